From an optimization exercise on the open Yosys and OpenROAD flow, aimed at a short achievable clock period and few clock cycles per item; shortcuts taken in it are not production practice.
Only simulation tests tie the RTL to the original design; equivalence was not proved.
The runs stand in the order in which they began. Some may have run side by side, so a run need not build on the results above it, and the first need not be the original design.
Some runs may be left out. An edit can pass the tests and still lose a function that they never use.
Power and IR drop assume default switching activity.

## design.v

```verilog
package pfxc_pkg;
   localparam logic [1:0] FUNC_KEY = 2'd0;
   localparam logic [1:0] FUNC_ENC = 2'd1;
   localparam logic [1:0] FUNC_DEC = 2'd2;
   localparam logic [7:0] KEY_MUL_LO = 8'h97;    
   localparam logic [7:0] KEY_ADD_LO = 8'hB9;    
   localparam int POS_W = 9;
endpackage
module pfxc_ram
(
   input  logic         clock,
   input  logic         upd,       
   input  logic         fill,      
   input  logic         wr_ok,     
   input  logic [255:0] th,        
   input  logic [7:0]   wdata,     
   input  logic [7:0]   rd_addr,
   output logic [7:0]   rd_data
);
   logic [2047:0] tab;
   logic [2047:0] nxt;
   assign rd_data = tab[{rd_addr, 3'b000} +: 8];
   assign nxt[7:0] = (fill || (wr_ok && (th[1]))) ? wdata
                    : ({8{(1'b1)}} & tab[7:0]);
   assign nxt[15:8] = (fill || (wr_ok && (th[2]))) ? wdata
                    : ({8{(1'b1)}} & tab[15:8]);
   assign nxt[23:16] = (fill || (wr_ok && (th[1] | !th[2] & th[3]))) ? wdata
                    : ({8{(th[3])}} & tab[7:0])
                    | ({8{(!th[2])}} & tab[23:16]);
   assign nxt[31:24] = (fill || (wr_ok && (th[2] | !th[3] & th[4]))) ? wdata
                    : ({8{(th[4])}} & tab[7:0])
                    | ({8{(!th[3])}} & tab[31:24]);
   assign nxt[39:32] = (fill || (wr_ok && (th[1] | !th[4] & th[5]))) ? wdata
                    : ({8{(th[2]) | (!th[3] & th[5])}} & tab[7:0])
                    | ({8{(!th[2] & th[3])}} & tab[15:8])
                    | ({8{(!th[4])}} & tab[39:32]);
   assign nxt[47:40] = (fill || (wr_ok && (th[3] | !th[5] & th[6]))) ? wdata
                    : ({8{(!th[4] & th[6])}} & tab[7:0])
                    | ({8{(th[4])}} & tab[15:8])
                    | ({8{(!th[5])}} & tab[47:40]);
   assign nxt[55:48] = (fill || (wr_ok && (th[1] | !th[6] & th[7]))) ? wdata
                    : ({8{(th[3]) | (!th[5] & th[7])}} & tab[7:0])
                    | ({8{(!th[4] & th[5])}} & tab[15:8])
                    | ({8{(!th[3] & th[4])}} & tab[23:16])
                    | ({8{(!th[6])}} & tab[55:48]);
   assign nxt[63:56] = (fill || (wr_ok && (th[2] | !th[3] & th[4] | !th[7] & th[8]))) ? wdata
                    : ({8{(!th[6] & th[8])}} & tab[7:0])
                    | ({8{(th[4]) | (!th[5] & th[6])}} & tab[15:8])
                    | ({8{(!th[3] & th[5])}} & tab[23:16])
                    | ({8{(!th[7])}} & tab[63:56]);
   assign nxt[71:64] = (fill || (wr_ok && (th[1] | !th[2] & th[3] | !th[8] & th[9]))) ? wdata
                    : ({8{(th[4]) | (!th[7] & th[9])}} & tab[7:0])
                    | ({8{(!th[6] & th[7])}} & tab[15:8])
                    | ({8{(!th[5] & th[6])}} & tab[23:16])
                    | ({8{(!th[4] & th[5])}} & tab[31:24])
                    | ({8{(!th[8])}} & tab[71:64]);
   assign nxt[79:72] = (fill || (wr_ok && (th[2] | !th[4] & th[5] | !th[9] & th[10]))) ? wdata
                    : ({8{(th[3]) | (!th[8] & th[10])}} & tab[7:0])
                    | ({8{(!th[3] & th[5]) | (!th[7] & th[8])}} & tab[15:8])
                    | ({8{(!th[6] & th[7])}} & tab[23:16])
                    | ({8{(!th[4] & th[6])}} & tab[31:24])
                    | ({8{(!th[9])}} & tab[79:72]);
   assign nxt[87:80] = (fill || (wr_ok && (th[1] | !th[10] & th[11]))) ? wdata
                    : ({8{(th[2]) | (!th[4] & th[5]) | (!th[9] & th[11])}} & tab[7:0])
                    | ({8{(!th[2] & th[3]) | (!th[8] & th[9])}} & tab[15:8])
                    | ({8{(!th[3] & th[4]) | (!th[7] & th[8])}} & tab[23:16])
                    | ({8{(!th[6] & th[7])}} & tab[31:24])
                    | ({8{(!th[5] & th[6])}} & tab[39:32])
                    | ({8{(!th[10])}} & tab[87:80]);
   assign nxt[95:88] = (fill || (wr_ok && (th[4] | !th[5] & th[6] | !th[11] & th[12]))) ? wdata
                    : ({8{(!th[10] & th[12])}} & tab[7:0])
                    | ({8{(th[6]) | (!th[9] & th[10])}} & tab[15:8])
                    | ({8{(!th[8] & th[9])}} & tab[23:16])
                    | ({8{(!th[7] & th[8])}} & tab[31:24])
                    | ({8{(!th[5] & th[7])}} & tab[39:32])
                    | ({8{(!th[11])}} & tab[95:88]);
   assign nxt[103:96] = (fill || (wr_ok && (th[1] | !th[12] & th[13]))) ? wdata
                    : ({8{(th[4]) | (!th[5] & th[6]) | (!th[11] & th[13])}} & tab[7:0])
                    | ({8{(!th[10] & th[11])}} & tab[15:8])
                    | ({8{(!th[4] & th[5]) | (!th[9] & th[10])}} & tab[23:16])
                    | ({8{(!th[8] & th[9])}} & tab[31:24])
                    | ({8{(!th[7] & th[8])}} & tab[39:32])
                    | ({8{(!th[6] & th[7])}} & tab[47:40])
                    | ({8{(!th[12])}} & tab[103:96]);
   assign nxt[111:104] = (fill || (wr_ok && (th[2] | !th[6] & th[7] | !th[13] & th[14]))) ? wdata
                    : ({8{(!th[12] & th[14])}} & tab[7:0])
                    | ({8{(th[4]) | (!th[5] & th[7]) | (!th[11] & th[12])}} & tab[15:8])
                    | ({8{(!th[10] & th[11])}} & tab[23:16])
                    | ({8{(!th[4] & th[5]) | (!th[9] & th[10])}} & tab[31:24])
                    | ({8{(!th[8] & th[9])}} & tab[39:32])
                    | ({8{(!th[6] & th[8])}} & tab[47:40])
                    | ({8{(!th[13])}} & tab[111:104]);
   assign nxt[119:112] = (fill || (wr_ok && (th[1] | !th[2] & th[3] | !th[4] & th[5] | !th[14] & th[15]))) ? wdata
                    : ({8{(th[3]) | (!th[6] & th[7]) | (!th[13] & th[15])}} & tab[7:0])
                    | ({8{(!th[12] & th[13])}} & tab[15:8])
                    | ({8{(!th[2] & th[6]) | (!th[11] & th[12])}} & tab[23:16])
                    | ({8{(!th[10] & th[11])}} & tab[31:24])
                    | ({8{(!th[9] & th[10])}} & tab[39:32])
                    | ({8{(!th[8] & th[9])}} & tab[47:40])
                    | ({8{(!th[7] & th[8])}} & tab[55:48])
                    | ({8{(!th[14])}} & tab[119:112]);
   assign nxt[127:120] = (fill || (wr_ok && (th[2] | !th[3] & th[4] | !th[7] & th[8] | !th[15] & th[16]))) ? wdata
                    : ({8{(th[5]) | (!th[14] & th[16])}} & tab[7:0])
                    | ({8{(!th[6] & th[8]) | (!th[13] & th[14])}} & tab[15:8])
                    | ({8{(!th[12] & th[13])}} & tab[23:16])
                    | ({8{(!th[5] & th[6]) | (!th[11] & th[12])}} & tab[31:24])
                    | ({8{(!th[10] & th[11])}} & tab[39:32])
                    | ({8{(!th[9] & th[10])}} & tab[47:40])
                    | ({8{(!th[7] & th[9])}} & tab[55:48])
                    | ({8{(!th[15])}} & tab[127:120]);
   assign nxt[135:128] = (fill || (wr_ok && (th[1] | !th[16] & th[17]))) ? wdata
                    : ({8{(th[2]) | (!th[3] & th[4]) | (!th[7] & th[8]) | (!th[15] & th[17])}} & tab[7:0])
                    | ({8{(!th[2] & th[3]) | (!th[4] & th[5]) | (!th[14] & th[15])}} & tab[15:8])
                    | ({8{(!th[6] & th[7]) | (!th[13] & th[14])}} & tab[23:16])
                    | ({8{(!th[12] & th[13])}} & tab[31:24])
                    | ({8{(!th[5] & th[6]) | (!th[11] & th[12])}} & tab[39:32])
                    | ({8{(!th[10] & th[11])}} & tab[47:40])
                    | ({8{(!th[9] & th[10])}} & tab[55:48])
                    | ({8{(!th[8] & th[9])}} & tab[63:56])
                    | ({8{(!th[16])}} & tab[135:128]);
   assign nxt[143:136] = (fill || (wr_ok && (th[3] | !th[5] & th[6] | !th[8] & th[9] | !th[17] & th[18]))) ? wdata
                    : ({8{(th[4]) | (!th[7] & th[9]) | (!th[15] & th[16])}} & tab[15:8])
                    | ({8{(!th[4] & th[6]) | (!th[14] & th[15])}} & tab[23:16])
                    | ({8{(!th[5] & th[7]) | (!th[13] & th[14])}} & tab[31:24])
                    | ({8{(!th[12] & th[13])}} & tab[39:32])
                    | ({8{(!th[11] & th[12])}} & tab[47:40])
                    | ({8{(!th[10] & th[11])}} & tab[55:48])
                    | ({8{(!th[8] & th[10])}} & tab[63:56])
                    | ({8{(!th[16] & th[18])}} & tab[135:128])
                    | ({8{(!th[17])}} & tab[143:136]);
   assign nxt[151:144] = (fill || (wr_ok && (th[1] | !th[18] & th[19]))) ? wdata
                    : ({8{(th[3]) | (!th[5] & th[6]) | (!th[8] & th[9])}} & tab[7:0])
                    | ({8{(!th[3] & th[4]) | (!th[7] & th[8]) | (!th[15] & th[16])}} & tab[23:16])
                    | ({8{(!th[4] & th[5]) | (!th[14] & th[15])}} & tab[31:24])
                    | ({8{(!th[6] & th[7]) | (!th[13] & th[14])}} & tab[39:32])
                    | ({8{(!th[12] & th[13])}} & tab[47:40])
                    | ({8{(!th[11] & th[12])}} & tab[55:48])
                    | ({8{(!th[10] & th[11])}} & tab[63:56])
                    | ({8{(!th[9] & th[10])}} & tab[71:64])
                    | ({8{(!th[16] & th[19])}} & tab[143:136])
                    | ({8{(!th[18])}} & tab[151:144]);
   assign nxt[159:152] = (fill || (wr_ok && (th[2] | !th[3] & th[5] | !th[9] & th[10] | !th[19] & th[20]))) ? wdata
                    : ({8{(th[6]) | (!th[8] & th[10])}} & tab[15:8])
                    | ({8{(!th[7] & th[8]) | (!th[15] & th[16])}} & tab[31:24])
                    | ({8{(!th[14] & th[15])}} & tab[39:32])
                    | ({8{(!th[6] & th[7]) | (!th[13] & th[14])}} & tab[47:40])
                    | ({8{(!th[12] & th[13])}} & tab[55:48])
                    | ({8{(!th[11] & th[12])}} & tab[63:56])
                    | ({8{(!th[9] & th[11])}} & tab[71:64])
                    | ({8{(!th[16] & th[20])}} & tab[151:144])
                    | ({8{(!th[19])}} & tab[159:152]);
   assign nxt[167:160] = (fill || (wr_ok && (th[1] | !th[2] & th[3] | !th[6] & th[7] | !th[20] & th[21]))) ? wdata
                    : ({8{(th[5]) | (!th[9] & th[10])}} & tab[7:0])
                    | ({8{(!th[5] & th[7]) | (!th[8] & th[9])}} & tab[23:16])
                    | ({8{(!th[6] & th[8]) | (!th[15] & th[16])}} & tab[39:32])
                    | ({8{(!th[14] & th[15])}} & tab[47:40])
                    | ({8{(!th[13] & th[14])}} & tab[55:48])
                    | ({8{(!th[12] & th[13])}} & tab[63:56])
                    | ({8{(!th[11] & th[12])}} & tab[71:64])
                    | ({8{(!th[10] & th[11])}} & tab[79:72])
                    | ({8{(!th[16] & th[21])}} & tab[159:152])
                    | ({8{(!th[20])}} & tab[167:160]);
   assign nxt[175:168] = (fill || (wr_ok && (th[2] | !th[10] & th[11] | !th[21] & th[22]))) ? wdata
                    : ({8{(th[3]) | (!th[6] & th[7])}} & tab[7:0])
                    | ({8{(!th[3] & th[5]) | (!th[9] & th[11])}} & tab[15:8])
                    | ({8{(!th[5] & th[6]) | (!th[8] & th[9])}} & tab[31:24])
                    | ({8{(!th[7] & th[8]) | (!th[15] & th[16])}} & tab[47:40])
                    | ({8{(!th[14] & th[15])}} & tab[55:48])
                    | ({8{(!th[13] & th[14])}} & tab[63:56])
                    | ({8{(!th[12] & th[13])}} & tab[71:64])
                    | ({8{(!th[10] & th[12])}} & tab[79:72])
                    | ({8{(!th[16] & th[22])}} & tab[167:160])
                    | ({8{(!th[21])}} & tab[175:168]);
   assign nxt[183:176] = (fill || (wr_ok && (th[1] | !th[22] & th[23]))) ? wdata
                    : ({8{(th[2]) | (!th[10] & th[11])}} & tab[7:0])
                    | ({8{(!th[2] & th[3]) | (!th[6] & th[7])}} & tab[15:8])
                    | ({8{(!th[3] & th[5]) | (!th[9] & th[10])}} & tab[23:16])
                    | ({8{(!th[5] & th[6]) | (!th[8] & th[9])}} & tab[39:32])
                    | ({8{(!th[7] & th[8]) | (!th[15] & th[16])}} & tab[55:48])
                    | ({8{(!th[14] & th[15])}} & tab[63:56])
                    | ({8{(!th[13] & th[14])}} & tab[71:64])
                    | ({8{(!th[12] & th[13])}} & tab[79:72])
                    | ({8{(!th[11] & th[12])}} & tab[87:80])
                    | ({8{(!th[16] & th[23])}} & tab[175:168])
                    | ({8{(!th[22])}} & tab[183:176]);
   assign nxt[191:184] = (fill || (wr_ok && (th[4] | !th[5] & th[6] | !th[7] & th[8] | !th[11] & th[12] | !th[23] & th[24]))) ? wdata
                    : ({8{(!th[10] & th[12])}} & tab[15:8])
                    | ({8{(!th[5] & th[8])}} & tab[23:16])
                    | ({8{(th[6]) | (!th[9] & th[10])}} & tab[31:24])
                    | ({8{(!th[7] & th[9])}} & tab[47:40])
                    | ({8{(!th[15] & th[16])}} & tab[63:56])
                    | ({8{(!th[14] & th[15])}} & tab[71:64])
                    | ({8{(!th[13] & th[14])}} & tab[79:72])
                    | ({8{(!th[11] & th[13])}} & tab[87:80])
                    | ({8{(!th[16] & th[24])}} & tab[183:176])
                    | ({8{(!th[23])}} & tab[191:184]);
   assign nxt[199:192] = (fill || (wr_ok && (th[1] | !th[4] & th[5] | !th[24] & th[25]))) ? wdata
                    : ({8{(th[6]) | (!th[7] & th[8]) | (!th[11] & th[12])}} & tab[7:0])
                    | ({8{(!th[10] & th[11])}} & tab[23:16])
                    | ({8{(!th[6] & th[7])}} & tab[31:24])
                    | ({8{(!th[9] & th[10])}} & tab[39:32])
                    | ({8{(!th[8] & th[9])}} & tab[55:48])
                    | ({8{(!th[15] & th[16])}} & tab[71:64])
                    | ({8{(!th[14] & th[15])}} & tab[79:72])
                    | ({8{(!th[13] & th[14])}} & tab[87:80])
                    | ({8{(!th[12] & th[13])}} & tab[95:88])
                    | ({8{(!th[16] & th[25])}} & tab[191:184])
                    | ({8{(!th[24])}} & tab[199:192]);
   assign nxt[207:200] = (fill || (wr_ok && (th[2] | !th[12] & th[13] | !th[25] & th[26]))) ? wdata
                    : ({8{(!th[4] & th[5])}} & tab[7:0])
                    | ({8{(th[4]) | (!th[5] & th[6]) | (!th[7] & th[8]) | (!th[11] & th[13])}} & tab[15:8])
                    | ({8{(!th[10] & th[11])}} & tab[31:24])
                    | ({8{(!th[6] & th[7])}} & tab[39:32])
                    | ({8{(!th[9] & th[10])}} & tab[47:40])
                    | ({8{(!th[8] & th[9])}} & tab[63:56])
                    | ({8{(!th[15] & th[16])}} & tab[79:72])
                    | ({8{(!th[14] & th[15])}} & tab[87:80])
                    | ({8{(!th[12] & th[14])}} & tab[95:88])
                    | ({8{(!th[16] & th[26])}} & tab[199:192])
                    | ({8{(!th[25])}} & tab[207:200]);
   assign nxt[215:208] = (fill || (wr_ok && (th[1] | !th[2] & th[3] | !th[8] & th[9] | !th[26] & th[27]))) ? wdata
                    : ({8{(th[3]) | (!th[12] & th[13])}} & tab[7:0])
                    | ({8{(!th[4] & th[5])}} & tab[15:8])
                    | ({8{(!th[2] & th[4]) | (!th[5] & th[6]) | (!th[7] & th[9]) | (!th[11] & th[12])}} & tab[23:16])
                    | ({8{(!th[10] & th[11])}} & tab[39:32])
                    | ({8{(!th[6] & th[7])}} & tab[47:40])
                    | ({8{(!th[8] & th[10])}} & tab[55:48])
                    | ({8{(!th[15] & th[16])}} & tab[87:80])
                    | ({8{(!th[14] & th[15])}} & tab[95:88])
                    | ({8{(!th[13] & th[14])}} & tab[103:96])
                    | ({8{(!th[16] & th[27])}} & tab[207:200])
                    | ({8{(!th[26])}} & tab[215:208]);
   assign nxt[223:216] = (fill || (wr_ok && (th[2] | !th[3] & th[4] | !th[6] & th[7] | !th[13] & th[14] | !th[27] & th[28]))) ? wdata
                    : ({8{(th[4]) | (!th[8] & th[9])}} & tab[7:0])
                    | ({8{(!th[12] & th[14])}} & tab[15:8])
                    | ({8{(!th[3] & th[5])}} & tab[23:16])
                    | ({8{(!th[5] & th[8]) | (!th[11] & th[12])}} & tab[31:24])
                    | ({8{(!th[10] & th[11])}} & tab[47:40])
                    | ({8{(!th[9] & th[10])}} & tab[63:56])
                    | ({8{(!th[15] & th[16])}} & tab[95:88])
                    | ({8{(!th[13] & th[15])}} & tab[103:96])
                    | ({8{(!th[16] & th[28])}} & tab[215:208])
                    | ({8{(!th[27])}} & tab[223:216]);
   assign nxt[231:224] = (fill || (wr_ok && (th[1] | !th[28] & th[29]))) ? wdata
                    : ({8{(th[2]) | (!th[3] & th[4]) | (!th[6] & th[7]) | (!th[13] & th[14])}} & tab[7:0])
                    | ({8{(!th[2] & th[3]) | (!th[8] & th[9])}} & tab[15:8])
                    | ({8{(!th[12] & th[13])}} & tab[23:16])
                    | ({8{(!th[4] & th[5])}} & tab[31:24])
                    | ({8{(!th[5] & th[6]) | (!th[7] & th[8]) | (!th[11] & th[12])}} & tab[39:32])
                    | ({8{(!th[10] & th[11])}} & tab[55:48])
                    | ({8{(!th[9] & th[10])}} & tab[71:64])
                    | ({8{(!th[15] & th[16])}} & tab[103:96])
                    | ({8{(!th[14] & th[15])}} & tab[111:104])
                    | ({8{(!th[16] & th[29])}} & tab[223:216])
                    | ({8{(!th[28])}} & tab[231:224]);
   assign nxt[239:232] = (fill || (wr_ok && (th[3] | !th[4] & th[6] | !th[9] & th[10] | !th[14] & th[15] | !th[29] & th[30]))) ? wdata
                    : ({8{(th[7]) | (!th[13] & th[15])}} & tab[15:8])
                    | ({8{(!th[8] & th[10])}} & tab[23:16])
                    | ({8{(!th[12] & th[13])}} & tab[31:24])
                    | ({8{(!th[7] & th[8]) | (!th[11] & th[12])}} & tab[47:40])
                    | ({8{(!th[9] & th[11])}} & tab[63:56])
                    | ({8{(!th[14] & th[16])}} & tab[111:104])
                    | ({8{(!th[16] & th[30])}} & tab[231:224])
                    | ({8{(!th[29])}} & tab[239:232]);
   assign nxt[247:240] = (fill || (wr_ok && (th[1] | !th[30] & th[31]))) ? wdata
                    : ({8{(th[3]) | (!th[4] & th[6]) | (!th[9] & th[10]) | (!th[14] & th[15])}} & tab[7:0])
                    | ({8{(!th[3] & th[4]) | (!th[6] & th[7]) | (!th[13] & th[14])}} & tab[23:16])
                    | ({8{(!th[8] & th[9])}} & tab[31:24])
                    | ({8{(!th[12] & th[13])}} & tab[39:32])
                    | ({8{(!th[7] & th[8]) | (!th[11] & th[12])}} & tab[55:48])
                    | ({8{(!th[10] & th[11])}} & tab[71:64])
                    | ({8{(!th[15] & th[16])}} & tab[119:112])
                    | ({8{(!th[16] & th[31])}} & tab[239:232])
                    | ({8{(!th[30])}} & tab[247:240]);
   assign nxt[255:248] = (fill || (wr_ok && (th[2] | !th[3] & th[4] | !th[7] & th[8] | !th[15] & th[16] | !th[31] & th[32]))) ? wdata
                    : ({8{(th[6]) | (!th[9] & th[10]) | (!th[14] & th[16])}} & tab[15:8])
                    | ({8{(!th[6] & th[8]) | (!th[13] & th[14])}} & tab[31:24])
                    | ({8{(!th[7] & th[9])}} & tab[39:32])
                    | ({8{(!th[12] & th[13])}} & tab[47:40])
                    | ({8{(!th[11] & th[12])}} & tab[63:56])
                    | ({8{(!th[10] & th[11])}} & tab[79:72])
                    | ({8{(!th[15] & th[32])}} & tab[247:240])
                    | ({8{(!th[31])}} & tab[255:248]);
   assign nxt[263:256] = (fill || (wr_ok && (th[1] | !th[2] & th[3] | !th[10] & th[11] | !th[32] & th[33]))) ? wdata
                    : ({8{(th[4]) | (!th[7] & th[8]) | (!th[15] & th[16])}} & tab[7:0])
                    | ({8{(!th[4] & th[6]) | (!th[9] & th[11]) | (!th[14] & th[15])}} & tab[23:16])
                    | ({8{(!th[6] & th[7]) | (!th[13] & th[14])}} & tab[39:32])
                    | ({8{(!th[8] & th[9])}} & tab[47:40])
                    | ({8{(!th[12] & th[13])}} & tab[55:48])
                    | ({8{(!th[10] & th[12])}} & tab[71:64])
                    | ({8{(!th[16] & th[33])}} & tab[255:248])
                    | ({8{(!th[32])}} & tab[263:256]);
   assign nxt[271:264] = (fill || (wr_ok && (th[2] | !th[16] & th[17] | !th[33] & th[34]))) ? wdata
                    : ({8{(th[3]) | (!th[10] & th[11])}} & tab[7:0])
                    | ({8{(!th[3] & th[4]) | (!th[7] & th[8]) | (!th[15] & th[17])}} & tab[15:8])
                    | ({8{(!th[4] & th[6]) | (!th[9] & th[10]) | (!th[14] & th[15])}} & tab[31:24])
                    | ({8{(!th[6] & th[7]) | (!th[13] & th[14])}} & tab[47:40])
                    | ({8{(!th[8] & th[9])}} & tab[55:48])
                    | ({8{(!th[12] & th[13])}} & tab[63:56])
                    | ({8{(!th[11] & th[12])}} & tab[79:72])
                    | ({8{(!th[16] & th[34])}} & tab[263:256])
                    | ({8{(!th[33])}} & tab[271:264]);
   assign nxt[279:272] = (fill || (wr_ok && (th[1] | !th[4] & th[5] | !th[6] & th[7] | !th[34] & th[35]))) ? wdata
                    : ({8{(th[2])}} & tab[7:0])
                    | ({8{(!th[2] & th[3]) | (!th[10] & th[11])}} & tab[15:8])
                    | ({8{(!th[3] & th[5]) | (!th[6] & th[8]) | (!th[15] & th[16])}} & tab[23:16])
                    | ({8{(!th[4] & th[7]) | (!th[9] & th[10]) | (!th[14] & th[15])}} & tab[39:32])
                    | ({8{(!th[13] & th[14])}} & tab[55:48])
                    | ({8{(!th[8] & th[9])}} & tab[63:56])
                    | ({8{(!th[12] & th[13])}} & tab[71:64])
                    | ({8{(!th[11] & th[12])}} & tab[87:80])
                    | ({8{(!th[16] & th[17])}} & tab[263:256])
                    | ({8{(!th[17] & th[35])}} & tab[271:264])
                    | ({8{(!th[34])}} & tab[279:272]);
   assign nxt[287:280] = (fill || (wr_ok && (th[4] | !th[5] & th[6] | !th[8] & th[9] | !th[11] & th[12] | !th[17] & th[18] | !th[35] & th[36]))) ? wdata
                    : ({8{(th[7])}} & tab[7:0])
                    | ({8{(!th[10] & th[12])}} & tab[23:16])
                    | ({8{(!th[7] & th[9]) | (!th[15] & th[16])}} & tab[31:24])
                    | ({8{(!th[8] & th[10]) | (!th[14] & th[15])}} & tab[47:40])
                    | ({8{(!th[13] & th[14])}} & tab[63:56])
                    | ({8{(!th[11] & th[13])}} & tab[79:72])
                    | ({8{(!th[16] & th[18])}} & tab[271:264])
                    | ({8{(!th[17] & th[36])}} & tab[279:272])
                    | ({8{(!th[35])}} & tab[287:280]);
   assign nxt[295:288] = (fill || (wr_ok && (th[1] | !th[36] & th[37]))) ? wdata
                    : ({8{(th[4]) | (!th[5] & th[6]) | (!th[8] & th[9]) | (!th[11] & th[12])}} & tab[7:0])
                    | ({8{(!th[4] & th[5]) | (!th[6] & th[7])}} & tab[15:8])
                    | ({8{(!th[10] & th[11])}} & tab[31:24])
                    | ({8{(!th[7] & th[8]) | (!th[15] & th[16])}} & tab[39:32])
                    | ({8{(!th[9] & th[10]) | (!th[14] & th[15])}} & tab[55:48])
                    | ({8{(!th[13] & th[14])}} & tab[71:64])
                    | ({8{(!th[12] & th[13])}} & tab[87:80])
                    | ({8{(!th[16] & th[18])}} & tab[279:272])
                    | ({8{(!th[18] & th[37])}} & tab[287:280])
                    | ({8{(!th[36])}} & tab[295:288]);
   assign nxt[303:296] = (fill || (wr_ok && (th[2] | !th[18] & th[19] | !th[37] & th[38]))) ? wdata
                    : ({8{(th[4]) | (!th[5] & th[6]) | (!th[8] & th[9]) | (!th[11] & th[12])}} & tab[15:8])
                    | ({8{(!th[4] & th[5]) | (!th[6] & th[7])}} & tab[23:16])
                    | ({8{(!th[10] & th[11])}} & tab[39:32])
                    | ({8{(!th[7] & th[8]) | (!th[15] & th[16])}} & tab[47:40])
                    | ({8{(!th[9] & th[10]) | (!th[14] & th[15])}} & tab[63:56])
                    | ({8{(!th[13] & th[14])}} & tab[79:72])
                    | ({8{(!th[12] & th[13])}} & tab[95:88])
                    | ({8{(!th[16] & th[19])}} & tab[287:280])
                    | ({8{(!th[18] & th[38])}} & tab[295:288])
                    | ({8{(!th[37])}} & tab[303:296]);
   assign nxt[311:304] = (fill || (wr_ok && (th[1] | !th[2] & th[3] | !th[12] & th[13] | !th[38] & th[39]))) ? wdata
                    : ({8{(th[3])}} & tab[7:0])
                    | ({8{(!th[2] & th[4]) | (!th[5] & th[6]) | (!th[8] & th[9]) | (!th[11] & th[13])}} & tab[23:16])
                    | ({8{(!th[4] & th[5]) | (!th[6] & th[7])}} & tab[31:24])
                    | ({8{(!th[10] & th[11])}} & tab[47:40])
                    | ({8{(!th[7] & th[8]) | (!th[15] & th[16])}} & tab[55:48])
                    | ({8{(!th[9] & th[10]) | (!th[14] & th[15])}} & tab[71:64])
                    | ({8{(!th[12] & th[14])}} & tab[87:80])
                    | ({8{(!th[16] & th[19])}} & tab[295:288])
                    | ({8{(!th[19] & th[39])}} & tab[303:296])
                    | ({8{(!th[38])}} & tab[311:304]);
   assign nxt[319:312] = (fill || (wr_ok && (th[2] | !th[3] & th[5] | !th[7] & th[8] | !th[9] & th[10] | !th[19] & th[20] | !th[39] & th[40]))) ? wdata
                    : ({8{(th[5]) | (!th[12] & th[13])}} & tab[7:0])
                    | ({8{(!th[3] & th[6]) | (!th[7] & th[10]) | (!th[11] & th[12])}} & tab[31:24])
                    | ({8{(!th[6] & th[8])}} & tab[39:32])
                    | ({8{(!th[9] & th[11])}} & tab[55:48])
                    | ({8{(!th[15] & th[16])}} & tab[63:56])
                    | ({8{(!th[14] & th[15])}} & tab[79:72])
                    | ({8{(!th[13] & th[14])}} & tab[95:88])
                    | ({8{(!th[16] & th[20])}} & tab[303:296])
                    | ({8{(!th[19] & th[40])}} & tab[311:304])
                    | ({8{(!th[39])}} & tab[319:312]);
   assign nxt[327:320] = (fill || (wr_ok && (th[1] | !th[40] & th[41]))) ? wdata
                    : ({8{(th[2]) | (!th[3] & th[5]) | (!th[7] & th[8]) | (!th[9] & th[10])}} & tab[7:0])
                    | ({8{(!th[2] & th[3]) | (!th[12] & th[13])}} & tab[15:8])
                    | ({8{(!th[5] & th[6]) | (!th[8] & th[9]) | (!th[11] & th[12])}} & tab[39:32])
                    | ({8{(!th[6] & th[7])}} & tab[47:40])
                    | ({8{(!th[10] & th[11])}} & tab[63:56])
                    | ({8{(!th[15] & th[16])}} & tab[71:64])
                    | ({8{(!th[14] & th[15])}} & tab[87:80])
                    | ({8{(!th[13] & th[14])}} & tab[103:96])
                    | ({8{(!th[16] & th[20])}} & tab[311:304])
                    | ({8{(!th[20] & th[41])}} & tab[319:312])
                    | ({8{(!th[40])}} & tab[327:320]);
   assign nxt[335:328] = (fill || (wr_ok && (th[3] | !th[5] & th[7] | !th[13] & th[14] | !th[20] & th[21] | !th[41] & th[42]))) ? wdata
                    : ({8{(th[8]) | (!th[9] & th[10])}} & tab[15:8])
                    | ({8{(!th[12] & th[14])}} & tab[23:16])
                    | ({8{(!th[8] & th[9]) | (!th[11] & th[12])}} & tab[47:40])
                    | ({8{(!th[10] & th[11])}} & tab[71:64])
                    | ({8{(!th[15] & th[16])}} & tab[79:72])
                    | ({8{(!th[13] & th[15])}} & tab[95:88])
                    | ({8{(!th[16] & th[21])}} & tab[319:312])
                    | ({8{(!th[20] & th[42])}} & tab[327:320])
                    | ({8{(!th[41])}} & tab[335:328]);
   assign nxt[343:336] = (fill || (wr_ok && (th[1] | !th[42] & th[43]))) ? wdata
                    : ({8{(th[3]) | (!th[5] & th[7]) | (!th[13] & th[14])}} & tab[7:0])
                    | ({8{(!th[3] & th[5]) | (!th[7] & th[8]) | (!th[9] & th[10])}} & tab[23:16])
                    | ({8{(!th[12] & th[13])}} & tab[31:24])
                    | ({8{(!th[8] & th[9]) | (!th[11] & th[12])}} & tab[55:48])
                    | ({8{(!th[10] & th[11])}} & tab[79:72])
                    | ({8{(!th[15] & th[16])}} & tab[87:80])
                    | ({8{(!th[14] & th[15])}} & tab[103:96])
                    | ({8{(!th[16] & th[21])}} & tab[327:320])
                    | ({8{(!th[21] & th[43])}} & tab[335:328])
                    | ({8{(!th[42])}} & tab[343:336]);
   assign nxt[351:344] = (fill || (wr_ok && (th[2] | !th[3] & th[4] | !th[10] & th[11] | !th[21] & th[22] | !th[43] & th[44]))) ? wdata
                    : ({8{(th[4]) | (!th[5] & th[7]) | (!th[13] & th[14])}} & tab[15:8])
                    | ({8{(!th[3] & th[5]) | (!th[7] & th[8]) | (!th[9] & th[11])}} & tab[31:24])
                    | ({8{(!th[12] & th[13])}} & tab[39:32])
                    | ({8{(!th[8] & th[9]) | (!th[10] & th[12])}} & tab[63:56])
                    | ({8{(!th[15] & th[16])}} & tab[95:88])
                    | ({8{(!th[14] & th[15])}} & tab[111:104])
                    | ({8{(!th[16] & th[22])}} & tab[335:328])
                    | ({8{(!th[21] & th[44])}} & tab[343:336])
                    | ({8{(!th[43])}} & tab[351:344]);
   assign nxt[359:352] = (fill || (wr_ok && (th[1] | !th[2] & th[3] | !th[4] & th[5] | !th[8] & th[9] | !th[14] & th[15] | !th[44] & th[45]))) ? wdata
                    : ({8{(th[5]) | (!th[10] & th[11])}} & tab[7:0])
                    | ({8{(!th[4] & th[7]) | (!th[13] & th[15])}} & tab[23:16])
                    | ({8{(!th[7] & th[10])}} & tab[39:32])
                    | ({8{(!th[12] & th[13])}} & tab[47:40])
                    | ({8{(!th[11] & th[12])}} & tab[71:64])
                    | ({8{(!th[14] & th[16])}} & tab[103:96])
                    | ({8{(!th[16] & th[22])}} & tab[343:336])
                    | ({8{(!th[22] & th[45])}} & tab[351:344])
                    | ({8{(!th[44])}} & tab[359:352]);
   assign nxt[367:360] = (fill || (wr_ok && (th[2] | !th[22] & th[23] | !th[45] & th[46]))) ? wdata
                    : ({8{(th[3]) | (!th[4] & th[5]) | (!th[8] & th[9]) | (!th[14] & th[15])}} & tab[7:0])
                    | ({8{(!th[3] & th[4]) | (!th[10] & th[11])}} & tab[15:8])
                    | ({8{(!th[5] & th[7]) | (!th[13] & th[14])}} & tab[31:24])
                    | ({8{(!th[7] & th[8]) | (!th[9] & th[10])}} & tab[47:40])
                    | ({8{(!th[12] & th[13])}} & tab[55:48])
                    | ({8{(!th[11] & th[12])}} & tab[79:72])
                    | ({8{(!th[15] & th[16])}} & tab[111:104])
                    | ({8{(!th[16] & th[23])}} & tab[351:344])
                    | ({8{(!th[22] & th[46])}} & tab[359:352])
                    | ({8{(!th[45])}} & tab[367:360]);
   assign nxt[375:368] = (fill || (wr_ok && (th[1] | !th[46] & th[47]))) ? wdata
                    : ({8{(th[2])}} & tab[7:0])
                    | ({8{(!th[2] & th[3]) | (!th[4] & th[5]) | (!th[8] & th[9]) | (!th[14] & th[15])}} & tab[15:8])
                    | ({8{(!th[3] & th[4]) | (!th[10] & th[11])}} & tab[23:16])
                    | ({8{(!th[5] & th[7]) | (!th[13] & th[14])}} & tab[39:32])
                    | ({8{(!th[7] & th[8]) | (!th[9] & th[10])}} & tab[55:48])
                    | ({8{(!th[12] & th[13])}} & tab[63:56])
                    | ({8{(!th[11] & th[12])}} & tab[87:80])
                    | ({8{(!th[15] & th[16])}} & tab[119:112])
                    | ({8{(!th[16] & th[23])}} & tab[359:352])
                    | ({8{(!th[23] & th[47])}} & tab[367:360])
                    | ({8{(!th[46])}} & tab[375:368]);
   assign nxt[383:376] = (fill || (wr_ok && (th[4] | !th[5] & th[6] | !th[7] & th[8] | !th[11] & th[12] | !th[15] & th[16] | !th[23] & th[24] | !th[47] & th[48]))) ? wdata
                    : ({8{(th[6]) | (!th[7] & th[9]) | (!th[14] & th[16])}} & tab[23:16])
                    | ({8{(!th[10] & th[12])}} & tab[31:24])
                    | ({8{(!th[5] & th[8]) | (!th[13] & th[14])}} & tab[47:40])
                    | ({8{(!th[9] & th[10])}} & tab[63:56])
                    | ({8{(!th[11] & th[13])}} & tab[71:64])
                    | ({8{(!th[15] & th[24])}} & tab[367:360])
                    | ({8{(!th[23] & th[48])}} & tab[375:368])
                    | ({8{(!th[47])}} & tab[383:376]);
   assign nxt[391:384] = (fill || (wr_ok && (th[1] | !th[6] & th[7] | !th[48] & th[49]))) ? wdata
                    : ({8{(th[4]) | (!th[5] & th[8]) | (!th[11] & th[12]) | (!th[15] & th[16])}} & tab[7:0])
                    | ({8{(!th[4] & th[5]) | (!th[8] & th[9]) | (!th[14] & th[15])}} & tab[31:24])
                    | ({8{(!th[10] & th[11])}} & tab[39:32])
                    | ({8{(!th[13] & th[14])}} & tab[55:48])
                    | ({8{(!th[9] & th[10])}} & tab[71:64])
                    | ({8{(!th[12] & th[13])}} & tab[79:72])
                    | ({8{(!th[16] & th[24])}} & tab[375:368])
                    | ({8{(!th[24] & th[49])}} & tab[383:376])
                    | ({8{(!th[48])}} & tab[391:384]);
   assign nxt[399:392] = (fill || (wr_ok && (th[2] | !th[4] & th[5] | !th[9] & th[10] | !th[24] & th[25] | !th[49] & th[50]))) ? wdata
                    : ({8{(!th[6] & th[7])}} & tab[7:0])
                    | ({8{(th[6]) | (!th[7] & th[8]) | (!th[11] & th[12]) | (!th[15] & th[16])}} & tab[15:8])
                    | ({8{(!th[8] & th[10]) | (!th[14] & th[15])}} & tab[39:32])
                    | ({8{(!th[9] & th[11])}} & tab[47:40])
                    | ({8{(!th[13] & th[14])}} & tab[63:56])
                    | ({8{(!th[12] & th[13])}} & tab[87:80])
                    | ({8{(!th[16] & th[25])}} & tab[383:376])
                    | ({8{(!th[24] & th[50])}} & tab[391:384])
                    | ({8{(!th[49])}} & tab[399:392]);
   assign nxt[407:400] = (fill || (wr_ok && (th[1] | !th[2] & th[3] | !th[16] & th[17] | !th[50] & th[51]))) ? wdata
                    : ({8{(th[3]) | (!th[4] & th[5]) | (!th[9] & th[10])}} & tab[7:0])
                    | ({8{(!th[6] & th[7])}} & tab[15:8])
                    | ({8{(!th[2] & th[4]) | (!th[5] & th[6]) | (!th[7] & th[8]) | (!th[11] & th[12]) | (!th[15] & th[17])}} & tab[23:16])
                    | ({8{(!th[8] & th[9]) | (!th[14] & th[15])}} & tab[47:40])
                    | ({8{(!th[10] & th[11])}} & tab[55:48])
                    | ({8{(!th[13] & th[14])}} & tab[71:64])
                    | ({8{(!th[12] & th[13])}} & tab[95:88])
                    | ({8{(!th[16] & th[25])}} & tab[391:384])
                    | ({8{(!th[25] & th[51])}} & tab[399:392])
                    | ({8{(!th[50])}} & tab[407:400]);
   assign nxt[415:408] = (fill || (wr_ok && (th[2] | !th[3] & th[4] | !th[12] & th[13] | !th[25] & th[26] | !th[51] & th[52]))) ? wdata
                    : ({8{(th[4])}} & tab[7:0])
                    | ({8{(!th[3] & th[5]) | (!th[9] & th[10])}} & tab[15:8])
                    | ({8{(!th[6] & th[7])}} & tab[23:16])
                    | ({8{(!th[5] & th[6]) | (!th[7] & th[8]) | (!th[11] & th[13]) | (!th[15] & th[16])}} & tab[31:24])
                    | ({8{(!th[8] & th[9]) | (!th[14] & th[15])}} & tab[55:48])
                    | ({8{(!th[10] & th[11])}} & tab[63:56])
                    | ({8{(!th[12] & th[14])}} & tab[79:72])
                    | ({8{(!th[16] & th[17])}} & tab[391:384])
                    | ({8{(!th[17] & th[26])}} & tab[399:392])
                    | ({8{(!th[25] & th[52])}} & tab[407:400])
                    | ({8{(!th[51])}} & tab[415:408]);
   assign nxt[423:416] = (fill || (wr_ok && (th[1] | !th[52] & th[53]))) ? wdata
                    : ({8{(th[2]) | (!th[3] & th[4]) | (!th[12] & th[13])}} & tab[7:0])
                    | ({8{(!th[2] & th[3])}} & tab[15:8])
                    | ({8{(!th[4] & th[5]) | (!th[9] & th[10])}} & tab[23:16])
                    | ({8{(!th[6] & th[7])}} & tab[31:24])
                    | ({8{(!th[5] & th[6]) | (!th[7] & th[8]) | (!th[11] & th[12]) | (!th[15] & th[16])}} & tab[39:32])
                    | ({8{(!th[8] & th[9]) | (!th[14] & th[15])}} & tab[63:56])
                    | ({8{(!th[10] & th[11])}} & tab[71:64])
                    | ({8{(!th[13] & th[14])}} & tab[87:80])
                    | ({8{(!th[16] & th[17])}} & tab[399:392])
                    | ({8{(!th[17] & th[26])}} & tab[407:400])
                    | ({8{(!th[26] & th[53])}} & tab[415:408])
                    | ({8{(!th[52])}} & tab[423:416]);
   assign nxt[431:424] = (fill || (wr_ok && (th[3] | !th[5] & th[6] | !th[8] & th[9] | !th[17] & th[18] | !th[26] & th[27] | !th[53] & th[54]))) ? wdata
                    : ({8{(th[4]) | (!th[12] & th[13])}} & tab[15:8])
                    | ({8{(!th[4] & th[6]) | (!th[8] & th[10])}} & tab[31:24])
                    | ({8{(!th[5] & th[7])}} & tab[39:32])
                    | ({8{(!th[7] & th[9]) | (!th[11] & th[12]) | (!th[15] & th[16])}} & tab[47:40])
                    | ({8{(!th[14] & th[15])}} & tab[71:64])
                    | ({8{(!th[10] & th[11])}} & tab[79:72])
                    | ({8{(!th[13] & th[14])}} & tab[95:88])
                    | ({8{(!th[16] & th[18])}} & tab[407:400])
                    | ({8{(!th[17] & th[27])}} & tab[415:408])
                    | ({8{(!th[26] & th[54])}} & tab[423:416])
                    | ({8{(!th[53])}} & tab[431:424]);
   assign nxt[439:432] = (fill || (wr_ok && (th[1] | !th[4] & th[5] | !th[10] & th[11] | !th[54] & th[55]))) ? wdata
                    : ({8{(th[3]) | (!th[4] & th[6]) | (!th[8] & th[9])}} & tab[7:0])
                    | ({8{(!th[3] & th[5]) | (!th[12] & th[13])}} & tab[23:16])
                    | ({8{(!th[9] & th[11])}} & tab[39:32])
                    | ({8{(!th[6] & th[7])}} & tab[47:40])
                    | ({8{(!th[7] & th[8]) | (!th[10] & th[12]) | (!th[15] & th[16])}} & tab[55:48])
                    | ({8{(!th[14] & th[15])}} & tab[79:72])
                    | ({8{(!th[13] & th[14])}} & tab[103:96])
                    | ({8{(!th[16] & th[18])}} & tab[415:408])
                    | ({8{(!th[18] & th[27])}} & tab[423:416])
                    | ({8{(!th[27] & th[55])}} & tab[431:424])
                    | ({8{(!th[54])}} & tab[439:432]);
   assign nxt[447:440] = (fill || (wr_ok && (th[2] | !th[3] & th[4] | !th[6] & th[8] | !th[13] & th[14] | !th[27] & th[28] | !th[55] & th[56]))) ? wdata
                    : ({8{(!th[3] & th[5]) | (!th[10] & th[11])}} & tab[7:0])
                    | ({8{(th[4]) | (!th[5] & th[9])}} & tab[15:8])
                    | ({8{(!th[12] & th[14])}} & tab[31:24])
                    | ({8{(!th[9] & th[10])}} & tab[47:40])
                    | ({8{(!th[11] & th[12]) | (!th[15] & th[16])}} & tab[63:56])
                    | ({8{(!th[13] & th[15])}} & tab[87:80])
                    | ({8{(!th[16] & th[18])}} & tab[423:416])
                    | ({8{(!th[18] & th[28])}} & tab[431:424])
                    | ({8{(!th[27] & th[56])}} & tab[439:432])
                    | ({8{(!th[55])}} & tab[447:440]);
   assign nxt[455:448] = (fill || (wr_ok && (th[1] | !th[2] & th[3] | !th[18] & th[19] | !th[56] & th[57]))) ? wdata
                    : ({8{(th[4]) | (!th[6] & th[8]) | (!th[13] & th[14])}} & tab[7:0])
                    | ({8{(!th[4] & th[5]) | (!th[10] & th[11])}} & tab[15:8])
                    | ({8{(!th[5] & th[6]) | (!th[8] & th[9])}} & tab[23:16])
                    | ({8{(!th[12] & th[13])}} & tab[39:32])
                    | ({8{(!th[9] & th[10])}} & tab[55:48])
                    | ({8{(!th[11] & th[12]) | (!th[15] & th[16])}} & tab[71:64])
                    | ({8{(!th[14] & th[15])}} & tab[95:88])
                    | ({8{(!th[16] & th[19])}} & tab[431:424])
                    | ({8{(!th[18] & th[28])}} & tab[439:432])
                    | ({8{(!th[28] & th[57])}} & tab[447:440])
                    | ({8{(!th[56])}} & tab[455:448]);
   assign nxt[463:456] = (fill || (wr_ok && (th[2] | !th[28] & th[29] | !th[57] & th[58]))) ? wdata
                    : ({8{(th[3])}} & tab[7:0])
                    | ({8{(!th[3] & th[4]) | (!th[6] & th[8]) | (!th[13] & th[14])}} & tab[15:8])
                    | ({8{(!th[4] & th[5]) | (!th[10] & th[11])}} & tab[23:16])
                    | ({8{(!th[5] & th[6]) | (!th[8] & th[9])}} & tab[31:24])
                    | ({8{(!th[12] & th[13])}} & tab[47:40])
                    | ({8{(!th[9] & th[10])}} & tab[63:56])
                    | ({8{(!th[11] & th[12]) | (!th[15] & th[16])}} & tab[79:72])
                    | ({8{(!th[14] & th[15])}} & tab[103:96])
                    | ({8{(!th[16] & th[19])}} & tab[439:432])
                    | ({8{(!th[19] & th[29])}} & tab[447:440])
                    | ({8{(!th[28] & th[58])}} & tab[455:448])
                    | ({8{(!th[57])}} & tab[463:456]);
   assign nxt[471:464] = (fill || (wr_ok && (th[1] | !th[58] & th[59]))) ? wdata
                    : ({8{(th[2])}} & tab[7:0])
                    | ({8{(!th[2] & th[3])}} & tab[15:8])
                    | ({8{(!th[3] & th[4]) | (!th[6] & th[8]) | (!th[13] & th[14])}} & tab[23:16])
                    | ({8{(!th[4] & th[5]) | (!th[10] & th[11])}} & tab[31:24])
                    | ({8{(!th[5] & th[6]) | (!th[8] & th[9])}} & tab[39:32])
                    | ({8{(!th[12] & th[13])}} & tab[55:48])
                    | ({8{(!th[9] & th[10])}} & tab[71:64])
                    | ({8{(!th[11] & th[12]) | (!th[15] & th[16])}} & tab[87:80])
                    | ({8{(!th[14] & th[15])}} & tab[111:104])
                    | ({8{(!th[16] & th[19])}} & tab[447:440])
                    | ({8{(!th[19] & th[29])}} & tab[455:448])
                    | ({8{(!th[29] & th[59])}} & tab[463:456])
                    | ({8{(!th[58])}} & tab[471:464]);
   assign nxt[479:472] = (fill || (wr_ok && (th[6] | !th[9] & th[10] | !th[11] & th[12] | !th[14] & th[15] | !th[19] & th[20] | !th[29] & th[30] | !th[59] & th[60]))) ? wdata
                    : ({8{(th[8]) | (!th[13] & th[15])}} & tab[31:24])
                    | ({8{(!th[9] & th[12])}} & tab[39:32])
                    | ({8{(!th[8] & th[10])}} & tab[47:40])
                    | ({8{(!th[11] & th[13])}} & tab[63:56])
                    | ({8{(!th[14] & th[16])}} & tab[95:88])
                    | ({8{(!th[16] & th[20])}} & tab[455:448])
                    | ({8{(!th[19] & th[30])}} & tab[463:456])
                    | ({8{(!th[29] & th[60])}} & tab[471:464])
                    | ({8{(!th[59])}} & tab[479:472]);
   assign nxt[487:480] = (fill || (wr_ok && (th[1] | !th[60] & th[61]))) ? wdata
                    : ({8{(th[6]) | (!th[9] & th[10]) | (!th[11] & th[12]) | (!th[14] & th[15])}} & tab[7:0])
                    | ({8{(!th[6] & th[8]) | (!th[13] & th[14])}} & tab[39:32])
                    | ({8{(!th[10] & th[11])}} & tab[47:40])
                    | ({8{(!th[8] & th[9])}} & tab[55:48])
                    | ({8{(!th[12] & th[13])}} & tab[71:64])
                    | ({8{(!th[15] & th[16])}} & tab[103:96])
                    | ({8{(!th[16] & th[20])}} & tab[463:456])
                    | ({8{(!th[20] & th[30])}} & tab[471:464])
                    | ({8{(!th[30] & th[61])}} & tab[479:472])
                    | ({8{(!th[60])}} & tab[487:480]);
   assign nxt[495:488] = (fill || (wr_ok && (th[2] | !th[30] & th[31] | !th[61] & th[62]))) ? wdata
                    : ({8{(th[6]) | (!th[9] & th[10]) | (!th[11] & th[12]) | (!th[14] & th[15])}} & tab[15:8])
                    | ({8{(!th[6] & th[8]) | (!th[13] & th[14])}} & tab[47:40])
                    | ({8{(!th[10] & th[11])}} & tab[55:48])
                    | ({8{(!th[8] & th[9])}} & tab[63:56])
                    | ({8{(!th[12] & th[13])}} & tab[79:72])
                    | ({8{(!th[15] & th[16])}} & tab[111:104])
                    | ({8{(!th[16] & th[20])}} & tab[471:464])
                    | ({8{(!th[20] & th[31])}} & tab[479:472])
                    | ({8{(!th[30] & th[62])}} & tab[487:480])
                    | ({8{(!th[61])}} & tab[495:488]);
   assign nxt[503:496] = (fill || (wr_ok && (th[1] | !th[2] & th[3] | !th[6] & th[7] | !th[8] & th[9] | !th[20] & th[21] | !th[62] & th[63]))) ? wdata
                    : ({8{(th[3])}} & tab[7:0])
                    | ({8{(!th[2] & th[7]) | (!th[8] & th[10]) | (!th[11] & th[12]) | (!th[14] & th[15])}} & tab[23:16])
                    | ({8{(!th[6] & th[9]) | (!th[13] & th[14])}} & tab[55:48])
                    | ({8{(!th[10] & th[11])}} & tab[63:56])
                    | ({8{(!th[12] & th[13])}} & tab[87:80])
                    | ({8{(!th[15] & th[16])}} & tab[119:112])
                    | ({8{(!th[16] & th[21])}} & tab[479:472])
                    | ({8{(!th[20] & th[31])}} & tab[487:480])
                    | ({8{(!th[31] & th[63])}} & tab[495:488])
                    | ({8{(!th[62])}} & tab[503:496]);
   assign nxt[511:504] = (fill || (wr_ok && (th[2] | !th[3] & th[4] | !th[7] & th[8] | !th[15] & th[16] | !th[31] & th[32] | !th[63] & th[64]))) ? wdata
                    : ({8{(th[4]) | (!th[6] & th[9])}} & tab[7:0])
                    | ({8{(!th[3] & th[6]) | (!th[9] & th[10]) | (!th[11] & th[12]) | (!th[14] & th[16])}} & tab[31:24])
                    | ({8{(!th[13] & th[14])}} & tab[63:56])
                    | ({8{(!th[10] & th[11])}} & tab[71:64])
                    | ({8{(!th[12] & th[13])}} & tab[95:88])
                    | ({8{(!th[15] & th[21])}} & tab[487:480])
                    | ({8{(!th[21] & th[32])}} & tab[495:488])
                    | ({8{(!th[31] & th[64])}} & tab[503:496])
                    | ({8{(!th[63])}} & tab[511:504]);
   assign nxt[519:512] = (fill || (wr_ok && (th[1] | !th[4] & th[5] | !th[12] & th[13] | !th[64] & th[65]))) ? wdata
                    : ({8{(th[2]) | (!th[3] & th[5]) | (!th[7] & th[8]) | (!th[15] & th[16])}} & tab[7:0])
                    | ({8{(!th[2] & th[3]) | (!th[6] & th[7]) | (!th[8] & th[9])}} & tab[15:8])
                    | ({8{(!th[4] & th[6]) | (!th[9] & th[10]) | (!th[11] & th[13]) | (!th[14] & th[15])}} & tab[39:32])
                    | ({8{(!th[12] & th[14])}} & tab[71:64])
                    | ({8{(!th[10] & th[11])}} & tab[79:72])
                    | ({8{(!th[16] & th[21])}} & tab[495:488])
                    | ({8{(!th[21] & th[32])}} & tab[503:496])
                    | ({8{(!th[32] & th[65])}} & tab[511:504])
                    | ({8{(!th[64])}} & tab[519:512]);
   assign nxt[527:520] = (fill || (wr_ok && (th[3] | !th[5] & th[6] | !th[10] & th[11] | !th[21] & th[22] | !th[32] & th[33] | !th[65] & th[66]))) ? wdata
                    : ({8{(!th[4] & th[6]) | (!th[12] & th[13])}} & tab[7:0])
                    | ({8{(th[4]) | (!th[7] & th[8]) | (!th[15] & th[16])}} & tab[15:8])
                    | ({8{(!th[5] & th[7]) | (!th[8] & th[9])}} & tab[23:16])
                    | ({8{(!th[9] & th[12]) | (!th[14] & th[15])}} & tab[47:40])
                    | ({8{(!th[13] & th[14])}} & tab[79:72])
                    | ({8{(!th[16] & th[22])}} & tab[503:496])
                    | ({8{(!th[21] & th[33])}} & tab[511:504])
                    | ({8{(!th[32] & th[66])}} & tab[519:512])
                    | ({8{(!th[65])}} & tab[527:520]);
   assign nxt[535:528] = (fill || (wr_ok && (th[1] | !th[66] & th[67]))) ? wdata
                    : ({8{(th[3]) | (!th[5] & th[6]) | (!th[10] & th[11])}} & tab[7:0])
                    | ({8{(!th[4] & th[5]) | (!th[12] & th[13])}} & tab[15:8])
                    | ({8{(!th[3] & th[4]) | (!th[7] & th[8]) | (!th[15] & th[16])}} & tab[23:16])
                    | ({8{(!th[6] & th[7]) | (!th[8] & th[9])}} & tab[31:24])
                    | ({8{(!th[9] & th[10]) | (!th[11] & th[12]) | (!th[14] & th[15])}} & tab[55:48])
                    | ({8{(!th[13] & th[14])}} & tab[87:80])
                    | ({8{(!th[16] & th[22])}} & tab[511:504])
                    | ({8{(!th[22] & th[33])}} & tab[519:512])
                    | ({8{(!th[33] & th[67])}} & tab[527:520])
                    | ({8{(!th[66])}} & tab[535:528]);
   assign nxt[543:536] = (fill || (wr_ok && (th[2] | !th[3] & th[4] | !th[16] & th[17] | !th[33] & th[34] | !th[67] & th[68]))) ? wdata
                    : ({8{(th[4]) | (!th[5] & th[6]) | (!th[10] & th[11])}} & tab[15:8])
                    | ({8{(!th[3] & th[5]) | (!th[12] & th[13])}} & tab[23:16])
                    | ({8{(!th[7] & th[8]) | (!th[15] & th[17])}} & tab[31:24])
                    | ({8{(!th[6] & th[7]) | (!th[8] & th[9])}} & tab[39:32])
                    | ({8{(!th[9] & th[10]) | (!th[11] & th[12]) | (!th[14] & th[15])}} & tab[63:56])
                    | ({8{(!th[13] & th[14])}} & tab[95:88])
                    | ({8{(!th[16] & th[22])}} & tab[519:512])
                    | ({8{(!th[22] & th[34])}} & tab[527:520])
                    | ({8{(!th[33] & th[68])}} & tab[535:528])
                    | ({8{(!th[67])}} & tab[543:536]);
   assign nxt[551:544] = (fill || (wr_ok && (th[1] | !th[2] & th[3] | !th[22] & th[23] | !th[68] & th[69]))) ? wdata
                    : ({8{(th[4])}} & tab[7:0])
                    | ({8{(!th[5] & th[6]) | (!th[10] & th[11])}} & tab[23:16])
                    | ({8{(!th[4] & th[5]) | (!th[12] & th[13])}} & tab[31:24])
                    | ({8{(!th[7] & th[8]) | (!th[15] & th[16])}} & tab[39:32])
                    | ({8{(!th[6] & th[7]) | (!th[8] & th[9])}} & tab[47:40])
                    | ({8{(!th[9] & th[10]) | (!th[11] & th[12]) | (!th[14] & th[15])}} & tab[71:64])
                    | ({8{(!th[13] & th[14])}} & tab[103:96])
                    | ({8{(!th[16] & th[17])}} & tab[519:512])
                    | ({8{(!th[17] & th[23])}} & tab[527:520])
                    | ({8{(!th[22] & th[34])}} & tab[535:528])
                    | ({8{(!th[34] & th[69])}} & tab[543:536])
                    | ({8{(!th[68])}} & tab[551:544]);
   assign nxt[559:552] = (fill || (wr_ok && (th[2] | !th[4] & th[5] | !th[6] & th[7] | !th[9] & th[10] | !th[13] & th[14] | !th[34] & th[35] | !th[69] & th[70]))) ? wdata
                    : ({8{(th[3])}} & tab[7:0])
                    | ({8{(!th[3] & th[5])}} & tab[15:8])
                    | ({8{(!th[4] & th[7]) | (!th[9] & th[11])}} & tab[31:24])
                    | ({8{(!th[12] & th[14])}} & tab[39:32])
                    | ({8{(!th[6] & th[8]) | (!th[15] & th[16])}} & tab[47:40])
                    | ({8{(!th[8] & th[10])}} & tab[55:48])
                    | ({8{(!th[11] & th[12]) | (!th[13] & th[15])}} & tab[79:72])
                    | ({8{(!th[16] & th[17])}} & tab[527:520])
                    | ({8{(!th[17] & th[23])}} & tab[535:528])
                    | ({8{(!th[23] & th[35])}} & tab[543:536])
                    | ({8{(!th[34] & th[70])}} & tab[551:544])
                    | ({8{(!th[69])}} & tab[559:552]);
   assign nxt[567:560] = (fill || (wr_ok && (th[1] | !th[70] & th[71]))) ? wdata
                    : ({8{(th[2]) | (!th[4] & th[5]) | (!th[6] & th[7]) | (!th[9] & th[10]) | (!th[13] & th[14])}} & tab[7:0])
                    | ({8{(!th[2] & th[3])}} & tab[15:8])
                    | ({8{(!th[3] & th[4])}} & tab[23:16])
                    | ({8{(!th[5] & th[6]) | (!th[10] & th[11])}} & tab[39:32])
                    | ({8{(!th[12] & th[13])}} & tab[47:40])
                    | ({8{(!th[7] & th[8]) | (!th[15] & th[16])}} & tab[55:48])
                    | ({8{(!th[8] & th[9])}} & tab[63:56])
                    | ({8{(!th[11] & th[12]) | (!th[14] & th[15])}} & tab[87:80])
                    | ({8{(!th[16] & th[17])}} & tab[535:528])
                    | ({8{(!th[17] & th[23])}} & tab[543:536])
                    | ({8{(!th[23] & th[35])}} & tab[551:544])
                    | ({8{(!th[35] & th[71])}} & tab[559:552])
                    | ({8{(!th[70])}} & tab[567:560]);
   assign nxt[575:568] = (fill || (wr_ok && (th[4] | !th[5] & th[6] | !th[7] & th[9] | !th[11] & th[12] | !th[17] & th[18] | !th[23] & th[24] | !th[35] & th[36] | !th[71] & th[72]))) ? wdata
                    : ({8{(th[10]) | (!th[13] & th[14])}} & tab[15:8])
                    | ({8{(!th[10] & th[12])}} & tab[47:40])
                    | ({8{(!th[11] & th[13])}} & tab[55:48])
                    | ({8{(!th[15] & th[16])}} & tab[63:56])
                    | ({8{(!th[14] & th[15])}} & tab[95:88])
                    | ({8{(!th[16] & th[18])}} & tab[543:536])
                    | ({8{(!th[17] & th[24])}} & tab[551:544])
                    | ({8{(!th[23] & th[36])}} & tab[559:552])
                    | ({8{(!th[35] & th[72])}} & tab[567:560])
                    | ({8{(!th[71])}} & tab[575:568]);
   assign nxt[583:576] = (fill || (wr_ok && (th[1] | !th[72] & th[73]))) ? wdata
                    : ({8{(th[4]) | (!th[5] & th[6]) | (!th[7] & th[9]) | (!th[11] & th[12])}} & tab[7:0])
                    | ({8{(!th[4] & th[5]) | (!th[6] & th[7]) | (!th[9] & th[10]) | (!th[13] & th[14])}} & tab[23:16])
                    | ({8{(!th[10] & th[11])}} & tab[55:48])
                    | ({8{(!th[12] & th[13])}} & tab[63:56])
                    | ({8{(!th[15] & th[16])}} & tab[71:64])
                    | ({8{(!th[14] & th[15])}} & tab[103:96])
                    | ({8{(!th[16] & th[18])}} & tab[551:544])
                    | ({8{(!th[18] & th[24])}} & tab[559:552])
                    | ({8{(!th[24] & th[36])}} & tab[567:560])
                    | ({8{(!th[36] & th[73])}} & tab[575:568])
                    | ({8{(!th[72])}} & tab[583:576]);
   assign nxt[591:584] = (fill || (wr_ok && (th[2] | !th[36] & th[37] | !th[73] & th[74]))) ? wdata
                    : ({8{(th[4]) | (!th[5] & th[6]) | (!th[7] & th[9]) | (!th[11] & th[12])}} & tab[15:8])
                    | ({8{(!th[4] & th[5]) | (!th[6] & th[7]) | (!th[9] & th[10]) | (!th[13] & th[14])}} & tab[31:24])
                    | ({8{(!th[10] & th[11])}} & tab[63:56])
                    | ({8{(!th[12] & th[13])}} & tab[71:64])
                    | ({8{(!th[15] & th[16])}} & tab[79:72])
                    | ({8{(!th[14] & th[15])}} & tab[111:104])
                    | ({8{(!th[16] & th[18])}} & tab[559:552])
                    | ({8{(!th[18] & th[24])}} & tab[567:560])
                    | ({8{(!th[24] & th[37])}} & tab[575:568])
                    | ({8{(!th[36] & th[74])}} & tab[583:576])
                    | ({8{(!th[73])}} & tab[591:584]);
   assign nxt[599:592] = (fill || (wr_ok && (th[1] | !th[2] & th[3] | !th[4] & th[5] | !th[14] & th[15] | !th[24] & th[25] | !th[74] & th[75]))) ? wdata
                    : ({8{(th[3])}} & tab[7:0])
                    | ({8{(!th[2] & th[6]) | (!th[7] & th[9]) | (!th[11] & th[12])}} & tab[23:16])
                    | ({8{(!th[6] & th[7]) | (!th[9] & th[10]) | (!th[13] & th[15])}} & tab[39:32])
                    | ({8{(!th[10] & th[11])}} & tab[71:64])
                    | ({8{(!th[12] & th[13])}} & tab[79:72])
                    | ({8{(!th[14] & th[16])}} & tab[87:80])
                    | ({8{(!th[16] & th[18])}} & tab[567:560])
                    | ({8{(!th[18] & th[25])}} & tab[575:568])
                    | ({8{(!th[24] & th[37])}} & tab[583:576])
                    | ({8{(!th[37] & th[75])}} & tab[591:584])
                    | ({8{(!th[74])}} & tab[599:592]);
   assign nxt[607:600] = (fill || (wr_ok && (th[2] | !th[3] & th[4] | !th[18] & th[19] | !th[37] & th[38] | !th[75] & th[76]))) ? wdata
                    : ({8{(th[5]) | (!th[14] & th[15])}} & tab[7:0])
                    | ({8{(!th[5] & th[6]) | (!th[7] & th[9]) | (!th[11] & th[12])}} & tab[31:24])
                    | ({8{(!th[6] & th[7]) | (!th[9] & th[10]) | (!th[13] & th[14])}} & tab[47:40])
                    | ({8{(!th[10] & th[11])}} & tab[79:72])
                    | ({8{(!th[12] & th[13])}} & tab[87:80])
                    | ({8{(!th[15] & th[16])}} & tab[95:88])
                    | ({8{(!th[16] & th[19])}} & tab[575:568])
                    | ({8{(!th[18] & th[25])}} & tab[583:576])
                    | ({8{(!th[25] & th[38])}} & tab[591:584])
                    | ({8{(!th[37] & th[76])}} & tab[599:592])
                    | ({8{(!th[75])}} & tab[607:600]);
   assign nxt[615:608] = (fill || (wr_ok && (th[1] | !th[6] & th[7] | !th[10] & th[11] | !th[76] & th[77]))) ? wdata
                    : ({8{(th[2]) | (!th[3] & th[4])}} & tab[7:0])
                    | ({8{(!th[2] & th[3]) | (!th[4] & th[5]) | (!th[14] & th[15])}} & tab[15:8])
                    | ({8{(!th[5] & th[9]) | (!th[10] & th[12])}} & tab[39:32])
                    | ({8{(!th[9] & th[11]) | (!th[13] & th[14])}} & tab[55:48])
                    | ({8{(!th[12] & th[13])}} & tab[95:88])
                    | ({8{(!th[15] & th[16])}} & tab[103:96])
                    | ({8{(!th[16] & th[19])}} & tab[583:576])
                    | ({8{(!th[19] & th[25])}} & tab[591:584])
                    | ({8{(!th[25] & th[38])}} & tab[599:592])
                    | ({8{(!th[38] & th[77])}} & tab[607:600])
                    | ({8{(!th[76])}} & tab[615:608]);
   assign nxt[623:616] = (fill || (wr_ok && (th[3] | !th[5] & th[6] | !th[12] & th[13] | !th[25] & th[26] | !th[38] & th[39] | !th[77] & th[78]))) ? wdata
                    : ({8{(!th[5] & th[7]) | (!th[10] & th[11])}} & tab[7:0])
                    | ({8{(th[4])}} & tab[15:8])
                    | ({8{(!th[4] & th[6]) | (!th[14] & th[15])}} & tab[23:16])
                    | ({8{(!th[7] & th[9]) | (!th[11] & th[13])}} & tab[47:40])
                    | ({8{(!th[9] & th[10]) | (!th[12] & th[14])}} & tab[63:56])
                    | ({8{(!th[15] & th[16])}} & tab[111:104])
                    | ({8{(!th[16] & th[19])}} & tab[591:584])
                    | ({8{(!th[19] & th[26])}} & tab[599:592])
                    | ({8{(!th[25] & th[39])}} & tab[607:600])
                    | ({8{(!th[38] & th[78])}} & tab[615:608])
                    | ({8{(!th[77])}} & tab[623:616]);
   assign nxt[631:624] = (fill || (wr_ok && (th[1] | !th[78] & th[79]))) ? wdata
                    : ({8{(th[3]) | (!th[5] & th[6]) | (!th[12] & th[13])}} & tab[7:0])
                    | ({8{(!th[6] & th[7]) | (!th[10] & th[11])}} & tab[15:8])
                    | ({8{(!th[3] & th[4])}} & tab[23:16])
                    | ({8{(!th[4] & th[5]) | (!th[14] & th[15])}} & tab[31:24])
                    | ({8{(!th[7] & th[9]) | (!th[11] & th[12])}} & tab[55:48])
                    | ({8{(!th[9] & th[10]) | (!th[13] & th[14])}} & tab[71:64])
                    | ({8{(!th[15] & th[16])}} & tab[119:112])
                    | ({8{(!th[16] & th[19])}} & tab[599:592])
                    | ({8{(!th[19] & th[26])}} & tab[607:600])
                    | ({8{(!th[26] & th[39])}} & tab[615:608])
                    | ({8{(!th[39] & th[79])}} & tab[623:616])
                    | ({8{(!th[78])}} & tab[631:624]);
   assign nxt[639:632] = (fill || (wr_ok && (th[2] | !th[3] & th[5] | !th[7] & th[8] | !th[9] & th[10] | !th[15] & th[16] | !th[19] & th[20] | !th[39] & th[40] | !th[79] & th[80]))) ? wdata
                    : ({8{(th[6]) | (!th[12] & th[13])}} & tab[15:8])
                    | ({8{(!th[6] & th[8]) | (!th[9] & th[11])}} & tab[23:16])
                    | ({8{(!th[14] & th[16])}} & tab[39:32])
                    | ({8{(!th[7] & th[10]) | (!th[11] & th[12])}} & tab[63:56])
                    | ({8{(!th[13] & th[14])}} & tab[79:72])
                    | ({8{(!th[15] & th[20])}} & tab[607:600])
                    | ({8{(!th[19] & th[26])}} & tab[615:608])
                    | ({8{(!th[26] & th[40])}} & tab[623:616])
                    | ({8{(!th[39] & th[80])}} & tab[631:624])
                    | ({8{(!th[79])}} & tab[639:632]);
   assign nxt[647:640] = (fill || (wr_ok && (th[1] | !th[2] & th[3] | !th[8] & th[9] | !th[26] & th[27] | !th[80] & th[81]))) ? wdata
                    : ({8{(th[5]) | (!th[7] & th[10]) | (!th[15] & th[16])}} & tab[7:0])
                    | ({8{(!th[5] & th[6]) | (!th[12] & th[13])}} & tab[23:16])
                    | ({8{(!th[6] & th[7]) | (!th[10] & th[11])}} & tab[31:24])
                    | ({8{(!th[14] & th[15])}} & tab[47:40])
                    | ({8{(!th[11] & th[12])}} & tab[71:64])
                    | ({8{(!th[13] & th[14])}} & tab[87:80])
                    | ({8{(!th[16] & th[20])}} & tab[615:608])
                    | ({8{(!th[20] & th[27])}} & tab[623:616])
                    | ({8{(!th[26] & th[40])}} & tab[631:624])
                    | ({8{(!th[40] & th[81])}} & tab[639:632])
                    | ({8{(!th[80])}} & tab[647:640]);
   assign nxt[655:648] = (fill || (wr_ok && (th[2] | !th[40] & th[41] | !th[81] & th[82]))) ? wdata
                    : ({8{(th[3]) | (!th[8] & th[9])}} & tab[7:0])
                    | ({8{(!th[3] & th[5]) | (!th[7] & th[8]) | (!th[9] & th[10]) | (!th[15] & th[16])}} & tab[15:8])
                    | ({8{(!th[5] & th[6]) | (!th[12] & th[13])}} & tab[31:24])
                    | ({8{(!th[6] & th[7]) | (!th[10] & th[11])}} & tab[39:32])
                    | ({8{(!th[14] & th[15])}} & tab[55:48])
                    | ({8{(!th[11] & th[12])}} & tab[79:72])
                    | ({8{(!th[13] & th[14])}} & tab[95:88])
                    | ({8{(!th[16] & th[20])}} & tab[623:616])
                    | ({8{(!th[20] & th[27])}} & tab[631:624])
                    | ({8{(!th[27] & th[41])}} & tab[639:632])
                    | ({8{(!th[40] & th[82])}} & tab[647:640])
                    | ({8{(!th[81])}} & tab[655:648]);
   assign nxt[663:656] = (fill || (wr_ok && (th[1] | !th[82] & th[83]))) ? wdata
                    : ({8{(th[2])}} & tab[7:0])
                    | ({8{(!th[2] & th[3]) | (!th[8] & th[9])}} & tab[15:8])
                    | ({8{(!th[3] & th[5]) | (!th[7] & th[8]) | (!th[9] & th[10]) | (!th[15] & th[16])}} & tab[23:16])
                    | ({8{(!th[5] & th[6]) | (!th[12] & th[13])}} & tab[39:32])
                    | ({8{(!th[6] & th[7]) | (!th[10] & th[11])}} & tab[47:40])
                    | ({8{(!th[14] & th[15])}} & tab[63:56])
                    | ({8{(!th[11] & th[12])}} & tab[87:80])
                    | ({8{(!th[13] & th[14])}} & tab[103:96])
                    | ({8{(!th[16] & th[20])}} & tab[631:624])
                    | ({8{(!th[20] & th[27])}} & tab[639:632])
                    | ({8{(!th[27] & th[41])}} & tab[647:640])
                    | ({8{(!th[41] & th[83])}} & tab[655:648])
                    | ({8{(!th[82])}} & tab[663:656]);
   assign nxt[671:664] = (fill || (wr_ok && (th[4] | !th[5] & th[7] | !th[11] & th[12] | !th[13] & th[14] | !th[20] & th[21] | !th[27] & th[28] | !th[41] & th[42] | !th[83] & th[84]))) ? wdata
                    : ({8{(!th[8] & th[9])}} & tab[23:16])
                    | ({8{(th[8]) | (!th[9] & th[10]) | (!th[15] & th[16])}} & tab[31:24])
                    | ({8{(!th[11] & th[14])}} & tab[47:40])
                    | ({8{(!th[10] & th[12])}} & tab[55:48])
                    | ({8{(!th[13] & th[15])}} & tab[71:64])
                    | ({8{(!th[16] & th[21])}} & tab[639:632])
                    | ({8{(!th[20] & th[28])}} & tab[647:640])
                    | ({8{(!th[27] & th[42])}} & tab[655:648])
                    | ({8{(!th[41] & th[84])}} & tab[663:656])
                    | ({8{(!th[83])}} & tab[671:664]);
   assign nxt[679:672] = (fill || (wr_ok && (th[1] | !th[4] & th[5] | !th[16] & th[17] | !th[84] & th[85]))) ? wdata
                    : ({8{(th[7]) | (!th[11] & th[12]) | (!th[13] & th[14])}} & tab[7:0])
                    | ({8{(!th[8] & th[9])}} & tab[31:24])
                    | ({8{(!th[7] & th[8]) | (!th[9] & th[10]) | (!th[15] & th[17])}} & tab[39:32])
                    | ({8{(!th[12] & th[13])}} & tab[55:48])
                    | ({8{(!th[10] & th[11])}} & tab[63:56])
                    | ({8{(!th[14] & th[15])}} & tab[79:72])
                    | ({8{(!th[16] & th[21])}} & tab[647:640])
                    | ({8{(!th[21] & th[28])}} & tab[655:648])
                    | ({8{(!th[28] & th[42])}} & tab[663:656])
                    | ({8{(!th[42] & th[85])}} & tab[671:664])
                    | ({8{(!th[84])}} & tab[679:672]);
   assign nxt[687:680] = (fill || (wr_ok && (th[2] | !th[42] & th[43] | !th[85] & th[86]))) ? wdata
                    : ({8{(!th[4] & th[5])}} & tab[7:0])
                    | ({8{(th[4]) | (!th[5] & th[7]) | (!th[11] & th[12]) | (!th[13] & th[14])}} & tab[15:8])
                    | ({8{(!th[8] & th[9])}} & tab[39:32])
                    | ({8{(!th[7] & th[8]) | (!th[9] & th[10]) | (!th[15] & th[16])}} & tab[47:40])
                    | ({8{(!th[12] & th[13])}} & tab[63:56])
                    | ({8{(!th[10] & th[11])}} & tab[71:64])
                    | ({8{(!th[14] & th[15])}} & tab[87:80])
                    | ({8{(!th[16] & th[17])}} & tab[647:640])
                    | ({8{(!th[17] & th[21])}} & tab[655:648])
                    | ({8{(!th[21] & th[28])}} & tab[663:656])
                    | ({8{(!th[28] & th[43])}} & tab[671:664])
                    | ({8{(!th[42] & th[86])}} & tab[679:672])
                    | ({8{(!th[85])}} & tab[687:680]);
   assign nxt[695:688] = (fill || (wr_ok && (th[1] | !th[2] & th[3] | !th[28] & th[29] | !th[86] & th[87]))) ? wdata
                    : ({8{(th[3])}} & tab[7:0])
                    | ({8{(!th[4] & th[5])}} & tab[15:8])
                    | ({8{(!th[2] & th[4]) | (!th[5] & th[7]) | (!th[11] & th[12]) | (!th[13] & th[14])}} & tab[23:16])
                    | ({8{(!th[8] & th[9])}} & tab[47:40])
                    | ({8{(!th[7] & th[8]) | (!th[9] & th[10]) | (!th[15] & th[16])}} & tab[55:48])
                    | ({8{(!th[12] & th[13])}} & tab[71:64])
                    | ({8{(!th[10] & th[11])}} & tab[79:72])
                    | ({8{(!th[14] & th[15])}} & tab[95:88])
                    | ({8{(!th[16] & th[17])}} & tab[655:648])
                    | ({8{(!th[17] & th[21])}} & tab[663:656])
                    | ({8{(!th[21] & th[29])}} & tab[671:664])
                    | ({8{(!th[28] & th[43])}} & tab[679:672])
                    | ({8{(!th[43] & th[87])}} & tab[687:680])
                    | ({8{(!th[86])}} & tab[695:688]);
   assign nxt[703:696] = (fill || (wr_ok && (th[2] | !th[3] & th[4] | !th[7] & th[8] | !th[10] & th[11] | !th[21] & th[22] | !th[43] & th[44] | !th[87] & th[88]))) ? wdata
                    : ({8{(th[4])}} & tab[7:0])
                    | ({8{(!th[3] & th[5])}} & tab[23:16])
                    | ({8{(!th[5] & th[8]) | (!th[10] & th[12]) | (!th[13] & th[14])}} & tab[31:24])
                    | ({8{(!th[7] & th[9])}} & tab[55:48])
                    | ({8{(!th[9] & th[11]) | (!th[15] & th[16])}} & tab[63:56])
                    | ({8{(!th[12] & th[13])}} & tab[79:72])
                    | ({8{(!th[14] & th[15])}} & tab[103:96])
                    | ({8{(!th[16] & th[17])}} & tab[663:656])
                    | ({8{(!th[17] & th[22])}} & tab[671:664])
                    | ({8{(!th[21] & th[29])}} & tab[679:672])
                    | ({8{(!th[29] & th[44])}} & tab[687:680])
                    | ({8{(!th[43] & th[88])}} & tab[695:688])
                    | ({8{(!th[87])}} & tab[703:696]);
   assign nxt[711:704] = (fill || (wr_ok && (th[1] | !th[88] & th[89]))) ? wdata
                    : ({8{(th[2]) | (!th[3] & th[4]) | (!th[7] & th[8]) | (!th[10] & th[11])}} & tab[7:0])
                    | ({8{(!th[2] & th[3])}} & tab[15:8])
                    | ({8{(!th[4] & th[5])}} & tab[31:24])
                    | ({8{(!th[5] & th[7]) | (!th[11] & th[12]) | (!th[13] & th[14])}} & tab[39:32])
                    | ({8{(!th[8] & th[9])}} & tab[63:56])
                    | ({8{(!th[9] & th[10]) | (!th[15] & th[16])}} & tab[71:64])
                    | ({8{(!th[12] & th[13])}} & tab[87:80])
                    | ({8{(!th[14] & th[15])}} & tab[111:104])
                    | ({8{(!th[16] & th[17])}} & tab[671:664])
                    | ({8{(!th[17] & th[22])}} & tab[679:672])
                    | ({8{(!th[22] & th[29])}} & tab[687:680])
                    | ({8{(!th[29] & th[44])}} & tab[695:688])
                    | ({8{(!th[44] & th[89])}} & tab[703:696])
                    | ({8{(!th[88])}} & tab[711:704]);
   assign nxt[719:712] = (fill || (wr_ok && (th[3] | !th[4] & th[6] | !th[8] & th[10] | !th[14] & th[15] | !th[17] & th[18] | !th[29] & th[30] | !th[44] & th[45] | !th[89] & th[90]))) ? wdata
                    : ({8{(th[6]) | (!th[7] & th[11])}} & tab[15:8])
                    | ({8{(!th[4] & th[7]) | (!th[11] & th[12]) | (!th[13] & th[15])}} & tab[47:40])
                    | ({8{(!th[14] & th[16])}} & tab[79:72])
                    | ({8{(!th[12] & th[13])}} & tab[95:88])
                    | ({8{(!th[16] & th[18])}} & tab[679:672])
                    | ({8{(!th[17] & th[22])}} & tab[687:680])
                    | ({8{(!th[22] & th[30])}} & tab[695:688])
                    | ({8{(!th[29] & th[45])}} & tab[703:696])
                    | ({8{(!th[44] & th[90])}} & tab[711:704])
                    | ({8{(!th[89])}} & tab[719:712]);
   assign nxt[727:720] = (fill || (wr_ok && (th[1] | !th[6] & th[7] | !th[12] & th[13] | !th[90] & th[91]))) ? wdata
                    : ({8{(th[3]) | (!th[4] & th[7]) | (!th[8] & th[10]) | (!th[14] & th[15])}} & tab[7:0])
                    | ({8{(!th[3] & th[4]) | (!th[6] & th[8]) | (!th[10] & th[11])}} & tab[23:16])
                    | ({8{(!th[11] & th[14])}} & tab[55:48])
                    | ({8{(!th[15] & th[16])}} & tab[87:80])
                    | ({8{(!th[16] & th[18])}} & tab[687:680])
                    | ({8{(!th[18] & th[22])}} & tab[695:688])
                    | ({8{(!th[22] & th[30])}} & tab[703:696])
                    | ({8{(!th[30] & th[45])}} & tab[711:704])
                    | ({8{(!th[45] & th[91])}} & tab[719:712])
                    | ({8{(!th[90])}} & tab[727:720]);
   assign nxt[735:728] = (fill || (wr_ok && (th[2] | !th[3] & th[4] | !th[22] & th[23] | !th[45] & th[46] | !th[91] & th[92]))) ? wdata
                    : ({8{(!th[6] & th[7]) | (!th[12] & th[13])}} & tab[7:0])
                    | ({8{(th[6]) | (!th[8] & th[10]) | (!th[14] & th[15])}} & tab[15:8])
                    | ({8{(!th[7] & th[8]) | (!th[10] & th[11])}} & tab[31:24])
                    | ({8{(!th[11] & th[12]) | (!th[13] & th[14])}} & tab[63:56])
                    | ({8{(!th[15] & th[16])}} & tab[95:88])
                    | ({8{(!th[16] & th[18])}} & tab[695:688])
                    | ({8{(!th[18] & th[23])}} & tab[703:696])
                    | ({8{(!th[22] & th[30])}} & tab[711:704])
                    | ({8{(!th[30] & th[46])}} & tab[719:712])
                    | ({8{(!th[45] & th[92])}} & tab[727:720])
                    | ({8{(!th[91])}} & tab[735:728]);
   assign nxt[743:736] = (fill || (wr_ok && (th[1] | !th[2] & th[3] | !th[30] & th[31] | !th[92] & th[93]))) ? wdata
                    : ({8{(th[4])}} & tab[7:0])
                    | ({8{(!th[6] & th[7]) | (!th[12] & th[13])}} & tab[15:8])
                    | ({8{(!th[4] & th[6]) | (!th[8] & th[10]) | (!th[14] & th[15])}} & tab[23:16])
                    | ({8{(!th[7] & th[8]) | (!th[10] & th[11])}} & tab[39:32])
                    | ({8{(!th[11] & th[12]) | (!th[13] & th[14])}} & tab[71:64])
                    | ({8{(!th[15] & th[16])}} & tab[103:96])
                    | ({8{(!th[16] & th[18])}} & tab[703:696])
                    | ({8{(!th[18] & th[23])}} & tab[711:704])
                    | ({8{(!th[23] & th[31])}} & tab[719:712])
                    | ({8{(!th[30] & th[46])}} & tab[727:720])
                    | ({8{(!th[46] & th[93])}} & tab[735:728])
                    | ({8{(!th[92])}} & tab[743:736]);
   assign nxt[751:744] = (fill || (wr_ok && (th[2] | !th[46] & th[47] | !th[93] & th[94]))) ? wdata
                    : ({8{(th[3])}} & tab[7:0])
                    | ({8{(!th[3] & th[4])}} & tab[15:8])
                    | ({8{(!th[6] & th[7]) | (!th[12] & th[13])}} & tab[23:16])
                    | ({8{(!th[4] & th[6]) | (!th[8] & th[10]) | (!th[14] & th[15])}} & tab[31:24])
                    | ({8{(!th[7] & th[8]) | (!th[10] & th[11])}} & tab[47:40])
                    | ({8{(!th[11] & th[12]) | (!th[13] & th[14])}} & tab[79:72])
                    | ({8{(!th[15] & th[16])}} & tab[111:104])
                    | ({8{(!th[16] & th[18])}} & tab[711:704])
                    | ({8{(!th[18] & th[23])}} & tab[719:712])
                    | ({8{(!th[23] & th[31])}} & tab[727:720])
                    | ({8{(!th[31] & th[47])}} & tab[735:728])
                    | ({8{(!th[46] & th[94])}} & tab[743:736])
                    | ({8{(!th[93])}} & tab[751:744]);
   assign nxt[759:752] = (fill || (wr_ok && (th[1] | !th[4] & th[5] | !th[18] & th[19] | !th[94] & th[95]))) ? wdata
                    : ({8{(th[2])}} & tab[7:0])
                    | ({8{(!th[2] & th[3])}} & tab[15:8])
                    | ({8{(!th[3] & th[5])}} & tab[23:16])
                    | ({8{(!th[6] & th[7]) | (!th[12] & th[13])}} & tab[31:24])
                    | ({8{(!th[4] & th[6]) | (!th[8] & th[10]) | (!th[14] & th[15])}} & tab[39:32])
                    | ({8{(!th[7] & th[8]) | (!th[10] & th[11])}} & tab[55:48])
                    | ({8{(!th[11] & th[12]) | (!th[13] & th[14])}} & tab[87:80])
                    | ({8{(!th[15] & th[16])}} & tab[119:112])
                    | ({8{(!th[16] & th[19])}} & tab[719:712])
                    | ({8{(!th[18] & th[23])}} & tab[727:720])
                    | ({8{(!th[23] & th[31])}} & tab[735:728])
                    | ({8{(!th[31] & th[47])}} & tab[743:736])
                    | ({8{(!th[47] & th[95])}} & tab[751:744])
                    | ({8{(!th[94])}} & tab[759:752]);
   assign nxt[767:760] = (fill || (wr_ok && (th[4] | !th[5] & th[6] | !th[7] & th[8] | !th[11] & th[12] | !th[15] & th[16] | !th[23] & th[24] | !th[31] & th[32] | !th[47] & th[48] | !th[95] & th[96]))) ? wdata
                    : ({8{(th[6])}} & tab[7:0])
                    | ({8{(!th[5] & th[8]) | (!th[11] & th[13])}} & tab[39:32])
                    | ({8{(!th[7] & th[10]) | (!th[14] & th[16])}} & tab[47:40])
                    | ({8{(!th[10] & th[12])}} & tab[63:56])
                    | ({8{(!th[13] & th[14])}} & tab[95:88])
                    | ({8{(!th[15] & th[19])}} & tab[727:720])
                    | ({8{(!th[19] & th[24])}} & tab[735:728])
                    | ({8{(!th[23] & th[32])}} & tab[743:736])
                    | ({8{(!th[31] & th[48])}} & tab[751:744])
                    | ({8{(!th[47] & th[96])}} & tab[759:752])
                    | ({8{(!th[95])}} & tab[767:760]);
   assign nxt[775:768] = (fill || (wr_ok && (th[1] | !th[96] & th[97]))) ? wdata
                    : ({8{(th[4]) | (!th[5] & th[6]) | (!th[7] & th[8]) | (!th[11] & th[12]) | (!th[15] & th[16])}} & tab[7:0])
                    | ({8{(!th[4] & th[5])}} & tab[15:8])
                    | ({8{(!th[6] & th[7]) | (!th[12] & th[13])}} & tab[47:40])
                    | ({8{(!th[8] & th[10]) | (!th[14] & th[15])}} & tab[55:48])
                    | ({8{(!th[10] & th[11])}} & tab[71:64])
                    | ({8{(!th[13] & th[14])}} & tab[103:96])
                    | ({8{(!th[16] & th[19])}} & tab[735:728])
                    | ({8{(!th[19] & th[24])}} & tab[743:736])
                    | ({8{(!th[24] & th[32])}} & tab[751:744])
                    | ({8{(!th[32] & th[48])}} & tab[759:752])
                    | ({8{(!th[48] & th[97])}} & tab[767:760])
                    | ({8{(!th[96])}} & tab[775:768]);
   assign nxt[783:776] = (fill || (wr_ok && (th[2] | !th[6] & th[7] | !th[13] & th[14] | !th[48] & th[49] | !th[97] & th[98]))) ? wdata
                    : ({8{(th[4]) | (!th[5] & th[8]) | (!th[11] & th[12]) | (!th[15] & th[16])}} & tab[15:8])
                    | ({8{(!th[4] & th[5])}} & tab[23:16])
                    | ({8{(!th[12] & th[14])}} & tab[55:48])
                    | ({8{(!th[8] & th[10]) | (!th[13] & th[15])}} & tab[63:56])
                    | ({8{(!th[10] & th[11])}} & tab[79:72])
                    | ({8{(!th[16] & th[19])}} & tab[743:736])
                    | ({8{(!th[19] & th[24])}} & tab[751:744])
                    | ({8{(!th[24] & th[32])}} & tab[759:752])
                    | ({8{(!th[32] & th[49])}} & tab[767:760])
                    | ({8{(!th[48] & th[98])}} & tab[775:768])
                    | ({8{(!th[97])}} & tab[783:776]);
   assign nxt[791:784] = (fill || (wr_ok && (th[1] | !th[2] & th[3] | !th[8] & th[9] | !th[10] & th[11] | !th[32] & th[33] | !th[98] & th[99]))) ? wdata
                    : ({8{(th[3]) | (!th[6] & th[7]) | (!th[13] & th[14])}} & tab[7:0])
                    | ({8{(!th[2] & th[4]) | (!th[5] & th[6]) | (!th[7] & th[9]) | (!th[10] & th[12]) | (!th[15] & th[16])}} & tab[23:16])
                    | ({8{(!th[4] & th[5])}} & tab[31:24])
                    | ({8{(!th[12] & th[13])}} & tab[63:56])
                    | ({8{(!th[8] & th[11]) | (!th[14] & th[15])}} & tab[71:64])
                    | ({8{(!th[16] & th[19])}} & tab[751:744])
                    | ({8{(!th[19] & th[24])}} & tab[759:752])
                    | ({8{(!th[24] & th[33])}} & tab[767:760])
                    | ({8{(!th[32] & th[49])}} & tab[775:768])
                    | ({8{(!th[49] & th[99])}} & tab[783:776])
                    | ({8{(!th[98])}} & tab[791:784]);
   assign nxt[799:792] = (fill || (wr_ok && (th[2] | !th[3] & th[5] | !th[9] & th[10] | !th[19] & th[20] | !th[24] & th[25] | !th[49] & th[50] | !th[99] & th[100]))) ? wdata
                    : ({8{(th[5]) | (!th[8] & th[11])}} & tab[7:0])
                    | ({8{(!th[6] & th[7]) | (!th[13] & th[14])}} & tab[15:8])
                    | ({8{(!th[3] & th[6]) | (!th[7] & th[8]) | (!th[11] & th[12]) | (!th[15] & th[16])}} & tab[31:24])
                    | ({8{(!th[12] & th[13])}} & tab[71:64])
                    | ({8{(!th[14] & th[15])}} & tab[79:72])
                    | ({8{(!th[16] & th[20])}} & tab[759:752])
                    | ({8{(!th[19] & th[25])}} & tab[767:760])
                    | ({8{(!th[24] & th[33])}} & tab[775:768])
                    | ({8{(!th[33] & th[50])}} & tab[783:776])
                    | ({8{(!th[49] & th[100])}} & tab[791:784])
                    | ({8{(!th[99])}} & tab[799:792]);
   assign nxt[807:800] = (fill || (wr_ok && (th[1] | !th[100] & th[101]))) ? wdata
                    : ({8{(th[2]) | (!th[3] & th[5]) | (!th[9] & th[10])}} & tab[7:0])
                    | ({8{(!th[2] & th[3]) | (!th[8] & th[9]) | (!th[10] & th[11])}} & tab[15:8])
                    | ({8{(!th[6] & th[7]) | (!th[13] & th[14])}} & tab[23:16])
                    | ({8{(!th[5] & th[6]) | (!th[7] & th[8]) | (!th[11] & th[12]) | (!th[15] & th[16])}} & tab[39:32])
                    | ({8{(!th[12] & th[13])}} & tab[79:72])
                    | ({8{(!th[14] & th[15])}} & tab[87:80])
                    | ({8{(!th[16] & th[20])}} & tab[767:760])
                    | ({8{(!th[20] & th[25])}} & tab[775:768])
                    | ({8{(!th[25] & th[33])}} & tab[783:776])
                    | ({8{(!th[33] & th[50])}} & tab[791:784])
                    | ({8{(!th[50] & th[101])}} & tab[799:792])
                    | ({8{(!th[100])}} & tab[807:800]);
   assign nxt[815:808] = (fill || (wr_ok && (th[3] | !th[5] & th[6] | !th[16] & th[17] | !th[33] & th[34] | !th[50] & th[51] | !th[101] & th[102]))) ? wdata
                    : ({8{(th[6]) | (!th[9] & th[10])}} & tab[15:8])
                    | ({8{(!th[8] & th[9]) | (!th[10] & th[11])}} & tab[23:16])
                    | ({8{(!th[5] & th[7]) | (!th[13] & th[14])}} & tab[31:24])
                    | ({8{(!th[7] & th[8]) | (!th[11] & th[12]) | (!th[15] & th[17])}} & tab[47:40])
                    | ({8{(!th[12] & th[13])}} & tab[87:80])
                    | ({8{(!th[14] & th[15])}} & tab[95:88])
                    | ({8{(!th[16] & th[20])}} & tab[775:768])
                    | ({8{(!th[20] & th[25])}} & tab[783:776])
                    | ({8{(!th[25] & th[34])}} & tab[791:784])
                    | ({8{(!th[33] & th[51])}} & tab[799:792])
                    | ({8{(!th[50] & th[102])}} & tab[807:800])
                    | ({8{(!th[101])}} & tab[815:808]);
   assign nxt[823:816] = (fill || (wr_ok && (th[1] | !th[102] & th[103]))) ? wdata
                    : ({8{(th[3]) | (!th[5] & th[6])}} & tab[7:0])
                    | ({8{(!th[3] & th[5]) | (!th[9] & th[10])}} & tab[23:16])
                    | ({8{(!th[8] & th[9]) | (!th[10] & th[11])}} & tab[31:24])
                    | ({8{(!th[6] & th[7]) | (!th[13] & th[14])}} & tab[39:32])
                    | ({8{(!th[7] & th[8]) | (!th[11] & th[12]) | (!th[15] & th[16])}} & tab[55:48])
                    | ({8{(!th[12] & th[13])}} & tab[95:88])
                    | ({8{(!th[14] & th[15])}} & tab[103:96])
                    | ({8{(!th[16] & th[17])}} & tab[775:768])
                    | ({8{(!th[17] & th[20])}} & tab[783:776])
                    | ({8{(!th[20] & th[25])}} & tab[791:784])
                    | ({8{(!th[25] & th[34])}} & tab[799:792])
                    | ({8{(!th[34] & th[51])}} & tab[807:800])
                    | ({8{(!th[51] & th[103])}} & tab[815:808])
                    | ({8{(!th[102])}} & tab[823:816]);
   assign nxt[831:824] = (fill || (wr_ok && (th[2] | !th[3] & th[4] | !th[7] & th[8] | !th[12] & th[13] | !th[25] & th[26] | !th[51] & th[52] | !th[103] & th[104]))) ? wdata
                    : ({8{(th[4]) | (!th[5] & th[6])}} & tab[15:8])
                    | ({8{(!th[3] & th[5]) | (!th[9] & th[10])}} & tab[31:24])
                    | ({8{(!th[7] & th[9]) | (!th[10] & th[11])}} & tab[39:32])
                    | ({8{(!th[6] & th[8]) | (!th[12] & th[14])}} & tab[47:40])
                    | ({8{(!th[11] & th[13]) | (!th[15] & th[16])}} & tab[63:56])
                    | ({8{(!th[14] & th[15])}} & tab[111:104])
                    | ({8{(!th[16] & th[17])}} & tab[783:776])
                    | ({8{(!th[17] & th[20])}} & tab[791:784])
                    | ({8{(!th[20] & th[26])}} & tab[799:792])
                    | ({8{(!th[25] & th[34])}} & tab[807:800])
                    | ({8{(!th[34] & th[52])}} & tab[815:808])
                    | ({8{(!th[51] & th[104])}} & tab[823:816])
                    | ({8{(!th[103])}} & tab[831:824]);
   assign nxt[839:832] = (fill || (wr_ok && (th[1] | !th[2] & th[3] | !th[4] & th[5] | !th[6] & th[7] | !th[14] & th[15] | !th[20] & th[21] | !th[34] & th[35] | !th[104] & th[105]))) ? wdata
                    : ({8{(th[5]) | (!th[6] & th[8]) | (!th[12] & th[13])}} & tab[7:0])
                    | ({8{(!th[4] & th[7])}} & tab[23:16])
                    | ({8{(!th[9] & th[10])}} & tab[39:32])
                    | ({8{(!th[8] & th[9]) | (!th[10] & th[11])}} & tab[47:40])
                    | ({8{(!th[13] & th[15])}} & tab[55:48])
                    | ({8{(!th[11] & th[12]) | (!th[14] & th[16])}} & tab[71:64])
                    | ({8{(!th[16] & th[17])}} & tab[791:784])
                    | ({8{(!th[17] & th[21])}} & tab[799:792])
                    | ({8{(!th[20] & th[26])}} & tab[807:800])
                    | ({8{(!th[26] & th[35])}} & tab[815:808])
                    | ({8{(!th[34] & th[52])}} & tab[823:816])
                    | ({8{(!th[52] & th[105])}} & tab[831:824])
                    | ({8{(!th[104])}} & tab[839:832]);
   assign nxt[847:840] = (fill || (wr_ok && (th[2] | !th[52] & th[53] | !th[105] & th[106]))) ? wdata
                    : ({8{(th[3]) | (!th[4] & th[5]) | (!th[6] & th[7]) | (!th[14] & th[15])}} & tab[7:0])
                    | ({8{(!th[3] & th[4]) | (!th[7] & th[8]) | (!th[12] & th[13])}} & tab[15:8])
                    | ({8{(!th[5] & th[6])}} & tab[31:24])
                    | ({8{(!th[9] & th[10])}} & tab[47:40])
                    | ({8{(!th[8] & th[9]) | (!th[10] & th[11])}} & tab[55:48])
                    | ({8{(!th[13] & th[14])}} & tab[63:56])
                    | ({8{(!th[11] & th[12]) | (!th[15] & th[16])}} & tab[79:72])
                    | ({8{(!th[16] & th[17])}} & tab[799:792])
                    | ({8{(!th[17] & th[21])}} & tab[807:800])
                    | ({8{(!th[21] & th[26])}} & tab[815:808])
                    | ({8{(!th[26] & th[35])}} & tab[823:816])
                    | ({8{(!th[35] & th[53])}} & tab[831:824])
                    | ({8{(!th[52] & th[106])}} & tab[839:832])
                    | ({8{(!th[105])}} & tab[847:840]);
   assign nxt[855:848] = (fill || (wr_ok && (th[1] | !th[106] & th[107]))) ? wdata
                    : ({8{(th[2])}} & tab[7:0])
                    | ({8{(!th[2] & th[3]) | (!th[4] & th[5]) | (!th[6] & th[7]) | (!th[14] & th[15])}} & tab[15:8])
                    | ({8{(!th[3] & th[4]) | (!th[7] & th[8]) | (!th[12] & th[13])}} & tab[23:16])
                    | ({8{(!th[5] & th[6])}} & tab[39:32])
                    | ({8{(!th[9] & th[10])}} & tab[55:48])
                    | ({8{(!th[8] & th[9]) | (!th[10] & th[11])}} & tab[63:56])
                    | ({8{(!th[13] & th[14])}} & tab[71:64])
                    | ({8{(!th[11] & th[12]) | (!th[15] & th[16])}} & tab[87:80])
                    | ({8{(!th[16] & th[17])}} & tab[807:800])
                    | ({8{(!th[17] & th[21])}} & tab[815:808])
                    | ({8{(!th[21] & th[26])}} & tab[823:816])
                    | ({8{(!th[26] & th[35])}} & tab[831:824])
                    | ({8{(!th[35] & th[53])}} & tab[839:832])
                    | ({8{(!th[53] & th[107])}} & tab[847:840])
                    | ({8{(!th[106])}} & tab[855:848]);
   assign nxt[863:856] = (fill || (wr_ok && (th[4] | !th[5] & th[6] | !th[8] & th[9] | !th[11] & th[12] | !th[17] & th[18] | !th[26] & th[27] | !th[35] & th[36] | !th[53] & th[54] | !th[107] & th[108]))) ? wdata
                    : ({8{(th[7]) | (!th[14] & th[15])}} & tab[23:16])
                    | ({8{(!th[7] & th[9]) | (!th[11] & th[13])}} & tab[31:24])
                    | ({8{(!th[8] & th[10])}} & tab[63:56])
                    | ({8{(!th[10] & th[12])}} & tab[71:64])
                    | ({8{(!th[13] & th[14])}} & tab[79:72])
                    | ({8{(!th[15] & th[16])}} & tab[95:88])
                    | ({8{(!th[16] & th[18])}} & tab[815:808])
                    | ({8{(!th[17] & th[21])}} & tab[823:816])
                    | ({8{(!th[21] & th[27])}} & tab[831:824])
                    | ({8{(!th[26] & th[36])}} & tab[839:832])
                    | ({8{(!th[35] & th[54])}} & tab[847:840])
                    | ({8{(!th[53] & th[108])}} & tab[855:848])
                    | ({8{(!th[107])}} & tab[863:856]);
   assign nxt[871:864] = (fill || (wr_ok && (th[1] | !th[108] & th[109]))) ? wdata
                    : ({8{(th[4]) | (!th[5] & th[6]) | (!th[8] & th[9]) | (!th[11] & th[12])}} & tab[7:0])
                    | ({8{(!th[4] & th[5]) | (!th[6] & th[7]) | (!th[14] & th[15])}} & tab[31:24])
                    | ({8{(!th[7] & th[8]) | (!th[12] & th[13])}} & tab[39:32])
                    | ({8{(!th[9] & th[10])}} & tab[71:64])
                    | ({8{(!th[10] & th[11])}} & tab[79:72])
                    | ({8{(!th[13] & th[14])}} & tab[87:80])
                    | ({8{(!th[15] & th[16])}} & tab[103:96])
                    | ({8{(!th[16] & th[18])}} & tab[823:816])
                    | ({8{(!th[18] & th[21])}} & tab[831:824])
                    | ({8{(!th[21] & th[27])}} & tab[839:832])
                    | ({8{(!th[27] & th[36])}} & tab[847:840])
                    | ({8{(!th[36] & th[54])}} & tab[855:848])
                    | ({8{(!th[54] & th[109])}} & tab[863:856])
                    | ({8{(!th[108])}} & tab[871:864]);
   assign nxt[879:872] = (fill || (wr_ok && (th[2] | !th[4] & th[5] | !th[9] & th[11] | !th[21] & th[22] | !th[54] & th[55] | !th[109] & th[110]))) ? wdata
                    : ({8{(th[6]) | (!th[8] & th[12])}} & tab[15:8])
                    | ({8{(!th[6] & th[7]) | (!th[14] & th[15])}} & tab[39:32])
                    | ({8{(!th[7] & th[8]) | (!th[12] & th[13])}} & tab[47:40])
                    | ({8{(!th[13] & th[14])}} & tab[95:88])
                    | ({8{(!th[15] & th[16])}} & tab[111:104])
                    | ({8{(!th[16] & th[18])}} & tab[831:824])
                    | ({8{(!th[18] & th[22])}} & tab[839:832])
                    | ({8{(!th[21] & th[27])}} & tab[847:840])
                    | ({8{(!th[27] & th[36])}} & tab[855:848])
                    | ({8{(!th[36] & th[55])}} & tab[863:856])
                    | ({8{(!th[54] & th[110])}} & tab[871:864])
                    | ({8{(!th[109])}} & tab[879:872]);
   assign nxt[887:880] = (fill || (wr_ok && (th[1] | !th[2] & th[3] | !th[36] & th[37] | !th[110] & th[111]))) ? wdata
                    : ({8{(th[3]) | (!th[4] & th[5]) | (!th[9] & th[11])}} & tab[7:0])
                    | ({8{(!th[2] & th[4]) | (!th[5] & th[6]) | (!th[8] & th[9]) | (!th[11] & th[12])}} & tab[23:16])
                    | ({8{(!th[6] & th[7]) | (!th[14] & th[15])}} & tab[47:40])
                    | ({8{(!th[7] & th[8]) | (!th[12] & th[13])}} & tab[55:48])
                    | ({8{(!th[13] & th[14])}} & tab[103:96])
                    | ({8{(!th[15] & th[16])}} & tab[119:112])
                    | ({8{(!th[16] & th[18])}} & tab[839:832])
                    | ({8{(!th[18] & th[22])}} & tab[847:840])
                    | ({8{(!th[22] & th[27])}} & tab[855:848])
                    | ({8{(!th[27] & th[37])}} & tab[863:856])
                    | ({8{(!th[36] & th[55])}} & tab[871:864])
                    | ({8{(!th[55] & th[111])}} & tab[879:872])
                    | ({8{(!th[110])}} & tab[887:880]);
   assign nxt[895:888] = (fill || (wr_ok && (th[2] | !th[3] & th[4] | !th[6] & th[8] | !th[13] & th[14] | !th[15] & th[16] | !th[27] & th[28] | !th[55] & th[56] | !th[111] & th[112]))) ? wdata
                    : ({8{(th[4])}} & tab[7:0])
                    | ({8{(!th[3] & th[5]) | (!th[9] & th[11])}} & tab[15:8])
                    | ({8{(!th[5] & th[9]) | (!th[11] & th[12])}} & tab[31:24])
                    | ({8{(!th[13] & th[16])}} & tab[55:48])
                    | ({8{(!th[12] & th[14])}} & tab[63:56])
                    | ({8{(!th[15] & th[18])}} & tab[847:840])
                    | ({8{(!th[18] & th[22])}} & tab[855:848])
                    | ({8{(!th[22] & th[28])}} & tab[863:856])
                    | ({8{(!th[27] & th[37])}} & tab[871:864])
                    | ({8{(!th[37] & th[56])}} & tab[879:872])
                    | ({8{(!th[55] & th[112])}} & tab[887:880])
                    | ({8{(!th[111])}} & tab[895:888]);
   assign nxt[903:896] = (fill || (wr_ok && (th[1] | !th[112] & th[113]))) ? wdata
                    : ({8{(th[2]) | (!th[3] & th[4]) | (!th[6] & th[8]) | (!th[13] & th[14]) | (!th[15] & th[16])}} & tab[7:0])
                    | ({8{(!th[2] & th[3])}} & tab[15:8])
                    | ({8{(!th[4] & th[5]) | (!th[9] & th[11])}} & tab[23:16])
                    | ({8{(!th[5] & th[6]) | (!th[8] & th[9]) | (!th[11] & th[12])}} & tab[39:32])
                    | ({8{(!th[14] & th[15])}} & tab[63:56])
                    | ({8{(!th[12] & th[13])}} & tab[71:64])
                    | ({8{(!th[16] & th[18])}} & tab[855:848])
                    | ({8{(!th[18] & th[22])}} & tab[863:856])
                    | ({8{(!th[22] & th[28])}} & tab[871:864])
                    | ({8{(!th[28] & th[37])}} & tab[879:872])
                    | ({8{(!th[37] & th[56])}} & tab[887:880])
                    | ({8{(!th[56] & th[113])}} & tab[895:888])
                    | ({8{(!th[112])}} & tab[903:896]);
   assign nxt[911:904] = (fill || (wr_ok && (th[3] | !th[5] & th[6] | !th[18] & th[19] | !th[37] & th[38] | !th[56] & th[57] | !th[113] & th[114]))) ? wdata
                    : ({8{(th[4]) | (!th[5] & th[8]) | (!th[13] & th[14]) | (!th[15] & th[16])}} & tab[15:8])
                    | ({8{(!th[4] & th[6]) | (!th[9] & th[11])}} & tab[31:24])
                    | ({8{(!th[8] & th[9]) | (!th[11] & th[12])}} & tab[47:40])
                    | ({8{(!th[14] & th[15])}} & tab[71:64])
                    | ({8{(!th[12] & th[13])}} & tab[79:72])
                    | ({8{(!th[16] & th[19])}} & tab[863:856])
                    | ({8{(!th[18] & th[22])}} & tab[871:864])
                    | ({8{(!th[22] & th[28])}} & tab[879:872])
                    | ({8{(!th[28] & th[38])}} & tab[887:880])
                    | ({8{(!th[37] & th[57])}} & tab[895:888])
                    | ({8{(!th[56] & th[114])}} & tab[903:896])
                    | ({8{(!th[113])}} & tab[911:904]);
   assign nxt[919:912] = (fill || (wr_ok && (th[1] | !th[4] & th[5] | !th[22] & th[23] | !th[114] & th[115]))) ? wdata
                    : ({8{(th[3]) | (!th[4] & th[6])}} & tab[7:0])
                    | ({8{(!th[3] & th[5]) | (!th[6] & th[8]) | (!th[13] & th[14]) | (!th[15] & th[16])}} & tab[23:16])
                    | ({8{(!th[9] & th[11])}} & tab[39:32])
                    | ({8{(!th[8] & th[9]) | (!th[11] & th[12])}} & tab[55:48])
                    | ({8{(!th[14] & th[15])}} & tab[79:72])
                    | ({8{(!th[12] & th[13])}} & tab[87:80])
                    | ({8{(!th[16] & th[19])}} & tab[871:864])
                    | ({8{(!th[19] & th[23])}} & tab[879:872])
                    | ({8{(!th[22] & th[28])}} & tab[887:880])
                    | ({8{(!th[28] & th[38])}} & tab[895:888])
                    | ({8{(!th[38] & th[57])}} & tab[903:896])
                    | ({8{(!th[57] & th[115])}} & tab[911:904])
                    | ({8{(!th[114])}} & tab[919:912]);
   assign nxt[927:920] = (fill || (wr_ok && (th[2] | !th[3] & th[4] | !th[28] & th[29] | !th[57] & th[58] | !th[115] & th[116]))) ? wdata
                    : ({8{(!th[3] & th[5])}} & tab[7:0])
                    | ({8{(th[4]) | (!th[5] & th[6])}} & tab[15:8])
                    | ({8{(!th[6] & th[8]) | (!th[13] & th[14]) | (!th[15] & th[16])}} & tab[31:24])
                    | ({8{(!th[9] & th[11])}} & tab[47:40])
                    | ({8{(!th[8] & th[9]) | (!th[11] & th[12])}} & tab[63:56])
                    | ({8{(!th[14] & th[15])}} & tab[87:80])
                    | ({8{(!th[12] & th[13])}} & tab[95:88])
                    | ({8{(!th[16] & th[19])}} & tab[879:872])
                    | ({8{(!th[19] & th[23])}} & tab[887:880])
                    | ({8{(!th[23] & th[29])}} & tab[895:888])
                    | ({8{(!th[28] & th[38])}} & tab[903:896])
                    | ({8{(!th[38] & th[58])}} & tab[911:904])
                    | ({8{(!th[57] & th[116])}} & tab[919:912])
                    | ({8{(!th[115])}} & tab[927:920]);
   assign nxt[935:928] = (fill || (wr_ok && (th[1] | !th[2] & th[3] | !th[8] & th[9] | !th[12] & th[13] | !th[38] & th[39] | !th[116] & th[117]))) ? wdata
                    : ({8{(th[4])}} & tab[7:0])
                    | ({8{(!th[4] & th[5])}} & tab[15:8])
                    | ({8{(!th[5] & th[6])}} & tab[23:16])
                    | ({8{(!th[6] & th[9]) | (!th[12] & th[14]) | (!th[15] & th[16])}} & tab[39:32])
                    | ({8{(!th[8] & th[11])}} & tab[55:48])
                    | ({8{(!th[11] & th[13])}} & tab[71:64])
                    | ({8{(!th[14] & th[15])}} & tab[95:88])
                    | ({8{(!th[16] & th[19])}} & tab[887:880])
                    | ({8{(!th[19] & th[23])}} & tab[895:888])
                    | ({8{(!th[23] & th[29])}} & tab[903:896])
                    | ({8{(!th[29] & th[39])}} & tab[911:904])
                    | ({8{(!th[38] & th[58])}} & tab[919:912])
                    | ({8{(!th[58] & th[117])}} & tab[927:920])
                    | ({8{(!th[116])}} & tab[935:928]);
   assign nxt[943:936] = (fill || (wr_ok && (th[2] | !th[58] & th[59] | !th[117] & th[118]))) ? wdata
                    : ({8{(th[3]) | (!th[8] & th[9]) | (!th[12] & th[13])}} & tab[7:0])
                    | ({8{(!th[3] & th[4])}} & tab[15:8])
                    | ({8{(!th[4] & th[5])}} & tab[23:16])
                    | ({8{(!th[5] & th[6])}} & tab[31:24])
                    | ({8{(!th[6] & th[8]) | (!th[13] & th[14]) | (!th[15] & th[16])}} & tab[47:40])
                    | ({8{(!th[9] & th[11])}} & tab[63:56])
                    | ({8{(!th[11] & th[12])}} & tab[79:72])
                    | ({8{(!th[14] & th[15])}} & tab[103:96])
                    | ({8{(!th[16] & th[19])}} & tab[895:888])
                    | ({8{(!th[19] & th[23])}} & tab[903:896])
                    | ({8{(!th[23] & th[29])}} & tab[911:904])
                    | ({8{(!th[29] & th[39])}} & tab[919:912])
                    | ({8{(!th[39] & th[59])}} & tab[927:920])
                    | ({8{(!th[58] & th[118])}} & tab[935:928])
                    | ({8{(!th[117])}} & tab[943:936]);
   assign nxt[951:944] = (fill || (wr_ok && (th[1] | !th[6] & th[7] | !th[16] & th[17] | !th[118] & th[119]))) ? wdata
                    : ({8{(th[2])}} & tab[7:0])
                    | ({8{(!th[2] & th[3]) | (!th[8] & th[9]) | (!th[12] & th[13])}} & tab[15:8])
                    | ({8{(!th[3] & th[4])}} & tab[23:16])
                    | ({8{(!th[4] & th[5])}} & tab[31:24])
                    | ({8{(!th[5] & th[7])}} & tab[39:32])
                    | ({8{(!th[6] & th[8]) | (!th[13] & th[14]) | (!th[15] & th[17])}} & tab[55:48])
                    | ({8{(!th[9] & th[11])}} & tab[71:64])
                    | ({8{(!th[11] & th[12])}} & tab[87:80])
                    | ({8{(!th[14] & th[15])}} & tab[111:104])
                    | ({8{(!th[16] & th[19])}} & tab[903:896])
                    | ({8{(!th[19] & th[23])}} & tab[911:904])
                    | ({8{(!th[23] & th[29])}} & tab[919:912])
                    | ({8{(!th[29] & th[39])}} & tab[927:920])
                    | ({8{(!th[39] & th[59])}} & tab[935:928])
                    | ({8{(!th[59] & th[119])}} & tab[943:936])
                    | ({8{(!th[118])}} & tab[951:944]);
   assign nxt[959:952] = (fill || (wr_ok && (th[6] | !th[7] & th[8] | !th[9] & th[10] | !th[11] & th[12] | !th[14] & th[15] | !th[19] & th[20] | !th[23] & th[24] | !th[29] & th[30] | !th[39] & th[40] | !th[59] & th[60] | !th[119] & th[120]))) ? wdata
                    : ({8{(th[8])}} & tab[7:0])
                    | ({8{(!th[7] & th[10]) | (!th[11] & th[13])}} & tab[23:16])
                    | ({8{(!th[13] & th[16])}} & tab[63:56])
                    | ({8{(!th[9] & th[12])}} & tab[79:72])
                    | ({8{(!th[16] & th[17])}} & tab[903:896])
                    | ({8{(!th[17] & th[20])}} & tab[911:904])
                    | ({8{(!th[19] & th[24])}} & tab[919:912])
                    | ({8{(!th[23] & th[30])}} & tab[927:920])
                    | ({8{(!th[29] & th[40])}} & tab[935:928])
                    | ({8{(!th[39] & th[60])}} & tab[943:936])
                    | ({8{(!th[59] & th[120])}} & tab[951:944])
                    | ({8{(!th[119])}} & tab[959:952]);
   assign nxt[967:960] = (fill || (wr_ok && (th[1] | !th[10] & th[11] | !th[120] & th[121]))) ? wdata
                    : ({8{(th[6]) | (!th[7] & th[8]) | (!th[9] & th[12]) | (!th[14] & th[15])}} & tab[7:0])
                    | ({8{(!th[6] & th[7])}} & tab[15:8])
                    | ({8{(!th[8] & th[9]) | (!th[12] & th[13])}} & tab[31:24])
                    | ({8{(!th[13] & th[14]) | (!th[15] & th[16])}} & tab[71:64])
                    | ({8{(!th[16] & th[17])}} & tab[911:904])
                    | ({8{(!th[17] & th[20])}} & tab[919:912])
                    | ({8{(!th[20] & th[24])}} & tab[927:920])
                    | ({8{(!th[24] & th[30])}} & tab[935:928])
                    | ({8{(!th[30] & th[40])}} & tab[943:936])
                    | ({8{(!th[40] & th[60])}} & tab[951:944])
                    | ({8{(!th[60] & th[121])}} & tab[959:952])
                    | ({8{(!th[120])}} & tab[967:960]);
   assign nxt[975:968] = (fill || (wr_ok && (th[2] | !th[60] & th[61] | !th[121] & th[122]))) ? wdata
                    : ({8{(!th[10] & th[11])}} & tab[7:0])
                    | ({8{(th[6]) | (!th[7] & th[8]) | (!th[9] & th[10]) | (!th[11] & th[12]) | (!th[14] & th[15])}} & tab[15:8])
                    | ({8{(!th[6] & th[7])}} & tab[23:16])
                    | ({8{(!th[8] & th[9]) | (!th[12] & th[13])}} & tab[39:32])
                    | ({8{(!th[13] & th[14]) | (!th[15] & th[16])}} & tab[79:72])
                    | ({8{(!th[16] & th[17])}} & tab[919:912])
                    | ({8{(!th[17] & th[20])}} & tab[927:920])
                    | ({8{(!th[20] & th[24])}} & tab[935:928])
                    | ({8{(!th[24] & th[30])}} & tab[943:936])
                    | ({8{(!th[30] & th[40])}} & tab[951:944])
                    | ({8{(!th[40] & th[61])}} & tab[959:952])
                    | ({8{(!th[60] & th[122])}} & tab[967:960])
                    | ({8{(!th[121])}} & tab[975:968]);
   assign nxt[983:976] = (fill || (wr_ok && (th[1] | !th[2] & th[3] | !th[40] & th[41] | !th[122] & th[123]))) ? wdata
                    : ({8{(th[3])}} & tab[7:0])
                    | ({8{(!th[10] & th[11])}} & tab[15:8])
                    | ({8{(!th[2] & th[6]) | (!th[7] & th[8]) | (!th[9] & th[10]) | (!th[11] & th[12]) | (!th[14] & th[15])}} & tab[23:16])
                    | ({8{(!th[6] & th[7])}} & tab[31:24])
                    | ({8{(!th[8] & th[9]) | (!th[12] & th[13])}} & tab[47:40])
                    | ({8{(!th[13] & th[14]) | (!th[15] & th[16])}} & tab[87:80])
                    | ({8{(!th[16] & th[17])}} & tab[927:920])
                    | ({8{(!th[17] & th[20])}} & tab[935:928])
                    | ({8{(!th[20] & th[24])}} & tab[943:936])
                    | ({8{(!th[24] & th[30])}} & tab[951:944])
                    | ({8{(!th[30] & th[41])}} & tab[959:952])
                    | ({8{(!th[40] & th[61])}} & tab[967:960])
                    | ({8{(!th[61] & th[123])}} & tab[975:968])
                    | ({8{(!th[122])}} & tab[983:976]);
   assign nxt[991:984] = (fill || (wr_ok && (th[2] | !th[3] & th[4] | !th[30] & th[31] | !th[61] & th[62] | !th[123] & th[124]))) ? wdata
                    : ({8{(th[4])}} & tab[7:0])
                    | ({8{(!th[10] & th[11])}} & tab[23:16])
                    | ({8{(!th[3] & th[6]) | (!th[7] & th[8]) | (!th[9] & th[10]) | (!th[11] & th[12]) | (!th[14] & th[15])}} & tab[31:24])
                    | ({8{(!th[6] & th[7])}} & tab[39:32])
                    | ({8{(!th[8] & th[9]) | (!th[12] & th[13])}} & tab[55:48])
                    | ({8{(!th[13] & th[14]) | (!th[15] & th[16])}} & tab[95:88])
                    | ({8{(!th[16] & th[17])}} & tab[935:928])
                    | ({8{(!th[17] & th[20])}} & tab[943:936])
                    | ({8{(!th[20] & th[24])}} & tab[951:944])
                    | ({8{(!th[24] & th[31])}} & tab[959:952])
                    | ({8{(!th[30] & th[41])}} & tab[967:960])
                    | ({8{(!th[41] & th[62])}} & tab[975:968])
                    | ({8{(!th[61] & th[124])}} & tab[983:976])
                    | ({8{(!th[123])}} & tab[991:984]);
   assign nxt[999:992] = (fill || (wr_ok && (th[1] | !th[4] & th[5] | !th[24] & th[25] | !th[124] & th[125]))) ? wdata
                    : ({8{(th[2]) | (!th[3] & th[5])}} & tab[7:0])
                    | ({8{(!th[2] & th[3])}} & tab[15:8])
                    | ({8{(!th[10] & th[11])}} & tab[31:24])
                    | ({8{(!th[4] & th[6]) | (!th[7] & th[8]) | (!th[9] & th[10]) | (!th[11] & th[12]) | (!th[14] & th[15])}} & tab[39:32])
                    | ({8{(!th[6] & th[7])}} & tab[47:40])
                    | ({8{(!th[8] & th[9]) | (!th[12] & th[13])}} & tab[63:56])
                    | ({8{(!th[13] & th[14]) | (!th[15] & th[16])}} & tab[103:96])
                    | ({8{(!th[16] & th[17])}} & tab[943:936])
                    | ({8{(!th[17] & th[20])}} & tab[951:944])
                    | ({8{(!th[20] & th[25])}} & tab[959:952])
                    | ({8{(!th[24] & th[31])}} & tab[967:960])
                    | ({8{(!th[31] & th[41])}} & tab[975:968])
                    | ({8{(!th[41] & th[62])}} & tab[983:976])
                    | ({8{(!th[62] & th[125])}} & tab[991:984])
                    | ({8{(!th[124])}} & tab[999:992]);
   assign nxt[1007:1000] = (fill || (wr_ok && (th[3] | !th[5] & th[7] | !th[8] & th[9] | !th[13] & th[14] | !th[17] & th[18] | !th[20] & th[21] | !th[41] & th[42] | !th[62] & th[63] | !th[125] & th[126]))) ? wdata
                    : ({8{(!th[4] & th[7])}} & tab[7:0])
                    | ({8{(th[4])}} & tab[15:8])
                    | ({8{(!th[10] & th[11])}} & tab[39:32])
                    | ({8{(!th[5] & th[10]) | (!th[11] & th[12]) | (!th[13] & th[15])}} & tab[47:40])
                    | ({8{(!th[12] & th[14])}} & tab[71:64])
                    | ({8{(!th[15] & th[16])}} & tab[111:104])
                    | ({8{(!th[16] & th[18])}} & tab[951:944])
                    | ({8{(!th[17] & th[21])}} & tab[959:952])
                    | ({8{(!th[20] & th[25])}} & tab[967:960])
                    | ({8{(!th[25] & th[31])}} & tab[975:968])
                    | ({8{(!th[31] & th[42])}} & tab[983:976])
                    | ({8{(!th[41] & th[63])}} & tab[991:984])
                    | ({8{(!th[62] & th[126])}} & tab[999:992])
                    | ({8{(!th[125])}} & tab[1007:1000]);
   assign nxt[1015:1008] = (fill || (wr_ok && (th[1] | !th[126] & th[127]))) ? wdata
                    : ({8{(th[3]) | (!th[5] & th[7]) | (!th[8] & th[9]) | (!th[13] & th[14])}} & tab[7:0])
                    | ({8{(!th[4] & th[5])}} & tab[15:8])
                    | ({8{(!th[3] & th[4])}} & tab[23:16])
                    | ({8{(!th[10] & th[11])}} & tab[47:40])
                    | ({8{(!th[7] & th[8]) | (!th[9] & th[10]) | (!th[11] & th[12]) | (!th[14] & th[15])}} & tab[55:48])
                    | ({8{(!th[12] & th[13])}} & tab[79:72])
                    | ({8{(!th[15] & th[16])}} & tab[119:112])
                    | ({8{(!th[16] & th[18])}} & tab[959:952])
                    | ({8{(!th[18] & th[21])}} & tab[967:960])
                    | ({8{(!th[21] & th[25])}} & tab[975:968])
                    | ({8{(!th[25] & th[31])}} & tab[983:976])
                    | ({8{(!th[31] & th[42])}} & tab[991:984])
                    | ({8{(!th[42] & th[63])}} & tab[999:992])
                    | ({8{(!th[63] & th[127])}} & tab[1007:1000])
                    | ({8{(!th[126])}} & tab[1015:1008]);
   assign nxt[1023:1016] = (fill || (wr_ok && (th[2] | !th[3] & th[4] | !th[7] & th[8] | !th[15] & th[16] | !th[31] & th[32] | !th[63] & th[64] | !th[127] & th[128]))) ? wdata
                    : ({8{(th[4]) | (!th[5] & th[9]) | (!th[13] & th[14])}} & tab[15:8])
                    | ({8{(!th[3] & th[5])}} & tab[23:16])
                    | ({8{(!th[10] & th[11])}} & tab[55:48])
                    | ({8{(!th[9] & th[10]) | (!th[11] & th[12]) | (!th[14] & th[16])}} & tab[63:56])
                    | ({8{(!th[12] & th[13])}} & tab[87:80])
                    | ({8{(!th[15] & th[18])}} & tab[967:960])
                    | ({8{(!th[18] & th[21])}} & tab[975:968])
                    | ({8{(!th[21] & th[25])}} & tab[983:976])
                    | ({8{(!th[25] & th[32])}} & tab[991:984])
                    | ({8{(!th[31] & th[42])}} & tab[999:992])
                    | ({8{(!th[42] & th[64])}} & tab[1007:1000])
                    | ({8{(!th[63] & th[128])}} & tab[1015:1008])
                    | ({8{(!th[127])}} & tab[1023:1016]);
   assign nxt[1031:1024] = (fill || (wr_ok && (th[1] | !th[2] & th[3] | !th[42] & th[43] | !th[128] & th[129]))) ? wdata
                    : ({8{(th[4]) | (!th[7] & th[8]) | (!th[15] & th[16])}} & tab[7:0])
                    | ({8{(!th[5] & th[7]) | (!th[8] & th[9]) | (!th[13] & th[14])}} & tab[23:16])
                    | ({8{(!th[4] & th[5])}} & tab[31:24])
                    | ({8{(!th[10] & th[11])}} & tab[63:56])
                    | ({8{(!th[9] & th[10]) | (!th[11] & th[12]) | (!th[14] & th[15])}} & tab[71:64])
                    | ({8{(!th[12] & th[13])}} & tab[95:88])
                    | ({8{(!th[16] & th[18])}} & tab[975:968])
                    | ({8{(!th[18] & th[21])}} & tab[983:976])
                    | ({8{(!th[21] & th[25])}} & tab[991:984])
                    | ({8{(!th[25] & th[32])}} & tab[999:992])
                    | ({8{(!th[32] & th[43])}} & tab[1007:1000])
                    | ({8{(!th[42] & th[64])}} & tab[1015:1008])
                    | ({8{(!th[64] & th[129])}} & tab[1023:1016])
                    | ({8{(!th[128])}} & tab[1031:1024]);
   assign nxt[1039:1032] = (fill || (wr_ok && (th[2] | !th[4] & th[5] | !th[9] & th[10] | !th[12] & th[13] | !th[25] & th[26] | !th[64] & th[65] | !th[129] & th[130]))) ? wdata
                    : ({8{(th[3])}} & tab[7:0])
                    | ({8{(!th[3] & th[5]) | (!th[7] & th[8]) | (!th[15] & th[16])}} & tab[15:8])
                    | ({8{(!th[4] & th[7]) | (!th[8] & th[10]) | (!th[12] & th[14])}} & tab[31:24])
                    | ({8{(!th[9] & th[11])}} & tab[71:64])
                    | ({8{(!th[11] & th[13]) | (!th[14] & th[15])}} & tab[79:72])
                    | ({8{(!th[16] & th[18])}} & tab[983:976])
                    | ({8{(!th[18] & th[21])}} & tab[991:984])
                    | ({8{(!th[21] & th[26])}} & tab[999:992])
                    | ({8{(!th[25] & th[32])}} & tab[1007:1000])
                    | ({8{(!th[32] & th[43])}} & tab[1015:1008])
                    | ({8{(!th[43] & th[65])}} & tab[1023:1016])
                    | ({8{(!th[64] & th[130])}} & tab[1031:1024])
                    | ({8{(!th[129])}} & tab[1039:1032]);
   assign nxt[1047:1040] = (fill || (wr_ok && (th[1] | !th[130] & th[131]))) ? wdata
                    : ({8{(th[2]) | (!th[4] & th[5]) | (!th[9] & th[10]) | (!th[12] & th[13])}} & tab[7:0])
                    | ({8{(!th[2] & th[3])}} & tab[15:8])
                    | ({8{(!th[3] & th[4]) | (!th[7] & th[8]) | (!th[15] & th[16])}} & tab[23:16])
                    | ({8{(!th[5] & th[7]) | (!th[8] & th[9]) | (!th[13] & th[14])}} & tab[39:32])
                    | ({8{(!th[10] & th[11])}} & tab[79:72])
                    | ({8{(!th[11] & th[12]) | (!th[14] & th[15])}} & tab[87:80])
                    | ({8{(!th[16] & th[18])}} & tab[991:984])
                    | ({8{(!th[18] & th[21])}} & tab[999:992])
                    | ({8{(!th[21] & th[26])}} & tab[1007:1000])
                    | ({8{(!th[26] & th[32])}} & tab[1015:1008])
                    | ({8{(!th[32] & th[43])}} & tab[1023:1016])
                    | ({8{(!th[43] & th[65])}} & tab[1031:1024])
                    | ({8{(!th[65] & th[131])}} & tab[1039:1032])
                    | ({8{(!th[130])}} & tab[1047:1040]);
   assign nxt[1055:1048] = (fill || (wr_ok && (th[4] | !th[5] & th[6] | !th[10] & th[12] | !th[21] & th[22] | !th[32] & th[33] | !th[43] & th[44] | !th[65] & th[66] | !th[131] & th[132]))) ? wdata
                    : ({8{(th[6]) | (!th[9] & th[13])}} & tab[15:8])
                    | ({8{(!th[7] & th[8]) | (!th[15] & th[16])}} & tab[31:24])
                    | ({8{(!th[5] & th[7]) | (!th[8] & th[9]) | (!th[13] & th[14])}} & tab[47:40])
                    | ({8{(!th[14] & th[15])}} & tab[95:88])
                    | ({8{(!th[16] & th[18])}} & tab[999:992])
                    | ({8{(!th[18] & th[22])}} & tab[1007:1000])
                    | ({8{(!th[21] & th[26])}} & tab[1015:1008])
                    | ({8{(!th[26] & th[33])}} & tab[1023:1016])
                    | ({8{(!th[32] & th[44])}} & tab[1031:1024])
                    | ({8{(!th[43] & th[66])}} & tab[1039:1032])
                    | ({8{(!th[65] & th[132])}} & tab[1047:1040])
                    | ({8{(!th[131])}} & tab[1055:1048]);
   assign nxt[1063:1056] = (fill || (wr_ok && (th[1] | !th[6] & th[7] | !th[18] & th[19] | !th[132] & th[133]))) ? wdata
                    : ({8{(th[4]) | (!th[5] & th[7]) | (!th[10] & th[12])}} & tab[7:0])
                    | ({8{(!th[4] & th[5]) | (!th[9] & th[10]) | (!th[12] & th[13])}} & tab[23:16])
                    | ({8{(!th[6] & th[8]) | (!th[15] & th[16])}} & tab[39:32])
                    | ({8{(!th[8] & th[9]) | (!th[13] & th[14])}} & tab[55:48])
                    | ({8{(!th[14] & th[15])}} & tab[103:96])
                    | ({8{(!th[16] & th[19])}} & tab[1007:1000])
                    | ({8{(!th[18] & th[22])}} & tab[1015:1008])
                    | ({8{(!th[22] & th[26])}} & tab[1023:1016])
                    | ({8{(!th[26] & th[33])}} & tab[1031:1024])
                    | ({8{(!th[33] & th[44])}} & tab[1039:1032])
                    | ({8{(!th[44] & th[66])}} & tab[1047:1040])
                    | ({8{(!th[66] & th[133])}} & tab[1055:1048])
                    | ({8{(!th[132])}} & tab[1063:1056]);
   assign nxt[1071:1064] = (fill || (wr_ok && (th[2] | !th[66] & th[67] | !th[133] & th[134]))) ? wdata
                    : ({8{(!th[6] & th[7])}} & tab[7:0])
                    | ({8{(th[4]) | (!th[5] & th[6]) | (!th[10] & th[12])}} & tab[15:8])
                    | ({8{(!th[4] & th[5]) | (!th[9] & th[10]) | (!th[12] & th[13])}} & tab[31:24])
                    | ({8{(!th[7] & th[8]) | (!th[15] & th[16])}} & tab[47:40])
                    | ({8{(!th[8] & th[9]) | (!th[13] & th[14])}} & tab[63:56])
                    | ({8{(!th[14] & th[15])}} & tab[111:104])
                    | ({8{(!th[16] & th[19])}} & tab[1015:1008])
                    | ({8{(!th[19] & th[22])}} & tab[1023:1016])
                    | ({8{(!th[22] & th[26])}} & tab[1031:1024])
                    | ({8{(!th[26] & th[33])}} & tab[1039:1032])
                    | ({8{(!th[33] & th[44])}} & tab[1047:1040])
                    | ({8{(!th[44] & th[67])}} & tab[1055:1048])
                    | ({8{(!th[66] & th[134])}} & tab[1063:1056])
                    | ({8{(!th[133])}} & tab[1071:1064]);
   assign nxt[1079:1072] = (fill || (wr_ok && (th[1] | !th[2] & th[3] | !th[4] & th[5] | !th[8] & th[9] | !th[14] & th[15] | !th[26] & th[27] | !th[44] & th[45] | !th[134] & th[135]))) ? wdata
                    : ({8{(th[3])}} & tab[7:0])
                    | ({8{(!th[6] & th[7])}} & tab[15:8])
                    | ({8{(!th[2] & th[6]) | (!th[10] & th[12])}} & tab[23:16])
                    | ({8{(!th[8] & th[10]) | (!th[12] & th[13])}} & tab[39:32])
                    | ({8{(!th[7] & th[9]) | (!th[14] & th[16])}} & tab[55:48])
                    | ({8{(!th[13] & th[15])}} & tab[71:64])
                    | ({8{(!th[16] & th[19])}} & tab[1023:1016])
                    | ({8{(!th[19] & th[22])}} & tab[1031:1024])
                    | ({8{(!th[22] & th[27])}} & tab[1039:1032])
                    | ({8{(!th[26] & th[33])}} & tab[1047:1040])
                    | ({8{(!th[33] & th[45])}} & tab[1055:1048])
                    | ({8{(!th[44] & th[67])}} & tab[1063:1056])
                    | ({8{(!th[67] & th[135])}} & tab[1071:1064])
                    | ({8{(!th[134])}} & tab[1079:1072]);
   assign nxt[1087:1080] = (fill || (wr_ok && (th[2] | !th[3] & th[4] | !th[7] & th[8] | !th[16] & th[17] | !th[33] & th[34] | !th[67] & th[68] | !th[135] & th[136]))) ? wdata
                    : ({8{(th[5]) | (!th[7] & th[9]) | (!th[14] & th[15])}} & tab[7:0])
                    | ({8{(!th[6] & th[8])}} & tab[23:16])
                    | ({8{(!th[5] & th[6]) | (!th[10] & th[12])}} & tab[31:24])
                    | ({8{(!th[9] & th[10]) | (!th[12] & th[13])}} & tab[47:40])
                    | ({8{(!th[15] & th[17])}} & tab[63:56])
                    | ({8{(!th[13] & th[14])}} & tab[79:72])
                    | ({8{(!th[16] & th[19])}} & tab[1031:1024])
                    | ({8{(!th[19] & th[22])}} & tab[1039:1032])
                    | ({8{(!th[22] & th[27])}} & tab[1047:1040])
                    | ({8{(!th[27] & th[34])}} & tab[1055:1048])
                    | ({8{(!th[33] & th[45])}} & tab[1063:1056])
                    | ({8{(!th[45] & th[68])}} & tab[1071:1064])
                    | ({8{(!th[67] & th[136])}} & tab[1079:1072])
                    | ({8{(!th[135])}} & tab[1087:1080]);
   assign nxt[1095:1088] = (fill || (wr_ok && (th[1] | !th[136] & th[137]))) ? wdata
                    : ({8{(th[2]) | (!th[3] & th[4]) | (!th[7] & th[8])}} & tab[7:0])
                    | ({8{(!th[2] & th[3]) | (!th[4] & th[5]) | (!th[8] & th[9]) | (!th[14] & th[15])}} & tab[15:8])
                    | ({8{(!th[6] & th[7])}} & tab[31:24])
                    | ({8{(!th[5] & th[6]) | (!th[10] & th[12])}} & tab[39:32])
                    | ({8{(!th[9] & th[10]) | (!th[12] & th[13])}} & tab[55:48])
                    | ({8{(!th[15] & th[16])}} & tab[71:64])
                    | ({8{(!th[13] & th[14])}} & tab[87:80])
                    | ({8{(!th[16] & th[17])}} & tab[1031:1024])
                    | ({8{(!th[17] & th[19])}} & tab[1039:1032])
                    | ({8{(!th[19] & th[22])}} & tab[1047:1040])
                    | ({8{(!th[22] & th[27])}} & tab[1055:1048])
                    | ({8{(!th[27] & th[34])}} & tab[1063:1056])
                    | ({8{(!th[34] & th[45])}} & tab[1071:1064])
                    | ({8{(!th[45] & th[68])}} & tab[1079:1072])
                    | ({8{(!th[68] & th[137])}} & tab[1087:1080])
                    | ({8{(!th[136])}} & tab[1095:1088]);
   assign nxt[1103:1096] = (fill || (wr_ok && (th[3] | !th[5] & th[6] | !th[22] & th[23] | !th[45] & th[46] | !th[68] & th[69] | !th[137] & th[138]))) ? wdata
                    : ({8{(th[4]) | (!th[7] & th[8])}} & tab[15:8])
                    | ({8{(!th[4] & th[6]) | (!th[8] & th[9]) | (!th[14] & th[15])}} & tab[23:16])
                    | ({8{(!th[5] & th[7])}} & tab[39:32])
                    | ({8{(!th[10] & th[12])}} & tab[47:40])
                    | ({8{(!th[9] & th[10]) | (!th[12] & th[13])}} & tab[63:56])
                    | ({8{(!th[15] & th[16])}} & tab[79:72])
                    | ({8{(!th[13] & th[14])}} & tab[95:88])
                    | ({8{(!th[16] & th[17])}} & tab[1039:1032])
                    | ({8{(!th[17] & th[19])}} & tab[1047:1040])
                    | ({8{(!th[19] & th[23])}} & tab[1055:1048])
                    | ({8{(!th[22] & th[27])}} & tab[1063:1056])
                    | ({8{(!th[27] & th[34])}} & tab[1071:1064])
                    | ({8{(!th[34] & th[46])}} & tab[1079:1072])
                    | ({8{(!th[45] & th[69])}} & tab[1087:1080])
                    | ({8{(!th[68] & th[138])}} & tab[1095:1088])
                    | ({8{(!th[137])}} & tab[1103:1096]);
   assign nxt[1111:1104] = (fill || (wr_ok && (th[1] | !th[138] & th[139]))) ? wdata
                    : ({8{(th[3]) | (!th[5] & th[6])}} & tab[7:0])
                    | ({8{(!th[3] & th[4]) | (!th[7] & th[8])}} & tab[23:16])
                    | ({8{(!th[4] & th[5]) | (!th[8] & th[9]) | (!th[14] & th[15])}} & tab[31:24])
                    | ({8{(!th[6] & th[7])}} & tab[47:40])
                    | ({8{(!th[10] & th[12])}} & tab[55:48])
                    | ({8{(!th[9] & th[10]) | (!th[12] & th[13])}} & tab[71:64])
                    | ({8{(!th[15] & th[16])}} & tab[87:80])
                    | ({8{(!th[13] & th[14])}} & tab[103:96])
                    | ({8{(!th[16] & th[17])}} & tab[1047:1040])
                    | ({8{(!th[17] & th[19])}} & tab[1055:1048])
                    | ({8{(!th[19] & th[23])}} & tab[1063:1056])
                    | ({8{(!th[23] & th[27])}} & tab[1071:1064])
                    | ({8{(!th[27] & th[34])}} & tab[1079:1072])
                    | ({8{(!th[34] & th[46])}} & tab[1087:1080])
                    | ({8{(!th[46] & th[69])}} & tab[1095:1088])
                    | ({8{(!th[69] & th[139])}} & tab[1103:1096])
                    | ({8{(!th[138])}} & tab[1111:1104]);
   assign nxt[1119:1112] = (fill || (wr_ok && (th[2] | !th[3] & th[5] | !th[6] & th[7] | !th[9] & th[10] | !th[13] & th[14] | !th[19] & th[20] | !th[27] & th[28] | !th[34] & th[35] | !th[69] & th[70] | !th[139] & th[140]))) ? wdata
                    : ({8{(th[7])}} & tab[15:8])
                    | ({8{(!th[6] & th[8])}} & tab[31:24])
                    | ({8{(!th[8] & th[10]) | (!th[13] & th[15])}} & tab[39:32])
                    | ({8{(!th[9] & th[12])}} & tab[63:56])
                    | ({8{(!th[12] & th[14])}} & tab[79:72])
                    | ({8{(!th[15] & th[16])}} & tab[95:88])
                    | ({8{(!th[16] & th[17])}} & tab[1055:1048])
                    | ({8{(!th[17] & th[20])}} & tab[1063:1056])
                    | ({8{(!th[19] & th[23])}} & tab[1071:1064])
                    | ({8{(!th[23] & th[28])}} & tab[1079:1072])
                    | ({8{(!th[27] & th[35])}} & tab[1087:1080])
                    | ({8{(!th[34] & th[46])}} & tab[1095:1088])
                    | ({8{(!th[46] & th[70])}} & tab[1103:1096])
                    | ({8{(!th[69] & th[140])}} & tab[1111:1104])
                    | ({8{(!th[139])}} & tab[1119:1112]);
   assign nxt[1127:1120] = (fill || (wr_ok && (th[1] | !th[2] & th[3] | !th[46] & th[47] | !th[140] & th[141]))) ? wdata
                    : ({8{(th[5]) | (!th[6] & th[7]) | (!th[9] & th[10]) | (!th[13] & th[14])}} & tab[7:0])
                    | ({8{(!th[5] & th[6])}} & tab[23:16])
                    | ({8{(!th[7] & th[8])}} & tab[39:32])
                    | ({8{(!th[8] & th[9]) | (!th[14] & th[15])}} & tab[47:40])
                    | ({8{(!th[10] & th[12])}} & tab[71:64])
                    | ({8{(!th[12] & th[13])}} & tab[87:80])
                    | ({8{(!th[15] & th[16])}} & tab[103:96])
                    | ({8{(!th[16] & th[17])}} & tab[1063:1056])
                    | ({8{(!th[17] & th[20])}} & tab[1071:1064])
                    | ({8{(!th[20] & th[23])}} & tab[1079:1072])
                    | ({8{(!th[23] & th[28])}} & tab[1087:1080])
                    | ({8{(!th[28] & th[35])}} & tab[1095:1088])
                    | ({8{(!th[35] & th[47])}} & tab[1103:1096])
                    | ({8{(!th[46] & th[70])}} & tab[1111:1104])
                    | ({8{(!th[70] & th[141])}} & tab[1119:1112])
                    | ({8{(!th[140])}} & tab[1127:1120]);
   assign nxt[1135:1128] = (fill || (wr_ok && (th[2] | !th[70] & th[71] | !th[141] & th[142]))) ? wdata
                    : ({8{(th[3])}} & tab[7:0])
                    | ({8{(!th[3] & th[5]) | (!th[6] & th[7]) | (!th[9] & th[10]) | (!th[13] & th[14])}} & tab[15:8])
                    | ({8{(!th[5] & th[6])}} & tab[31:24])
                    | ({8{(!th[7] & th[8])}} & tab[47:40])
                    | ({8{(!th[8] & th[9]) | (!th[14] & th[15])}} & tab[55:48])
                    | ({8{(!th[10] & th[12])}} & tab[79:72])
                    | ({8{(!th[12] & th[13])}} & tab[95:88])
                    | ({8{(!th[15] & th[16])}} & tab[111:104])
                    | ({8{(!th[16] & th[17])}} & tab[1071:1064])
                    | ({8{(!th[17] & th[20])}} & tab[1079:1072])
                    | ({8{(!th[20] & th[23])}} & tab[1087:1080])
                    | ({8{(!th[23] & th[28])}} & tab[1095:1088])
                    | ({8{(!th[28] & th[35])}} & tab[1103:1096])
                    | ({8{(!th[35] & th[47])}} & tab[1111:1104])
                    | ({8{(!th[47] & th[71])}} & tab[1119:1112])
                    | ({8{(!th[70] & th[142])}} & tab[1127:1120])
                    | ({8{(!th[141])}} & tab[1135:1128]);
   assign nxt[1143:1136] = (fill || (wr_ok && (th[1] | !th[10] & th[11] | !th[12] & th[13] | !th[142] & th[143]))) ? wdata
                    : ({8{(th[2])}} & tab[7:0])
                    | ({8{(!th[2] & th[3])}} & tab[15:8])
                    | ({8{(!th[3] & th[5]) | (!th[6] & th[7]) | (!th[9] & th[11]) | (!th[12] & th[14])}} & tab[23:16])
                    | ({8{(!th[5] & th[6])}} & tab[39:32])
                    | ({8{(!th[7] & th[8])}} & tab[55:48])
                    | ({8{(!th[8] & th[9]) | (!th[14] & th[15])}} & tab[63:56])
                    | ({8{(!th[10] & th[13])}} & tab[87:80])
                    | ({8{(!th[15] & th[16])}} & tab[119:112])
                    | ({8{(!th[16] & th[17])}} & tab[1079:1072])
                    | ({8{(!th[17] & th[20])}} & tab[1087:1080])
                    | ({8{(!th[20] & th[23])}} & tab[1095:1088])
                    | ({8{(!th[23] & th[28])}} & tab[1103:1096])
                    | ({8{(!th[28] & th[35])}} & tab[1111:1104])
                    | ({8{(!th[35] & th[47])}} & tab[1119:1112])
                    | ({8{(!th[47] & th[71])}} & tab[1127:1120])
                    | ({8{(!th[71] & th[143])}} & tab[1135:1128])
                    | ({8{(!th[142])}} & tab[1143:1136]);
   assign nxt[1151:1144] = (fill || (wr_ok && (th[4] | !th[5] & th[6] | !th[7] & th[9] | !th[11] & th[12] | !th[15] & th[16] | !th[17] & th[18] | !th[23] & th[24] | !th[35] & th[36] | !th[47] & th[48] | !th[71] & th[72] | !th[143] & th[144]))) ? wdata
                    : ({8{(!th[10] & th[13])}} & tab[7:0])
                    | ({8{(th[10]) | (!th[13] & th[14])}} & tab[31:24])
                    | ({8{(!th[14] & th[16])}} & tab[71:64])
                    | ({8{(!th[15] & th[18])}} & tab[1087:1080])
                    | ({8{(!th[17] & th[20])}} & tab[1095:1088])
                    | ({8{(!th[20] & th[24])}} & tab[1103:1096])
                    | ({8{(!th[23] & th[28])}} & tab[1111:1104])
                    | ({8{(!th[28] & th[36])}} & tab[1119:1112])
                    | ({8{(!th[35] & th[48])}} & tab[1127:1120])
                    | ({8{(!th[47] & th[72])}} & tab[1135:1128])
                    | ({8{(!th[71] & th[144])}} & tab[1143:1136])
                    | ({8{(!th[143])}} & tab[1151:1144]);
   assign nxt[1159:1152] = (fill || (wr_ok && (th[1] | !th[4] & th[5] | !th[28] & th[29] | !th[144] & th[145]))) ? wdata
                    : ({8{(th[6]) | (!th[7] & th[9]) | (!th[11] & th[12]) | (!th[15] & th[16])}} & tab[7:0])
                    | ({8{(!th[10] & th[11]) | (!th[12] & th[13])}} & tab[15:8])
                    | ({8{(!th[6] & th[7]) | (!th[9] & th[10]) | (!th[13] & th[14])}} & tab[39:32])
                    | ({8{(!th[14] & th[15])}} & tab[79:72])
                    | ({8{(!th[16] & th[18])}} & tab[1095:1088])
                    | ({8{(!th[18] & th[20])}} & tab[1103:1096])
                    | ({8{(!th[20] & th[24])}} & tab[1111:1104])
                    | ({8{(!th[24] & th[29])}} & tab[1119:1112])
                    | ({8{(!th[28] & th[36])}} & tab[1127:1120])
                    | ({8{(!th[36] & th[48])}} & tab[1135:1128])
                    | ({8{(!th[48] & th[72])}} & tab[1143:1136])
                    | ({8{(!th[72] & th[145])}} & tab[1151:1144])
                    | ({8{(!th[144])}} & tab[1159:1152]);
   assign nxt[1167:1160] = (fill || (wr_ok && (th[2] | !th[72] & th[73] | !th[145] & th[146]))) ? wdata
                    : ({8{(!th[4] & th[5])}} & tab[7:0])
                    | ({8{(th[4]) | (!th[5] & th[6]) | (!th[7] & th[9]) | (!th[11] & th[12]) | (!th[15] & th[16])}} & tab[15:8])
                    | ({8{(!th[10] & th[11]) | (!th[12] & th[13])}} & tab[23:16])
                    | ({8{(!th[6] & th[7]) | (!th[9] & th[10]) | (!th[13] & th[14])}} & tab[47:40])
                    | ({8{(!th[14] & th[15])}} & tab[87:80])
                    | ({8{(!th[16] & th[18])}} & tab[1103:1096])
                    | ({8{(!th[18] & th[20])}} & tab[1111:1104])
                    | ({8{(!th[20] & th[24])}} & tab[1119:1112])
                    | ({8{(!th[24] & th[29])}} & tab[1127:1120])
                    | ({8{(!th[29] & th[36])}} & tab[1135:1128])
                    | ({8{(!th[36] & th[48])}} & tab[1143:1136])
                    | ({8{(!th[48] & th[73])}} & tab[1151:1144])
                    | ({8{(!th[72] & th[146])}} & tab[1159:1152])
                    | ({8{(!th[145])}} & tab[1167:1160]);
   assign nxt[1175:1168] = (fill || (wr_ok && (th[1] | !th[2] & th[3] | !th[6] & th[7] | !th[20] & th[21] | !th[48] & th[49] | !th[146] & th[147]))) ? wdata
                    : ({8{(th[3])}} & tab[7:0])
                    | ({8{(!th[4] & th[5])}} & tab[15:8])
                    | ({8{(!th[2] & th[4]) | (!th[5] & th[9]) | (!th[11] & th[12]) | (!th[15] & th[16])}} & tab[23:16])
                    | ({8{(!th[10] & th[11]) | (!th[12] & th[13])}} & tab[31:24])
                    | ({8{(!th[9] & th[10]) | (!th[13] & th[14])}} & tab[55:48])
                    | ({8{(!th[14] & th[15])}} & tab[95:88])
                    | ({8{(!th[16] & th[18])}} & tab[1111:1104])
                    | ({8{(!th[18] & th[21])}} & tab[1119:1112])
                    | ({8{(!th[20] & th[24])}} & tab[1127:1120])
                    | ({8{(!th[24] & th[29])}} & tab[1135:1128])
                    | ({8{(!th[29] & th[36])}} & tab[1143:1136])
                    | ({8{(!th[36] & th[49])}} & tab[1151:1144])
                    | ({8{(!th[48] & th[73])}} & tab[1159:1152])
                    | ({8{(!th[73] & th[147])}} & tab[1167:1160])
                    | ({8{(!th[146])}} & tab[1175:1168]);
   assign nxt[1183:1176] = (fill || (wr_ok && (th[2] | !th[3] & th[4] | !th[36] & th[37] | !th[73] & th[74] | !th[147] & th[148]))) ? wdata
                    : ({8{(th[4]) | (!th[6] & th[7])}} & tab[7:0])
                    | ({8{(!th[3] & th[5])}} & tab[23:16])
                    | ({8{(!th[5] & th[6]) | (!th[7] & th[9]) | (!th[11] & th[12]) | (!th[15] & th[16])}} & tab[31:24])
                    | ({8{(!th[10] & th[11]) | (!th[12] & th[13])}} & tab[39:32])
                    | ({8{(!th[9] & th[10]) | (!th[13] & th[14])}} & tab[63:56])
                    | ({8{(!th[14] & th[15])}} & tab[103:96])
                    | ({8{(!th[16] & th[18])}} & tab[1119:1112])
                    | ({8{(!th[18] & th[21])}} & tab[1127:1120])
                    | ({8{(!th[21] & th[24])}} & tab[1135:1128])
                    | ({8{(!th[24] & th[29])}} & tab[1143:1136])
                    | ({8{(!th[29] & th[37])}} & tab[1151:1144])
                    | ({8{(!th[36] & th[49])}} & tab[1159:1152])
                    | ({8{(!th[49] & th[74])}} & tab[1167:1160])
                    | ({8{(!th[73] & th[148])}} & tab[1175:1168])
                    | ({8{(!th[147])}} & tab[1183:1176]);
   assign nxt[1191:1184] = (fill || (wr_ok && (th[1] | !th[148] & th[149]))) ? wdata
                    : ({8{(th[2]) | (!th[3] & th[4])}} & tab[7:0])
                    | ({8{(!th[2] & th[3]) | (!th[6] & th[7])}} & tab[15:8])
                    | ({8{(!th[4] & th[5])}} & tab[31:24])
                    | ({8{(!th[5] & th[6]) | (!th[7] & th[9]) | (!th[11] & th[12]) | (!th[15] & th[16])}} & tab[39:32])
                    | ({8{(!th[10] & th[11]) | (!th[12] & th[13])}} & tab[47:40])
                    | ({8{(!th[9] & th[10]) | (!th[13] & th[14])}} & tab[71:64])
                    | ({8{(!th[14] & th[15])}} & tab[111:104])
                    | ({8{(!th[16] & th[18])}} & tab[1127:1120])
                    | ({8{(!th[18] & th[21])}} & tab[1135:1128])
                    | ({8{(!th[21] & th[24])}} & tab[1143:1136])
                    | ({8{(!th[24] & th[29])}} & tab[1151:1144])
                    | ({8{(!th[29] & th[37])}} & tab[1159:1152])
                    | ({8{(!th[37] & th[49])}} & tab[1167:1160])
                    | ({8{(!th[49] & th[74])}} & tab[1175:1168])
                    | ({8{(!th[74] & th[149])}} & tab[1183:1176])
                    | ({8{(!th[148])}} & tab[1191:1184]);
   assign nxt[1199:1192] = (fill || (wr_ok && (th[3] | !th[4] & th[6] | !th[9] & th[10] | !th[14] & th[15] | !th[24] & th[25] | !th[29] & th[30] | !th[49] & th[50] | !th[74] & th[75] | !th[149] & th[150]))) ? wdata
                    : ({8{(th[6])}} & tab[15:8])
                    | ({8{(!th[4] & th[7])}} & tab[23:16])
                    | ({8{(!th[7] & th[10]) | (!th[11] & th[12]) | (!th[14] & th[16])}} & tab[47:40])
                    | ({8{(!th[9] & th[11]) | (!th[12] & th[13])}} & tab[55:48])
                    | ({8{(!th[13] & th[15])}} & tab[79:72])
                    | ({8{(!th[16] & th[18])}} & tab[1135:1128])
                    | ({8{(!th[18] & th[21])}} & tab[1143:1136])
                    | ({8{(!th[21] & th[25])}} & tab[1151:1144])
                    | ({8{(!th[24] & th[30])}} & tab[1159:1152])
                    | ({8{(!th[29] & th[37])}} & tab[1167:1160])
                    | ({8{(!th[37] & th[50])}} & tab[1175:1168])
                    | ({8{(!th[49] & th[75])}} & tab[1183:1176])
                    | ({8{(!th[74] & th[150])}} & tab[1191:1184])
                    | ({8{(!th[149])}} & tab[1199:1192]);
   assign nxt[1207:1200] = (fill || (wr_ok && (th[1] | !th[150] & th[151]))) ? wdata
                    : ({8{(th[3]) | (!th[4] & th[6]) | (!th[9] & th[10]) | (!th[14] & th[15])}} & tab[7:0])
                    | ({8{(!th[3] & th[4])}} & tab[23:16])
                    | ({8{(!th[6] & th[7])}} & tab[31:24])
                    | ({8{(!th[7] & th[9]) | (!th[11] & th[12]) | (!th[15] & th[16])}} & tab[55:48])
                    | ({8{(!th[10] & th[11]) | (!th[12] & th[13])}} & tab[63:56])
                    | ({8{(!th[13] & th[14])}} & tab[87:80])
                    | ({8{(!th[16] & th[18])}} & tab[1143:1136])
                    | ({8{(!th[18] & th[21])}} & tab[1151:1144])
                    | ({8{(!th[21] & th[25])}} & tab[1159:1152])
                    | ({8{(!th[25] & th[30])}} & tab[1167:1160])
                    | ({8{(!th[30] & th[37])}} & tab[1175:1168])
                    | ({8{(!th[37] & th[50])}} & tab[1183:1176])
                    | ({8{(!th[50] & th[75])}} & tab[1191:1184])
                    | ({8{(!th[75] & th[151])}} & tab[1199:1192])
                    | ({8{(!th[150])}} & tab[1207:1200]);
   assign nxt[1215:1208] = (fill || (wr_ok && (th[2] | !th[3] & th[4] | !th[7] & th[8] | !th[18] & th[19] | !th[37] & th[38] | !th[75] & th[76] | !th[151] & th[152]))) ? wdata
                    : ({8{(th[6]) | (!th[9] & th[10]) | (!th[14] & th[15])}} & tab[15:8])
                    | ({8{(!th[6] & th[8])}} & tab[39:32])
                    | ({8{(!th[7] & th[9]) | (!th[11] & th[12]) | (!th[15] & th[16])}} & tab[63:56])
                    | ({8{(!th[10] & th[11]) | (!th[12] & th[13])}} & tab[71:64])
                    | ({8{(!th[13] & th[14])}} & tab[95:88])
                    | ({8{(!th[16] & th[19])}} & tab[1151:1144])
                    | ({8{(!th[18] & th[21])}} & tab[1159:1152])
                    | ({8{(!th[21] & th[25])}} & tab[1167:1160])
                    | ({8{(!th[25] & th[30])}} & tab[1175:1168])
                    | ({8{(!th[30] & th[38])}} & tab[1183:1176])
                    | ({8{(!th[37] & th[50])}} & tab[1191:1184])
                    | ({8{(!th[50] & th[76])}} & tab[1199:1192])
                    | ({8{(!th[75] & th[152])}} & tab[1207:1200])
                    | ({8{(!th[151])}} & tab[1215:1208]);
   assign nxt[1223:1216] = (fill || (wr_ok && (th[1] | !th[2] & th[3] | !th[8] & th[9] | !th[16] & th[17] | !th[50] & th[51] | !th[152] & th[153]))) ? wdata
                    : ({8{(th[4]) | (!th[7] & th[9])}} & tab[7:0])
                    | ({8{(!th[4] & th[6]) | (!th[8] & th[10]) | (!th[14] & th[15])}} & tab[23:16])
                    | ({8{(!th[6] & th[7])}} & tab[47:40])
                    | ({8{(!th[11] & th[12]) | (!th[15] & th[17])}} & tab[71:64])
                    | ({8{(!th[10] & th[11]) | (!th[12] & th[13])}} & tab[79:72])
                    | ({8{(!th[13] & th[14])}} & tab[103:96])
                    | ({8{(!th[16] & th[19])}} & tab[1159:1152])
                    | ({8{(!th[19] & th[21])}} & tab[1167:1160])
                    | ({8{(!th[21] & th[25])}} & tab[1175:1168])
                    | ({8{(!th[25] & th[30])}} & tab[1183:1176])
                    | ({8{(!th[30] & th[38])}} & tab[1191:1184])
                    | ({8{(!th[38] & th[51])}} & tab[1199:1192])
                    | ({8{(!th[50] & th[76])}} & tab[1207:1200])
                    | ({8{(!th[76] & th[153])}} & tab[1215:1208])
                    | ({8{(!th[152])}} & tab[1223:1216]);
   assign nxt[1231:1224] = (fill || (wr_ok && (th[2] | !th[6] & th[7] | !th[10] & th[11] | !th[13] & th[14] | !th[21] & th[22] | !th[76] & th[77] | !th[153] & th[154]))) ? wdata
                    : ({8{(th[3]) | (!th[8] & th[9])}} & tab[7:0])
                    | ({8{(!th[3] & th[4]) | (!th[6] & th[8])}} & tab[15:8])
                    | ({8{(!th[4] & th[7]) | (!th[9] & th[11]) | (!th[13] & th[15])}} & tab[31:24])
                    | ({8{(!th[10] & th[12]) | (!th[15] & th[16])}} & tab[79:72])
                    | ({8{(!th[12] & th[14])}} & tab[87:80])
                    | ({8{(!th[16] & th[17])}} & tab[1159:1152])
                    | ({8{(!th[17] & th[19])}} & tab[1167:1160])
                    | ({8{(!th[19] & th[22])}} & tab[1175:1168])
                    | ({8{(!th[21] & th[25])}} & tab[1183:1176])
                    | ({8{(!th[25] & th[30])}} & tab[1191:1184])
                    | ({8{(!th[30] & th[38])}} & tab[1199:1192])
                    | ({8{(!th[38] & th[51])}} & tab[1207:1200])
                    | ({8{(!th[51] & th[77])}} & tab[1215:1208])
                    | ({8{(!th[76] & th[154])}} & tab[1223:1216])
                    | ({8{(!th[153])}} & tab[1231:1224]);
   assign nxt[1239:1232] = (fill || (wr_ok && (th[1] | !th[4] & th[5] | !th[30] & th[31] | !th[154] & th[155]))) ? wdata
                    : ({8{(th[2]) | (!th[6] & th[7]) | (!th[10] & th[11]) | (!th[13] & th[14])}} & tab[7:0])
                    | ({8{(!th[2] & th[3]) | (!th[8] & th[9])}} & tab[15:8])
                    | ({8{(!th[3] & th[5]) | (!th[7] & th[8])}} & tab[23:16])
                    | ({8{(!th[4] & th[6]) | (!th[9] & th[10]) | (!th[14] & th[15])}} & tab[39:32])
                    | ({8{(!th[11] & th[12]) | (!th[15] & th[16])}} & tab[87:80])
                    | ({8{(!th[12] & th[13])}} & tab[95:88])
                    | ({8{(!th[16] & th[17])}} & tab[1167:1160])
                    | ({8{(!th[17] & th[19])}} & tab[1175:1168])
                    | ({8{(!th[19] & th[22])}} & tab[1183:1176])
                    | ({8{(!th[22] & th[25])}} & tab[1191:1184])
                    | ({8{(!th[25] & th[31])}} & tab[1199:1192])
                    | ({8{(!th[30] & th[38])}} & tab[1207:1200])
                    | ({8{(!th[38] & th[51])}} & tab[1215:1208])
                    | ({8{(!th[51] & th[77])}} & tab[1223:1216])
                    | ({8{(!th[77] & th[155])}} & tab[1231:1224])
                    | ({8{(!th[154])}} & tab[1239:1232]);
   assign nxt[1247:1240] = (fill || (wr_ok && (th[4] | !th[5] & th[6] | !th[11] & th[13] | !th[25] & th[26] | !th[38] & th[39] | !th[51] & th[52] | !th[77] & th[78] | !th[155] & th[156]))) ? wdata
                    : ({8{(th[6])}} & tab[7:0])
                    | ({8{(!th[5] & th[7]) | (!th[10] & th[14])}} & tab[15:8])
                    | ({8{(!th[8] & th[9])}} & tab[23:16])
                    | ({8{(!th[7] & th[8])}} & tab[31:24])
                    | ({8{(!th[9] & th[10]) | (!th[14] & th[15])}} & tab[47:40])
                    | ({8{(!th[15] & th[16])}} & tab[95:88])
                    | ({8{(!th[16] & th[17])}} & tab[1175:1168])
                    | ({8{(!th[17] & th[19])}} & tab[1183:1176])
                    | ({8{(!th[19] & th[22])}} & tab[1191:1184])
                    | ({8{(!th[22] & th[26])}} & tab[1199:1192])
                    | ({8{(!th[25] & th[31])}} & tab[1207:1200])
                    | ({8{(!th[31] & th[39])}} & tab[1215:1208])
                    | ({8{(!th[38] & th[52])}} & tab[1223:1216])
                    | ({8{(!th[51] & th[78])}} & tab[1231:1224])
                    | ({8{(!th[77] & th[156])}} & tab[1239:1232])
                    | ({8{(!th[155])}} & tab[1247:1240]);
   assign nxt[1255:1248] = (fill || (wr_ok && (th[1] | !th[156] & th[157]))) ? wdata
                    : ({8{(th[4]) | (!th[5] & th[6]) | (!th[11] & th[13])}} & tab[7:0])
                    | ({8{(!th[4] & th[5])}} & tab[15:8])
                    | ({8{(!th[6] & th[7]) | (!th[10] & th[11]) | (!th[13] & th[14])}} & tab[23:16])
                    | ({8{(!th[8] & th[9])}} & tab[31:24])
                    | ({8{(!th[7] & th[8])}} & tab[39:32])
                    | ({8{(!th[9] & th[10]) | (!th[14] & th[15])}} & tab[55:48])
                    | ({8{(!th[15] & th[16])}} & tab[103:96])
                    | ({8{(!th[16] & th[17])}} & tab[1183:1176])
                    | ({8{(!th[17] & th[19])}} & tab[1191:1184])
                    | ({8{(!th[19] & th[22])}} & tab[1199:1192])
                    | ({8{(!th[22] & th[26])}} & tab[1207:1200])
                    | ({8{(!th[26] & th[31])}} & tab[1215:1208])
                    | ({8{(!th[31] & th[39])}} & tab[1223:1216])
                    | ({8{(!th[39] & th[52])}} & tab[1231:1224])
                    | ({8{(!th[52] & th[78])}} & tab[1239:1232])
                    | ({8{(!th[78] & th[157])}} & tab[1247:1240])
                    | ({8{(!th[156])}} & tab[1255:1248]);
   assign nxt[1263:1256] = (fill || (wr_ok && (th[2] | !th[78] & th[79] | !th[157] & th[158]))) ? wdata
                    : ({8{(th[4]) | (!th[5] & th[6]) | (!th[11] & th[13])}} & tab[15:8])
                    | ({8{(!th[4] & th[5])}} & tab[23:16])
                    | ({8{(!th[6] & th[7]) | (!th[10] & th[11]) | (!th[13] & th[14])}} & tab[31:24])
                    | ({8{(!th[8] & th[9])}} & tab[39:32])
                    | ({8{(!th[7] & th[8])}} & tab[47:40])
                    | ({8{(!th[9] & th[10]) | (!th[14] & th[15])}} & tab[63:56])
                    | ({8{(!th[15] & th[16])}} & tab[111:104])
                    | ({8{(!th[16] & th[17])}} & tab[1191:1184])
                    | ({8{(!th[17] & th[19])}} & tab[1199:1192])
                    | ({8{(!th[19] & th[22])}} & tab[1207:1200])
                    | ({8{(!th[22] & th[26])}} & tab[1215:1208])
                    | ({8{(!th[26] & th[31])}} & tab[1223:1216])
                    | ({8{(!th[31] & th[39])}} & tab[1231:1224])
                    | ({8{(!th[39] & th[52])}} & tab[1239:1232])
                    | ({8{(!th[52] & th[79])}} & tab[1247:1240])
                    | ({8{(!th[78] & th[158])}} & tab[1255:1248])
                    | ({8{(!th[157])}} & tab[1263:1256]);
   assign nxt[1271:1264] = (fill || (wr_ok && (th[1] | !th[2] & th[3] | !th[52] & th[53] | !th[158] & th[159]))) ? wdata
                    : ({8{(th[3])}} & tab[7:0])
                    | ({8{(!th[2] & th[4]) | (!th[5] & th[6]) | (!th[11] & th[13])}} & tab[23:16])
                    | ({8{(!th[4] & th[5])}} & tab[31:24])
                    | ({8{(!th[6] & th[7]) | (!th[10] & th[11]) | (!th[13] & th[14])}} & tab[39:32])
                    | ({8{(!th[8] & th[9])}} & tab[47:40])
                    | ({8{(!th[7] & th[8])}} & tab[55:48])
                    | ({8{(!th[9] & th[10]) | (!th[14] & th[15])}} & tab[71:64])
                    | ({8{(!th[15] & th[16])}} & tab[119:112])
                    | ({8{(!th[16] & th[17])}} & tab[1199:1192])
                    | ({8{(!th[17] & th[19])}} & tab[1207:1200])
                    | ({8{(!th[19] & th[22])}} & tab[1215:1208])
                    | ({8{(!th[22] & th[26])}} & tab[1223:1216])
                    | ({8{(!th[26] & th[31])}} & tab[1231:1224])
                    | ({8{(!th[31] & th[39])}} & tab[1239:1232])
                    | ({8{(!th[39] & th[53])}} & tab[1247:1240])
                    | ({8{(!th[52] & th[79])}} & tab[1255:1248])
                    | ({8{(!th[79] & th[159])}} & tab[1263:1256])
                    | ({8{(!th[158])}} & tab[1271:1264]);
   assign nxt[1279:1272] = (fill || (wr_ok && (th[2] | !th[3] & th[5] | !th[7] & th[8] | !th[9] & th[10] | !th[15] & th[16] | !th[19] & th[20] | !th[31] & th[32] | !th[39] & th[40] | !th[79] & th[80] | !th[159] & th[160]))) ? wdata
                    : ({8{(th[5])}} & tab[7:0])
                    | ({8{(!th[3] & th[6]) | (!th[11] & th[13])}} & tab[31:24])
                    | ({8{(!th[6] & th[8]) | (!th[9] & th[11]) | (!th[13] & th[14])}} & tab[47:40])
                    | ({8{(!th[7] & th[10])}} & tab[55:48])
                    | ({8{(!th[14] & th[16])}} & tab[79:72])
                    | ({8{(!th[15] & th[17])}} & tab[1207:1200])
                    | ({8{(!th[17] & th[20])}} & tab[1215:1208])
                    | ({8{(!th[19] & th[22])}} & tab[1223:1216])
                    | ({8{(!th[22] & th[26])}} & tab[1231:1224])
                    | ({8{(!th[26] & th[32])}} & tab[1239:1232])
                    | ({8{(!th[31] & th[40])}} & tab[1247:1240])
                    | ({8{(!th[39] & th[53])}} & tab[1255:1248])
                    | ({8{(!th[53] & th[80])}} & tab[1263:1256])
                    | ({8{(!th[79] & th[160])}} & tab[1271:1264])
                    | ({8{(!th[159])}} & tab[1279:1272]);
   assign nxt[1287:1280] = (fill || (wr_ok && (th[1] | !th[6] & th[7] | !th[22] & th[23] | !th[160] & th[161]))) ? wdata
                    : ({8{(th[2]) | (!th[3] & th[5]) | (!th[6] & th[8]) | (!th[9] & th[10]) | (!th[15] & th[16])}} & tab[7:0])
                    | ({8{(!th[2] & th[3])}} & tab[15:8])
                    | ({8{(!th[5] & th[7]) | (!th[11] & th[13])}} & tab[39:32])
                    | ({8{(!th[10] & th[11]) | (!th[13] & th[14])}} & tab[55:48])
                    | ({8{(!th[8] & th[9])}} & tab[63:56])
                    | ({8{(!th[14] & th[15])}} & tab[87:80])
                    | ({8{(!th[16] & th[17])}} & tab[1215:1208])
                    | ({8{(!th[17] & th[20])}} & tab[1223:1216])
                    | ({8{(!th[20] & th[23])}} & tab[1231:1224])
                    | ({8{(!th[22] & th[26])}} & tab[1239:1232])
                    | ({8{(!th[26] & th[32])}} & tab[1247:1240])
                    | ({8{(!th[32] & th[40])}} & tab[1255:1248])
                    | ({8{(!th[40] & th[53])}} & tab[1263:1256])
                    | ({8{(!th[53] & th[80])}} & tab[1271:1264])
                    | ({8{(!th[80] & th[161])}} & tab[1279:1272])
                    | ({8{(!th[160])}} & tab[1287:1280]);
   assign nxt[1295:1288] = (fill || (wr_ok && (th[3] | !th[5] & th[6] | !th[8] & th[9] | !th[17] & th[18] | !th[26] & th[27] | !th[53] & th[54] | !th[80] & th[81] | !th[161] & th[162]))) ? wdata
                    : ({8{(!th[5] & th[7])}} & tab[7:0])
                    | ({8{(th[6]) | (!th[7] & th[10]) | (!th[15] & th[16])}} & tab[15:8])
                    | ({8{(!th[11] & th[13])}} & tab[47:40])
                    | ({8{(!th[10] & th[11]) | (!th[13] & th[14])}} & tab[63:56])
                    | ({8{(!th[14] & th[15])}} & tab[95:88])
                    | ({8{(!th[16] & th[18])}} & tab[1223:1216])
                    | ({8{(!th[17] & th[20])}} & tab[1231:1224])
                    | ({8{(!th[20] & th[23])}} & tab[1239:1232])
                    | ({8{(!th[23] & th[27])}} & tab[1247:1240])
                    | ({8{(!th[26] & th[32])}} & tab[1255:1248])
                    | ({8{(!th[32] & th[40])}} & tab[1263:1256])
                    | ({8{(!th[40] & th[54])}} & tab[1271:1264])
                    | ({8{(!th[53] & th[81])}} & tab[1279:1272])
                    | ({8{(!th[80] & th[162])}} & tab[1287:1280])
                    | ({8{(!th[161])}} & tab[1295:1288]);
   assign nxt[1303:1296] = (fill || (wr_ok && (th[1] | !th[162] & th[163]))) ? wdata
                    : ({8{(th[3]) | (!th[5] & th[6]) | (!th[8] & th[9])}} & tab[7:0])
                    | ({8{(!th[6] & th[7])}} & tab[15:8])
                    | ({8{(!th[3] & th[5]) | (!th[7] & th[8]) | (!th[9] & th[10]) | (!th[15] & th[16])}} & tab[23:16])
                    | ({8{(!th[11] & th[13])}} & tab[55:48])
                    | ({8{(!th[10] & th[11]) | (!th[13] & th[14])}} & tab[71:64])
                    | ({8{(!th[14] & th[15])}} & tab[103:96])
                    | ({8{(!th[16] & th[18])}} & tab[1231:1224])
                    | ({8{(!th[18] & th[20])}} & tab[1239:1232])
                    | ({8{(!th[20] & th[23])}} & tab[1247:1240])
                    | ({8{(!th[23] & th[27])}} & tab[1255:1248])
                    | ({8{(!th[27] & th[32])}} & tab[1263:1256])
                    | ({8{(!th[32] & th[40])}} & tab[1271:1264])
                    | ({8{(!th[40] & th[54])}} & tab[1279:1272])
                    | ({8{(!th[54] & th[81])}} & tab[1287:1280])
                    | ({8{(!th[81] & th[163])}} & tab[1295:1288])
                    | ({8{(!th[162])}} & tab[1303:1296]);
   assign nxt[1311:1304] = (fill || (wr_ok && (th[2] | !th[3] & th[4] | !th[40] & th[41] | !th[81] & th[82] | !th[163] & th[164]))) ? wdata
                    : ({8{(th[4]) | (!th[5] & th[6]) | (!th[8] & th[9])}} & tab[15:8])
                    | ({8{(!th[6] & th[7])}} & tab[23:16])
                    | ({8{(!th[3] & th[5]) | (!th[7] & th[8]) | (!th[9] & th[10]) | (!th[15] & th[16])}} & tab[31:24])
                    | ({8{(!th[11] & th[13])}} & tab[63:56])
                    | ({8{(!th[10] & th[11]) | (!th[13] & th[14])}} & tab[79:72])
                    | ({8{(!th[14] & th[15])}} & tab[111:104])
                    | ({8{(!th[16] & th[18])}} & tab[1239:1232])
                    | ({8{(!th[18] & th[20])}} & tab[1247:1240])
                    | ({8{(!th[20] & th[23])}} & tab[1255:1248])
                    | ({8{(!th[23] & th[27])}} & tab[1263:1256])
                    | ({8{(!th[27] & th[32])}} & tab[1271:1264])
                    | ({8{(!th[32] & th[41])}} & tab[1279:1272])
                    | ({8{(!th[40] & th[54])}} & tab[1287:1280])
                    | ({8{(!th[54] & th[82])}} & tab[1295:1288])
                    | ({8{(!th[81] & th[164])}} & tab[1303:1296])
                    | ({8{(!th[163])}} & tab[1311:1304]);
   assign nxt[1319:1312] = (fill || (wr_ok && (th[1] | !th[2] & th[3] | !th[4] & th[5] | !th[10] & th[11] | !th[14] & th[15] | !th[32] & th[33] | !th[54] & th[55] | !th[164] & th[165]))) ? wdata
                    : ({8{(th[5])}} & tab[7:0])
                    | ({8{(!th[4] & th[6]) | (!th[8] & th[9])}} & tab[23:16])
                    | ({8{(!th[6] & th[7])}} & tab[31:24])
                    | ({8{(!th[7] & th[8]) | (!th[9] & th[11]) | (!th[14] & th[16])}} & tab[39:32])
                    | ({8{(!th[10] & th[13])}} & tab[71:64])
                    | ({8{(!th[13] & th[15])}} & tab[87:80])
                    | ({8{(!th[16] & th[18])}} & tab[1247:1240])
                    | ({8{(!th[18] & th[20])}} & tab[1255:1248])
                    | ({8{(!th[20] & th[23])}} & tab[1263:1256])
                    | ({8{(!th[23] & th[27])}} & tab[1271:1264])
                    | ({8{(!th[27] & th[33])}} & tab[1279:1272])
                    | ({8{(!th[32] & th[41])}} & tab[1287:1280])
                    | ({8{(!th[41] & th[55])}} & tab[1295:1288])
                    | ({8{(!th[54] & th[82])}} & tab[1303:1296])
                    | ({8{(!th[82] & th[165])}} & tab[1311:1304])
                    | ({8{(!th[164])}} & tab[1319:1312]);
   assign nxt[1327:1320] = (fill || (wr_ok && (th[2] | !th[82] & th[83] | !th[165] & th[166]))) ? wdata
                    : ({8{(th[3]) | (!th[4] & th[5]) | (!th[10] & th[11]) | (!th[14] & th[15])}} & tab[7:0])
                    | ({8{(!th[3] & th[4])}} & tab[15:8])
                    | ({8{(!th[5] & th[6]) | (!th[8] & th[9])}} & tab[31:24])
                    | ({8{(!th[6] & th[7])}} & tab[39:32])
                    | ({8{(!th[7] & th[8]) | (!th[9] & th[10]) | (!th[15] & th[16])}} & tab[47:40])
                    | ({8{(!th[11] & th[13])}} & tab[79:72])
                    | ({8{(!th[13] & th[14])}} & tab[95:88])
                    | ({8{(!th[16] & th[18])}} & tab[1255:1248])
                    | ({8{(!th[18] & th[20])}} & tab[1263:1256])
                    | ({8{(!th[20] & th[23])}} & tab[1271:1264])
                    | ({8{(!th[23] & th[27])}} & tab[1279:1272])
                    | ({8{(!th[27] & th[33])}} & tab[1287:1280])
                    | ({8{(!th[33] & th[41])}} & tab[1295:1288])
                    | ({8{(!th[41] & th[55])}} & tab[1303:1296])
                    | ({8{(!th[55] & th[83])}} & tab[1311:1304])
                    | ({8{(!th[82] & th[166])}} & tab[1319:1312])
                    | ({8{(!th[165])}} & tab[1327:1320]);
   assign nxt[1335:1328] = (fill || (wr_ok && (th[1] | !th[166] & th[167]))) ? wdata
                    : ({8{(th[2])}} & tab[7:0])
                    | ({8{(!th[2] & th[3]) | (!th[4] & th[5]) | (!th[10] & th[11]) | (!th[14] & th[15])}} & tab[15:8])
                    | ({8{(!th[3] & th[4])}} & tab[23:16])
                    | ({8{(!th[5] & th[6]) | (!th[8] & th[9])}} & tab[39:32])
                    | ({8{(!th[6] & th[7])}} & tab[47:40])
                    | ({8{(!th[7] & th[8]) | (!th[9] & th[10]) | (!th[15] & th[16])}} & tab[55:48])
                    | ({8{(!th[11] & th[13])}} & tab[87:80])
                    | ({8{(!th[13] & th[14])}} & tab[103:96])
                    | ({8{(!th[16] & th[18])}} & tab[1263:1256])
                    | ({8{(!th[18] & th[20])}} & tab[1271:1264])
                    | ({8{(!th[20] & th[23])}} & tab[1279:1272])
                    | ({8{(!th[23] & th[27])}} & tab[1287:1280])
                    | ({8{(!th[27] & th[33])}} & tab[1295:1288])
                    | ({8{(!th[33] & th[41])}} & tab[1303:1296])
                    | ({8{(!th[41] & th[55])}} & tab[1311:1304])
                    | ({8{(!th[55] & th[83])}} & tab[1319:1312])
                    | ({8{(!th[83] & th[167])}} & tab[1327:1320])
                    | ({8{(!th[166])}} & tab[1335:1328]);
   assign nxt[1343:1336] = (fill || (wr_ok && (th[4] | !th[5] & th[8] | !th[11] & th[12] | !th[13] & th[14] | !th[20] & th[21] | !th[23] & th[24] | !th[27] & th[28] | !th[41] & th[42] | !th[55] & th[56] | !th[83] & th[84] | !th[167] & th[168]))) ? wdata
                    : ({8{(th[8]) | (!th[10] & th[12]) | (!th[13] & th[15])}} & tab[23:16])
                    | ({8{(!th[5] & th[9])}} & tab[47:40])
                    | ({8{(!th[9] & th[10]) | (!th[15] & th[16])}} & tab[63:56])
                    | ({8{(!th[11] & th[14])}} & tab[95:88])
                    | ({8{(!th[16] & th[18])}} & tab[1271:1264])
                    | ({8{(!th[18] & th[21])}} & tab[1279:1272])
                    | ({8{(!th[20] & th[24])}} & tab[1287:1280])
                    | ({8{(!th[23] & th[28])}} & tab[1295:1288])
                    | ({8{(!th[27] & th[33])}} & tab[1303:1296])
                    | ({8{(!th[33] & th[42])}} & tab[1311:1304])
                    | ({8{(!th[41] & th[56])}} & tab[1319:1312])
                    | ({8{(!th[55] & th[84])}} & tab[1327:1320])
                    | ({8{(!th[83] & th[168])}} & tab[1335:1328])
                    | ({8{(!th[167])}} & tab[1343:1336]);
   assign nxt[1351:1344] = (fill || (wr_ok && (th[1] | !th[12] & th[13] | !th[168] & th[169]))) ? wdata
                    : ({8{(th[4]) | (!th[5] & th[8]) | (!th[11] & th[14])}} & tab[7:0])
                    | ({8{(!th[4] & th[5]) | (!th[10] & th[11]) | (!th[14] & th[15])}} & tab[31:24])
                    | ({8{(!th[8] & th[9])}} & tab[55:48])
                    | ({8{(!th[9] & th[10]) | (!th[15] & th[16])}} & tab[71:64])
                    | ({8{(!th[16] & th[18])}} & tab[1279:1272])
                    | ({8{(!th[18] & th[21])}} & tab[1287:1280])
                    | ({8{(!th[21] & th[24])}} & tab[1295:1288])
                    | ({8{(!th[24] & th[28])}} & tab[1303:1296])
                    | ({8{(!th[28] & th[33])}} & tab[1311:1304])
                    | ({8{(!th[33] & th[42])}} & tab[1319:1312])
                    | ({8{(!th[42] & th[56])}} & tab[1327:1320])
                    | ({8{(!th[56] & th[84])}} & tab[1335:1328])
                    | ({8{(!th[84] & th[169])}} & tab[1343:1336])
                    | ({8{(!th[168])}} & tab[1351:1344]);
   assign nxt[1359:1352] = (fill || (wr_ok && (th[2] | !th[4] & th[5] | !th[9] & th[10] | !th[16] & th[17] | !th[33] & th[34] | !th[84] & th[85] | !th[169] & th[170]))) ? wdata
                    : ({8{(!th[12] & th[13])}} & tab[7:0])
                    | ({8{(th[8]) | (!th[11] & th[12]) | (!th[13] & th[14])}} & tab[15:8])
                    | ({8{(!th[9] & th[11]) | (!th[14] & th[15])}} & tab[39:32])
                    | ({8{(!th[8] & th[10])}} & tab[63:56])
                    | ({8{(!th[15] & th[17])}} & tab[79:72])
                    | ({8{(!th[16] & th[18])}} & tab[1287:1280])
                    | ({8{(!th[18] & th[21])}} & tab[1295:1288])
                    | ({8{(!th[21] & th[24])}} & tab[1303:1296])
                    | ({8{(!th[24] & th[28])}} & tab[1311:1304])
                    | ({8{(!th[28] & th[34])}} & tab[1319:1312])
                    | ({8{(!th[33] & th[42])}} & tab[1327:1320])
                    | ({8{(!th[42] & th[56])}} & tab[1335:1328])
                    | ({8{(!th[56] & th[85])}} & tab[1343:1336])
                    | ({8{(!th[84] & th[170])}} & tab[1351:1344])
                    | ({8{(!th[169])}} & tab[1359:1352]);
   assign nxt[1367:1360] = (fill || (wr_ok && (th[1] | !th[2] & th[3] | !th[8] & th[9] | !th[18] & th[19] | !th[56] & th[57] | !th[170] & th[171]))) ? wdata
                    : ({8{(th[3]) | (!th[4] & th[5]) | (!th[8] & th[10])}} & tab[7:0])
                    | ({8{(!th[12] & th[13])}} & tab[15:8])
                    | ({8{(!th[2] & th[4]) | (!th[5] & th[9]) | (!th[11] & th[12]) | (!th[13] & th[14])}} & tab[23:16])
                    | ({8{(!th[10] & th[11]) | (!th[14] & th[15])}} & tab[47:40])
                    | ({8{(!th[15] & th[16])}} & tab[87:80])
                    | ({8{(!th[16] & th[17])}} & tab[1287:1280])
                    | ({8{(!th[17] & th[19])}} & tab[1295:1288])
                    | ({8{(!th[18] & th[21])}} & tab[1303:1296])
                    | ({8{(!th[21] & th[24])}} & tab[1311:1304])
                    | ({8{(!th[24] & th[28])}} & tab[1319:1312])
                    | ({8{(!th[28] & th[34])}} & tab[1327:1320])
                    | ({8{(!th[34] & th[42])}} & tab[1335:1328])
                    | ({8{(!th[42] & th[57])}} & tab[1343:1336])
                    | ({8{(!th[56] & th[85])}} & tab[1351:1344])
                    | ({8{(!th[85] & th[171])}} & tab[1359:1352])
                    | ({8{(!th[170])}} & tab[1367:1360]);
   assign nxt[1375:1368] = (fill || (wr_ok && (th[2] | !th[3] & th[4] | !th[42] & th[43] | !th[85] & th[86] | !th[171] & th[172]))) ? wdata
                    : ({8{(th[4]) | (!th[8] & th[9])}} & tab[7:0])
                    | ({8{(!th[3] & th[5]) | (!th[9] & th[10])}} & tab[15:8])
                    | ({8{(!th[12] & th[13])}} & tab[23:16])
                    | ({8{(!th[5] & th[8]) | (!th[11] & th[12]) | (!th[13] & th[14])}} & tab[31:24])
                    | ({8{(!th[10] & th[11]) | (!th[14] & th[15])}} & tab[55:48])
                    | ({8{(!th[15] & th[16])}} & tab[95:88])
                    | ({8{(!th[16] & th[17])}} & tab[1295:1288])
                    | ({8{(!th[17] & th[19])}} & tab[1303:1296])
                    | ({8{(!th[19] & th[21])}} & tab[1311:1304])
                    | ({8{(!th[21] & th[24])}} & tab[1319:1312])
                    | ({8{(!th[24] & th[28])}} & tab[1327:1320])
                    | ({8{(!th[28] & th[34])}} & tab[1335:1328])
                    | ({8{(!th[34] & th[43])}} & tab[1343:1336])
                    | ({8{(!th[42] & th[57])}} & tab[1351:1344])
                    | ({8{(!th[57] & th[86])}} & tab[1359:1352])
                    | ({8{(!th[85] & th[172])}} & tab[1367:1360])
                    | ({8{(!th[171])}} & tab[1375:1368]);
   assign nxt[1383:1376] = (fill || (wr_ok && (th[1] | !th[172] & th[173]))) ? wdata
                    : ({8{(th[2]) | (!th[3] & th[4])}} & tab[7:0])
                    | ({8{(!th[2] & th[3]) | (!th[8] & th[9])}} & tab[15:8])
                    | ({8{(!th[4] & th[5]) | (!th[9] & th[10])}} & tab[23:16])
                    | ({8{(!th[12] & th[13])}} & tab[31:24])
                    | ({8{(!th[5] & th[8]) | (!th[11] & th[12]) | (!th[13] & th[14])}} & tab[39:32])
                    | ({8{(!th[10] & th[11]) | (!th[14] & th[15])}} & tab[63:56])
                    | ({8{(!th[15] & th[16])}} & tab[103:96])
                    | ({8{(!th[16] & th[17])}} & tab[1303:1296])
                    | ({8{(!th[17] & th[19])}} & tab[1311:1304])
                    | ({8{(!th[19] & th[21])}} & tab[1319:1312])
                    | ({8{(!th[21] & th[24])}} & tab[1327:1320])
                    | ({8{(!th[24] & th[28])}} & tab[1335:1328])
                    | ({8{(!th[28] & th[34])}} & tab[1343:1336])
                    | ({8{(!th[34] & th[43])}} & tab[1351:1344])
                    | ({8{(!th[43] & th[57])}} & tab[1359:1352])
                    | ({8{(!th[57] & th[86])}} & tab[1367:1360])
                    | ({8{(!th[86] & th[173])}} & tab[1375:1368])
                    | ({8{(!th[172])}} & tab[1383:1376]);
   assign nxt[1391:1384] = (fill || (wr_ok && (th[3] | !th[5] & th[6] | !th[28] & th[29] | !th[57] & th[58] | !th[86] & th[87] | !th[173] & th[174]))) ? wdata
                    : ({8{(th[4])}} & tab[15:8])
                    | ({8{(!th[8] & th[9])}} & tab[23:16])
                    | ({8{(!th[4] & th[6]) | (!th[9] & th[10])}} & tab[31:24])
                    | ({8{(!th[12] & th[13])}} & tab[39:32])
                    | ({8{(!th[5] & th[8]) | (!th[11] & th[12]) | (!th[13] & th[14])}} & tab[47:40])
                    | ({8{(!th[10] & th[11]) | (!th[14] & th[15])}} & tab[71:64])
                    | ({8{(!th[15] & th[16])}} & tab[111:104])
                    | ({8{(!th[16] & th[17])}} & tab[1311:1304])
                    | ({8{(!th[17] & th[19])}} & tab[1319:1312])
                    | ({8{(!th[19] & th[21])}} & tab[1327:1320])
                    | ({8{(!th[21] & th[24])}} & tab[1335:1328])
                    | ({8{(!th[24] & th[29])}} & tab[1343:1336])
                    | ({8{(!th[28] & th[34])}} & tab[1351:1344])
                    | ({8{(!th[34] & th[43])}} & tab[1359:1352])
                    | ({8{(!th[43] & th[58])}} & tab[1367:1360])
                    | ({8{(!th[57] & th[87])}} & tab[1375:1368])
                    | ({8{(!th[86] & th[174])}} & tab[1383:1376])
                    | ({8{(!th[173])}} & tab[1391:1384]);
   assign nxt[1399:1392] = (fill || (wr_ok && (th[1] | !th[4] & th[5] | !th[6] & th[7] | !th[24] & th[25] | !th[34] & th[35] | !th[174] & th[175]))) ? wdata
                    : ({8{(th[3]) | (!th[4] & th[7])}} & tab[7:0])
                    | ({8{(!th[3] & th[5])}} & tab[23:16])
                    | ({8{(!th[8] & th[9])}} & tab[31:24])
                    | ({8{(!th[9] & th[10])}} & tab[39:32])
                    | ({8{(!th[12] & th[13])}} & tab[47:40])
                    | ({8{(!th[6] & th[8]) | (!th[11] & th[12]) | (!th[13] & th[14])}} & tab[55:48])
                    | ({8{(!th[10] & th[11]) | (!th[14] & th[15])}} & tab[79:72])
                    | ({8{(!th[15] & th[16])}} & tab[119:112])
                    | ({8{(!th[16] & th[17])}} & tab[1319:1312])
                    | ({8{(!th[17] & th[19])}} & tab[1327:1320])
                    | ({8{(!th[19] & th[21])}} & tab[1335:1328])
                    | ({8{(!th[21] & th[25])}} & tab[1343:1336])
                    | ({8{(!th[24] & th[29])}} & tab[1351:1344])
                    | ({8{(!th[29] & th[35])}} & tab[1359:1352])
                    | ({8{(!th[34] & th[43])}} & tab[1367:1360])
                    | ({8{(!th[43] & th[58])}} & tab[1375:1368])
                    | ({8{(!th[58] & th[87])}} & tab[1383:1376])
                    | ({8{(!th[87] & th[175])}} & tab[1391:1384])
                    | ({8{(!th[174])}} & tab[1399:1392]);
   assign nxt[1407:1400] = (fill || (wr_ok && (th[2] | !th[3] & th[4] | !th[7] & th[8] | !th[10] & th[11] | !th[15] & th[16] | !th[21] & th[22] | !th[43] & th[44] | !th[87] & th[88] | !th[175] & th[176]))) ? wdata
                    : ({8{(!th[3] & th[5]) | (!th[6] & th[8])}} & tab[7:0])
                    | ({8{(th[4]) | (!th[5] & th[6])}} & tab[15:8])
                    | ({8{(!th[7] & th[9])}} & tab[39:32])
                    | ({8{(!th[9] & th[11])}} & tab[47:40])
                    | ({8{(!th[12] & th[13])}} & tab[55:48])
                    | ({8{(!th[10] & th[12]) | (!th[13] & th[14])}} & tab[63:56])
                    | ({8{(!th[14] & th[16])}} & tab[87:80])
                    | ({8{(!th[15] & th[17])}} & tab[1327:1320])
                    | ({8{(!th[17] & th[19])}} & tab[1335:1328])
                    | ({8{(!th[19] & th[22])}} & tab[1343:1336])
                    | ({8{(!th[21] & th[25])}} & tab[1351:1344])
                    | ({8{(!th[25] & th[29])}} & tab[1359:1352])
                    | ({8{(!th[29] & th[35])}} & tab[1367:1360])
                    | ({8{(!th[35] & th[44])}} & tab[1375:1368])
                    | ({8{(!th[43] & th[58])}} & tab[1383:1376])
                    | ({8{(!th[58] & th[88])}} & tab[1391:1384])
                    | ({8{(!th[87] & th[176])}} & tab[1399:1392])
                    | ({8{(!th[175])}} & tab[1407:1400]);
   assign nxt[1415:1408] = (fill || (wr_ok && (th[1] | !th[2] & th[3] | !th[58] & th[59] | !th[176] & th[177]))) ? wdata
                    : ({8{(th[4]) | (!th[7] & th[8]) | (!th[10] & th[11]) | (!th[15] & th[16])}} & tab[7:0])
                    | ({8{(!th[4] & th[5]) | (!th[6] & th[7])}} & tab[15:8])
                    | ({8{(!th[5] & th[6])}} & tab[23:16])
                    | ({8{(!th[8] & th[9])}} & tab[47:40])
                    | ({8{(!th[9] & th[10])}} & tab[55:48])
                    | ({8{(!th[12] & th[13])}} & tab[63:56])
                    | ({8{(!th[11] & th[12]) | (!th[13] & th[14])}} & tab[71:64])
                    | ({8{(!th[14] & th[15])}} & tab[95:88])
                    | ({8{(!th[16] & th[17])}} & tab[1335:1328])
                    | ({8{(!th[17] & th[19])}} & tab[1343:1336])
                    | ({8{(!th[19] & th[22])}} & tab[1351:1344])
                    | ({8{(!th[22] & th[25])}} & tab[1359:1352])
                    | ({8{(!th[25] & th[29])}} & tab[1367:1360])
                    | ({8{(!th[29] & th[35])}} & tab[1375:1368])
                    | ({8{(!th[35] & th[44])}} & tab[1383:1376])
                    | ({8{(!th[44] & th[59])}} & tab[1391:1384])
                    | ({8{(!th[58] & th[88])}} & tab[1399:1392])
                    | ({8{(!th[88] & th[177])}} & tab[1407:1400])
                    | ({8{(!th[176])}} & tab[1415:1408]);
   assign nxt[1423:1416] = (fill || (wr_ok && (th[2] | !th[88] & th[89] | !th[177] & th[178]))) ? wdata
                    : ({8{(th[3])}} & tab[7:0])
                    | ({8{(!th[3] & th[4]) | (!th[7] & th[8]) | (!th[10] & th[11]) | (!th[15] & th[16])}} & tab[15:8])
                    | ({8{(!th[4] & th[5]) | (!th[6] & th[7])}} & tab[23:16])
                    | ({8{(!th[5] & th[6])}} & tab[31:24])
                    | ({8{(!th[8] & th[9])}} & tab[55:48])
                    | ({8{(!th[9] & th[10])}} & tab[63:56])
                    | ({8{(!th[12] & th[13])}} & tab[71:64])
                    | ({8{(!th[11] & th[12]) | (!th[13] & th[14])}} & tab[79:72])
                    | ({8{(!th[14] & th[15])}} & tab[103:96])
                    | ({8{(!th[16] & th[17])}} & tab[1343:1336])
                    | ({8{(!th[17] & th[19])}} & tab[1351:1344])
                    | ({8{(!th[19] & th[22])}} & tab[1359:1352])
                    | ({8{(!th[22] & th[25])}} & tab[1367:1360])
                    | ({8{(!th[25] & th[29])}} & tab[1375:1368])
                    | ({8{(!th[29] & th[35])}} & tab[1383:1376])
                    | ({8{(!th[35] & th[44])}} & tab[1391:1384])
                    | ({8{(!th[44] & th[59])}} & tab[1399:1392])
                    | ({8{(!th[59] & th[89])}} & tab[1407:1400])
                    | ({8{(!th[88] & th[178])}} & tab[1415:1408])
                    | ({8{(!th[177])}} & tab[1423:1416]);
   assign nxt[1431:1424] = (fill || (wr_ok && (th[1] | !th[178] & th[179]))) ? wdata
                    : ({8{(th[2])}} & tab[7:0])
                    | ({8{(!th[2] & th[3])}} & tab[15:8])
                    | ({8{(!th[3] & th[4]) | (!th[7] & th[8]) | (!th[10] & th[11]) | (!th[15] & th[16])}} & tab[23:16])
                    | ({8{(!th[4] & th[5]) | (!th[6] & th[7])}} & tab[31:24])
                    | ({8{(!th[5] & th[6])}} & tab[39:32])
                    | ({8{(!th[8] & th[9])}} & tab[63:56])
                    | ({8{(!th[9] & th[10])}} & tab[71:64])
                    | ({8{(!th[12] & th[13])}} & tab[79:72])
                    | ({8{(!th[11] & th[12]) | (!th[13] & th[14])}} & tab[87:80])
                    | ({8{(!th[14] & th[15])}} & tab[111:104])
                    | ({8{(!th[16] & th[17])}} & tab[1351:1344])
                    | ({8{(!th[17] & th[19])}} & tab[1359:1352])
                    | ({8{(!th[19] & th[22])}} & tab[1367:1360])
                    | ({8{(!th[22] & th[25])}} & tab[1375:1368])
                    | ({8{(!th[25] & th[29])}} & tab[1383:1376])
                    | ({8{(!th[29] & th[35])}} & tab[1391:1384])
                    | ({8{(!th[35] & th[44])}} & tab[1399:1392])
                    | ({8{(!th[44] & th[59])}} & tab[1407:1400])
                    | ({8{(!th[59] & th[89])}} & tab[1415:1408])
                    | ({8{(!th[89] & th[179])}} & tab[1423:1416])
                    | ({8{(!th[178])}} & tab[1431:1424]);
   assign nxt[1439:1432] = (fill || (wr_ok && (th[6] | !th[8] & th[10] | !th[11] & th[12] | !th[14] & th[15] | !th[17] & th[18] | !th[19] & th[20] | !th[29] & th[30] | !th[35] & th[36] | !th[44] & th[45] | !th[59] & th[60] | !th[89] & th[90] | !th[179] & th[180]))) ? wdata
                    : ({8{(!th[7] & th[12]) | (!th[14] & th[16])}} & tab[31:24])
                    | ({8{(th[7])}} & tab[39:32])
                    | ({8{(!th[11] & th[13])}} & tab[87:80])
                    | ({8{(!th[13] & th[15])}} & tab[95:88])
                    | ({8{(!th[16] & th[18])}} & tab[1359:1352])
                    | ({8{(!th[17] & th[20])}} & tab[1367:1360])
                    | ({8{(!th[19] & th[22])}} & tab[1375:1368])
                    | ({8{(!th[22] & th[25])}} & tab[1383:1376])
                    | ({8{(!th[25] & th[30])}} & tab[1391:1384])
                    | ({8{(!th[29] & th[36])}} & tab[1399:1392])
                    | ({8{(!th[35] & th[45])}} & tab[1407:1400])
                    | ({8{(!th[44] & th[60])}} & tab[1415:1408])
                    | ({8{(!th[59] & th[90])}} & tab[1423:1416])
                    | ({8{(!th[89] & th[180])}} & tab[1431:1424])
                    | ({8{(!th[179])}} & tab[1439:1432]);
   assign nxt[1447:1440] = (fill || (wr_ok && (th[1] | !th[180] & th[181]))) ? wdata
                    : ({8{(th[6]) | (!th[8] & th[10]) | (!th[11] & th[12]) | (!th[14] & th[15])}} & tab[7:0])
                    | ({8{(!th[7] & th[8]) | (!th[10] & th[11]) | (!th[15] & th[16])}} & tab[39:32])
                    | ({8{(!th[6] & th[7])}} & tab[47:40])
                    | ({8{(!th[12] & th[13])}} & tab[95:88])
                    | ({8{(!th[13] & th[14])}} & tab[103:96])
                    | ({8{(!th[16] & th[18])}} & tab[1367:1360])
                    | ({8{(!th[18] & th[20])}} & tab[1375:1368])
                    | ({8{(!th[20] & th[22])}} & tab[1383:1376])
                    | ({8{(!th[22] & th[25])}} & tab[1391:1384])
                    | ({8{(!th[25] & th[30])}} & tab[1399:1392])
                    | ({8{(!th[30] & th[36])}} & tab[1407:1400])
                    | ({8{(!th[36] & th[45])}} & tab[1415:1408])
                    | ({8{(!th[45] & th[60])}} & tab[1423:1416])
                    | ({8{(!th[60] & th[90])}} & tab[1431:1424])
                    | ({8{(!th[90] & th[181])}} & tab[1439:1432])
                    | ({8{(!th[180])}} & tab[1447:1440]);
   assign nxt[1455:1448] = (fill || (wr_ok && (th[2] | !th[6] & th[7] | !th[12] & th[14] | !th[25] & th[26] | !th[90] & th[91] | !th[181] & th[182]))) ? wdata
                    : ({8{(th[7]) | (!th[8] & th[10]) | (!th[11] & th[15])}} & tab[15:8])
                    | ({8{(!th[6] & th[8]) | (!th[10] & th[11]) | (!th[15] & th[16])}} & tab[47:40])
                    | ({8{(!th[16] & th[18])}} & tab[1375:1368])
                    | ({8{(!th[18] & th[20])}} & tab[1383:1376])
                    | ({8{(!th[20] & th[22])}} & tab[1391:1384])
                    | ({8{(!th[22] & th[26])}} & tab[1399:1392])
                    | ({8{(!th[25] & th[30])}} & tab[1407:1400])
                    | ({8{(!th[30] & th[36])}} & tab[1415:1408])
                    | ({8{(!th[36] & th[45])}} & tab[1423:1416])
                    | ({8{(!th[45] & th[60])}} & tab[1431:1424])
                    | ({8{(!th[60] & th[91])}} & tab[1439:1432])
                    | ({8{(!th[90] & th[182])}} & tab[1447:1440])
                    | ({8{(!th[181])}} & tab[1455:1448]);
   assign nxt[1463:1456] = (fill || (wr_ok && (th[1] | !th[2] & th[3] | !th[60] & th[61] | !th[182] & th[183]))) ? wdata
                    : ({8{(th[3]) | (!th[6] & th[7]) | (!th[12] & th[14])}} & tab[7:0])
                    | ({8{(!th[2] & th[6]) | (!th[8] & th[10]) | (!th[11] & th[12]) | (!th[14] & th[15])}} & tab[23:16])
                    | ({8{(!th[7] & th[8]) | (!th[10] & th[11]) | (!th[15] & th[16])}} & tab[55:48])
                    | ({8{(!th[16] & th[18])}} & tab[1383:1376])
                    | ({8{(!th[18] & th[20])}} & tab[1391:1384])
                    | ({8{(!th[20] & th[22])}} & tab[1399:1392])
                    | ({8{(!th[22] & th[26])}} & tab[1407:1400])
                    | ({8{(!th[26] & th[30])}} & tab[1415:1408])
                    | ({8{(!th[30] & th[36])}} & tab[1423:1416])
                    | ({8{(!th[36] & th[45])}} & tab[1431:1424])
                    | ({8{(!th[45] & th[61])}} & tab[1439:1432])
                    | ({8{(!th[60] & th[91])}} & tab[1447:1440])
                    | ({8{(!th[91] & th[183])}} & tab[1455:1448])
                    | ({8{(!th[182])}} & tab[1463:1456]);
   assign nxt[1471:1464] = (fill || (wr_ok && (th[2] | !th[3] & th[4] | !th[7] & th[8] | !th[22] & th[23] | !th[45] & th[46] | !th[91] & th[92] | !th[183] & th[184]))) ? wdata
                    : ({8{(th[4])}} & tab[7:0])
                    | ({8{(!th[6] & th[8]) | (!th[12] & th[14])}} & tab[15:8])
                    | ({8{(!th[3] & th[6]) | (!th[7] & th[10]) | (!th[11] & th[12]) | (!th[14] & th[15])}} & tab[31:24])
                    | ({8{(!th[10] & th[11]) | (!th[15] & th[16])}} & tab[63:56])
                    | ({8{(!th[16] & th[18])}} & tab[1391:1384])
                    | ({8{(!th[18] & th[20])}} & tab[1399:1392])
                    | ({8{(!th[20] & th[23])}} & tab[1407:1400])
                    | ({8{(!th[22] & th[26])}} & tab[1415:1408])
                    | ({8{(!th[26] & th[30])}} & tab[1423:1416])
                    | ({8{(!th[30] & th[36])}} & tab[1431:1424])
                    | ({8{(!th[36] & th[46])}} & tab[1439:1432])
                    | ({8{(!th[45] & th[61])}} & tab[1447:1440])
                    | ({8{(!th[61] & th[92])}} & tab[1455:1448])
                    | ({8{(!th[91] & th[184])}} & tab[1463:1456])
                    | ({8{(!th[183])}} & tab[1471:1464]);
   assign nxt[1479:1472] = (fill || (wr_ok && (th[1] | !th[4] & th[5] | !th[36] & th[37] | !th[184] & th[185]))) ? wdata
                    : ({8{(th[2]) | (!th[3] & th[5]) | (!th[7] & th[8])}} & tab[7:0])
                    | ({8{(!th[2] & th[3])}} & tab[15:8])
                    | ({8{(!th[6] & th[7]) | (!th[12] & th[14])}} & tab[23:16])
                    | ({8{(!th[4] & th[6]) | (!th[8] & th[10]) | (!th[11] & th[12]) | (!th[14] & th[15])}} & tab[39:32])
                    | ({8{(!th[10] & th[11]) | (!th[15] & th[16])}} & tab[71:64])
                    | ({8{(!th[16] & th[18])}} & tab[1399:1392])
                    | ({8{(!th[18] & th[20])}} & tab[1407:1400])
                    | ({8{(!th[20] & th[23])}} & tab[1415:1408])
                    | ({8{(!th[23] & th[26])}} & tab[1423:1416])
                    | ({8{(!th[26] & th[30])}} & tab[1431:1424])
                    | ({8{(!th[30] & th[37])}} & tab[1439:1432])
                    | ({8{(!th[36] & th[46])}} & tab[1447:1440])
                    | ({8{(!th[46] & th[61])}} & tab[1455:1448])
                    | ({8{(!th[61] & th[92])}} & tab[1463:1456])
                    | ({8{(!th[92] & th[185])}} & tab[1471:1464])
                    | ({8{(!th[184])}} & tab[1479:1472]);
   assign nxt[1487:1480] = (fill || (wr_ok && (th[3] | !th[5] & th[6] | !th[30] & th[31] | !th[61] & th[62] | !th[92] & th[93] | !th[185] & th[186]))) ? wdata
                    : ({8{(!th[4] & th[6])}} & tab[7:0])
                    | ({8{(th[4]) | (!th[7] & th[8])}} & tab[15:8])
                    | ({8{(!th[5] & th[7]) | (!th[12] & th[14])}} & tab[31:24])
                    | ({8{(!th[8] & th[10]) | (!th[11] & th[12]) | (!th[14] & th[15])}} & tab[47:40])
                    | ({8{(!th[10] & th[11]) | (!th[15] & th[16])}} & tab[79:72])
                    | ({8{(!th[16] & th[18])}} & tab[1407:1400])
                    | ({8{(!th[18] & th[20])}} & tab[1415:1408])
                    | ({8{(!th[20] & th[23])}} & tab[1423:1416])
                    | ({8{(!th[23] & th[26])}} & tab[1431:1424])
                    | ({8{(!th[26] & th[31])}} & tab[1439:1432])
                    | ({8{(!th[30] & th[37])}} & tab[1447:1440])
                    | ({8{(!th[37] & th[46])}} & tab[1455:1448])
                    | ({8{(!th[46] & th[62])}} & tab[1463:1456])
                    | ({8{(!th[61] & th[93])}} & tab[1471:1464])
                    | ({8{(!th[92] & th[186])}} & tab[1479:1472])
                    | ({8{(!th[185])}} & tab[1487:1480]);
   assign nxt[1495:1488] = (fill || (wr_ok && (th[1] | !th[10] & th[11] | !th[16] & th[17] | !th[186] & th[187]))) ? wdata
                    : ({8{(th[3]) | (!th[5] & th[6])}} & tab[7:0])
                    | ({8{(!th[4] & th[5])}} & tab[15:8])
                    | ({8{(!th[3] & th[4]) | (!th[7] & th[8])}} & tab[23:16])
                    | ({8{(!th[6] & th[7]) | (!th[12] & th[14])}} & tab[39:32])
                    | ({8{(!th[8] & th[12]) | (!th[14] & th[15])}} & tab[55:48])
                    | ({8{(!th[15] & th[17])}} & tab[87:80])
                    | ({8{(!th[16] & th[18])}} & tab[1415:1408])
                    | ({8{(!th[18] & th[20])}} & tab[1423:1416])
                    | ({8{(!th[20] & th[23])}} & tab[1431:1424])
                    | ({8{(!th[23] & th[26])}} & tab[1439:1432])
                    | ({8{(!th[26] & th[31])}} & tab[1447:1440])
                    | ({8{(!th[31] & th[37])}} & tab[1455:1448])
                    | ({8{(!th[37] & th[46])}} & tab[1463:1456])
                    | ({8{(!th[46] & th[62])}} & tab[1471:1464])
                    | ({8{(!th[62] & th[93])}} & tab[1479:1472])
                    | ({8{(!th[93] & th[187])}} & tab[1487:1480])
                    | ({8{(!th[186])}} & tab[1495:1488]);
   assign nxt[1503:1496] = (fill || (wr_ok && (th[2] | !th[3] & th[4] | !th[46] & th[47] | !th[93] & th[94] | !th[187] & th[188]))) ? wdata
                    : ({8{(!th[10] & th[11])}} & tab[7:0])
                    | ({8{(th[4]) | (!th[5] & th[6])}} & tab[15:8])
                    | ({8{(!th[3] & th[5])}} & tab[23:16])
                    | ({8{(!th[7] & th[8])}} & tab[31:24])
                    | ({8{(!th[6] & th[7]) | (!th[12] & th[14])}} & tab[47:40])
                    | ({8{(!th[8] & th[10]) | (!th[11] & th[12]) | (!th[14] & th[15])}} & tab[63:56])
                    | ({8{(!th[15] & th[16])}} & tab[95:88])
                    | ({8{(!th[16] & th[17])}} & tab[1415:1408])
                    | ({8{(!th[17] & th[18])}} & tab[1423:1416])
                    | ({8{(!th[18] & th[20])}} & tab[1431:1424])
                    | ({8{(!th[20] & th[23])}} & tab[1439:1432])
                    | ({8{(!th[23] & th[26])}} & tab[1447:1440])
                    | ({8{(!th[26] & th[31])}} & tab[1455:1448])
                    | ({8{(!th[31] & th[37])}} & tab[1463:1456])
                    | ({8{(!th[37] & th[47])}} & tab[1471:1464])
                    | ({8{(!th[46] & th[62])}} & tab[1479:1472])
                    | ({8{(!th[62] & th[94])}} & tab[1487:1480])
                    | ({8{(!th[93] & th[188])}} & tab[1495:1488])
                    | ({8{(!th[187])}} & tab[1503:1496]);
   assign nxt[1511:1504] = (fill || (wr_ok && (th[1] | !th[2] & th[3] | !th[6] & th[7] | !th[8] & th[9] | !th[20] & th[21] | !th[26] & th[27] | !th[62] & th[63] | !th[188] & th[189]))) ? wdata
                    : ({8{(th[4])}} & tab[7:0])
                    | ({8{(!th[10] & th[11])}} & tab[15:8])
                    | ({8{(!th[5] & th[7])}} & tab[23:16])
                    | ({8{(!th[4] & th[5])}} & tab[31:24])
                    | ({8{(!th[6] & th[9])}} & tab[39:32])
                    | ({8{(!th[12] & th[14])}} & tab[55:48])
                    | ({8{(!th[8] & th[10]) | (!th[11] & th[12]) | (!th[14] & th[15])}} & tab[71:64])
                    | ({8{(!th[15] & th[16])}} & tab[103:96])
                    | ({8{(!th[16] & th[17])}} & tab[1423:1416])
                    | ({8{(!th[17] & th[18])}} & tab[1431:1424])
                    | ({8{(!th[18] & th[21])}} & tab[1439:1432])
                    | ({8{(!th[20] & th[23])}} & tab[1447:1440])
                    | ({8{(!th[23] & th[27])}} & tab[1455:1448])
                    | ({8{(!th[26] & th[31])}} & tab[1463:1456])
                    | ({8{(!th[31] & th[37])}} & tab[1471:1464])
                    | ({8{(!th[37] & th[47])}} & tab[1479:1472])
                    | ({8{(!th[47] & th[63])}} & tab[1487:1480])
                    | ({8{(!th[62] & th[94])}} & tab[1495:1488])
                    | ({8{(!th[94] & th[189])}} & tab[1503:1496])
                    | ({8{(!th[188])}} & tab[1511:1504]);
   assign nxt[1519:1512] = (fill || (wr_ok && (th[2] | !th[4] & th[5] | !th[9] & th[10] | !th[18] & th[19] | !th[37] & th[38] | !th[94] & th[95] | !th[189] & th[190]))) ? wdata
                    : ({8{(th[3]) | (!th[6] & th[7]) | (!th[8] & th[10])}} & tab[7:0])
                    | ({8{(!th[3] & th[5])}} & tab[15:8])
                    | ({8{(!th[9] & th[11])}} & tab[23:16])
                    | ({8{(!th[4] & th[6])}} & tab[31:24])
                    | ({8{(!th[7] & th[8])}} & tab[47:40])
                    | ({8{(!th[12] & th[14])}} & tab[63:56])
                    | ({8{(!th[11] & th[12]) | (!th[14] & th[15])}} & tab[79:72])
                    | ({8{(!th[15] & th[16])}} & tab[111:104])
                    | ({8{(!th[16] & th[17])}} & tab[1431:1424])
                    | ({8{(!th[17] & th[19])}} & tab[1439:1432])
                    | ({8{(!th[18] & th[21])}} & tab[1447:1440])
                    | ({8{(!th[21] & th[23])}} & tab[1455:1448])
                    | ({8{(!th[23] & th[27])}} & tab[1463:1456])
                    | ({8{(!th[27] & th[31])}} & tab[1471:1464])
                    | ({8{(!th[31] & th[38])}} & tab[1479:1472])
                    | ({8{(!th[37] & th[47])}} & tab[1487:1480])
                    | ({8{(!th[47] & th[63])}} & tab[1495:1488])
                    | ({8{(!th[63] & th[95])}} & tab[1503:1496])
                    | ({8{(!th[94] & th[190])}} & tab[1511:1504])
                    | ({8{(!th[189])}} & tab[1519:1512]);
   assign nxt[1527:1520] = (fill || (wr_ok && (th[1] | !th[190] & th[191]))) ? wdata
                    : ({8{(th[2]) | (!th[4] & th[5]) | (!th[9] & th[10])}} & tab[7:0])
                    | ({8{(!th[2] & th[3]) | (!th[6] & th[7]) | (!th[8] & th[9])}} & tab[15:8])
                    | ({8{(!th[3] & th[4])}} & tab[23:16])
                    | ({8{(!th[10] & th[11])}} & tab[31:24])
                    | ({8{(!th[5] & th[6])}} & tab[39:32])
                    | ({8{(!th[7] & th[8])}} & tab[55:48])
                    | ({8{(!th[12] & th[14])}} & tab[71:64])
                    | ({8{(!th[11] & th[12]) | (!th[14] & th[15])}} & tab[87:80])
                    | ({8{(!th[15] & th[16])}} & tab[119:112])
                    | ({8{(!th[16] & th[17])}} & tab[1439:1432])
                    | ({8{(!th[17] & th[19])}} & tab[1447:1440])
                    | ({8{(!th[19] & th[21])}} & tab[1455:1448])
                    | ({8{(!th[21] & th[23])}} & tab[1463:1456])
                    | ({8{(!th[23] & th[27])}} & tab[1471:1464])
                    | ({8{(!th[27] & th[31])}} & tab[1479:1472])
                    | ({8{(!th[31] & th[38])}} & tab[1487:1480])
                    | ({8{(!th[38] & th[47])}} & tab[1495:1488])
                    | ({8{(!th[47] & th[63])}} & tab[1503:1496])
                    | ({8{(!th[63] & th[95])}} & tab[1511:1504])
                    | ({8{(!th[95] & th[191])}} & tab[1519:1512])
                    | ({8{(!th[190])}} & tab[1527:1520]);
   assign nxt[1535:1528] = (fill || (wr_ok && (th[4] | !th[5] & th[6] | !th[7] & th[8] | !th[11] & th[12] | !th[15] & th[16] | !th[23] & th[24] | !th[31] & th[32] | !th[47] & th[48] | !th[63] & th[64] | !th[95] & th[96] | !th[191] & th[192]))) ? wdata
                    : ({8{(th[6]) | (!th[9] & th[10])}} & tab[15:8])
                    | ({8{(!th[5] & th[9])}} & tab[23:16])
                    | ({8{(!th[10] & th[12])}} & tab[39:32])
                    | ({8{(!th[11] & th[14])}} & tab[79:72])
                    | ({8{(!th[14] & th[16])}} & tab[95:88])
                    | ({8{(!th[15] & th[17])}} & tab[1447:1440])
                    | ({8{(!th[17] & th[19])}} & tab[1455:1448])
                    | ({8{(!th[19] & th[21])}} & tab[1463:1456])
                    | ({8{(!th[21] & th[24])}} & tab[1471:1464])
                    | ({8{(!th[23] & th[27])}} & tab[1479:1472])
                    | ({8{(!th[27] & th[32])}} & tab[1487:1480])
                    | ({8{(!th[31] & th[38])}} & tab[1495:1488])
                    | ({8{(!th[38] & th[48])}} & tab[1503:1496])
                    | ({8{(!th[47] & th[64])}} & tab[1511:1504])
                    | ({8{(!th[63] & th[96])}} & tab[1519:1512])
                    | ({8{(!th[95] & th[192])}} & tab[1527:1520])
                    | ({8{(!th[191])}} & tab[1535:1528]);
   assign nxt[1543:1536] = (fill || (wr_ok && (th[1] | !th[192] & th[193]))) ? wdata
                    : ({8{(th[4]) | (!th[5] & th[6]) | (!th[7] & th[8]) | (!th[11] & th[12]) | (!th[15] & th[16])}} & tab[7:0])
                    | ({8{(!th[4] & th[5]) | (!th[9] & th[10])}} & tab[23:16])
                    | ({8{(!th[6] & th[7]) | (!th[8] & th[9])}} & tab[31:24])
                    | ({8{(!th[10] & th[11])}} & tab[47:40])
                    | ({8{(!th[12] & th[14])}} & tab[87:80])
                    | ({8{(!th[14] & th[15])}} & tab[103:96])
                    | ({8{(!th[16] & th[17])}} & tab[1455:1448])
                    | ({8{(!th[17] & th[19])}} & tab[1463:1456])
                    | ({8{(!th[19] & th[21])}} & tab[1471:1464])
                    | ({8{(!th[21] & th[24])}} & tab[1479:1472])
                    | ({8{(!th[24] & th[27])}} & tab[1487:1480])
                    | ({8{(!th[27] & th[32])}} & tab[1495:1488])
                    | ({8{(!th[32] & th[38])}} & tab[1503:1496])
                    | ({8{(!th[38] & th[48])}} & tab[1511:1504])
                    | ({8{(!th[48] & th[64])}} & tab[1519:1512])
                    | ({8{(!th[64] & th[96])}} & tab[1527:1520])
                    | ({8{(!th[96] & th[193])}} & tab[1535:1528])
                    | ({8{(!th[192])}} & tab[1543:1536]);
   assign nxt[1551:1544] = (fill || (wr_ok && (th[2] | !th[96] & th[97] | !th[193] & th[194]))) ? wdata
                    : ({8{(th[4]) | (!th[5] & th[6]) | (!th[7] & th[8]) | (!th[11] & th[12]) | (!th[15] & th[16])}} & tab[15:8])
                    | ({8{(!th[4] & th[5]) | (!th[9] & th[10])}} & tab[31:24])
                    | ({8{(!th[6] & th[7]) | (!th[8] & th[9])}} & tab[39:32])
                    | ({8{(!th[10] & th[11])}} & tab[55:48])
                    | ({8{(!th[12] & th[14])}} & tab[95:88])
                    | ({8{(!th[14] & th[15])}} & tab[111:104])
                    | ({8{(!th[16] & th[17])}} & tab[1463:1456])
                    | ({8{(!th[17] & th[19])}} & tab[1471:1464])
                    | ({8{(!th[19] & th[21])}} & tab[1479:1472])
                    | ({8{(!th[21] & th[24])}} & tab[1487:1480])
                    | ({8{(!th[24] & th[27])}} & tab[1495:1488])
                    | ({8{(!th[27] & th[32])}} & tab[1503:1496])
                    | ({8{(!th[32] & th[38])}} & tab[1511:1504])
                    | ({8{(!th[38] & th[48])}} & tab[1519:1512])
                    | ({8{(!th[48] & th[64])}} & tab[1527:1520])
                    | ({8{(!th[64] & th[97])}} & tab[1535:1528])
                    | ({8{(!th[96] & th[194])}} & tab[1543:1536])
                    | ({8{(!th[193])}} & tab[1551:1544]);
   assign nxt[1559:1552] = (fill || (wr_ok && (th[1] | !th[2] & th[3] | !th[4] & th[5] | !th[12] & th[13] | !th[14] & th[15] | !th[38] & th[39] | !th[64] & th[65] | !th[194] & th[195]))) ? wdata
                    : ({8{(th[3])}} & tab[7:0])
                    | ({8{(!th[2] & th[6]) | (!th[7] & th[8]) | (!th[11] & th[13]) | (!th[14] & th[16])}} & tab[23:16])
                    | ({8{(!th[9] & th[10])}} & tab[39:32])
                    | ({8{(!th[6] & th[7]) | (!th[8] & th[9])}} & tab[47:40])
                    | ({8{(!th[10] & th[11])}} & tab[63:56])
                    | ({8{(!th[12] & th[15])}} & tab[103:96])
                    | ({8{(!th[16] & th[17])}} & tab[1471:1464])
                    | ({8{(!th[17] & th[19])}} & tab[1479:1472])
                    | ({8{(!th[19] & th[21])}} & tab[1487:1480])
                    | ({8{(!th[21] & th[24])}} & tab[1495:1488])
                    | ({8{(!th[24] & th[27])}} & tab[1503:1496])
                    | ({8{(!th[27] & th[32])}} & tab[1511:1504])
                    | ({8{(!th[32] & th[39])}} & tab[1519:1512])
                    | ({8{(!th[38] & th[48])}} & tab[1527:1520])
                    | ({8{(!th[48] & th[65])}} & tab[1535:1528])
                    | ({8{(!th[64] & th[97])}} & tab[1543:1536])
                    | ({8{(!th[97] & th[195])}} & tab[1551:1544])
                    | ({8{(!th[194])}} & tab[1559:1552]);
   assign nxt[1567:1560] = (fill || (wr_ok && (th[2] | !th[3] & th[4] | !th[6] & th[7] | !th[13] & th[14] | !th[27] & th[28] | !th[48] & th[49] | !th[97] & th[98] | !th[195] & th[196]))) ? wdata
                    : ({8{(th[5]) | (!th[12] & th[15])}} & tab[7:0])
                    | ({8{(!th[5] & th[8]) | (!th[11] & th[12]) | (!th[15] & th[16])}} & tab[31:24])
                    | ({8{(!th[9] & th[10])}} & tab[47:40])
                    | ({8{(!th[8] & th[9])}} & tab[55:48])
                    | ({8{(!th[10] & th[11])}} & tab[71:64])
                    | ({8{(!th[16] & th[17])}} & tab[1479:1472])
                    | ({8{(!th[17] & th[19])}} & tab[1487:1480])
                    | ({8{(!th[19] & th[21])}} & tab[1495:1488])
                    | ({8{(!th[21] & th[24])}} & tab[1503:1496])
                    | ({8{(!th[24] & th[28])}} & tab[1511:1504])
                    | ({8{(!th[27] & th[32])}} & tab[1519:1512])
                    | ({8{(!th[32] & th[39])}} & tab[1527:1520])
                    | ({8{(!th[39] & th[49])}} & tab[1535:1528])
                    | ({8{(!th[48] & th[65])}} & tab[1543:1536])
                    | ({8{(!th[65] & th[98])}} & tab[1551:1544])
                    | ({8{(!th[97] & th[196])}} & tab[1559:1552])
                    | ({8{(!th[195])}} & tab[1567:1560]);
   assign nxt[1575:1568] = (fill || (wr_ok && (th[1] | !th[196] & th[197]))) ? wdata
                    : ({8{(th[2]) | (!th[3] & th[4]) | (!th[6] & th[7]) | (!th[13] & th[14])}} & tab[7:0])
                    | ({8{(!th[2] & th[3]) | (!th[4] & th[5]) | (!th[12] & th[13]) | (!th[14] & th[15])}} & tab[15:8])
                    | ({8{(!th[5] & th[6]) | (!th[7] & th[8]) | (!th[11] & th[12]) | (!th[15] & th[16])}} & tab[39:32])
                    | ({8{(!th[9] & th[10])}} & tab[55:48])
                    | ({8{(!th[8] & th[9])}} & tab[63:56])
                    | ({8{(!th[10] & th[11])}} & tab[79:72])
                    | ({8{(!th[16] & th[17])}} & tab[1487:1480])
                    | ({8{(!th[17] & th[19])}} & tab[1495:1488])
                    | ({8{(!th[19] & th[21])}} & tab[1503:1496])
                    | ({8{(!th[21] & th[24])}} & tab[1511:1504])
                    | ({8{(!th[24] & th[28])}} & tab[1519:1512])
                    | ({8{(!th[28] & th[32])}} & tab[1527:1520])
                    | ({8{(!th[32] & th[39])}} & tab[1535:1528])
                    | ({8{(!th[39] & th[49])}} & tab[1543:1536])
                    | ({8{(!th[49] & th[65])}} & tab[1551:1544])
                    | ({8{(!th[65] & th[98])}} & tab[1559:1552])
                    | ({8{(!th[98] & th[197])}} & tab[1567:1560])
                    | ({8{(!th[196])}} & tab[1575:1568]);
   assign nxt[1583:1576] = (fill || (wr_ok && (th[3] | !th[5] & th[6] | !th[8] & th[9] | !th[10] & th[11] | !th[17] & th[18] | !th[21] & th[22] | !th[32] & th[33] | !th[65] & th[66] | !th[98] & th[99] | !th[197] & th[198]))) ? wdata
                    : ({8{(th[4]) | (!th[5] & th[7]) | (!th[13] & th[14])}} & tab[15:8])
                    | ({8{(!th[4] & th[6]) | (!th[12] & th[13]) | (!th[14] & th[15])}} & tab[23:16])
                    | ({8{(!th[7] & th[9]) | (!th[10] & th[12]) | (!th[15] & th[16])}} & tab[47:40])
                    | ({8{(!th[8] & th[11])}} & tab[63:56])
                    | ({8{(!th[16] & th[18])}} & tab[1495:1488])
                    | ({8{(!th[17] & th[19])}} & tab[1503:1496])
                    | ({8{(!th[19] & th[22])}} & tab[1511:1504])
                    | ({8{(!th[21] & th[24])}} & tab[1519:1512])
                    | ({8{(!th[24] & th[28])}} & tab[1527:1520])
                    | ({8{(!th[28] & th[33])}} & tab[1535:1528])
                    | ({8{(!th[32] & th[39])}} & tab[1543:1536])
                    | ({8{(!th[39] & th[49])}} & tab[1551:1544])
                    | ({8{(!th[49] & th[66])}} & tab[1559:1552])
                    | ({8{(!th[65] & th[99])}} & tab[1567:1560])
                    | ({8{(!th[98] & th[198])}} & tab[1575:1568])
                    | ({8{(!th[197])}} & tab[1583:1576]);
   assign nxt[1591:1584] = (fill || (wr_ok && (th[1] | !th[198] & th[199]))) ? wdata
                    : ({8{(th[3]) | (!th[5] & th[6]) | (!th[8] & th[9]) | (!th[10] & th[11])}} & tab[7:0])
                    | ({8{(!th[3] & th[4]) | (!th[6] & th[7]) | (!th[13] & th[14])}} & tab[23:16])
                    | ({8{(!th[4] & th[5]) | (!th[12] & th[13]) | (!th[14] & th[15])}} & tab[31:24])
                    | ({8{(!th[7] & th[8]) | (!th[11] & th[12]) | (!th[15] & th[16])}} & tab[55:48])
                    | ({8{(!th[9] & th[10])}} & tab[71:64])
                    | ({8{(!th[16] & th[18])}} & tab[1503:1496])
                    | ({8{(!th[18] & th[19])}} & tab[1511:1504])
                    | ({8{(!th[19] & th[22])}} & tab[1519:1512])
                    | ({8{(!th[22] & th[24])}} & tab[1527:1520])
                    | ({8{(!th[24] & th[28])}} & tab[1535:1528])
                    | ({8{(!th[28] & th[33])}} & tab[1543:1536])
                    | ({8{(!th[33] & th[39])}} & tab[1551:1544])
                    | ({8{(!th[39] & th[49])}} & tab[1559:1552])
                    | ({8{(!th[49] & th[66])}} & tab[1567:1560])
                    | ({8{(!th[66] & th[99])}} & tab[1575:1568])
                    | ({8{(!th[99] & th[199])}} & tab[1583:1576])
                    | ({8{(!th[198])}} & tab[1591:1584]);
   assign nxt[1599:1592] = (fill || (wr_ok && (th[2] | !th[3] & th[5] | !th[7] & th[8] | !th[9] & th[10] | !th[19] & th[20] | !th[24] & th[25] | !th[39] & th[40] | !th[49] & th[50] | !th[99] & th[100] | !th[199] & th[200]))) ? wdata
                    : ({8{(th[6]) | (!th[7] & th[11])}} & tab[15:8])
                    | ({8{(!th[6] & th[8]) | (!th[13] & th[14])}} & tab[31:24])
                    | ({8{(!th[12] & th[13]) | (!th[14] & th[15])}} & tab[39:32])
                    | ({8{(!th[11] & th[12]) | (!th[15] & th[16])}} & tab[63:56])
                    | ({8{(!th[16] & th[18])}} & tab[1511:1504])
                    | ({8{(!th[18] & th[20])}} & tab[1519:1512])
                    | ({8{(!th[19] & th[22])}} & tab[1527:1520])
                    | ({8{(!th[22] & th[25])}} & tab[1535:1528])
                    | ({8{(!th[24] & th[28])}} & tab[1543:1536])
                    | ({8{(!th[28] & th[33])}} & tab[1551:1544])
                    | ({8{(!th[33] & th[40])}} & tab[1559:1552])
                    | ({8{(!th[39] & th[50])}} & tab[1567:1560])
                    | ({8{(!th[49] & th[66])}} & tab[1575:1568])
                    | ({8{(!th[66] & th[100])}} & tab[1583:1576])
                    | ({8{(!th[99] & th[200])}} & tab[1591:1584])
                    | ({8{(!th[199])}} & tab[1599:1592]);
   assign nxt[1607:1600] = (fill || (wr_ok && (th[1] | !th[2] & th[3] | !th[66] & th[67] | !th[200] & th[201]))) ? wdata
                    : ({8{(th[5]) | (!th[7] & th[8]) | (!th[9] & th[10])}} & tab[7:0])
                    | ({8{(!th[5] & th[6]) | (!th[8] & th[9]) | (!th[10] & th[11])}} & tab[23:16])
                    | ({8{(!th[6] & th[7]) | (!th[13] & th[14])}} & tab[39:32])
                    | ({8{(!th[12] & th[13]) | (!th[14] & th[15])}} & tab[47:40])
                    | ({8{(!th[11] & th[12]) | (!th[15] & th[16])}} & tab[71:64])
                    | ({8{(!th[16] & th[18])}} & tab[1519:1512])
                    | ({8{(!th[18] & th[20])}} & tab[1527:1520])
                    | ({8{(!th[20] & th[22])}} & tab[1535:1528])
                    | ({8{(!th[22] & th[25])}} & tab[1543:1536])
                    | ({8{(!th[25] & th[28])}} & tab[1551:1544])
                    | ({8{(!th[28] & th[33])}} & tab[1559:1552])
                    | ({8{(!th[33] & th[40])}} & tab[1567:1560])
                    | ({8{(!th[40] & th[50])}} & tab[1575:1568])
                    | ({8{(!th[50] & th[67])}} & tab[1583:1576])
                    | ({8{(!th[66] & th[100])}} & tab[1591:1584])
                    | ({8{(!th[100] & th[201])}} & tab[1599:1592])
                    | ({8{(!th[200])}} & tab[1607:1600]);
   assign nxt[1615:1608] = (fill || (wr_ok && (th[2] | !th[100] & th[101] | !th[201] & th[202]))) ? wdata
                    : ({8{(th[3])}} & tab[7:0])
                    | ({8{(!th[3] & th[5]) | (!th[7] & th[8]) | (!th[9] & th[10])}} & tab[15:8])
                    | ({8{(!th[5] & th[6]) | (!th[8] & th[9]) | (!th[10] & th[11])}} & tab[31:24])
                    | ({8{(!th[6] & th[7]) | (!th[13] & th[14])}} & tab[47:40])
                    | ({8{(!th[12] & th[13]) | (!th[14] & th[15])}} & tab[55:48])
                    | ({8{(!th[11] & th[12]) | (!th[15] & th[16])}} & tab[79:72])
                    | ({8{(!th[16] & th[18])}} & tab[1527:1520])
                    | ({8{(!th[18] & th[20])}} & tab[1535:1528])
                    | ({8{(!th[20] & th[22])}} & tab[1543:1536])
                    | ({8{(!th[22] & th[25])}} & tab[1551:1544])
                    | ({8{(!th[25] & th[28])}} & tab[1559:1552])
                    | ({8{(!th[28] & th[33])}} & tab[1567:1560])
                    | ({8{(!th[33] & th[40])}} & tab[1575:1568])
                    | ({8{(!th[40] & th[50])}} & tab[1583:1576])
                    | ({8{(!th[50] & th[67])}} & tab[1591:1584])
                    | ({8{(!th[67] & th[101])}} & tab[1599:1592])
                    | ({8{(!th[100] & th[202])}} & tab[1607:1600])
                    | ({8{(!th[201])}} & tab[1615:1608]);
   assign nxt[1623:1616] = (fill || (wr_ok && (th[1] | !th[6] & th[7] | !th[28] & th[29] | !th[202] & th[203]))) ? wdata
                    : ({8{(th[2])}} & tab[7:0])
                    | ({8{(!th[2] & th[3])}} & tab[15:8])
                    | ({8{(!th[3] & th[5]) | (!th[6] & th[8]) | (!th[9] & th[10])}} & tab[23:16])
                    | ({8{(!th[5] & th[7]) | (!th[8] & th[9]) | (!th[10] & th[11])}} & tab[39:32])
                    | ({8{(!th[13] & th[14])}} & tab[55:48])
                    | ({8{(!th[12] & th[13]) | (!th[14] & th[15])}} & tab[63:56])
                    | ({8{(!th[11] & th[12]) | (!th[15] & th[16])}} & tab[87:80])
                    | ({8{(!th[16] & th[18])}} & tab[1535:1528])
                    | ({8{(!th[18] & th[20])}} & tab[1543:1536])
                    | ({8{(!th[20] & th[22])}} & tab[1551:1544])
                    | ({8{(!th[22] & th[25])}} & tab[1559:1552])
                    | ({8{(!th[25] & th[29])}} & tab[1567:1560])
                    | ({8{(!th[28] & th[33])}} & tab[1575:1568])
                    | ({8{(!th[33] & th[40])}} & tab[1583:1576])
                    | ({8{(!th[40] & th[50])}} & tab[1591:1584])
                    | ({8{(!th[50] & th[67])}} & tab[1599:1592])
                    | ({8{(!th[67] & th[101])}} & tab[1607:1600])
                    | ({8{(!th[101] & th[203])}} & tab[1615:1608])
                    | ({8{(!th[202])}} & tab[1623:1616]);
   assign nxt[1631:1624] = (fill || (wr_ok && (th[4] | !th[5] & th[6] | !th[11] & th[12] | !th[16] & th[17] | !th[33] & th[34] | !th[50] & th[51] | !th[67] & th[68] | !th[101] & th[102] | !th[203] & th[204]))) ? wdata
                    : ({8{(!th[5] & th[7])}} & tab[7:0])
                    | ({8{(th[6]) | (!th[7] & th[8]) | (!th[9] & th[10])}} & tab[31:24])
                    | ({8{(!th[8] & th[9]) | (!th[10] & th[12])}} & tab[47:40])
                    | ({8{(!th[13] & th[14])}} & tab[63:56])
                    | ({8{(!th[11] & th[13]) | (!th[14] & th[15])}} & tab[71:64])
                    | ({8{(!th[15] & th[17])}} & tab[95:88])
                    | ({8{(!th[16] & th[18])}} & tab[1543:1536])
                    | ({8{(!th[18] & th[20])}} & tab[1551:1544])
                    | ({8{(!th[20] & th[22])}} & tab[1559:1552])
                    | ({8{(!th[22] & th[25])}} & tab[1567:1560])
                    | ({8{(!th[25] & th[29])}} & tab[1575:1568])
                    | ({8{(!th[29] & th[34])}} & tab[1583:1576])
                    | ({8{(!th[33] & th[40])}} & tab[1591:1584])
                    | ({8{(!th[40] & th[51])}} & tab[1599:1592])
                    | ({8{(!th[50] & th[68])}} & tab[1607:1600])
                    | ({8{(!th[67] & th[102])}} & tab[1615:1608])
                    | ({8{(!th[101] & th[204])}} & tab[1623:1616])
                    | ({8{(!th[203])}} & tab[1631:1624]);
   assign nxt[1639:1632] = (fill || (wr_ok && (th[1] | !th[4] & th[5] | !th[40] & th[41] | !th[204] & th[205]))) ? wdata
                    : ({8{(th[6]) | (!th[11] & th[12])}} & tab[7:0])
                    | ({8{(!th[6] & th[7])}} & tab[15:8])
                    | ({8{(!th[7] & th[8]) | (!th[9] & th[10])}} & tab[39:32])
                    | ({8{(!th[8] & th[9]) | (!th[10] & th[11])}} & tab[55:48])
                    | ({8{(!th[13] & th[14])}} & tab[71:64])
                    | ({8{(!th[12] & th[13]) | (!th[14] & th[15])}} & tab[79:72])
                    | ({8{(!th[15] & th[16])}} & tab[103:96])
                    | ({8{(!th[16] & th[17])}} & tab[1543:1536])
                    | ({8{(!th[17] & th[18])}} & tab[1551:1544])
                    | ({8{(!th[18] & th[20])}} & tab[1559:1552])
                    | ({8{(!th[20] & th[22])}} & tab[1567:1560])
                    | ({8{(!th[22] & th[25])}} & tab[1575:1568])
                    | ({8{(!th[25] & th[29])}} & tab[1583:1576])
                    | ({8{(!th[29] & th[34])}} & tab[1591:1584])
                    | ({8{(!th[34] & th[41])}} & tab[1599:1592])
                    | ({8{(!th[40] & th[51])}} & tab[1607:1600])
                    | ({8{(!th[51] & th[68])}} & tab[1615:1608])
                    | ({8{(!th[68] & th[102])}} & tab[1623:1616])
                    | ({8{(!th[102] & th[205])}} & tab[1631:1624])
                    | ({8{(!th[204])}} & tab[1639:1632]);
   assign nxt[1647:1640] = (fill || (wr_ok && (th[2] | !th[102] & th[103] | !th[205] & th[206]))) ? wdata
                    : ({8{(!th[4] & th[5])}} & tab[7:0])
                    | ({8{(th[4]) | (!th[5] & th[6]) | (!th[11] & th[12])}} & tab[15:8])
                    | ({8{(!th[6] & th[7])}} & tab[23:16])
                    | ({8{(!th[7] & th[8]) | (!th[9] & th[10])}} & tab[47:40])
                    | ({8{(!th[8] & th[9]) | (!th[10] & th[11])}} & tab[63:56])
                    | ({8{(!th[13] & th[14])}} & tab[79:72])
                    | ({8{(!th[12] & th[13]) | (!th[14] & th[15])}} & tab[87:80])
                    | ({8{(!th[15] & th[16])}} & tab[111:104])
                    | ({8{(!th[16] & th[17])}} & tab[1551:1544])
                    | ({8{(!th[17] & th[18])}} & tab[1559:1552])
                    | ({8{(!th[18] & th[20])}} & tab[1567:1560])
                    | ({8{(!th[20] & th[22])}} & tab[1575:1568])
                    | ({8{(!th[22] & th[25])}} & tab[1583:1576])
                    | ({8{(!th[25] & th[29])}} & tab[1591:1584])
                    | ({8{(!th[29] & th[34])}} & tab[1599:1592])
                    | ({8{(!th[34] & th[41])}} & tab[1607:1600])
                    | ({8{(!th[41] & th[51])}} & tab[1615:1608])
                    | ({8{(!th[51] & th[68])}} & tab[1623:1616])
                    | ({8{(!th[68] & th[103])}} & tab[1631:1624])
                    | ({8{(!th[102] & th[206])}} & tab[1639:1632])
                    | ({8{(!th[205])}} & tab[1647:1640]);
   assign nxt[1655:1648] = (fill || (wr_ok && (th[1] | !th[2] & th[3] | !th[8] & th[9] | !th[22] & th[23] | !th[68] & th[69] | !th[206] & th[207]))) ? wdata
                    : ({8{(th[3])}} & tab[7:0])
                    | ({8{(!th[4] & th[5])}} & tab[15:8])
                    | ({8{(!th[2] & th[4]) | (!th[5] & th[6]) | (!th[11] & th[12])}} & tab[23:16])
                    | ({8{(!th[6] & th[7])}} & tab[31:24])
                    | ({8{(!th[7] & th[10])}} & tab[55:48])
                    | ({8{(!th[10] & th[11])}} & tab[71:64])
                    | ({8{(!th[13] & th[14])}} & tab[87:80])
                    | ({8{(!th[12] & th[13]) | (!th[14] & th[15])}} & tab[95:88])
                    | ({8{(!th[15] & th[16])}} & tab[119:112])
                    | ({8{(!th[16] & th[17])}} & tab[1559:1552])
                    | ({8{(!th[17] & th[18])}} & tab[1567:1560])
                    | ({8{(!th[18] & th[20])}} & tab[1575:1568])
                    | ({8{(!th[20] & th[23])}} & tab[1583:1576])
                    | ({8{(!th[22] & th[25])}} & tab[1591:1584])
                    | ({8{(!th[25] & th[29])}} & tab[1599:1592])
                    | ({8{(!th[29] & th[34])}} & tab[1607:1600])
                    | ({8{(!th[34] & th[41])}} & tab[1615:1608])
                    | ({8{(!th[41] & th[51])}} & tab[1623:1616])
                    | ({8{(!th[51] & th[69])}} & tab[1631:1624])
                    | ({8{(!th[68] & th[103])}} & tab[1639:1632])
                    | ({8{(!th[103] & th[207])}} & tab[1647:1640])
                    | ({8{(!th[206])}} & tab[1655:1648]);
   assign nxt[1663:1656] = (fill || (wr_ok && (th[2] | !th[3] & th[4] | !th[7] & th[8] | !th[12] & th[13] | !th[15] & th[16] | !th[25] & th[26] | !th[51] & th[52] | !th[103] & th[104] | !th[207] & th[208]))) ? wdata
                    : ({8{(th[4]) | (!th[7] & th[9])}} & tab[7:0])
                    | ({8{(!th[3] & th[5])}} & tab[23:16])
                    | ({8{(!th[5] & th[6]) | (!th[11] & th[13])}} & tab[31:24])
                    | ({8{(!th[6] & th[8])}} & tab[39:32])
                    | ({8{(!th[9] & th[10])}} & tab[63:56])
                    | ({8{(!th[10] & th[11])}} & tab[79:72])
                    | ({8{(!th[12] & th[14])}} & tab[95:88])
                    | ({8{(!th[14] & th[16])}} & tab[103:96])
                    | ({8{(!th[15] & th[17])}} & tab[1567:1560])
                    | ({8{(!th[17] & th[18])}} & tab[1575:1568])
                    | ({8{(!th[18] & th[20])}} & tab[1583:1576])
                    | ({8{(!th[20] & th[23])}} & tab[1591:1584])
                    | ({8{(!th[23] & th[26])}} & tab[1599:1592])
                    | ({8{(!th[25] & th[29])}} & tab[1607:1600])
                    | ({8{(!th[29] & th[34])}} & tab[1615:1608])
                    | ({8{(!th[34] & th[41])}} & tab[1623:1616])
                    | ({8{(!th[41] & th[52])}} & tab[1631:1624])
                    | ({8{(!th[51] & th[69])}} & tab[1639:1632])
                    | ({8{(!th[69] & th[104])}} & tab[1647:1640])
                    | ({8{(!th[103] & th[208])}} & tab[1655:1648])
                    | ({8{(!th[207])}} & tab[1663:1656]);
   assign nxt[1671:1664] = (fill || (wr_ok && (th[1] | !th[10] & th[11] | !th[18] & th[19] | !th[208] & th[209]))) ? wdata
                    : ({8{(th[2]) | (!th[3] & th[4]) | (!th[7] & th[8]) | (!th[12] & th[13]) | (!th[15] & th[16])}} & tab[7:0])
                    | ({8{(!th[2] & th[3]) | (!th[8] & th[9])}} & tab[15:8])
                    | ({8{(!th[4] & th[5])}} & tab[31:24])
                    | ({8{(!th[5] & th[6]) | (!th[10] & th[12])}} & tab[39:32])
                    | ({8{(!th[6] & th[7])}} & tab[47:40])
                    | ({8{(!th[9] & th[11])}} & tab[71:64])
                    | ({8{(!th[13] & th[14])}} & tab[103:96])
                    | ({8{(!th[14] & th[15])}} & tab[111:104])
                    | ({8{(!th[16] & th[17])}} & tab[1575:1568])
                    | ({8{(!th[17] & th[19])}} & tab[1583:1576])
                    | ({8{(!th[18] & th[20])}} & tab[1591:1584])
                    | ({8{(!th[20] & th[23])}} & tab[1599:1592])
                    | ({8{(!th[23] & th[26])}} & tab[1607:1600])
                    | ({8{(!th[26] & th[29])}} & tab[1615:1608])
                    | ({8{(!th[29] & th[34])}} & tab[1623:1616])
                    | ({8{(!th[34] & th[41])}} & tab[1631:1624])
                    | ({8{(!th[41] & th[52])}} & tab[1639:1632])
                    | ({8{(!th[52] & th[69])}} & tab[1647:1640])
                    | ({8{(!th[69] & th[104])}} & tab[1655:1648])
                    | ({8{(!th[104] & th[209])}} & tab[1663:1656])
                    | ({8{(!th[208])}} & tab[1671:1664]);
   assign nxt[1679:1672] = (fill || (wr_ok && (th[3] | !th[4] & th[7] | !th[9] & th[10] | !th[13] & th[15] | !th[20] & th[21] | !th[29] & th[30] | !th[34] & th[35] | !th[41] & th[42] | !th[69] & th[70] | !th[104] & th[105] | !th[209] & th[210]))) ? wdata
                    : ({8{(!th[9] & th[11])}} & tab[7:0])
                    | ({8{(th[8]) | (!th[12] & th[16])}} & tab[15:8])
                    | ({8{(!th[8] & th[10])}} & tab[23:16])
                    | ({8{(!th[11] & th[12])}} & tab[47:40])
                    | ({8{(!th[16] & th[17])}} & tab[1583:1576])
                    | ({8{(!th[17] & th[19])}} & tab[1591:1584])
                    | ({8{(!th[19] & th[21])}} & tab[1599:1592])
                    | ({8{(!th[20] & th[23])}} & tab[1607:1600])
                    | ({8{(!th[23] & th[26])}} & tab[1615:1608])
                    | ({8{(!th[26] & th[30])}} & tab[1623:1616])
                    | ({8{(!th[29] & th[35])}} & tab[1631:1624])
                    | ({8{(!th[34] & th[42])}} & tab[1639:1632])
                    | ({8{(!th[41] & th[52])}} & tab[1647:1640])
                    | ({8{(!th[52] & th[70])}} & tab[1655:1648])
                    | ({8{(!th[69] & th[105])}} & tab[1663:1656])
                    | ({8{(!th[104] & th[210])}} & tab[1671:1664])
                    | ({8{(!th[209])}} & tab[1679:1672]);
   assign nxt[1687:1680] = (fill || (wr_ok && (th[1] | !th[210] & th[211]))) ? wdata
                    : ({8{(th[3]) | (!th[4] & th[7]) | (!th[9] & th[10]) | (!th[13] & th[15])}} & tab[7:0])
                    | ({8{(!th[10] & th[11])}} & tab[15:8])
                    | ({8{(!th[3] & th[4]) | (!th[7] & th[8]) | (!th[12] & th[13]) | (!th[15] & th[16])}} & tab[23:16])
                    | ({8{(!th[8] & th[9])}} & tab[31:24])
                    | ({8{(!th[11] & th[12])}} & tab[55:48])
                    | ({8{(!th[16] & th[17])}} & tab[1591:1584])
                    | ({8{(!th[17] & th[19])}} & tab[1599:1592])
                    | ({8{(!th[19] & th[21])}} & tab[1607:1600])
                    | ({8{(!th[21] & th[23])}} & tab[1615:1608])
                    | ({8{(!th[23] & th[26])}} & tab[1623:1616])
                    | ({8{(!th[26] & th[30])}} & tab[1631:1624])
                    | ({8{(!th[30] & th[35])}} & tab[1639:1632])
                    | ({8{(!th[35] & th[42])}} & tab[1647:1640])
                    | ({8{(!th[42] & th[52])}} & tab[1655:1648])
                    | ({8{(!th[52] & th[70])}} & tab[1663:1656])
                    | ({8{(!th[70] & th[105])}} & tab[1671:1664])
                    | ({8{(!th[105] & th[211])}} & tab[1679:1672])
                    | ({8{(!th[210])}} & tab[1687:1680]);
   assign nxt[1695:1688] = (fill || (wr_ok && (th[2] | !th[3] & th[4] | !th[52] & th[53] | !th[105] & th[106] | !th[211] & th[212]))) ? wdata
                    : ({8{(th[7]) | (!th[9] & th[10]) | (!th[13] & th[15])}} & tab[15:8])
                    | ({8{(!th[10] & th[11])}} & tab[23:16])
                    | ({8{(!th[7] & th[8]) | (!th[12] & th[13]) | (!th[15] & th[16])}} & tab[31:24])
                    | ({8{(!th[8] & th[9])}} & tab[39:32])
                    | ({8{(!th[11] & th[12])}} & tab[63:56])
                    | ({8{(!th[16] & th[17])}} & tab[1599:1592])
                    | ({8{(!th[17] & th[19])}} & tab[1607:1600])
                    | ({8{(!th[19] & th[21])}} & tab[1615:1608])
                    | ({8{(!th[21] & th[23])}} & tab[1623:1616])
                    | ({8{(!th[23] & th[26])}} & tab[1631:1624])
                    | ({8{(!th[26] & th[30])}} & tab[1639:1632])
                    | ({8{(!th[30] & th[35])}} & tab[1647:1640])
                    | ({8{(!th[35] & th[42])}} & tab[1655:1648])
                    | ({8{(!th[42] & th[53])}} & tab[1663:1656])
                    | ({8{(!th[52] & th[70])}} & tab[1671:1664])
                    | ({8{(!th[70] & th[106])}} & tab[1679:1672])
                    | ({8{(!th[105] & th[212])}} & tab[1687:1680])
                    | ({8{(!th[211])}} & tab[1695:1688]);
   assign nxt[1703:1696] = (fill || (wr_ok && (th[1] | !th[2] & th[3] | !th[70] & th[71] | !th[212] & th[213]))) ? wdata
                    : ({8{(th[4])}} & tab[7:0])
                    | ({8{(!th[4] & th[7]) | (!th[9] & th[10]) | (!th[13] & th[15])}} & tab[23:16])
                    | ({8{(!th[10] & th[11])}} & tab[31:24])
                    | ({8{(!th[7] & th[8]) | (!th[12] & th[13]) | (!th[15] & th[16])}} & tab[39:32])
                    | ({8{(!th[8] & th[9])}} & tab[47:40])
                    | ({8{(!th[11] & th[12])}} & tab[71:64])
                    | ({8{(!th[16] & th[17])}} & tab[1607:1600])
                    | ({8{(!th[17] & th[19])}} & tab[1615:1608])
                    | ({8{(!th[19] & th[21])}} & tab[1623:1616])
                    | ({8{(!th[21] & th[23])}} & tab[1631:1624])
                    | ({8{(!th[23] & th[26])}} & tab[1639:1632])
                    | ({8{(!th[26] & th[30])}} & tab[1647:1640])
                    | ({8{(!th[30] & th[35])}} & tab[1655:1648])
                    | ({8{(!th[35] & th[42])}} & tab[1663:1656])
                    | ({8{(!th[42] & th[53])}} & tab[1671:1664])
                    | ({8{(!th[53] & th[71])}} & tab[1679:1672])
                    | ({8{(!th[70] & th[106])}} & tab[1687:1680])
                    | ({8{(!th[106] & th[213])}} & tab[1695:1688])
                    | ({8{(!th[212])}} & tab[1703:1696]);
   assign nxt[1711:1704] = (fill || (wr_ok && (th[2] | !th[106] & th[107] | !th[213] & th[214]))) ? wdata
                    : ({8{(th[3])}} & tab[7:0])
                    | ({8{(!th[3] & th[4])}} & tab[15:8])
                    | ({8{(!th[4] & th[7]) | (!th[9] & th[10]) | (!th[13] & th[15])}} & tab[31:24])
                    | ({8{(!th[10] & th[11])}} & tab[39:32])
                    | ({8{(!th[7] & th[8]) | (!th[12] & th[13]) | (!th[15] & th[16])}} & tab[47:40])
                    | ({8{(!th[8] & th[9])}} & tab[55:48])
                    | ({8{(!th[11] & th[12])}} & tab[79:72])
                    | ({8{(!th[16] & th[17])}} & tab[1615:1608])
                    | ({8{(!th[17] & th[19])}} & tab[1623:1616])
                    | ({8{(!th[19] & th[21])}} & tab[1631:1624])
                    | ({8{(!th[21] & th[23])}} & tab[1639:1632])
                    | ({8{(!th[23] & th[26])}} & tab[1647:1640])
                    | ({8{(!th[26] & th[30])}} & tab[1655:1648])
                    | ({8{(!th[30] & th[35])}} & tab[1663:1656])
                    | ({8{(!th[35] & th[42])}} & tab[1671:1664])
                    | ({8{(!th[42] & th[53])}} & tab[1679:1672])
                    | ({8{(!th[53] & th[71])}} & tab[1687:1680])
                    | ({8{(!th[71] & th[107])}} & tab[1695:1688])
                    | ({8{(!th[106] & th[214])}} & tab[1703:1696])
                    | ({8{(!th[213])}} & tab[1711:1704]);
   assign nxt[1719:1712] = (fill || (wr_ok && (th[1] | !th[4] & th[5] | !th[42] & th[43] | !th[214] & th[215]))) ? wdata
                    : ({8{(th[2])}} & tab[7:0])
                    | ({8{(!th[2] & th[3])}} & tab[15:8])
                    | ({8{(!th[3] & th[5])}} & tab[23:16])
                    | ({8{(!th[4] & th[7]) | (!th[9] & th[10]) | (!th[13] & th[15])}} & tab[39:32])
                    | ({8{(!th[10] & th[11])}} & tab[47:40])
                    | ({8{(!th[7] & th[8]) | (!th[12] & th[13]) | (!th[15] & th[16])}} & tab[55:48])
                    | ({8{(!th[8] & th[9])}} & tab[63:56])
                    | ({8{(!th[11] & th[12])}} & tab[87:80])
                    | ({8{(!th[16] & th[17])}} & tab[1623:1616])
                    | ({8{(!th[17] & th[19])}} & tab[1631:1624])
                    | ({8{(!th[19] & th[21])}} & tab[1639:1632])
                    | ({8{(!th[21] & th[23])}} & tab[1647:1640])
                    | ({8{(!th[23] & th[26])}} & tab[1655:1648])
                    | ({8{(!th[26] & th[30])}} & tab[1663:1656])
                    | ({8{(!th[30] & th[35])}} & tab[1671:1664])
                    | ({8{(!th[35] & th[43])}} & tab[1679:1672])
                    | ({8{(!th[42] & th[53])}} & tab[1687:1680])
                    | ({8{(!th[53] & th[71])}} & tab[1695:1688])
                    | ({8{(!th[71] & th[107])}} & tab[1703:1696])
                    | ({8{(!th[107] & th[215])}} & tab[1711:1704])
                    | ({8{(!th[214])}} & tab[1719:1712]);
   assign nxt[1727:1720] = (fill || (wr_ok && (th[4] | !th[5] & th[6] | !th[7] & th[9] | !th[11] & th[12] | !th[17] & th[18] | !th[23] & th[24] | !th[26] & th[27] | !th[35] & th[36] | !th[53] & th[54] | !th[71] & th[72] | !th[107] & th[108] | !th[215] & th[216]))) ? wdata
                    : ({8{(th[6])}} & tab[7:0])
                    | ({8{(!th[5] & th[10]) | (!th[13] & th[15])}} & tab[47:40])
                    | ({8{(!th[10] & th[12])}} & tab[55:48])
                    | ({8{(!th[11] & th[13]) | (!th[15] & th[16])}} & tab[63:56])
                    | ({8{(!th[16] & th[18])}} & tab[1631:1624])
                    | ({8{(!th[17] & th[19])}} & tab[1639:1632])
                    | ({8{(!th[19] & th[21])}} & tab[1647:1640])
                    | ({8{(!th[21] & th[24])}} & tab[1655:1648])
                    | ({8{(!th[23] & th[27])}} & tab[1663:1656])
                    | ({8{(!th[26] & th[30])}} & tab[1671:1664])
                    | ({8{(!th[30] & th[36])}} & tab[1679:1672])
                    | ({8{(!th[35] & th[43])}} & tab[1687:1680])
                    | ({8{(!th[43] & th[54])}} & tab[1695:1688])
                    | ({8{(!th[53] & th[72])}} & tab[1703:1696])
                    | ({8{(!th[71] & th[108])}} & tab[1711:1704])
                    | ({8{(!th[107] & th[216])}} & tab[1719:1712])
                    | ({8{(!th[215])}} & tab[1727:1720]);
   assign nxt[1735:1728] = (fill || (wr_ok && (th[1] | !th[6] & th[7] | !th[30] & th[31] | !th[216] & th[217]))) ? wdata
                    : ({8{(th[4]) | (!th[5] & th[9]) | (!th[11] & th[12])}} & tab[7:0])
                    | ({8{(!th[4] & th[5])}} & tab[15:8])
                    | ({8{(!th[9] & th[10]) | (!th[13] & th[15])}} & tab[55:48])
                    | ({8{(!th[10] & th[11])}} & tab[63:56])
                    | ({8{(!th[12] & th[13]) | (!th[15] & th[16])}} & tab[71:64])
                    | ({8{(!th[16] & th[18])}} & tab[1639:1632])
                    | ({8{(!th[18] & th[19])}} & tab[1647:1640])
                    | ({8{(!th[19] & th[21])}} & tab[1655:1648])
                    | ({8{(!th[21] & th[24])}} & tab[1663:1656])
                    | ({8{(!th[24] & th[27])}} & tab[1671:1664])
                    | ({8{(!th[27] & th[31])}} & tab[1679:1672])
                    | ({8{(!th[30] & th[36])}} & tab[1687:1680])
                    | ({8{(!th[36] & th[43])}} & tab[1695:1688])
                    | ({8{(!th[43] & th[54])}} & tab[1703:1696])
                    | ({8{(!th[54] & th[72])}} & tab[1711:1704])
                    | ({8{(!th[72] & th[108])}} & tab[1719:1712])
                    | ({8{(!th[108] & th[217])}} & tab[1727:1720])
                    | ({8{(!th[216])}} & tab[1735:1728]);
   assign nxt[1743:1736] = (fill || (wr_ok && (th[2] | !th[108] & th[109] | !th[217] & th[218]))) ? wdata
                    : ({8{(!th[6] & th[7])}} & tab[7:0])
                    | ({8{(th[4]) | (!th[5] & th[6]) | (!th[7] & th[9]) | (!th[11] & th[12])}} & tab[15:8])
                    | ({8{(!th[4] & th[5])}} & tab[23:16])
                    | ({8{(!th[9] & th[10]) | (!th[13] & th[15])}} & tab[63:56])
                    | ({8{(!th[10] & th[11])}} & tab[71:64])
                    | ({8{(!th[12] & th[13]) | (!th[15] & th[16])}} & tab[79:72])
                    | ({8{(!th[16] & th[18])}} & tab[1647:1640])
                    | ({8{(!th[18] & th[19])}} & tab[1655:1648])
                    | ({8{(!th[19] & th[21])}} & tab[1663:1656])
                    | ({8{(!th[21] & th[24])}} & tab[1671:1664])
                    | ({8{(!th[24] & th[27])}} & tab[1679:1672])
                    | ({8{(!th[27] & th[31])}} & tab[1687:1680])
                    | ({8{(!th[31] & th[36])}} & tab[1695:1688])
                    | ({8{(!th[36] & th[43])}} & tab[1703:1696])
                    | ({8{(!th[43] & th[54])}} & tab[1711:1704])
                    | ({8{(!th[54] & th[72])}} & tab[1719:1712])
                    | ({8{(!th[72] & th[109])}} & tab[1727:1720])
                    | ({8{(!th[108] & th[218])}} & tab[1735:1728])
                    | ({8{(!th[217])}} & tab[1743:1736]);
   assign nxt[1751:1744] = (fill || (wr_ok && (th[1] | !th[2] & th[3] | !th[72] & th[73] | !th[218] & th[219]))) ? wdata
                    : ({8{(th[3])}} & tab[7:0])
                    | ({8{(!th[6] & th[7])}} & tab[15:8])
                    | ({8{(!th[2] & th[4]) | (!th[5] & th[6]) | (!th[7] & th[9]) | (!th[11] & th[12])}} & tab[23:16])
                    | ({8{(!th[4] & th[5])}} & tab[31:24])
                    | ({8{(!th[9] & th[10]) | (!th[13] & th[15])}} & tab[71:64])
                    | ({8{(!th[10] & th[11])}} & tab[79:72])
                    | ({8{(!th[12] & th[13]) | (!th[15] & th[16])}} & tab[87:80])
                    | ({8{(!th[16] & th[18])}} & tab[1655:1648])
                    | ({8{(!th[18] & th[19])}} & tab[1663:1656])
                    | ({8{(!th[19] & th[21])}} & tab[1671:1664])
                    | ({8{(!th[21] & th[24])}} & tab[1679:1672])
                    | ({8{(!th[24] & th[27])}} & tab[1687:1680])
                    | ({8{(!th[27] & th[31])}} & tab[1695:1688])
                    | ({8{(!th[31] & th[36])}} & tab[1703:1696])
                    | ({8{(!th[36] & th[43])}} & tab[1711:1704])
                    | ({8{(!th[43] & th[54])}} & tab[1719:1712])
                    | ({8{(!th[54] & th[73])}} & tab[1727:1720])
                    | ({8{(!th[72] & th[109])}} & tab[1735:1728])
                    | ({8{(!th[109] & th[219])}} & tab[1743:1736])
                    | ({8{(!th[218])}} & tab[1751:1744]);
   assign nxt[1759:1752] = (fill || (wr_ok && (th[2] | !th[3] & th[5] | !th[9] & th[11] | !th[19] & th[20] | !th[21] & th[22] | !th[43] & th[44] | !th[54] & th[55] | !th[109] & th[110] | !th[219] & th[220]))) ? wdata
                    : ({8{(th[5])}} & tab[7:0])
                    | ({8{(!th[6] & th[7])}} & tab[23:16])
                    | ({8{(!th[3] & th[6]) | (!th[7] & th[12])}} & tab[31:24])
                    | ({8{(!th[13] & th[15])}} & tab[79:72])
                    | ({8{(!th[12] & th[13]) | (!th[15] & th[16])}} & tab[95:88])
                    | ({8{(!th[16] & th[18])}} & tab[1663:1656])
                    | ({8{(!th[18] & th[20])}} & tab[1671:1664])
                    | ({8{(!th[19] & th[22])}} & tab[1679:1672])
                    | ({8{(!th[21] & th[24])}} & tab[1687:1680])
                    | ({8{(!th[24] & th[27])}} & tab[1695:1688])
                    | ({8{(!th[27] & th[31])}} & tab[1703:1696])
                    | ({8{(!th[31] & th[36])}} & tab[1711:1704])
                    | ({8{(!th[36] & th[44])}} & tab[1719:1712])
                    | ({8{(!th[43] & th[55])}} & tab[1727:1720])
                    | ({8{(!th[54] & th[73])}} & tab[1735:1728])
                    | ({8{(!th[73] & th[110])}} & tab[1743:1736])
                    | ({8{(!th[109] & th[220])}} & tab[1751:1744])
                    | ({8{(!th[219])}} & tab[1759:1752]);
   assign nxt[1767:1760] = (fill || (wr_ok && (th[1] | !th[12] & th[13] | !th[16] & th[17] | !th[220] & th[221]))) ? wdata
                    : ({8{(th[2]) | (!th[3] & th[5]) | (!th[9] & th[11])}} & tab[7:0])
                    | ({8{(!th[2] & th[3])}} & tab[15:8])
                    | ({8{(!th[6] & th[7])}} & tab[31:24])
                    | ({8{(!th[5] & th[6]) | (!th[7] & th[9]) | (!th[11] & th[13])}} & tab[39:32])
                    | ({8{(!th[12] & th[15])}} & tab[87:80])
                    | ({8{(!th[15] & th[17])}} & tab[103:96])
                    | ({8{(!th[16] & th[18])}} & tab[1671:1664])
                    | ({8{(!th[18] & th[20])}} & tab[1679:1672])
                    | ({8{(!th[20] & th[22])}} & tab[1687:1680])
                    | ({8{(!th[22] & th[24])}} & tab[1695:1688])
                    | ({8{(!th[24] & th[27])}} & tab[1703:1696])
                    | ({8{(!th[27] & th[31])}} & tab[1711:1704])
                    | ({8{(!th[31] & th[36])}} & tab[1719:1712])
                    | ({8{(!th[36] & th[44])}} & tab[1727:1720])
                    | ({8{(!th[44] & th[55])}} & tab[1735:1728])
                    | ({8{(!th[55] & th[73])}} & tab[1743:1736])
                    | ({8{(!th[73] & th[110])}} & tab[1751:1744])
                    | ({8{(!th[110] & th[221])}} & tab[1759:1752])
                    | ({8{(!th[220])}} & tab[1767:1760]);
   assign nxt[1775:1768] = (fill || (wr_ok && (th[3] | !th[5] & th[6] | !th[36] & th[37] | !th[73] & th[74] | !th[110] & th[111] | !th[221] & th[222]))) ? wdata
                    : ({8{(!th[12] & th[13])}} & tab[7:0])
                    | ({8{(th[6]) | (!th[9] & th[11])}} & tab[15:8])
                    | ({8{(!th[5] & th[7])}} & tab[39:32])
                    | ({8{(!th[7] & th[9]) | (!th[11] & th[12])}} & tab[47:40])
                    | ({8{(!th[13] & th[15])}} & tab[95:88])
                    | ({8{(!th[15] & th[16])}} & tab[111:104])
                    | ({8{(!th[16] & th[17])}} & tab[1671:1664])
                    | ({8{(!th[17] & th[18])}} & tab[1679:1672])
                    | ({8{(!th[18] & th[20])}} & tab[1687:1680])
                    | ({8{(!th[20] & th[22])}} & tab[1695:1688])
                    | ({8{(!th[22] & th[24])}} & tab[1703:1696])
                    | ({8{(!th[24] & th[27])}} & tab[1711:1704])
                    | ({8{(!th[27] & th[31])}} & tab[1719:1712])
                    | ({8{(!th[31] & th[37])}} & tab[1727:1720])
                    | ({8{(!th[36] & th[44])}} & tab[1735:1728])
                    | ({8{(!th[44] & th[55])}} & tab[1743:1736])
                    | ({8{(!th[55] & th[74])}} & tab[1751:1744])
                    | ({8{(!th[73] & th[111])}} & tab[1759:1752])
                    | ({8{(!th[110] & th[222])}} & tab[1767:1760])
                    | ({8{(!th[221])}} & tab[1775:1768]);
   assign nxt[1783:1776] = (fill || (wr_ok && (th[1] | !th[222] & th[223]))) ? wdata
                    : ({8{(th[3]) | (!th[5] & th[6])}} & tab[7:0])
                    | ({8{(!th[12] & th[13])}} & tab[15:8])
                    | ({8{(!th[3] & th[5]) | (!th[9] & th[11])}} & tab[23:16])
                    | ({8{(!th[6] & th[7])}} & tab[47:40])
                    | ({8{(!th[7] & th[9]) | (!th[11] & th[12])}} & tab[55:48])
                    | ({8{(!th[13] & th[15])}} & tab[103:96])
                    | ({8{(!th[15] & th[16])}} & tab[119:112])
                    | ({8{(!th[16] & th[17])}} & tab[1679:1672])
                    | ({8{(!th[17] & th[18])}} & tab[1687:1680])
                    | ({8{(!th[18] & th[20])}} & tab[1695:1688])
                    | ({8{(!th[20] & th[22])}} & tab[1703:1696])
                    | ({8{(!th[22] & th[24])}} & tab[1711:1704])
                    | ({8{(!th[24] & th[27])}} & tab[1719:1712])
                    | ({8{(!th[27] & th[31])}} & tab[1727:1720])
                    | ({8{(!th[31] & th[37])}} & tab[1735:1728])
                    | ({8{(!th[37] & th[44])}} & tab[1743:1736])
                    | ({8{(!th[44] & th[55])}} & tab[1751:1744])
                    | ({8{(!th[55] & th[74])}} & tab[1759:1752])
                    | ({8{(!th[74] & th[111])}} & tab[1767:1760])
                    | ({8{(!th[111] & th[223])}} & tab[1775:1768])
                    | ({8{(!th[222])}} & tab[1783:1776]);
   assign nxt[1791:1784] = (fill || (wr_ok && (th[2] | !th[3] & th[4] | !th[6] & th[8] | !th[13] & th[14] | !th[15] & th[16] | !th[27] & th[28] | !th[31] & th[32] | !th[55] & th[56] | !th[111] & th[112] | !th[223] & th[224]))) ? wdata
                    : ({8{(th[4]) | (!th[5] & th[8])}} & tab[15:8])
                    | ({8{(!th[12] & th[14])}} & tab[23:16])
                    | ({8{(!th[3] & th[5]) | (!th[9] & th[11])}} & tab[31:24])
                    | ({8{(!th[6] & th[9]) | (!th[11] & th[12])}} & tab[63:56])
                    | ({8{(!th[13] & th[16])}} & tab[111:104])
                    | ({8{(!th[15] & th[17])}} & tab[1687:1680])
                    | ({8{(!th[17] & th[18])}} & tab[1695:1688])
                    | ({8{(!th[18] & th[20])}} & tab[1703:1696])
                    | ({8{(!th[20] & th[22])}} & tab[1711:1704])
                    | ({8{(!th[22] & th[24])}} & tab[1719:1712])
                    | ({8{(!th[24] & th[28])}} & tab[1727:1720])
                    | ({8{(!th[27] & th[32])}} & tab[1735:1728])
                    | ({8{(!th[31] & th[37])}} & tab[1743:1736])
                    | ({8{(!th[37] & th[44])}} & tab[1751:1744])
                    | ({8{(!th[44] & th[56])}} & tab[1759:1752])
                    | ({8{(!th[55] & th[74])}} & tab[1767:1760])
                    | ({8{(!th[74] & th[112])}} & tab[1775:1768])
                    | ({8{(!th[111] & th[224])}} & tab[1783:1776])
                    | ({8{(!th[223])}} & tab[1791:1784]);
   assign nxt[1799:1792] = (fill || (wr_ok && (th[1] | !th[2] & th[3] | !th[4] & th[5] | !th[8] & th[9] | !th[14] & th[15] | !th[24] & th[25] | !th[44] & th[45] | !th[74] & th[75] | !th[224] & th[225]))) ? wdata
                    : ({8{(th[5]) | (!th[6] & th[9]) | (!th[13] & th[16])}} & tab[7:0])
                    | ({8{(!th[4] & th[6])}} & tab[23:16])
                    | ({8{(!th[12] & th[13])}} & tab[31:24])
                    | ({8{(!th[8] & th[11])}} & tab[39:32])
                    | ({8{(!th[11] & th[12])}} & tab[71:64])
                    | ({8{(!th[16] & th[17])}} & tab[1695:1688])
                    | ({8{(!th[17] & th[18])}} & tab[1703:1696])
                    | ({8{(!th[18] & th[20])}} & tab[1711:1704])
                    | ({8{(!th[20] & th[22])}} & tab[1719:1712])
                    | ({8{(!th[22] & th[25])}} & tab[1727:1720])
                    | ({8{(!th[24] & th[28])}} & tab[1735:1728])
                    | ({8{(!th[28] & th[32])}} & tab[1743:1736])
                    | ({8{(!th[32] & th[37])}} & tab[1751:1744])
                    | ({8{(!th[37] & th[45])}} & tab[1759:1752])
                    | ({8{(!th[44] & th[56])}} & tab[1767:1760])
                    | ({8{(!th[56] & th[75])}} & tab[1775:1768])
                    | ({8{(!th[74] & th[112])}} & tab[1783:1776])
                    | ({8{(!th[112] & th[225])}} & tab[1791:1784])
                    | ({8{(!th[224])}} & tab[1799:1792]);
   assign nxt[1807:1800] = (fill || (wr_ok && (th[2] | !th[112] & th[113] | !th[225] & th[226]))) ? wdata
                    : ({8{(th[3]) | (!th[4] & th[5]) | (!th[8] & th[9]) | (!th[14] & th[15])}} & tab[7:0])
                    | ({8{(!th[3] & th[4]) | (!th[6] & th[8]) | (!th[13] & th[14]) | (!th[15] & th[16])}} & tab[15:8])
                    | ({8{(!th[5] & th[6])}} & tab[31:24])
                    | ({8{(!th[12] & th[13])}} & tab[39:32])
                    | ({8{(!th[9] & th[11])}} & tab[47:40])
                    | ({8{(!th[11] & th[12])}} & tab[79:72])
                    | ({8{(!th[16] & th[17])}} & tab[1703:1696])
                    | ({8{(!th[17] & th[18])}} & tab[1711:1704])
                    | ({8{(!th[18] & th[20])}} & tab[1719:1712])
                    | ({8{(!th[20] & th[22])}} & tab[1727:1720])
                    | ({8{(!th[22] & th[25])}} & tab[1735:1728])
                    | ({8{(!th[25] & th[28])}} & tab[1743:1736])
                    | ({8{(!th[28] & th[32])}} & tab[1751:1744])
                    | ({8{(!th[32] & th[37])}} & tab[1759:1752])
                    | ({8{(!th[37] & th[45])}} & tab[1767:1760])
                    | ({8{(!th[45] & th[56])}} & tab[1775:1768])
                    | ({8{(!th[56] & th[75])}} & tab[1783:1776])
                    | ({8{(!th[75] & th[113])}} & tab[1791:1784])
                    | ({8{(!th[112] & th[226])}} & tab[1799:1792])
                    | ({8{(!th[225])}} & tab[1807:1800]);
   assign nxt[1815:1808] = (fill || (wr_ok && (th[1] | !th[226] & th[227]))) ? wdata
                    : ({8{(th[2])}} & tab[7:0])
                    | ({8{(!th[2] & th[3]) | (!th[4] & th[5]) | (!th[8] & th[9]) | (!th[14] & th[15])}} & tab[15:8])
                    | ({8{(!th[3] & th[4]) | (!th[6] & th[8]) | (!th[13] & th[14]) | (!th[15] & th[16])}} & tab[23:16])
                    | ({8{(!th[5] & th[6])}} & tab[39:32])
                    | ({8{(!th[12] & th[13])}} & tab[47:40])
                    | ({8{(!th[9] & th[11])}} & tab[55:48])
                    | ({8{(!th[11] & th[12])}} & tab[87:80])
                    | ({8{(!th[16] & th[17])}} & tab[1711:1704])
                    | ({8{(!th[17] & th[18])}} & tab[1719:1712])
                    | ({8{(!th[18] & th[20])}} & tab[1727:1720])
                    | ({8{(!th[20] & th[22])}} & tab[1735:1728])
                    | ({8{(!th[22] & th[25])}} & tab[1743:1736])
                    | ({8{(!th[25] & th[28])}} & tab[1751:1744])
                    | ({8{(!th[28] & th[32])}} & tab[1759:1752])
                    | ({8{(!th[32] & th[37])}} & tab[1767:1760])
                    | ({8{(!th[37] & th[45])}} & tab[1775:1768])
                    | ({8{(!th[45] & th[56])}} & tab[1783:1776])
                    | ({8{(!th[56] & th[75])}} & tab[1791:1784])
                    | ({8{(!th[75] & th[113])}} & tab[1799:1792])
                    | ({8{(!th[113] & th[227])}} & tab[1807:1800])
                    | ({8{(!th[226])}} & tab[1815:1808]);
   assign nxt[1823:1816] = (fill || (wr_ok && (th[4] | !th[5] & th[6] | !th[11] & th[12] | !th[18] & th[19] | !th[37] & th[38] | !th[56] & th[57] | !th[75] & th[76] | !th[113] & th[114] | !th[227] & th[228]))) ? wdata
                    : ({8{(th[6]) | (!th[8] & th[9]) | (!th[14] & th[15])}} & tab[23:16])
                    | ({8{(!th[5] & th[8]) | (!th[13] & th[14]) | (!th[15] & th[16])}} & tab[31:24])
                    | ({8{(!th[11] & th[13])}} & tab[55:48])
                    | ({8{(!th[9] & th[12])}} & tab[63:56])
                    | ({8{(!th[16] & th[17])}} & tab[1719:1712])
                    | ({8{(!th[17] & th[19])}} & tab[1727:1720])
                    | ({8{(!th[18] & th[20])}} & tab[1735:1728])
                    | ({8{(!th[20] & th[22])}} & tab[1743:1736])
                    | ({8{(!th[22] & th[25])}} & tab[1751:1744])
                    | ({8{(!th[25] & th[28])}} & tab[1759:1752])
                    | ({8{(!th[28] & th[32])}} & tab[1767:1760])
                    | ({8{(!th[32] & th[38])}} & tab[1775:1768])
                    | ({8{(!th[37] & th[45])}} & tab[1783:1776])
                    | ({8{(!th[45] & th[57])}} & tab[1791:1784])
                    | ({8{(!th[56] & th[76])}} & tab[1799:1792])
                    | ({8{(!th[75] & th[114])}} & tab[1807:1800])
                    | ({8{(!th[113] & th[228])}} & tab[1815:1808])
                    | ({8{(!th[227])}} & tab[1823:1816]);
   assign nxt[1831:1824] = (fill || (wr_ok && (th[1] | !th[228] & th[229]))) ? wdata
                    : ({8{(th[4]) | (!th[5] & th[6]) | (!th[11] & th[12])}} & tab[7:0])
                    | ({8{(!th[4] & th[5]) | (!th[8] & th[9]) | (!th[14] & th[15])}} & tab[31:24])
                    | ({8{(!th[6] & th[8]) | (!th[13] & th[14]) | (!th[15] & th[16])}} & tab[39:32])
                    | ({8{(!th[12] & th[13])}} & tab[63:56])
                    | ({8{(!th[9] & th[11])}} & tab[71:64])
                    | ({8{(!th[16] & th[17])}} & tab[1727:1720])
                    | ({8{(!th[17] & th[19])}} & tab[1735:1728])
                    | ({8{(!th[19] & th[20])}} & tab[1743:1736])
                    | ({8{(!th[20] & th[22])}} & tab[1751:1744])
                    | ({8{(!th[22] & th[25])}} & tab[1759:1752])
                    | ({8{(!th[25] & th[28])}} & tab[1767:1760])
                    | ({8{(!th[28] & th[32])}} & tab[1775:1768])
                    | ({8{(!th[32] & th[38])}} & tab[1783:1776])
                    | ({8{(!th[38] & th[45])}} & tab[1791:1784])
                    | ({8{(!th[45] & th[57])}} & tab[1799:1792])
                    | ({8{(!th[57] & th[76])}} & tab[1807:1800])
                    | ({8{(!th[76] & th[114])}} & tab[1815:1808])
                    | ({8{(!th[114] & th[229])}} & tab[1823:1816])
                    | ({8{(!th[228])}} & tab[1831:1824]);
   assign nxt[1839:1832] = (fill || (wr_ok && (th[2] | !th[4] & th[5] | !th[9] & th[10] | !th[22] & th[23] | !th[45] & th[46] | !th[114] & th[115] | !th[229] & th[230]))) ? wdata
                    : ({8{(th[6]) | (!th[11] & th[12])}} & tab[15:8])
                    | ({8{(!th[8] & th[10]) | (!th[14] & th[15])}} & tab[39:32])
                    | ({8{(!th[6] & th[8]) | (!th[13] & th[14]) | (!th[15] & th[16])}} & tab[47:40])
                    | ({8{(!th[12] & th[13])}} & tab[71:64])
                    | ({8{(!th[9] & th[11])}} & tab[79:72])
                    | ({8{(!th[16] & th[17])}} & tab[1735:1728])
                    | ({8{(!th[17] & th[19])}} & tab[1743:1736])
                    | ({8{(!th[19] & th[20])}} & tab[1751:1744])
                    | ({8{(!th[20] & th[23])}} & tab[1759:1752])
                    | ({8{(!th[22] & th[25])}} & tab[1767:1760])
                    | ({8{(!th[25] & th[28])}} & tab[1775:1768])
                    | ({8{(!th[28] & th[32])}} & tab[1783:1776])
                    | ({8{(!th[32] & th[38])}} & tab[1791:1784])
                    | ({8{(!th[38] & th[46])}} & tab[1799:1792])
                    | ({8{(!th[45] & th[57])}} & tab[1807:1800])
                    | ({8{(!th[57] & th[76])}} & tab[1815:1808])
                    | ({8{(!th[76] & th[115])}} & tab[1823:1816])
                    | ({8{(!th[114] & th[230])}} & tab[1831:1824])
                    | ({8{(!th[229])}} & tab[1839:1832]);
   assign nxt[1847:1840] = (fill || (wr_ok && (th[1] | !th[2] & th[3] | !th[6] & th[7] | !th[10] & th[11] | !th[20] & th[21] | !th[32] & th[33] | !th[76] & th[77] | !th[230] & th[231]))) ? wdata
                    : ({8{(th[3]) | (!th[4] & th[5]) | (!th[9] & th[11])}} & tab[7:0])
                    | ({8{(!th[2] & th[4]) | (!th[5] & th[7]) | (!th[10] & th[12])}} & tab[23:16])
                    | ({8{(!th[8] & th[9]) | (!th[14] & th[15])}} & tab[47:40])
                    | ({8{(!th[6] & th[8]) | (!th[13] & th[14]) | (!th[15] & th[16])}} & tab[55:48])
                    | ({8{(!th[12] & th[13])}} & tab[79:72])
                    | ({8{(!th[16] & th[17])}} & tab[1743:1736])
                    | ({8{(!th[17] & th[19])}} & tab[1751:1744])
                    | ({8{(!th[19] & th[21])}} & tab[1759:1752])
                    | ({8{(!th[20] & th[23])}} & tab[1767:1760])
                    | ({8{(!th[23] & th[25])}} & tab[1775:1768])
                    | ({8{(!th[25] & th[28])}} & tab[1783:1776])
                    | ({8{(!th[28] & th[33])}} & tab[1791:1784])
                    | ({8{(!th[32] & th[38])}} & tab[1799:1792])
                    | ({8{(!th[38] & th[46])}} & tab[1807:1800])
                    | ({8{(!th[46] & th[57])}} & tab[1815:1808])
                    | ({8{(!th[57] & th[77])}} & tab[1823:1816])
                    | ({8{(!th[76] & th[115])}} & tab[1831:1824])
                    | ({8{(!th[115] & th[231])}} & tab[1839:1832])
                    | ({8{(!th[230])}} & tab[1847:1840]);
   assign nxt[1855:1848] = (fill || (wr_ok && (th[2] | !th[3] & th[4] | !th[7] & th[8] | !th[28] & th[29] | !th[57] & th[58] | !th[115] & th[116] | !th[231] & th[232]))) ? wdata
                    : ({8{(th[4]) | (!th[6] & th[8]) | (!th[10] & th[11])}} & tab[7:0])
                    | ({8{(!th[3] & th[5]) | (!th[9] & th[10])}} & tab[15:8])
                    | ({8{(!th[5] & th[6]) | (!th[11] & th[12])}} & tab[31:24])
                    | ({8{(!th[7] & th[9]) | (!th[14] & th[15])}} & tab[55:48])
                    | ({8{(!th[13] & th[14]) | (!th[15] & th[16])}} & tab[63:56])
                    | ({8{(!th[12] & th[13])}} & tab[87:80])
                    | ({8{(!th[16] & th[17])}} & tab[1751:1744])
                    | ({8{(!th[17] & th[19])}} & tab[1759:1752])
                    | ({8{(!th[19] & th[21])}} & tab[1767:1760])
                    | ({8{(!th[21] & th[23])}} & tab[1775:1768])
                    | ({8{(!th[23] & th[25])}} & tab[1783:1776])
                    | ({8{(!th[25] & th[29])}} & tab[1791:1784])
                    | ({8{(!th[28] & th[33])}} & tab[1799:1792])
                    | ({8{(!th[33] & th[38])}} & tab[1807:1800])
                    | ({8{(!th[38] & th[46])}} & tab[1815:1808])
                    | ({8{(!th[46] & th[58])}} & tab[1823:1816])
                    | ({8{(!th[57] & th[77])}} & tab[1831:1824])
                    | ({8{(!th[77] & th[116])}} & tab[1839:1832])
                    | ({8{(!th[115] & th[232])}} & tab[1847:1840])
                    | ({8{(!th[231])}} & tab[1855:1848]);
   assign nxt[1863:1856] = (fill || (wr_ok && (th[1] | !th[232] & th[233]))) ? wdata
                    : ({8{(th[2]) | (!th[3] & th[4]) | (!th[7] & th[8])}} & tab[7:0])
                    | ({8{(!th[2] & th[3]) | (!th[6] & th[7]) | (!th[10] & th[11])}} & tab[15:8])
                    | ({8{(!th[4] & th[5]) | (!th[9] & th[10])}} & tab[23:16])
                    | ({8{(!th[5] & th[6]) | (!th[11] & th[12])}} & tab[39:32])
                    | ({8{(!th[8] & th[9]) | (!th[14] & th[15])}} & tab[63:56])
                    | ({8{(!th[13] & th[14]) | (!th[15] & th[16])}} & tab[71:64])
                    | ({8{(!th[12] & th[13])}} & tab[95:88])
                    | ({8{(!th[16] & th[17])}} & tab[1759:1752])
                    | ({8{(!th[17] & th[19])}} & tab[1767:1760])
                    | ({8{(!th[19] & th[21])}} & tab[1775:1768])
                    | ({8{(!th[21] & th[23])}} & tab[1783:1776])
                    | ({8{(!th[23] & th[25])}} & tab[1791:1784])
                    | ({8{(!th[25] & th[29])}} & tab[1799:1792])
                    | ({8{(!th[29] & th[33])}} & tab[1807:1800])
                    | ({8{(!th[33] & th[38])}} & tab[1815:1808])
                    | ({8{(!th[38] & th[46])}} & tab[1823:1816])
                    | ({8{(!th[46] & th[58])}} & tab[1831:1824])
                    | ({8{(!th[58] & th[77])}} & tab[1839:1832])
                    | ({8{(!th[77] & th[116])}} & tab[1847:1840])
                    | ({8{(!th[116] & th[233])}} & tab[1855:1848])
                    | ({8{(!th[232])}} & tab[1863:1856]);
   assign nxt[1871:1864] = (fill || (wr_ok && (th[3] | !th[5] & th[6] | !th[8] & th[9] | !th[12] & th[13] | !th[17] & th[18] | !th[25] & th[26] | !th[38] & th[39] | !th[77] & th[78] | !th[116] & th[117] | !th[233] & th[234]))) ? wdata
                    : ({8{(th[4]) | (!th[7] & th[9])}} & tab[15:8])
                    | ({8{(!th[5] & th[7]) | (!th[10] & th[11])}} & tab[23:16])
                    | ({8{(!th[4] & th[6]) | (!th[8] & th[10])}} & tab[31:24])
                    | ({8{(!th[11] & th[13])}} & tab[47:40])
                    | ({8{(!th[14] & th[15])}} & tab[71:64])
                    | ({8{(!th[12] & th[14]) | (!th[15] & th[16])}} & tab[79:72])
                    | ({8{(!th[16] & th[18])}} & tab[1767:1760])
                    | ({8{(!th[17] & th[19])}} & tab[1775:1768])
                    | ({8{(!th[19] & th[21])}} & tab[1783:1776])
                    | ({8{(!th[21] & th[23])}} & tab[1791:1784])
                    | ({8{(!th[23] & th[26])}} & tab[1799:1792])
                    | ({8{(!th[25] & th[29])}} & tab[1807:1800])
                    | ({8{(!th[29] & th[33])}} & tab[1815:1808])
                    | ({8{(!th[33] & th[39])}} & tab[1823:1816])
                    | ({8{(!th[38] & th[46])}} & tab[1831:1824])
                    | ({8{(!th[46] & th[58])}} & tab[1839:1832])
                    | ({8{(!th[58] & th[78])}} & tab[1847:1840])
                    | ({8{(!th[77] & th[117])}} & tab[1855:1848])
                    | ({8{(!th[116] & th[234])}} & tab[1863:1856])
                    | ({8{(!th[233])}} & tab[1871:1864]);
   assign nxt[1879:1872] = (fill || (wr_ok && (th[1] | !th[4] & th[5] | !th[46] & th[47] | !th[234] & th[235]))) ? wdata
                    : ({8{(th[3]) | (!th[4] & th[6]) | (!th[8] & th[9]) | (!th[12] & th[13])}} & tab[7:0])
                    | ({8{(!th[3] & th[5]) | (!th[7] & th[8])}} & tab[23:16])
                    | ({8{(!th[6] & th[7]) | (!th[10] & th[11])}} & tab[31:24])
                    | ({8{(!th[9] & th[10])}} & tab[39:32])
                    | ({8{(!th[11] & th[12])}} & tab[55:48])
                    | ({8{(!th[14] & th[15])}} & tab[79:72])
                    | ({8{(!th[13] & th[14]) | (!th[15] & th[16])}} & tab[87:80])
                    | ({8{(!th[16] & th[18])}} & tab[1775:1768])
                    | ({8{(!th[18] & th[19])}} & tab[1783:1776])
                    | ({8{(!th[19] & th[21])}} & tab[1791:1784])
                    | ({8{(!th[21] & th[23])}} & tab[1799:1792])
                    | ({8{(!th[23] & th[26])}} & tab[1807:1800])
                    | ({8{(!th[26] & th[29])}} & tab[1815:1808])
                    | ({8{(!th[29] & th[33])}} & tab[1823:1816])
                    | ({8{(!th[33] & th[39])}} & tab[1831:1824])
                    | ({8{(!th[39] & th[47])}} & tab[1839:1832])
                    | ({8{(!th[46] & th[58])}} & tab[1847:1840])
                    | ({8{(!th[58] & th[78])}} & tab[1855:1848])
                    | ({8{(!th[78] & th[117])}} & tab[1863:1856])
                    | ({8{(!th[117] & th[235])}} & tab[1871:1864])
                    | ({8{(!th[234])}} & tab[1879:1872]);
   assign nxt[1887:1880] = (fill || (wr_ok && (th[2] | !th[3] & th[4] | !th[58] & th[59] | !th[117] & th[118] | !th[235] & th[236]))) ? wdata
                    : ({8{(!th[3] & th[5])}} & tab[7:0])
                    | ({8{(th[4]) | (!th[5] & th[6]) | (!th[8] & th[9]) | (!th[12] & th[13])}} & tab[15:8])
                    | ({8{(!th[7] & th[8])}} & tab[31:24])
                    | ({8{(!th[6] & th[7]) | (!th[10] & th[11])}} & tab[39:32])
                    | ({8{(!th[9] & th[10])}} & tab[47:40])
                    | ({8{(!th[11] & th[12])}} & tab[63:56])
                    | ({8{(!th[14] & th[15])}} & tab[87:80])
                    | ({8{(!th[13] & th[14]) | (!th[15] & th[16])}} & tab[95:88])
                    | ({8{(!th[16] & th[18])}} & tab[1783:1776])
                    | ({8{(!th[18] & th[19])}} & tab[1791:1784])
                    | ({8{(!th[19] & th[21])}} & tab[1799:1792])
                    | ({8{(!th[21] & th[23])}} & tab[1807:1800])
                    | ({8{(!th[23] & th[26])}} & tab[1815:1808])
                    | ({8{(!th[26] & th[29])}} & tab[1823:1816])
                    | ({8{(!th[29] & th[33])}} & tab[1831:1824])
                    | ({8{(!th[33] & th[39])}} & tab[1839:1832])
                    | ({8{(!th[39] & th[47])}} & tab[1847:1840])
                    | ({8{(!th[47] & th[59])}} & tab[1855:1848])
                    | ({8{(!th[58] & th[78])}} & tab[1863:1856])
                    | ({8{(!th[78] & th[118])}} & tab[1871:1864])
                    | ({8{(!th[117] & th[236])}} & tab[1879:1872])
                    | ({8{(!th[235])}} & tab[1887:1880]);
   assign nxt[1895:1888] = (fill || (wr_ok && (th[1] | !th[2] & th[3] | !th[78] & th[79] | !th[236] & th[237]))) ? wdata
                    : ({8{(th[4])}} & tab[7:0])
                    | ({8{(!th[4] & th[5])}} & tab[15:8])
                    | ({8{(!th[5] & th[6]) | (!th[8] & th[9]) | (!th[12] & th[13])}} & tab[23:16])
                    | ({8{(!th[7] & th[8])}} & tab[39:32])
                    | ({8{(!th[6] & th[7]) | (!th[10] & th[11])}} & tab[47:40])
                    | ({8{(!th[9] & th[10])}} & tab[55:48])
                    | ({8{(!th[11] & th[12])}} & tab[71:64])
                    | ({8{(!th[14] & th[15])}} & tab[95:88])
                    | ({8{(!th[13] & th[14]) | (!th[15] & th[16])}} & tab[103:96])
                    | ({8{(!th[16] & th[18])}} & tab[1791:1784])
                    | ({8{(!th[18] & th[19])}} & tab[1799:1792])
                    | ({8{(!th[19] & th[21])}} & tab[1807:1800])
                    | ({8{(!th[21] & th[23])}} & tab[1815:1808])
                    | ({8{(!th[23] & th[26])}} & tab[1823:1816])
                    | ({8{(!th[26] & th[29])}} & tab[1831:1824])
                    | ({8{(!th[29] & th[33])}} & tab[1839:1832])
                    | ({8{(!th[33] & th[39])}} & tab[1847:1840])
                    | ({8{(!th[39] & th[47])}} & tab[1855:1848])
                    | ({8{(!th[47] & th[59])}} & tab[1863:1856])
                    | ({8{(!th[59] & th[79])}} & tab[1871:1864])
                    | ({8{(!th[78] & th[118])}} & tab[1879:1872])
                    | ({8{(!th[118] & th[237])}} & tab[1887:1880])
                    | ({8{(!th[236])}} & tab[1895:1888]);
   assign nxt[1903:1896] = (fill || (wr_ok && (th[2] | !th[6] & th[7] | !th[13] & th[14] | !th[16] & th[17] | !th[33] & th[34] | !th[118] & th[119] | !th[237] & th[238]))) ? wdata
                    : ({8{(th[3])}} & tab[7:0])
                    | ({8{(!th[3] & th[4])}} & tab[15:8])
                    | ({8{(!th[4] & th[5])}} & tab[23:16])
                    | ({8{(!th[5] & th[7]) | (!th[8] & th[9]) | (!th[12] & th[14])}} & tab[31:24])
                    | ({8{(!th[6] & th[8])}} & tab[47:40])
                    | ({8{(!th[10] & th[11])}} & tab[55:48])
                    | ({8{(!th[9] & th[10])}} & tab[63:56])
                    | ({8{(!th[11] & th[12])}} & tab[79:72])
                    | ({8{(!th[13] & th[15])}} & tab[103:96])
                    | ({8{(!th[15] & th[17])}} & tab[111:104])
                    | ({8{(!th[16] & th[18])}} & tab[1799:1792])
                    | ({8{(!th[18] & th[19])}} & tab[1807:1800])
                    | ({8{(!th[19] & th[21])}} & tab[1815:1808])
                    | ({8{(!th[21] & th[23])}} & tab[1823:1816])
                    | ({8{(!th[23] & th[26])}} & tab[1831:1824])
                    | ({8{(!th[26] & th[29])}} & tab[1839:1832])
                    | ({8{(!th[29] & th[34])}} & tab[1847:1840])
                    | ({8{(!th[33] & th[39])}} & tab[1855:1848])
                    | ({8{(!th[39] & th[47])}} & tab[1863:1856])
                    | ({8{(!th[47] & th[59])}} & tab[1871:1864])
                    | ({8{(!th[59] & th[79])}} & tab[1879:1872])
                    | ({8{(!th[79] & th[119])}} & tab[1887:1880])
                    | ({8{(!th[118] & th[238])}} & tab[1895:1888])
                    | ({8{(!th[237])}} & tab[1903:1896]);
   assign nxt[1911:1904] = (fill || (wr_ok && (th[1] | !th[238] & th[239]))) ? wdata
                    : ({8{(th[2]) | (!th[6] & th[7]) | (!th[13] & th[14])}} & tab[7:0])
                    | ({8{(!th[2] & th[3])}} & tab[15:8])
                    | ({8{(!th[3] & th[4])}} & tab[23:16])
                    | ({8{(!th[4] & th[5])}} & tab[31:24])
                    | ({8{(!th[5] & th[6]) | (!th[8] & th[9]) | (!th[12] & th[13])}} & tab[39:32])
                    | ({8{(!th[7] & th[8])}} & tab[55:48])
                    | ({8{(!th[10] & th[11])}} & tab[63:56])
                    | ({8{(!th[9] & th[10])}} & tab[71:64])
                    | ({8{(!th[11] & th[12])}} & tab[87:80])
                    | ({8{(!th[14] & th[15])}} & tab[111:104])
                    | ({8{(!th[15] & th[16])}} & tab[119:112])
                    | ({8{(!th[16] & th[17])}} & tab[1799:1792])
                    | ({8{(!th[17] & th[18])}} & tab[1807:1800])
                    | ({8{(!th[18] & th[19])}} & tab[1815:1808])
                    | ({8{(!th[19] & th[21])}} & tab[1823:1816])
                    | ({8{(!th[21] & th[23])}} & tab[1831:1824])
                    | ({8{(!th[23] & th[26])}} & tab[1839:1832])
                    | ({8{(!th[26] & th[29])}} & tab[1847:1840])
                    | ({8{(!th[29] & th[34])}} & tab[1855:1848])
                    | ({8{(!th[34] & th[39])}} & tab[1863:1856])
                    | ({8{(!th[39] & th[47])}} & tab[1871:1864])
                    | ({8{(!th[47] & th[59])}} & tab[1879:1872])
                    | ({8{(!th[59] & th[79])}} & tab[1887:1880])
                    | ({8{(!th[79] & th[119])}} & tab[1895:1888])
                    | ({8{(!th[119] & th[239])}} & tab[1903:1896])
                    | ({8{(!th[238])}} & tab[1911:1904]);
   assign nxt[1919:1912] = (fill || (wr_ok && (th[6] | !th[7] & th[8] | !th[9] & th[10] | !th[11] & th[12] | !th[14] & th[16] | !th[19] & th[20] | !th[23] & th[24] | !th[29] & th[30] | !th[39] & th[40] | !th[47] & th[48] | !th[59] & th[60] | !th[79] & th[80] | !th[119] & th[120] | !th[239] & th[240]))) ? wdata
                    : ({8{(th[8]) | (!th[13] & th[16])}} & tab[15:8])
                    | ({8{(!th[7] & th[10]) | (!th[11] & th[13])}} & tab[47:40])
                    | ({8{(!th[9] & th[12])}} & tab[71:64])
                    | ({8{(!th[14] & th[17])}} & tab[1807:1800])
                    | ({8{(!th[17] & th[18])}} & tab[1815:1808])
                    | ({8{(!th[18] & th[20])}} & tab[1823:1816])
                    | ({8{(!th[19] & th[21])}} & tab[1831:1824])
                    | ({8{(!th[21] & th[24])}} & tab[1839:1832])
                    | ({8{(!th[23] & th[26])}} & tab[1847:1840])
                    | ({8{(!th[26] & th[30])}} & tab[1855:1848])
                    | ({8{(!th[29] & th[34])}} & tab[1863:1856])
                    | ({8{(!th[34] & th[40])}} & tab[1871:1864])
                    | ({8{(!th[39] & th[48])}} & tab[1879:1872])
                    | ({8{(!th[47] & th[60])}} & tab[1887:1880])
                    | ({8{(!th[59] & th[80])}} & tab[1895:1888])
                    | ({8{(!th[79] & th[120])}} & tab[1903:1896])
                    | ({8{(!th[119] & th[240])}} & tab[1911:1904])
                    | ({8{(!th[239])}} & tab[1919:1912]);
   assign nxt[1927:1920] = (fill || (wr_ok && (th[1] | !th[240] & th[241]))) ? wdata
                    : ({8{(th[6]) | (!th[7] & th[8]) | (!th[9] & th[10]) | (!th[11] & th[12]) | (!th[14] & th[16])}} & tab[7:0])
                    | ({8{(!th[6] & th[7]) | (!th[13] & th[14])}} & tab[23:16])
                    | ({8{(!th[8] & th[9]) | (!th[12] & th[13])}} & tab[55:48])
                    | ({8{(!th[10] & th[11])}} & tab[79:72])
                    | ({8{(!th[16] & th[17])}} & tab[1815:1808])
                    | ({8{(!th[17] & th[18])}} & tab[1823:1816])
                    | ({8{(!th[18] & th[20])}} & tab[1831:1824])
                    | ({8{(!th[20] & th[21])}} & tab[1839:1832])
                    | ({8{(!th[21] & th[24])}} & tab[1847:1840])
                    | ({8{(!th[24] & th[26])}} & tab[1855:1848])
                    | ({8{(!th[26] & th[30])}} & tab[1863:1856])
                    | ({8{(!th[30] & th[34])}} & tab[1871:1864])
                    | ({8{(!th[34] & th[40])}} & tab[1879:1872])
                    | ({8{(!th[40] & th[48])}} & tab[1887:1880])
                    | ({8{(!th[48] & th[60])}} & tab[1895:1888])
                    | ({8{(!th[60] & th[80])}} & tab[1903:1896])
                    | ({8{(!th[80] & th[120])}} & tab[1911:1904])
                    | ({8{(!th[120] & th[241])}} & tab[1919:1912])
                    | ({8{(!th[240])}} & tab[1927:1920]);
   assign nxt[1935:1928] = (fill || (wr_ok && (th[2] | !th[10] & th[11] | !th[21] & th[22] | !th[120] & th[121] | !th[241] & th[242]))) ? wdata
                    : ({8{(th[6]) | (!th[7] & th[8]) | (!th[9] & th[12]) | (!th[14] & th[16])}} & tab[15:8])
                    | ({8{(!th[6] & th[7]) | (!th[13] & th[14])}} & tab[31:24])
                    | ({8{(!th[8] & th[9]) | (!th[12] & th[13])}} & tab[63:56])
                    | ({8{(!th[16] & th[17])}} & tab[1823:1816])
                    | ({8{(!th[17] & th[18])}} & tab[1831:1824])
                    | ({8{(!th[18] & th[20])}} & tab[1839:1832])
                    | ({8{(!th[20] & th[22])}} & tab[1847:1840])
                    | ({8{(!th[21] & th[24])}} & tab[1855:1848])
                    | ({8{(!th[24] & th[26])}} & tab[1863:1856])
                    | ({8{(!th[26] & th[30])}} & tab[1871:1864])
                    | ({8{(!th[30] & th[34])}} & tab[1879:1872])
                    | ({8{(!th[34] & th[40])}} & tab[1887:1880])
                    | ({8{(!th[40] & th[48])}} & tab[1895:1888])
                    | ({8{(!th[48] & th[60])}} & tab[1903:1896])
                    | ({8{(!th[60] & th[80])}} & tab[1911:1904])
                    | ({8{(!th[80] & th[121])}} & tab[1919:1912])
                    | ({8{(!th[120] & th[242])}} & tab[1927:1920])
                    | ({8{(!th[241])}} & tab[1935:1928]);
   assign nxt[1943:1936] = (fill || (wr_ok && (th[1] | !th[2] & th[3] | !th[8] & th[9] | !th[26] & th[27] | !th[80] & th[81] | !th[242] & th[243]))) ? wdata
                    : ({8{(th[3]) | (!th[10] & th[11])}} & tab[7:0])
                    | ({8{(!th[2] & th[6]) | (!th[7] & th[10]) | (!th[11] & th[12]) | (!th[14] & th[16])}} & tab[23:16])
                    | ({8{(!th[6] & th[7]) | (!th[13] & th[14])}} & tab[39:32])
                    | ({8{(!th[12] & th[13])}} & tab[71:64])
                    | ({8{(!th[16] & th[17])}} & tab[1831:1824])
                    | ({8{(!th[17] & th[18])}} & tab[1839:1832])
                    | ({8{(!th[18] & th[20])}} & tab[1847:1840])
                    | ({8{(!th[20] & th[22])}} & tab[1855:1848])
                    | ({8{(!th[22] & th[24])}} & tab[1863:1856])
                    | ({8{(!th[24] & th[27])}} & tab[1871:1864])
                    | ({8{(!th[26] & th[30])}} & tab[1879:1872])
                    | ({8{(!th[30] & th[34])}} & tab[1887:1880])
                    | ({8{(!th[34] & th[40])}} & tab[1895:1888])
                    | ({8{(!th[40] & th[48])}} & tab[1903:1896])
                    | ({8{(!th[48] & th[60])}} & tab[1911:1904])
                    | ({8{(!th[60] & th[81])}} & tab[1919:1912])
                    | ({8{(!th[80] & th[121])}} & tab[1927:1920])
                    | ({8{(!th[121] & th[243])}} & tab[1935:1928])
                    | ({8{(!th[242])}} & tab[1943:1936]);
   assign nxt[1951:1944] = (fill || (wr_ok && (th[2] | !th[3] & th[4] | !th[60] & th[61] | !th[121] & th[122] | !th[243] & th[244]))) ? wdata
                    : ({8{(th[4]) | (!th[8] & th[9])}} & tab[7:0])
                    | ({8{(!th[10] & th[11])}} & tab[15:8])
                    | ({8{(!th[3] & th[6]) | (!th[7] & th[8]) | (!th[9] & th[10]) | (!th[11] & th[12]) | (!th[14] & th[16])}} & tab[31:24])
                    | ({8{(!th[6] & th[7]) | (!th[13] & th[14])}} & tab[47:40])
                    | ({8{(!th[12] & th[13])}} & tab[79:72])
                    | ({8{(!th[16] & th[17])}} & tab[1839:1832])
                    | ({8{(!th[17] & th[18])}} & tab[1847:1840])
                    | ({8{(!th[18] & th[20])}} & tab[1855:1848])
                    | ({8{(!th[20] & th[22])}} & tab[1863:1856])
                    | ({8{(!th[22] & th[24])}} & tab[1871:1864])
                    | ({8{(!th[24] & th[27])}} & tab[1879:1872])
                    | ({8{(!th[27] & th[30])}} & tab[1887:1880])
                    | ({8{(!th[30] & th[34])}} & tab[1895:1888])
                    | ({8{(!th[34] & th[40])}} & tab[1903:1896])
                    | ({8{(!th[40] & th[48])}} & tab[1911:1904])
                    | ({8{(!th[48] & th[61])}} & tab[1919:1912])
                    | ({8{(!th[60] & th[81])}} & tab[1927:1920])
                    | ({8{(!th[81] & th[122])}} & tab[1935:1928])
                    | ({8{(!th[121] & th[244])}} & tab[1943:1936])
                    | ({8{(!th[243])}} & tab[1951:1944]);
   assign nxt[1959:1952] = (fill || (wr_ok && (th[1] | !th[4] & th[5] | !th[6] & th[7] | !th[34] & th[35] | !th[48] & th[49] | !th[244] & th[245]))) ? wdata
                    : ({8{(th[2]) | (!th[3] & th[5])}} & tab[7:0])
                    | ({8{(!th[2] & th[3]) | (!th[8] & th[9])}} & tab[15:8])
                    | ({8{(!th[10] & th[11])}} & tab[23:16])
                    | ({8{(!th[4] & th[8]) | (!th[9] & th[10]) | (!th[11] & th[12]) | (!th[14] & th[16])}} & tab[39:32])
                    | ({8{(!th[13] & th[14])}} & tab[55:48])
                    | ({8{(!th[12] & th[13])}} & tab[87:80])
                    | ({8{(!th[16] & th[17])}} & tab[1847:1840])
                    | ({8{(!th[17] & th[18])}} & tab[1855:1848])
                    | ({8{(!th[18] & th[20])}} & tab[1863:1856])
                    | ({8{(!th[20] & th[22])}} & tab[1871:1864])
                    | ({8{(!th[22] & th[24])}} & tab[1879:1872])
                    | ({8{(!th[24] & th[27])}} & tab[1887:1880])
                    | ({8{(!th[27] & th[30])}} & tab[1895:1888])
                    | ({8{(!th[30] & th[35])}} & tab[1903:1896])
                    | ({8{(!th[34] & th[40])}} & tab[1911:1904])
                    | ({8{(!th[40] & th[49])}} & tab[1919:1912])
                    | ({8{(!th[48] & th[61])}} & tab[1927:1920])
                    | ({8{(!th[61] & th[81])}} & tab[1935:1928])
                    | ({8{(!th[81] & th[122])}} & tab[1943:1936])
                    | ({8{(!th[122] & th[245])}} & tab[1951:1944])
                    | ({8{(!th[244])}} & tab[1959:1952]);
   assign nxt[1967:1960] = (fill || (wr_ok && (th[3] | !th[5] & th[6] | !th[40] & th[41] | !th[81] & th[82] | !th[122] & th[123] | !th[245] & th[246]))) ? wdata
                    : ({8{(!th[4] & th[7])}} & tab[7:0])
                    | ({8{(th[4])}} & tab[15:8])
                    | ({8{(!th[8] & th[9])}} & tab[23:16])
                    | ({8{(!th[10] & th[11])}} & tab[31:24])
                    | ({8{(!th[7] & th[8]) | (!th[9] & th[10]) | (!th[11] & th[12]) | (!th[14] & th[16])}} & tab[47:40])
                    | ({8{(!th[13] & th[14])}} & tab[63:56])
                    | ({8{(!th[12] & th[13])}} & tab[95:88])
                    | ({8{(!th[16] & th[17])}} & tab[1855:1848])
                    | ({8{(!th[17] & th[18])}} & tab[1863:1856])
                    | ({8{(!th[18] & th[20])}} & tab[1871:1864])
                    | ({8{(!th[20] & th[22])}} & tab[1879:1872])
                    | ({8{(!th[22] & th[24])}} & tab[1887:1880])
                    | ({8{(!th[24] & th[27])}} & tab[1895:1888])
                    | ({8{(!th[27] & th[30])}} & tab[1903:1896])
                    | ({8{(!th[30] & th[35])}} & tab[1911:1904])
                    | ({8{(!th[35] & th[41])}} & tab[1919:1912])
                    | ({8{(!th[40] & th[49])}} & tab[1927:1920])
                    | ({8{(!th[49] & th[61])}} & tab[1935:1928])
                    | ({8{(!th[61] & th[82])}} & tab[1943:1936])
                    | ({8{(!th[81] & th[123])}} & tab[1951:1944])
                    | ({8{(!th[122] & th[246])}} & tab[1959:1952])
                    | ({8{(!th[245])}} & tab[1967:1960]);
   assign nxt[1975:1968] = (fill || (wr_ok && (th[1] | !th[12] & th[13] | !th[18] & th[19] | !th[246] & th[247]))) ? wdata
                    : ({8{(th[3]) | (!th[5] & th[6])}} & tab[7:0])
                    | ({8{(!th[4] & th[5]) | (!th[6] & th[7])}} & tab[15:8])
                    | ({8{(!th[3] & th[4])}} & tab[23:16])
                    | ({8{(!th[8] & th[9])}} & tab[31:24])
                    | ({8{(!th[10] & th[11])}} & tab[39:32])
                    | ({8{(!th[7] & th[8]) | (!th[9] & th[10]) | (!th[11] & th[13]) | (!th[14] & th[16])}} & tab[55:48])
                    | ({8{(!th[12] & th[14])}} & tab[71:64])
                    | ({8{(!th[16] & th[17])}} & tab[1863:1856])
                    | ({8{(!th[17] & th[19])}} & tab[1871:1864])
                    | ({8{(!th[18] & th[20])}} & tab[1879:1872])
                    | ({8{(!th[20] & th[22])}} & tab[1887:1880])
                    | ({8{(!th[22] & th[24])}} & tab[1895:1888])
                    | ({8{(!th[24] & th[27])}} & tab[1903:1896])
                    | ({8{(!th[27] & th[30])}} & tab[1911:1904])
                    | ({8{(!th[30] & th[35])}} & tab[1919:1912])
                    | ({8{(!th[35] & th[41])}} & tab[1927:1920])
                    | ({8{(!th[41] & th[49])}} & tab[1935:1928])
                    | ({8{(!th[49] & th[61])}} & tab[1943:1936])
                    | ({8{(!th[61] & th[82])}} & tab[1951:1944])
                    | ({8{(!th[82] & th[123])}} & tab[1959:1952])
                    | ({8{(!th[123] & th[247])}} & tab[1967:1960])
                    | ({8{(!th[246])}} & tab[1975:1968]);
   assign nxt[1983:1976] = (fill || (wr_ok && (th[2] | !th[3] & th[4] | !th[7] & th[8] | !th[30] & th[31] | !th[61] & th[62] | !th[123] & th[124] | !th[247] & th[248]))) ? wdata
                    : ({8{(!th[12] & th[13])}} & tab[7:0])
                    | ({8{(th[4]) | (!th[5] & th[6])}} & tab[15:8])
                    | ({8{(!th[3] & th[5]) | (!th[6] & th[8])}} & tab[23:16])
                    | ({8{(!th[7] & th[9])}} & tab[39:32])
                    | ({8{(!th[10] & th[11])}} & tab[47:40])
                    | ({8{(!th[9] & th[10]) | (!th[11] & th[12]) | (!th[14] & th[16])}} & tab[63:56])
                    | ({8{(!th[13] & th[14])}} & tab[79:72])
                    | ({8{(!th[16] & th[17])}} & tab[1871:1864])
                    | ({8{(!th[17] & th[19])}} & tab[1879:1872])
                    | ({8{(!th[19] & th[20])}} & tab[1887:1880])
                    | ({8{(!th[20] & th[22])}} & tab[1895:1888])
                    | ({8{(!th[22] & th[24])}} & tab[1903:1896])
                    | ({8{(!th[24] & th[27])}} & tab[1911:1904])
                    | ({8{(!th[27] & th[31])}} & tab[1919:1912])
                    | ({8{(!th[30] & th[35])}} & tab[1927:1920])
                    | ({8{(!th[35] & th[41])}} & tab[1935:1928])
                    | ({8{(!th[41] & th[49])}} & tab[1943:1936])
                    | ({8{(!th[49] & th[62])}} & tab[1951:1944])
                    | ({8{(!th[61] & th[82])}} & tab[1959:1952])
                    | ({8{(!th[82] & th[124])}} & tab[1967:1960])
                    | ({8{(!th[123] & th[248])}} & tab[1975:1968])
                    | ({8{(!th[247])}} & tab[1983:1976]);
   assign nxt[1991:1984] = (fill || (wr_ok && (th[1] | !th[2] & th[3] | !th[82] & th[83] | !th[248] & th[249]))) ? wdata
                    : ({8{(th[4]) | (!th[7] & th[8])}} & tab[7:0])
                    | ({8{(!th[12] & th[13])}} & tab[15:8])
                    | ({8{(!th[5] & th[6])}} & tab[23:16])
                    | ({8{(!th[4] & th[5]) | (!th[6] & th[7])}} & tab[31:24])
                    | ({8{(!th[8] & th[9])}} & tab[47:40])
                    | ({8{(!th[10] & th[11])}} & tab[55:48])
                    | ({8{(!th[9] & th[10]) | (!th[11] & th[12]) | (!th[14] & th[16])}} & tab[71:64])
                    | ({8{(!th[13] & th[14])}} & tab[87:80])
                    | ({8{(!th[16] & th[17])}} & tab[1879:1872])
                    | ({8{(!th[17] & th[19])}} & tab[1887:1880])
                    | ({8{(!th[19] & th[20])}} & tab[1895:1888])
                    | ({8{(!th[20] & th[22])}} & tab[1903:1896])
                    | ({8{(!th[22] & th[24])}} & tab[1911:1904])
                    | ({8{(!th[24] & th[27])}} & tab[1919:1912])
                    | ({8{(!th[27] & th[31])}} & tab[1927:1920])
                    | ({8{(!th[31] & th[35])}} & tab[1935:1928])
                    | ({8{(!th[35] & th[41])}} & tab[1943:1936])
                    | ({8{(!th[41] & th[49])}} & tab[1951:1944])
                    | ({8{(!th[49] & th[62])}} & tab[1959:1952])
                    | ({8{(!th[62] & th[83])}} & tab[1967:1960])
                    | ({8{(!th[82] & th[124])}} & tab[1975:1968])
                    | ({8{(!th[124] & th[249])}} & tab[1983:1976])
                    | ({8{(!th[248])}} & tab[1991:1984]);
   assign nxt[1999:1992] = (fill || (wr_ok && (th[2] | !th[4] & th[5] | !th[9] & th[10] | !th[24] & th[25] | !th[49] & th[50] | !th[124] & th[125] | !th[249] & th[250]))) ? wdata
                    : ({8{(th[3])}} & tab[7:0])
                    | ({8{(!th[3] & th[5]) | (!th[7] & th[8])}} & tab[15:8])
                    | ({8{(!th[12] & th[13])}} & tab[23:16])
                    | ({8{(!th[4] & th[6])}} & tab[31:24])
                    | ({8{(!th[6] & th[7])}} & tab[39:32])
                    | ({8{(!th[8] & th[10])}} & tab[55:48])
                    | ({8{(!th[9] & th[11])}} & tab[63:56])
                    | ({8{(!th[11] & th[12]) | (!th[14] & th[16])}} & tab[79:72])
                    | ({8{(!th[13] & th[14])}} & tab[95:88])
                    | ({8{(!th[16] & th[17])}} & tab[1887:1880])
                    | ({8{(!th[17] & th[19])}} & tab[1895:1888])
                    | ({8{(!th[19] & th[20])}} & tab[1903:1896])
                    | ({8{(!th[20] & th[22])}} & tab[1911:1904])
                    | ({8{(!th[22] & th[25])}} & tab[1919:1912])
                    | ({8{(!th[24] & th[27])}} & tab[1927:1920])
                    | ({8{(!th[27] & th[31])}} & tab[1935:1928])
                    | ({8{(!th[31] & th[35])}} & tab[1943:1936])
                    | ({8{(!th[35] & th[41])}} & tab[1951:1944])
                    | ({8{(!th[41] & th[50])}} & tab[1959:1952])
                    | ({8{(!th[49] & th[62])}} & tab[1967:1960])
                    | ({8{(!th[62] & th[83])}} & tab[1975:1968])
                    | ({8{(!th[83] & th[125])}} & tab[1983:1976])
                    | ({8{(!th[124] & th[250])}} & tab[1991:1984])
                    | ({8{(!th[249])}} & tab[1999:1992]);
   assign nxt[2007:2000] = (fill || (wr_ok && (th[1] | !th[250] & th[251]))) ? wdata
                    : ({8{(th[2]) | (!th[4] & th[5]) | (!th[9] & th[10])}} & tab[7:0])
                    | ({8{(!th[2] & th[3])}} & tab[15:8])
                    | ({8{(!th[3] & th[4]) | (!th[7] & th[8])}} & tab[23:16])
                    | ({8{(!th[12] & th[13])}} & tab[31:24])
                    | ({8{(!th[5] & th[6])}} & tab[39:32])
                    | ({8{(!th[6] & th[7])}} & tab[47:40])
                    | ({8{(!th[8] & th[9])}} & tab[63:56])
                    | ({8{(!th[10] & th[11])}} & tab[71:64])
                    | ({8{(!th[11] & th[12]) | (!th[14] & th[16])}} & tab[87:80])
                    | ({8{(!th[13] & th[14])}} & tab[103:96])
                    | ({8{(!th[16] & th[17])}} & tab[1895:1888])
                    | ({8{(!th[17] & th[19])}} & tab[1903:1896])
                    | ({8{(!th[19] & th[20])}} & tab[1911:1904])
                    | ({8{(!th[20] & th[22])}} & tab[1919:1912])
                    | ({8{(!th[22] & th[25])}} & tab[1927:1920])
                    | ({8{(!th[25] & th[27])}} & tab[1935:1928])
                    | ({8{(!th[27] & th[31])}} & tab[1943:1936])
                    | ({8{(!th[31] & th[35])}} & tab[1951:1944])
                    | ({8{(!th[35] & th[41])}} & tab[1959:1952])
                    | ({8{(!th[41] & th[50])}} & tab[1967:1960])
                    | ({8{(!th[50] & th[62])}} & tab[1975:1968])
                    | ({8{(!th[62] & th[83])}} & tab[1983:1976])
                    | ({8{(!th[83] & th[125])}} & tab[1991:1984])
                    | ({8{(!th[125] & th[251])}} & tab[1999:1992])
                    | ({8{(!th[250])}} & tab[2007:2000]);
   assign nxt[2015:2008] = (fill || (wr_ok && (th[4] | !th[5] & th[7] | !th[8] & th[9] | !th[11] & th[12] | !th[13] & th[14] | !th[17] & th[18] | !th[20] & th[21] | !th[27] & th[28] | !th[35] & th[36] | !th[41] & th[42] | !th[62] & th[63] | !th[83] & th[84] | !th[125] & th[126] | !th[251] & th[252]))) ? wdata
                    : ({8{(th[7]) | (!th[8] & th[10])}} & tab[15:8])
                    | ({8{(!th[5] & th[9])}} & tab[31:24])
                    | ({8{(!th[11] & th[14])}} & tab[39:32])
                    | ({8{(!th[10] & th[12])}} & tab[79:72])
                    | ({8{(!th[13] & th[16])}} & tab[95:88])
                    | ({8{(!th[16] & th[18])}} & tab[1903:1896])
                    | ({8{(!th[17] & th[19])}} & tab[1911:1904])
                    | ({8{(!th[19] & th[21])}} & tab[1919:1912])
                    | ({8{(!th[20] & th[22])}} & tab[1927:1920])
                    | ({8{(!th[22] & th[25])}} & tab[1935:1928])
                    | ({8{(!th[25] & th[28])}} & tab[1943:1936])
                    | ({8{(!th[27] & th[31])}} & tab[1951:1944])
                    | ({8{(!th[31] & th[36])}} & tab[1959:1952])
                    | ({8{(!th[35] & th[42])}} & tab[1967:1960])
                    | ({8{(!th[41] & th[50])}} & tab[1975:1968])
                    | ({8{(!th[50] & th[63])}} & tab[1983:1976])
                    | ({8{(!th[62] & th[84])}} & tab[1991:1984])
                    | ({8{(!th[83] & th[126])}} & tab[1999:1992])
                    | ({8{(!th[125] & th[252])}} & tab[2007:2000])
                    | ({8{(!th[251])}} & tab[2015:2008]);
   assign nxt[2023:2016] = (fill || (wr_ok && (th[1] | !th[10] & th[11] | !th[22] & th[23] | !th[252] & th[253]))) ? wdata
                    : ({8{(th[4]) | (!th[5] & th[7]) | (!th[8] & th[9]) | (!th[10] & th[12]) | (!th[13] & th[14])}} & tab[7:0])
                    | ({8{(!th[4] & th[5]) | (!th[9] & th[11])}} & tab[23:16])
                    | ({8{(!th[7] & th[8])}} & tab[39:32])
                    | ({8{(!th[12] & th[13])}} & tab[47:40])
                    | ({8{(!th[14] & th[16])}} & tab[103:96])
                    | ({8{(!th[16] & th[18])}} & tab[1911:1904])
                    | ({8{(!th[18] & th[19])}} & tab[1919:1912])
                    | ({8{(!th[19] & th[21])}} & tab[1927:1920])
                    | ({8{(!th[21] & th[23])}} & tab[1935:1928])
                    | ({8{(!th[22] & th[25])}} & tab[1943:1936])
                    | ({8{(!th[25] & th[28])}} & tab[1951:1944])
                    | ({8{(!th[28] & th[31])}} & tab[1959:1952])
                    | ({8{(!th[31] & th[36])}} & tab[1967:1960])
                    | ({8{(!th[36] & th[42])}} & tab[1975:1968])
                    | ({8{(!th[42] & th[50])}} & tab[1983:1976])
                    | ({8{(!th[50] & th[63])}} & tab[1991:1984])
                    | ({8{(!th[63] & th[84])}} & tab[1999:1992])
                    | ({8{(!th[84] & th[126])}} & tab[2007:2000])
                    | ({8{(!th[126] & th[253])}} & tab[2015:2008])
                    | ({8{(!th[252])}} & tab[2023:2016]);
   assign nxt[2031:2024] = (fill || (wr_ok && (th[2] | !th[126] & th[127] | !th[253] & th[254]))) ? wdata
                    : ({8{(!th[10] & th[11])}} & tab[7:0])
                    | ({8{(th[4]) | (!th[5] & th[7]) | (!th[8] & th[9]) | (!th[11] & th[12]) | (!th[13] & th[14])}} & tab[15:8])
                    | ({8{(!th[4] & th[5]) | (!th[9] & th[10])}} & tab[31:24])
                    | ({8{(!th[7] & th[8])}} & tab[47:40])
                    | ({8{(!th[12] & th[13])}} & tab[55:48])
                    | ({8{(!th[14] & th[16])}} & tab[111:104])
                    | ({8{(!th[16] & th[18])}} & tab[1919:1912])
                    | ({8{(!th[18] & th[19])}} & tab[1927:1920])
                    | ({8{(!th[19] & th[21])}} & tab[1935:1928])
                    | ({8{(!th[21] & th[23])}} & tab[1943:1936])
                    | ({8{(!th[23] & th[25])}} & tab[1951:1944])
                    | ({8{(!th[25] & th[28])}} & tab[1959:1952])
                    | ({8{(!th[28] & th[31])}} & tab[1967:1960])
                    | ({8{(!th[31] & th[36])}} & tab[1975:1968])
                    | ({8{(!th[36] & th[42])}} & tab[1983:1976])
                    | ({8{(!th[42] & th[50])}} & tab[1991:1984])
                    | ({8{(!th[50] & th[63])}} & tab[1999:1992])
                    | ({8{(!th[63] & th[84])}} & tab[2007:2000])
                    | ({8{(!th[84] & th[127])}} & tab[2015:2008])
                    | ({8{(!th[126] & th[254])}} & tab[2023:2016])
                    | ({8{(!th[253])}} & tab[2031:2024]);
   assign nxt[2039:2032] = (fill || (wr_ok && (th[1] | !th[2] & th[3] | !th[4] & th[5] | !th[14] & th[15] | !th[16] & th[17] | !th[50] & th[51] | !th[84] & th[85] | !th[254] & th[255]))) ? wdata
                    : ({8{(th[3])}} & tab[7:0])
                    | ({8{(!th[10] & th[11])}} & tab[15:8])
                    | ({8{(!th[2] & th[7]) | (!th[8] & th[9]) | (!th[11] & th[12]) | (!th[13] & th[15])}} & tab[23:16])
                    | ({8{(!th[9] & th[10])}} & tab[39:32])
                    | ({8{(!th[7] & th[8])}} & tab[55:48])
                    | ({8{(!th[12] & th[13])}} & tab[63:56])
                    | ({8{(!th[14] & th[17])}} & tab[119:112])
                    | ({8{(!th[16] & th[18])}} & tab[1927:1920])
                    | ({8{(!th[18] & th[19])}} & tab[1935:1928])
                    | ({8{(!th[19] & th[21])}} & tab[1943:1936])
                    | ({8{(!th[21] & th[23])}} & tab[1951:1944])
                    | ({8{(!th[23] & th[25])}} & tab[1959:1952])
                    | ({8{(!th[25] & th[28])}} & tab[1967:1960])
                    | ({8{(!th[28] & th[31])}} & tab[1975:1968])
                    | ({8{(!th[31] & th[36])}} & tab[1983:1976])
                    | ({8{(!th[36] & th[42])}} & tab[1991:1984])
                    | ({8{(!th[42] & th[51])}} & tab[1999:1992])
                    | ({8{(!th[50] & th[63])}} & tab[2007:2000])
                    | ({8{(!th[63] & th[85])}} & tab[2015:2008])
                    | ({8{(!th[84] & th[127])}} & tab[2023:2016])
                    | ({8{(!th[127] & th[255])}} & tab[2031:2024])
                    | ({8{(!th[254])}} & tab[2039:2032]);
   assign nxt[2047:2040] = (fill || (wr_ok && (th[2] | !th[3] & th[4] | !th[7] & th[8] | !th[15] & th[16] | !th[31] & th[32] | !th[63] & th[64] | !th[127] & th[128] | !th[255]))) ? wdata
                    : ({8{(th[5]) | (!th[14] & th[16])}} & tab[7:0])
                    | ({8{(!th[10] & th[11])}} & tab[23:16])
                    | ({8{(!th[5] & th[9]) | (!th[11] & th[12]) | (!th[13] & th[14])}} & tab[31:24])
                    | ({8{(!th[9] & th[10])}} & tab[47:40])
                    | ({8{(!th[12] & th[13])}} & tab[71:64])
                    | ({8{(!th[15] & th[17])}} & tab[1927:1920])
                    | ({8{(!th[17] & th[18])}} & tab[1935:1928])
                    | ({8{(!th[18] & th[19])}} & tab[1943:1936])
                    | ({8{(!th[19] & th[21])}} & tab[1951:1944])
                    | ({8{(!th[21] & th[23])}} & tab[1959:1952])
                    | ({8{(!th[23] & th[25])}} & tab[1967:1960])
                    | ({8{(!th[25] & th[28])}} & tab[1975:1968])
                    | ({8{(!th[28] & th[32])}} & tab[1983:1976])
                    | ({8{(!th[31] & th[36])}} & tab[1991:1984])
                    | ({8{(!th[36] & th[42])}} & tab[1999:1992])
                    | ({8{(!th[42] & th[51])}} & tab[2007:2000])
                    | ({8{(!th[51] & th[64])}} & tab[2015:2008])
                    | ({8{(!th[63] & th[85])}} & tab[2023:2016])
                    | ({8{(!th[85] & th[128])}} & tab[2031:2024])
                    | ({8{(!th[127] & th[255])}} & tab[2039:2032])
                    | ({8{(!th[255])}} & tab[2047:2040]);
   always_ff @(posedge clock) begin
      if (upd) begin
         tab <= nxt;
      end
   end
endmodule
module pfxc_ctrl
(
   input  logic        clock,
   input  logic        reset,
   input  logic        req_tvalid,
   output logic        req_tready,
   input  logic [7:0]  req_tdata,
   input  logic [2:0]  req_tuser,
   input  logic        req_tlast,
   output logic        rsp_tvalid,
   input  logic        rsp_tready,
   output logic [7:0]  rsp_tdata,
   output logic        rsp_tlast,
   output logic        go,
   output logic [11:0] head,         
   input  logic        push,
   input  logic [8:0]  push_data     
);
   logic [11:0] iq0_ff, iq1_ff;
   logic        iv0_ff, iv1_ff;
   logic        rdy_ff;
   logic [8:0]  oq0_ff, oq1_ff;
   logic        ov0_ff, ov1_ff;
   logic        acc;
   logic        pop;
   logic [11:0] req_word;
   assign req_word = {req_tuser[1:0], req_tuser[2], req_tlast, req_tdata};
   assign acc = req_tvalid && rdy_ff;
   assign go  = iv0_ff && !ov1_ff;
   assign head = iq0_ff;
   assign pop = ov0_ff && rsp_tready;
   assign req_tready = rdy_ff;
   assign rsp_tvalid = ov0_ff;
   assign rsp_tdata  = oq0_ff[7:0];
   assign rsp_tlast  = oq0_ff[8];
   always_ff @(posedge clock) begin
      if (reset) begin
         iv0_ff <= 1'b0;
         iv1_ff <= 1'b0;
         rdy_ff <= 1'b1;
      end else begin
         if (!iv0_ff || (go && !iv1_ff)) begin
            iv0_ff <= acc;
            iv1_ff <= 1'b0;
            rdy_ff <= 1'b1;
         end else if (go) begin
            iv0_ff <= 1'b1;
            iv1_ff <= acc;
            rdy_ff <= !acc;
         end else begin
            iv1_ff <= iv1_ff || acc;
            rdy_ff <= !(iv1_ff || acc);
         end
      end
   end
   always_ff @(posedge clock) begin
      if (!iv0_ff || (go && !iv1_ff)) begin
         iq0_ff <= req_word;
      end else if (go) begin
         iq0_ff <= iq1_ff;
      end
      if (acc) begin
         iq1_ff <= req_word;    
      end
   end
   always_ff @(posedge clock) begin
      if (reset) begin
         ov0_ff <= 1'b0;
         ov1_ff <= 1'b0;
      end else begin
         if (!ov0_ff || (pop && !ov1_ff)) begin
            ov0_ff <= push;
            ov1_ff <= 1'b0;
         end else if (pop) begin
            ov0_ff <= 1'b1;
            ov1_ff <= push;
         end else begin
            ov1_ff <= ov1_ff || push;
         end
      end
   end
   always_ff @(posedge clock) begin
      if (!ov0_ff || (pop && !ov1_ff)) begin
         oq0_ff <= push_data;
      end else if (pop) begin
         oq0_ff <= oq1_ff;
      end
      if (push) begin
         oq1_ff <= push_data;
      end
   end
endmodule
module pfxc_dpath
(
   input  logic        clock,
   input  logic        reset,
   input  logic        go,
   input  logic [11:0] head,         
   output logic        push,
   output logic [8:0]  push_data     
);
   logic [7:0]   key_ff;       
   logic [2:0]   slot_ff;      
   logic [7:0]   mask_ff;      
   logic [8:0]   pos_ff;       
   logic [255:0] th_ff;        
   logic [1:0]   func;
   logic         first;
   logic         last;
   logic [7:0]   data;
   logic         key_item;
   logic         data_item;
   logic         step;
   logic [7:0]   mask_eff;
   logic [7:0]   result;
   logic [7:0]   plain;
   logic [7:0]   key_next;
   logic [7:0]   tab_rd;
   logic [255:0] th_upd;
   assign func  = head[11:10];
   assign first = head[9];
   assign last  = head[8];
   assign data  = head[7:0];
   assign key_item  = (func == pfxc_pkg::FUNC_KEY);
   assign data_item = (func == pfxc_pkg::FUNC_ENC) || (func == pfxc_pkg::FUNC_DEC);
   assign step      = go && data_item;
   assign mask_eff = first ? key_ff : mask_ff;
   assign result   = data ^ mask_eff;
   assign plain    = (func == pfxc_pkg::FUNC_ENC) ? data : result;
   assign key_next = 8'(key_ff * pfxc_pkg::KEY_MUL_LO + pfxc_pkg::KEY_ADD_LO);
   assign push      = step;
   assign push_data = {last, result};
   assign th_upd = first ? {{255{1'b1}}, 1'b0} : th_ff;
   pfxc_ram u_hist (
      .clock  (clock),
      .upd    (step),
      .fill   (first || (pos_ff == '0)),
      .wr_ok  (!pos_ff[8]),
      .th     (th_upd),
      .wdata  (plain),
      .rd_addr(mask_ff),
      .rd_data(tab_rd)
   );
   always_ff @(posedge clock) begin
      if (reset) begin
         key_ff  <= '0;
         slot_ff <= '0;
         mask_ff <= '0;
         pos_ff  <= '0;
         th_ff   <= {{255{1'b1}}, 1'b0};
      end else if (go) begin
         if (key_item) begin
            if (first) begin
               key_ff  <= data;
               slot_ff <= 3'd1;
            end else begin
               if (slot_ff == 3'd0) begin
                  key_ff <= key_ff + data;
               end
               slot_ff <= slot_ff + 3'd1;
            end
         end
         if (data_item) begin
            if (last) begin
               key_ff  <= key_next;
               mask_ff <= key_next;
               pos_ff  <= '0;
               th_ff   <= {{255{1'b1}}, 1'b0};
            end else if (first) begin
               mask_ff <= key_ff;
               pos_ff  <= 9'd1;
               th_ff   <= {{254{1'b1}}, 2'b00};
            end else begin
               if (pos_ff != '0) begin
                  mask_ff <= tab_rd;
               end
               pos_ff <= pos_ff + {8'd0, !pos_ff[8]};
               th_ff  <= {th_ff[254:0], 1'b0};
            end
         end
      end
   end
endmodule
module plaintext_feedback_xor_cipher_top
(
   input  logic       clock,
   input  logic       reset,
   input  logic       req_tvalid,
   output logic       req_tready,
   input  logic [7:0] req_tdata,    
   input  logic [2:0] req_tuser,    
   input  logic       req_tlast,
   output logic       rsp_tvalid,
   input  logic       rsp_tready,
   output logic [7:0] rsp_tdata,    
   output logic       rsp_tlast
);
   logic        go;
   logic [11:0] head;
   logic        push;
   logic [8:0]  push_data;
   pfxc_ctrl u_ctrl (
      .clock     (clock),
      .reset     (reset),
      .req_tvalid(req_tvalid),
      .req_tready(req_tready),
      .req_tdata (req_tdata),
      .req_tuser (req_tuser),
      .req_tlast (req_tlast),
      .rsp_tvalid(rsp_tvalid),
      .rsp_tready(rsp_tready),
      .rsp_tdata (rsp_tdata),
      .rsp_tlast (rsp_tlast),
      .go        (go),
      .head      (head),
      .push      (push),
      .push_data (push_data)
   );
   pfxc_dpath u_dpath (
      .clock    (clock),
      .reset    (reset),
      .go       (go),
      .head     (head),
      .push     (push),
      .push_data(push_data)
   );
endmodule
```

## run.sh

```bash
#!/bin/bash
# synth_recipe.tcl (not shown) runs the flow's synth.tcl, then flattens the netlist and writes it again
# the make line also repeats each setting of config.mk as NAME=value (left out here)
make -C /OpenROAD-flow-scripts/flow DESIGN_CONFIG=/design/flow/config.mk WORK_HOME=/design/flow/orfs CLKGATE_MAP_FILE= SYNTH_SCRIPT=/design/flow/synth_recipe.tcl finish
```

## config.mk

```make
export PLATFORM = sky130hd
export DESIGN_NAME = plaintext_feedback_xor_cipher_top
export DESIGN_NICKNAME = plaintext_feedback_xor_cipher_top
export VERILOG_FILES = /design/flow/design.v
export SDC_FILE = /design/flow/constraint.sdc
export NUM_CORES = 4
export LEC_CHECK = 0
export CAP_MARGIN = 20
export CORE_MARGIN = 2
export CORE_UTILIZATION = 40
export SLEW_MARGIN = 20
```

## constraint.sdc

```tcl
create_clock -name core_clock -period 10.0 [get_ports {clock}]
set_input_delay 2.0000 -clock core_clock [delete_from_list [all_inputs] [get_ports {clock}]]
set_output_delay 2.0000 -clock core_clock [all_outputs]
set_load 0.01 [all_outputs]
```

==> summary.md, run 1 <==
| Metric | Value |
|---|---|
| Outcome | aborted with a tool error |
| Post-synthesis mux area share | 5.64% |
| Row count | 296 |
| Area share of xor/xnor cells in the synthesized design | 0.133% |
| Error | [ERROR GRT-0116] Global routing finished with congestion. Check the congestion regions in the DRC Viewer. |
| Largest net degree at the start of global routing | 191 |
| Average instance area after synthesis | 7.76 µm² |
| Simple-Gate Fraction of Synth Area | 22.3% |
| RD Place Congestion | 3.02 |
| Syn Nets | 33700 |
| Syn Inst Count | 33600 |
| Failing step | global routing (5_1_grt) |
| Post-synth EDFFs | 2090 |
| Cell area after synthesis | 261000 µm² |
| CTS root buffer | clkbuf_16 |
| Starting Density | 40.2% |
| I/O Buffers | 26 |
| Post-DP HPWL | 2830 mm |
| Adder-cell share of the synthesized area | 0.229% |
| Top FF cell, synth | edfxtp_1 |
| Chip width | 812 µm |
| Post-placement cell area | 279000 µm² |
| Post-CTS sizing | 0 |
| Total setup buffers inserted after CTS | 0 |
| #FFs+latches synth | 2378 |
| Hold bufs inserted after CTS | 0 |
| Compound-Gate Fraction of Synth Area | 37.5% |
| Yosys cell types | 101 |
| Bufs on Longest Clock Path | 4 |
| Fraction of registers with async set/reset | 0% |
| Synth warn | 3 |
| Cell taking the most area after synthesis | edfxtp_1 |
| I/O pin count | 27 |
| Largest family of logic cells by synthesized area | compound AO/OA/AOI/OAI gates |
| Ranking of synthesized cells by area | edfxtp_1, a22oi_1, nand2_1, a221oi_1, clkbuf_1 |
| Most common cell in the netlist | nand2_1 |
| H-tree depth | 5 |
| Cts bufs inserted | 317 |
| TritonCTS sink count | 2378 |
| Die Height | 812 µm |
| Top post-synthesis cells by count | nand2_1, a22oi_1, clkbuf_1, a21oi_1, nand4_1 |
| Top cell type's share of synthesized area | 24.0% |
| Post-synthesis sequential area ratio | 26.2% |
[kinds of logic after synthesis]
logic type | count (synthesis)
buf+inv | 5329
flops | 2378
compound gates | 13000
fa+ha+maj | 42
simple gates | 12000
mux | 789
xor+xnor | 38
[stage by stage]
step	utilization, %	hold WS [ns]	total power, W	std cells	setup slack (ns)
after detailed placement	43.0	0.465	0.0199	40100	3.73
after floorplan	-	0.423	0.0150	33600	3.08
after global placement	42.8	0.471	0.0198	40100	1.89
after CTS	44.7	0.484	0.0324	40700	3.69
[worst min-delay path by stage]
stage	endpoint	slack (ns)	cells past startpoint
after global placement	u_ctrl.rdy_ff$_SDFF_PP1_	0.47	1
after detailed placement	u_ctrl.rdy_ff$_SDFF_PP1_	0.46	1
after floorplan	u_ctrl.rdy_ff$_SDFF_PP1_	0.42	1
after CTS	u_ctrl.rdy_ff$_SDFF_PP1_	0.48	1
[power groups by stage]
stage	Sequential, W	Combinational (W)	Clock, W
after floorplan	0.0120	0.00302	0
after detailed placement	0.0125	0.00730	0
after global placement	0.0125	0.00730	0
after CTS	0.0123	0.00732	0.0127
Testbench counts, summed over its fixed seeds: cycles 10,280, items 9,696.
==> run 2: too many edits to list; what changed since run 1 <==
design.v: 4136 -> 3206 lines; modules unchanged: 2
  pfxc_ram: edited, 3901 -> 2945 lines, shown in part
  pfxc_dpath: edited, 91 -> 117 lines
==> module pfxc_ram, changes in run 2, first 40 of 6837 lines <==
@@ -2,3898 +2,2942 @@
 (
-   input  logic         clock,
-   input  logic         upd,       
-   input  logic         fill,      
-   input  logic         wr_ok,     
-   input  logic [255:0] th,        
-   input  logic [7:0]   wdata,     
-   input  logic [7:0]   rd_addr,
-   output logic [7:0]   rd_data
+   input  logic          clock,
+   input  logic          wr_en,
+   input  logic [7:0]    wr_addr,
+   input  logic [7:0]    wr_data,
+   input  logic [7:0]    mask,
+   input  logic [16:1]   poh,       
+   input  logic          psmall,    
+   input  logic [134:0]  mult,      
+   output logic [7:0]    rd_data
 );
-   logic [2047:0] tab;
-   logic [2047:0] nxt;
-   assign rd_data = tab[{rd_addr, 3'b000} +: 8];
-   assign nxt[7:0] = (fill || (wr_ok && (th[1]))) ? wdata
-                    : ({8{(1'b1)}} & tab[7:0]);
-   assign nxt[15:8] = (fill || (wr_ok && (th[2]))) ? wdata
-                    : ({8{(1'b1)}} & tab[15:8]);
-   assign nxt[23:16] = (fill || (wr_ok && (th[1] | !th[2] & th[3]))) ? wdata
-                    : ({8{(th[3])}} & tab[7:0])
-                    | ({8{(!th[2])}} & tab[23:16]);
-   assign nxt[31:24] = (fill || (wr_ok && (th[2] | !th[3] & th[4]))) ? wdata
-                    : ({8{(th[4])}} & tab[7:0])
-                    | ({8{(!th[3])}} & tab[31:24]);
-   assign nxt[39:32] = (fill || (wr_ok && (th[1] | !th[4] & th[5]))) ? wdata
-                    : ({8{(th[2]) | (!th[3] & th[5])}} & tab[7:0])
-                    | ({8{(!th[2] & th[3])}} & tab[15:8])
-                    | ({8{(!th[4])}} & tab[39:32]);
-   assign nxt[47:40] = (fill || (wr_ok && (th[3] | !th[5] & th[6]))) ? wdata
-                    : ({8{(!th[4] & th[6])}} & tab[7:0])
-                    | ({8{(th[4])}} & tab[15:8])
==> module pfxc_dpath as of run 2 <==
module pfxc_dpath
(
   input  logic        clock,
   input  logic        reset,
   input  logic        go,
   input  logic [11:0] head,         
   output logic        push,
   output logic [8:0]  push_data     
);
   logic [7:0]   key_ff;       
   logic [2:0]   slot_ff;      
   logic [7:0]   mask_ff;      
   logic [8:0]   pos_ff;       
   logic         pos0_ff;      
   logic [16:1]  poh_ff;       
   logic         small_ff;     
   logic [134:0] mult_ff;      
   logic [1:0]   func;
   logic         first;
   logic         last;
   logic [7:0]   data;
   logic         key_item;
   logic         data_item;
   logic         step;
   logic [7:0]   mask_eff;
   logic [8:0]   pos_eff;
   logic [8:0]   pos_inc;
   logic [7:0]   result;
   logic [7:0]   plain;
   logic [7:0]   key_next;
   logic [7:0]   hist_rd;
   logic [134:0] mult_inc;
   assign func  = head[11:10];
   assign first = head[9];
   assign last  = head[8];
   assign data  = head[7:0];
   assign key_item  = (func == pfxc_pkg::FUNC_KEY);
   assign data_item = (func == pfxc_pkg::FUNC_ENC) || (func == pfxc_pkg::FUNC_DEC);
   assign step      = go && data_item;
   assign mask_eff = first ? key_ff : mask_ff;
   assign pos_eff  = first ? 9'd0 : pos_ff;
   assign pos_inc  = pos_eff + {8'd0, !pos_eff[8]};
   assign result   = data ^ mask_eff;
   assign plain    = (func == pfxc_pkg::FUNC_ENC) ? data : result;
   assign key_next = 8'(key_ff * pfxc_pkg::KEY_MUL_LO + pfxc_pkg::KEY_ADD_LO);
   assign push      = step;
   assign push_data = {last, result};
   always_comb begin
      for (int k = 1; k <= 15; k++) begin
         mult_inc[9*k-9 +: 9] = (13'(k) * 13'(pos_inc) >= 13'd256) ? 9'd256
                                : 9'(13'(k) * 13'(pos_inc));
      end
   end
   pfxc_ram u_hist (
      .clock  (clock),
      .wr_en  (step && !pos_eff[8]),
      .wr_addr(pos_eff[7:0]),
      .wr_data(plain),
      .mask   (mask_ff),
      .poh    (poh_ff),
      .psmall (small_ff),
      .mult   (mult_ff),
      .rd_data(hist_rd)
   );
   always_ff @(posedge clock) begin
      if (reset) begin
         key_ff   <= '0;
         slot_ff  <= '0;
         mask_ff  <= '0;
         pos_ff   <= '0;
         pos0_ff  <= 1'b1;
         poh_ff   <= '0;
         small_ff <= 1'b0;
      end else if (go) begin
         if (key_item) begin
            if (first) begin
               key_ff  <= data;
               slot_ff <= 3'd1;
            end else begin
               if (slot_ff == 3'd0) begin
                  key_ff <= key_ff + data;
               end
               slot_ff <= slot_ff + 3'd1;
            end
         end
         if (data_item) begin
            if (last) begin
               key_ff   <= key_next;
               mask_ff  <= key_next;
               pos_ff   <= '0;
               pos0_ff  <= 1'b1;
               poh_ff   <= '0;
               small_ff <= 1'b0;
            end else if (first) begin
               mask_ff  <= key_ff;
               pos_ff   <= 9'd1;
               pos0_ff  <= 1'b0;
               poh_ff   <= 16'd1;
               small_ff <= 1'b1;
            end else begin
               if (!pos0_ff) begin
                  mask_ff <= hist_rd;
               end
               pos_ff   <= pos_inc;
               pos0_ff  <= 1'b0;
               poh_ff   <= pos0_ff ? 16'd1 : {poh_ff[15:1], 1'b0};
               small_ff <= pos0_ff || (small_ff && !poh_ff[16]);
            end
         end
      end
   end
   always_ff @(posedge clock) begin
      if (step) begin
         mult_ff <= mult_inc;
      end
   end
endmodule
--- a/config.mk
+++ b/config.mk
@@ -9,3 +9,4 @@
 export CORE_MARGIN = 2
-export CORE_UTILIZATION = 40
+export CORE_UTILIZATION = 45
+export SETUP_SLACK_MARGIN = 5
 export SLEW_MARGIN = 20
==> run 2 against run 1 <==
The run now finishes clean. Synthesized cell count fell by 59%. Area after synthesis decreased by 50%.
==> summary.md, run 2 <==
| Metric | Value |
|---|---|
| Largest net degree at the start of global routing | 196 |
| Top post-synthesis cells by count | nand2_1, edfxtp_1, nor2_1, a21oi_1, o21ai_0 |
| Cts bufs inserted | 274 (-14%) |
| Post-DP HPWL | 366 mm (-87%) |
| Grt total ovfl | 0 |
| Chip width | 540 µm (-33%) |
| RD Place Congestion | 0.986 (-67%) |
| Final Hold Viols | 0 |
| Hold depth | 2 |
| Vias in the first global route | 107000 |
| Post-synth EDFFs | 2214 (+5.9%) |
| Max Cap Viol | 0 |
| HP Class | flop to flop |
| CTS clk-pin slew, worst paths | 0.07 ns |
| Top cell type's share of synthesized area | 51.4% (+27 points) |
| Ranking of synthesized cells by area | edfxtp_1, nand2_1, a21oi_1, nor2_1, o21ai_0 |
| Pint | 0.0251 W |
| Reg2Reg Depth | 32 |
| Vias/cell | 6.43 |
| Vias post-DR | 118000 |
| Tot GR Track Use | 37.9% |
| Crit-path max cell delay | 0.45 ns |
| Most common cell after layout, fill and taps aside | nand2_1 |
| Switch share | 43.9% |
| CP Launch Type | flop |
| Final ANT Viol Nets | 0 |
| Sw Pwr | 0.0196 W |
| Die Height | 540 µm (-33%) |
| TritonCTS sink count | 2301 (-3.2%) |
| Average instance area after synthesis | 9.46 µm² (+22%) |
| Routed len/inst | 31.6 µm |
| Commonest cells after routing, fill and taps aside | nand2_1, edfxtp_1, nor2_1 |
| Critical Path RT | 10.76 ns |
| Worst-case vdd ir drop | 0.000200 V |
| Gate power share | 52.7% |
| Remaining DRCs | 0 |
| CTS root buffer | clkbuf_16 |
| Die ar. | 292000 µm² |
| Top FF cell, synth | edfxtp_1 |
| Fin Clk Skew | 0.0851 ns |
| H-tree depth | 5 (unchanged) |
| Synth warn | 3 (unchanged) |
| Bufs on Longest Clock Path | 4 (unchanged) |
| Final setup fails | 0 |
| Layout cell share with drive strength beyond 1 | 18.7% |
| #FFs+latches synth | 2301 (-3.2%) |
| Fmax | 0.133 GHz |
| WL final | 581 mm |
| Pwr/cell area | 280 nW/µm² |
| Worst EP arrival | 8.29 ns |
| Antenna violations before repair | 40 |
| Dpl cells | 17300 (-57%) |
| Post-synthesis sequential area ratio | 52.7% (+26 points) |
| Fraction of the cycle the final worst path needs | 75.3% |
| Fraction of registers with async set/reset | 0% (unchanged) |
| RSZ-0062 raised after global routing | true |
| Pre-Repair DR Iteration Count | 12 |
| Hold_ws | 0.495 ns |
| Yosys cell types | 111 (+9.9%) |
| Syn Nets | 14000 (-58%) |
| Outcome | no timing/DRC/antenna violations |
| Starting DRT DRC Count | 19200 |
| Cell taking the most area after synthesis | edfxtp_1 |
| Cell area after synthesis | 129000 µm² (-50%) |
| Most frequent cell on the critical path | buf_4 |
| Starting Density | 45.3% (+5.1 points) |
| Hold bufs inserted after CTS | 0 (unchanged) |
| Most common cell in the netlist | nand2_1 |
| Sequential group share of total power | 25.2% |
| CTS tree | built |
| Post-layout min period | 7.53 ns |
| Global-route wire length before repair | 801 mm |
| Final std cells w/o fill | 18400 |
| WS Path Type | flop to flop |
| Crit-path slowest cell | a211oi_2 |
| Largest register FFs | 2048 |
| Area grow syn2layout | 23.5% |
| Critical-path maximum fanout | 7 |
| Final setup TNS | 0 ns |
| Total Power | 0.0447 W |
| Fin. max-slew vios | 0 |
| Syn Inst Count | 13700 (-59%) |
| Clock power share | 22.1% |
| Min setup slack post-route | 2.47 ns |
| Pre-CTS setup slack | 0.553 ns (-3.18 ns) |
| Clock latency on the worst-skew pair | 0.96 ns |
| Largest Register | u_dpath.u_hist.hist |
| Row count | 196 (-34%) |
| I/O pin count | 27 (unchanged) |
| Kind of end point of the critical path | flop |
| Leakage | 60.5 nW |
| Largest regs | u_dpath.u_hist.hist x2048, u_dpath.mult_ff x124, u_dpath.poh_ff x16 |
| I/O Buffers | 26 (unchanged) |
| Nets | 14700 |
| Core box area | 286000 µm² |
| Worst slew margin | 11.5% |
| Least-Margin Pin Slew | 1.33 ns |
run 2: cell types whose count changed after synthesis, sizes merged, moves of 897 or more:
cell | before | now
a22o | 964 | 21
a22oi | 4115 | 81
a221oi | 1871 | 64
nand2 | 4404 | 2541
nand4 | 2247 | 73
clkbuf | 3979 | 636
a21oi | 2775 | 1486
a222oi | 901 | 4
o21ai | 230 | 1136
run 2: critical path: cells and delay by family (launching register included):
kind | cells | cell delay (ns)
buf+inv | 11 | 1.87
compound gates | 12 | 2.80
flops | 1 | 0.33
simple gates | 7 | 1.77
fa+ha+maj | 2 | 0.56
run 2: area by class of cell:
type	instances	area [µm²]
fillers	24900	126000
flip-flops and latches	2301	68200
multi-input cells	10100	60800
repair buffers	1452	16500
clock buffers	337	7230
well taps	3762	4710
clock inverters	144	1250
inverters	265	1120
diodes	27	67.6
repair inverters	1	8.76
run 2: worst paths after layout:
kind	slack, ns	start	to
hold reg to reg	0.50	u_ctrl.rdy_ff$_SDFF_PP1_	u_ctrl.iv0_ff$_SDFFE_PP0P_
hold / removal	0.50	u_ctrl.rdy_ff$_SDFF_PP1_	u_ctrl.iv0_ff$_SDFFE_PP0P_
setup / recovery	2.47	u_dpath.mask_ff[1]$_SDFFE_PP0P_	u_dpath.u_hist.modp7[1]$_DFF_P_
setup reg to reg	2.47	u_dpath.mask_ff[1]$_SDFFE_PP0P_	u_dpath.u_hist.modp7[1]$_DFF_P_
run 2: cell families (layout without fill, tap and decap cells):
family	Yosys count	after routing	synth area share, %
AND/OR/NAND/NOR	5329	5329	17.1
adder cells (fa/ha/maj)	309	309	3.35
multiplexers	529	529	4.18
flip-flops	2301	2301	52.7
AO/OA/AOI/OAI	3795	3797	17.5
buffers and inverters	1305	2199	4.46
XOR/XNOR	112	112	0.758
other	0	27	0
run 2: metrics by stage:
step | util (%) | cell area [µm²]
floorplan | - | 129000
global placement | 48.2 | 138000
detailed placement | 48.2 | 138000
CTS | 54.1 | 155000
global route | 55.9 | 160000
finish | 56.0 | 160000
run 2: per-layer routing:
layer,GRT usage (%),part of all wire [%],vias to the layer above
met5,0,0.046,-
met4,18.9,6.0,36
met3,10.5,13,1612
met2,55.0,42,7742
met1,51.7,39,57500
li1,-,-,51200
run 2: timing repair:
action / in CTS / in global routing
pin swaps: 149 / 195
resized for setup: 911 / 551
setup buffers: 276 / 213
setup endpoints to repair: 459 / 245
gates cloned: 58 / 28
run 2: power groups by stage:
| stage | Sequential (W) | Clock [W] | Combinational, W |
|---|---|---|---|
| global route | 0.0113 | 0.0102 | 0.0237 |
| finish | 0.0113 | 0.00986 | 0.0236 |
| global placement | 0.0114 | 0 | 0.0171 |
| floorplan | 0.0118 | 0 | 0.00858 |
| CTS | 0.0113 | 0.00989 | 0.0209 |
| detailed placement | 0.0115 | 0 | 0.0171 |
Testbench counts for the RTL of run 2, summed over its fixed seeds: cycles 10,280, items 9,696.
==> inputs of run 3 (changes only) <==
==> design.v (replaced) <==
package pfxc_pkg;
   localparam logic [1:0] FUNC_KEY = 2'd0;
   localparam logic [1:0] FUNC_ENC = 2'd1;
   localparam logic [1:0] FUNC_DEC = 2'd2;
   localparam logic [7:0] KEY_MUL_LO = 8'h97;    
   localparam logic [7:0] KEY_ADD_LO = 8'hB9;    
   localparam int POS_W = 9;
endpackage
module pfxc_ram
(
   input  logic          clock,
   input  logic          wr_en,
   input  logic [7:0]    wr_addr,
   input  logic [7:0]    wr_data,
   input  logic [7:0]    mask,
   input  logic [16:1]   poh,       
   input  logic          psmall,    
   input  logic [134:0]  mult,      
   output logic [7:0]    rd_data
);
   logic [2047:0] hist;
   logic [3:0]    sidx;
   logic [7:0]    bidx;
   logic [7:0]    idx;
   logic [15:0]   ge;
   logic [3:0] modp1;
   logic [3:0] modp2;
   logic [3:0] modp3;
   logic [3:0] modp4;
   logic [3:0] modp5;
   logic [3:0] modp6;
   logic [3:0] modp7;
   logic [3:0] modp8;
   logic [3:0] modp9;
   logic [3:0] modp10;
   logic [3:0] modp11;
   logic [3:0] modp12;
   logic [3:0] modp13;
   logic [3:0] modp14;
   logic [3:0] modp15;
   logic [3:0] modp16;
   assign modp1 = 4'd0;
   assign modp2 = {3'd0, mask[0:0]};
   assign modp3 = 4'(mask % 8'd3);
   assign modp4 = {2'd0, mask[1:0]};
   assign modp5 = 4'(mask % 8'd5);
   assign modp6 = 4'(mask % 8'd6);
   assign modp7 = 4'(mask % 8'd7);
   assign modp8 = {1'd0, mask[2:0]};
   assign modp9 = 4'(mask % 8'd9);
   assign modp10 = 4'(mask % 8'd10);
   assign modp11 = 4'(mask % 8'd11);
   assign modp12 = 4'(mask % 8'd12);
   assign modp13 = 4'(mask % 8'd13);
   assign modp14 = 4'(mask % 8'd14);
   assign modp15 = 4'(mask % 8'd15);
   assign modp16 = mask[3:0];
   assign sidx = ({4{poh[1]}} & modp1)
               | ({4{poh[2]}} & modp2)
               | ({4{poh[3]}} & modp3)
               | ({4{poh[4]}} & modp4)
               | ({4{poh[5]}} & modp5)
               | ({4{poh[6]}} & modp6)
               | ({4{poh[7]}} & modp7)
               | ({4{poh[8]}} & modp8)
               | ({4{poh[9]}} & modp9)
               | ({4{poh[10]}} & modp10)
               | ({4{poh[11]}} & modp11)
               | ({4{poh[12]}} & modp12)
               | ({4{poh[13]}} & modp13)
               | ({4{poh[14]}} & modp14)
               | ({4{poh[15]}} & modp15)
               | ({4{poh[16]}} & modp16);
   assign ge[0] = 1'b1;
   always_comb begin
      bidx = '0;
      for (int k = 1; k <= 15; k++) begin
         ge[k] = ({1'b0, mask} >= mult[9*k-9 +: 9]);
      end
      for (int k = 0; k <= 15; k++) begin
         if (ge[k] && (k == 15 || !ge[(k + 1) % 16])) begin
            bidx = bidx | 8'(mask - ((k == 0) ? 8'd0 : mult[9*k-9 +: 8]));
         end
      end
   end
   assign idx = psmall ? {4'd0, sidx} : bidx;
   assign rd_data = hist[{idx, 3'b000} +: 8];
   always_ff @(posedge clock) begin
      if (wr_en) begin
         hist[{wr_addr, 3'b000} +: 8] <= wr_data;
      end
   end
endmodule
module pfxc_ctrl
(
   input  logic        clock,
   input  logic        reset,
   input  logic        req_tvalid,
   output logic        req_tready,
   input  logic [7:0]  req_tdata,
   input  logic [2:0]  req_tuser,
   input  logic        req_tlast,
   output logic        rsp_tvalid,
   input  logic        rsp_tready,
   output logic [7:0]  rsp_tdata,
   output logic        rsp_tlast,
   output logic        go,
   output logic [11:0] head,         
   input  logic        push,
   input  logic [8:0]  push_data     
);
   logic [11:0] iq0_ff, iq1_ff;
   logic        iv0_ff, iv1_ff;
   logic        rdy_ff;
   logic [8:0]  oq0_ff, oq1_ff;
   logic        ov0_ff, ov1_ff;
   logic        acc;
   logic        pop;
   logic [11:0] req_word;
   assign req_word = {req_tuser[1:0], req_tuser[2], req_tlast, req_tdata};
   assign acc = req_tvalid && rdy_ff;
   assign go  = iv0_ff && !ov1_ff;
   assign head = iq0_ff;
   assign pop = ov0_ff && rsp_tready;
   assign req_tready = rdy_ff;
   assign rsp_tvalid = ov0_ff;
   assign rsp_tdata  = oq0_ff[7:0];
   assign rsp_tlast  = oq0_ff[8];
   always_ff @(posedge clock) begin
      if (reset) begin
         iv0_ff <= 1'b0;
         iv1_ff <= 1'b0;
         rdy_ff <= 1'b1;
      end else begin
         if (!iv0_ff || (go && !iv1_ff)) begin
            iv0_ff <= acc;
            iv1_ff <= 1'b0;
            rdy_ff <= 1'b1;
         end else if (go) begin
            iv0_ff <= 1'b1;
            iv1_ff <= acc;
            rdy_ff <= !acc;
         end else begin
            iv1_ff <= iv1_ff || acc;
            rdy_ff <= !(iv1_ff || acc);
         end
      end
   end
   always_ff @(posedge clock) begin
      if (!iv0_ff || (go && !iv1_ff)) begin
         iq0_ff <= req_word;
      end else if (go) begin
         iq0_ff <= iq1_ff;
      end
      if (acc) begin
         iq1_ff <= req_word;    
      end
   end
   always_ff @(posedge clock) begin
      if (reset) begin
         ov0_ff <= 1'b0;
         ov1_ff <= 1'b0;
      end else begin
         if (!ov0_ff || (pop && !ov1_ff)) begin
            ov0_ff <= push;
            ov1_ff <= 1'b0;
         end else if (pop) begin
            ov0_ff <= 1'b1;
            ov1_ff <= push;
         end else begin
            ov1_ff <= ov1_ff || push;
         end
      end
   end
   always_ff @(posedge clock) begin
      if (!ov0_ff || (pop && !ov1_ff)) begin
         oq0_ff <= push_data;
      end else if (pop) begin
         oq0_ff <= oq1_ff;
      end
      if (push) begin
         oq1_ff <= push_data;
      end
   end
endmodule
module pfxc_dpath
(
   input  logic        clock,
   input  logic        reset,
   input  logic        go,
   input  logic [11:0] head,         
   output logic        push,
   output logic [8:0]  push_data     
);
   logic [7:0]   key_ff;       
   logic [2:0]   slot_ff;      
   logic [7:0]   mask_ff;      
   logic [8:0]   pos_ff;       
   logic         pos0_ff;      
   logic [16:1]  poh_ff;       
   logic         small_ff;     
   logic [134:0] mult_ff;      
   logic [1:0]   func;
   logic         first;
   logic         last;
   logic [7:0]   data;
   logic         key_item;
   logic         data_item;
   logic         step;
   logic [7:0]   mask_eff;
   logic [8:0]   pos_eff;
   logic [8:0]   pos_inc;
   logic [7:0]   result;
   logic [7:0]   plain;
   logic [7:0]   key_next;
   logic [7:0]   hist_rd;
   logic [134:0] mult_inc;
   assign func  = head[11:10];
   assign first = head[9];
   assign last  = head[8];
   assign data  = head[7:0];
   assign key_item  = (func == pfxc_pkg::FUNC_KEY);
   assign data_item = (func == pfxc_pkg::FUNC_ENC) || (func == pfxc_pkg::FUNC_DEC);
   assign step      = go && data_item;
   assign mask_eff = first ? key_ff : mask_ff;
   assign pos_eff  = first ? 9'd0 : pos_ff;
   assign pos_inc  = pos_eff + {8'd0, !pos_eff[8]};
   assign result   = data ^ mask_eff;
   assign plain    = (func == pfxc_pkg::FUNC_ENC) ? data : result;
   assign key_next = 8'(key_ff * pfxc_pkg::KEY_MUL_LO + pfxc_pkg::KEY_ADD_LO);
   assign push      = step;
   assign push_data = {last, result};
   always_comb begin
      for (int k = 1; k <= 15; k++) begin
         mult_inc[9*k-9 +: 9] = (13'(k) * 13'(pos_inc) >= 13'd256) ? 9'd256
                                : 9'(13'(k) * 13'(pos_inc));
      end
   end
   pfxc_ram u_hist (
      .clock  (clock),
      .wr_en  (step && !pos_eff[8]),
      .wr_addr(pos_eff[7:0]),
      .wr_data(plain),
      .mask   (mask_ff),
      .poh    (poh_ff),
      .psmall (small_ff),
      .mult   (mult_ff),
      .rd_data(hist_rd)
   );
   always_ff @(posedge clock) begin
      if (reset) begin
         key_ff   <= '0;
         slot_ff  <= '0;
         mask_ff  <= '0;
         pos_ff   <= '0;
         pos0_ff  <= 1'b1;
         poh_ff   <= '0;
         small_ff <= 1'b0;
      end else if (go) begin
         if (key_item) begin
            if (first) begin
               key_ff  <= data;
               slot_ff <= 3'd1;
            end else begin
               if (slot_ff == 3'd0) begin
                  key_ff <= key_ff + data;
               end
               slot_ff <= slot_ff + 3'd1;
            end
         end
         if (data_item) begin
            if (last) begin
               key_ff   <= key_next;
               mask_ff  <= key_next;
               pos_ff   <= '0;
               pos0_ff  <= 1'b1;
               poh_ff   <= '0;
               small_ff <= 1'b0;
            end else if (first) begin
               mask_ff  <= key_ff;
               pos_ff   <= 9'd1;
               pos0_ff  <= 1'b0;
               poh_ff   <= 16'd1;
               small_ff <= 1'b1;
            end else begin
               if (!pos0_ff) begin
                  mask_ff <= hist_rd;
               end
               pos_ff   <= pos_inc;
               pos0_ff  <= 1'b0;
               poh_ff   <= pos0_ff ? 16'd1 : {poh_ff[15:1], 1'b0};
               small_ff <= pos0_ff || (small_ff && !poh_ff[16]);
            end
         end
      end
   end
   always_ff @(posedge clock) begin
      if (step) begin
         mult_ff <= mult_inc;
      end
   end
endmodule
module plaintext_feedback_xor_cipher_top
(
   input  logic       clock,
   input  logic       reset,
   input  logic       req_tvalid,
   output logic       req_tready,
   input  logic [7:0] req_tdata,    
   input  logic [2:0] req_tuser,    
   input  logic       req_tlast,
   output logic       rsp_tvalid,
   input  logic       rsp_tready,
   output logic [7:0] rsp_tdata,    
   output logic       rsp_tlast
);
   logic        go;
   logic [11:0] head;
   logic        push;
   logic [8:0]  push_data;
   pfxc_ctrl u_ctrl (
      .clock     (clock),
      .reset     (reset),
      .req_tvalid(req_tvalid),
      .req_tready(req_tready),
      .req_tdata (req_tdata),
      .req_tuser (req_tuser),
      .req_tlast (req_tlast),
      .rsp_tvalid(rsp_tvalid),
      .rsp_tready(rsp_tready),
      .rsp_tdata (rsp_tdata),
      .rsp_tlast (rsp_tlast),
      .go        (go),
      .head      (head),
      .push      (push),
      .push_data (push_data)
   );
   pfxc_dpath u_dpath (
      .clock    (clock),
      .reset    (reset),
      .go       (go),
      .head     (head),
      .push     (push),
      .push_data(push_data)
   );
endmodule
==> run 3 against run 2 <==
Hold slack worse by 0.0089 ns. Total power down 32%. Register-to-register slack better by 0.14 ns. Die area down 3.0%. Fmax up 1.9%. Critical path depth down 1. Sequential share of layout area up 3.9 points. Clock power down 2.4%. Area after synthesis down 3.0%. Final area down 9.3%.
==> summary.md, run 3 <==
| Metric | Value |
|---|---|
| TritonCTS sink count | 2265 (-1.6%) |
| Grt met2 use | 48.1% (-6.9 points) |
| Final ANT Viol Nets | 0 (unchanged) |
| HP Class | flop to flop |
| Hold bufs inserted after CTS | 0 (unchanged) |
| Fmax | 0.135 GHz (+1.9%) |
| Outcome | no timing/DRC/antenna violations |
| Antenna violations before repair | 19 (-53%) |
| Max Cap Viol | 0 (unchanged) |
| Average instance area after synthesis | 9.48 µm² (+0.15%) |
| Endpoint, Worst Hold | u_ctrl.iv0_ff$_SDFFE_PP0P_ |
| Post-synth EDFFs | 2214 (unchanged) |
| Hold_ws | 0.486 ns (-0.00895 ns) |
| Post-DP HPWL | 295 mm (-19%) |
| Largest register FFs | 2048 (unchanged) |
| Worst EP arrival | 8.07 ns (-0.22 ns) |
| Setup crit start | u_dpath.mask_ff[2]$_SDFFE_PP0P_ |
| Cell taking the most area after synthesis | edfxtp_1 |
| Top Usage Layer GRT | met2 |
| Nets | 13600 (-7.8%) |
| Row count | 193 (-1.5%) |
| Hold depth | 2 (unchanged) |
| Layout cell share with drive strength beyond 1 | 12.0% (-6.7 points) |
| Core box area | 277000 µm² (-3.1%) |
| Top post-synthesis cells by count | nand2_1, edfxtp_1, o21ai_0, nor2_1, a21oi_1 |
| Met1 Usage GRT | 43.7% (-8.0 points) |
| Fin Clk Skew | 0.117 ns (+0.0320 ns) |
| Vias/cell | 6.26 (-2.6%) |
| Vias post-DR | 107000 (-9.1%) |
| Post-layout min period | 7.39 ns (-0.144 ns) |
| RSZ-0062 raised after global routing | true |
| Chip width | 532 µm (-1.5%) |
| Starting DRT DRC Count | 15900 (-17%) |
| Die Height | 532 µm (-1.5%) |
| Worst-case vdd ir drop | 0.000156 V (-22%) |
| Die ar. | 283000 µm² (-3.0%) |
| Routed len/inst | 27.9 µm (-12%) |
| Worst path bufs/invs | 7 (-4) |
| Commonest cells after routing, fill and taps aside | nand2_1, edfxtp_1, o21ai_0 |
| Bufs on Longest Clock Path | 4 (unchanged) |
| Pre-Repair DR Iteration Count | 9 (-3) |
| Largest net degree at the start of global routing | 191 (-2.6%) |
| Remaining DRCs | 0 (unchanged) |
| Cts bufs inserted | 266 (-2.9%) |
| Reg2reg start | u_dpath.mask_ff[2]$_SDFFE_PP0P_ |
| Global-route wire length before repair | 685 mm (-15%) |
| CTS clk-pin slew, worst paths | 0.06 ns (about the same) |
| Worst slew margin | 12.6% (+1.0 points) |
| Top cell type's share of synthesized area | 52.9% (+1.6 points) |
| Vias in the first global route | 98900 (-7.7%) |
| I/O Buffers | 26 (unchanged) |
| Post-synthesis sequential area ratio | 53.8% (+1.1 points) |
| Most common cell in the netlist | nand2_1 |
| Clock latency on the worst-skew pair | 0.94 ns (-0.02 ns) |
| Leakage | 54.0 nW (-11%) |
| R2R setup slack | 2.61 ns (+0.14 ns) |
| Area grow syn2layout | 15.4% |
| CTS root buffer | clkbuf_16 |
| Worst R2R End | u_dpath.mask_ff[2]$_SDFFE_PP0P_ |
| Crit-path slowest cell | o31ai_4 |
| RD Place Congestion | 0.999 (+1.3%) |
| Least-Margin Pin Slew | 1.31 ns (-0.0157 ns) |
| Largest Register | u_dpath.u_hist.hist |
| Cell area after synthesis | 126000 µm² (-3.0%) |
| Critical Path RT | 10.68 ns (-0.08 ns) |
| Most frequent cell on the critical path | buf_4 |
| Kind of end point of the critical path | flop |
| Final setup fails | 0 (unchanged) |
| Largest regs | u_dpath.u_hist.hist x2048, u_dpath.mult_ff x124, u_dpath.poh_ff x16 |
| H-tree depth | 5 (unchanged) |
| Fin. max-slew vios | 0 (unchanged) |
| Starting Density | 45.3% (about the same) |
| Final Hold Viols | 0 (unchanged) |
| Crit-path max cell delay | 0.55 ns (+0.10 ns) |
| WL final | 477 mm (-18%) |
| Syn Inst Count | 13200 (-3.2%) |
| Top FF cell, synth | edfxtp_1 |
| CP Launch Type | flop |
| Critical-path maximum fanout | 8 (+1) |
| Most common cell after layout, fill and taps aside | nand2_1 |
| Grt total ovfl | 0 (unchanged) |
| Tot GR Track Use | 32.2% (-5.6 points) |
| Synth warn | 3 (unchanged) |
| Fraction of registers with async set/reset | 0% (unchanged) |
| Pwr/cell area | 210 nW/µm² (-25%) |
| Worst Hold Launch | u_ctrl.rdy_ff$_SDFF_PP1_ |
| Final setup TNS | 0 ns (unchanged) |
| Reg2Reg Depth | 31 (-3.1%) |
| Fraction of the cycle the final worst path needs | 73.9% (-1.4 points) |
| Syn Nets | 13600 (-3.0%) |
| CTS tree | built |
| Ranking of synthesized cells by area | edfxtp_1, nand2_1, o21ai_0, a21oi_1, nor2_1 |
| #FFs+latches synth | 2265 (-1.6%) |
| I/O pin count | 27 (unchanged) |
| WS Path Type | flop to flop |
| Met3 usage | 7.59% (-2.9 points) |
| Yosys cell types | 111 (unchanged) |
| Worst path top cell family by delay | compound AO/OA/AOI/OAI gates |
[run 3: cell count changes in the layout (fill, tap and decap cells not counted), sizes merged, moves of 33 or more]
cell	delta
buf	-737
nand2	+443
nor2	-403
a21oi	-332
mux2i	-237
o21ai	+227
a211oi	-49
a311oi	-47
nand2b	+37
dfxtp	-36
a221oi	-33
[run 3: cell type report]
class | count | area, µm²
Multi-Input combinational cell | 9759 | 55400
Inverter | 240 | 967
Antenna cell | 10 | 25.0
Fill cell | 24900 | 132000
Clock buffer | 351 | 7150
Tap cell | 3705 | 4640
Timing Repair Buffer | 689 | 8040
Clock inverter | 119 | 1160
Timing Repair inverter | 1 | 8.76
Sequential cell | 2265 | 67500
[run 3: kinds of logic after synthesis]
kind of cell               count (synthesis)  share of synthesized area, %
AOI/OAI and AO/OA                       3442                          16.0
DFF                                     2265                          53.8
xor gates and xnor gates                 150                          1.05
muxes                                    317                          2.93
and+or+nand+nor                         5532                          18.5
buffers and inverters                   1227                          4.23
adders and majority gates                316                          3.53
[run 3: repair_timing]
action,in CTS,in global routing
gates cloned,36,13
setup buffers,179,77
endpoints found under the setup margin,1229,155
pin swaps,109,102
resized for setup,434,239
[run 3: power by group]
part	total (W)	switching [W]	internal, W
Clock	0.00962	0.00411	0.00551
Sequential	0.0110	0.000178	0.0108
Combinational	0.00983	0.00659	0.00324
[run 3: worst max path at each step]
stage | depth (start not counted) | slack, ns | end
after global routing | 32 | 2.52 | u_dpath.mask_ff[2]$_SDFFE_PP0P_
after floorplan | 1 | -25.21 | u_dpath.u_hist.hist[0]$_DFFE_PP_
after detailed placement | 27 | 0.70 | u_dpath.mask_ff[2]$_SDFFE_PP0P_
final | 31 | 2.61 | u_dpath.mask_ff[2]$_SDFFE_PP0P_
after CTS | 26 | 2.74 | u_dpath.mask_ff[2]$_SDFFE_PP0P_
after global placement | 25 | 0.17 | u_dpath.mask_ff[3]$_SDFFE_PP0P_
[run 3: routing by layer]
metal,up-vias,part of all wire [%]
met1,51900,39
met2,6563,43
met4,10,5.9
met3,1246,12
li1,47600,-
met5,-,0.012
[run 3: worst register-to-register path: cells and delay by family (launching register included)]
family	cells	cell delay, ns
AO/OA/AOI/OAI	13	3.10
AND/OR/NAND/NOR	8	1.72
buffers and inverters	7	1.25
flip-flops	1	0.42
adder cells (fa/ha/maj)	2	0.40
multiplexers	1	0.33
[run 3: per-stage QoR]
step | total power [W] | instances | cell area (µm²) | util [%] | worst slack [ns]
floorplan | 0.0161 | 13200 | 126000 | - | -25.21
global placement | 0.0189 | 16300 | 130000 | 46.8 | 0.172
detailed placement | 0.0190 | 16400 | 130000 | 46.9 | 0.703
CTS | 0.0297 | 17000 | 143000 | 51.6 | 2.74
global route | 0.0311 | 17100 | 145000 | 52.3 | 2.52
finish | 0.0304 | 17100 | 145000 | 52.3 | 2.61
Testbench counts for the RTL of run 3, summed over its fixed seeds: cycles 10,280, items 9,696.

==> port drivers added, routing unchanged <==
No port has a modelled driver above. Below, the same layouts with a new extraction and two added sets of constraints. Step 1: set_driving_cell puts a clkbuf_16 on clock and a buf_2 on each other input, an assumption about the parent block. Step 2 also shifts input and output timing later by t, the mid clock arrival at the registers, as if the neighbouring blocks saw the same clock. a / b / c = no drivers / after step 1 / after step 2; a / b = the first two.
run | t, ns | setup WS [ns] | worst setup path at the end | latest minus earliest clock arrival (ns) | pins driven straight from the clock port
run 2 | 1.036 | 2.467 / 2.467 / 2.467 | register to register | 0.088 / 0.088 | 1
run 3 | 0.989 | 2.611 / 2.611 / 2.611 | register to register | 0.118 / 0.118 | 1
After both steps every run listed still meets setup and hold.
